From an optimization exercise on the open Yosys and OpenROAD flow, aimed at small area and a short achievable clock period; shortcuts taken in it are not production practice. Where RTL was checked, it was by simulation tests only, not by an equivalence proof against the original. Runs are listed by start time; runs that overlapped did not see each other's results, and the first one shown may already differ from the original design. Not every run is shown, and edits may drop behaviour that the tests do not exercise. Only the layout flow was run in runs 3 to 7, 14, 17, 18, 20 to 22, 28, 30 to 32, 34 to 36, 38 and 45; the RTL was not checked for function there. Power and IR drop assume default switching activity.

## flow/config.mk

```make
export PLATFORM = sky130hd
export DESIGN_NAME = diffeq_fu_core
export DESIGN_NICKNAME = diffeq_fu_core
export VERILOG_FILES = /design/flow/design.v
export SDC_FILE = /design/flow/constraint.sdc
export NUM_CORES = 4
export LEC_CHECK = 0
export CAP_MARGIN = 20
export CORE_MARGIN = 2
export CORE_UTILIZATION = 40
export SLEW_MARGIN = 20
```

## flow/constraint.sdc

```tcl
create_clock -name core_clock -period 10.0 [get_ports {clk}]
set_input_delay 2.0000 -clock core_clock [delete_from_list [all_inputs] [get_ports {clk}]]
set_output_delay 2.0000 -clock core_clock [all_outputs]
set_load 0.01 [all_outputs]
```

## flow/run.sh

```bash
#!/bin/bash
# synth_recipe.tcl (not shown) runs the flow's synth.tcl, then flattens the netlist and writes it again
# the make line also repeats each setting of config.mk as NAME=value (left out here)
make -C /OpenROAD-flow-scripts/flow DESIGN_CONFIG=/design/flow/config.mk WORK_HOME=/design/flow/orfs CLKGATE_MAP_FILE= SYNTH_SCRIPT=/design/flow/synth_recipe.tcl finish
```

## flow/design.v

```verilog
package diffeq_pkg;
    localparam int unsigned DEFAULT_WIDTH = 16;
    localparam logic MODE_ADD = 1'b0;
    localparam logic MODE_SUB = 1'b1;
endpackage
module multiplier
#(
    parameter int unsigned IN_WIDTH = diffeq_pkg::DEFAULT_WIDTH
) (
    input  logic signed [IN_WIDTH-1:0] in1,
    input  logic signed [IN_WIDTH-1:0] in2,
    output logic signed [IN_WIDTH-1:0] out,
    output logic                       ovf
);
    localparam int unsigned PW = 2 * IN_WIDTH;
    logic signed [PW-1:0]     prod;
    logic        [IN_WIDTH:0] prod_top;
    assign prod     = $signed(PW'(in1)) * $signed(PW'(in2));
    assign out      = prod[IN_WIDTH-1:0];
    assign prod_top = prod[PW-1:IN_WIDTH-1];
    assign ovf      = !((&prod_top) || !(|prod_top));
endmodule
module adder_subtractor
#(
    parameter int unsigned WIDTH = diffeq_pkg::DEFAULT_WIDTH
) (
    input  logic signed [WIDTH-1:0] in1,
    input  logic signed [WIDTH-1:0] in2,
    input  logic                    mode,
    output logic signed [WIDTH-1:0] out,
    output logic                    ovf
);
    logic sign1;
    logic sign2_eff;
    logic sign_out;
    assign out       = (mode == diffeq_pkg::MODE_SUB) ? (in1 - in2) : (in1 + in2);
    assign sign1     = in1[WIDTH-1];
    assign sign2_eff = (mode == diffeq_pkg::MODE_SUB) ? ~in2[WIDTH-1] : in2[WIDTH-1];
    assign sign_out  = out[WIDTH-1];
    assign ovf       = (sign1 == sign2_eff) && (sign_out != sign1);
endmodule
module diffeq_fu_core
#(
    parameter int unsigned WIDTH = diffeq_pkg::DEFAULT_WIDTH
) (
    input  logic                    clk,
    input  logic                    reset,
    input  logic                    en,
    input  logic signed [WIDTH-1:0] v1,
    input  logic signed [WIDTH-1:0] v2,
    input  logic signed [WIDTH-1:0] v3,
    input  logic signed [WIDTH-1:0] v4,
    input  logic signed [WIDTH-1:0] v5,
    input  logic signed [WIDTH-1:0] v6,
    input  logic                    mode,
    output logic signed [WIDTH-1:0] w1,
    output logic signed [WIDTH-1:0] w2,
    output logic signed [WIDTH-1:0] w3,
    output logic signed [WIDTH-1:0] r1,
    output logic signed [WIDTH-1:0] r2,
    output logic signed [WIDTH-1:0] r3,
    output logic                    ovf1,
    output logic                    ovf2,
    output logic                    ovf3,
    output logic                    valid
);
    logic m1_ovf, m2_ovf, a1_ovf;
    logic signed [WIDTH-1:0] r1_d, r1_q;
    logic signed [WIDTH-1:0] r2_d, r2_q;
    logic signed [WIDTH-1:0] r3_d, r3_q;
    logic                    ovf1_d, ovf1_q;
    logic                    ovf2_d, ovf2_q;
    logic                    ovf3_d, ovf3_q;
    logic                    valid_d, valid_q;
    multiplier #(.IN_WIDTH(WIDTH)) u_m1 (
        .in1 (v1),
        .in2 (v2),
        .out (w1),
        .ovf (m1_ovf)
    );
    multiplier #(.IN_WIDTH(WIDTH)) u_m2 (
        .in1 (v3),
        .in2 (v4),
        .out (w2),
        .ovf (m2_ovf)
    );
    adder_subtractor #(.WIDTH(WIDTH)) u_a1 (
        .in1  (v5),
        .in2  (v6),
        .mode (mode),
        .out  (w3),
        .ovf  (a1_ovf)
    );
    always_comb begin
        r1_d    = r1_q;
        r2_d    = r2_q;
        r3_d    = r3_q;
        ovf1_d  = ovf1_q;
        ovf2_d  = ovf2_q;
        ovf3_d  = ovf3_q;
        valid_d = 1'b0;
        if (en) begin
            r1_d    = w1;
            r2_d    = w2;
            r3_d    = w3;
            ovf1_d  = m1_ovf;
            ovf2_d  = m2_ovf;
            ovf3_d  = a1_ovf;
            valid_d = 1'b1;
        end
    end
    always_ff @(posedge clk or posedge reset) begin
        if (reset) begin
            r1_q    <= '0;
            r2_q    <= '0;
            r3_q    <= '0;
            ovf1_q  <= 1'b0;
            ovf2_q  <= 1'b0;
            ovf3_q  <= 1'b0;
            valid_q <= 1'b0;
        end else begin
            r1_q    <= r1_d;
            r2_q    <= r2_d;
            r3_q    <= r3_d;
            ovf1_q  <= ovf1_d;
            ovf2_q  <= ovf2_d;
            ovf3_q  <= ovf3_d;
            valid_q <= valid_d;
        end
    end
    assign r1    = r1_q;
    assign r2    = r2_q;
    assign r3    = r3_q;
    assign ovf1  = ovf1_q;
    assign ovf2  = ovf2_q;
    assign ovf3  = ovf3_q;
    assign valid = valid_q;
endmodule
```

==> results by group, run 1 <==
Run status
  – Status: complete, no violations

Clocking
  – Post_cts resized: 7
  – CTS buffer count: 5
  – CTS tree: built
  – Cts hold-fix bufs: 0
  – Clk sinks: 52
  – Clock tree buffer depth: 2
  – Setup bufs post-CTS: 0
  – Clock transition at path regs: 0.09 ns
  – Clock latency on the worst-skew pair: 0.31 ns
  – H-tree Lvls: 2
  – Clk root buf: clkbuf_16

Timing
  – Final Max Slew Viols: 0
  – Setup Total Neg Slack: 0 ns
  – Measured slew at the worst slew-check pin: a little over 0.8 ns
  – Final number of hold-violating endpoints: 0
  – Final setup vio count: 0
  – Clk_skew: 0 ns
  – Peak Freq: 102 MHz
  – Unrepaired setup endpoints after global routing: true
  – Relative slew slack: 0.459
  – Final period util: 0.979
  – Post-layout min period: 9.79 ns

Routing
  – Post-DRT Antenna Nets: 0
  – Drt total wl: 58800 µm
  – First-pass DRT Iterations: 5
  – DR vias/cell: around 5
  – Via count: 17200
  – DRC: 0
  – DR WL/cell: 17.1 µm
  – Initial DRC Count: between 800 and 900

Flow run
  – Max-cap violations: 0

Global routing
  – Global-route wire length before repair: 98100 µm
  – Antenna violations before repair: 1
  – Met3 Resource Use GR: 0.0363
  – Vias in the first global route: 19100
  – GRT Overall Usage: 0.215
  – Busiest grt layer: met2
  – Met1 usage: 0.288
  – Largest net degree at the start of global routing: 58
  – Met2 usage: 0.365
  – Total congestion overflow after global routing: 0

Placed design
  – Port Buffers: 199
  – GPL Wtd Cong: 0.961
  – Dpl hpwl: 51900 µm

Logic synthesis
  – Cell count after synthesis: 2411
  – Async set-reset flop share out of synthesis: 1.00
  – #FFs+latches synth: 52
  – Avg Inst Size Synth: 9.35 µm²
  – Synthesized area: 0.0225 mm²
  – EDFF count, synth: 0
  – Ys Warns: 1
  – Unique cell type count in the Yosys netlist: 62
  – Seq/Total Area, Yosys: 0.0577
  – Primary FF master, synth: dfrtp_1

Floorplan
  – Die Ht: 241 µm
  – Core area: 0.0561 mm²
  – Io pins: 200
  – Die area: 0.0583 mm²
  – Initial Util: 0.402
  – Rows: 87
  – Width of the chip: 241 µm

Setup path
  – Reg2Reg Depth: 4
  – Crit path from: v3[7]
  – Setup CP Type: input port to output port
  – CP Capture Point: w2[14]
  – WP data required: 8.00 ns
  – Crit path max fanout: 3
  – Worst EP arrival: 7.79 ns
  – Crit Reg-Reg Endpoint: ovf2_q$_DFFE_PP0P_
  – Worst reg2reg setup slack: around 9 ns
  – Worst reg2reg path startpoint: ovf2_q$_DFFE_PP0P_
  – CP Launch Type: input port
  – Setup crit end kind: output port

Cells and area
  – Synth-to-layout area growth: 17.4%
  – Commonest cells after routing, fill and taps aside: fa_1, inv_1, nand2_1, and2_1, ha_1
  – Most common cell after layout, fill and taps aside: fa_1
  – Final Net Count: 3478
  – Layout cell share with drive strength beyond 1: 0.0789
  – Diodes inserted: 0

Hold path
  – HP Class: flop to flop
-- synth_stat cells, types with 9 or more instances --
cell | number | area (µm²)
nor2b_1 | 14 | 87.6
and3_1 | 11 | 68.8
a21oi_1 | 59 | 295
a211oi_1 | 9 | 67.6
a31oi_1 | 9 | 56.3
mux2_2 | 42 | 473
inv_1 | 510 | 1910
nor3_1 | 12 | 60.1
o21a_1 | 12 | 90.1
nand3_1 | 12 | 60.1
a21o_1 | 29 | 218
o21ai_0 | 28 | 140
fa_1 | 525 | 10500
nand2_1 | 295 | 1110
dfrtp_1 | 52 | 1300
ha_1 | 180 | 2250
nand2b_1 | 32 | 200
xnor2_1 | 72 | 631
xor2_1 | 22 | 193
clkbuf_1 | 78 | 293
nor2_1 | 86 | 323
and2_1 | 227 | 1420
-- per-layer routing --
layer,share of wire,up-vias
met2,0.49,470
met4,0.022,0
met3,0.067,68
met1,0.42,8821
li1,-,7814
met5,0,-
-- logic make-up (layout without fill, tap and decap cells) --
logic type      Yosys count  after routing  synth area share
simple gates            726            726             0.160
fa+ha+maj               705            705             0.566
buf+inv                 588            851            0.0979
compound gates          201            201            0.0597
xor+xnor                 94             94            0.0365
flops                    52             52            0.0577
mux                      45             45            0.0223
-- area by class of cell --
class / instances / area [µm²]
inverters: 510 / 1910
clock inverters: 3 / 27.5
clock buffers: 5 / 125
well taps: 756 / 946
repair buffers: 333 / 3040
fillers: 5359 / 29600
flip-flops and latches: 52 / 1300
multi-input cells: 1771 / 19100
-- worst max-delay path, stage by stage --
cell and delay [ns]:
clkdlybuf4s50_1 0.43, and2_1 0.19, fa_1 0.53, inv_1 0.06
fa_1 0.47, fa_1 0.52, fa_1 0.56, inv_1 0.05
fa_1 0.48, inv_1 0.05, fa_1 0.47, inv_1 0.04
ha_1 0.27, buf_4 0.11, nand2_1 0.09, o31ai_4 0.33
o21ai_0 0.10, nor2b_2 0.16, xnor2_1 0.16, buf_4 0.17
clkdlybuf4s50_1 0.53
-- per-stage QoR --
stage                      util  hold slack (ns)  std cells  instance area, µm²  setup slack [ns]
final                     0.472            0.507       3430               26500             0.206
after global routing      0.472            0.522       3430               26500            -0.118
after CTS                 0.470            0.514       3430               26400           0.00187
after detailed placement  0.467            0.492       3422               26200            -0.119
after global placement    0.467            0.489       3422               26200           -0.0477
after floorplan               -            0.540       2411               22500              1.16
-- worst min-delay path by stage --
stage                           endpoint                  from  slack (ns)  cells past startpoint
finish              r3_q[15]$_DFFE_PP0P_  r3_q[15]$_DFFE_PP0P_        0.51                      2
floorplan           r3_q[15]$_DFFE_PP0P_  r3_q[15]$_DFFE_PP0P_        0.54                      2
CTS                 r3_q[15]$_DFFE_PP0P_  r3_q[15]$_DFFE_PP0P_        0.51                      2
global placement    r3_q[15]$_DFFE_PP0P_  r3_q[15]$_DFFE_PP0P_        0.49                      2
detailed placement  r3_q[15]$_DFFE_PP0P_  r3_q[15]$_DFFE_PP0P_        0.49                      2
global route         r2_q[1]$_DFFE_PP0P_   r2_q[1]$_DFFE_PP0P_        0.52                      1
-- registers in the layout (all words and copies together), names as in the netlist --
register and flops:
r3_q 16, ovf3_q 1, ovf2_q 1, r2_q 16, valid_q 1, r1_q 16, ovf1_q 1
Power of run 1 is not shown: default switching activity piles up to over one toggle a cycle in this logic, so the estimate is an artifact.
--- run 2: outline of the changes from run 1 ---
flow/design.v: 138 -> 690 lines; modules unchanged: 2
  multiplier: edited, 17 -> 569 lines, shown in part
==> module multiplier, changes in run 2, first 67 of 571 lines <==
@@ -7,11 +7,563 @@
     output logic signed [IN_WIDTH-1:0] out,
     output logic                       ovf
 );
-    localparam int unsigned PW = 2 * IN_WIDTH;
-    logic signed [PW-1:0]     prod;
-    logic        [IN_WIDTH:0] prod_top;
-    assign prod     = $signed(PW'(in1)) * $signed(PW'(in2));
-    assign out      = prod[IN_WIDTH-1:0];
-    assign prod_top = prod[PW-1:IN_WIDTH-1];
-    assign ovf      = !((&prod_top) || !(|prod_top));
+    logic [15:0] a, b;
+    logic [17:0] x, y, p;
+    logic [16:1] ta, tb;
+    logic        fits17;
+    logic s0;
+    logic c0;
+    logic s1;
+    logic c1;
+    logic s2;
+    logic c2;
+    logic s3;
+    logic c3;
+    logic s4;
+    logic c4;
+    logic s5;
+    logic c5;
+    logic s6;
+    logic c6;
+    logic s7;
+    logic c7;
+    logic s8;
+    logic c8;
+    logic s9;
+    logic c9;
+    logic s10;
+    logic c10;
+    logic s11;
+    logic c11;
+    logic s12;
+    logic c12;
+    logic s13;
+    logic c13;
+    logic s14;
+    logic c14;
+    logic s15;
+    logic c15;
+    logic s16;
+    logic c16;
+    logic s17;
+    logic c17;
+    logic s18;
+    logic c18;
+    logic s19;
+    logic c19;
+    logic s20;
+    logic c20;
+    logic s21;
+    logic c21;
+    logic s22;
+    logic c22;
+    logic s23;
+    logic c23;
+    logic s24;
+    logic c24;
+    logic s25;
+    logic c25;
==> results by group, run 2 <==
Run status
  – Status: complete, no violations

Cells and area
  – Diodes inserted: 0 (unchanged)
  – Fin cells: 2154 (-37%)
  – Most common cell after layout, fill and taps aside: inv_1
  – Final Util: 0.485 (+0.0125)
  – Fillcell total: 3247 (-39%)
  – Biggest regs: r1_q: 16 flops, r2_q: 16 flops, r3_q: 16 flops
  – Final Net Count: 2096 (-40%)
  – Layout cell share with drive strength beyond 1: 0.0657 (-0.0133)
  – Commonest cells after routing, fill and taps aside: inv_1, and2_1, fa_1, clkdlybuf4s50_1, nand2_1
  – Synth-to-layout area growth: 20.3%

Setup path
  – Critical path's most frequent cell: fa_1
  – CP Capture Point: w1[15]
  – Crit Reg-Reg Endpoint: r2_q[0]$_DFFE_PP0P_
  – Crit path max fanout: 20 (+17)
  – Worst EP arrival: 7.58 ns (-0.21 ns)
  – Critical Path Stages: 17 (-19%)
  – Slowest cell on crit path: clkdlybuf4s50_1
  – CP bufs+invs: 6 (-2)
  – CP Launch Type: input port
  – Crit path from: v1[2]
  – Reg2Reg Depth: 1 (-3)
  – Setup CP Type: input port to output port
  – CP cell instances: clkdlybuf4s50_1 -> nand2_1 -> fa_1 -> fa_1 -> fa_1 -> inv_1 -> fa_1 -> inv_1 -> fa_1 -> inv_1 -> ha_1 -> and2_1 -> a22oi_1 -> a21oi_1 -> nor3_1 -> inv_1 -> clkdlybuf4s50_1
  – Setup crit end kind: output port
  – WP data required: 8.00 ns (about the same)
  – CP max stage delay: 0.99 ns (+0.43 ns)
  – Worst reg2reg path startpoint: r2_q[0]$_DFFE_PP0P_
  – Worst reg2reg setup slack: 9.21 ns (+0.05 ns)
  – Delay-heaviest family, CP: adder cells

Timing
  – Clk_skew: 0 ns (unchanged)
  – Final Max Slew Viols: 0 (unchanged)
  – Measured slew at the worst slew-check pin: 0.806 ns (-0.00510 ns)
  – Post-layout min period: 9.58 ns (-0.215 ns)
  – Final period util: 0.958 (-0.0215)
  – Relative slew slack: 0.461 (+0.00172)
  – Final number of hold-violating endpoints: 0 (unchanged)
  – Unrepaired setup endpoints after global routing: false
  – Peak Freq: 104 MHz (+2.2%)
  – Final setup vio count: 0 (unchanged)
  – Setup Total Neg Slack: 0 ns (unchanged)

Logic synthesis
  – Unique cell type count in the Yosys netlist: 66 (+6.5%)
  – Avg Inst Size Synth: 8.78 µm² (-6.1%)
  – Async set-reset flop share out of synthesis: 1.00 (unchanged)
  – Primary FF master, synth: dfrtp_1
  – Simple-gate portion of the synthesized area: 0.208 (+0.0483)
  – Main combinational cell family by area after synthesis: adder cells
  – EDFF count, synth: 0 (unchanged)
  – XOR/XNOR share of the synthesized area: 0.0849 (+0.0484)
  – Cell count after synthesis: 1527 (-37%)
  – #FFs+latches synth: 52 (unchanged)
  – Adder-Cell Fraction of Synth Area: 0.391 (-0.175)
  – Synthesized area: 0.0134 mm² (-41%)
  – Ys Warns: 1 (unchanged)
  – Area share of the largest cell type after synthesis: 0.318 (-0.148)
  – Seq/Total Area, Yosys: 0.0970 (+0.0393)
  – Main area contributors after synthesis: fa_1, and2_1, dfrtp_1, inv_1, ha_1
  – Count leader, synth: inv_1
  – Mux cell area share after synthesis: 0.0418 (+0.0195)
  – Cell taking the most area after synthesis: fa_1
  – Commonest cells in the synthesized netlist: inv_1, and2_1, fa_1
  – Compound-Gate Fraction of Synth Area: 0.0771 (+0.0174)

Floorplan
  – Io pins: 200 (unchanged)
  – Die Ht: 187 µm (-22%)
  – Die area: 0.0350 mm² (-40%)
  – Core area: 0.0333 mm² (-41%)
  – Rows: 67 (-23%)
  – Initial Util: 0.403 (+0.000783)
  – Width of the chip: 187 µm (-22%)

Clocking
  – CTS tree: built
  – Clk root buf: clkbuf_16
  – Setup bufs post-CTS: 0 (unchanged)
  – CTS buffer count: 5 (unchanged)
  – Cts hold-fix bufs: 0 (unchanged)
  – Post_cts resized: 0 (-7)
  – Clock tree buffer depth: 2 (unchanged)
  – Clk sinks: 52 (unchanged)
  – Clock transition at path regs: 0.07 ns (-0.02 ns)
  – Clock latency on the worst-skew pair: 0.33 ns (+0.02 ns)
  – H-tree Lvls: 2 (unchanged)

Power and ir drop
  – LEAKAGE: 7.37 nW
  – P per Cell Area: 302 mW/mm²
  – Power consumption: around 5 mW
  – Maximum vdd drop: 300 µV

Routing
  – Post-DRT Antenna Nets: 0 (unchanged)
  – DR vias/cell: 4.99 (-0.38%)
  – Drt total wl: 37200 µm (-37%)
  – DR WL/cell: 17.2 µm (+0.61%)
  – Via count: 10700 (-37%)
  – Initial DRC Count: 633 (-23%)
  – DRC: 0 (unchanged)
  – First-pass DRT Iterations: 6 (+1)

Placed design
  – GPL Wtd Cong: 0.908 (-5.6%)
  – Port Buffers: 199 (unchanged)
  – Placed Instances: 2146 (-37%)
  – Dpl hpwl: 30400 µm (-41%)

Flow run
  – Max-cap violations: 0 (unchanged)

Hold path
  – HP Class: flop to flop
  – Hold_sp: r1_q[7]$_DFFE_PP0P_
  – Worst Hold Depth: 1 (-1)

Global routing
  – Antenna violations before repair: 0 (-1)
  – Vias in the first global route: 11600 (-40%)
  – GRT Overall Usage: 0.223 (+0.00795)
  – Total congestion overflow after global routing: 0 (unchanged)
  – Global-route wire length before repair: 61800 µm (-37%)
  – Largest net degree at the start of global routing: 53 (-8.6%)
run 2: changes by cell type after synthesis, sizes merged, moves of 13 or more:
cell,before,now
nor2,86,48
nand2b,32,8
clkbuf,78,65
ha,180,78
and2,227,247
a21o,29,8
inv,510,280
fa,525,213
nand2,295,109
a21oi,62,40
xnor2,72,90
run 2: worst min path at each step:
| stage | endpoint |
|---|---|
| final | r1_q[7]$_DFFE_PP0P_ |
| after global routing | r1_q[11]$_DFFE_PP0P_ |
| after CTS | r1_q[10]$_DFFE_PP0P_ |
| after detailed placement | r3_q[7]$_DFFE_PP0P_ |
| after global placement | r1_q[0]$_DFFE_PP0P_ |
| after floorplan | ovf1_q$_DFFE_PP0P_ |
run 2: final cells by class:
type	count	area, µm²	share of cell area
clock buffers	5	125	0.00776
clock inverters	3	21.3	0.00132
inverters	280	1050	0.0652
multi-input cells	1124	10800	0.667
flip-flops and latches	52	1300	0.0807
well taps	448	561	0.0347
repair buffers	242	2310	0.143
run 2: where the power goes:
group / internal (mW) / switching [mW] / total [mW]
Sequential: 0.302 / 0.0375 / 0.340
Clock: 0.0940 / 0.0988 / 0.193
Combinational: 2.15 / 2.18 / 4.33
run 2: kinds of logic after synthesis:
logic type | after synthesis
compound gates | 151
simple gates | 506
mux | 50
fa+ha+maj | 291
flops | 52
buf+inv | 351
xor+xnor | 126
run 2: metal layers:
metal	vias up	global-route usage	share of wire
met5	-	0	0
met4	0	0.0665	0.025
met3	51	0.0283	0.053
met2	309	0.382	0.48
met1	5281	0.294	0.44
li1	5103	-	-
run 2: per-stage QoR:
step                      hold WS (ns)  cell area [µm²]  worst slack, ns
after floorplan                  0.537            13400             1.76
after global placement           0.489            16000            0.585
after detailed placement         0.495            16000            0.461
after CTS                        0.511            16100            0.451
after global routing             0.518            16100           0.0187
final                            0.507            16100            0.421
## Run 3: large edit since run 2, in outline
flow/design.v: 690 -> 569 lines; modules unchanged: 2
  diffeq_fa: new, 7 lines
  diffeq_ha: new, 7 lines
  multiplier: edited, 569 -> 434 lines, shown in part
==> module diffeq_fa as of run 3 <==
module diffeq_fa (
    input  logic a, b, c,
    output logic s, co
);
    assign s  = a ^ b ^ c;
    assign co = (a & b) | (a & c) | (b & c);
endmodule
==> module diffeq_ha as of run 3 <==
module diffeq_ha (
    input  logic a, b,
    output logic s, co
);
    assign s  = a ^ b;
    assign co = a & b;
endmodule
==> module multiplier as of run 3, first 40 of 434 lines <==
module multiplier
#(
    parameter int unsigned IN_WIDTH = diffeq_pkg::DEFAULT_WIDTH
) (
    input  logic signed [IN_WIDTH-1:0] in1,
    input  logic signed [IN_WIDTH-1:0] in2,
    output logic signed [IN_WIDTH-1:0] out,
    output logic                       ovf
);
    logic [15:0] a, b;
    logic [17:0] x, y, p;
    logic [16:1] ta, tb;
    logic        fits17;
    logic s0;
    logic c0;
    logic s1;
    logic c1;
    logic s2;
    logic c2;
    logic s3;
    logic c3;
    logic s4;
    logic c4;
    logic s5;
    logic c5;
    logic s6;
    logic c6;
    logic s7;
    logic c7;
    logic s8;
    logic c8;
    logic s9;
    logic c9;
    logic s10;
    logic c10;
    logic s11;
    logic c11;
    logic s12;
    logic c12;
    logic s13;
--- a/flow/config.mk
+++ b/flow/config.mk
@@ -8,4 +8,7 @@
 export CAP_MARGIN = 20
 export CORE_MARGIN = 2
 export CORE_UTILIZATION = 40
+export SETUP_SLACK_MARGIN = 3.5
 export SLEW_MARGIN = 20
+export SYNTH_HIERARCHICAL = 1
+export SYNTH_MINIMUM_KEEP_SIZE = 0
==> results by group, run 3 <==
Setup path
  – Worst reg2reg path startpoint: r2_q[15]$_DFFE_PP0P_
  – Worst reg2reg setup slack: 9.17 ns (-0.04 ns)
  – Setup crit end kind: output port
  – Crit path from: v3[1]
  – CP Launch Type: input port
  – CP cell instances: buf_12 -> buf_6 -> and2_4 -> fa_1 -> fa_1 -> fa_2 -> fa_1 -> fa_1 -> ha_4 -> or3_4 -> nor3_4 -> nor2_2 -> xor2_1 -> buf_2
  – CP Capture Point: w2[13]
  – Worst EP arrival: 6.05 ns (-1.53 ns)
  – CP max stage delay: 0.52 ns (-0.47 ns)
  – Crit path max fanout: 3 (-85%)
  – Slowest cell on crit path: fa_1
  – CP bufs+invs: 3 (-3)
  – Crit Reg-Reg Endpoint: r2_q[15]$_DFFE_PP0P_
  – Delay-heaviest family, CP: adder cells
  – Setup CP Type: input port to output port
  – Critical Path Stages: 14 (-3)
  – Reg2Reg Depth: 1 (unchanged)
  – WP data required: 8.00 ns (about the same)
  – Critical path's most frequent cell: fa_1

Run status
  – Status: complete, no violations

Global routing
  – Vias in the first global route: 11100 (-3.7%)
  – Total congestion overflow after global routing: 0 (unchanged)
  – Largest net degree at the start of global routing: 53 (unchanged)
  – Antenna violations before repair: 0 (unchanged)
  – Global-route wire length before repair: 60800 µm (-1.5%)
  – GRT Overall Usage: 0.228 (+0.00547)

Timing
  – Final setup vio count: 0 (unchanged)
  – Final Max Slew Viols: 0 (unchanged)
  – Final number of hold-violating endpoints: 0 (unchanged)
  – Post-layout min period: 8.05 ns (-1.53 ns)
  – Measured slew at the worst slew-check pin: 0.987 ns (+0.182 ns)
  – Worst hold margin: 0.512 ns (+0.00522 ns)
  – Peak Freq: 124 MHz (+19%)
  – Setup Total Neg Slack: 0 ns (unchanged)
  – Unrepaired setup endpoints after global routing: true
  – Final period util: 0.805 (-0.153)
  – Relative slew slack: 0.342 (-0.119)
  – Clk_skew: 0 ns (unchanged)

Routing
  – Via count: 10500 (-2.2%)
  – Post-DRT Antenna Nets: 0 (unchanged)
  – DRC: 0 (unchanged)
  – Drt total wl: 39800 µm (+7.3%)
  – DR vias/cell: 5.24 (+5.1%)
  – Initial DRC Count: 461 (-27%)
  – First-pass DRT Iterations: 4 (-2)
  – DR WL/cell: 19.9 µm (+15%)

Cells and area
  – Fillcell total: 2836 (-13%)
  – Seq. cell area: 0.00130 mm² (unchanged)
  – Most common cell after layout, fill and taps aside: and2_1
  – Final Net Count: 1981 (-5.5%)
  – Fin cells: 2003 (-7.0%)
  – Diodes inserted: 0 (unchanged)
  – Multi-input logic area: 0.0127 mm² (+18%)
  – Synth-to-layout area growth: 39.5%
  – Post-route cell area: 0.0182 mm² (+13%)
  – Commonest cells after routing, fill and taps aside: and2_1, fa_1, buf_4, clkdlybuf4s50_1, buf_6
  – Layout cell share with drive strength beyond 1: 0.376 (+0.310)
  – Biggest regs: r1_q: 16 flops, r2_q: 16 flops, r3_q: 16 flops

Clocking
  – Clk sinks: 52 (unchanged)
  – Clock tree buffer depth: 2 (unchanged)
  – Clock latency on the worst-skew pair: 0.30 ns (-0.03 ns)
  – H-tree Lvls: 2 (unchanged)
  – CTS tree: built
  – CTS buffer count: 5 (unchanged)
  – Clk root buf: clkbuf_16
  – Clock transition at path regs: 0.07 ns (about the same)

Floorplan
  – Rows: 66 (-1.5%)
  – Io pins: 200 (unchanged)
  – Initial Util: 0.403 (+0.000462)
  – Core area: 0.0324 mm² (-2.7%)
  – Die Ht: 185 µm (-1.3%)
  – Width of the chip: 185 µm (-1.3%)
  – Die area: 0.0341 mm² (-2.6%)

Logic synthesis
  – Area share of the largest cell type after synthesis: 0.369 (+0.0515)
  – #FFs+latches synth: 52 (unchanged)
  – Primary FF master, synth: dfrtp_1
  – Commonest cells in the synthesized netlist: and2_1, fa_1, ha_1
  – Async set-reset flop share out of synthesis: 1.00 (unchanged)
  – Synthesized area: 0.0131 mm² (-2.6%)
  – Cell count after synthesis: 1257 (-18%)
  – EDFF count, synth: 0 (unchanged)
  – Seq/Total Area, Yosys: 0.0996 (+0.00261)
  – Count leader, synth: and2_1
  – Ys Warns: 7 (+6)
  – Cell taking the most area after synthesis: fa_1
  – Main area contributors after synthesis: fa_1, and2_1, dfrtp_1, ha_1, mux2_4
  – Unique cell type count in the Yosys netlist: 62 (-6.1%)
  – Avg Inst Size Synth: 10.4 µm² (+18%)

Placed design
  – Placed Instances: 1842 (-14%)
  – GPL Wtd Cong: 0.853 (-6.1%)
  – Placed Area: 0.0156 mm² (-2.4%)
  – Dpl hpwl: 28200 µm (-7.4%)
  – Port Buffers: 199 (unchanged)

Hold path
  – HP Class: flop to flop

Flow run
  – Max-cap violations: 0 (unchanged)
[run 3: logic make-up (layout without fill, tap and decap cells)]
family                   Yosys count  count (layout)  synth area share
flip-flops                        52              52            0.0996
adder cells (fa/ha/maj)          321             321             0.446
multiplexers                      57              57            0.0631
AO/OA/AOI/OAI                    159             159            0.0815
XOR/XNOR                          68              68            0.0456
AND/OR/NAND/NOR                  497             497             0.222
buffers and inverters            103             407            0.0418
[run 3: worst min path at each step]
| stage | start | endpoint | slack, ns | cells past startpoint |
|---|---|---|---|---|
| global placement | r3_q[6]$_DFFE_PP0P_ | r3_q[6]$_DFFE_PP0P_ | 0.49 | 1 |
| finish | r1_q[13]$_DFFE_PP0P_ | r1_q[13]$_DFFE_PP0P_ | 0.51 | 1 |
| floorplan | r2_q[2]$_DFFE_PP0P_ | r2_q[2]$_DFFE_PP0P_ | 0.55 | 1 |
| CTS | r3_q[10]$_DFFE_PP0P_ | r3_q[10]$_DFFE_PP0P_ | 0.52 | 1 |
| global route | r3_q[10]$_DFFE_PP0P_ | r3_q[10]$_DFFE_PP0P_ | 0.52 | 1 |
| detailed placement | r3_q[10]$_DFFE_PP0P_ | r3_q[10]$_DFFE_PP0P_ | 0.49 | 1 |
[run 3: per-stage QoR]
step / utilization / setup slack [ns]
after detailed placement: 0.482 / 0.715
after global placement: 0.482 / 0.797
after floorplan: - / 2.19
final: 0.563 / 1.95
after CTS: 0.529 / 1.89
after global routing: 0.563 / 1.85
[run 3: timing repair]
item                                    4_1_cts  5_1_grt
cloned                                        1        0
hold buffers                                  0        0
pin swaps                                   155      158
endpoints found under the setup margin       50       35
setup buffers                                94       58
resized for setup                           634      195
[run 3: cell type report]
class,count,area share
multi-input combinational,1102,0.696
timing repair buffer,366,0.186
sequential,52,0.0714
tap,442,0.0304
inverter,33,0.00707
clock buffer,5,0.00687
clock inverter,3,0.00144
[run 3: Yosys stat by module, one instance, submodules excluded, a selection]
| module | flops+latches | cells | cell area (µm²) | copies in the design |
|---|---|---|---|---|
| diffeq_ha | 0 | 1 | 12.5 | 32 |
| diffeq_fu_core | 52 | 110 | 2180 | 1 |
| diffeq_fa | 0 | 1 | 20.0 | 238 |
[run 3: per-layer routing]
metal	share of wire	up-vias	global-route usage
met4	0.023	0	0.0676
li1	-	4770	-
met5	0	-	0
met2	0.49	277	0.385
met3	0.046	52	0.0213
met1	0.45	5405	0.313
Power of run 3 is not shown: the default activity estimate is doubtful for this run.
==> run 4, diff against run 3 <==
--- a/flow/config.mk
+++ b/flow/config.mk
@@ -8,7 +8,7 @@
 export CAP_MARGIN = 20
 export CORE_MARGIN = 2
 export CORE_UTILIZATION = 40
-export SETUP_SLACK_MARGIN = 3.5
+export SETUP_SLACK_MARGIN = 2
 export SLEW_MARGIN = 20
 export SYNTH_HIERARCHICAL = 1
 export SYNTH_MINIMUM_KEEP_SIZE = 0
==> results by group, run 4 <==
Run status
  – Status: complete, no violations

Routing
  – M1 WL: 16800 µm (-5.4%)
  – Met2 wire length: 18000 µm (-6.7%)
  – Initial DRC Count: 473 (+2.6%)
  – Post-DRT Antenna Nets: 0 (unchanged)
  – Drt total wl: 37500 µm (-5.8%)
  – Uppermost layer routed: met4
  – Via count: 9902 (-5.7%)
  – DR vias/cell: 5.28 (+0.60%)
  – DRC: 0 (unchanged)
  – First-pass DRT Iterations: 5 (+1)
  – WL met3: 2210 µm (+20%)
  – DR WL/cell: 20.0 µm (+0.53%)

Cells and area
  – Final Net Count: 1855 (-6.4%)
  – Final Util: 0.497 (-0.0660)
  – Commonest cells after routing, fill and taps aside: and2_1, fa_1, clkdlybuf4s50_1, ha_1
  – Synth-to-layout area growth: 23.2%
  – Most common cell after layout, fill and taps aside: and2_1
  – Diodes inserted: 0 (unchanged)
  – Layout cell share with drive strength beyond 1: 0.187 (-0.189)
  – Biggest regs: r1_q: 16 flops, r2_q: 16 flops, r3_q: 16 flops

Setup path
  – Setup CP Type: input port to output port
  – Setup crit end kind: output port
  – Worst EP arrival: 6.00 ns (-0.05 ns)
  – Crit path max fanout: 19 (+16)
  – WP data required: 8.00 ns (about the same)
  – CP Launch Type: input port

Logic synthesis
  – Main combinational cell family by area after synthesis: adder cells
  – Count leader, synth: and2_1
  – Commonest cells in the synthesized netlist: and2_1, fa_1, ha_1
  – #FFs+latches synth: 52 (unchanged)
  – Cell count after synthesis: 1257 (unchanged)
  – Mux cell area share after synthesis: 0.0631 (unchanged)
  – Synthesized area: 0.0131 mm² (unchanged)
  – Cell taking the most area after synthesis: fa_1
  – Main area contributors after synthesis: fa_1, and2_1, dfrtp_1, ha_1, mux2_4
  – Seq/Total Area, Yosys: 0.0996 (unchanged)
  – Avg Inst Size Synth: 10.4 µm² (unchanged)
  – EDFF count, synth: 0 (unchanged)
  – Compound-Gate Fraction of Synth Area: 0.0815 (unchanged)
  – Area share of the largest cell type after synthesis: 0.369 (unchanged)
  – Primary FF master, synth: dfrtp_1
  – Async set-reset flop share out of synthesis: 1.00 (unchanged)
  – Unique cell type count in the Yosys netlist: 62 (unchanged)
  – XOR/XNOR share of the synthesized area: 0.0456 (unchanged)
  – Adder-Cell Fraction of Synth Area: 0.446 (unchanged)
  – Ys Warns: 7 (unchanged)
  – Simple-gate portion of the synthesized area: 0.222 (unchanged)

Clocking
  – Clk sinks: 52 (unchanged)
  – Clock latency on the worst-skew pair: 0.29 ns (about the same)
  – H-tree Lvls: 2 (unchanged)
  – Cts hold-fix bufs: 0 (unchanged)
  – CTS tree: built
  – CTS buffer count: 5 (unchanged)
  – Clk root buf: clkbuf_16
  – Clock tree buffer depth: 2 (unchanged)
  – Clock transition at path regs: 0.08 ns (about the same)

Hold path
  – HP Class: flop to flop

Global routing
  – Antenna violations before repair: 0 (unchanged)
  – Global-route wire length before repair: 59200 µm (-2.7%)
  – Total congestion overflow after global routing: 0 (unchanged)
  – Vias in the first global route: 10600 (-4.9%)
  – Largest net degree at the start of global routing: 53 (unchanged)
  – GRT Overall Usage: 0.222 (-0.00665)

Placed design
  – Dpl ws: 0.702 ns (-0.0125 ns)
  – Port Buffers: 199 (unchanged)
  – GPL Wtd Cong: 0.899 (+5.4%)
  – Dpl hpwl: 28700 µm (+1.9%)

Timing
  – Relative slew slack: 0.350 (+0.00851)
  – Setup Total Neg Slack: 0 ns (unchanged)
  – Worst setup margin: 2.00 ns (+0.0486 ns)
  – Final period util: 0.800 (-0.00486)
  – Worst hold margin: 0.511 ns (-0.000662 ns)
  – Peak Freq: 125 MHz (+0.61%)
  – Unrepaired setup endpoints after global routing: true
  – Post-layout min period: 8.00 ns (-0.0485 ns)
  – Measured slew at the worst slew-check pin: 0.975 ns (-0.0128 ns)
  – Clk_skew: 0 ns (unchanged)
  – Final number of hold-violating endpoints: 0 (unchanged)
  – Final Max Slew Viols: 0 (unchanged)
  – Final setup vio count: 0 (unchanged)

Power and ir drop
  – Power consumption: 5.64 mW
  – P per Cell Area: 351 mW/mm²
  – LEAKAGE: 7.01 nW
  – Maximum vdd drop: approximately 330 µV

Floorplan
  – Initial Util: 0.403 (unchanged)
  – Width of the chip: 185 µm (unchanged)
  – Io pins: 200 (unchanged)
  – Die area: 0.0341 mm² (unchanged)
  – Die Ht: 185 µm (unchanged)
  – Core area: 0.0324 mm² (unchanged)
  – Rows: 66 (unchanged)

Flow run
  – Max-cap violations: 0 (unchanged)
[run 4: cell counts after synthesis]
No cell type changed its count.
[run 4: worst paths after layout]
check / startpoint / endpoint / slack, ns / depth (start not counted)
min reg2reg: r2_q[2]$_DFFE_PP0P_ / r2_q[2]$_DFFE_PP0P_ / 0.51 / 1
min: r2_q[2]$_DFFE_PP0P_ / r2_q[2]$_DFFE_PP0P_ / 0.51 / 1
max reg2reg: ovf1_q$_DFFE_PP0P_ / ovf1_q$_DFFE_PP0P_ / 9.22 / 1
max: v1[4] / w1[15] / 2.00 / 15
max in group asynchronous: reset / r2_q[11]$_DFFE_PP0P_ / 7.32 / 3
min in group asynchronous: reset / r3_q[15]$_DFFE_PP0P_ / 2.21 / 3
[run 4: what timing repair did]
action                                  in CTS  in global routing
endpoints found under the setup margin      20                 14
pin swaps                                   36                 34
gates cloned                                 0                  1
gates resized for setup                    396                 63
setup buffers                               14                 12
[run 4: logic make-up after synthesis]
logic type | count (synthesis)
mux | 57
compound gates | 159
fa+ha+maj | 321
simple gates | 497
flops | 52
buf+inv | 103
xor+xnor | 68
[run 4: modules after synthesis (local to each module, per instance), excerpt]
module,flops+latches,copies in the design,cells inside
diffeq_fa,0,238,1
diffeq_fu_core,52,1,110
diffeq_ha,0,32,1
[run 4: power breakdown]
group / switching [mW] / total (mW) / internal, mW
logic: 2.51 / 5.10 / 2.60
registers: 0.0467 / 0.352 / 0.305
clock network: 0.0865 / 0.182 / 0.0953
[run 4: layout make-up]
class | instances | area, µm²
fillers | 2965 | 16300
multi-input cells | 1102 | 11700
flip-flops and latches | 52 | 1300
clock inverters | 3 | 27.5
clock buffers | 5 | 125
well taps | 442 | 553
repair buffers | 240 | 2280
inverters | 33 | 124
[run 4: worst max-delay path, stage by stage]
cell	delay, ns
buf_6	0.14
and2_4	0.15
fa_1	0.55
fa_1	0.45
fa_2	0.38
fa_1	0.50
fa_1	0.42
ha_2	0.20
or3_4	0.39
nor3_4	0.22
buf_6	0.13
o31ai_4	0.06
xnor2_2	0.20
inv_2	0.07
buf_6	0.12
[run 4: through the flow]
step	instance area [µm²]	std cells
after floorplan	13100	1257
after global placement	15300	1842
after detailed placement	15300	1842
after CTS	15800	1864
after global routing	16100	1877
final	16100	1877
[run 4: metal layers]
layer	up-vias	global-route usage
li1	4495	-
met1	5057	0.305
met2	312	0.381
met3	38	0.0243
met4	0	0.0416
met5	-	0
==> run 5, diff against run 4 <==
==> flow/design.v (replaced) <==
package diffeq_pkg;
    localparam int unsigned DEFAULT_WIDTH = 16;
    localparam logic MODE_ADD = 1'b0;
    localparam logic MODE_SUB = 1'b1;
endpackage
module diffeq_fa (
    input  logic a, b, c,
    output logic s, co
);
    assign s  = a ^ b ^ c;
    assign co = (a & b) | (a & c) | (b & c);
endmodule
module diffeq_ha (
    input  logic a, b,
    output logic s, co
);
    assign s  = a ^ b;
    assign co = a & b;
endmodule
module multiplier
#(
    parameter int unsigned IN_WIDTH = diffeq_pkg::DEFAULT_WIDTH
) (
    input  logic signed [IN_WIDTH-1:0] in1,
    input  logic signed [IN_WIDTH-1:0] in2,
    output logic signed [IN_WIDTH-1:0] out,
    output logic                       ovf
);
    logic [15:0] a, b;
    logic [17:0] x, y, p;
    logic [16:1] ta, tb;
    logic        fits17;
    logic [7:0]  one, two, neg;
    logic [16:-1] be;
    logic [17:-1] ae;
    logic [17:0] pp0;
    logic [15:0] pp1;
    logic [13:0] pp2;
    logic [11:0] pp3;
    logic [9:0] pp4;
    logic [7:0] pp5;
    logic [5:0] pp6;
    logic [3:0] pp7;
    logic s0;
    logic c0;
    logic s1;
    logic c1;
    logic s2;
    logic c2;
    logic s3;
    logic c3;
    logic s4;
    logic c4;
    logic s5;
    logic c5;
    logic s6;
    logic c6;
    logic s7;
    logic c7;
    logic s8;
    logic c8;
    logic s9;
    logic c9;
    logic s10;
    logic c10;
    logic s11;
    logic c11;
    logic s12;
    logic c12;
    logic s13;
    logic c13;
    logic s14;
    logic c14;
    logic s15;
    logic c15;
    logic s16;
    logic c16;
    logic s17;
    logic c17;
    logic s18;
    logic c18;
    logic s19;
    logic c19;
    logic s20;
    logic c20;
    logic s21;
    logic c21;
    logic s22;
    logic c22;
    logic s23;
    logic c23;
    logic s24;
    logic c24;
    logic s25;
    logic c25;
    logic s26;
    logic c26;
    logic s27;
    logic c27;
    logic s28;
    logic c28;
    logic s29;
    logic c29;
    logic s30;
    logic c30;
    logic s31;
    logic c31;
    logic s32;
    logic c32;
    logic s33;
    logic c33;
    logic s34;
    logic c34;
    logic s35;
    logic c35;
    logic s36;
    logic c36;
    logic s37;
    logic c37;
    logic s38;
    logic c38;
    logic s39;
    logic c39;
    logic s40;
    logic c40;
    logic s41;
    logic c41;
    logic s42;
    logic c42;
    logic s43;
    logic c43;
    logic s44;
    logic c44;
    logic s45;
    logic c45;
    logic s46;
    logic c46;
    logic s47;
    logic c47;
    logic s48;
    logic c48;
    logic s49;
    logic c49;
    logic s50;
    logic c50;
    logic s51;
    logic c51;
    logic s52;
    logic c52;
    logic s53;
    logic c53;
    logic s54;
    logic c54;
    logic s55;
    logic c55;
    logic s56;
    logic c56;
    logic s57;
    logic c57;
    logic s58;
    logic c58;
    logic s59;
    logic c59;
    logic s60;
    logic c60;
    logic s61;
    logic c61;
    logic s62;
    logic c62;
    logic s63;
    logic c63;
    logic s64;
    logic c64;
    logic s65;
    logic c65;
    logic s66;
    logic c66;
    logic s67;
    logic c67;
    logic s68;
    logic c68;
    logic s69;
    logic c69;
    assign a = in1;
    assign b = in2;
    assign be = {b[15], b, 1'b0};
    assign ae = {a[15], a[15], a, 1'b0};
    genvar i, j;
    for (i = 0; i < 8; i++) begin : g_booth
        assign one[i] = be[2*i] ^ be[2*i-1];
        assign two[i] = (be[2*i+1] & ~be[2*i] & ~be[2*i-1]) | (~be[2*i+1] & be[2*i] & be[2*i-1]);
        assign neg[i] = be[2*i+1];
    end
    for (j = 0; j < 18; j++) begin : g_row0
        assign pp0[j] = ((one[0] & ae[j]) | (two[0] & ae[j-1])) ^ neg[0];
    end
    for (j = 0; j < 16; j++) begin : g_row1
        assign pp1[j] = ((one[1] & ae[j]) | (two[1] & ae[j-1])) ^ neg[1];
    end
    for (j = 0; j < 14; j++) begin : g_row2
        assign pp2[j] = ((one[2] & ae[j]) | (two[2] & ae[j-1])) ^ neg[2];
    end
    for (j = 0; j < 12; j++) begin : g_row3
        assign pp3[j] = ((one[3] & ae[j]) | (two[3] & ae[j-1])) ^ neg[3];
    end
    for (j = 0; j < 10; j++) begin : g_row4
        assign pp4[j] = ((one[4] & ae[j]) | (two[4] & ae[j-1])) ^ neg[4];
    end
    for (j = 0; j < 8; j++) begin : g_row5
        assign pp5[j] = ((one[5] & ae[j]) | (two[5] & ae[j-1])) ^ neg[5];
    end
    for (j = 0; j < 6; j++) begin : g_row6
        assign pp6[j] = ((one[6] & ae[j]) | (two[6] & ae[j-1])) ^ neg[6];
    end
    for (j = 0; j < 4; j++) begin : g_row7
        assign pp7[j] = ((one[7] & ae[j]) | (two[7] & ae[j-1])) ^ neg[7];
    end
    diffeq_ha u_ha1 (.a(neg[5]), .b(pp0[10]), .s(s0), .co(c0));
    diffeq_ha u_ha2 (.a(pp0[11]), .b(pp1[9]), .s(s1), .co(c1));
    diffeq_fa u_fa3 (.a(neg[6]), .b(pp0[12]), .c(pp1[10]), .s(s2), .co(c2));
    diffeq_ha u_ha4 (.a(pp2[8]), .b(pp3[6]), .s(s3), .co(c3));
    diffeq_fa u_fa5 (.a(pp0[13]), .b(pp1[11]), .c(pp2[9]), .s(s4), .co(c4));
    diffeq_ha u_ha6 (.a(pp3[7]), .b(pp4[5]), .s(s5), .co(c5));
    diffeq_fa u_fa7 (.a(neg[7]), .b(pp0[14]), .c(pp1[12]), .s(s6), .co(c6));
    diffeq_fa u_fa8 (.a(pp2[10]), .b(pp3[8]), .c(pp4[6]), .s(s7), .co(c7));
    diffeq_ha u_ha9 (.a(pp5[4]), .b(pp6[2]), .s(s8), .co(c8));
    diffeq_fa u_fa10 (.a(pp0[15]), .b(pp1[13]), .c(pp2[11]), .s(s9), .co(c9));
    diffeq_fa u_fa11 (.a(pp3[9]), .b(pp4[7]), .c(pp5[5]), .s(s10), .co(c10));
    diffeq_ha u_ha12 (.a(pp6[3]), .b(pp7[1]), .s(s11), .co(c11));
    diffeq_fa u_fa13 (.a(pp0[16]), .b(pp1[14]), .c(pp2[12]), .s(s12), .co(c12));
    diffeq_fa u_fa14 (.a(pp3[10]), .b(pp4[8]), .c(pp5[6]), .s(s13), .co(c13));
    diffeq_ha u_ha15 (.a(pp6[4]), .b(pp7[2]), .s(s14), .co(c14));
    diffeq_fa u_fa16 (.a(pp0[17]), .b(pp1[15]), .c(pp2[13]), .s(s15), .co(c15));
    diffeq_fa u_fa17 (.a(pp3[11]), .b(pp4[9]), .c(pp5[7]), .s(s16), .co(c16));
    diffeq_ha u_ha18 (.a(pp6[5]), .b(pp7[3]), .s(s17), .co(c17));
    diffeq_ha u_ha19 (.a(neg[3]), .b(pp0[6]), .s(s18), .co(c18));
    diffeq_ha u_ha20 (.a(pp0[7]), .b(pp1[5]), .s(s19), .co(c19));
    diffeq_fa u_fa21 (.a(neg[4]), .b(pp0[8]), .c(pp1[6]), .s(s20), .co(c20));
    diffeq_ha u_ha22 (.a(pp2[4]), .b(pp3[2]), .s(s21), .co(c21));
    diffeq_fa u_fa23 (.a(pp0[9]), .b(pp1[7]), .c(pp2[5]), .s(s22), .co(c22));
    diffeq_ha u_ha24 (.a(pp3[3]), .b(pp4[1]), .s(s23), .co(c23));
    diffeq_fa u_fa25 (.a(pp1[8]), .b(pp2[6]), .c(pp3[4]), .s(s24), .co(c24));
    diffeq_fa u_fa26 (.a(pp4[2]), .b(pp5[0]), .c(s0), .s(s25), .co(c25));
    diffeq_fa u_fa27 (.a(pp2[7]), .b(pp3[5]), .c(pp4[3]), .s(s26), .co(c26));
    diffeq_fa u_fa28 (.a(pp5[1]), .b(c0), .c(s1), .s(s27), .co(c27));
    diffeq_fa u_fa29 (.a(pp4[4]), .b(pp5[2]), .c(pp6[0]), .s(s28), .co(c28));
    diffeq_fa u_fa30 (.a(c1), .b(s3), .c(s2), .s(s29), .co(c29));
    diffeq_fa u_fa31 (.a(pp5[3]), .b(pp6[1]), .c(c3), .s(s30), .co(c30));
    diffeq_fa u_fa32 (.a(s5), .b(c2), .c(s4), .s(s31), .co(c31));
    diffeq_fa u_fa33 (.a(pp7[0]), .b(c5), .c(s8), .s(s32), .co(c32));
    diffeq_fa u_fa34 (.a(c4), .b(s6), .c(s7), .s(s33), .co(c33));
    diffeq_fa u_fa35 (.a(c8), .b(s11), .c(c6), .s(s34), .co(c34));
    diffeq_fa u_fa36 (.a(c7), .b(s9), .c(s10), .s(s35), .co(c35));
    diffeq_fa u_fa37 (.a(c11), .b(s14), .c(c9), .s(s36), .co(c36));
    diffeq_fa u_fa38 (.a(c10), .b(s12), .c(s13), .s(s37), .co(c37));
    diffeq_fa u_fa39 (.a(c14), .b(s17), .c(c12), .s(s38), .co(c38));
    diffeq_fa u_fa40 (.a(c13), .b(s15), .c(s16), .s(s39), .co(c39));
    diffeq_ha u_ha41 (.a(neg[2]), .b(pp0[4]), .s(s40), .co(c40));
    diffeq_ha u_ha42 (.a(pp0[5]), .b(pp1[3]), .s(s41), .co(c41));
    diffeq_fa u_fa43 (.a(pp1[4]), .b(pp2[2]), .c(pp3[0]), .s(s42), .co(c42));
    diffeq_fa u_fa44 (.a(pp2[3]), .b(pp3[1]), .c(c18), .s(s43), .co(c43));
    diffeq_fa u_fa45 (.a(pp4[0]), .b(c19), .c(s21), .s(s44), .co(c44));
    diffeq_fa u_fa46 (.a(c21), .b(s23), .c(c20), .s(s45), .co(c45));
    diffeq_fa u_fa47 (.a(c23), .b(c22), .c(s24), .s(s46), .co(c46));
    diffeq_fa u_fa48 (.a(c24), .b(s26), .c(c25), .s(s47), .co(c47));
    diffeq_fa u_fa49 (.a(c26), .b(s28), .c(c27), .s(s48), .co(c48));
    diffeq_fa u_fa50 (.a(c28), .b(s30), .c(c29), .s(s49), .co(c49));
    diffeq_fa u_fa51 (.a(c30), .b(s32), .c(c31), .s(s50), .co(c50));
    diffeq_fa u_fa52 (.a(c32), .b(c33), .c(s34), .s(s51), .co(c51));
    diffeq_fa u_fa53 (.a(c34), .b(c35), .c(s36), .s(s52), .co(c52));
    diffeq_fa u_fa54 (.a(c36), .b(c37), .c(s38), .s(s53), .co(c53));
    diffeq_ha u_ha55 (.a(neg[1]), .b(pp0[2]), .s(s54), .co(c54));
    diffeq_ha u_ha56 (.a(pp0[3]), .b(pp1[1]), .s(s55), .co(c55));
    diffeq_fa u_fa57 (.a(pp1[2]), .b(pp2[0]), .c(s40), .s(s56), .co(c56));
    diffeq_fa u_fa58 (.a(pp2[1]), .b(c40), .c(s41), .s(s57), .co(c57));
    diffeq_fa u_fa59 (.a(c41), .b(s18), .c(s42), .s(s58), .co(c58));
    diffeq_fa u_fa60 (.a(s19), .b(c42), .c(s43), .s(s59), .co(c59));
    diffeq_fa u_fa61 (.a(s20), .b(c43), .c(s44), .s(s60), .co(c60));
    diffeq_fa u_fa62 (.a(s22), .b(c44), .c(s45), .s(s61), .co(c61));
    diffeq_fa u_fa63 (.a(s25), .b(c45), .c(s46), .s(s62), .co(c62));
    diffeq_fa u_fa64 (.a(s27), .b(c46), .c(s47), .s(s63), .co(c63));
    diffeq_fa u_fa65 (.a(s29), .b(c47), .c(s48), .s(s64), .co(c64));
    diffeq_fa u_fa66 (.a(s31), .b(c48), .c(s49), .s(s65), .co(c65));
    diffeq_fa u_fa67 (.a(s33), .b(c49), .c(s50), .s(s66), .co(c66));
    diffeq_fa u_fa68 (.a(s35), .b(c50), .c(s51), .s(s67), .co(c67));
    diffeq_fa u_fa69 (.a(s37), .b(c51), .c(s52), .s(s68), .co(c68));
    diffeq_fa u_fa70 (.a(s39), .b(c52), .c(s53), .s(s69), .co(c69));
    assign x = {c68, c67, c66, c65, c64, c63, c62, c61, c60, c59, c58, c57, c56, c55, c54, s54, pp0[1], neg[0]};
    assign y = {s69, s68, s67, s66, s65, s64, s63, s62, s61, s60, s59, s58, s57, s56, s55, pp1[0], 1'b0, pp0[0]};
    assign p = x + y;
    assign out = p[15:0];
    assign ta[16] = 1'b1;
    assign tb[16] = 1'b1;
    genvar k;
    for (k = 1; k < 16; k++) begin : g_fit
        assign ta[k] = ta[k+1] & (a[k-1] == a[15]);
        assign tb[k] = tb[k+1] & (b[k-1] == b[15]);
    end
    assign fits17 = ta[3] | tb[3] | (ta[4] & tb[15]) | (ta[5] & tb[14]) | (ta[6] & tb[13]) | (ta[7] & tb[12]) | (ta[8] & tb[11]) | (ta[9] & tb[10]) | (ta[10] & tb[9]) | (ta[11] & tb[8]) | (ta[12] & tb[7]) | (ta[13] & tb[6]) | (ta[14] & tb[5]) | (ta[15] & tb[4]);
    assign ovf = !fits17 || !((&p[17:15]) || !(|p[17:15]));
endmodule
module adder_subtractor
#(
    parameter int unsigned WIDTH = diffeq_pkg::DEFAULT_WIDTH
) (
    input  logic signed [WIDTH-1:0] in1,
    input  logic signed [WIDTH-1:0] in2,
    input  logic                    mode,
    output logic signed [WIDTH-1:0] out,
    output logic                    ovf
);
    logic sign1;
    logic sign2_eff;
    logic sign_out;
    assign out       = (mode == diffeq_pkg::MODE_SUB) ? (in1 - in2) : (in1 + in2);
    assign sign1     = in1[WIDTH-1];
    assign sign2_eff = (mode == diffeq_pkg::MODE_SUB) ? ~in2[WIDTH-1] : in2[WIDTH-1];
    assign sign_out  = out[WIDTH-1];
    assign ovf       = (sign1 == sign2_eff) && (sign_out != sign1);
endmodule
module diffeq_fu_core
#(
    parameter int unsigned WIDTH = diffeq_pkg::DEFAULT_WIDTH
) (
    input  logic                    clk,
    input  logic                    reset,
    input  logic                    en,
    input  logic signed [WIDTH-1:0] v1,
    input  logic signed [WIDTH-1:0] v2,
    input  logic signed [WIDTH-1:0] v3,
    input  logic signed [WIDTH-1:0] v4,
    input  logic signed [WIDTH-1:0] v5,
    input  logic signed [WIDTH-1:0] v6,
    input  logic                    mode,
    output logic signed [WIDTH-1:0] w1,
    output logic signed [WIDTH-1:0] w2,
    output logic signed [WIDTH-1:0] w3,
    output logic signed [WIDTH-1:0] r1,
    output logic signed [WIDTH-1:0] r2,
    output logic signed [WIDTH-1:0] r3,
    output logic                    ovf1,
    output logic                    ovf2,
    output logic                    ovf3,
    output logic                    valid
);
    logic m1_ovf, m2_ovf, a1_ovf;
    logic signed [WIDTH-1:0] r1_d, r1_q;
    logic signed [WIDTH-1:0] r2_d, r2_q;
    logic signed [WIDTH-1:0] r3_d, r3_q;
    logic                    ovf1_d, ovf1_q;
    logic                    ovf2_d, ovf2_q;
    logic                    ovf3_d, ovf3_q;
    logic                    valid_d, valid_q;
    multiplier #(.IN_WIDTH(WIDTH)) u_m1 (
        .in1 (v1),
        .in2 (v2),
        .out (w1),
        .ovf (m1_ovf)
    );
    multiplier #(.IN_WIDTH(WIDTH)) u_m2 (
        .in1 (v3),
        .in2 (v4),
        .out (w2),
        .ovf (m2_ovf)
    );
    adder_subtractor #(.WIDTH(WIDTH)) u_a1 (
        .in1  (v5),
        .in2  (v6),
        .mode (mode),
        .out  (w3),
        .ovf  (a1_ovf)
    );
    always_comb begin
        r1_d    = r1_q;
        r2_d    = r2_q;
        r3_d    = r3_q;
        ovf1_d  = ovf1_q;
        ovf2_d  = ovf2_q;
        ovf3_d  = ovf3_q;
        valid_d = 1'b0;
        if (en) begin
            r1_d    = w1;
            r2_d    = w2;
            r3_d    = w3;
            ovf1_d  = m1_ovf;
            ovf2_d  = m2_ovf;
            ovf3_d  = a1_ovf;
            valid_d = 1'b1;
        end
    end
    always_ff @(posedge clk or posedge reset) begin
        if (reset) begin
            r1_q    <= '0;
            r2_q    <= '0;
            r3_q    <= '0;
            ovf1_q  <= 1'b0;
            ovf2_q  <= 1'b0;
            ovf3_q  <= 1'b0;
            valid_q <= 1'b0;
        end else begin
            r1_q    <= r1_d;
            r2_q    <= r2_d;
            r3_q    <= r3_d;
            ovf1_q  <= ovf1_d;
            ovf2_q  <= ovf2_d;
            ovf3_q  <= ovf3_d;
            valid_q <= valid_d;
        end
    end
    assign r1    = r1_q;
    assign r2    = r2_q;
    assign r3    = r3_q;
    assign ovf1  = ovf1_q;
    assign ovf2  = ovf2_q;
    assign ovf3  = ovf3_q;
    assign valid = valid_q;
endmodule
--- a/flow/config.mk
+++ b/flow/config.mk
@@ -5,6 +5,7 @@
 export SDC_FILE = /design/flow/constraint.sdc
 export NUM_CORES = 4
 export LEC_CHECK = 0
+export ABC_AREA = 1
 export CAP_MARGIN = 20
 export CORE_MARGIN = 2
 export CORE_UTILIZATION = 40
==> results by group, run 5 <==
Logic synthesis
  – Commonest cells in the synthesized netlist: nand2_1, xor2_1, o22ai_1
  – Ys Warns: 7 (unchanged)
  – Cell taking the most area after synthesis: fa_1
  – EDFF count, synth: 0 (unchanged)
  – Unique cell type count in the Yosys netlist: 47 (-24%)
  – Primary FF master, synth: dfrtp_1
  – Synthesized area: 0.0120 mm² (-8.2%)
  – Seq/Total Area, Yosys: 0.109 (+0.00889)
  – #FFs+latches synth: 52 (unchanged)
  – Avg Inst Size Synth: 7.47 µm² (-28%)
  – Area share of the largest cell type after synthesis: 0.182 (-0.187)
  – Main area contributors after synthesis: fa_1, xor2_1, nand2_1, dfrtp_1, ha_1
  – Count leader, synth: nand2_1
  – Async set-reset flop share out of synthesis: 1.00 (unchanged)
  – Cell count after synthesis: 1606 (+28%)

Global routing
  – Antenna violations before repair: 1 (+1)
  – Total congestion overflow after global routing: 0 (unchanged)
  – Vias in the first global route: 11600 (+9.9%)
  – Global-route wire length before repair: 59500 µm (+0.67%)
  – GRT Overall Usage: 0.235 (+0.0132)
  – Largest net degree at the start of global routing: 54 (+1.9%)

Setup path
  – CP max stage delay: 0.54 ns (about the same)
  – Delay-heaviest family, CP: adder cells
  – Crit path max fanout: 8 (-11)
  – Slowest cell on crit path: fa_1
  – WP data required: 8.00 ns (about the same)
  – Setup CP Type: input port to output port
  – Setup crit end kind: output port
  – CP cell instances: dlygate4sd2_1 -> nand2_2 -> nor2_2 -> a21oi_4 -> buf_4 -> o22ai_1 -> xor2_1 -> fa_1 -> fa_1 -> fa_1 -> ha_4 -> nand2_1 -> inv_1 -> nand2_2 -> nor3_2 -> nand2_2 -> nand2_2 -> nand2_2 -> nand2_2 -> inv_2 -> buf_6
  – CP bufs+invs: 5 (+1)
  – Critical path's most frequent cell: nand2_2
  – CP Launch Type: input port
  – Worst EP arrival: 5.97 ns (-0.03 ns)

Clocking
  – Clk root buf: clkbuf_16
  – Clock latency on the worst-skew pair: 0.30 ns (about the same)
  – CTS buffer count: 5 (unchanged)
  – Clk sinks: 52 (unchanged)
  – H-tree Lvls: 2 (unchanged)
  – Clock transition at path regs: 0.07 ns (about the same)
  – CTS tree: built
  – Clock tree buffer depth: 2 (unchanged)

Timing
  – Clk_skew: 0 ns (unchanged)
  – Final Max Slew Viols: 0 (unchanged)
  – Final period util: 0.797 (-0.00241)
  – Final setup vio count: 0 (unchanged)
  – Worst setup margin: 2.03 ns (+0.0241 ns)
  – Setup Total Neg Slack: 0 ns (unchanged)
  – Worst hold margin: 0.472 ns (-0.0394 ns)
  – Final number of hold-violating endpoints: 0 (unchanged)
  – Measured slew at the worst slew-check pin: 0.703 ns (-0.271 ns)
  – Relative slew slack: 0.531 (+0.181)
  – Peak Freq: 125 MHz (+0.30%)
  – Post-layout min period: 7.97 ns (-0.0241 ns)
  – Unrepaired setup endpoints after global routing: true

Run status
  – Status: complete, no violations

Placed design
  – Placed Instances: 2143 (+16%)
  – GPL Wtd Cong: 0.907 (+0.95%)
  – Dpl hpwl: 28800 µm (+0.37%)
  – Port Buffers: 199 (unchanged)
  – Dpl ws: 0.496 ns (-0.206 ns)
  – Placed Area: 0.0142 mm² (-7.2%)

Routing
  – Via count: 11800 (+20%)
  – DR WL/cell: 17.0 µm (-15%)
  – DR vias/cell: 5.24 (-0.74%)
  – Post-DRT Antenna Nets: 0 (unchanged)
  – Drt total wl: 38400 µm (+2.3%)
  – DRC: 0 (unchanged)
  – Initial DRC Count: 817 (+73%)
  – First-pass DRT Iterations: 5 (unchanged)

Cells and area
  – Fillcell total: 2853 (-3.8%)
  – Commonest cells after routing, fill and taps aside: nand2_1, xor2_1, o22ai_1, clkdlybuf4s50_1, buf_4
  – Diodes inserted: 0 (unchanged)
  – Fin cells: 2261 (+20%)
  – Final Util: 0.548 (+0.0512)
  – Synth-to-layout area growth: 35.1%
  – Biggest regs: r1_q: 16 flops, r2_q: 16 flops, r3_q: 16 flops
  – Layout cell share with drive strength beyond 1: 0.231 (+0.0440)
  – Most common cell after layout, fill and taps aside: nand2_1
  – Post-route cell area: 0.0162 mm² (+0.72%)
  – Final Net Count: 2166 (+17%)

Floorplan
  – Die area: 0.0314 mm² (-8.0%)
  – Initial Util: 0.406 (+0.00218)
  – Rows: 63 (-4.5%)
  – Io pins: 200 (unchanged)
  – Core area: 0.0296 mm² (-8.7%)
  – Die Ht: 177 µm (-4.1%)
  – Width of the chip: 177 µm (-4.1%)

Flow run
  – Max-cap violations: 0 (unchanged)

Hold path
  – HP Class: flop to flop
-- run 5: cell count changes after synthesis, moves of 29 or more --
cell      previous run  this run
and2_1             314         1
buf_2                0        31
clkbuf_1            54        22
fa_1               241       109
inv_1               33       142
mux2_4              50         0
nand2_1             43       370
nand2_2              0        36
nand3_1              9        57
nor2_1              42        94
o21ai_1              0        30
o22ai_1              3       152
xnor2_1             49        20
xor2_1              19       206
-- run 5: layer usage --
layer | wire length [µm] | up-vias | track usage
met5 | 0 | - | 0
met4 | 804 | 0 | 0.0527
met3 | 2560 | 56 | 0.0256
met2 | 17900 | 439 | 0.397
met1 | 17100 | 5586 | 0.322
li1 | - | 5759 | -
-- run 5: worst register-to-register path, stage by stage, from the launching register on --
cell,delay (ns)
dfrtp_1,0.40
nand2_1,0.08
nand2_1,0.06
-- run 5: cell type report --
type	count	area [µm²]	share of cell area
Sequential cell	52	1300	0.0803
Inverter	163	723	0.0446
Clock buffer	6	139	0.00857
Clock inverter	1	8.76	0.000541
Multi-Input combinational cell	1317	10500	0.651
Timing Repair inverter	3	20.0	0.00124
Timing Repair Buffer	329	2980	0.184
Tap cell	390	488	0.0301
-- run 5: final timing paths --
check                                    start                   to  slack (ns)  depth (start not counted)
max                                      v4[8]               w2[15]        2.03                         21
min                        r2_q[2]$_DFFE_PP0P_  r2_q[2]$_DFFE_PP0P_        0.47                          2
max reg2reg                r1_q[2]$_DFFE_PP0P_  r1_q[2]$_DFFE_PP0P_        9.36                          2
min reg2reg                r2_q[2]$_DFFE_PP0P_  r2_q[2]$_DFFE_PP0P_        0.47                          2
max in group asynchronous                reset  r3_q[0]$_DFFE_PP0P_        7.30                          3
min in group asynchronous                reset  r2_q[8]$_DFFE_PP0P_        2.22                          3
-- run 5: repair_timing --
| item | in CTS | in global routing |
|---|---|---|
| pin swaps | 33 | 72 |
| setup buffers | 63 | 44 |
| setup endpoints to repair | 21 | 18 |
| hold buffers | 0 | 0 |
| gates resized for setup | 231 | 195 |
| cloned | 4 | 0 |
-- run 5: logic make-up after synthesis --
group / after synthesis / share of synthesized area
buffers and inverters: 238 / 0.0883
flip-flops: 52 / 0.109
AND/OR/NAND/NOR: 612 / 0.222
AO/OA/AOI/OAI: 280 / 0.141
adder cells (fa/ha/maj): 195 / 0.272
multiplexers: 2 / 0.00167
XOR/XNOR: 227 / 0.166
Power of run 5 is not shown: the default activity estimate is doubtful for this run.
==> run 6, diff against run 5 <==
==> flow/design.v: back to that of run 3 <==
==> results by group, run 6 <==
Run status
  – Status: complete, no violations

Timing
  – Setup Total Neg Slack: 0 ns (unchanged)
  – Unrepaired setup endpoints after global routing: true
  – Worst hold margin: 0.471 ns (-0.000327 ns)
  – Peak Freq: 126 MHz (+0.52%)
  – Post-layout min period: 7.93 ns (-0.0412 ns)
  – Measured slew at the worst slew-check pin: 0.820 ns (+0.116 ns)
  – Worst setup margin: 2.07 ns (+0.0412 ns)
  – Clk_skew: 0 ns (unchanged)
  – Relative slew slack: 0.453 (-0.0785)
  – Final Max Slew Viols: 0 (unchanged)
  – Final setup vio count: 0 (unchanged)
  – Final period util: 0.793 (-0.00412)
  – Final number of hold-violating endpoints: 0 (unchanged)

Logic synthesis
  – #FFs+latches synth: 52 (unchanged)
  – Main area contributors after synthesis: fa_1, nand2_1, inv_1, dfrtp_1, ha_1
  – Async set-reset flop share out of synthesis: 1.00 (unchanged)
  – Avg Inst Size Synth: 7.10 µm² (-4.9%)
  – Ys Warns: 7 (unchanged)
  – Seq/Total Area, Yosys: 0.0924 (-0.0161)
  – Area share of the largest cell type after synthesis: 0.343 (+0.161)
  – Unique cell type count in the Yosys netlist: 40 (-15%)
  – Cell taking the most area after synthesis: fa_1
  – Count leader, synth: nand2_1
  – Commonest cells in the synthesized netlist: nand2_1, inv_1, fa_1
  – EDFF count, synth: 0 (unchanged)
  – Cell count after synthesis: 1984 (+24%)
  – Primary FF master, synth: dfrtp_1
  – Synthesized area: 0.0141 mm² (+17%)

Setup path
  – Slowest cell on crit path: fa_1
  – CP Launch Type: input port
  – Crit path max fanout: 3 (-5)
  – CP max stage delay: 0.60 ns (+0.06 ns)
  – Worst EP arrival: 5.93 ns (-0.04 ns)
  – WP data required: 8.00 ns (about the same)
  – CP cell instances: clkdlybuf4s50_1 -> buf_8 -> nand2_2 -> inv_1 -> fa_1 -> fa_1 -> fa_1 -> fa_1 -> fa_1 -> ha_4 -> inv_1 -> nand2_1 -> nand2_2 -> buf_6
  – Critical path's most frequent cell: fa_1
  – Setup CP Type: input port to output port
  – Setup crit end kind: output port

Cells and area
  – Final Util: 0.498 (-0.0504)
  – Post-route cell area: 0.0172 mm² (+6.4%)
  – Seq. cell area: 0.00130 mm² (unchanged)
  – Layout cell share with drive strength beyond 1: 0.142 (-0.0899)
  – Biggest regs: r1_q: 16 flops, r2_q: 16 flops, r3_q: 16 flops
  – Most common cell after layout, fill and taps aside: nand2_1
  – Final Net Count: 2596 (+20%)
  – Synth-to-layout area growth: 22.4%
  – Commonest cells after routing, fill and taps aside: nand2_1, inv_1, fa_1, clkdlybuf4s50_1, buf_4
  – Diodes inserted: 0 (unchanged)
  – Fillcell total: 3396 (+19%)
  – Multi-input logic area: 0.0110 mm² (+4.3%)
  – Fin cells: 2631 (+16%)

Clocking
  – CTS tree: built
  – Clock tree buffer depth: 2 (unchanged)
  – Clock transition at path regs: 0.06 ns (about the same)
  – Clk root buf: clkbuf_16
  – Clk sinks: 52 (unchanged)
  – CTS buffer count: 5 (unchanged)
  – Clock latency on the worst-skew pair: 0.30 ns (about the same)
  – H-tree Lvls: 2 (unchanged)

Floorplan
  – Width of the chip: 192 µm (+8.2%)
  – Initial Util: 0.407 (+0.00112)
  – Die Ht: 192 µm (+8.2%)
  – Rows: 68 (+7.9%)
  – Die area: 0.0367 mm² (+17%)
  – Core area: 0.0346 mm² (+17%)
  – Io pins: 200 (unchanged)

Routing
  – DRC: 0 (unchanged)
  – DR WL/cell: 15.6 µm (-8.1%)
  – DR vias/cell: 4.69 (-10%)
  – Drt total wl: 41100 µm (+6.9%)
  – Via count: 12300 (+4.3%)
  – Initial DRC Count: 590 (-28%)
  – Post-DRT Antenna Nets: 0 (unchanged)
  – First-pass DRT Iterations: 5 (unchanged)

Placed design
  – Dpl ws: 0.869 ns (+0.373 ns)
  – Port Buffers: 199 (unchanged)
  – Placed Instances: 2579 (+20%)
  – Placed Area: 0.0164 mm² (+15%)
  – Dpl hpwl: 32900 µm (+14%)
  – GPL Wtd Cong: 0.900 (-0.77%)

Flow run
  – Max-cap violations: 0 (unchanged)

Global routing
  – Total congestion overflow after global routing: 0 (unchanged)
  – Antenna violations before repair: 0 (-1)
  – GRT Overall Usage: 0.230 (-0.00481)
  – Global-route wire length before repair: 66400 µm (+12%)
  – Vias in the first global route: 12700 (+9.4%)
  – Largest net degree at the start of global routing: 54 (unchanged)

Power and ir drop
  – Power consumption: 5.77 mW
  – P per Cell Area: 335 mW/mm²
  – Maximum vdd drop: 477 µV
  – LEAKAGE: 10.7 nW

Hold path
  – HP Class: flop to flop
## run 6: cell count changes after synthesis, sizes merged, moves of 16 or more
cell	change
o21ai	-18
clkbuf	+34
xor2	-166
nand2	+358
nor2	-50
buf	-16
fa	+132
o22ai	-152
inv	+300
## run 6: repair_timing
item,4_1_cts,5_1_grt
setup buffers,38,6
endpoints found under the setup margin,18,15
pin swaps,41,76
hold buffers,0,0
gates resized for setup,297,179
## run 6: path summary, 6_finish.rpt
kind,from,endpoint,slack [ns],depth (start not counted)
worst max-delay path,v2[15],w1[15],2.07,14
worst min register to register,r2_q[6]$_DFFE_PP0P_,r2_q[6]$_DFFE_PP0P_,0.47,2
max in group asynchronous,reset,r3_q[0]$_DFFE_PP0P_,7.32,3
worst min-delay path,r2_q[6]$_DFFE_PP0P_,r2_q[6]$_DFFE_PP0P_,0.47,2
worst max register to register,r2_q[15]$_DFFE_PP0P_,r2_q[15]$_DFFE_PP0P_,9.35,2
min in group asynchronous,reset,r2_q[10]$_DFFE_PP0P_,2.21,3
## run 6: report_power, final
group	internal [mW]	switching, mW	leakage (nW)
Sequential	0.290	0.0421	0.635
Clock	0.0936	0.0782	0.0681
Combinational	2.34	2.93	9.98
## run 6: kinds of logic after synthesis
kind of cell | Yosys count | share of synthesized area
and+or+nand+nor | 914 | 0.262
AOI/OAI and AO/OA | 86 | 0.0348
DFF | 52 | 0.0924
buffers and inverters | 550 | 0.158
xor gates and xnor gates | 61 | 0.0385
adders and majority gates | 321 | 0.414
## run 6: area by class of cell
cell class	count	area share
clock buffers	7	0.00770
clock inverters	1	0.000508
inverters	457	0.100
multi-input cells	1382	0.638
flip-flops and latches	52	0.0755
well taps	455	0.0330
repair buffers	277	0.145
## run 6: per-module statistics from Yosys (local to each module, per instance), a selection
module / area [µm²] / cells inside / flip-flops and latches / copies in the design
diffeq_ha: 12.5 / 1 / 0 / 32
diffeq_fa: 20.0 / 1 / 0 / 238
diffeq_fu_core: 2070 / 218 / 52 / 1
## run 6: layer usage
metal  vias up  wire length (µm)  global-route usage  part of all wire
met4         0               963              0.0624             0.023
li1       6026                 -                   -                 -
met3        57              2430              0.0270             0.059
met5         -                 0                   0                 0
met1      5888             18600               0.319              0.45
met2       376             19000               0.380              0.46
## run 6: critical path: cells and delay by family
kind                       cells  cell delay [ns]
adders and majority gates      6             2.86
buffers and inverters          5             0.81
and+or+nand+nor                3             0.24
==> run 7, diff against run 6 <==
==> flow/design.v: back to that of run 5 <==
--- a/flow/config.mk
+++ b/flow/config.mk
@@ -5,7 +5,6 @@
 export SDC_FILE = /design/flow/constraint.sdc
 export NUM_CORES = 4
 export LEC_CHECK = 0
-export ABC_AREA = 1
 export CAP_MARGIN = 20
 export CORE_MARGIN = 2
 export CORE_UTILIZATION = 40
==> results by group, run 7 <==
Run status
  – Status: complete, no violations

Cells and area
  – Fillcell total: 2985 (-12%)
  – Synth-to-layout area growth: 38.0%
  – Post-route cell area: 0.0189 mm² (+9.6%)
  – Biggest regs: r1_q: 16 flops, r2_q: 16 flops, r3_q: 16 flops
  – Fin cells: 2456 (-6.7%)
  – Most common cell after layout, fill and taps aside: nand2_1
  – Final Net Count: 2301 (-11%)
  – Layout cell share with drive strength beyond 1: 0.256 (+0.115)
  – Commonest cells after routing, fill and taps aside: nand2_1, a21oi_1, nor2_1, buf_4, clkdlybuf4s50_1

Power and ir drop
  – Maximum vdd drop: 325 µV (-32%)
  – P per Cell Area: 339 mW/mm² (+1.3%)
  – LEAKAGE: 7.78 nW (-27%)
  – Power consumption: 6.41 mW (+11%)

Logic synthesis
  – Adder-Cell Fraction of Synth Area: 0.257 (-0.157)
  – Mux cell area share after synthesis: 0.0633 (+0.0633)
  – Main combinational cell family by area after synthesis: adder cells
  – Ys Warns: 7 (unchanged)
  – Primary FF master, synth: dfrtp_1
  – Async set-reset flop share out of synthesis: 1.00 (unchanged)
  – Commonest cells in the synthesized netlist: nand2_1, a21oi_1, nor2_1
  – Compound-Gate Fraction of Synth Area: 0.252 (+0.217)
  – Cell taking the most area after synthesis: fa_1
  – Simple-gate portion of the synthesized area: 0.200 (-0.0621)
  – Area share of the largest cell type after synthesis: 0.159 (-0.183)
  – Synthesized area: 0.0137 mm² (-2.8%)
  – Unique cell type count in the Yosys netlist: 65 (+63%)
  – Count leader, synth: nand2_1
  – EDFF count, synth: 0 (unchanged)
  – Main area contributors after synthesis: fa_1, dfrtp_1, ha_1, a21oi_1, nand2_1
  – #FFs+latches synth: 52 (unchanged)
  – Cell count after synthesis: 1779 (-10%)
  – Avg Inst Size Synth: 7.69 µm² (+8.4%)
  – XOR/XNOR share of the synthesized area: 0.0704 (+0.0319)
  – Seq/Total Area, Yosys: 0.0951 (+0.00266)

Setup path
  – Setup CP Type: input port to output port
  – Crit Reg-Reg Endpoint: r2_q[13]$_DFFE_PP0P_
  – Crit path from: v4[1]
  – Crit path max fanout: 5 (+2)
  – Reg2Reg Depth: 1 (-1)
  – CP Launch Type: input port
  – Worst reg2reg setup slack: 9.21 ns (-0.14 ns)
  – Worst EP arrival: 6.10 ns (+0.17 ns)
  – WP data required: 8.00 ns (about the same)
  – Worst reg2reg path startpoint: r2_q[13]$_DFFE_PP0P_
  – Setup crit end kind: output port

Routing
  – DR WL/cell: 19.4 µm (+24%)
  – Initial DRC Count: 1213 (+110%)
  – DR vias/cell: 5.89 (+25%)
  – First-pass DRT Iterations: 6 (+1)
  – Drt total wl: 47600 µm (+16%)
  – Post-DRT Antenna Nets: 0 (unchanged)
  – Via count: 14500 (+17%)
  – DRC: 0 (unchanged)

Clocking
  – Clock latency on the worst-skew pair: 0.29 ns (about the same)
  – Clk sinks: 52 (unchanged)
  – H-tree Lvls: 2 (unchanged)
  – Cts hold-fix bufs: 0 (unchanged)
  – Clock transition at path regs: 0.07 ns (about the same)
  – CTS tree: built
  – CTS buffer count: 5 (unchanged)
  – Clock tree buffer depth: 2 (unchanged)
  – Clk root buf: clkbuf_16

Timing
  – Final number of hold-violating endpoints: 0 (unchanged)
  – Final setup vio count: 0 (unchanged)
  – Post-layout min period: 8.10 ns (+0.162 ns)
  – Unrepaired setup endpoints after global routing: true
  – Relative slew slack: 0.335 (-0.117)
  – Final Max Slew Viols: 0 (unchanged)
  – Measured slew at the worst slew-check pin: 0.997 ns (+0.178 ns)
  – Worst setup margin: 1.90 ns (-0.162 ns)
  – Final period util: 0.810 (+0.0162)
  – Peak Freq: 124 MHz (-2.0%)
  – Clk_skew: 0 ns (unchanged)
  – Setup Total Neg Slack: 0 ns (unchanged)

Global routing
  – Global-route wire length before repair: 73200 µm (+10%)
  – Total congestion overflow after global routing: 0 (unchanged)
  – GRT Overall Usage: 0.252 (+0.0221)
  – Largest net degree at the start of global routing: 53 (-1.9%)
  – Vias in the first global route: 13300 (+5.0%)
  – Antenna violations before repair: 2 (+2)

Floorplan
  – Die area: 0.0357 mm² (-2.7%)
  – Die Ht: 189 µm (-1.4%)
  – Rows: 67 (-1.5%)
  – Width of the chip: 189 µm (-1.4%)
  – Core area: 0.0336 mm² (-2.9%)
  – Io pins: 200 (unchanged)
  – Initial Util: 0.407 (+0.000522)

Placed design
  – Placed Area: 0.0160 mm² (-2.2%)
  – Dpl ws: 0.531 ns (-0.338 ns)
  – Dpl hpwl: 33800 µm (+2.8%)
  – GPL Wtd Cong: 0.904 (+0.40%)
  – Placed Instances: 2316 (-10%)
  – Port Buffers: 199 (unchanged)

Hold path
  – Endpoint, Worst Hold: r1_q[10]$_DFFE_PP0P_
  – Worst Hold Depth: 1 (-1)
  – HP Class: flop to flop
  – Hold_sp: r1_q[10]$_DFFE_PP0P_

Flow run
  – Max-cap violations: 0 (unchanged)
-- run 7: worst max-delay path: stages --
cell	delay [ns]
buf_16	0.12
xor2_2	0.17
and2_4	0.18
buf_8	0.13
a221oi_4	0.31
fa_1	0.53
fa_2	0.42
fa_1	0.48
fa_1	0.59
ha_4	0.23
a21o_4	0.24
and2_4	0.16
nor2_2	0.09
o41ai_2	0.09
nor3_4	0.19
buf_6	0.15
-- run 7: final cells by class --
cell class                 instances  area (µm²)  share of cell area
sequential                        52        1300              0.0689
clock buffer                       5         125             0.00662
multi-input combinational       1527       12800               0.676
timing repair buffer             399        4030               0.213
antenna                            1        2.50            0.000132
inverter                          21        78.8             0.00417
tap                              448         561              0.0297
clock inverter                     3        25.0             0.00132
-- run 7: modules after synthesis (local to each module, per instance), a selection --
module / cells inside / cell area (µm²) / copies in the design
diffeq_ha: 1 / 12.5 / 32
diffeq_fa: 1 / 20.0 / 108
diffeq_fu_core: 110 / 2180 / 1
-- run 7: report_power, final --
group / total (mW) / switching, mW / internal [mW]
clock: 0.179 / 0.0844 / 0.0948
combinational: 5.87 / 2.79 / 3.08
sequential: 0.360 / 0.0509 / 0.309
-- run 7: per-stage QoR --
stage | hold WS [ns] | util
2_1_floorplan | 0.551 | -
3_3_place_gp | 0.490 | 0.477
3_5_place_dp | 0.495 | 0.477
4_1_cts | 0.515 | 0.534
5_1_grt | 0.526 | 0.562
6_report | 0.510 | 0.562
-- run 7: how the worst max path moves through the flow --
stage	endpoint	slack, ns
floorplan	w1[15]	2.02
global placement	w2[15]	0.54
finish	w2[15]	1.90
CTS	w2[15]	1.89
detailed placement	w2[15]	0.53
global route	w2[15]	1.74
-- run 7: layer usage --
| metal | track usage | vias up | part of all wire |
|---|---|---|---|
| met1 | 0.370 | 6972 | 0.46 |
| met2 | 0.392 | 630 | 0.44 |
| li1 | - | 6795 | - |
| met4 | 0.0535 | 2 | 0.019 |
| met5 | 0 | - | 0.00015 |
| met3 | 0.0369 | 61 | 0.081 |
-- run 7: timing repair --
item                       CTS  global route
resized for setup          473           178
pin swaps                   58            51
setup buffers               69            52
cloned                       7             3
setup endpoints to repair   21            14
-- run 7: kinds of logic after synthesis --
family,count (synthesis)
and+or+nand+nor,607
adders and majority gates,221
DFF,52
muxes,61
xor gates and xnor gates,110
buffers and inverters,201
AOI/OAI and AO/OA,527
## Run 8: large edit since run 7, in outline
flow/design.v: 417 -> 591 lines; modules unchanged: 4
  diffeq_xnor: new, 6 lines
  multiplier: edited, 282 -> 450 lines, shown in part
==> module diffeq_xnor as of run 8 <==
module diffeq_xnor (
    input  logic a, b,
    output logic y
);
    assign y = ~(a ^ b);
endmodule
==> module multiplier, changes in run 8, first 37 of 416 lines <==
@@ -11,17 +11,6 @@
     logic [17:0] x, y, p;
     logic [16:1] ta, tb;
     logic        fits17;
-    logic [7:0]  one, two, neg;
-    logic [16:-1] be;
-    logic [17:-1] ae;
-    logic [17:0] pp0;
-    logic [15:0] pp1;
-    logic [13:0] pp2;
-    logic [11:0] pp3;
-    logic [9:0] pp4;
-    logic [7:0] pp5;
-    logic [5:0] pp6;
-    logic [3:0] pp7;
     logic s0;
     logic c0;
     logic s1;
@@ -162,113 +151,292 @@
     logic c68;
     logic s69;
     logic c69;
+    logic s70;
+    logic c70;
+    logic s71;
+    logic c71;
+    logic s72;
+    logic c72;
+    logic s73;
+    logic c73;
+    logic s74;
+    logic c74;
+    logic s75;
+    logic c75;
+    logic s76;
+    logic c76;
+    logic s77;
removed: flow/run.sh
==> flow/flow/run.sh (new file) <==
#!/bin/bash
# Standard layout, with the port buffers made from the smallest buffer cell.
export BUFFER_PORTS_ARGS="-buffer_cell sky130_fd_sc_hd__buf_1"

bash standard.sh > standard_run.log 2>&1
==> flow/standard.sh (new file) <==
#!/bin/bash
# synth_recipe.tcl (not shown) runs the flow's synth.tcl, then flattens the netlist and writes it again
# the make line also repeats each setting of config.mk as NAME=value (left out here)
make -C /OpenROAD-flow-scripts/flow DESIGN_CONFIG=/design/flow/config.mk WORK_HOME=/design/flow/orfs CLKGATE_MAP_FILE= SYNTH_SCRIPT=/design/flow/synth_recipe.tcl "${@:-finish}"
==> results by group, run 8 <==
Run status
  – Status: complete, no violations

Timing
  – Measured slew at the worst slew-check pin: 1.09 ns (+0.0926 ns)
  – Setup Total Neg Slack: 0 ns (unchanged)
  – Post-layout min period: 8.08 ns (-0.0156 ns)
  – Final number of hold-violating endpoints: 0 (unchanged)
  – Final setup vio count: 0 (unchanged)
  – Final Max Slew Viols: 0 (unchanged)
  – Final period util: 0.808 (-0.00156)
  – Unrepaired setup endpoints after global routing: true
  – Peak Freq: 124 MHz (+0.19%)
  – Clk_skew: 0 ns (unchanged)
  – Relative slew slack: 0.273 (-0.0617)

Global routing
  – Global-route wire length before repair: 60500 µm (-17%)
  – Largest net degree at the start of global routing: 53 (unchanged)
  – GRT Overall Usage: 0.231 (-0.0215)
  – Total congestion overflow after global routing: 0 (unchanged)
  – Antenna violations before repair: 0 (-2)
  – Vias in the first global route: 11000 (-17%)

Floorplan
  – Io pins: 200 (unchanged)
  – Rows: 64 (-4.5%)
  – Width of the chip: 181 µm (-4.4%)
  – Die area: 0.0326 mm² (-8.6%)
  – Core area: 0.0307 mm² (-8.8%)
  – Initial Util: 0.407 (about the same)
  – Die Ht: 181 µm (-4.4%)

Cells and area
  – Final Net Count: 1934 (-16%)
  – Diodes inserted: 0 (-1)
  – Commonest cells after routing, fill and taps aside: nand2_1, fa_1, buf_1, buf_4, xnor2_1
  – Fillcell total: 2823 (-5.4%)
  – Most common cell after layout, fill and taps aside: nand2_1
  – Layout cell share with drive strength beyond 1: 0.223 (-0.0329)
  – Synth-to-layout area growth: 25.2%
  – Biggest regs: r1_q: 16 flops, r2_q: 16 flops, r3_q: 16 flops

Logic synthesis
  – Async set-reset flop share out of synthesis: 1.00 (unchanged)
  – Seq/Total Area, Yosys: 0.104 (+0.00921)
  – Area share of the largest cell type after synthesis: 0.387 (+0.227)
  – Commonest cells in the synthesized netlist: nand2_1, fa_1, clkbuf_1
  – Ys Warns: 7 (unchanged)
  – Main area contributors after synthesis: fa_1, dfrtp_1, nand2_1, mux2_4, xnor2_1
  – Primary FF master, synth: dfrtp_1
  – #FFs+latches synth: 52 (unchanged)
  – Cell taking the most area after synthesis: fa_1
  – Cell count after synthesis: 1329 (-25%)
  – Unique cell type count in the Yosys netlist: 61 (-6.2%)
  – EDFF count, synth: 0 (unchanged)
  – Count leader, synth: nand2_1
  – Avg Inst Size Synth: 9.39 µm² (+22%)
  – Synthesized area: 0.0125 mm² (-8.8%)

Hold path
  – Worst Hold Depth: 1 (unchanged)
  – Hold_sp: r3_q[12]$_DFFE_PP0P_
  – HP Class: flop to flop
  – Endpoint, Worst Hold: r3_q[12]$_DFFE_PP0P_

Clocking
  – Clk root buf: clkbuf_16
  – Clock latency on the worst-skew pair: 0.30 ns (about the same)
  – H-tree Lvls: 2 (unchanged)
  – Clock tree buffer depth: 2 (unchanged)
  – CTS tree: built
  – Clock transition at path regs: 0.08 ns (about the same)
  – Clk sinks: 52 (unchanged)
  – CTS buffer count: 5 (unchanged)

Routing
  – First-pass DRT Iterations: 5 (-1)
  – DR WL/cell: 19.8 µm (+2.3%)
  – Via count: 10800 (-26%)
  – Initial DRC Count: 874 (-28%)
  – Post-DRT Antenna Nets: 0 (unchanged)
  – DRC: 0 (unchanged)
  – DR vias/cell: 5.54 (-5.9%)
  – Drt total wl: 38500 µm (-19%)

Setup path
  – CP max stage delay: 0.56 ns (-0.03 ns)
  – Reg2Reg Depth: 1 (unchanged)
  – Crit path max fanout: 6 (+1)
  – WP data required: 8.00 ns (about the same)
  – CP cell instances: bufbuf_16 -> nand2_1 -> fa_1 -> fa_2 -> fa_1 -> fa_1 -> fa_1 -> ha_2 -> a21o_1 -> a21o_1 -> a22o_2 -> a311o_1 -> buf_2
  – Crit path from: v1[0]
  – Crit Reg-Reg Endpoint: r2_q[15]$_DFFE_PP0P_
  – Setup crit end kind: output port
  – Critical Path Stages: 13 (-3)
  – Slowest cell on crit path: fa_1
  – Worst reg2reg setup slack: 9.19 ns (-0.02 ns)
  – Critical path's most frequent cell: fa_1
  – Setup CP Type: input port to output port
  – CP bufs+invs: 2 (-1)
  – Delay-heaviest family, CP: adder cells
  – CP Launch Type: input port
  – Worst reg2reg path startpoint: r2_q[15]$_DFFE_PP0P_
  – Worst EP arrival: 6.08 ns (-0.02 ns)

Placed design
  – Port Buffers: 199 (unchanged)
  – Dpl hpwl: 27600 µm (-18%)
  – GPL Wtd Cong: 0.854 (-5.5%)

Flow run
  – Max-cap violations: 0 (unchanged)
[run 8: what timing repair did]
action,in CTS,in global routing
hold buffers,0,0
gates resized for setup,274,78
pin swaps,51,51
cloned,7,1
setup buffers,58,22
endpoints found under the setup margin,15,10
[run 8: cell families (layout without fill, tap and decap cells)]
| logic type | count (synthesis) | in the layout | share of synthesized area |
|---|---|---|---|
| flip-flops | 52 | 52 | 0.104 |
| multiplexers | 55 | 55 | 0.0643 |
| adder cells (fa/ha/maj) | 289 | 289 | 0.435 |
| AO/OA/AOI/OAI | 193 | 193 | 0.103 |
| XOR/XNOR | 98 | 98 | 0.0688 |
| AND/OR/NAND/NOR | 511 | 511 | 0.178 |
| buffers and inverters | 131 | 348 | 0.0465 |
[run 8: layout make-up]
type	count	area [µm²]	area share
clock inverters	3	46.3	0.00296
clock buffers	5	125	0.00801
repair buffers	311	2440	0.156
multi-input cells	1146	11100	0.711
inverters	29	111	0.00712
flip-flops and latches	52	1300	0.0833
well taps	396	495	0.0317
[run 8: layer usage]
metal	GRT usage	vias to the layer above	part of all wire
met5	0	-	0
met3	0.0301	46	0.071
met2	0.368	499	0.47
li1	-	4814	-
met4	0.0503	0	0.015
met1	0.335	5396	0.45
[run 8: worst max-delay path by stage]
| stage | endpoint | slack, ns |
|---|---|---|
| floorplan | w1[15] | 1.96 |
| global placement | w1[14] | 1.18 |
| detailed placement | w1[14] | 1.12 |
| CTS | w2[13] | 1.96 |
| global route | w1[14] | 1.82 |
| finish | w1[15] | 1.92 |
[run 8: modules after synthesis, one instance, submodules excluded, excerpt]
module	times used	area [µm²]
diffeq_fu_core	1	2180
diffeq_fa	238	20.0
diffeq_xnor	32	8.76
[run 8: metrics by stage]
step                      std cells   util  hold WS, ns  instance area (µm²)  worst slack [ns]
final                          1942  0.510        0.512                15600              1.92
after global routing           1942  0.510        0.525                15600              1.82
after CTS                      1919  0.492        0.514                15100              1.96
after detailed placement       1846  0.440        0.491                13500              1.12
after global placement         1846  0.440        0.492                13500              1.18
after floorplan                1329      -        0.551                12600              1.96
Power of run 8 is not shown: the default activity estimate is doubtful for this run.
==> run 9, diff against run 8 <==
==> flow/flow/run.sh (replaced) <==
#!/bin/bash
# Standard layout, with the port buffers made from the smallest buffer cell.
export BUFFER_PORTS_ARGS="-buffer_cell sky130_fd_sc_hd__buf_1"
export RECOVER_POWER=100
bash standard.sh > standard_run.log 2>&1
==> results by group, run 9 <==
Setup path
  – Setup CP Type: input port to output port
  – Crit path max fanout: 12 (+6)
  – Worst EP arrival: 6.53 ns (+0.45 ns)
  – CP Launch Type: input port
  – Setup crit end kind: output port
  – WP data required: 8.00 ns (about the same)

Clocking
  – Clk sinks: 52 (unchanged)
  – Clock latency on the worst-skew pair: 0.30 ns (about the same)
  – CTS buffer count: 5 (unchanged)
  – CTS tree: built
  – Clock transition at path regs: 0.08 ns (about the same)
  – H-tree Lvls: 2 (unchanged)
  – Clk root buf: clkbuf_16
  – Clock tree buffer depth: 2 (unchanged)

Timing
  – Worst hold margin: 0.487 ns (-0.0248 ns)
  – Clk_skew: 0 ns (unchanged)
  – Final period util: 0.853 (+0.0445)
  – Final Max Slew Viols: 53 (+53)
  – Relative slew slack: -1.29 (-1.57)
  – Unrepaired setup endpoints after global routing: true
  – Final setup vio count: 0 (unchanged)
  – Measured slew at the worst slew-check pin: 3.44 ns (+2.35 ns)
  – Setup Total Neg Slack: 0 ns (unchanged)
  – Final number of hold-violating endpoints: 0 (unchanged)
  – Peak Freq: 117 MHz (-5.2%)
  – Worst setup margin: 1.47 ns (-0.445 ns)
  – Post-layout min period: 8.53 ns (+0.445 ns)

Logic synthesis
  – Cell taking the most area after synthesis: fa_1
  – Count leader, synth: nand2_1
  – Seq/Total Area, Yosys: 0.104 (unchanged)
  – #FFs+latches synth: 52 (unchanged)
  – Ys Warns: 7 (unchanged)
  – Avg Inst Size Synth: 9.39 µm² (unchanged)
  – Primary FF master, synth: dfrtp_1
  – Area share of the largest cell type after synthesis: 0.387 (unchanged)
  – Unique cell type count in the Yosys netlist: 61 (unchanged)
  – EDFF count, synth: 0 (unchanged)
  – Cell count after synthesis: 1329 (unchanged)
  – Commonest cells in the synthesized netlist: nand2_1, fa_1, clkbuf_1
  – Async set-reset flop share out of synthesis: 1.00 (unchanged)
  – Synthesized area: 0.0125 mm² (unchanged)
  – Main area contributors after synthesis: fa_1, dfrtp_1, nand2_1, mux2_4, xnor2_1

Routing
  – DR vias/cell: 5.56 (+0.48%)
  – Initial DRC Count: 845 (-3.3%)
  – Via count: 10800 (+0.48%)
  – DRC: 0 (unchanged)
  – Post-DRT Antenna Nets: 0 (unchanged)
  – Drt total wl: 38400 µm (-0.25%)
  – First-pass DRT Iterations: 5 (unchanged)
  – DR WL/cell: 19.8 µm (-0.25%)

Placed design
  – Dpl ws: 1.12 ns (unchanged)
  – Dpl hpwl: 27600 µm (unchanged)
  – Placed Area: 0.0135 mm² (unchanged)
  – Placed Instances: 1846 (unchanged)
  – GPL Wtd Cong: 0.854 (unchanged)
  – Port Buffers: 199 (unchanged)

Global routing
  – Largest net degree at the start of global routing: 53 (unchanged)
  – Global-route wire length before repair: 60500 µm (unchanged)
  – Antenna violations before repair: 0 (unchanged)
  – GRT Overall Usage: 0.231 (unchanged)
  – Total congestion overflow after global routing: 0 (unchanged)
  – Vias in the first global route: 11000 (unchanged)

Floorplan
  – Initial Util: 0.407 (unchanged)
  – Core area: 0.0307 mm² (unchanged)
  – Die Ht: 181 µm (unchanged)
  – Die area: 0.0326 mm² (unchanged)
  – Io pins: 200 (unchanged)
  – Rows: 64 (unchanged)
  – Width of the chip: 181 µm (unchanged)

Cells and area
  – Final Util: 0.499 (-0.0111)
  – Diodes inserted: 0 (unchanged)
  – Synth-to-layout area growth: 22.5%
  – Post-route cell area: 0.0153 mm² (-2.2%)
  – Final Net Count: 1934 (unchanged)
  – Layout cell share with drive strength beyond 1: 0.180 (-0.0427)
  – Fin cells: 1942 (unchanged)
  – Commonest cells after routing, fill and taps aside: nand2_1, fa_1, buf_1, buf_4, xnor2_1
  – Fillcell total: 2896 (+2.6%)
  – Most common cell after layout, fill and taps aside: nand2_1
  – Biggest regs: r1_q: 16 flops, r2_q: 16 flops, r3_q: 16 flops

Flow run
  – Max-cap violations: 2 (+2)

Run status
  – Status: failed layout checks
  – Layout Check Fails: max-capacitance violations, max-slew violations

Hold path
  – HP Class: flop to flop
## run 9: logic make-up after synthesis
group                    after synthesis  synth area share
XOR/XNOR                              98            0.0688
AO/OA/AOI/OAI                        193             0.103
flip-flops                            52             0.104
adder cells (fa/ha/maj)              289             0.435
multiplexers                          55            0.0643
buffers and inverters                131            0.0465
AND/OR/NAND/NOR                      511             0.178
## run 9: worst paths after layout
check                                      from              endpoint  slack [ns]  cells past startpoint
min in group asynchronous                 reset  r3_q[14]$_DFFE_PP0P_        1.92                      2
setup reg to reg           r2_q[15]$_DFFE_PP0P_  r2_q[15]$_DFFE_PP0P_        9.17                      1
hold reg to reg            r3_q[12]$_DFFE_PP0P_  r3_q[12]$_DFFE_PP0P_        0.49                      1
hold / removal             r3_q[12]$_DFFE_PP0P_  r3_q[12]$_DFFE_PP0P_        0.49                      1
setup / recovery                          v4[1]                w2[14]        1.47                     15
max in group asynchronous                 reset   r3_q[1]$_DFFE_PP0P_        6.16                      3
## run 9: modules after synthesis (local to each module, per instance), a selection
module          cells inside  times used  area (µm²)  flops+latches
diffeq_xnor                1          32        8.76              0
diffeq_fa                  1         238        20.0              0
diffeq_fu_core           110           1        2180             52
## run 9: repair_timing
action	CTS	global route
gates cloned	7	1
pin swaps	51	51
setup buffers	58	22
setup endpoints to repair	15	10
resized for setup	274	78
hold buffers	0	0
## run 9: worst max-delay path: stages
cell,delay [ns]
clkbuf_1,0.55
nand2_1,0.17
fa_1,0.55
fa_1,0.46
fa_1,0.54
fa_1,0.42
ha_1,0.36
nand2_1,0.09
a2111oi_0,0.46
o41ai_1,0.22
nand2_1,0.13
a21o_1,0.12
a21oi_2,0.05
xor2_1,0.19
clkbuf_1,0.17
## run 9: layout make-up
class / count / area [µm²] / area share
clock inverter: 3 / 46.3 / 0.00303
clock buffer: 5 / 125 / 0.00818
multi-input combinational: 1146 / 10900 / 0.710
sequential: 52 / 1300 / 0.0851
timing repair buffer: 311 / 2350 / 0.154
tap: 396 / 495 / 0.0324
inverter: 29 / 111 / 0.00728
## run 9: metal layers
metal,GRT usage,part of all wire
met1,0.335,0.44
met2,0.368,0.47
met3,0.0301,0.072
met4,0.0503,0.013
met5,0,0
Power of run 9 is not shown: the default activity estimate is doubtful for this run.
==> run 10, diff against run 9 <==
==> flow/flow/run.sh (replaced) <==
#!/bin/bash
# Standard layout, with the port buffers made from the smallest buffer cell.
export BUFFER_PORTS_ARGS="-buffer_cell sky130_fd_sc_hd__buf_1"

bash standard.sh > standard_run.log 2>&1
--- a/flow/config.mk
+++ b/flow/config.mk
@@ -8,7 +8,7 @@
 export CAP_MARGIN = 20
 export CORE_MARGIN = 2
 export CORE_UTILIZATION = 40
-export SETUP_SLACK_MARGIN = 2
+export SETUP_SLACK_MARGIN = 0.5
 export SLEW_MARGIN = 20
 export SYNTH_HIERARCHICAL = 1
 export SYNTH_MINIMUM_KEEP_SIZE = 0
==> results by group, run 10 <==
Setup path
  – Worst EP arrival: 6.93 ns (+0.40 ns)
  – Slowest cell on crit path: buf_1
  – CP Launch Type: input port
  – Crit Reg-Reg Endpoint: r2_q[15]$_DFFE_PP0P_
  – CP bufs+invs: 3 (+1)
  – Worst reg2reg setup slack: 9.20 ns (+0.03 ns)
  – Reg2Reg Depth: 1 (unchanged)
  – Setup crit end kind: output port
  – Setup CP Type: input port to output port
  – CP max stage delay: 0.71 ns (+0.16 ns)
  – Worst reg2reg path startpoint: r2_q[15]$_DFFE_PP0P_
  – Delay-heaviest family, CP: adder cells
  – Critical path's most frequent cell: fa_1
  – Crit path max fanout: 19 (+7)
  – CP cell instances: buf_1 -> nand2_1 -> fa_1 -> fa_1 -> fa_1 -> fa_1 -> fa_1 -> ha_1 -> inv_1 -> a2111oi_0 -> o41ai_1 -> nand2_1 -> a21o_1 -> a21oi_1 -> xor2_1 -> buf_1
  – WP data required: 8.00 ns (about the same)

Timing
  – Setup Total Neg Slack: 0 ns (unchanged)
  – Unrepaired setup endpoints after global routing: false
  – Final period util: 0.893 (+0.0402)
  – Measured slew at the worst slew-check pin: 1.13 ns (-2.31 ns)
  – Final number of hold-violating endpoints: 0 (unchanged)
  – Peak Freq: 112 MHz (-4.5%)
  – Final Max Slew Viols: 0 (-100%)
  – Relative slew slack: 0.246 (+1.54)
  – Final setup vio count: 0 (unchanged)
  – Post-layout min period: 8.93 ns (+0.402 ns)
  – Clk_skew: 0 ns (unchanged)

Routing
  – DR WL/cell: 19.3 µm (-2.2%)
  – DR vias/cell: 5.54 (-0.51%)
  – DRC: 0 (unchanged)
  – Initial DRC Count: 765 (-9.5%)
  – Via count: 10200 (-5.3%)
  – Drt total wl: 35700 µm (-6.9%)
  – Post-DRT Antenna Nets: 0 (unchanged)

Cells and area
  – Final Util: 0.442 (-0.0564)
  – Most common cell after layout, fill and taps aside: nand2_1
  – Post-route cell area: 0.0136 mm² (-11%)
  – Final Net Count: 1842 (-4.8%)
  – Fin cells: 1848 (-4.8%)
  – Multi-input logic area: 0.0106 mm² (-2.4%)
  – Fillcell total: 2989 (+3.2%)
  – Diodes inserted: 0 (unchanged)
  – Synth-to-layout area growth: 8.66%
  – Commonest cells after routing, fill and taps aside: nand2_1, fa_1, buf_1, xnor2_1, a21oi_1
  – Seq. cell area: 0.00130 mm² (unchanged)
  – Layout cell share with drive strength beyond 1: 0.0689 (-0.112)
  – Biggest regs: r1_q: 16 flops, r2_q: 16 flops, r3_q: 16 flops

Logic synthesis
  – Avg Inst Size Synth: 9.39 µm² (unchanged)
  – Seq/Total Area, Yosys: 0.104 (unchanged)
  – Area share of the largest cell type after synthesis: 0.387 (unchanged)
  – EDFF count, synth: 0 (unchanged)
  – #FFs+latches synth: 52 (unchanged)
  – Main area contributors after synthesis: fa_1, dfrtp_1, nand2_1, mux2_4, xnor2_1
  – Synthesized area: 0.0125 mm² (unchanged)
  – Cell count after synthesis: 1329 (unchanged)
  – Unique cell type count in the Yosys netlist: 61 (unchanged)
  – Count leader, synth: nand2_1
  – Commonest cells in the synthesized netlist: nand2_1, fa_1, clkbuf_1
  – Primary FF master, synth: dfrtp_1
  – Ys Warns: 7 (unchanged)
  – Async set-reset flop share out of synthesis: 1.00 (unchanged)

Hold path
  – Endpoint, Worst Hold: r2_q[1]$_DFFE_PP0P_
  – HP Class: flop to flop
  – Hold_sp: r2_q[1]$_DFFE_PP0P_
  – Worst Hold Depth: 1 (unchanged)

Placed design
  – Port Buffers: 199 (unchanged)
  – Dpl hpwl: 27900 µm (+1.1%)
  – Placed Area: 0.0134 mm² (-0.69%)
  – GPL Wtd Cong: 0.888 (+3.9%)
  – Placed Instances: 1842 (-0.22%)

Global routing
  – Met2 usage: 0.347 (-0.0211)
  – Vias in the first global route: 10400 (-5.6%)
  – Largest net degree at the start of global routing: 53 (unchanged)
  – Total congestion overflow after global routing: 0 (unchanged)
  – Met1 usage: 0.315 (-0.0204)
  – Antenna violations before repair: 0 (unchanged)
  – Met3 Resource Use GR: 0.0340 (+0.00384)
  – Global-route wire length before repair: 57400 µm (-5.0%)
  – GRT Overall Usage: 0.219 (-0.0118)
  – Busiest grt layer: met2

Floorplan
  – Die area: 0.0326 mm² (unchanged)
  – Rows: 64 (unchanged)
  – Io pins: 200 (unchanged)
  – Initial Util: 0.407 (unchanged)
  – Core area: 0.0307 mm² (unchanged)
  – Width of the chip: 181 µm (unchanged)
  – Die Ht: 181 µm (unchanged)

Clocking
  – Clock transition at path regs: 0.07 ns (about the same)
  – Clock latency on the worst-skew pair: 0.29 ns (about the same)
  – CTS buffer count: 5 (unchanged)
  – Clk root buf: clkbuf_16
  – Setup bufs post-CTS: 0 (-100%)
  – Cts hold-fix bufs: 0 (unchanged)
  – Clock tree buffer depth: 2 (unchanged)
  – CTS tree: built
  – Post_cts resized: 0 (-100%)
  – H-tree Lvls: 2 (unchanged)
  – Clk sinks: 52 (unchanged)

Flow run
  – Max-cap violations: 0 (-2)

Power and ir drop
  – Maximum vdd drop: 345 µV
  – LEAKAGE: between 5 and 6 nW

Run status
  – Status: complete, no violations
-- run 10: cell counts after synthesis --
No cell type changed its count.
-- run 10: logic make-up (layout without fill, tap and decap cells) --
kind of cell / count (synthesis) / in the layout / share of synthesized area
and+or+nand+nor: 511 / 511 / 0.178
adders and majority gates: 289 / 289 / 0.435
AOI/OAI and AO/OA: 193 / 193 / 0.103
buffers and inverters: 131 / 254 / 0.0465
xor gates and xnor gates: 98 / 98 / 0.0688
muxes: 55 / 55 / 0.0643
DFF: 52 / 52 / 0.104
-- run 10: per-stage QoR --
step / hold slack (ns) / setup slack [ns] / total power [mW]
floorplan: 0.551 / 1.66 / 3.39
global placement: 0.493 / 1.11 / 4.43
detailed placement: 0.491 / 1.01 / 4.50
CTS: 0.513 / 1.01 / 4.72
global route: 0.530 / 0.748 / 5.19
finish: 0.508 / 1.07 / 4.71
-- run 10: worst max path at each step --
stage	start	endpoint	slack, ns	cells after the start
6_report	v3[2]	w2[14]	1.07	16
2_1_floorplan	v1[3]	w1[15]	1.66	14
4_1_cts	v3[4]	w2[15]	1.01	14
3_3_place_gp	v3[4]	w2[15]	1.11	14
3_5_place_dp	v3[4]	w2[15]	1.01	14
5_1_grt	v1[0]	w1[14]	0.75	16
-- run 10: where the power goes --
part	leakage, nW	switching (mW)	internal [mW]	total, mW
registers	0.608	0.0479	0.308	0.356
clock network	0.0757	0.0790	0.116	0.195
logic	4.40	2.37	1.80	4.16
total	5.08	2.49	2.22	4.71
-- run 10: Yosys stat by module (local to each module, per instance), excerpt --
module          cells inside  flops+latches  area [µm²]
diffeq_xnor                1              0        8.76
diffeq_fu_core           110             52        2180
diffeq_fa                  1              0        20.0
-- run 10: per-layer routing --
| metal | wire length (µm) | vias up |
|---|---|---|
| li1 | - | 4622 |
| met1 | 16000 | 5155 |
| met2 | 16600 | 410 |
| met3 | 2400 | 44 |
| met4 | 718 | 0 |
| met5 | 0 | - |
-- run 10: cell type report --
type | instances | area share
tap | 396 | 0.0365
multi-input combinational | 1146 | 0.782
inverter | 29 | 0.00803
clock inverter | 1 | 0.00221
clock buffer | 5 | 0.00923
sequential | 52 | 0.0959
timing repair buffer | 219 | 0.0665
==> run 11, diff against run 10 <==
--- a/flow/config.mk
+++ b/flow/config.mk
@@ -8,7 +8,7 @@
 export CAP_MARGIN = 20
 export CORE_MARGIN = 2
 export CORE_UTILIZATION = 40
-export SETUP_SLACK_MARGIN = 0.5
+export SETUP_SLACK_MARGIN = 1.2
 export SLEW_MARGIN = 20
 export SYNTH_HIERARCHICAL = 1
 export SYNTH_MINIMUM_KEEP_SIZE = 0
==> results by group, run 11 <==
Power and ir drop
  – Sw frac: 0.529 (about the same)
  – Clock network power share: 0.041 (about the same)
  – Clk. pwr: 0.195 mW (about the same)
  – Seq. pwr: 0.356 mW (about the same)
  – Comb pwr: 4.17 mW (about the same)
  – NetSw: 2.50 mW (+0.10%)
  – Internal power: 2.22 mW (+0.12%)
  – Logic gate share of total power: 0.883 (about the same)
  – Top power group: combinational cells
  – Maximum vdd drop: 344 µV (-0.32%)
  – P per Cell Area: 347 mW/mm²
  – LEAKAGE: 5.18 nW (+2.0%)
  – Share of power burned in registers: 0.075 (about the same)

Routing
  – Post-DRT Antenna Nets: 0 (unchanged)
  – Via count: 10300 (+0.22%)
  – DR WL/cell: 19.3 µm (about the same)
  – DRC: 0 (unchanged)
  – DR vias/cell: 5.55 (+0.22%)
  – First-pass DRT Iterations: 5
  – Drt total wl: 35700 µm (about the same)
  – Initial DRC Count: 744 (-2.7%)

Hold path
  – HP Class: flop to flop

Clocking
  – Clock latency on the worst-skew pair: 0.29 ns (about the same)
  – CTS tree: built
  – Clk sinks: 52 (unchanged)
  – Setup bufs post-CTS: 0 (unchanged)
  – Clock tree buffer depth: 2 (unchanged)
  – H-tree Lvls: 2 (unchanged)
  – Clock transition at path regs: 0.07 ns (about the same)
  – Clk root buf: clkbuf_16
  – CTS buffer count: 5 (unchanged)

Cells and area
  – Layout cell share with drive strength beyond 1: 0.0909 (+0.0220)
  – Synth-to-layout area growth: 9.14%
  – Diodes inserted: 0 (unchanged)
  – Commonest cells after routing, fill and taps aside: nand2_1, fa_1, buf_1, xnor2_1, a21oi_1
  – Final Net Count: 1842 (unchanged)
  – Biggest regs: r1_q: 16 flops, r2_q: 16 flops, r3_q: 16 flops
  – Most common cell after layout, fill and taps aside: nand2_1
  – Final Util: 0.444 (+0.00196)

Timing
  – Relative slew slack: 0.315 (+0.0691)
  – Peak Freq: 116 MHz (+3.3%)
  – Setup Total Neg Slack: 0 ns (unchanged)
  – Final setup vio count: 0 (unchanged)
  – Post-layout min period: 8.64 ns (-0.284 ns)
  – Unrepaired setup endpoints after global routing: true
  – Clk_skew: 0 ns (unchanged)
  – Final Max Slew Viols: 0 (unchanged)
  – Final period util: 0.864 (-0.0284)
  – Measured slew at the worst slew-check pin: 1.03 ns (-0.104 ns)
  – Final number of hold-violating endpoints: 0 (unchanged)

Global routing
  – Global-route wire length before repair: 57400 µm (about the same)
  – GRT Overall Usage: 0.219 (about the same)
  – Vias in the first global route: 10400 (unchanged)
  – Largest net degree at the start of global routing: 53 (unchanged)
  – Total congestion overflow after global routing: 0 (unchanged)
  – Antenna violations before repair: 0 (unchanged)

Setup path
  – Critical path's most frequent cell: fa_1
  – CP max stage delay: 0.59 ns (-0.12 ns)
  – Setup CP Type: input port to output port
  – Worst EP arrival: 6.64 ns (-0.29 ns)
  – Setup crit end kind: output port
  – CP cell instances: buf_1 -> nand2_1 -> fa_1 -> fa_1 -> fa_1 -> fa_1 -> fa_1 -> ha_1 -> a21o_1 -> a21o_1 -> a22o_2 -> a311o_1 -> buf_1
  – CP Launch Type: input port
  – Slowest cell on crit path: fa_1
  – WP data required: 8.00 ns (about the same)
  – Crit path max fanout: 11 (-8)

Floorplan
  – Core area: 0.0307 mm² (unchanged)
  – Die Ht: 181 µm (unchanged)
  – Rows: 64 (unchanged)
  – Die area: 0.0326 mm² (unchanged)
  – Width of the chip: 181 µm (unchanged)
  – Initial Util: 0.407 (unchanged)
  – Io pins: 200 (unchanged)

Logic synthesis
  – EDFF count, synth: 0 (unchanged)
  – Unique cell type count in the Yosys netlist: 61 (unchanged)
  – Cell count after synthesis: 1329 (unchanged)
  – Synthesized area: 0.0125 mm² (unchanged)
  – Avg Inst Size Synth: 9.39 µm² (unchanged)
  – Adder-Cell Fraction of Synth Area: 0.435 (unchanged)
  – Main combinational cell family by area after synthesis: adder cells
  – #FFs+latches synth: 52 (unchanged)
  – Compound-Gate Fraction of Synth Area: 0.103 (unchanged)
  – Area share of the largest cell type after synthesis: 0.387 (unchanged)
  – Cell taking the most area after synthesis: fa_1
  – Ys Warns: 7 (unchanged)
  – Mux cell area share after synthesis: 0.0643 (unchanged)
  – Seq/Total Area, Yosys: 0.104 (unchanged)
  – Async set-reset flop share out of synthesis: 1.00 (unchanged)
  – Count leader, synth: nand2_1
  – Simple-gate portion of the synthesized area: 0.178 (unchanged)
  – Main area contributors after synthesis: fa_1, dfrtp_1, nand2_1, mux2_4, xnor2_1
  – XOR/XNOR share of the synthesized area: 0.0688 (unchanged)
  – Primary FF master, synth: dfrtp_1
  – Commonest cells in the synthesized netlist: nand2_1, fa_1, clkbuf_1

Run status
  – Status: complete, no violations

Placed design
  – Dpl hpwl: 27900 µm (unchanged)
  – Port Buffers: 199 (unchanged)
  – GPL Wtd Cong: 0.888 (unchanged)

Flow run
  – Max-cap violations: 0 (unchanged)
[run 11: changes by cell type in the layout (fill, tap and decap cells not counted), sizes merged]
cell	change
buf	-31
clkbuf	+28
clkdlybuf4s15	+2
clkdlybuf4s18	+1
[run 11: cells by family (layout without fill, tap and decap cells)]
family / after synthesis / count (layout)
simple gates: 511 / 511
fa+ha+maj: 289 / 289
compound gates: 193 / 193
buf+inv: 131 / 254
xor+xnor: 98 / 98
mux: 55 / 55
flops: 52 / 52
[run 11: through the flow]
stage / hold WS, ns / setup slack, ns / power [mW] / area (µm²) / std cells
3_3_place_gp: 0.493 / 1.11 / 4.43 / 13400 / 1842
4_1_cts: 0.513 / 1.19 / 4.72 / 13600 / 1848
5_1_grt: 0.530 / 1.20 / 5.19 / 13600 / 1848
6_report: 0.508 / 1.36 / 4.72 / 13600 / 1848
3_5_place_dp: 0.491 / 1.01 / 4.50 / 13400 / 1842
2_1_floorplan: 0.551 / 1.66 / 3.39 / 12500 / 1329
[run 11: what timing repair did]
action                                  CTS  global route
gates resized for setup                   7            47
endpoints found under the setup margin    5             6
hold buffers                              0             0
[run 11: critical path, delay by kind of cell]
family	cells	cell delay, ns
adder cells (fa/ha/maj)	6	2.85
AO/OA/AOI/OAI	4	0.94
buffers and inverters	2	0.68
AND/OR/NAND/NOR	1	0.18
[run 11: routing by layer]
metal  vias up  global-route usage  share of wire
met3        34              0.0340          0.067
met2       404               0.347           0.47
met1      5185               0.315           0.45
met4         0              0.0523          0.018
li1       4630                   -              -
met5         -                   0              0
[run 11: layout make-up]
| class | count | area, µm² |
|---|---|---|
| fill | 2986 | 17000 |
| multi-input combinational | 1146 | 10600 |
| sequential | 52 | 1300 |
| timing repair buffer | 219 | 962 |
| tap | 396 | 495 |
| clock buffer | 5 | 125 |
| inverter | 29 | 109 |
| clock inverter | 1 | 30.0 |
[run 11: worst paths after layout]
path | from | to | slack, ns | cells past startpoint
max | v1[6] | w1[15] | 1.36 | 13
min | r2_q[1]$_DFFE_PP0P_ | r2_q[1]$_DFFE_PP0P_ | 0.51 | 1
max reg2reg | r2_q[15]$_DFFE_PP0P_ | r2_q[15]$_DFFE_PP0P_ | 9.20 | 1
min reg2reg | r2_q[1]$_DFFE_PP0P_ | r2_q[1]$_DFFE_PP0P_ | 0.51 | 1
max in group asynchronous | reset | r1_q[7]$_DFFE_PP0P_ | 7.46 | 3
min in group asynchronous | reset | r1_q[5]$_DFFE_PP0P_ | 1.72 | 2
==> run 12, diff against run 11 <==
--- a/flow/config.mk
+++ b/flow/config.mk
@@ -8,7 +8,7 @@
 export CAP_MARGIN = 20
 export CORE_MARGIN = 2
 export CORE_UTILIZATION = 40
-export SETUP_SLACK_MARGIN = 1.2
+export SETUP_SLACK_MARGIN = 1.8
 export SLEW_MARGIN = 20
 export SYNTH_HIERARCHICAL = 1
 export SYNTH_MINIMUM_KEEP_SIZE = 0
==> results by group, run 12 <==
Floorplan
  – Core area: 0.0307 mm² (unchanged)
  – Width of the chip: 181 µm (unchanged)
  – Io pins: 200 (unchanged)
  – Die Ht: 181 µm (unchanged)
  – Rows: 64 (unchanged)
  – Die area: 0.0326 mm² (unchanged)
  – Initial Util: 0.407 (unchanged)

Logic synthesis
  – Simple-gate portion of the synthesized area: 0.178 (unchanged)
  – Unique cell type count in the Yosys netlist: 61 (unchanged)
  – Avg Inst Size Synth: 9.39 µm² (unchanged)
  – Async set-reset flop share out of synthesis: 1.00 (unchanged)
  – Seq/Total Area, Yosys: 0.104 (unchanged)
  – Adder-Cell Fraction of Synth Area: 0.435 (unchanged)
  – Cell count after synthesis: 1329 (unchanged)
  – Area share of the largest cell type after synthesis: 0.387 (unchanged)
  – Commonest cells in the synthesized netlist: nand2_1, fa_1, clkbuf_1
  – Compound-Gate Fraction of Synth Area: 0.103 (unchanged)
  – Mux cell area share after synthesis: 0.0643 (unchanged)
  – Cell taking the most area after synthesis: fa_1
  – Synthesized area: 0.0125 mm² (unchanged)
  – #FFs+latches synth: 52 (unchanged)
  – Count leader, synth: nand2_1
  – Ys Warns: 7 (unchanged)
  – Primary FF master, synth: dfrtp_1
  – XOR/XNOR share of the synthesized area: 0.0688 (unchanged)
  – Main area contributors after synthesis: fa_1, dfrtp_1, nand2_1, mux2_4, xnor2_1
  – EDFF count, synth: 0 (unchanged)
  – Main combinational cell family by area after synthesis: adder cells

Cells and area
  – Final Net Count: 1899 (+3.1%)
  – Commonest cells after routing, fill and taps aside: nand2_1, fa_1, buf_1, buf_4, xnor2_1
  – Most common cell after layout, fill and taps aside: nand2_1
  – Biggest regs: r1_q: 16 flops, r2_q: 16 flops, r3_q: 16 flops
  – Diodes inserted: 0 (unchanged)
  – Synth-to-layout area growth: 17.7%
  – Layout cell share with drive strength beyond 1: 0.181 (+0.0904)
  – Fillcell total: 2930 (-1.9%)

Setup path
  – Worst EP arrival: 6.16 ns (-0.48 ns)
  – Critical Path Stages: 15 (+2)
  – Setup CP Type: input port to output port
  – Setup crit end kind: output port
  – WP data required: 8.00 ns (about the same)
  – CP max stage delay: 0.55 ns (-0.04 ns)
  – CP Launch Type: input port
  – Reg2Reg Depth: 1 (unchanged)
  – Delay-heaviest family, CP: adder cells
  – Crit path max fanout: 11 (unchanged)
  – CP bufs+invs: 4 (+2)
  – CP cell instances: buf_6 -> buf_8 -> buf_6 -> nand2_1 -> fa_1 -> fa_1 -> fa_1 -> fa_1 -> fa_1 -> ha_4 -> a21o_1 -> a21o_1 -> a22o_2 -> a311o_1 -> buf_2
  – Worst reg2reg setup slack: 9.20 ns (about the same)
  – Slowest cell on crit path: fa_1
  – Critical path's most frequent cell: fa_1

Run status
  – Status: complete, no violations

Placed design
  – Dpl hpwl: 27700 µm (-0.71%)
  – GPL Wtd Cong: 0.857 (-3.5%)
  – Dpl ws: 1.07 ns (+0.0578 ns)
  – Port Buffers: 199 (unchanged)

Routing
  – Via count: 10600 (+3.2%)
  – DRC: 0 (unchanged)
  – Drt total wl: 36800 µm (+3.0%)
  – Post-DRT Antenna Nets: 0 (unchanged)
  – DR vias/cell: 5.55 (about the same)
  – First-pass DRT Iterations: 5 (unchanged)
  – DR WL/cell: 19.3 µm (-0.20%)
  – Initial DRC Count: 821 (+10%)

Flow run
  – Max-cap violations: 0 (unchanged)

Timing
  – Worst hold margin: 0.512 ns (+0.00432 ns)
  – Unrepaired setup endpoints after global routing: true
  – Setup Total Neg Slack: 0 ns (unchanged)
  – Clk_skew: 0 ns (unchanged)
  – Final number of hold-violating endpoints: 0 (unchanged)
  – Measured slew at the worst slew-check pin: 1.06 ns (+0.0317 ns)
  – Final period util: 0.816 (-0.0479)
  – Worst setup margin: 1.84 ns (+0.479 ns)
  – Post-layout min period: 8.16 ns (-0.479 ns)
  – Final setup vio count: 0 (unchanged)
  – Final Max Slew Viols: 0 (unchanged)
  – Peak Freq: 122 MHz (+5.9%)
  – Relative slew slack: 0.294 (-0.0211)

Clocking
  – Clk sinks: 52 (unchanged)
  – Clk root buf: clkbuf_16
  – CTS tree: built
  – CTS buffer count: 5 (unchanged)
  – H-tree Lvls: 2 (unchanged)
  – Clock transition at path regs: 0.06 ns (about the same)
  – Clock latency on the worst-skew pair: 0.28 ns (about the same)
  – Clock tree buffer depth: 2 (unchanged)

Global routing
  – Global-route wire length before repair: 58400 µm (+1.8%)
  – Antenna violations before repair: 0 (unchanged)
  – Total congestion overflow after global routing: 0 (unchanged)
  – Vias in the first global route: 10700 (+2.9%)
  – GRT Overall Usage: 0.221 (+0.00219)
  – Largest net degree at the start of global routing: 53 (unchanged)

Hold path
  – HP Class: flop to flop
  – Worst Hold Depth: 1 (unchanged)
-- run 12: metrics by stage --
stage | utilization | cell area (µm²) | instances
after floorplan | - | 12500 | 1329
after global placement | 0.439 | 13500 | 1848
after detailed placement | 0.439 | 13500 | 1848
after CTS | 0.460 | 14100 | 1880
after global routing | 0.479 | 14700 | 1907
final | 0.479 | 14700 | 1907
-- run 12: path summary, 6_finish.rpt --
kind | from | end
worst max-delay path | v1[1] | w1[15]
worst min-delay path | r1_q[7]$_DFFE_PP0P_ | r1_q[7]$_DFFE_PP0P_
worst max register to register | r2_q[15]$_DFFE_PP0P_ | r2_q[15]$_DFFE_PP0P_
worst min register to register | r1_q[7]$_DFFE_PP0P_ | r1_q[7]$_DFFE_PP0P_
max in group asynchronous | reset | valid_q$_DFF_PP0_
min in group asynchronous | reset | r1_q[12]$_DFFE_PP0P_
-- run 12: cell type report --
type / instances / area (µm²) / area share
Timing Repair Buffer: 276 / 1720 / 0.117
Sequential cell: 52 / 1300 / 0.0886
Clock buffer: 5 / 125 / 0.00852
Tap cell: 396 / 495 / 0.0337
Clock inverter: 3 / 18.8 / 0.00128
Multi-Input combinational cell: 1146 / 10900 / 0.743
Inverter: 29 / 111 / 0.00758
-- run 12: per-module statistics from Yosys, one instance, submodules excluded, a selection --
| module | cells | area, µm² | copies in the design |
|---|---|---|---|
| diffeq_fu_core | 110 | 2180 | 1 |
| diffeq_fa | 1 | 20.0 | 238 |
| diffeq_xnor | 1 | 8.76 | 32 |
-- run 12: cells by family after synthesis --
group	Yosys count
compound gates	193
xor+xnor	98
fa+ha+maj	289
buf+inv	131
flops	52
mux	55
simple gates	511
-- run 12: routing by layer --
| metal | GRT usage | wire length, µm | vias to the layer above |
|---|---|---|---|
| met5 | 0 | 0 | - |
| met4 | 0.0513 | 576 | 0 |
| met3 | 0.0224 | 2280 | 42 |
| met2 | 0.361 | 17400 | 454 |
| met1 | 0.318 | 16500 | 5339 |
| li1 | - | - | 4746 |
-- run 12: what timing repair did --
action                     CTS  global route
hold buffers                 0             0
setup endpoints to repair   11             8
gates cloned                 2             1
pin swaps                    9            44
resized for setup          155           103
setup buffers               22            26
Power of run 12 is not shown: the default activity estimate is doubtful for this run.
==> run 13, diff against run 12 <==
--- a/flow/config.mk
+++ b/flow/config.mk
@@ -8,7 +8,7 @@
 export CAP_MARGIN = 20
 export CORE_MARGIN = 2
 export CORE_UTILIZATION = 40
-export SETUP_SLACK_MARGIN = 1.8
+export SETUP_SLACK_MARGIN = 1.5
 export SLEW_MARGIN = 20
 export SYNTH_HIERARCHICAL = 1
 export SYNTH_MINIMUM_KEEP_SIZE = 0
==> results by group, run 13 <==
Run status
  – Status: complete, no violations

Clocking
  – Clock latency on the worst-skew pair: 0.29 ns (about the same)
  – Clk sinks: 52 (unchanged)
  – Clock transition at path regs: 0.07 ns (about the same)
  – Clock tree buffer depth: 2 (unchanged)
  – CTS buffer count: 5 (unchanged)
  – Cts hold-fix bufs: 0 (unchanged)
  – CTS tree: built
  – Clk root buf: clkbuf_16
  – H-tree Lvls: 2 (unchanged)

Routing
  – Post-DRT Antenna Nets: 0 (unchanged)
  – DR WL/cell: 19.3 µm (+0.27%)
  – First-pass DRT Iterations: 5 (unchanged)
  – DRC: 0 (unchanged)
  – DR vias/cell: 5.51 (-0.78%)

Logic synthesis
  – Primary FF master, synth: dfrtp_1
  – Area share of the largest cell type after synthesis: 0.387 (unchanged)
  – Cell count after synthesis: 1329 (unchanged)
  – Compound-Gate Fraction of Synth Area: 0.103 (unchanged)
  – Cell taking the most area after synthesis: fa_1
  – Main combinational cell family by area after synthesis: adder cells
  – EDFF count, synth: 0 (unchanged)
  – XOR/XNOR share of the synthesized area: 0.0688 (unchanged)
  – #FFs+latches synth: 52 (unchanged)
  – Seq/Total Area, Yosys: 0.104 (unchanged)
  – Count leader, synth: nand2_1
  – Main area contributors after synthesis: fa_1, dfrtp_1, nand2_1, mux2_4, xnor2_1
  – Async set-reset flop share out of synthesis: 1.00 (unchanged)
  – Unique cell type count in the Yosys netlist: 61 (unchanged)
  – Avg Inst Size Synth: 9.39 µm² (unchanged)

Setup path
  – Crit path max fanout: 14 (+3)
  – CP max stage delay: 0.51 ns (-0.04 ns)
  – Worst EP arrival: 6.37 ns (+0.21 ns)
  – Worst reg2reg setup slack: 9.20 ns (about the same)
  – Setup CP Type: input port to output port
  – Reg2Reg Depth: 1 (unchanged)
  – Slowest cell on crit path: fa_1
  – Critical Path Stages: 15 (unchanged)
  – Crit path from: v1[3]
  – Delay-heaviest family, CP: adder cells
  – Setup crit end kind: output port
  – CP bufs+invs: 3 (-1)
  – CP Capture Point: w1[15]

Placed design
  – Dpl hpwl: 27900 µm (+0.71%)
  – Port Buffers: 199 (unchanged)
  – Placed Area: 0.0134 mm² (-0.33%)
  – GPL Wtd Cong: 0.888 (+3.6%)

Hold path
  – HP Class: flop to flop

Timing
  – Measured slew at the worst slew-check pin: 1.02 ns (-0.0389 ns)
  – Relative slew slack: 0.320 (+0.0259)
  – Final period util: 0.837 (+0.0203)
  – Clk_skew: 0 ns (unchanged)
  – Post-layout min period: 8.37 ns (+0.203 ns)
  – Unrepaired setup endpoints after global routing: true
  – Setup Total Neg Slack: 0 ns (unchanged)
  – Peak Freq: 120 MHz (-2.4%)
  – Final Max Slew Viols: 0 (unchanged)

Floorplan
  – Rows: 64 (unchanged)
  – Io pins: 200 (unchanged)
  – Die area: 0.0326 mm² (unchanged)
  – Initial Util: 0.407 (unchanged)
  – Width of the chip: 181 µm (unchanged)

Global routing
  – Antenna violations before repair: 0 (unchanged)
  – Global-route wire length before repair: 57500 µm (-1.7%)

Flow run
  – Max-cap violations: 0 (unchanged)

Cells and area
  – Synth-to-layout area growth: 10.1%
  – Final Net Count: 1843 (-2.9%)
  – Diodes inserted: 0 (unchanged)
  – Biggest regs: r1_q: 16 flops, r2_q: 16 flops, r3_q: 16 flops
  – Final Util: 0.448 (-0.0308)
  – Commonest cells after routing, fill and taps aside: nand2_1, fa_1, buf_1, xnor2_1, a21oi_1
==> run 13: worst min-delay path by stage <==
stage,startpoint,endpoint,slack (ns),cells after the start
5_1_grt,r3_q[15]$_DFFE_PP0P_,r3_q[15]$_DFFE_PP0P_,0.53,1
6_report,r2_q[1]$_DFFE_PP0P_,r2_q[1]$_DFFE_PP0P_,0.51,1
2_1_floorplan,r2_q[2]$_DFFE_PP0P_,r2_q[2]$_DFFE_PP0P_,0.55,1
3_3_place_gp,r3_q[15]$_DFFE_PP0P_,r3_q[15]$_DFFE_PP0P_,0.49,1
3_5_place_dp,r2_q[1]$_DFFE_PP0P_,r2_q[1]$_DFFE_PP0P_,0.49,1
4_1_cts,r2_q[2]$_DFFE_PP0P_,r2_q[2]$_DFFE_PP0P_,0.51,1
==> run 13: layout make-up <==
| type | count | area [µm²] |
|---|---|---|
| timing repair buffer | 220 | 1040 |
| tap | 396 | 495 |
| sequential | 52 | 1300 |
| clock inverter | 1 | 30.0 |
| inverter | 29 | 109 |
| clock buffer | 5 | 125 |
| fill | 2975 | 16900 |
| multi-input combinational | 1146 | 10600 |
==> run 13: through the flow <==
step           instances  setup slack [ns]  power (mW)
6_report            1849              1.63        4.77
5_1_grt             1849              1.50        5.24
4_1_cts             1848              1.50        4.72
3_5_place_dp        1842              1.01        4.50
3_3_place_gp        1842              1.11        4.43
2_1_floorplan       1329              1.66        3.39
==> run 13: repair_timing <==
action                                  CTS  global route
gates resized for setup                  60            65
endpoints found under the setup margin    9             6
setup buffers                             0             1
gates cloned                              0             0
==> run 13: Yosys stat by module (local to each module, per instance), excerpt <==
module | cell area (µm²) | cells inside | times used
diffeq_fa | 20.0 | 1 | 238
diffeq_xnor | 8.76 | 1 | 32
diffeq_fu_core | 2180 | 110 | 1
==> run 13: power by group through the flow <==
stage	logic (mW)	clock network (mW)	registers, mW
after global placement	4.07	0	0.358
after global routing	4.66	0.210	0.368
after floorplan	3.00	0	0.391
after CTS	4.16	0.203	0.356
after detailed placement	4.14	0	0.358
final	4.22	0.194	0.356
==> run 13: metal layers <==
metal,up-vias,global-route usage,part of all wire
met1,5115,0.315,0.45
li1,4628,-,-
met5,-,0,0
met4,0,0.0532,0.021
met3,42,0.0323,0.065
met2,394,0.348,0.47
==> run 13: cells by family (layout without fill, tap and decap cells) <==
kind of cell	count (synthesis)	after routing
simple gates	511	511
mux	55	55
compound gates	193	193
fa+ha+maj	289	289
flops	52	52
buf+inv	131	255
xor+xnor	98	98
==> run 14: too many edits to list; what changed since run 13 <==
flow/design.v: 591 -> 445 lines; modules unchanged: 5
  diffeq_bsel: new, 6 lines, not shown
  multiplier: edited, 450 -> 298 lines, not shown
==> flow/flow/run.sh (replaced) <==
#!/bin/bash
# The standard layout (standard.sh) with two changes:
#  - the port buffers are the smallest buffer cell, sky130_fd_sc_hd__buf_1;
#  - before floorplanning, flow/downsize.tcl gives each combinational cell its smallest
#    drive strength, so that timing repair upsizes only the cells that need it.
export BUFFER_PORTS_ARGS="-buffer_cell sky130_fd_sc_hd__buf_1"
export PRE_FLOORPLAN_TCL="$PWD/flow/downsize.tcl"
bash standard.sh > standard_run.log 2>&1
==> flow/flow/downsize.tcl (new file) <==
# Before floorplanning: give every combinational cell the smallest drive strength of its
# function; the timing repair later upsizes only the cells that need it.
set n 0
foreach inst [get_cells *] {
  set m [get_property $inst ref_name]
  if { ![regexp {^(sky130_fd_sc_hd__[a-z0-9]+)_([0-9]+)$} $m -> base sz] } { continue }
  if { [regexp {df|dl|sdf|edf|conb|fa$|ha$|tap|fill|decap|clkbuf|buf$|bufbuf|dly|clkinv} $base] } { continue }
  set best $m
  set best_area [get_property [get_lib_cells */$m] area]
  foreach alt [get_lib_cells */${base}_*] {
    set an [get_name $alt]
    if { ![regexp "^${base}_\[0-9\]+\$" $an] } { continue }
    if { [get_property $alt dont_use] } { continue }
    set a [get_property $alt area]
    if { $a < $best_area } { set best $an; set best_area $a }
  }
  if { $best ne $m } {
    replace_cell $inst $best
    incr n
  }
}
puts "downsize.tcl: resized $n instances to their smallest drive"
--- a/flow/config.mk
+++ b/flow/config.mk
@@ -8,7 +8,7 @@
 export CAP_MARGIN = 20
 export CORE_MARGIN = 2
 export CORE_UTILIZATION = 40
-export SETUP_SLACK_MARGIN = 1.5
+export SETUP_SLACK_MARGIN = 1.6
 export SLEW_MARGIN = 20
 export SYNTH_HIERARCHICAL = 1
 export SYNTH_MINIMUM_KEEP_SIZE = 0
==> results by group, run 14 <==
Timing
  – Post-layout min period: 8.30 ns (-0.0697 ns)
  – Peak Freq: 121 MHz (+0.84%)
  – Final Max Slew Viols: 0 (unchanged)
  – Unrepaired setup endpoints after global routing: true
  – Final setup vio count: 0
  – Measured slew at the worst slew-check pin: 0.934 ns (-0.0857 ns)
  – Final period util: 0.830 (-0.00697)
  – Setup Total Neg Slack: 0 ns (unchanged)
  – Relative slew slack: 0.377 (+0.0571)
  – Final number of hold-violating endpoints: 0
  – Clk_skew: 0 ns (unchanged)

Cells and area
  – Fillcell total: 2712 (-8.8%)
  – Layout cell share with drive strength beyond 1: 0.137
  – Biggest regs: r1_q: 16 flops, r2_q: 16 flops, r3_q: 16 flops
  – Diodes inserted: 0 (unchanged)
  – Final Net Count: 1742 (-5.5%)
  – Most common cell after layout, fill and taps aside: xnor2_1
  – Post-route cell area: 0.0138 mm²
  – Commonest cells after routing, fill and taps aside: xnor2_1, a22oi_1, buf_1, fa_1, buf_4

Setup path
  – Delay-heaviest family, CP: adder cells
  – Setup crit end kind: output port
  – Crit path max fanout: 14 (unchanged)
  – WP data required: approximately 8.0 ns
  – Worst EP arrival: 6.30 ns (-0.07 ns)
  – CP bufs+invs: 3 (unchanged)
  – Critical path's most frequent cell: fa_1
  – CP max stage delay: 0.62 ns (+0.11 ns)
  – Slowest cell on crit path: buf_1
  – CP cell instances: buf_1 -> a22oi_1 -> xnor2_1 -> fa_1 -> fa_2 -> fa_1 -> fa_1 -> ha_4 -> inv_1 -> and3_1 -> a21oi_1 -> o21ai_0 -> a311oi_2 -> buf_2
  – CP Launch Type: input port
  – Setup CP Type: input port to output port

Clocking
  – H-tree Lvls: 2 (unchanged)
  – Clk root buf: clkbuf_16
  – Clock latency on the worst-skew pair: 0.29 ns (about the same)
  – CTS buffer count: 5 (unchanged)
  – CTS tree: built
  – Clock tree buffer depth: 2 (unchanged)
  – Clk sinks: 52 (unchanged)
  – Clock transition at path regs: 0.06 ns (about the same)
  – Cts hold-fix bufs: 0 (unchanged)

Routing
  – Initial DRC Count: 760
  – Post-DRT Antenna Nets: 0 (unchanged)
  – DRC: 0 (unchanged)
  – Drt total wl: 32700 µm
  – Via count: about 10000
  – DR vias/cell: 5.55 (+0.82%)
  – First-pass DRT Iterations: 8 (+3)
  – DR WL/cell: 17.6 µm (-8.9%)

Floorplan
  – Width of the chip: 173 µm (-4.0%)
  – Die Ht: 173 µm
  – Io pins: 200 (unchanged)
  – Die area: 0.0300 mm² (-7.9%)
  – Initial Util: 0.410 (+0.00258)
  – Rows: 61 (-4.7%)
  – Core area: 0.0280 mm²

Global routing
  – Vias in the first global route: 9806
  – Global-route wire length before repair: 52700 µm (-8.3%)
  – Total congestion overflow after global routing: 0
  – GRT Overall Usage: 0.212
  – Largest net degree at the start of global routing: 53
  – Antenna violations before repair: 0 (unchanged)

Flow run
  – Max-cap violations: 0 (unchanged)

Hold path
  – HP Class: flop to flop

Placed design
  – GPL Wtd Cong: 0.852 (-4.0%)
  – Placed Area: 0.0128 mm² (-4.8%)
  – Dpl hpwl: 25500 µm (-8.7%)
  – Port Buffers: 199 (unchanged)

Logic synthesis
  – Cell count after synthesis: 1213 (-8.7%)
  – Ys Warns: 7

Run status
  – Status: complete, no violations
-- run 14: cell count changes in the layout (fill, tap and decap cells not counted), moves of 13 or more --
| cell | before | now |
|---|---|---|
| nand2_1 | 345 | 16 |
| xnor2_1 | 73 | 255 |
| a22oi_1 | 2 | 169 |
| fa_1 | 241 | 107 |
| mux2_1 | 0 | 50 |
| mux2_4 | 50 | 0 |
| buf_4 | 21 | 66 |
| a21oi_1 | 66 | 38 |
| buf_1 | 145 | 167 |
| or2_2 | 5 | 23 |
| conb_1 | 0 | 16 |
| nand2b_1 | 10 | 26 |
| clkbuf_4 | 19 | 4 |
| buf_2 | 18 | 5 |
-- run 14: area by class of cell --
| type | instances | area [µm²] | share of cell area |
|---|---|---|---|
| clock buffer | 6 | 139 | 0.0101 |
| sequential | 52 | 1300 | 0.0943 |
| inverter | 51 | 236 | 0.0171 |
| multi-input combinational | 1100 | 10200 | 0.741 |
| clock inverter | 2 | 38.8 | 0.00281 |
| tap | 378 | 473 | 0.0343 |
| timing repair buffer | 269 | 1390 | 0.101 |
-- run 14: timing repair --
| action | in CTS | in global routing |
|---|---|---|
| resized for setup | 61 | 82 |
| pin swaps | 5 | 21 |
| endpoints found under the hold margin | 0 | 0 |
| setup endpoints to repair | 12 | 8 |
| setup buffers | 19 | 25 |
-- run 14: path summary, 6_finish.rpt --
path,cells after the start,endpoint,startpoint,slack (ns)
worst max-delay path,14,w1[15],v1[6],1.70
worst min-delay path,1,r1_q[11]$_DFFE_PP0P_,r1_q[11]$_DFFE_PP0P_,0.48
worst max register to register,1,r1_q[15]$_DFFE_PP0P_,r1_q[15]$_DFFE_PP0P_,9.20
worst min register to register,1,r1_q[11]$_DFFE_PP0P_,r1_q[11]$_DFFE_PP0P_,0.48
max in group asynchronous,3,r1_q[13]$_DFFE_PP0P_,reset,7.67
min in group asynchronous,3,valid_q$_DFF_PP0_,reset,1.85
-- run 14: routing by layer --
layer,track usage,share of wire
met1,0.307,0.47
met2,0.338,0.45
met3,0.0259,0.063
met4,0.0480,0.017
met5,0,0
-- run 14: through the flow --
step	hold WS [ns]	setup slack (ns)	utilization	std cells
2_1_floorplan	0.529	1.62	-	1227
3_3_place_gp	0.466	0.949	0.456	1806
3_5_place_dp	0.473	0.815	0.456	1806
4_1_cts	0.488	1.57	0.476	1833
5_1_grt	0.498	1.57	0.493	1858
6_report	0.483	1.70	0.493	1858
Power of run 14 is not shown: the default activity estimate is doubtful for this run.
==> run 15, diff against run 14 <==
==> flow/design.v: back to that of run 8 <==
==> results by group, run 15 <==
Routing
  – Post-DRT Antenna Nets: 0 (unchanged)
  – Drt total wl: 35800 µm (+9.4%)
  – DRC: 0 (unchanged)
  – Initial DRC Count: 632 (-17%)
  – First-pass DRT Iterations: 5 (-3)
  – Via count: 10200 (-0.87%)
  – DR WL/cell: 19.2 µm (+9.2%)
  – DR vias/cell: 5.49 (-1.1%)

Floorplan
  – Width of the chip: 179 µm (+3.3%)
  – Rows: 64 (+4.9%)
  – Io pins: 200 (unchanged)
  – Core area: 0.0303 mm² (+8.3%)
  – Die area: 0.0320 mm² (+6.6%)
  – Initial Util: 0.404 (-0.00591)
  – Die Ht: 179 µm (+3.3%)

Setup path
  – Critical path's most frequent cell: fa_1
  – Worst EP arrival: 6.28 ns (-0.02 ns)
  – Setup crit end kind: output port
  – Delay-heaviest family, CP: adder cells
  – CP max stage delay: 0.58 ns (-0.04 ns)
  – Slowest cell on crit path: fa_1
  – Setup CP Type: input port to output port
  – CP bufs+invs: 2 (-1)
  – Crit path max fanout: 8 (-6)
  – WP data required: 8.00 ns (about the same)
  – CP cell instances: buf_1 -> nand2_1 -> fa_1 -> fa_1 -> fa_1 -> fa_1 -> fa_1 -> ha_4 -> and3_1 -> and2_1 -> o211a_1 -> a311o_1 -> buf_1
  – CP Launch Type: input port

Global routing
  – Largest net degree at the start of global routing: 53 (unchanged)
  – Total congestion overflow after global routing: 0 (unchanged)
  – GRT Overall Usage: 0.225 (+0.0123)
  – Antenna violations before repair: 0 (unchanged)
  – Vias in the first global route: 10400 (+6.4%)
  – Global-route wire length before repair: 56100 µm (+6.4%)

Cells and area
  – Final Util: 0.452 (-0.0405)
  – Layout cell share with drive strength beyond 1: 0.0832 (-0.0539)
  – Commonest cells after routing, fill and taps aside: nand2_1, fa_1, buf_1, xnor2_1, a21oi_1
  – Most common cell after layout, fill and taps aside: nand2_1
  – Diodes inserted: 0 (unchanged)
  – Biggest regs: r1_q: 16 flops, r2_q: 16 flops, r3_q: 16 flops
  – Final Net Count: 1854 (+6.4%)

Clocking
  – Clock transition at path regs: 0.07 ns (about the same)
  – CTS buffer count: 5 (unchanged)
  – H-tree Lvls: 2 (unchanged)
  – Clock latency on the worst-skew pair: 0.28 ns (about the same)
  – CTS tree: built
  – Clock tree buffer depth: 2 (unchanged)
  – Clk root buf: clkbuf_16
  – Clk sinks: 52 (unchanged)
  – Cts hold-fix bufs: 0 (unchanged)

Timing
  – Setup Total Neg Slack: 0 ns (unchanged)
  – Final Max Slew Viols: 0 (unchanged)
  – Final setup vio count: 0 (unchanged)
  – Peak Freq: 121 MHz (+0.20%)
  – Measured slew at the worst slew-check pin: 0.851 ns (-0.0834 ns)
  – Relative slew slack: 0.433 (+0.0556)
  – Unrepaired setup endpoints after global routing: true
  – Post-layout min period: 8.28 ns (-0.0170 ns)
  – Final number of hold-violating endpoints: 0 (unchanged)
  – Clk_skew: 0 ns (unchanged)
  – Final period util: 0.828 (-0.00170)

Power and ir drop
  – Clock network power share: 0.037
  – Internal power: 2.17 mW
  – Share of power burned in registers: 0.073
  – Sw frac: 0.542
  – P per Cell Area: 345 mW/mm²
  – Maximum vdd drop: 343 µV
  – Logic gate share of total power: 0.890
  – NetSw: ~2.6 mW
  – LEAKAGE: 5.11 nW

Hold path
  – HP Class: flop to flop

Flow run
  – Max-cap violations: 0 (unchanged)

Logic synthesis
  – Cell count after synthesis: 1329 (+9.6%)
  – Ys Warns: 7 (unchanged)

Run status
  – Status: complete, no violations

Placed design
  – Dpl hpwl: 27500 µm (+7.6%)
  – GPL Wtd Cong: 0.856 (+0.46%)
  – Port Buffers: 199 (unchanged)
==> run 15: power by group through the flow <==
stage / Sequential [mW] / Clock [mW] / Combinational (mW)
finish: 0.346 / 0.174 / 4.21
detailed placement: 0.351 / 0 / 3.95
floorplan: 0.386 / 0 / 2.79
CTS: 0.346 / 0.181 / 4.00
global placement: 0.348 / 0 / 3.91
global route: 0.355 / 0.190 / 4.70
==> run 15: final cells by class <==
class	count	area, µm²
Tap cell	396	495
Inverter	29	109
Timing Repair Buffer	231	1160
Sequential cell	52	1300
Fill cell	2989	16600
Multi-Input combinational cell	1146	10500
Clock buffer	5	125
Clock inverter	3	18.8
==> run 15: per-layer routing <==
layer  share of wire  GRT usage  routed length, µm
met5               0          0                  0
met4           0.018     0.0495                631
met3           0.067     0.0199               2410
met2            0.47      0.369              16700
met1            0.45      0.323              16100
==> run 15: final timing paths <==
| check | startpoint | end | slack, ns | depth (start not counted) |
|---|---|---|---|---|
| max reg2reg | r1_q[1]$_DFFE_PP0P_ | r1_q[1]$_DFFE_PP0P_ | 9.18 | 1 |
| max | v1[14] | w1[15] | 1.72 | 13 |
| min | r3_q[5]$_DFFE_PP0P_ | r3_q[5]$_DFFE_PP0P_ | 0.48 | 1 |
| max in group asynchronous | reset | ovf1_q$_DFFE_PP0P_ | 7.65 | 3 |
| min reg2reg | r3_q[5]$_DFFE_PP0P_ | r3_q[5]$_DFFE_PP0P_ | 0.48 | 1 |
| min in group asynchronous | reset | r2_q[6]$_DFFE_PP0P_ | 1.86 | 3 |
==> run 15: what timing repair did <==
item,4_1_cts,5_1_grt
setup buffers,1,8
setup endpoints to repair,10,9
gates resized for setup,75,73
pin swaps,0,5
gates cloned,0,0
==> run 15: stage by stage <==
stage	std cells	instance area [µm²]	power [mW]	setup WS [ns]	hold slack, ns
CTS	1854	13400	4.53	1.60	0.490
detailed placement	1845	13200	4.30	1.03	0.473
finish	1862	13700	4.73	1.72	0.484
floorplan	1329	12200	3.18	1.69	0.529
global placement	1845	13200	4.26	1.13	0.465
global route	1862	13700	5.24	1.58	0.496
--- run 16: outline of the changes from run 15 ---
flow/design.v: 591 -> 564 lines; modules unchanged: 4
  multiplier: edited, 450 -> 404 lines, shown in part
  adder_subtractor: edited, 19 -> 38 lines, not shown
==> module multiplier as of run 16, first 58 of 404 lines <==
module multiplier
#(
    parameter int unsigned IN_WIDTH = diffeq_pkg::DEFAULT_WIDTH
) (
    input  logic signed [IN_WIDTH-1:0] in1,
    input  logic signed [IN_WIDTH-1:0] in2,
    output logic signed [IN_WIDTH-1:0] out,
    output logic                       ovf
);
    logic [15:0] a, b;
    logic [16:0] x, y, p;
    logic [16:1] ta, tb;
    logic        fits17;
    logic s0;
    logic c0;
    logic s1;
    logic c1;
    logic s2;
    logic c2;
    logic s3;
    logic c3;
    logic s4;
    logic c4;
    logic s5;
    logic c5;
    logic s6;
    logic c6;
    logic s7;
    logic c7;
    logic s8;
    logic c8;
    logic s9;
    logic c9;
    logic s10;
    logic c10;
    logic s11;
    logic c11;
    logic s12;
    logic c12;
    logic s13;
    logic c13;
    logic s14;
    logic c14;
    logic s15;
    logic c15;
    logic s16;
    logic c16;
    logic s17;
    logic c17;
    logic s18;
    logic c18;
    logic s19;
    logic c19;
    logic s20;
    logic c20;
    logic s21;
    logic c21;
    logic s22;
--- a/flow/config.mk
+++ b/flow/config.mk
@@ -8,7 +8,7 @@
 export CAP_MARGIN = 20
 export CORE_MARGIN = 2
 export CORE_UTILIZATION = 40
-export SETUP_SLACK_MARGIN = 1.6
+export SETUP_SLACK_MARGIN = 2.0
 export SLEW_MARGIN = 20
 export SYNTH_HIERARCHICAL = 1
 export SYNTH_MINIMUM_KEEP_SIZE = 0
==> results by group, run 16 <==
Run status
  – Status: complete, no violations

Cells and area
  – Most common cell after layout, fill and taps aside: nand2_1
  – Layout cell share with drive strength beyond 1: 0.115 (+0.0318)
  – Fin cells: 1667 (-10%)
  – Commonest cells after routing, fill and taps aside: nand2_1, fa_1, buf_1, xnor2_1, dfrtp_1
  – Biggest regs: r1_q: 16 flops, r2_q: 16 flops, r3_q: 16 flops
  – Final Net Count: 1659 (-11%)
  – Post-route cell area: 0.0127 mm² (-7.1%)
  – Diodes inserted: 0 (unchanged)

Routing
  – Via count: 8853 (-13%)
  – First-pass DRT Iterations: 5 (unchanged)
  – Initial DRC Count: 594 (-6.0%)
  – Post-DRT Antenna Nets: 0 (unchanged)
  – DRC: 0 (unchanged)
  – DR vias/cell: 5.31 (-3.3%)
  – Drt total wl: 30600 µm (-14%)
  – DR WL/cell: 18.4 µm (-4.4%)

Global routing
  – Antenna violations before repair: 0 (unchanged)
  – Global-route wire length before repair: 49100 µm (-12%)
  – Largest net degree at the start of global routing: 53 (unchanged)
  – Vias in the first global route: 9385 (-10%)
  – Total congestion overflow after global routing: 0 (unchanged)
  – GRT Overall Usage: 0.213 (-0.0120)

Floorplan
  – Die area: 0.0291 mm² (-9.2%)
  – Io pins: 200 (unchanged)
  – Width of the chip: 171 µm (-4.7%)
  – Core area: 0.0271 mm² (-11%)
  – Die Ht: 171 µm (-4.7%)
  – Initial Util: 0.410 (+0.00599)
  – Rows: 60 (-6.3%)

Clocking
  – CTS tree: built
  – Clock latency on the worst-skew pair: 0.29 ns (about the same)
  – Clock transition at path regs: 0.06 ns (about the same)
  – CTS buffer count: 5 (unchanged)
  – Clk sinks: 52 (unchanged)
  – H-tree Lvls: 2 (unchanged)
  – Clock tree buffer depth: 2 (unchanged)
  – Clk root buf: clkbuf_16

Flow run
  – Max-cap violations: 0 (unchanged)

Timing
  – Peak Freq: 126 MHz (+4.6%)
  – Setup Total Neg Slack: 0 ns (unchanged)
  – Worst setup margin: 2.08 ns (+0.361 ns)
  – Measured slew at the worst slew-check pin: 0.801 ns (-0.0504 ns)
  – Relative slew slack: 0.466 (+0.0336)
  – Final setup vio count: 0 (unchanged)
  – Final period util: 0.792 (-0.0361)
  – Clk_skew: 0 ns (unchanged)
  – Worst hold margin: 0.483 ns (-0.00162 ns)
  – Unrepaired setup endpoints after global routing: true
  – Final number of hold-violating endpoints: 0 (unchanged)
  – Final Max Slew Viols: 0 (unchanged)
  – Post-layout min period: 7.92 ns (-0.361 ns)

Logic synthesis
  – Ys Warns: 7 (unchanged)
  – Cell count after synthesis: 1155 (-13%)

Placed design
  – GPL Wtd Cong: 0.837 (-2.2%)
  – Dpl hpwl: 23600 µm (-14%)
  – Dpl ws: 1.47 ns (+0.436 ns)
  – Placed Area: 0.0119 mm² (-9.5%)
  – Placed Instances: 1646 (-11%)
  – Port Buffers: 199 (unchanged)

Setup path
  – Crit path max fanout: 11 (+3)
  – Setup crit end kind: output port
  – CP Launch Type: input port
  – Worst EP arrival: 5.92 ns (-0.36 ns)
  – Setup CP Type: input port to output port
  – WP data required: 8.00 ns (about the same)

Hold path
  – HP Class: flop to flop

Power and ir drop
  – Maximum vdd drop: 296 µV (-14%)
  – P per Cell Area: 347 mW/mm² (+0.60%)
  – LEAKAGE: 4.60 nW (-9.9%)
[run 16: cell type report]
class | instances | area, µm²
clock inverters | 2 | 35.0
flip-flops and latches | 52 | 1300
inverters | 16 | 60.1
fillers | 2556 | 14400
repair buffers | 229 | 1280
clock buffers | 6 | 129
multi-input cells | 990 | 9480
well taps | 372 | 465
[run 16: routing by layer]
layer  part of all wire  up-vias  GRT usage
li1                   -     4010          -
met4              0.014        0     0.0468
met5                  0        -          0
met3              0.062       27     0.0211
met2               0.48      311      0.366
met1               0.44     4505      0.291
[run 16: final timing paths]
check | startpoint | to | slack, ns | cells past startpoint
max | v1[0] | w1[15] | 2.08 | 13
max reg2reg | r1_q[13]$_DFFE_PP0P_ | r1_q[13]$_DFFE_PP0P_ | 9.20 | 1
max in group asynchronous | reset | r1_q[3]$_DFFE_PP0P_ | 7.69 | 3
min | r2_q[14]$_DFFE_PP0P_ | r2_q[14]$_DFFE_PP0P_ | 0.48 | 1
min reg2reg | r2_q[14]$_DFFE_PP0P_ | r2_q[14]$_DFFE_PP0P_ | 0.48 | 1
min in group asynchronous | reset | r2_q[1]$_DFFE_PP0P_ | 1.84 | 3
[run 16: metrics by stage]
| step | total power [mW] | utilization |
|---|---|---|
| global placement | 3.69 | 0.441 |
| CTS | 4.11 | 0.454 |
| floorplan | 2.73 | - |
| detailed placement | 3.76 | 0.441 |
| global route | 4.88 | 0.470 |
| finish | 4.42 | 0.470 |
[run 16: power breakdown]
group / total, mW / switching (mW) / internal [mW]
Combinational: 3.88 / 2.10 / 1.77
Sequential: 0.347 / 0.0379 / 0.309
Clock: 0.194 / 0.0766 / 0.118
Total: 4.42 / 2.22 / 2.20
[run 16: worst max-delay path, cell delays in order]
cell	delay (ns)
buf_4	0.15
buf_6	0.16
and2_2	0.25
nand3_1	0.13
fa_1	0.59
fa_1	0.45
fa_1	0.39
fa_1	0.51
fa_1	0.43
ha_2	0.41
xnor2_1	0.10
mux2i_2	0.18
buf_2	0.17
[run 16: what timing repair did]
| action | in CTS | in global routing |
|---|---|---|
| gates resized for setup | 124 | 92 |
| endpoints found under the setup margin | 22 | 18 |
| hold buffers | 0 | 0 |
| cloned | 0 | 3 |
| pin swaps | 4 | 16 |
| setup buffers | 3 | 7 |
==> run 17: too many edits to list; what changed since run 16 <==
flow/design.v: 564 -> 872 lines; modules unchanged: 5
  diffeq_nand: new, 6 lines
  multiplier: edited, 404 -> 706 lines, shown in part
==> module diffeq_nand as of run 17 <==
module diffeq_nand (
    input  logic a, b,
    output logic y
);
    assign y = ~(a & b);
endmodule
==> module multiplier, changes in run 17, first 51 of 502 lines <==
@@ -11,6 +11,157 @@
     logic [16:0] x, y, p;
     logic [16:1] ta, tb;
     logic        fits17;
+    logic q0_0;
+    logic q0_1;
+    logic q0_2;
+    logic q0_3;
+    logic q0_4;
+    logic q0_5;
+    logic q0_6;
+    logic q0_7;
+    logic q0_8;
+    logic q0_9;
+    logic q0_10;
+    logic q0_11;
+    logic q0_12;
+    logic q0_13;
+    logic q0_14;
+    logic q0_15;
+    logic q1_0;
+    logic q1_1;
+    logic q1_2;
+    logic q1_3;
+    logic q1_4;
+    logic q1_5;
+    logic q1_6;
+    logic q1_7;
+    logic q1_8;
+    logic q1_9;
+    logic q1_10;
+    logic q1_11;
+    logic q1_12;
+    logic q1_13;
+    logic q1_14;
+    logic q1_15;
+    logic q2_0;
+    logic q2_1;
+    logic q2_2;
+    logic q2_3;
+    logic q2_4;
+    logic q2_5;
+    logic q2_6;
+    logic q2_7;
+    logic q2_8;
+    logic q2_9;
+    logic q2_10;
+    logic q2_11;
+    logic q2_12;
+    logic q2_13;
+    logic q2_14;
--- a/flow/config.mk
+++ b/flow/config.mk
@@ -8,7 +8,7 @@
 export CAP_MARGIN = 20
 export CORE_MARGIN = 2
 export CORE_UTILIZATION = 40
-export SETUP_SLACK_MARGIN = 2.0
+export SETUP_SLACK_MARGIN = 1.8
 export SLEW_MARGIN = 20
 export SYNTH_HIERARCHICAL = 1
 export SYNTH_MINIMUM_KEEP_SIZE = 0
==> results by group, run 17 <==
Global routing
  – Largest net degree at the start of global routing: 53 (unchanged)
  – Antenna violations before repair: 0 (unchanged)
  – Vias in the first global route: 9346 (-0.42%)
  – Total congestion overflow after global routing: 0 (unchanged)
  – Global-route wire length before repair: 48900 µm (-0.36%)
  – GRT Overall Usage: 0.215 (+0.00246)

Timing
  – Relative slew slack: 0.487 (+0.0210)
  – Final Max Slew Viols: 0 (unchanged)
  – Final number of hold-violating endpoints: 0 (unchanged)
  – Unrepaired setup endpoints after global routing: true
  – Worst setup margin: 1.92 ns (-0.157 ns)
  – Peak Freq: 124 MHz (-1.9%)
  – Clk_skew: 0 ns (unchanged)
  – Final setup vio count: 0 (unchanged)
  – Post-layout min period: 8.08 ns (+0.157 ns)
  – Measured slew at the worst slew-check pin: 0.769 ns (-0.0315 ns)
  – Setup Total Neg Slack: 0 ns (unchanged)
  – Final period util: 0.808 (+0.0157)

Floorplan
  – Io pins: 200 (unchanged)
  – Width of the chip: 169 µm (-1.1%)
  – Die Ht: 169 µm (-1.1%)
  – Die area: 0.0285 mm² (-2.1%)
  – Core area: 0.0268 mm² (-1.1%)
  – Rows: 60 (unchanged)
  – Initial Util: 0.405 (-0.00447)

Setup path
  – Setup crit end kind: output port
  – Crit path max fanout: 10 (-1)
  – Setup CP Type: input port to output port
  – Worst EP arrival: 6.08 ns (+0.16 ns)
  – WP data required: 8.00 ns (about the same)
  – CP Launch Type: input port

Cells and area
  – Biggest regs: r1_q: 16 flops, r2_q: 16 flops, r3_q: 16 flops
  – Final Net Count: 1645 (-0.84%)
  – Final Util: 0.469 (-0.00103)
  – Commonest cells after routing, fill and taps aside: nand2_1, fa_1, buf_1, dfrtp_1, mux2_1
  – Diodes inserted: 0 (unchanged)
  – Layout cell share with drive strength beyond 1: 0.125 (+0.00984)
  – Most common cell after layout, fill and taps aside: nand2_1

Clocking
  – CTS tree: built
  – CTS buffer count: 5 (unchanged)
  – Clk sinks: 52 (unchanged)
  – Clk root buf: clkbuf_16
  – Clock latency on the worst-skew pair: 0.29 ns (about the same)
  – Clock transition at path regs: 0.07 ns (about the same)
  – H-tree Lvls: 2 (unchanged)
  – Cts hold-fix bufs: 0 (unchanged)
  – Clock tree buffer depth: 2 (unchanged)

Placed design
  – Dpl hpwl: 23100 µm (-2.3%)
  – Dpl ws: 1.23 ns (-0.244 ns)
  – Port Buffers: 199 (unchanged)
  – GPL Wtd Cong: 0.857 (+2.4%)

Routing
  – First-pass DRT Iterations: 5 (unchanged)
  – Via count: 8871 (+0.20%)
  – DRC: 0 (unchanged)
  – Initial DRC Count: 567 (-4.5%)
  – DR vias/cell: 5.47 (+3.0%)
  – DR WL/cell: 18.7 µm (+1.8%)
  – Post-DRT Antenna Nets: 0 (unchanged)
  – Drt total wl: 30300 µm (-0.91%)

Hold path
  – HP Class: flop to flop

Logic synthesis
  – Cell count after synthesis: 1073 (-7.1%)
  – Ys Warns: 7 (unchanged)

Flow run
  – Max-cap violations: 0 (unchanged)

Run status
  – Status: complete, no violations
[run 17: cell count changes in the layout (fill, tap and decap cells not counted), sizes merged, moves of 5 or more]
cell | previous run | this run
buf | 200 | 183
xnor2 | 59 | 45
nor2b | 2 | 8
and2 | 10 | 2
or2 | 1 | 29
nand3 | 25 | 7
nand2 | 318 | 324
clkbuf | 35 | 40
nand4 | 22 | 6
a21oi | 34 | 18
[run 17: repair_timing]
item,CTS,global route
setup endpoints to repair,18,15
gates resized for setup,93,106
pin swaps,1,14
setup buffers,0,9
gates cloned,0,1
[run 17: worst paths after layout]
check,from,slack [ns],end,depth (start not counted)
worst max-delay path,mode,1.92,w3[11],12
worst min-delay path,r3_q[6]$_DFFE_PP0P_,0.48,r3_q[6]$_DFFE_PP0P_,1
worst max register to register,r1_q[0]$_DFFE_PP0P_,9.21,r1_q[0]$_DFFE_PP0P_,1
worst min register to register,r3_q[6]$_DFFE_PP0P_,0.48,r3_q[6]$_DFFE_PP0P_,1
max in group asynchronous,reset,7.65,r3_q[9]$_DFFE_PP0P_,3
min in group asynchronous,reset,1.88,r1_q[4]$_DFFE_PP0P_,3
[run 17: worst max-delay path, cell delays in order]
cell	delay (ns)
clkbuf_4	0.19
xor2_1	0.20
fa_1	0.41
fa_1	0.39
fa_1	0.39
fa_2	0.36
fa_1	0.40
fa_2	0.36
fa_2	0.36
fa_2	0.52
mux2_4	0.34
clkbuf_2	0.14
[run 17: stage by stage]
step	hold slack, ns	std cells	area, µm²
floorplan	0.529	1073	10900
global placement	0.467	1604	11900
detailed placement	0.473	1604	11900
CTS	0.489	1612	12200
global route	0.504	1622	12600
finish	0.483	1622	12600
[run 17: final cells by class]
class                      count  area, µm²
fill                        2594      14200
sequential                    52       1300
clock buffer                   6        129
tap                          341        427
inverter                      16       60.1
timing repair buffer         217       1140
clock inverter                 2       16.3
multi-input combinational    988       9510
[run 17: per-layer routing]
metal,global-route usage,up-vias,part of all wire
li1,-,3989,-
met2,0.380,349,0.50
met5,0,-,0
met3,0.0185,21,0.059
met4,0.0371,0,0.0096
met1,0.293,4512,0.43
Power of run 17 is not shown: the default activity estimate is doubtful for this run.
==> run 18, diff against run 17 <==
--- a/flow/config.mk
+++ b/flow/config.mk
@@ -8,7 +8,7 @@
 export CAP_MARGIN = 20
 export CORE_MARGIN = 2
 export CORE_UTILIZATION = 40
-export SETUP_SLACK_MARGIN = 1.8
+export SETUP_SLACK_MARGIN = 1.4
 export SLEW_MARGIN = 20
 export SYNTH_HIERARCHICAL = 1
 export SYNTH_MINIMUM_KEEP_SIZE = 0
==> results by group, run 18 <==
Run status
  – Status: complete, no violations

Cells and area
  – Commonest cells after routing, fill and taps aside: nand2_1, fa_1, buf_1, dfrtp_1, mux2_1
  – Final Net Count: 1635 (-0.61%)
  – Diodes inserted: 0 (unchanged)
  – Post-route cell area: 0.0121 mm² (-3.7%)
  – Most common cell after layout, fill and taps aside: nand2_1
  – Biggest regs: r1_q: 16 flops, r2_q: 16 flops, r3_q: 16 flops
  – Final Util: 0.452 (-0.0171)
  – Fin cells: 1612 (-0.62%)
  – Fillcell total: 2626 (+1.2%)
  – Layout cell share with drive strength beyond 1: 0.0803 (-0.0447)

Setup path
  – CP Launch Type: input port
  – Reg2Reg Depth: 1 (unchanged)
  – Critical path's most frequent cell: fa_1
  – Crit path max fanout: 19 (+9)
  – WP data required: 8.00 ns (about the same)
  – Slowest cell on crit path: fa_1
  – Crit Reg-Reg Endpoint: r1_q[0]$_DFFE_PP0P_
  – CP cell instances: buf_2 -> nand2_1 -> or2_2 -> fa_1 -> fa_1 -> fa_1 -> fa_1 -> fa_1 -> ha_1 -> xor2_1 -> nor2_1 -> a31o_1 -> nor2_1 -> buf_1
  – Setup CP Type: input port to output port
  – Worst reg2reg path startpoint: r1_q[0]$_DFFE_PP0P_
  – Worst EP arrival: 6.42 ns (+0.34 ns)
  – CP max stage delay: 0.52 ns (about the same)
  – Worst reg2reg setup slack: 9.21 ns (about the same)
  – Setup crit end kind: output port

Timing
  – Clk_skew: 0 ns (unchanged)
  – Setup Total Neg Slack: 0 ns (unchanged)
  – Final number of hold-violating endpoints: 0 (unchanged)
  – Final Max Slew Viols: 0 (unchanged)
  – Final period util: 0.842 (+0.0343)
  – Unrepaired setup endpoints after global routing: false
  – Measured slew at the worst slew-check pin: 0.751 ns (-0.0182 ns)
  – Final setup vio count: 0 (unchanged)
  – Post-layout min period: 8.42 ns (+0.343 ns)
  – Relative slew slack: 0.498 (+0.0106)
  – Peak Freq: 119 MHz (-4.1%)
  – Worst setup margin: 1.58 ns (-0.343 ns)
  – Worst hold margin: 0.485 ns (+0.00137 ns)

Global routing
  – GRT Overall Usage: 0.214 (-0.00117)
  – Busiest grt layer: met2
  – Antenna violations before repair: 0 (unchanged)
  – Met3 Resource Use GR: 0.0231 (+0.00468)
  – Vias in the first global route: 9306 (-0.43%)
  – Met1 usage: 0.289 (-0.00366)
  – Largest net degree at the start of global routing: 53 (unchanged)
  – Met2 usage: 0.377 (-0.00339)
  – Global-route wire length before repair: 48700 µm (-0.52%)
  – Total congestion overflow after global routing: 0 (unchanged)

Routing
  – DRC: 0 (unchanged)
  – DR vias/cell: 5.43 (-0.80%)
  – Via count: 8746 (-1.4%)
  – Post-DRT Antenna Nets: 0 (unchanged)
  – Initial DRC Count: 514 (-9.3%)
  – Drt total wl: 29800 µm (-1.7%)
  – First-pass DRT Iterations: 4 (-1)
  – DR WL/cell: 18.5 µm (-1.1%)

Floorplan
  – Core area: 0.0268 mm² (unchanged)
  – Io pins: 200 (unchanged)
  – Die Ht: 169 µm (unchanged)
  – Die area: 0.0285 mm² (unchanged)
  – Width of the chip: 169 µm (unchanged)
  – Initial Util: 0.405 (unchanged)
  – Rows: 60 (unchanged)

Placed design
  – Placed Area: 0.0119 mm² (unchanged)
  – Placed Instances: 1604 (unchanged)
  – Dpl hpwl: 23100 µm (unchanged)
  – GPL Wtd Cong: 0.857 (unchanged)
  – Port Buffers: 199 (unchanged)
  – Dpl ws: 1.23 ns (unchanged)

Hold path
  – HP Class: flop to flop
  – Hold_sp: r1_q[15]$_DFFE_PP0P_
  – Worst Hold Depth: 1 (unchanged)
  – Endpoint, Worst Hold: r1_q[15]$_DFFE_PP0P_

Flow run
  – Max-cap violations: 0 (unchanged)

Clocking
  – CTS buffer count: 5 (unchanged)
  – Setup bufs post-CTS: 0 (unchanged)
  – Clk root buf: clkbuf_16
  – H-tree Lvls: 2 (unchanged)
  – Clock latency on the worst-skew pair: 0.29 ns (about the same)
  – Clock transition at path regs: 0.07 ns (about the same)
  – Clk sinks: 52 (unchanged)
  – Clock tree buffer depth: 2 (unchanged)
  – CTS tree: built

Logic synthesis
  – Cell count after synthesis: 1073 (unchanged)
  – Ys Warns: 7 (unchanged)

Power and ir drop
  – P per Cell Area: 340 mW/mm²
  – LEAKAGE: 4.48 nW
  – Maximum vdd drop: approximately 300 µV
  – Power consumption: 4.12 mW
## run 18: cell type report
cell class                      count  area (µm²)  area share
Tap cell                          341         427      0.0352
Clock buffer                        6         129      0.0106
Clock inverter                      2        16.3     0.00134
Multi-Input combinational cell    988        9320       0.769
Sequential cell                    52        1300       0.107
Timing Repair Buffer              207         870      0.0717
Inverter                           16        60.1     0.00495
## run 18: how the worst max path moves through the flow
stage,startpoint,to,slack (ns)
2_1_floorplan,mode,w3[15],2.20
3_5_place_dp,v1[1],w1[15],1.23
5_1_grt,v3[1],w2[15],1.39
6_report,v3[1],w2[15],1.58
3_3_place_gp,v1[1],w1[15],1.30
4_1_cts,v2[4],w1[15],1.39
## run 18: worst max-delay path: cells and delay by family
family,cells,cell delay (ns)
buffers and inverters,2,0.52
AND/OR/NAND/NOR,4,0.66
adder cells (fa/ha/maj),6,2.72
XOR/XNOR,1,0.27
AO/OA/AOI/OAI,1,0.22
## run 18: power breakdown
group	internal [mW]	switching (mW)	leakage [nW]
clock	0.0937	0.0827	0.0671
combinational	1.48	2.12	3.80
sequential	0.308	0.0368	0.610
total	1.88	2.24	4.48
## run 18: repair_timing
action,in CTS,in global routing
hold buffers,0,0
resized for setup,24,52
endpoints found under the setup margin,4,6
## run 18: per-layer routing
layer | share of wire | wire [µm]
met1 | 0.44 | 13100
met2 | 0.50 | 14800
met3 | 0.054 | 1600
met4 | 0.0090 | 269
met5 | 0 | 0
==> run 19, diff against run 18 <==
==> flow/design.v: back to that of run 16 <==
--- a/flow/config.mk
+++ b/flow/config.mk
@@ -8,7 +8,7 @@
 export CAP_MARGIN = 20
 export CORE_MARGIN = 2
 export CORE_UTILIZATION = 40
-export SETUP_SLACK_MARGIN = 1.4
+export SETUP_SLACK_MARGIN = 1.6
 export SLEW_MARGIN = 20
 export SYNTH_HIERARCHICAL = 1
 export SYNTH_MINIMUM_KEEP_SIZE = 0
==> results by group, run 19 <==
Routing
  – Drt total wl: 30000 µm (+0.56%)
  – DR vias/cell: 5.29 (-2.5%)
  – Post-DRT Antenna Nets: 0 (unchanged)
  – DRC: 0 (unchanged)
  – Uppermost layer routed: met4
  – First-pass DRT Iterations: 5 (+1)
  – Via count: 8756 (+0.11%)
  – WL met3: 1490 µm (-6.8%)
  – DR WL/cell: 18.1 µm (-2.1%)
  – Met2 wire length: 14600 µm (-1.2%)
  – M1 WL: 13600 µm (+3.3%)
  – Initial DRC Count: 626 (+22%)

Global routing
  – Vias in the first global route: 9371 (+0.70%)
  – Largest net degree at the start of global routing: 53 (unchanged)
  – Global-route wire length before repair: 49000 µm (+0.69%)
  – GRT Overall Usage: 0.212 (-0.00168)
  – Total congestion overflow after global routing: 0 (unchanged)
  – Antenna violations before repair: 0 (unchanged)

Floorplan
  – Width of the chip: 171 µm (+1.1%)
  – Die Ht: 171 µm (+1.1%)
  – Core area: 0.0271 mm² (+1.1%)
  – Die area: 0.0291 mm² (+2.2%)
  – Io pins: 200 (unchanged)
  – Rows: 60 (unchanged)
  – Initial Util: 0.410 (+0.00447)

Timing
  – Measured slew at the worst slew-check pin: 0.796 ns (+0.0454 ns)
  – Post-layout min period: 8.26 ns (-0.163 ns)
  – Setup Total Neg Slack: 0 ns (unchanged)
  – Final number of hold-violating endpoints: 0 (unchanged)
  – Clk_skew: 0 ns (unchanged)
  – Peak Freq: 121 MHz (+2.0%)
  – Worst setup margin: 1.74 ns (+0.163 ns)
  – Final Max Slew Viols: 0 (unchanged)
  – Final period util: 0.826 (-0.0163)
  – Unrepaired setup endpoints after global routing: false
  – Relative slew slack: 0.469 (-0.0287)
  – Final setup vio count: 0 (unchanged)

Setup path
  – Worst reg2reg setup slack: 9.20 ns (about the same)
  – WP data required: 8.00 ns (about the same)
  – Setup CP Type: input port to output port
  – Setup crit end kind: output port
  – Worst EP arrival: 6.26 ns (-0.16 ns)
  – CP Launch Type: input port
  – Crit path max fanout: 11 (-8)

Clocking
  – CTS buffer count: 5 (unchanged)
  – Clock latency on the worst-skew pair: 0.29 ns (about the same)
  – Clk sinks: 52 (unchanged)
  – Cts hold-fix bufs: 0 (unchanged)
  – H-tree Lvls: 2 (unchanged)
  – CTS tree: built
  – Clock transition at path regs: 0.07 ns (about the same)
  – Clk root buf: clkbuf_16
  – Post_cts resized: 30 (+25%)
  – Clock tree buffer depth: 2 (unchanged)
  – Setup bufs post-CTS: 0 (unchanged)

Cells and area
  – Most common cell after layout, fill and taps aside: nand2_1
  – Final Util: 0.451 (-0.00160)
  – Final Net Count: 1646 (+0.67%)
  – Layout cell share with drive strength beyond 1: 0.0601 (-0.0202)
  – Commonest cells after routing, fill and taps aside: nand2_1, fa_1, buf_1, xnor2_1, dfrtp_1
  – Biggest regs: r1_q: 16 flops, r2_q: 16 flops, r3_q: 16 flops

Logic synthesis
  – Ys Warns: 7 (unchanged)
  – Cell count after synthesis: 1155 (+7.6%)

Placed design
  – Dpl ws: 1.47 ns (+0.244 ns)
  – Port Buffers: 199 (unchanged)
  – GPL Wtd Cong: 0.837 (-2.3%)
  – Dpl hpwl: 23600 µm (+2.3%)

Flow run
  – Max-cap violations: 0 (unchanged)

Run status
  – Status: complete, no violations

Power and ir drop
  – Maximum vdd drop: 248 µV (-17%)
  – P per Cell Area: 322 mW/mm² (-5.0%)
  – LEAKAGE: 4.41 nW (-1.5%)

Hold path
  – HP Class: flop to flop
## run 19: report_power, final
group	leakage (nW)	total, mW	internal (mW)	switching, mW
Combinational	3.72	3.40	1.42	1.98
Clock	0.0808	0.194	0.118	0.0760
Sequential	0.608	0.347	0.309	0.0379
## run 19: metrics by stage
stage	instance area (µm²)	std cells	hold slack [ns]	total power, mW
5_1_grt	12200	1654	0.501	4.37
3_3_place_gp	11900	1646	0.466	3.69
4_1_cts	12200	1654	0.489	3.97
3_5_place_dp	11900	1646	0.473	3.76
2_1_floorplan	11100	1155	0.529	2.73
6_report	12200	1655	0.484	3.94
## run 19: worst paths after layout
kind / to / cells past startpoint / from
worst max-delay path: w1[15] / 13 / v1[0]
worst min-delay path: r1_q[12]$_DFFE_PP0P_ / 1 / r1_q[12]$_DFFE_PP0P_
worst max register to register: r1_q[13]$_DFFE_PP0P_ / 1 / r1_q[13]$_DFFE_PP0P_
worst min register to register: r1_q[12]$_DFFE_PP0P_ / 1 / r1_q[12]$_DFFE_PP0P_
max in group asynchronous: r1_q[3]$_DFFE_PP0P_ / 3 / reset
min in group asynchronous: r2_q[1]$_DFFE_PP0P_ / 3 / reset
## run 19: routing by layer
layer,GRT usage,vias to the layer above
li1,-,3977
met1,0.289,4507
met2,0.368,253
met3,0.0224,19
met4,0.0442,0
met5,0,-
## run 19: critical path, cell delays in order
cell	delay, ns
clkbuf_2	0.19
buf_4	0.21
and2_1	0.32
nand3_1	0.16
fa_1	0.59
fa_1	0.45
fa_1	0.39
fa_1	0.51
fa_1	0.42
ha_1	0.38
xnor2_1	0.16
mux2i_1	0.27
buf_1	0.19
## run 19: final cells by class
type / count / area [µm²]
antenna: 1 / 2.50
clock buffer: 6 / 129
clock inverter: 2 / 35.0
fill: 2612 / 14900
inverter: 16 / 60.1
multi-input combinational: 990 / 9250
sequential: 52 / 1300
tap: 372 / 465
timing repair buffer: 216 / 973
==> run 20, diff against run 19 <==
==> flow/design.v (replaced) <==
package diffeq_pkg;
    localparam int unsigned DEFAULT_WIDTH = 16;
    localparam logic MODE_ADD = 1'b0;
    localparam logic MODE_SUB = 1'b1;
endpackage
module diffeq_fa (
    input  logic a, b, c,
    output logic s, co
);
    assign s  = a ^ b ^ c;
    assign co = (a & b) | (a & c) | (b & c);
endmodule
module diffeq_ha (
    input  logic a, b,
    output logic s, co
);
    assign s  = a ^ b;
    assign co = a & b;
endmodule
module diffeq_xnor (
    input  logic a, b,
    output logic y
);
    assign y = ~(a ^ b);
endmodule
module diffeq_bsel (
    input  logic one, two, neg, a1, a0,
    output logic pp
);
    assign pp = ((one & a1) | (two & a0)) ^ neg;
endmodule
module multiplier
#(
    parameter int unsigned IN_WIDTH = diffeq_pkg::DEFAULT_WIDTH
) (
    input  logic signed [IN_WIDTH-1:0] in1,
    input  logic signed [IN_WIDTH-1:0] in2,
    output logic signed [IN_WIDTH-1:0] out,
    output logic                       ovf
);
    logic [15:0] a, b;
    logic [16:0] x, y, p;
    logic [16:1] ta, tb;
    logic        fits17;
    logic [7:0]  one, two, neg;
    logic [16:-1] be;
    logic [17:-1] ae;
    logic [16:0] pp0;
    logic [14:0] pp1;
    logic [12:0] pp2;
    logic [10:0] pp3;
    logic [8:0] pp4;
    logic [6:0] pp5;
    logic [4:0] pp6;
    logic [2:0] pp7;
    logic s0;
    logic c0;
    logic s1;
    logic c1;
    logic s2;
    logic c2;
    logic s3;
    logic c3;
    logic s4;
    logic c4;
    logic s5;
    logic c5;
    logic s6;
    logic c6;
    logic s7;
    logic c7;
    logic s8;
    logic c8;
    logic s9;
    logic c9;
    logic s10;
    logic c10;
    logic s11;
    logic c11;
    logic s12;
    logic c12;
    logic s13;
    logic c13;
    logic s14;
    logic c14;
    logic s15;
    logic c15;
    logic s16;
    logic c16;
    logic s17;
    logic c17;
    logic s18;
    logic c18;
    logic s19;
    logic c19;
    logic s20;
    logic c20;
    logic s21;
    logic c21;
    logic s22;
    logic c22;
    logic s23;
    logic c23;
    logic s24;
    logic c24;
    logic s25;
    logic c25;
    logic s26;
    logic c26;
    logic s27;
    logic c27;
    logic s28;
    logic c28;
    logic s29;
    logic c29;
    logic s30;
    logic c30;
    logic s31;
    logic c31;
    logic s32;
    logic c32;
    logic s33;
    logic c33;
    logic s34;
    logic c34;
    logic s35;
    logic c35;
    logic s36;
    logic c36;
    logic s37;
    logic c37;
    logic s38;
    logic c38;
    logic s39;
    logic c39;
    logic s40;
    logic c40;
    logic s41;
    logic c41;
    logic s42;
    logic c42;
    logic s43;
    logic c43;
    logic s44;
    logic c44;
    logic s45;
    logic c45;
    logic s46;
    logic c46;
    logic s47;
    logic c47;
    logic s48;
    logic c48;
    logic s49;
    logic c49;
    logic s50;
    logic c50;
    logic s51;
    logic c51;
    logic s52;
    logic c52;
    logic s53;
    logic c53;
    logic s54;
    logic c54;
    logic s55;
    logic c55;
    logic s56;
    logic c56;
    logic s57;
    logic c57;
    logic s58;
    logic c58;
    logic s59;
    logic c59;
    logic s60;
    logic c60;
    logic s61;
    logic c61;
    logic s62;
    logic c62;
    assign a = in1;
    assign b = in2;
    assign be = {b[15], b, 1'b0};
    assign ae = {a[15], a[15], a, 1'b0};
    genvar i, j;
    for (i = 0; i < 8; i++) begin : g_booth
        assign one[i] = be[2*i] ^ be[2*i-1];
        assign two[i] = (be[2*i+1] & ~be[2*i] & ~be[2*i-1]) | (~be[2*i+1] & be[2*i] & be[2*i-1]);
        assign neg[i] = be[2*i+1];
    end
    for (j = 0; j < 17; j++) begin : g_row0
        diffeq_bsel u_sel (.one(one[0]), .two(two[0]), .neg(~neg[0]), .a1(ae[j]), .a0(ae[j-1]), .pp(pp0[j]));
    end
    for (j = 0; j < 15; j++) begin : g_row1
        diffeq_bsel u_sel (.one(one[1]), .two(two[1]), .neg(~neg[1]), .a1(ae[j]), .a0(ae[j-1]), .pp(pp1[j]));
    end
    for (j = 0; j < 13; j++) begin : g_row2
        diffeq_bsel u_sel (.one(one[2]), .two(two[2]), .neg(~neg[2]), .a1(ae[j]), .a0(ae[j-1]), .pp(pp2[j]));
    end
    for (j = 0; j < 11; j++) begin : g_row3
        diffeq_bsel u_sel (.one(one[3]), .two(two[3]), .neg(~neg[3]), .a1(ae[j]), .a0(ae[j-1]), .pp(pp3[j]));
    end
    for (j = 0; j < 9; j++) begin : g_row4
        diffeq_bsel u_sel (.one(one[4]), .two(two[4]), .neg(~neg[4]), .a1(ae[j]), .a0(ae[j-1]), .pp(pp4[j]));
    end
    for (j = 0; j < 7; j++) begin : g_row5
        diffeq_bsel u_sel (.one(one[5]), .two(two[5]), .neg(~neg[5]), .a1(ae[j]), .a0(ae[j-1]), .pp(pp5[j]));
    end
    for (j = 0; j < 5; j++) begin : g_row6
        diffeq_bsel u_sel (.one(one[6]), .two(two[6]), .neg(~neg[6]), .a1(ae[j]), .a0(ae[j-1]), .pp(pp6[j]));
    end
    for (j = 0; j < 3; j++) begin : g_row7
        diffeq_bsel u_sel (.one(one[7]), .two(two[7]), .neg(~neg[7]), .a1(ae[j]), .a0(ae[j-1]), .pp(pp7[j]));
    end
    diffeq_xnor u_hx1 (.a(~neg[5]), .b(pp0[10]), .y(s0));
    assign c0 = ~neg[5] | pp0[10];
    diffeq_xnor u_hx2 (.a(pp0[11]), .b(pp1[9]), .y(s1));
    assign c1 = pp0[11] | pp1[9];
    diffeq_fa u_fa3 (.a(~neg[6]), .b(pp0[12]), .c(pp1[10]), .s(s2), .co(c2));
    diffeq_xnor u_hx4 (.a(pp2[8]), .b(pp3[6]), .y(s3));
    assign c3 = pp2[8] | pp3[6];
    diffeq_fa u_fa5 (.a(pp0[13]), .b(pp1[11]), .c(pp2[9]), .s(s4), .co(c4));
    diffeq_xnor u_hx6 (.a(pp3[7]), .b(pp4[5]), .y(s5));
    assign c5 = pp3[7] | pp4[5];
    diffeq_fa u_fa7 (.a(~neg[7]), .b(pp0[14]), .c(pp1[12]), .s(s6), .co(c6));
    diffeq_fa u_fa8 (.a(pp2[10]), .b(pp3[8]), .c(pp4[6]), .s(s7), .co(c7));
    diffeq_xnor u_hx9 (.a(pp5[4]), .b(pp6[2]), .y(s8));
    assign c8 = pp5[4] | pp6[2];
    diffeq_fa u_fa10 (.a(pp0[15]), .b(pp1[13]), .c(pp2[11]), .s(s9), .co(c9));
    diffeq_fa u_fa11 (.a(pp3[9]), .b(pp4[7]), .c(pp5[5]), .s(s10), .co(c10));
    diffeq_xnor u_hx12 (.a(pp6[3]), .b(pp7[1]), .y(s11));
    assign c11 = pp6[3] | pp7[1];
    diffeq_fa u_fa13 (.a(pp0[16]), .b(pp1[14]), .c(pp2[12]), .s(s12), .co(c12));
    diffeq_fa u_fa14 (.a(pp3[10]), .b(pp4[8]), .c(pp5[6]), .s(s13), .co(c13));
    diffeq_xnor u_hx15 (.a(pp6[4]), .b(pp7[2]), .y(s14));
    assign c14 = pp6[4] | pp7[2];
    diffeq_xnor u_hx16 (.a(~neg[3]), .b(pp0[6]), .y(s15));
    assign c15 = ~neg[3] | pp0[6];
    diffeq_xnor u_hx17 (.a(pp0[7]), .b(pp1[5]), .y(s16));
    assign c16 = pp0[7] | pp1[5];
    diffeq_fa u_fa18 (.a(~neg[4]), .b(pp0[8]), .c(pp1[6]), .s(s17), .co(c17));
    diffeq_xnor u_hx19 (.a(pp2[4]), .b(pp3[2]), .y(s18));
    assign c18 = pp2[4] | pp3[2];
    diffeq_fa u_fa20 (.a(pp0[9]), .b(pp1[7]), .c(pp2[5]), .s(s19), .co(c19));
    diffeq_xnor u_hx21 (.a(pp3[3]), .b(pp4[1]), .y(s20));
    assign c20 = pp3[3] | pp4[1];
    diffeq_fa u_fa22 (.a(pp1[8]), .b(pp2[6]), .c(pp3[4]), .s(s21), .co(c21));
    diffeq_fa u_fa23 (.a(pp4[2]), .b(pp5[0]), .c(s0), .s(s22), .co(c22));
    diffeq_fa u_fa24 (.a(pp2[7]), .b(pp3[5]), .c(pp4[3]), .s(s23), .co(c23));
    diffeq_fa u_fa25 (.a(pp5[1]), .b(c0), .c(s1), .s(s24), .co(c24));
    diffeq_fa u_fa26 (.a(pp4[4]), .b(pp5[2]), .c(pp6[0]), .s(s25), .co(c25));
    diffeq_fa u_fa27 (.a(c1), .b(s3), .c(s2), .s(s26), .co(c26));
    diffeq_fa u_fa28 (.a(pp5[3]), .b(pp6[1]), .c(c3), .s(s27), .co(c27));
    diffeq_fa u_fa29 (.a(s5), .b(c2), .c(s4), .s(s28), .co(c28));
    diffeq_fa u_fa30 (.a(pp7[0]), .b(c5), .c(s8), .s(s29), .co(c29));
    diffeq_fa u_fa31 (.a(c4), .b(s6), .c(s7), .s(s30), .co(c30));
    diffeq_fa u_fa32 (.a(c8), .b(s11), .c(c6), .s(s31), .co(c31));
    diffeq_fa u_fa33 (.a(c7), .b(s9), .c(s10), .s(s32), .co(c32));
    diffeq_fa u_fa34 (.a(c11), .b(s14), .c(c9), .s(s33), .co(c33));
    diffeq_fa u_fa35 (.a(c10), .b(s12), .c(s13), .s(s34), .co(c34));
    diffeq_xnor u_hx36 (.a(~neg[2]), .b(pp0[4]), .y(s35));
    assign c35 = ~neg[2] | pp0[4];
    diffeq_xnor u_hx37 (.a(pp0[5]), .b(pp1[3]), .y(s36));
    assign c36 = pp0[5] | pp1[3];
    diffeq_fa u_fa38 (.a(pp1[4]), .b(pp2[2]), .c(pp3[0]), .s(s37), .co(c37));
    diffeq_fa u_fa39 (.a(pp2[3]), .b(pp3[1]), .c(c15), .s(s38), .co(c38));
    diffeq_fa u_fa40 (.a(pp4[0]), .b(c16), .c(s18), .s(s39), .co(c39));
    diffeq_fa u_fa41 (.a(c18), .b(s20), .c(c17), .s(s40), .co(c40));
    diffeq_fa u_fa42 (.a(c20), .b(c19), .c(s21), .s(s41), .co(c41));
    diffeq_fa u_fa43 (.a(c21), .b(s23), .c(c22), .s(s42), .co(c42));
    diffeq_fa u_fa44 (.a(c23), .b(s25), .c(c24), .s(s43), .co(c43));
    diffeq_fa u_fa45 (.a(c25), .b(s27), .c(c26), .s(s44), .co(c44));
    diffeq_fa u_fa46 (.a(c27), .b(s29), .c(c28), .s(s45), .co(c45));
    diffeq_fa u_fa47 (.a(c29), .b(c30), .c(s31), .s(s46), .co(c46));
    diffeq_fa u_fa48 (.a(c31), .b(c32), .c(s33), .s(s47), .co(c47));
    diffeq_xnor u_hx49 (.a(~neg[1]), .b(pp0[2]), .y(s48));
    assign c48 = ~neg[1] | pp0[2];
    diffeq_xnor u_hx50 (.a(pp0[3]), .b(pp1[1]), .y(s49));
    assign c49 = pp0[3] | pp1[1];
    diffeq_fa u_fa51 (.a(pp1[2]), .b(pp2[0]), .c(s35), .s(s50), .co(c50));
    diffeq_fa u_fa52 (.a(pp2[1]), .b(c35), .c(s36), .s(s51), .co(c51));
    diffeq_fa u_fa53 (.a(c36), .b(s15), .c(s37), .s(s52), .co(c52));
    diffeq_fa u_fa54 (.a(s16), .b(c37), .c(s38), .s(s53), .co(c53));
    diffeq_fa u_fa55 (.a(s17), .b(c38), .c(s39), .s(s54), .co(c54));
    diffeq_fa u_fa56 (.a(s19), .b(c39), .c(s40), .s(s55), .co(c55));
    diffeq_fa u_fa57 (.a(s22), .b(c40), .c(s41), .s(s56), .co(c56));
    diffeq_fa u_fa58 (.a(s24), .b(c41), .c(s42), .s(s57), .co(c57));
    diffeq_fa u_fa59 (.a(s26), .b(c42), .c(s43), .s(s58), .co(c58));
    diffeq_fa u_fa60 (.a(s28), .b(c43), .c(s44), .s(s59), .co(c59));
    diffeq_fa u_fa61 (.a(s30), .b(c44), .c(s45), .s(s60), .co(c60));
    diffeq_fa u_fa62 (.a(s32), .b(c45), .c(s46), .s(s61), .co(c61));
    diffeq_fa u_fa63 (.a(s34), .b(c46), .c(s47), .s(s62), .co(c62));
    assign x = {c61, c60, c59, c58, c57, c56, c55, c54, c53, c52, c51, c50, c49, c48, s48, pp0[1], ~neg[0]};
    assign y = {s62, s61, s60, s59, s58, s57, s56, s55, s54, s53, s52, s51, s50, s49, pp1[0], 1'b1, pp0[0]};
    assign p = ~(x + y + 17'd1);
    assign out = p[15:0];
    assign ta[16] = 1'b1;
    assign tb[16] = 1'b1;
    genvar k;
    for (k = 1; k < 16; k++) begin : g_fit
        assign ta[k] = ta[k+1] & (a[k-1] == a[15]);
        assign tb[k] = tb[k+1] & (b[k-1] == b[15]);
    end
    assign fits17 = ta[2] | tb[2] | (ta[3] & tb[15]) | (ta[4] & tb[14]) | (ta[5] & tb[13]) | (ta[6] & tb[12]) | (ta[7] & tb[11]) | (ta[8] & tb[10]) | (ta[9] & tb[9]) | (ta[10] & tb[8]) | (ta[11] & tb[7]) | (ta[12] & tb[6]) | (ta[13] & tb[5]) | (ta[14] & tb[4]) | (ta[15] & tb[3]);
    assign ovf = !fits17 || (p[16] != p[15]);
endmodule
module adder_subtractor
#(
    parameter int unsigned WIDTH = diffeq_pkg::DEFAULT_WIDTH
) (
    input  logic signed [WIDTH-1:0] in1,
    input  logic signed [WIDTH-1:0] in2,
    input  logic                    mode,
    output logic signed [WIDTH-1:0] out,
    output logic                    ovf
);
    localparam int unsigned H = WIDTH / 2;
    logic             sub;
    logic [WIDTH-1:0] a, b;
    logic [H:0]       cl;
    logic [WIDTH-1:H] s0, s1;
    logic [WIDTH:H]   c0, c1;
    assign sub = (mode == diffeq_pkg::MODE_SUB);
    assign a   = in1;
    assign b   = in2 ^ {WIDTH{sub}};
    assign cl[0] = sub;
    for (genvar i = 0; i < H; i++) begin : g_lo
        diffeq_fa u_fa (.a(a[i]), .b(b[i]), .c(cl[i]), .s(out[i]), .co(cl[i+1]));
    end
    assign c0[H] = 1'b0;
    assign c1[H] = 1'b1;
    for (genvar i = H; i < WIDTH; i++) begin : g_hi
        if (i == H) begin : g_first
            diffeq_ha   u_h0 (.a(a[i]), .b(b[i]), .s(s0[i]), .co(c0[i+1]));
            diffeq_xnor u_h1 (.a(a[i]), .b(b[i]), .y(s1[i]));
            assign c1[i+1] = a[i] | b[i];
        end else begin : g_rest
            diffeq_fa u_f0 (.a(a[i]), .b(b[i]), .c(c0[i]), .s(s0[i]), .co(c0[i+1]));
            diffeq_fa u_f1 (.a(a[i]), .b(b[i]), .c(c1[i]), .s(s1[i]), .co(c1[i+1]));
        end
    end
    assign out[WIDTH-1:H] = cl[H] ? s1 : s0;
    assign ovf = (a[WIDTH-1] == b[WIDTH-1]) && (out[WIDTH-1] != a[WIDTH-1]);
endmodule
module diffeq_fu_core
#(
    parameter int unsigned WIDTH = diffeq_pkg::DEFAULT_WIDTH
) (
    input  logic                    clk,
    input  logic                    reset,
    input  logic                    en,
    input  logic signed [WIDTH-1:0] v1,
    input  logic signed [WIDTH-1:0] v2,
    input  logic signed [WIDTH-1:0] v3,
    input  logic signed [WIDTH-1:0] v4,
    input  logic signed [WIDTH-1:0] v5,
    input  logic signed [WIDTH-1:0] v6,
    input  logic                    mode,
    output logic signed [WIDTH-1:0] w1,
    output logic signed [WIDTH-1:0] w2,
    output logic signed [WIDTH-1:0] w3,
    output logic signed [WIDTH-1:0] r1,
    output logic signed [WIDTH-1:0] r2,
    output logic signed [WIDTH-1:0] r3,
    output logic                    ovf1,
    output logic                    ovf2,
    output logic                    ovf3,
    output logic                    valid
);
    logic m1_ovf, m2_ovf, a1_ovf;
    logic signed [WIDTH-1:0] r1_d, r1_q;
    logic signed [WIDTH-1:0] r2_d, r2_q;
    logic signed [WIDTH-1:0] r3_d, r3_q;
    logic                    ovf1_d, ovf1_q;
    logic                    ovf2_d, ovf2_q;
    logic                    ovf3_d, ovf3_q;
    logic                    valid_d, valid_q;
    multiplier #(.IN_WIDTH(WIDTH)) u_m1 (
        .in1 (v1),
        .in2 (v2),
        .out (w1),
        .ovf (m1_ovf)
    );
    multiplier #(.IN_WIDTH(WIDTH)) u_m2 (
        .in1 (v3),
        .in2 (v4),
        .out (w2),
        .ovf (m2_ovf)
    );
    adder_subtractor #(.WIDTH(WIDTH)) u_a1 (
        .in1  (v5),
        .in2  (v6),
        .mode (mode),
        .out  (w3),
        .ovf  (a1_ovf)
    );
    always_comb begin
        r1_d    = r1_q;
        r2_d    = r2_q;
        r3_d    = r3_q;
        ovf1_d  = ovf1_q;
        ovf2_d  = ovf2_q;
        ovf3_d  = ovf3_q;
        valid_d = 1'b0;
        if (en) begin
            r1_d    = w1;
            r2_d    = w2;
            r3_d    = w3;
            ovf1_d  = m1_ovf;
            ovf2_d  = m2_ovf;
            ovf3_d  = a1_ovf;
            valid_d = 1'b1;
        end
    end
    always_ff @(posedge clk or posedge reset) begin
        if (reset) begin
            r1_q    <= '0;
            r2_q    <= '0;
            r3_q    <= '0;
            ovf1_q  <= 1'b0;
            ovf2_q  <= 1'b0;
            ovf3_q  <= 1'b0;
            valid_q <= 1'b0;
        end else begin
            r1_q    <= r1_d;
            r2_q    <= r2_d;
            r3_q    <= r3_d;
            ovf1_q  <= ovf1_d;
            ovf2_q  <= ovf2_d;
            ovf3_q  <= ovf3_d;
            valid_q <= valid_d;
        end
    end
    assign r1    = r1_q;
    assign r2    = r2_q;
    assign r3    = r3_q;
    assign ovf1  = ovf1_q;
    assign ovf2  = ovf2_q;
    assign ovf3  = ovf3_q;
    assign valid = valid_q;
endmodule
==> results by group, run 20 <==
Run status
  – Status: complete, no violations

Clocking
  – H-tree Lvls: 2 (unchanged)
  – Clock transition at path regs: 0.07 ns (about the same)
  – Clk sinks: 52 (unchanged)
  – Clk root buf: clkbuf_16
  – Clock tree buffer depth: 2 (unchanged)
  – CTS buffer count: 5 (unchanged)
  – CTS tree: built
  – Clock latency on the worst-skew pair: 0.30 ns (about the same)
  – Cts hold-fix bufs: 0 (unchanged)

Cells and area
  – Biggest regs: r1_q: 16 flops, r2_q: 16 flops, r3_q: 16 flops
  – Fillcell total: 2538 (-2.8%)
  – Post-route cell area: 0.0122 mm² (about the same)
  – Most common cell after layout, fill and taps aside: xnor2_1
  – Final Util: 0.470 (+0.0197)
  – Layout cell share with drive strength beyond 1: 0.0918 (+0.0318)
  – Commonest cells after routing, fill and taps aside: xnor2_1, buf_1, a22oi_1, fa_1, dfrtp_1
  – Final Net Count: 1561 (-5.2%)

Timing
  – Clk_skew: 0 ns (unchanged)
  – Post-layout min period: 8.24 ns (-0.0127 ns)
  – Final setup vio count: 0 (unchanged)
  – Unrepaired setup endpoints after global routing: true
  – Setup Total Neg Slack: 0 ns (unchanged)
  – Worst setup margin: 1.76 ns (+0.0127 ns)
  – Peak Freq: 121 MHz (+0.15%)
  – Final period util: 0.824 (-0.00127)
  – Relative slew slack: 0.324 (-0.145)
  – Measured slew at the worst slew-check pin: 1.01 ns (+0.217 ns)
  – Final number of hold-violating endpoints: 0 (unchanged)
  – Final Max Slew Viols: 0 (unchanged)

Setup path
  – CP Launch Type: input port
  – WP data required: 8.00 ns (about the same)
  – Setup CP Type: input port to output port
  – Setup crit end kind: output port
  – Crit path max fanout: 17 (+6)
  – Slowest cell on crit path: fa_2
  – Worst reg2reg setup slack: 9.20 ns (about the same)
  – Worst EP arrival: 6.24 ns (-0.02 ns)
  – CP max stage delay: 0.53 ns (-0.06 ns)
  – CP cell instances: buf_1 -> buf_12 -> xor2_1 -> fa_1 -> fa_2 -> fa_2 -> fa_2 -> fa_1 -> fa_1 -> fa_1 -> fa_2 -> mux2_2 -> buf_1

Hold path
  – HP Class: flop to flop

Floorplan
  – Rows: 59 (-1.7%)
  – Die area: 0.0277 mm² (-4.8%)
  – Core area: 0.0260 mm² (-4.1%)
  – Width of the chip: 166 µm (-2.4%)
  – Initial Util: 0.406 (-0.00340)
  – Io pins: 200 (unchanged)
  – Die Ht: 166 µm (-2.4%)

Routing
  – DR vias/cell: 5.59 (+5.7%)
  – First-pass DRT Iterations: 5 (unchanged)
  – DRC: 0 (unchanged)
  – Initial DRC Count: 583 (-6.9%)
  – Via count: 9190 (+5.0%)
  – Drt total wl: 30100 µm (+0.42%)
  – DR WL/cell: 18.3 µm (+1.2%)
  – Post-DRT Antenna Nets: 0 (unchanged)

Global routing
  – Total congestion overflow after global routing: 0 (unchanged)
  – Global-route wire length before repair: 47900 µm (-2.2%)
  – Antenna violations before repair: 0 (unchanged)
  – Vias in the first global route: 8895 (-5.1%)
  – Largest net degree at the start of global routing: 53 (unchanged)
  – GRT Overall Usage: 0.213 (+0.000533)

Flow run
  – Max-cap violations: 0 (unchanged)

Placed design
  – Placed Area: 0.0117 mm² (-1.8%)
  – Dpl hpwl: 23700 µm (+0.19%)
  – Dpl ws: 1.19 ns (-0.278 ns)
  – Port Buffers: 199 (unchanged)
  – GPL Wtd Cong: 0.900 (+7.6%)

Logic synthesis
  – Ys Warns: 7 (unchanged)
  – Cell count after synthesis: 1077 (-6.8%)
-- run 20: cell count changes in the layout (fill, tap and decap cells not counted), moves of 26 or more --
| cell | delta |
|---|---|
| buf_1 | +26 |
| fa_1 | -119 |
| nand2_1 | -300 |
| xnor2_1 | +144 |
| a22oi_1 | +160 |
-- run 20: per-stage QoR --
step           hold slack [ns]  cells
2_1_floorplan            0.529   1091
3_3_place_gp             0.466   1623
3_5_place_dp             0.473   1623
4_1_cts                  0.489   1637
5_1_grt                  0.495   1642
6_report                 0.485   1643
-- run 20: worst max-delay path, delay by kind of cell --
family / cells / cell delay (ns)
fa+ha+maj: 8 / 3.32
xor+xnor: 1 / 0.18
mux: 1 / 0.33
buf+inv: 3 / 0.41
-- run 20: area by class of cell --
| type | instances | area, µm² | share of cell area |
|---|---|---|---|
| sequential | 52 | 1300 | 0.106 |
| antenna | 1 | 2.50 | 0.000205 |
| inverter | 36 | 161 | 0.0132 |
| multi-input combinational | 982 | 9160 | 0.749 |
| clock inverter | 3 | 46.3 | 0.00379 |
| timing repair buffer | 229 | 1010 | 0.0826 |
| clock buffer | 5 | 125 | 0.0102 |
| tap | 335 | 419 | 0.0343 |
-- run 20: what timing repair did --
item,CTS,global route
gates cloned,0,0
setup buffers,6,5
setup endpoints to repair,22,17
pin swaps,0,2
gates resized for setup,27,42
-- run 20: path summary, 6_finish.rpt --
check                                     start                    to  cells past startpoint
min reg2reg                r3_q[10]$_DFFE_PP0P_  r3_q[10]$_DFFE_PP0P_                      1
min in group asynchronous                 reset   r1_q[4]$_DFFE_PP0P_                      3
max reg2reg                r2_q[15]$_DFFE_PP0P_  r2_q[15]$_DFFE_PP0P_                      1
max                                        mode                w3[14]                     13
min                        r3_q[10]$_DFFE_PP0P_  r3_q[10]$_DFFE_PP0P_                      1
max in group asynchronous                 reset  r2_q[14]$_DFFE_PP0P_                      3
-- run 20: layer usage --
layer	vias to the layer above	GRT usage	part of all wire
met5	-	0	0
met4	0	0.0637	0.025
met3	44	0.0252	0.047
met2	275	0.369	0.49
met1	4511	0.279	0.43
li1	4360	-	-
Power of run 20 is not shown: the default activity estimate is doubtful for this run.
==> run 21, diff against run 20 <==
--- a/flow/design.v
+++ b/flow/design.v
@@ -315,23 +315,23 @@
     output logic signed [WIDTH-1:0] out,
     output logic                    ovf
 );
-    localparam int unsigned H = WIDTH / 2;
+    localparam int unsigned B1 = 6;
+    localparam int unsigned B2 = 11;
     logic             sub;
     logic [WIDTH-1:0] a, b;
-    logic [H:0]       cl;
-    logic [WIDTH-1:H] s0, s1;
-    logic [WIDTH:H]   c0, c1;
+    logic [B1:0]      cl;
+    logic [WIDTH-1:B1] s0, s1;
+    logic [WIDTH:B1]   c0, c1;
+    logic             cm;
     assign sub = (mode == diffeq_pkg::MODE_SUB);
     assign a   = in1;
     assign b   = in2 ^ {WIDTH{sub}};
     assign cl[0] = sub;
-    for (genvar i = 0; i < H; i++) begin : g_lo
+    for (genvar i = 0; i < B1; i++) begin : g_lo
         diffeq_fa u_fa (.a(a[i]), .b(b[i]), .c(cl[i]), .s(out[i]), .co(cl[i+1]));
     end
-    assign c0[H] = 1'b0;
-    assign c1[H] = 1'b1;
-    for (genvar i = H; i < WIDTH; i++) begin : g_hi
-        if (i == H) begin : g_first
+    for (genvar i = B1; i < WIDTH; i++) begin : g_hi
+        if (i == B1 || i == B2) begin : g_first
             diffeq_ha   u_h0 (.a(a[i]), .b(b[i]), .s(s0[i]), .co(c0[i+1]));
             diffeq_xnor u_h1 (.a(a[i]), .b(b[i]), .y(s1[i]));
             assign c1[i+1] = a[i] | b[i];
@@ -340,7 +340,11 @@
             diffeq_fa u_f1 (.a(a[i]), .b(b[i]), .c(c1[i]), .s(s1[i]), .co(c1[i+1]));
         end
     end
-    assign out[WIDTH-1:H] = cl[H] ? s1 : s0;
+    assign c0[B1] = 1'b0;
+    assign c1[B1] = 1'b1;
+    assign cm            = cl[B1] ? c1[B2] : c0[B2];
+    assign out[B2-1:B1]  = cl[B1] ? s1[B2-1:B1] : s0[B2-1:B1];
+    assign out[WIDTH-1:B2] = cm ? s1[WIDTH-1:B2] : s0[WIDTH-1:B2];
     assign ovf = (a[WIDTH-1] == b[WIDTH-1]) && (out[WIDTH-1] != a[WIDTH-1]);
 endmodule
 module diffeq_fu_core
==> results by group, run 21 <==
Run status
  – Status: complete, no violations

Cells and area
  – Layout cell share with drive strength beyond 1: 0.105 (+0.0134)
  – Biggest regs: r1_q: 16 flops, r2_q: 16 flops, r3_q: 16 flops
  – Post-route cell area: 0.0124 mm² (+1.7%)
  – Final Net Count: 1585 (+1.5%)
  – Most common cell after layout, fill and taps aside: xnor2_1
  – Commonest cells after routing, fill and taps aside: xnor2_1, buf_1, a22oi_1, fa_1, dfrtp_1
  – Diodes inserted: 0 (-1)

Floorplan
  – Initial Util: 0.407 (+0.000866)
  – Width of the chip: 167 µm (+0.24%)
  – Die Ht: 167 µm (+0.24%)
  – Die area: 0.0278 mm² (+0.48%)
  – Io pins: 200 (unchanged)
  – Core area: 0.0261 mm² (+0.28%)
  – Rows: 59 (unchanged)

Clocking
  – CTS tree: built
  – Clock latency on the worst-skew pair: 0.29 ns (about the same)
  – Clk sinks: 52 (unchanged)
  – Clock tree buffer depth: 2 (unchanged)
  – H-tree Lvls: 2 (unchanged)
  – CTS buffer count: 5 (unchanged)
  – Clock transition at path regs: 0.07 ns (about the same)
  – Clk root buf: clkbuf_16

Setup path
  – Crit path max fanout: 16 (-1)
  – CP Launch Type: input port
  – Setup CP Type: input port to output port
  – WP data required: 8.00 ns (about the same)
  – Worst EP arrival: 6.22 ns (-0.02 ns)
  – Setup crit end kind: output port

Timing
  – Final number of hold-violating endpoints: 0 (unchanged)
  – Clk_skew: 0 ns (unchanged)
  – Final Max Slew Viols: 0 (unchanged)
  – Final period util: 0.822 (-0.00214)
  – Relative slew slack: 0.376 (+0.0516)
  – Setup Total Neg Slack: 0 ns (unchanged)
  – Peak Freq: 122 MHz (+0.26%)
  – Final setup vio count: 0 (unchanged)
  – Worst hold margin: 0.482 ns (-0.00287 ns)
  – Unrepaired setup endpoints after global routing: true
  – Measured slew at the worst slew-check pin: 0.936 ns (-0.0774 ns)
  – Post-layout min period: 8.22 ns (-0.0214 ns)

Routing
  – Post-DRT Antenna Nets: 0 (unchanged)
  – DR vias/cell: 5.57 (-0.46%)
  – DR WL/cell: 18.3 µm (-0.12%)
  – DRC: 0 (unchanged)
  – Drt total wl: 30500 µm (+1.2%)
  – Via count: 9270 (+0.87%)
  – First-pass DRT Iterations: 6 (+1)
  – Initial DRC Count: 671 (+15%)

Placed design
  – Placed Area: 0.0119 mm² (+1.3%)
  – Port Buffers: 199 (unchanged)
  – GPL Wtd Cong: 0.847 (-5.9%)
  – Dpl hpwl: 23600 µm (-0.18%)

Global routing
  – Antenna violations before repair: 1 (+1)
  – Largest net degree at the start of global routing: 53 (unchanged)
  – Global-route wire length before repair: 48900 µm (+2.0%)
  – Total congestion overflow after global routing: 0 (unchanged)
  – GRT Overall Usage: 0.213 (about the same)
  – Vias in the first global route: 9145 (+2.8%)

Logic synthesis
  – Cell count after synthesis: 1083 (+0.56%)
  – Ys Warns: 7 (unchanged)

Flow run
  – Max-cap violations: 0 (unchanged)

Hold path
  – HP Class: flop to flop
==> run 21: cell types whose count changed in the layout (fill, tap and decap cells not counted), sizes merged, moves of 2 or more <==
cell  previous run  this run
or2             23        25
mux2            62        65
inv             30        28
buf            216       232
==> run 21: worst paths after layout <==
path                                     start                    to  slack (ns)  cells past startpoint
min in group asynchronous                reset   r1_q[7]$_DFFE_PP0P_        1.87                      3
hold reg to reg            r3_q[7]$_DFFE_PP0P_   r3_q[7]$_DFFE_PP0P_        0.48                      1
max in group asynchronous                reset  r2_q[15]$_DFFE_PP0P_        7.63                      3
setup / recovery                         v3[0]                w2[12]        1.78                     14
hold / removal             r3_q[7]$_DFFE_PP0P_   r3_q[7]$_DFFE_PP0P_        0.48                      1
setup reg to reg           r3_q[9]$_DFFE_PP0P_   r3_q[9]$_DFFE_PP0P_        9.20                      1
==> run 21: final cells by class <==
| type | count | area, µm² |
|---|---|---|
| Tap cell | 335 | 419 |
| Multi-Input combinational cell | 989 | 9210 |
| Inverter | 35 | 158 |
| Clock buffer | 5 | 125 |
| Timing Repair Buffer | 246 | 1170 |
| Clock inverter | 3 | 42.5 |
| Sequential cell | 52 | 1300 |
| Fill cell | 2549 | 13600 |
==> run 21: through the flow <==
stage	util	cells	setup WS, ns
2_1_floorplan	-	1097	1.85
6_report	0.477	1665	1.78
3_5_place_dp	0.456	1640	1.29
3_3_place_gp	0.456	1640	1.37
4_1_cts	0.467	1655	1.59
5_1_grt	0.477	1665	1.57
==> run 21: worst max-delay path, stage by stage <==
cell       delay [ns]
buf_1            0.65
a22oi_1          0.23
xnor2_1          0.34
fa_1             0.50
fa_1             0.45
ha_1             0.25
or4_1            0.52
o2111ai_1        0.11
a21oi_1          0.11
nand2b_1         0.22
a21o_1           0.19
a21oi_1          0.16
xor2_1           0.29
buf_1            0.19
==> run 21: per-layer routing <==
metal  GRT usage  part of all wire  vias to the layer above
met1       0.301              0.45                     4560
met5           0                 0                        -
met2       0.364              0.49                      297
li1            -                 -                     4394
met4      0.0307            0.0079                        0
met3      0.0171             0.053                       19
==> run 21: timing repair <==
action,in CTS,in global routing
pin swaps,0,9
setup buffers,7,9
hold buffers,0,0
hold endpoints to repair,0,0
gates resized for setup,23,49
cloned,0,1
setup endpoints to repair,7,9
Power of run 21 is not shown: the default activity estimate is doubtful for this run.
==> run 22, diff against run 21 <==
--- a/flow/config.mk
+++ b/flow/config.mk
@@ -8,7 +8,7 @@
 export CAP_MARGIN = 20
 export CORE_MARGIN = 2
 export CORE_UTILIZATION = 40
-export SETUP_SLACK_MARGIN = 1.6
+export SETUP_SLACK_MARGIN = 2.0
 export SLEW_MARGIN = 20
 export SYNTH_HIERARCHICAL = 1
 export SYNTH_MINIMUM_KEEP_SIZE = 0
==> results by group, run 22 <==
Run status
  – Status: complete, no violations

Clocking
  – Clock latency on the worst-skew pair: 0.29 ns (about the same)
  – Clk root buf: clkbuf_16
  – Clock transition at path regs: 0.07 ns (about the same)
  – Cts hold-fix bufs: 0 (unchanged)
  – H-tree Lvls: 2 (unchanged)
  – CTS tree: built
  – Clk sinks: 52 (unchanged)
  – Clock tree buffer depth: 2 (unchanged)
  – CTS buffer count: 5 (unchanged)

Floorplan
  – Die Ht: 167 µm (unchanged)
  – Rows: 59 (unchanged)
  – Width of the chip: 167 µm (unchanged)
  – Die area: 0.0278 mm² (unchanged)
  – Core area: 0.0261 mm² (unchanged)
  – Initial Util: 0.407 (unchanged)
  – Io pins: 200 (unchanged)

Timing
  – Peak Freq: 126 MHz (+3.5%)
  – Unrepaired setup endpoints after global routing: true
  – Worst setup margin: 2.06 ns (+0.281 ns)
  – Final Max Slew Viols: 0 (unchanged)
  – Final number of hold-violating endpoints: 0 (unchanged)
  – Setup Total Neg Slack: 0 ns (unchanged)
  – Clk_skew: 0 ns (unchanged)
  – Relative slew slack: 0.442 (+0.0665)
  – Final period util: 0.794 (-0.0281)
  – Measured slew at the worst slew-check pin: 0.837 ns (-0.0997 ns)
  – Final setup vio count: 0 (unchanged)
  – Post-layout min period: 7.94 ns (-0.281 ns)

Placed design
  – GPL Wtd Cong: 0.858 (+1.3%)
  – Dpl ws: 0.872 ns (-0.416 ns)
  – Dpl hpwl: 23800 µm (+0.82%)
  – Port Buffers: 199 (unchanged)

Setup path
  – Worst EP arrival: 5.94 ns (-0.28 ns)
  – Reg2Reg Depth: 1 (unchanged)
  – Setup CP Type: input port to output port
  – Worst reg2reg setup slack: 9.18 ns (-0.02 ns)
  – Worst reg2reg path startpoint: r1_q[15]$_DFFE_PP0P_
  – Crit path max fanout: 8 (-8)
  – CP Capture Point: w1[15]
  – Setup crit end kind: output port
  – CP Launch Type: input port
  – WP data required: 8.00 ns (about the same)
  – Crit Reg-Reg Endpoint: r1_q[15]$_DFFE_PP0P_
  – Crit path from: v2[3]

Logic synthesis
  – Ys Warns: 7 (unchanged)
  – Cell count after synthesis: 1083 (unchanged)

Global routing
  – Total congestion overflow after global routing: 0 (unchanged)
  – Antenna violations before repair: 1 (unchanged)
  – Vias in the first global route: 9495 (+3.8%)
  – Global-route wire length before repair: 50600 µm (+3.5%)
  – Largest net degree at the start of global routing: 53 (unchanged)
  – GRT Overall Usage: 0.222 (+0.00907)

Routing
  – DR WL/cell: 19.0 µm (+3.6%)
  – First-pass DRT Iterations: 5 (-1)
  – Initial DRC Count: 705 (+5.1%)
  – DRC: 0 (unchanged)
  – Via count: 9855 (+6.3%)
  – Drt total wl: 33000 µm (+8.1%)
  – DR vias/cell: 5.67 (+1.9%)
  – Post-DRT Antenna Nets: 0 (unchanged)

Cells and area
  – Fillcell total: 2387 (-6.4%)
  – Multi-input logic area: 0.00993 mm² (+7.8%)
  – Biggest regs: r1_q: 16 flops, r2_q: 16 flops, r3_q: 16 flops
  – Commonest cells after routing, fill and taps aside: xnor2_1, buf_1, a22oi_1, fa_1, buf_4
  – Layout cell share with drive strength beyond 1: 0.243 (+0.138)
  – Most common cell after layout, fill and taps aside: xnor2_1
  – Seq. cell area: 0.00130 mm² (unchanged)
  – Final Net Count: 1656 (+4.5%)

Hold path
  – HP Class: flop to flop

Flow run
  – Max-cap violations: 0 (unchanged)
run 22: metal layers:
metal / vias to the layer above / global-route usage / routed length, µm
met2: 363 / 0.370 / 16200
met1: 4889 / 0.304 / 14100
li1: 4554 / - / -
met4: 0 / 0.0652 / 738
met3: 49 / 0.0247 / 1890
met5: - / 0 / 0
run 22: through the flow:
stage                     cell area (µm²)  instances   util  hold slack (ns)
final                               13900       1737  0.534            0.484
after global routing                13900       1736  0.534            0.501
after CTS                           12800       1676  0.491            0.489
after detailed placement            11900       1635  0.455            0.473
after global placement              11900       1635  0.455            0.465
after floorplan                     10700       1097      -            0.529
run 22: cell type report:
type / instances / share of cell area
multi-input combinational: 991 / 0.713
timing repair buffer: 315 / 0.139
sequential: 52 / 0.0934
tap: 335 / 0.0301
inverter: 35 / 0.0127
clock buffer: 5 / 0.00898
clock inverter: 3 / 0.00305
antenna: 1 / 0.000180
run 22: critical path, stage by stage:
cell        delay [ns]
buf_8             0.15
clkinvlp_4        0.12
nand3_2           0.10
o21ai_4           0.09
buf_4             0.15
a22oi_2           0.19
xnor2_2           0.14
fa_1              0.46
fa_1              0.40
fa_1              0.51
fa_1              0.47
ha_4              0.32
o21ai_1           0.11
a21oi_1           0.21
nor3_2            0.06
a21oi_1           0.13
o211ai_1          0.14
buf_2             0.18
run 22: how the worst min path moves through the flow:
| stage | end | slack, ns | depth (start not counted) | from |
|---|---|---|---|---|
| after floorplan | ovf1_q$_DFFE_PP0P_ | 0.53 | 1 | ovf1_q$_DFFE_PP0P_ |
| after global placement | r2_q[4]$_DFFE_PP0P_ | 0.47 | 1 | r2_q[4]$_DFFE_PP0P_ |
| after detailed placement | r2_q[9]$_DFFE_PP0P_ | 0.47 | 1 | r2_q[9]$_DFFE_PP0P_ |
| after CTS | r2_q[5]$_DFFE_PP0P_ | 0.49 | 1 | r2_q[5]$_DFFE_PP0P_ |
| after global routing | r2_q[9]$_DFFE_PP0P_ | 0.50 | 1 | r2_q[9]$_DFFE_PP0P_ |
| final | r2_q[5]$_DFFE_PP0P_ | 0.48 | 1 | r2_q[5]$_DFFE_PP0P_ |
run 22: what timing repair did:
item,CTS,global route
pin swaps,22,93
hold endpoints to repair,0,0
setup endpoints to repair,20,15
setup buffers,31,56
resized for setup,113,169
cloned,2,4
Power of run 22 is not shown: the default activity estimate is doubtful for this run.
==> run 23, diff against run 22 <==
==> flow/design.v: back to that of run 16 <==
==> flow/config.mk (replaced) <==
export PLATFORM = sky130hd
export DESIGN_NAME = diffeq_fu_core
export DESIGN_NICKNAME = diffeq_fu_core
export VERILOG_FILES = /design/flow/design.v
export SDC_FILE = /design/flow/constraint.sdc
export NUM_CORES = 4
export LEC_CHECK = 0
export CAP_MARGIN = 0
export CORE_MARGIN = 2
export CORE_UTILIZATION = 40
export CTS_BUF_LIST = sky130_fd_sc_hd__clkbuf_4 sky130_fd_sc_hd__clkbuf_8
export SETUP_SLACK_MARGIN = 1.6
export SLEW_MARGIN = 0
export SYNTH_HIERARCHICAL = 1
export SYNTH_MINIMUM_KEEP_SIZE = 0
==> results by group, run 23 <==
Setup path
  – WP data required: 8.00 ns (about the same)
  – Critical path's most frequent cell: fa_1
  – Worst reg2reg path startpoint: r1_q[13]$_DFFE_PP0P_
  – CP max stage delay: 0.59 ns (+0.08 ns)
  – Crit path from: v1[0]
  – Worst EP arrival: 6.25 ns (+0.31 ns)
  – Worst reg2reg setup slack: 9.20 ns (+0.02 ns)
  – Setup CP Type: input port to output port
  – Crit Reg-Reg Endpoint: r1_q[13]$_DFFE_PP0P_
  – Slowest cell on crit path: fa_1
  – CP Launch Type: input port
  – Crit path max fanout: 11 (+3)
  – CP cell instances: clkbuf_2 -> buf_4 -> and2_1 -> nand3_1 -> fa_1 -> fa_1 -> fa_1 -> fa_1 -> fa_1 -> ha_1 -> xnor2_1 -> mux2i_1 -> buf_1
  – Reg2Reg Depth: 1 (unchanged)
  – Setup crit end kind: output port

Placed design
  – GPL Wtd Cong: 0.837 (-2.4%)
  – Placed Instances: 1646 (+0.67%)
  – Dpl ws: 1.47 ns (+0.598 ns)
  – Dpl hpwl: 23600 µm (-0.83%)
  – Port Buffers: 199 (unchanged)

Global routing
  – Global-route wire length before repair: 49000 µm (-3.1%)
  – GRT Overall Usage: 0.212 (-0.00940)
  – Antenna violations before repair: 0 (-1)
  – Largest net degree at the start of global routing: 53 (unchanged)
  – Vias in the first global route: 9388 (-1.1%)
  – Total congestion overflow after global routing: 0 (unchanged)

Power and ir drop
  – Clock network power share: 0.038
  – Logic gate share of total power: 0.873
  – Sw frac: 0.536
  – P per Cell Area: 320 mW/mm²
  – Share of power burned in registers: 0.089
  – LEAKAGE: 4.39 nW
  – NetSw: 2.09 mW
  – Internal power: around 1.8 mW
  – Maximum vdd drop: ~250 µV

Routing
  – Drt total wl: 30000 µm (-9.0%)
  – Post-DRT Antenna Nets: 0 (unchanged)
  – M1 WL: 13400 µm (-4.6%)
  – DR WL/cell: 18.1 µm (-4.5%)
  – Via count: 8745 (-11%)
  – First-pass DRT Iterations: 5 (unchanged)
  – Uppermost layer routed: met4
  – DR vias/cell: 5.28 (-6.9%)
  – Initial DRC Count: 613 (-13%)
  – Met2 wire length: 14500 µm (-10%)
  – DRC: 0 (unchanged)
  – WL met3: 1700 µm (-9.9%)

Timing
  – Post-layout min period: 8.25 ns (+0.309 ns)
  – Final number of hold-violating endpoints: 0 (unchanged)
  – Setup Total Neg Slack: 0 ns (unchanged)
  – Clk_skew: 0 ns (unchanged)
  – Measured slew at the worst slew-check pin: 0.810 ns (-0.0265 ns)
  – Peak Freq: 121 MHz (-3.7%)
  – Unrepaired setup endpoints after global routing: false
  – Final setup vio count: 0 (unchanged)
  – Worst setup margin: 1.75 ns (-0.309 ns)
  – Final Max Slew Viols: 0 (unchanged)
  – Relative slew slack: 0.460 (+0.0176)
  – Final period util: 0.825 (+0.0309)

Floorplan
  – Rows: 60 (+1.7%)
  – Initial Util: 0.410 (+0.00254)
  – Core area: 0.0271 mm² (+4.0%)
  – Die area: 0.0291 mm² (+4.5%)
  – Io pins: 200 (unchanged)
  – Die Ht: 171 µm (+2.2%)
  – Width of the chip: 171 µm (+2.2%)

Clocking
  – Post_cts resized: 30 (-73%)
  – Setup bufs post-CTS: 0 (-100%)
  – Clock tree buffer depth: 2 (unchanged)
  – CTS buffer count: 5 (unchanged)
  – Clock latency on the worst-skew pair: 0.31 ns (+0.02 ns)
  – Clk sinks: 52 (unchanged)
  – Clock transition at path regs: 0.08 ns (about the same)
  – Cts hold-fix bufs: 0 (unchanged)
  – CTS tree: built
  – H-tree Lvls: 2 (unchanged)
  – Clk root buf: clkbuf_8

Logic synthesis
  – Ys Warns: 7 (unchanged)
  – Cell count after synthesis: 1155 (+6.6%)

Cells and area
  – Biggest regs: r1_q: 16 flops, r2_q: 16 flops, r3_q: 16 flops
  – Most common cell after layout, fill and taps aside: nand2_1
  – Final Net Count: 1646 (-0.60%)
  – Fin cells: 1655 (-4.7%)
  – Commonest cells after routing, fill and taps aside: nand2_1, fa_1, buf_1, xnor2_1, dfrtp_1
  – Layout cell share with drive strength beyond 1: 0.0608 (-0.183)

Hold path
  – Endpoint, Worst Hold: r2_q[14]$_DFFE_PP0P_
  – Hold_sp: r2_q[14]$_DFFE_PP0P_
  – HP Class: flop to flop
  – Worst Hold Depth: 1 (unchanged)

Flow run
  – Max-cap violations: 0 (unchanged)

Run status
  – Status: complete, no violations
## run 23: cell types whose count changed in the layout (fill, tap and decap cells not counted), moves of 18 or more
cell / previous run / this run
fa_1: 111 / 233
buf_6: 19 / 1
or2_2: 25 / 0
nand2_1: 19 / 318
xnor2_1: 198 / 59
a22oi_1: 144 / 0
buf_4: 93 / 16
nand4_1: 2 / 22
## run 23: layer usage
| metal | up-vias | GRT usage |
|---|---|---|
| met5 | - | 0 |
| met4 | 0 | 0.0431 |
| met3 | 16 | 0.0231 |
| met2 | 277 | 0.368 |
| met1 | 4472 | 0.289 |
| li1 | 3980 | - |
## run 23: critical path, delay by kind of cell
family        cells  cell delay (ns)
fa+ha+maj         6             2.74
buf+inv           3             0.59
mux               1             0.27
xor+xnor          1             0.16
simple gates      2             0.47
## run 23: area by class of cell
| class | count | area (µm²) |
|---|---|---|
| diodes | 1 | 2.50 |
| clock buffers | 6 | 76.3 |
| clock inverters | 2 | 35.0 |
| fillers | 2617 | 14900 |
| inverters | 16 | 60.1 |
| multi-input cells | 990 | 9250 |
| flip-flops and latches | 52 | 1300 |
| well taps | 372 | 465 |
| repair buffers | 216 | 973 |
## run 23: worst max path at each step
stage / endpoint / slack (ns)
after floorplan: w1[15] / 2.00
after global placement: w2[15] / 1.47
after detailed placement: w1[15] / 1.47
after CTS: w1[15] / 1.60
after global routing: w1[15] / 1.60
final: w1[15] / 1.75
## run 23: per-stage QoR
step	instance area, µm²	power, mW	util	hold slack (ns)
floorplan	11100	2.73	-	0.529
global placement	11900	3.69	0.441	0.466
detailed placement	11900	3.76	0.441	0.473
CTS	12200	3.92	0.449	0.494
global route	12200	4.32	0.449	0.508
finish	12200	3.89	0.449	0.489
## run 23: power by group through the flow
| stage | Combinational [mW] | Sequential [mW] | Clock [mW] |
|---|---|---|---|
| final | 3.40 | 0.346 | 0.147 |
| after floorplan | 2.34 | 0.387 | 0 |
| after CTS | 3.42 | 0.347 | 0.154 |
| after global routing | 3.81 | 0.356 | 0.161 |
| after global placement | 3.34 | 0.347 | 0 |
| after detailed placement | 3.41 | 0.352 | 0 |
==> run 24, diff against run 23 <==
--- a/flow/config.mk
+++ b/flow/config.mk
@@ -7,8 +7,7 @@
 export LEC_CHECK = 0
 export CAP_MARGIN = 0
 export CORE_MARGIN = 2
-export CORE_UTILIZATION = 40
-export CTS_BUF_LIST = sky130_fd_sc_hd__clkbuf_4 sky130_fd_sc_hd__clkbuf_8
+export CORE_UTILIZATION = 50
 export SETUP_SLACK_MARGIN = 1.6
 export SLEW_MARGIN = 0
 export SYNTH_HIERARCHICAL = 1
==> results by group, run 24 <==
Run status
  – Status: complete, no violations

Routing
  – First-pass DRT Iterations: 5 (unchanged)
  – DR vias/cell: 5.55 (+5.0%)
  – DR WL/cell: 19.0 µm (+4.8%)
  – DRC: 0 (unchanged)
  – Met2 wire length: 14000 µm (-3.9%)
  – Uppermost layer routed: met4
  – Post-DRT Antenna Nets: 0 (unchanged)
  – WL met3: 1880 µm (+10%)
  – Drt total wl: 29600 µm (-1.1%)
  – Initial DRC Count: 586 (-4.4%)
  – Via count: 8666 (-0.90%)
  – M1 WL: 13400 µm (-0.60%)

Power and ir drop
  – P per Cell Area: 332 mW/mm² (+3.9%)
  – NetSw: 2.16 mW (+3.5%)
  – Maximum vdd drop: 244 µV (-1.4%)
  – Power consumption: 4.02 mW (+3.3%)
  – Internal power: 1.86 mW (+3.0%)
  – Share of power burned in registers: 0.086 (-0.003)
  – Sw frac: 0.537 (+0.00106)
  – LEAKAGE: 4.39 nW (about the same)
  – Logic gate share of total power: 0.872 (about the same)
  – Clock network power share: 0.042 (+0.004)

Timing
  – Peak Freq: 121 MHz (about the same)
  – Setup Total Neg Slack: 0 ns (unchanged)
  – Final setup vio count: 0 (unchanged)
  – Clk_skew: 0 ns (unchanged)
  – Final period util: 0.826 (about the same)
  – Worst setup margin: 1.74 ns (-0.00590 ns)
  – Unrepaired setup endpoints after global routing: true
  – Final Max Slew Viols: 0 (unchanged)
  – Final number of hold-violating endpoints: 0 (unchanged)
  – Post-layout min period: 8.26 ns (+0.00590 ns)
  – Measured slew at the worst slew-check pin: 1.09 ns (+0.275 ns)
  – Relative slew slack: 0.275 (-0.185)

Setup path
  – Worst EP arrival: 6.26 ns (about the same)
  – Setup crit end kind: output port
  – Crit path max fanout: 13 (+2)
  – CP Launch Type: input port
  – WP data required: 8.00 ns (about the same)
  – Setup CP Type: input port to output port

Cells and area
  – Layout cell share with drive strength beyond 1: 0.0616 (+0.000780)
  – Biggest regs: r1_q: 16 flops, r2_q: 16 flops, r3_q: 16 flops
  – Final Net Count: 1646 (unchanged)
  – Fin cells: 1562 (-5.6%)
  – Final Util: 0.554 (+0.105)
  – Fillcell total: 2040 (-22%)
  – Most common cell after layout, fill and taps aside: nand2_1
  – Commonest cells after routing, fill and taps aside: nand2_1, fa_1, buf_1, xnor2_1, dfrtp_1
  – Diodes inserted: 0 (-1)

Logic synthesis
  – Ys Warns: 7 (unchanged)
  – Cell count after synthesis: 1155 (unchanged)

Clocking
  – CTS buffer count: 5 (unchanged)
  – Clk root buf: clkbuf_16
  – Clock latency on the worst-skew pair: 0.29 ns (-0.02 ns)
  – Clock transition at path regs: 0.07 ns (about the same)
  – Cts hold-fix bufs: 0 (unchanged)
  – CTS tree: built
  – Clock tree buffer depth: 2 (unchanged)
  – H-tree Lvls: 2 (unchanged)
  – Clk sinks: 52 (unchanged)

Floorplan
  – Rows: 54 (-10%)
  – Core area: 0.0218 mm² (-19%)
  – Width of the chip: 153 µm (-10%)
  – Io pins: 200 (unchanged)
  – Initial Util: 0.509 (+0.0991)
  – Die Ht: 153 µm (-10%)
  – Die area: 0.0234 mm² (-20%)

Flow run
  – Max-cap violations: 0 (unchanged)

Placed design
  – Port Buffers: 199 (unchanged)
  – GPL Wtd Cong: 0.845 (+0.93%)
  – Dpl ws: 1.29 ns (-0.180 ns)
  – Dpl hpwl: 23200 µm (-1.8%)
  – Placed Instances: 1553 (-5.7%)

Global routing
  – Global-route wire length before repair: 49500 µm (+1.0%)
  – Antenna violations before repair: 0 (unchanged)
  – Total congestion overflow after global routing: 0 (unchanged)
  – GRT Overall Usage: 0.263 (+0.0507)
  – Largest net degree at the start of global routing: 53 (unchanged)
  – Vias in the first global route: 9204 (-2.0%)

Hold path
  – HP Class: flop to flop
## run 24: final timing paths
| kind | slack, ns | start | endpoint | cells after the start |
|---|---|---|---|---|
| max | 1.74 | v2[6] | w1[15] | 14 |
| min | 0.48 | r1_q[14]$_DFFE_PP0P_ | r1_q[14]$_DFFE_PP0P_ | 1 |
| max reg2reg | 9.20 | r3_q[14]$_DFFE_PP0P_ | r3_q[14]$_DFFE_PP0P_ | 1 |
| min reg2reg | 0.48 | r1_q[14]$_DFFE_PP0P_ | r1_q[14]$_DFFE_PP0P_ | 1 |
| max in group asynchronous | 7.36 | reset | r2_q[0]$_DFFE_PP0P_ | 2 |
| min in group asynchronous | 1.95 | reset | r1_q[15]$_DFFE_PP0P_ | 2 |
## run 24: critical path, stage by stage
cell and delay, ns:
buf_1 0.22, buf_4 0.30, nand2_1 0.12, fa_1 0.59
fa_1 0.44, fa_1 0.40, fa_1 0.55, fa_1 0.42
ha_1 0.36, o21a_1 0.21, nor2_1 0.11, xnor2_1 0.10
mux2i_2 0.25, buf_1 0.19
## run 24: cell type report
class,instances,area [µm²],share of cell area
multi-input combinational,990,9260,0.766
timing repair buffer,216,973,0.0805
tap,280,350,0.0290
sequential,52,1300,0.108
clock inverter,2,16.3,0.00135
clock buffer,6,129,0.0107
inverter,16,60.1,0.00497
## run 24: power groups by stage
| stage | Sequential (mW) | Combinational, mW | Clock, mW |
|---|---|---|---|
| 2_1_floorplan | 0.387 | 2.34 | 0 |
| 3_3_place_gp | 0.345 | 3.34 | 0 |
| 3_5_place_dp | 0.351 | 3.39 | 0 |
| 4_1_cts | 0.347 | 3.44 | 0.175 |
| 5_1_grt | 0.359 | 3.89 | 0.182 |
| 6_report | 0.346 | 3.50 | 0.170 |
## run 24: timing repair
item,in CTS,in global routing
setup buffers,0,1
endpoints found under the setup margin,6,8
resized for setup,37,31
## run 24: stage by stage
step                cell area [µm²]  hold slack, ns
finish                        12100           0.485
global route                  12100           0.495
CTS                           12100           0.489
detailed placement            11800           0.473
global placement              11800           0.465
floorplan                     11100           0.529
## run 24: layer usage
metal,vias to the layer above,GRT usage
met5,-,0
met4,0,0.0542
met3,27,0.0394
met2,315,0.434
met1,4345,0.374
li1,3979,-
==> run 25, diff against run 24 <==
--- a/flow/config.mk
+++ b/flow/config.mk
@@ -7,8 +7,8 @@
 export LEC_CHECK = 0
 export CAP_MARGIN = 0
 export CORE_MARGIN = 2
-export CORE_UTILIZATION = 50
-export SETUP_SLACK_MARGIN = 1.6
+export CORE_UTILIZATION = 40
+export SETUP_SLACK_MARGIN = 2.0
 export SLEW_MARGIN = 0
 export SYNTH_HIERARCHICAL = 1
 export SYNTH_MINIMUM_KEEP_SIZE = 0
==> results by group, run 25 <==
Run status
  – Status: complete, no violations

Placed design
  – Dpl hpwl: 23600 µm (+1.9%)
  – GPL Wtd Cong: 0.837 (-0.92%)
  – Port Buffers: 199 (unchanged)

Clocking
  – CTS buffer count: 5 (unchanged)
  – Clock latency on the worst-skew pair: 0.29 ns (about the same)
  – H-tree Lvls: 2 (unchanged)
  – CTS tree: built
  – Clk root buf: clkbuf_16
  – Clock tree buffer depth: 2 (unchanged)
  – Clk sinks: 52 (unchanged)
  – Clock transition at path regs: 0.06 ns (about the same)

Global routing
  – GRT Overall Usage: 0.213 (-0.0505)
  – Total congestion overflow after global routing: 0 (unchanged)
  – Largest net degree at the start of global routing: 53 (unchanged)
  – Vias in the first global route: 9385 (+2.0%)
  – Global-route wire length before repair: 49100 µm (-0.85%)
  – Antenna violations before repair: 0 (unchanged)

Logic synthesis
  – Ys Warns: 7 (unchanged)
  – Cell count after synthesis: 1155 (unchanged)

Power and ir drop
  – LEAKAGE: 4.60 nW (+4.7%)
  – P per Cell Area: 347 mW/mm² (+4.3%)
  – Maximum vdd drop: 296 µV (+21%)

Cells and area
  – Layout cell share with drive strength beyond 1: 0.115 (+0.0534)
  – Diodes inserted: 0 (unchanged)
  – Commonest cells after routing, fill and taps aside: nand2_1, fa_1, buf_1, xnor2_1, dfrtp_1
  – Biggest regs: r1_q: 16 flops, r2_q: 16 flops, r3_q: 16 flops
  – Final Net Count: 1659 (+0.79%)
  – Most common cell after layout, fill and taps aside: nand2_1

Floorplan
  – Initial Util: 0.410 (-0.0991)
  – Rows: 60 (+11%)
  – Core area: 0.0271 mm² (+24%)
  – Io pins: 200 (unchanged)
  – Die area: 0.0291 mm² (+24%)
  – Die Ht: 171 µm (+11%)
  – Width of the chip: 171 µm (+11%)

Routing
  – Drt total wl: 30600 µm (+3.3%)
  – First-pass DRT Iterations: 5 (unchanged)
  – Via count: 8853 (+2.2%)
  – DRC: 0 (unchanged)
  – DR WL/cell: 18.4 µm (-3.2%)
  – DR vias/cell: 5.31 (-4.3%)
  – Initial DRC Count: 594 (+1.4%)
  – Post-DRT Antenna Nets: 0 (unchanged)

Timing
  – Final setup vio count: 0 (unchanged)
  – Relative slew slack: 0.466 (+0.191)
  – Final number of hold-violating endpoints: 0 (unchanged)
  – Clk_skew: 0 ns (unchanged)
  – Post-layout min period: 7.92 ns (-0.336 ns)
  – Unrepaired setup endpoints after global routing: true
  – Peak Freq: 126 MHz (+4.2%)
  – Final Max Slew Viols: 0 (unchanged)
  – Setup Total Neg Slack: 0 ns (unchanged)
  – Measured slew at the worst slew-check pin: 0.801 ns (-0.285 ns)
  – Worst hold margin: 0.483 ns (-0.00208 ns)
  – Final period util: 0.792 (-0.0336)

Setup path
  – CP Launch Type: input port
  – Worst EP arrival: 5.92 ns (-0.34 ns)
  – Setup CP Type: input port to output port
  – Setup crit end kind: output port
  – CP bufs+invs: 3 (unchanged)
  – WP data required: 8.00 ns (about the same)
  – CP max stage delay: 0.59 ns (about the same)
  – Crit path max fanout: 11 (-2)
  – Slowest cell on crit path: fa_1
  – Critical path's most frequent cell: fa_1
  – Delay-heaviest family, CP: adder cells
  – CP cell instances: buf_4 -> buf_6 -> and2_2 -> nand3_1 -> fa_1 -> fa_1 -> fa_1 -> fa_1 -> fa_1 -> ha_2 -> xnor2_1 -> mux2i_2 -> buf_2

Flow run
  – Max-cap violations: 0 (unchanged)

Hold path
  – HP Class: flop to flop
[run 25: power by group]
group	total [mW]	internal, mW	switching, mW
registers	0.347	0.309	0.0379
logic	3.88	1.77	2.10
clock network	0.194	0.118	0.0766
total	4.42	2.20	2.22
[run 25: per-layer routing]
| layer | GRT usage | vias up | wire length (µm) |
|---|---|---|---|
| met5 | 0 | - | 0 |
| met4 | 0.0468 | 0 | 418 |
| li1 | - | 4010 | - |
| met3 | 0.0211 | 27 | 1900 |
| met1 | 0.291 | 4505 | 13500 |
| met2 | 0.366 | 311 | 14800 |
[run 25: cell type report]
type	count	area, µm²
Clock inverter	2	35.0
Clock buffer	6	129
Tap cell	372	465
Sequential cell	52	1300
Fill cell	2556	14400
Inverter	16	60.1
Timing Repair Buffer	229	1280
Multi-Input combinational cell	990	9480
[run 25: worst paths after layout]
kind	start	endpoint	slack [ns]	depth (start not counted)
min reg2reg	r2_q[14]$_DFFE_PP0P_	r2_q[14]$_DFFE_PP0P_	0.48	1
min	r2_q[14]$_DFFE_PP0P_	r2_q[14]$_DFFE_PP0P_	0.48	1
min in group asynchronous	reset	r2_q[1]$_DFFE_PP0P_	1.84	3
max reg2reg	r1_q[13]$_DFFE_PP0P_	r1_q[13]$_DFFE_PP0P_	9.20	1
max in group asynchronous	reset	r1_q[3]$_DFFE_PP0P_	7.69	3
max	v1[0]	w1[15]	2.08	13
[run 25: metrics by stage]
step	cell area [µm²]	setup WS, ns	power [mW]	util	std cells
6_report	12700	2.08	4.42	0.470	1667
5_1_grt	12700	1.96	4.88	0.470	1667
4_1_cts	12300	1.99	4.11	0.454	1657
3_5_place_dp	11900	1.47	3.76	0.441	1646
3_3_place_gp	11900	1.47	3.69	0.441	1646
2_1_floorplan	11100	2.00	2.73	-	1155
[run 25: repair_timing]
item	CTS	global route
hold buffers	0	0
pin swaps	4	16
gates cloned	0	3
setup endpoints to repair	22	18
setup buffers	3	7
resized for setup	124	92
==> run 26, diff against run 25 <==
--- a/flow/config.mk
+++ b/flow/config.mk
@@ -8,7 +8,7 @@
 export CAP_MARGIN = 0
 export CORE_MARGIN = 2
 export CORE_UTILIZATION = 40
-export SETUP_SLACK_MARGIN = 2.0
+export SETUP_SLACK_MARGIN = 2.3
 export SLEW_MARGIN = 0
 export SYNTH_HIERARCHICAL = 1
 export SYNTH_MINIMUM_KEEP_SIZE = 0
==> results by group, run 26 <==
Run status
  – Status: complete, no violations

Clocking
  – Clock transition at path regs: 0.07 ns (about the same)
  – CTS buffer count: 5 (unchanged)
  – Clk sinks: 52 (unchanged)
  – Clock latency on the worst-skew pair: 0.30 ns (about the same)
  – CTS tree: built
  – H-tree Lvls: 2 (unchanged)
  – Clock tree buffer depth: 2 (unchanged)
  – Clk root buf: clkbuf_16
  – Cts hold-fix bufs: 0 (unchanged)

Setup path
  – Worst reg2reg setup slack: 9.17 ns (-0.03 ns)
  – WP data required: 8.00 ns (about the same)
  – Crit Reg-Reg Endpoint: r2_q[10]$_DFFE_PP0P_
  – Slowest cell on crit path: fa_1
  – Setup CP Type: input port to output port
  – Worst EP arrival: 5.85 ns (-0.07 ns)
  – Crit path max fanout: 16 (+5)
  – CP max stage delay: 0.58 ns (about the same)
  – Critical path's most frequent cell: fa_1
  – CP Launch Type: input port
  – CP cell instances: buf_6 -> nand2_2 -> fa_1 -> fa_2 -> fa_1 -> fa_1 -> fa_1 -> ha_4 -> a21o_1 -> a31oi_1 -> xor2_1 -> buf_2
  – Worst reg2reg path startpoint: r2_q[10]$_DFFE_PP0P_
  – Reg2Reg Depth: 1 (unchanged)
  – Setup crit end kind: output port

Cells and area
  – Diodes inserted: 0 (unchanged)
  – Commonest cells after routing, fill and taps aside: nand2_1, fa_1, buf_1, buf_4
  – Layout cell share with drive strength beyond 1: 0.189 (+0.0743)
  – Most common cell after layout, fill and taps aside: nand2_1
  – Biggest regs: r1_q: 16 flops, r2_q: 16 flops, r3_q: 16 flops
  – Final Net Count: 1700 (+2.5%)

Floorplan
  – Die area: 0.0291 mm² (unchanged)
  – Io pins: 200 (unchanged)
  – Die Ht: 171 µm (unchanged)
  – Rows: 60 (unchanged)
  – Width of the chip: 171 µm (unchanged)
  – Core area: 0.0271 mm² (unchanged)
  – Initial Util: 0.410 (unchanged)

Routing
  – Drt total wl: 32000 µm (+4.7%)
  – First-pass DRT Iterations: 5 (unchanged)
  – WL met3: 2040 µm (+7.4%)
  – Met2 wire length: 15500 µm (+5.4%)
  – DR WL/cell: 18.8 µm (+2.2%)
  – DRC: 0 (unchanged)
  – Initial DRC Count: 574 (-3.4%)
  – M1 WL: 13700 µm (+1.5%)
  – Via count: 9258 (+4.6%)
  – Uppermost layer routed: met4
  – Post-DRT Antenna Nets: 0 (unchanged)
  – DR vias/cell: 5.42 (+2.1%)

Timing
  – Relative slew slack: 0.528 (+0.0621)
  – Unrepaired setup endpoints after global routing: true
  – Final setup vio count: 0 (unchanged)
  – Clk_skew: 0 ns (unchanged)
  – Final period util: 0.785 (-0.00726)
  – Final number of hold-violating endpoints: 0 (unchanged)
  – Final Max Slew Viols: 0 (unchanged)
  – Setup Total Neg Slack: 0 ns (unchanged)
  – Post-layout min period: 7.85 ns (-0.0726 ns)
  – Measured slew at the worst slew-check pin: 0.707 ns (-0.0932 ns)
  – Peak Freq: 127 MHz (+0.93%)

Global routing
  – Largest net degree at the start of global routing: 53 (unchanged)
  – GRT Overall Usage: 0.219 (+0.00635)
  – Antenna violations before repair: 0 (unchanged)
  – Global-route wire length before repair: 50500 µm (+2.9%)
  – Vias in the first global route: 9563 (+1.9%)
  – Total congestion overflow after global routing: 0 (unchanged)

Flow run
  – Max-cap violations: 0 (unchanged)

Placed design
  – Dpl hpwl: 23300 µm (-1.5%)
  – GPL Wtd Cong: 0.850 (+1.5%)
  – Port Buffers: 199 (unchanged)

Hold path
  – Hold_sp: r1_q[10]$_DFFE_PP0P_
  – Worst Hold Depth: 1 (unchanged)
  – HP Class: flop to flop
  – Endpoint, Worst Hold: r1_q[10]$_DFFE_PP0P_

Logic synthesis
  – Ys Warns: 7 (unchanged)
  – Cell count after synthesis: 1155 (unchanged)
run 26: timing repair:
action,4_1_cts,5_1_grt
cloned,1,2
pin swaps,22,52
gates resized for setup,264,107
setup buffers,31,22
endpoints found under the setup margin,27,20
run 26: per-layer routing:
metal | track usage | vias up
li1 | - | 4093
met1 | 0.294 | 4739
met2 | 0.371 | 377
met3 | 0.0282 | 49
met4 | 0.0669 | 0
met5 | 0 | -
run 26: final cells by class:
class,count,area (µm²)
repair buffers,270,1930
fillers,2491,13400
flip-flops and latches,52,1300
multi-input cells,990,9810
inverters,16,60.1
well taps,372,465
clock buffers,7,143
clock inverters,1,7.51
run 26: how the worst max path moves through the flow:
stage / from / end / cells past startpoint
2_1_floorplan: v2[1] / w1[15] / 13
3_3_place_gp: v3[3] / w2[15] / 13
3_5_place_dp: v3[3] / w2[15] / 13
4_1_cts: mode / w3[14] / 13
5_1_grt: v3[7] / w2[14] / 13
6_report: v4[5] / w2[14] / 12
run 26: worst max-delay path: cells and delay by family:
family	cells	cell delay (ns)
adder cells (fa/ha/maj)	6	2.65
XOR/XNOR	1	0.33
AND/OR/NAND/NOR	1	0.08
buffers and inverters	2	0.39
AO/OA/AOI/OAI	2	0.38
run 26: through the flow:
stage	cell area (µm²)	setup WS (ns)	utilization	hold slack, ns	instances
after floorplan	11200	2.29	-	0.529	1155
after global placement	12000	1.44	0.441	0.466	1644
after detailed placement	12000	1.38	0.441	0.473	1644
after CTS	13100	2.07	0.483	0.489	1684
after global routing	13700	2.07	0.506	0.494	1708
final	13700	2.15	0.506	0.483	1708
Power of run 26 is not shown: the default activity estimate is doubtful for this run.
==> run 27, diff against run 26 <==
--- a/flow/config.mk
+++ b/flow/config.mk
@@ -8,7 +8,7 @@
 export CAP_MARGIN = 0
 export CORE_MARGIN = 2
 export CORE_UTILIZATION = 40
-export SETUP_SLACK_MARGIN = 2.3
+export SETUP_SLACK_MARGIN = 1.9
 export SLEW_MARGIN = 0
 export SYNTH_HIERARCHICAL = 1
 export SYNTH_MINIMUM_KEEP_SIZE = 0
==> results by group, run 27 <==
Global routing
  – Vias in the first global route: 9393 (-1.8%)
  – Global-route wire length before repair: 49100 µm (-2.9%)
  – GRT Overall Usage: 0.212 (-0.00652)
  – Antenna violations before repair: 0 (unchanged)
  – Largest net degree at the start of global routing: 53 (unchanged)
  – Total congestion overflow after global routing: 0 (unchanged)

Routing
  – First-pass DRT Iterations: 7 (+2)
  – DR WL/cell: 18.1 µm (-3.4%)
  – Post-DRT Antenna Nets: 0 (unchanged)
  – Via count: 8791 (-5.0%)
  – Drt total wl: 30100 µm (-6.2%)
  – DR vias/cell: 5.30 (-2.2%)
  – Initial DRC Count: 646 (+13%)
  – DRC: 0 (unchanged)

Cells and area
  – Layout cell share with drive strength beyond 1: 0.0925 (-0.0969)
  – Final Util: 0.460 (-0.0460)
  – Fin cells: 1659 (-2.9%)
  – Commonest cells after routing, fill and taps aside: nand2_1, fa_1, buf_1, xnor2_1, dfrtp_1
  – Most common cell after layout, fill and taps aside: nand2_1
  – Final Net Count: 1651 (-2.9%)
  – Diodes inserted: 0 (unchanged)
  – Fillcell total: 2596 (+4.2%)
  – Post-route cell area: 0.0125 mm² (-9.1%)
  – Biggest regs: r1_q: 16 flops, r2_q: 16 flops, r3_q: 16 flops

Run status
  – Status: complete, no violations

Logic synthesis
  – Ys Warns: 7 (unchanged)
  – Cell count after synthesis: 1155 (unchanged)

Clocking
  – CTS buffer count: 5 (unchanged)
  – Clk root buf: clkbuf_16
  – H-tree Lvls: 2 (unchanged)
  – Clk sinks: 52 (unchanged)
  – Clock latency on the worst-skew pair: 0.29 ns (about the same)
  – CTS tree: built
  – Clock transition at path regs: 0.06 ns (about the same)
  – Clock tree buffer depth: 2 (unchanged)

Timing
  – Worst hold margin: 0.483 ns (-0.000209 ns)
  – Relative slew slack: 0.470 (-0.0583)
  – Measured slew at the worst slew-check pin: 0.795 ns (+0.0874 ns)
  – Peak Freq: 126 MHz (-1.4%)
  – Final setup vio count: 0 (unchanged)
  – Worst setup margin: 2.04 ns (-0.113 ns)
  – Final period util: 0.796 (+0.0113)
  – Final number of hold-violating endpoints: 0 (unchanged)
  – Post-layout min period: 7.96 ns (+0.113 ns)
  – Setup Total Neg Slack: 0 ns (unchanged)
  – Unrepaired setup endpoints after global routing: true
  – Final Max Slew Viols: 0 (unchanged)
  – Clk_skew: 0 ns (unchanged)

Placed design
  – Dpl hpwl: 23600 µm (+1.5%)
  – Placed Area: 0.0119 mm² (about the same)
  – GPL Wtd Cong: 0.837 (-1.5%)
  – Port Buffers: 199 (unchanged)
  – Placed Instances: 1646 (+0.12%)
  – Dpl ws: 1.47 ns (+0.0942 ns)

Setup path
  – Setup crit end kind: output port
  – CP Launch Type: input port
  – Crit path max fanout: 11 (-5)
  – Setup CP Type: input port to output port
  – Worst reg2reg setup slack: 9.20 ns (+0.03 ns)
  – Worst EP arrival: 5.96 ns (+0.11 ns)
  – WP data required: 8.00 ns (about the same)

Floorplan
  – Rows: 60 (unchanged)
  – Io pins: 200 (unchanged)
  – Die Ht: 171 µm (unchanged)
  – Initial Util: 0.410 (unchanged)
  – Die area: 0.0291 mm² (unchanged)
  – Width of the chip: 171 µm (unchanged)
  – Core area: 0.0271 mm² (unchanged)

Flow run
  – Max-cap violations: 0 (unchanged)

Power and ir drop
  – Clock network power share: 0.047
  – Sw frac: 0.517
  – LEAKAGE: about 4.5 nW
  – NetSw: 2.13 mW
  – Maximum vdd drop: 267 µV
  – Internal power: 1.99 mW
  – Logic gate share of total power: 0.869
  – P per Cell Area: ~330 mW/mm²
  – Power consumption: a little over 4 mW
  – Share of power burned in registers: 0.084

Hold path
  – HP Class: flop to flop
-- run 27: layout make-up --
cell class / instances / area (µm²) / share of cell area
Tap cell: 372 / 465 / 0.0373
Clock inverter: 2 / 35.0 / 0.00281
Sequential cell: 52 / 1300 / 0.104
Multi-Input combinational cell: 990 / 9360 / 0.750
Timing Repair Buffer: 221 / 1130 / 0.0903
Clock buffer: 6 / 129 / 0.0103
Inverter: 16 / 60.1 / 0.00481
-- run 27: final timing paths --
path | start | to | cells past startpoint
worst max-delay path | v1[0] | w1[15] | 13
worst min-delay path | r2_q[14]$_DFFE_PP0P_ | r2_q[14]$_DFFE_PP0P_ | 1
worst max register to register | r2_q[8]$_DFFE_PP0P_ | r2_q[8]$_DFFE_PP0P_ | 1
worst min register to register | r2_q[14]$_DFFE_PP0P_ | r2_q[14]$_DFFE_PP0P_ | 1
max in group asynchronous | reset | r1_q[3]$_DFFE_PP0P_ | 3
min in group asynchronous | reset | r2_q[1]$_DFFE_PP0P_ | 3
-- run 27: power by group through the flow --
| stage | Combinational (mW) | Clock [mW] | Sequential (mW) |
|---|---|---|---|
| floorplan | 2.34 | 0 | 0.387 |
| global placement | 3.34 | 0 | 0.347 |
| detailed placement | 3.41 | 0 | 0.352 |
| CTS | 3.46 | 0.199 | 0.348 |
| global route | 4.00 | 0.207 | 0.357 |
| finish | 3.57 | 0.194 | 0.347 |
-- run 27: critical path, stage by stage --
cell      delay (ns)
clkbuf_4        0.18
buf_8           0.15
and2_2          0.24
nand3_1         0.13
fa_1            0.59
fa_1            0.45
fa_1            0.39
fa_1            0.51
fa_1            0.43
ha_2            0.41
xnor2_1         0.10
mux2i_2         0.21
buf_2           0.18
-- run 27: repair_timing --
action / 4_1_cts / 5_1_grt
setup endpoints to repair: 21 / 18
hold buffers: 0 / 0
pin swaps: 3 / 7
gates resized for setup: 96 / 88
gates cloned: 0 / 0
setup buffers: 2 / 3
-- run 27: metal layers --
| layer | up-vias | track usage | part of all wire |
|---|---|---|---|
| met5 | - | 0 | 0 |
| met4 | 0 | 0.0457 | 0.014 |
| met3 | 31 | 0.0224 | 0.062 |
| met2 | 312 | 0.366 | 0.48 |
| met1 | 4457 | 0.290 | 0.44 |
| li1 | 3991 | - | - |
==> run 28, diff against run 27 <==
==> flow/design.v: back to that of run 17 <==
--- a/flow/config.mk
+++ b/flow/config.mk
@@ -8,7 +8,7 @@
 export CAP_MARGIN = 0
 export CORE_MARGIN = 2
 export CORE_UTILIZATION = 40
-export SETUP_SLACK_MARGIN = 1.9
+export SETUP_SLACK_MARGIN = 1.8
 export SLEW_MARGIN = 0
 export SYNTH_HIERARCHICAL = 1
 export SYNTH_MINIMUM_KEEP_SIZE = 0
==> results by group, run 28 <==
Run status
  – Status: complete, no violations

Placed design
  – GPL Wtd Cong: 0.857 (+2.4%)
  – Dpl hpwl: 23100 µm (-2.3%)
  – Placed Area: 0.0119 mm² (-0.37%)
  – Placed Instances: 1604 (-2.6%)
  – Port Buffers: 199 (unchanged)

Cells and area
  – Diodes inserted: 0 (unchanged)
  – Most common cell after layout, fill and taps aside: nand2_1
  – Fin cells: 1622 (-2.2%)
  – Commonest cells after routing, fill and taps aside: nand2_1, fa_1, buf_1, dfrtp_1, mux2_1
  – Biggest regs: r1_q: 16 flops, r2_q: 16 flops, r3_q: 16 flops
  – Seq. cell area: 0.00130 mm² (unchanged)
  – Final Net Count: 1645 (-0.36%)
  – Post-route cell area: 0.0126 mm² (+0.85%)
  – Final Util: 0.469 (+0.00913)
  – Multi-input logic area: 0.00951 mm² (+1.6%)
  – Fillcell total: 2594 (-0.077%)
  – Layout cell share with drive strength beyond 1: 0.125 (+0.0324)

Routing
  – Via count: 8871 (+0.91%)
  – DRC: 0 (unchanged)
  – DR vias/cell: 5.47 (+3.2%)
  – Post-DRT Antenna Nets: 0 (unchanged)
  – Drt total wl: 30300 µm (+0.90%)
  – DR WL/cell: 18.7 µm (+3.2%)
  – Initial DRC Count: 567 (-12%)
  – First-pass DRT Iterations: 5 (-2)

Floorplan
  – Rows: 60 (unchanged)
  – Die Ht: 169 µm (-1.1%)
  – Core area: 0.0268 mm² (-1.1%)
  – Io pins: 200 (unchanged)
  – Initial Util: 0.405 (-0.00447)
  – Die area: 0.0285 mm² (-2.1%)
  – Width of the chip: 169 µm (-1.1%)

Logic synthesis
  – Ys Warns: 7 (unchanged)
  – Cell count after synthesis: 1073 (-7.1%)

Setup path
  – WP data required: 8.00 ns (about the same)
  – Worst EP arrival: 6.08 ns (+0.12 ns)
  – Setup crit end kind: output port
  – Setup CP Type: input port to output port
  – CP cell instances: clkbuf_4 -> xor2_1 -> fa_1 -> fa_1 -> fa_1 -> fa_2 -> fa_1 -> fa_2 -> fa_2 -> fa_2 -> mux2_4 -> clkbuf_2
  – Worst reg2reg path startpoint: r1_q[0]$_DFFE_PP0P_
  – Slowest cell on crit path: fa_2
  – Crit Reg-Reg Endpoint: r1_q[0]$_DFFE_PP0P_
  – Reg2Reg Depth: 1 (unchanged)
  – CP Launch Type: input port
  – Crit path from: mode
  – Crit path max fanout: 10 (-1)
  – CP max stage delay: 0.52 ns (-0.07 ns)
  – Worst reg2reg setup slack: 9.21 ns (about the same)

Timing
  – Post-layout min period: 8.08 ns (+0.116 ns)
  – Setup Total Neg Slack: 0 ns (unchanged)
  – Final setup vio count: 0 (unchanged)
  – Final period util: 0.808 (+0.0116)
  – Relative slew slack: 0.487 (+0.0171)
  – Final Max Slew Viols: 0 (unchanged)
  – Peak Freq: 124 MHz (-1.4%)
  – Unrepaired setup endpoints after global routing: true
  – Measured slew at the worst slew-check pin: 0.769 ns (-0.0257 ns)
  – Clk_skew: 0 ns (unchanged)
  – Final number of hold-violating endpoints: 0 (unchanged)

Global routing
  – Antenna violations before repair: 0 (unchanged)
  – GRT Overall Usage: 0.215 (+0.00263)
  – Global-route wire length before repair: 48900 µm (-0.28%)
  – Total congestion overflow after global routing: 0 (unchanged)
  – Vias in the first global route: 9346 (-0.50%)
  – Largest net degree at the start of global routing: 53 (unchanged)

Clocking
  – Clock latency on the worst-skew pair: 0.29 ns (about the same)
  – Clock tree buffer depth: 2 (unchanged)
  – H-tree Lvls: 2 (unchanged)
  – Clock transition at path regs: 0.07 ns (about the same)
  – CTS tree: built
  – Clk root buf: clkbuf_16
  – CTS buffer count: 5 (unchanged)
  – Clk sinks: 52 (unchanged)

Hold path
  – Worst Hold Depth: 1 (unchanged)
  – Hold_sp: r3_q[6]$_DFFE_PP0P_
  – HP Class: flop to flop
  – Endpoint, Worst Hold: r3_q[6]$_DFFE_PP0P_

Flow run
  – Max-cap violations: 0 (unchanged)
==> run 28: cell types whose count changed in the layout (fill, tap and decap cells not counted), moves of 8 or more <==
| cell | change |
|---|---|
| buf_6 | +8 |
| nand4_1 | -16 |
| or2_2 | +28 |
| buf_1 | -13 |
| nand3_1 | -18 |
| a21oi_1 | -18 |
| xnor2_1 | -12 |
==> run 28: how the worst max path moves through the flow <==
stage | cells past startpoint | endpoint
final | 12 | w3[11]
after global routing | 15 | w1[15]
after CTS | 14 | w1[15]
after detailed placement | 13 | w1[15]
after global placement | 13 | w1[15]
after floorplan | 13 | w3[15]
==> run 28: metal layers <==
layer / GRT usage / share of wire / vias to the layer above
li1: - / - / 3989
met4: 0.0371 / 0.0096 / 0
met5: 0 / 0 / -
met3: 0.0185 / 0.059 / 21
met1: 0.293 / 0.43 / 4512
met2: 0.380 / 0.50 / 349
==> run 28: area by class of cell <==
type / count / share of cell area
clock buffers: 6 / 0.0102
clock inverters: 2 / 0.00129
inverters: 16 / 0.00477
multi-input cells: 988 / 0.756
flip-flops and latches: 52 / 0.103
well taps: 341 / 0.0339
repair buffers: 217 / 0.0906
==> run 28: critical path, delay by kind of cell <==
kind | cells | cell delay [ns]
xor gates and xnor gates | 1 | 0.20
buffers and inverters | 2 | 0.33
muxes | 1 | 0.34
adders and majority gates | 8 | 3.19
==> run 28: timing repair <==
item / in CTS / in global routing
hold buffers: 0 / 0
endpoints found under the hold margin: 0 / 0
gates resized for setup: 93 / 106
pin swaps: 1 / 14
cloned: 0 / 1
endpoints found under the setup margin: 18 / 15
setup buffers: 0 / 9
==> run 28: through the flow <==
stage	worst slack (ns)	hold slack (ns)
6_report	1.92	0.483
5_1_grt	1.75	0.504
4_1_cts	1.71	0.489
3_5_place_dp	1.23	0.473
3_3_place_gp	1.30	0.467
2_1_floorplan	2.20	0.529
Power of run 28 is not shown: the default activity estimate is doubtful for this run.
==> run 29, diff against run 28 <==
==> flow/design.v: back to that of run 16 <==
==> results by group, run 29 <==
Run status
  – Status: complete, no violations

Setup path
  – Setup crit end kind: output port
  – WP data required: 8.00 ns (about the same)
  – Crit path from: mode
  – CP Launch Type: input port
  – Reg2Reg Depth: 1 (unchanged)
  – Worst reg2reg path startpoint: r2_q[8]$_DFFE_PP0P_
  – Worst EP arrival: 6.04 ns (-0.04 ns)
  – Setup CP Type: input port to output port
  – Crit path max fanout: 17 (+7)

Logic synthesis
  – Cell count after synthesis: 1155 (+7.6%)
  – Ys Warns: 7 (unchanged)

Timing
  – Unrepaired setup endpoints after global routing: true
  – Peak Freq: 124 MHz (+0.49%)
  – Final setup vio count: 0 (unchanged)
  – Final number of hold-violating endpoints: 0 (unchanged)
  – Measured slew at the worst slew-check pin: 0.809 ns (+0.0395 ns)
  – Clk_skew: 0 ns (unchanged)
  – Setup Total Neg Slack: 0 ns (unchanged)
  – Post-layout min period: 8.04 ns (-0.0398 ns)
  – Relative slew slack: 0.461 (-0.0263)
  – Final period util: 0.804 (-0.00398)
  – Final Max Slew Viols: 0 (unchanged)
  – Worst setup margin: 1.96 ns (+0.0398 ns)

Global routing
  – Antenna violations before repair: 0 (unchanged)
  – GRT Overall Usage: 0.212 (-0.00264)
  – Global-route wire length before repair: 49100 µm (+0.28%)
  – Largest net degree at the start of global routing: 53 (unchanged)
  – Vias in the first global route: 9376 (+0.32%)
  – Total congestion overflow after global routing: 0 (unchanged)

Clocking
  – Clk sinks: 52 (unchanged)
  – Clk root buf: clkbuf_16
  – CTS tree: built
  – CTS buffer count: 5 (unchanged)
  – Clock transition at path regs: 0.06 ns (about the same)
  – H-tree Lvls: 2 (unchanged)
  – Cts hold-fix bufs: 0 (unchanged)
  – Clock tree buffer depth: 2 (unchanged)
  – Clock latency on the worst-skew pair: 0.29 ns (about the same)

Placed design
  – Port Buffers: 199 (unchanged)
  – Dpl ws: 1.47 ns (+0.244 ns)
  – Dpl hpwl: 23600 µm (+2.3%)
  – GPL Wtd Cong: 0.837 (-2.3%)
  – Placed Instances: 1646 (+2.6%)

Hold path
  – Worst Hold Depth: 1 (unchanged)
  – HP Class: flop to flop
  – Hold_sp: r2_q[14]$_DFFE_PP0P_

Cells and area
  – Fillcell total: 2614 (+0.77%)
  – Diodes inserted: 0 (unchanged)
  – Commonest cells after routing, fill and taps aside: nand2_1, fa_1, buf_1, xnor2_1, dfrtp_1
  – Final Net Count: 1647 (+0.12%)
  – Most common cell after layout, fill and taps aside: nand2_1
  – Fin cells: 1655 (+2.0%)
  – Layout cell share with drive strength beyond 1: 0.0764 (-0.0485)
  – Multi-input logic area: 0.00928 mm² (-2.4%)
  – Biggest regs: r1_q: 16 flops, r2_q: 16 flops, r3_q: 16 flops
  – Seq. cell area: 0.00130 mm² (unchanged)

Floorplan
  – Die Ht: 171 µm (+1.1%)
  – Initial Util: 0.410 (+0.00447)
  – Rows: 60 (unchanged)
  – Width of the chip: 171 µm (+1.1%)
  – Io pins: 200 (unchanged)
  – Die area: 0.0291 mm² (+2.2%)
  – Core area: 0.0271 mm² (+1.1%)

Routing
  – DR vias/cell: 5.28 (-3.4%)
  – DRC: 0 (unchanged)
  – Initial DRC Count: 597 (+5.3%)
  – DR WL/cell: 18.1 µm (-3.0%)
  – Post-DRT Antenna Nets: 0 (unchanged)
  – First-pass DRT Iterations: 5 (unchanged)
  – Drt total wl: 30000 µm (-1.0%)
  – Via count: 8745 (-1.4%)

Power and ir drop
  – Internal power: between 1.5 and 2 mW
  – Logic gate share of total power: 0.866
  – Maximum vdd drop: between 200 and 300 µV
  – Power consumption: 4.04 mW
  – Share of power burned in registers: 0.086
  – NetSw: 2.12 mW
  – LEAKAGE: 4.45 nW
  – P per Cell Area: 329 mW/mm²
  – Clock network power share: 0.048
  – Sw frac: 0.524

Flow run
  – Max-cap violations: 0 (unchanged)
run 29: layout make-up:
type / instances / share of cell area
inverters: 16 / 0.00488
clock inverters: 2 / 0.00285
multi-input cells: 990 / 0.755
clock buffers: 6 / 0.0105
repair buffers: 217 / 0.0830
flip-flops and latches: 52 / 0.106
well taps: 372 / 0.0379
run 29: what timing repair did:
item	4_1_cts	5_1_grt
cloned	0	0
gates resized for setup	62	77
setup buffers	0	1
setup endpoints to repair	19	15
pin swaps	0	4
run 29: through the flow:
stage,util,instance area [µm²],hold WS [ns]
2_1_floorplan,-,11100,0.529
3_3_place_gp,0.441,11900,0.466
3_5_place_dp,0.441,11900,0.473
4_1_cts,0.452,12200,0.489
5_1_grt,0.454,12300,0.501
6_report,0.454,12300,0.483
run 29: critical path: stages:
cell and delay [ns]:
buf_1 0.09, buf_8 0.17, xor2_1 0.18, fa_1 0.41, fa_1 0.40, fa_2 0.36, fa_2 0.35, fa_1 0.39
fa_2 0.35, fa_2 0.35, fa_2 0.50, mux2_2 0.33, buf_1 0.14
run 29: path summary, 6_finish.rpt:
| kind | endpoint | slack, ns |
|---|---|---|
| setup / recovery | w3[14] | 1.96 |
| hold / removal | r2_q[14]$_DFFE_PP0P_ | 0.48 |
| setup reg to reg | r2_q[8]$_DFFE_PP0P_ | 9.20 |
| hold reg to reg | r2_q[14]$_DFFE_PP0P_ | 0.48 |
| max in group asynchronous | r1_q[3]$_DFFE_PP0P_ | 7.68 |
| min in group asynchronous | r2_q[1]$_DFFE_PP0P_ | 1.85 |
run 29: power by group through the flow:
stage | Clock, mW | Sequential, mW | Combinational [mW]
after floorplan | 0 | 0.387 | 2.34
after global placement | 0 | 0.347 | 3.34
after detailed placement | 0 | 0.352 | 3.41
after CTS | 0.199 | 0.348 | 3.42
after global routing | 0.207 | 0.357 | 3.91
final | 0.194 | 0.347 | 3.50
run 29: per-layer routing:
| layer | up-vias | GRT usage | share of wire |
|---|---|---|---|
| met5 | - | 0 | 0 |
| met4 | 0 | 0.0438 | 0.012 |
| met3 | 23 | 0.0224 | 0.056 |
| met2 | 277 | 0.368 | 0.49 |
| met1 | 4461 | 0.290 | 0.45 |
| li1 | 3984 | - | - |
==> run 30, diff against run 29 <==
==> flow/design.v: back to that of run 20 <==
==> results by group, run 30 <==
Timing
  – Setup Total Neg Slack: 0 ns (unchanged)
  – Worst hold margin: 0.485 ns (+0.00204 ns)
  – Peak Freq: 124 MHz (-0.31%)
  – Clk_skew: 0 ns (unchanged)
  – Final period util: 0.806 (+0.00247)
  – Final number of hold-violating endpoints: 0 (unchanged)
  – Unrepaired setup endpoints after global routing: true
  – Final Max Slew Viols: 0 (unchanged)
  – Final setup vio count: 0 (unchanged)
  – Measured slew at the worst slew-check pin: 0.868 ns (+0.0589 ns)
  – Relative slew slack: 0.422 (-0.0393)
  – Worst setup margin: 1.94 ns (-0.0247 ns)
  – Post-layout min period: 8.06 ns (+0.0247 ns)

Floorplan
  – Initial Util: 0.406 (-0.00340)
  – Core area: 0.0260 mm² (-4.1%)
  – Io pins: 200 (unchanged)
  – Rows: 59 (-1.7%)
  – Die Ht: 166 µm (-2.4%)
  – Width of the chip: 166 µm (-2.4%)
  – Die area: 0.0277 mm² (-4.8%)

Setup path
  – Crit path max fanout: 8 (-9)
  – Critical path's most frequent cell: fa_1
  – Setup crit end kind: output port
  – Worst reg2reg setup slack: 9.20 ns (about the same)
  – Slowest cell on crit path: fa_1
  – CP Launch Type: input port
  – CP max stage delay: 0.54 ns (+0.04 ns)
  – WP data required: 8.00 ns (about the same)
  – Setup CP Type: input port to output port
  – CP cell instances: clkbuf_2 -> nand2b_1 -> o21ai_4 -> buf_4 -> a22oi_1 -> xnor2_1 -> fa_1 -> fa_1 -> fa_1 -> fa_1 -> ha_1 -> nand3b_1 -> o211ai_1 -> clkbuf_2
  – Worst EP arrival: 6.06 ns (+0.02 ns)

Placed design
  – Placed Area: 0.0117 mm² (-1.8%)
  – GPL Wtd Cong: 0.900 (+7.6%)
  – Dpl hpwl: 23700 µm (+0.19%)
  – Dpl ws: 1.14 ns (-0.328 ns)
  – Port Buffers: 199 (unchanged)

Logic synthesis
  – Cell count after synthesis: 1077 (-6.8%)
  – Ys Warns: 7 (unchanged)

Cells and area
  – Fillcell total: 2495 (-4.6%)
  – Final Net Count: 1590 (-3.5%)
  – Commonest cells after routing, fill and taps aside: xnor2_1, buf_1, a22oi_1, fa_1, buf_4
  – Post-route cell area: 0.0126 mm² (+2.8%)
  – Most common cell after layout, fill and taps aside: xnor2_1
  – Biggest regs: r1_q: 16 flops, r2_q: 16 flops, r3_q: 16 flops
  – Layout cell share with drive strength beyond 1: 0.141 (+0.0651)

Clocking
  – Cts hold-fix bufs: 0 (unchanged)
  – Clock tree buffer depth: 2 (unchanged)
  – Clk root buf: clkbuf_16
  – Clock transition at path regs: 0.07 ns (about the same)
  – H-tree Lvls: 2 (unchanged)
  – CTS buffer count: 5 (unchanged)
  – CTS tree: built
  – Clock latency on the worst-skew pair: 0.31 ns (+0.02 ns)
  – Clk sinks: 52 (unchanged)

Global routing
  – GRT Overall Usage: 0.213 (+0.000954)
  – Antenna violations before repair: 0 (unchanged)
  – Vias in the first global route: 8933 (-4.7%)
  – Largest net degree at the start of global routing: 53 (unchanged)
  – Total congestion overflow after global routing: 0 (unchanged)
  – Global-route wire length before repair: 48100 µm (-2.0%)

Routing
  – DR vias/cell: 5.58 (+5.7%)
  – M1 WL: 13200 µm (-1.2%)
  – Drt total wl: 30500 µm (+1.6%)
  – First-pass DRT Iterations: 5 (unchanged)
  – Uppermost layer routed: met4
  – Via count: 9334 (+6.7%)
  – Initial DRC Count: 547 (-8.4%)
  – Post-DRT Antenna Nets: 0 (unchanged)
  – Met2 wire length: 15100 µm (+3.6%)
  – DR WL/cell: 18.2 µm (+0.56%)
  – WL met3: 1380 µm (-18%)
  – DRC: 0 (unchanged)

Flow run
  – Max-cap violations: 0 (unchanged)

Run status
  – Status: complete, no violations

Hold path
  – HP Class: flop to flop
==> run 30: critical path, delay by kind of cell <==
family          cells  cell delay (ns)
xor+xnor            1             0.28
compound gates      3             0.61
buf+inv             3             0.55
simple gates        2             0.40
fa+ha+maj           5             2.22
==> run 30: repair_timing <==
action / in CTS / in global routing
pin swaps: 2 / 20
setup buffers: 7 / 33
setup endpoints to repair: 22 / 18
gates resized for setup: 53 / 78
==> run 30: metal layers <==
| layer | track usage | vias up |
|---|---|---|
| met5 | 0 | - |
| met4 | 0.0573 | 0 |
| met3 | 0.0252 | 51 |
| met2 | 0.375 | 297 |
| met1 | 0.279 | 4571 |
| li1 | - | 4415 |
==> run 30: final timing paths <==
| path | start | endpoint | cells past startpoint |
|---|---|---|---|
| setup / recovery | v2[4] | w1[15] | 14 |
| hold / removal | r3_q[5]$_DFFE_PP0P_ | r3_q[5]$_DFFE_PP0P_ | 1 |
| setup reg to reg | r2_q[15]$_DFFE_PP0P_ | r2_q[15]$_DFFE_PP0P_ | 1 |
| hold reg to reg | r3_q[5]$_DFFE_PP0P_ | r3_q[5]$_DFFE_PP0P_ | 1 |
| max in group asynchronous | reset | r2_q[14]$_DFFE_PP0P_ | 3 |
| min in group asynchronous | reset | r1_q[12]$_DFFE_PP0P_ | 3 |
==> run 30: area by class of cell <==
type	instances	area, µm²	share of cell area
Sequential cell	52	1300	0.103
Inverter	36	165	0.0131
Timing Repair Buffer	258	1290	0.102
Clock buffer	5	125	0.00990
Antenna cell	1	2.50	0.000198
Multi-Input combinational cell	982	9280	0.735
Clock inverter	3	46.3	0.00366
Tap cell	335	419	0.0332
==> run 30: stage by stage <==
stage                util  instances
floorplan               -       1091
global placement    0.451       1623
detailed placement  0.451       1623
CTS                 0.467       1638
global route        0.486       1671
finish              0.486       1672
Power of run 30 is not shown: the default activity estimate is doubtful for this run.
--- run 31: outline of the changes from run 30 ---
flow/design.v: 442 -> 568 lines; modules unchanged: 4
  multiplier: edited, 276 -> 404 lines, shown in part
  adder_subtractor: edited, 38 -> 42 lines, not shown
  removed: diffeq_bsel
==> module multiplier, changes in run 31, first 75 of 390 lines <==
@@ -11,17 +11,6 @@
     logic [16:0] x, y, p;
     logic [16:1] ta, tb;
     logic        fits17;
-    logic [7:0]  one, two, neg;
-    logic [16:-1] be;
-    logic [17:-1] ae;
-    logic [16:0] pp0;
-    logic [14:0] pp1;
-    logic [12:0] pp2;
-    logic [10:0] pp3;
-    logic [8:0] pp4;
-    logic [6:0] pp5;
-    logic [4:0] pp6;
-    logic [2:0] pp7;
     logic s0;
     logic c0;
     logic s1;
@@ -148,120 +137,259 @@
     logic c61;
     logic s62;
     logic c62;
+    logic s63;
+    logic c63;
+    logic s64;
+    logic c64;
+    logic s65;
+    logic c65;
+    logic s66;
+    logic c66;
+    logic s67;
+    logic c67;
+    logic s68;
+    logic c68;
+    logic s69;
+    logic c69;
+    logic s70;
+    logic c70;
+    logic s71;
+    logic c71;
+    logic s72;
+    logic c72;
+    logic s73;
+    logic c73;
+    logic s74;
+    logic c74;
+    logic s75;
+    logic c75;
+    logic s76;
+    logic c76;
+    logic s77;
+    logic c77;
+    logic s78;
+    logic c78;
+    logic s79;
+    logic c79;
+    logic s80;
+    logic c80;
+    logic s81;
+    logic c81;
+    logic s82;
+    logic c82;
+    logic s83;
+    logic c83;
+    logic s84;
+    logic c84;
+    logic s85;
+    logic c85;
+    logic s86;
+    logic c86;
+    logic s87;
+    logic c87;
+    logic s88;
+    logic c88;
+    logic s89;
==> results by group, run 31 <==
Run status
  – Status: complete, no violations

Setup path
  – Critical Path Stages: 11 (-3)
  – CP cell instances: clkdlybuf4s18_2 -> nand2_1 -> fa_1 -> fa_1 -> fa_1 -> fa_1 -> fa_1 -> ha_1 -> xnor2_1 -> mux2i_1 -> buf_1
  – Reg2Reg Depth: 1 (unchanged)
  – Crit path max fanout: 20 (+12)
  – Setup CP Type: input port to output port
  – Slowest cell on crit path: fa_1
  – CP bufs+invs: 2 (-1)
  – Worst EP arrival: 6.14 ns (+0.08 ns)
  – CP max stage delay: 0.58 ns (+0.04 ns)
  – Critical path's most frequent cell: fa_1
  – Setup crit end kind: output port
  – CP Launch Type: input port
  – WP data required: 8.00 ns (about the same)
  – Delay-heaviest family, CP: adder cells

Clocking
  – H-tree Lvls: 2 (unchanged)
  – CTS tree: built
  – Clock tree buffer depth: 2 (unchanged)
  – CTS buffer count: 5 (unchanged)
  – Clock transition at path regs: 0.06 ns (about the same)
  – Clk root buf: clkbuf_16
  – Setup bufs post-CTS: 0 (-7)
  – Clock latency on the worst-skew pair: 0.29 ns (-0.02 ns)
  – Clk sinks: 52 (unchanged)

Floorplan
  – Io pins: 200 (unchanged)
  – Width of the chip: 171 µm (+2.7%)
  – Initial Util: 0.404 (-0.00252)
  – Die area: 0.0292 mm² (+5.5%)
  – Die Ht: 171 µm (+2.7%)
  – Rows: 61 (+3.4%)
  – Core area: 0.0276 mm² (+6.3%)

Routing
  – DR WL/cell: 18.1 µm (-0.95%)
  – Drt total wl: 30100 µm (-1.3%)
  – Via count: 8916 (-4.5%)
  – First-pass DRT Iterations: 5 (unchanged)
  – Post-DRT Antenna Nets: 0 (unchanged)
  – Initial DRC Count: 533 (-2.6%)
  – DRC: 0 (unchanged)
  – DR vias/cell: 5.35 (-4.1%)

Power and ir drop
  – Power consumption: 4.05 mW
  – P per Cell Area: 328 mW/mm²
  – LEAKAGE: around 4.5 nW
  – Maximum vdd drop: 305 µV

Timing
  – Relative slew slack: 0.483 (+0.0609)
  – Setup Total Neg Slack: 0 ns (unchanged)
  – Final setup vio count: 0 (unchanged)
  – Final Max Slew Viols: 0 (unchanged)
  – Clk_skew: 0 ns (unchanged)
  – Final number of hold-violating endpoints: 0 (unchanged)
  – Unrepaired setup endpoints after global routing: true
  – Peak Freq: 123 MHz (-0.99%)
  – Post-layout min period: 8.14 ns (+0.0810 ns)
  – Measured slew at the worst slew-check pin: 0.776 ns (-0.0914 ns)
  – Final period util: 0.814 (+0.00810)

Hold path
  – HP Class: flop to flop
  – Worst Hold Depth: 1 (unchanged)

Placed design
  – Port Buffers: 199 (unchanged)
  – Placed Instances: 1658 (+2.2%)
  – GPL Wtd Cong: 0.809 (-10%)
  – Dpl hpwl: 23500 µm (-0.73%)

Cells and area
  – Final Net Count: 1653 (+4.0%)
  – Seq. cell area: 0.00130 mm² (unchanged)
  – Most common cell after layout, fill and taps aside: nand2_1
  – Final Util: 0.446 (-0.0398)
  – Commonest cells after routing, fill and taps aside: nand2_1, fa_1, buf_1, xnor2_1, dfrtp_1
  – Biggest regs: r1_q: 16 flops, r2_q: 16 flops, r3_q: 16 flops
  – Diodes inserted: 0 (-1)
  – Layout cell share with drive strength beyond 1: 0.0769 (-0.0646)
  – Multi-input logic area: 0.00936 mm² (+0.88%)
  – Fin cells: 1666 (-0.36%)
  – Fillcell total: 2664 (+6.8%)

Global routing
  – Global-route wire length before repair: 47700 µm (-0.75%)
  – Total congestion overflow after global routing: 0 (unchanged)
  – GRT Overall Usage: 0.206 (-0.00762)
  – Vias in the first global route: 8965 (+0.36%)
  – Antenna violations before repair: 0 (unchanged)
  – Largest net degree at the start of global routing: 53 (unchanged)

Logic synthesis
  – Cell count after synthesis: 1161 (+7.8%)
  – Ys Warns: 7 (unchanged)

Flow run
  – Max-cap violations: 0 (unchanged)
[run 31: cell type report]
| class | instances | share of cell area |
|---|---|---|
| Multi-Input combinational cell | 997 | 0.759 |
| Clock buffer | 6 | 0.0113 |
| Clock inverter | 2 | 0.00122 |
| Tap cell | 378 | 0.0383 |
| Inverter | 15 | 0.00456 |
| Timing Repair Buffer | 216 | 0.0800 |
| Sequential cell | 52 | 0.105 |
[run 31: stage by stage]
stage	cell area, µm²	hold slack, ns	setup slack, ns
5_1_grt	12300	0.496	1.63
3_3_place_gp	12000	0.466	1.46
4_1_cts	12300	0.488	1.76
6_report	12300	0.483	1.86
2_1_floorplan	11200	0.529	2.00
3_5_place_dp	12000	0.473	1.41
[run 31: path summary, 6_finish.rpt]
check	startpoint	to	slack, ns
max in group asynchronous	reset	r2_q[0]$_DFFE_PP0P_	7.68
hold / removal	ovf3_q$_DFFE_PP0P_	ovf3_q$_DFFE_PP0P_	0.48
hold reg to reg	ovf3_q$_DFFE_PP0P_	ovf3_q$_DFFE_PP0P_	0.48
setup reg to reg	r2_q[13]$_DFFE_PP0P_	r2_q[13]$_DFFE_PP0P_	9.18
setup / recovery	v2[15]	w1[15]	1.86
min in group asynchronous	reset	r1_q[9]$_DFFE_PP0P_	1.86
[run 31: power breakdown]
part           total (mW)  switching (mW)  internal (mW)
logic                3.52            2.04           1.48
registers           0.348          0.0397          0.309
clock network       0.178          0.0787         0.0997
[run 31: metal layers]
layer  GRT usage  vias to the layer above  wire (µm)
met2       0.351                      332      14500
met3      0.0160                       29       1700
met1       0.288                     4549      13500
li1            -                     4006          -
met4      0.0435                        0        415
met5           0                        -          0
[run 31: what timing repair did]
action / in CTS / in global routing
endpoints found under the setup margin: 15 / 13
gates cloned: 0 / 0
pin swaps: 0 / 1
gates resized for setup: 78 / 46
hold buffers: 0 / 0
==> run 32, diff against run 31 <==
--- a/flow/config.mk
+++ b/flow/config.mk
@@ -8,7 +8,7 @@
 export CAP_MARGIN = 0
 export CORE_MARGIN = 2
 export CORE_UTILIZATION = 40
-export SETUP_SLACK_MARGIN = 1.8
+export SETUP_SLACK_MARGIN = 2.0
 export SLEW_MARGIN = 0
 export SYNTH_HIERARCHICAL = 1
 export SYNTH_MINIMUM_KEEP_SIZE = 0
==> results by group, run 32 <==
Placed design
  – Port Buffers: 199 (unchanged)
  – GPL Wtd Cong: 0.809 (unchanged)
  – Placed Area: 0.0120 mm² (unchanged)
  – Dpl hpwl: 23500 µm (unchanged)
  – Placed Instances: 1658 (unchanged)

Floorplan
  – Width of the chip: 171 µm (unchanged)
  – Core area: 0.0276 mm² (unchanged)
  – Initial Util: 0.404 (unchanged)
  – Rows: 61 (unchanged)
  – Io pins: 200 (unchanged)
  – Die Ht: 171 µm (unchanged)
  – Die area: 0.0292 mm² (unchanged)

Flow run
  – Max-cap violations: 0 (unchanged)

Power and ir drop
  – Internal power: 2.05 mW (+8.8%)
  – P per Cell Area: 339 mW/mm² (+3.3%)
  – Logic gate share of total power: 0.877 (+0.007)
  – Share of power burned in registers: 0.082 (-0.004)
  – Clock network power share: 0.042 (-0.002)
  – Power consumption: 4.27 mW (+5.6%)
  – NetSw: 2.22 mW (+2.8%)
  – LEAKAGE: 4.56 nW (+2.1%)
  – Maximum vdd drop: 279 µV (-8.5%)
  – Sw frac: 0.520 (-0.0141)

Cells and area
  – Diodes inserted: 0 (unchanged)
  – Commonest cells after routing, fill and taps aside: nand2_1, fa_1, buf_1, xnor2_1, dfrtp_1
  – Most common cell after layout, fill and taps aside: nand2_1
  – Layout cell share with drive strength beyond 1: 0.0999 (+0.0231)
  – Final Net Count: 1656 (+0.18%)
  – Post-route cell area: 0.0126 mm² (+2.2%)
  – Biggest regs: r1_q: 16 flops, r2_q: 16 flops, r3_q: 16 flops
  – Fin cells: 1669 (+0.18%)

Routing
  – DR vias/cell: 5.36 (+0.10%)
  – DRC: 0 (unchanged)
  – First-pass DRT Iterations: 5 (unchanged)
  – Drt total wl: 30400 µm (+0.98%)
  – DR WL/cell: 18.2 µm (+0.80%)
  – Initial DRC Count: 547 (+2.6%)
  – Post-DRT Antenna Nets: 0 (unchanged)
  – Via count: 8941 (+0.28%)

Setup path
  – CP Launch Type: input port
  – Setup CP Type: input port to output port
  – Crit path max fanout: 20 (unchanged)
  – Setup crit end kind: output port
  – Worst EP arrival: 5.98 ns (-0.16 ns)
  – Slowest cell on crit path: fa_1
  – CP cell instances: buf_2 -> nand2_1 -> fa_1 -> fa_1 -> fa_1 -> fa_1 -> fa_1 -> ha_1 -> xnor2_1 -> mux2i_2 -> buf_1
  – CP max stage delay: 0.58 ns (about the same)
  – Critical path's most frequent cell: fa_1
  – WP data required: 8.00 ns (about the same)

Clocking
  – H-tree Lvls: 2 (unchanged)
  – Clk root buf: clkbuf_16
  – CTS tree: built
  – Clock tree buffer depth: 2 (unchanged)
  – Clk sinks: 52 (unchanged)
  – CTS buffer count: 5 (unchanged)
  – Clock latency on the worst-skew pair: 0.29 ns (about the same)
  – Cts hold-fix bufs: 0 (unchanged)
  – Clock transition at path regs: 0.06 ns (about the same)

Timing
  – Post-layout min period: 7.98 ns (-0.160 ns)
  – Final setup vio count: 0 (unchanged)
  – Setup Total Neg Slack: 0 ns (unchanged)
  – Final number of hold-violating endpoints: 0 (unchanged)
  – Final period util: 0.798 (-0.0160)
  – Measured slew at the worst slew-check pin: 0.708 ns (-0.0685 ns)
  – Peak Freq: 125 MHz (+2.0%)
  – Clk_skew: 0 ns (unchanged)
  – Unrepaired setup endpoints after global routing: true
  – Relative slew slack: 0.528 (+0.0457)
  – Final Max Slew Viols: 0 (unchanged)

Logic synthesis
  – Ys Warns: 7 (unchanged)
  – Cell count after synthesis: 1161 (unchanged)

Global routing
  – GRT Overall Usage: 0.207 (+0.000911)
  – Global-route wire length before repair: 47900 µm (+0.40%)
  – Total congestion overflow after global routing: 0 (unchanged)
  – Vias in the first global route: 8987 (+0.25%)
  – Antenna violations before repair: 0 (unchanged)
  – Largest net degree at the start of global routing: 53 (unchanged)

Hold path
  – HP Class: flop to flop

Run status
  – Status: complete, no violations
-- run 32: repair_timing --
action / in CTS / in global routing
setup buffers: 0 / 2
gates resized for setup: 134 / 67
hold endpoints to repair: 0 / 0
setup endpoints to repair: 17 / 10
gates cloned: 0 / 1
pin swaps: 3 / 9
-- run 32: layer usage --
metal	vias up	GRT usage	part of all wire
met5	-	0	0
met4	0	0.0438	0.016
met3	34	0.0153	0.060
met2	336	0.352	0.48
met1	4564	0.290	0.45
li1	4007	-	-
-- run 32: layout make-up --
class / instances / area, µm²
clock buffer: 6 / 139
clock inverter: 2 / 15.0
fill: 2645 / 15000
inverter: 15 / 56.3
multi-input combinational: 997 / 9470
sequential: 52 / 1300
tap: 378 / 473
timing repair buffer: 219 / 1150
-- run 32: power by group through the flow --
stage                     sequential (mW)  clock [mW]  combinational (mW)
final                               0.348       0.178                3.75
after global routing                0.360       0.194                4.18
after CTS                           0.349       0.185                3.53
after detailed placement            0.353           0                3.43
after global placement              0.349           0                3.38
after floorplan                     0.388           0                2.34
-- run 32: final timing paths --
check | cells past startpoint | slack, ns | endpoint | start
max in group asynchronous | 3 | 7.69 | r2_q[0]$_DFFE_PP0P_ | reset
max | 11 | 2.02 | w1[15] | v2[15]
min in group asynchronous | 3 | 1.85 | r1_q[9]$_DFFE_PP0P_ | reset
max reg2reg | 1 | 9.18 | r2_q[13]$_DFFE_PP0P_ | r2_q[13]$_DFFE_PP0P_
min reg2reg | 1 | 0.48 | ovf3_q$_DFFE_PP0P_ | ovf3_q$_DFFE_PP0P_
min | 1 | 0.48 | ovf3_q$_DFFE_PP0P_ | ovf3_q$_DFFE_PP0P_
-- run 32: worst max-delay path: cells and delay by family --
family                     cells  cell delay (ns)
adders and majority gates      6             2.83
and+or+nand+nor                1             0.19
muxes                          1             0.24
buffers and inverters          2             0.53
xor gates and xnor gates       1             0.19
-- run 32: metrics by stage --
stage	hold WS [ns]	setup slack (ns)	utilization
4_1_cts	0.488	1.97	0.447
5_1_grt	0.496	1.80	0.456
6_report	0.483	2.02	0.456
3_3_place_gp	0.466	1.46	0.435
2_1_floorplan	0.529	2.00	-
3_5_place_dp	0.473	1.41	0.435
==> run 33, diff against run 32 <==
--- a/flow/design.v
+++ b/flow/design.v
@@ -437,23 +437,23 @@
     output logic signed [WIDTH-1:0] out,
     output logic                    ovf
 );
-    localparam int unsigned B1 = 6;
-    localparam int unsigned B2 = 11;
+    localparam int unsigned H = WIDTH / 2;
     logic             sub;
     logic [WIDTH-1:0] a, b;
-    logic [B1:0]      cl;
-    logic [WIDTH-1:B1] s0, s1;
-    logic [WIDTH:B1]   c0, c1;
-    logic             cm;
+    logic [H:0]       cl;
+    logic [WIDTH-1:H] s0, s1;
+    logic [WIDTH:H]   c0, c1;
     assign sub = (mode == diffeq_pkg::MODE_SUB);
     assign a   = in1;
     assign b   = in2 ^ {WIDTH{sub}};
     assign cl[0] = sub;
-    for (genvar i = 0; i < B1; i++) begin : g_lo
+    for (genvar i = 0; i < H; i++) begin : g_lo
         diffeq_fa u_fa (.a(a[i]), .b(b[i]), .c(cl[i]), .s(out[i]), .co(cl[i+1]));
     end
-    for (genvar i = B1; i < WIDTH; i++) begin : g_hi
-        if (i == B1 || i == B2) begin : g_first
+    assign c0[H] = 1'b0;
+    assign c1[H] = 1'b1;
+    for (genvar i = H; i < WIDTH; i++) begin : g_hi
+        if (i == H) begin : g_first
             diffeq_ha   u_h0 (.a(a[i]), .b(b[i]), .s(s0[i]), .co(c0[i+1]));
             diffeq_xnor u_h1 (.a(a[i]), .b(b[i]), .y(s1[i]));
             assign c1[i+1] = a[i] | b[i];
@@ -462,11 +462,7 @@
             diffeq_fa u_f1 (.a(a[i]), .b(b[i]), .c(c1[i]), .s(s1[i]), .co(c1[i+1]));
         end
     end
-    assign c0[B1] = 1'b0;
-    assign c1[B1] = 1'b1;
-    assign cm            = cl[B1] ? c1[B2] : c0[B2];
-    assign out[B2-1:B1]  = cl[B1] ? s1[B2-1:B1] : s0[B2-1:B1];
-    assign out[WIDTH-1:B2] = cm ? s1[WIDTH-1:B2] : s0[WIDTH-1:B2];
+    assign out[WIDTH-1:H] = cl[H] ? s1 : s0;
     assign ovf = (a[WIDTH-1] == b[WIDTH-1]) && (out[WIDTH-1] != a[WIDTH-1]);
 endmodule
 module diffeq_fu_core
--- a/flow/config.mk
+++ b/flow/config.mk
@@ -8,7 +8,7 @@
 export CAP_MARGIN = 0
 export CORE_MARGIN = 2
 export CORE_UTILIZATION = 40
-export SETUP_SLACK_MARGIN = 2.0
+export SETUP_SLACK_MARGIN = 1.7
 export SLEW_MARGIN = 0
 export SYNTH_HIERARCHICAL = 1
 export SYNTH_MINIMUM_KEEP_SIZE = 0
==> results by group, run 33 <==
Timing
  – Unrepaired setup endpoints after global routing: true
  – Final Max Slew Viols: 0 (unchanged)
  – Peak Freq: 122 MHz (-2.2%)
  – Clk_skew: 0 ns (unchanged)
  – Final setup vio count: 0 (unchanged)
  – Measured slew at the worst slew-check pin: 0.776 ns (+0.0685 ns)
  – Relative slew slack: 0.483 (-0.0457)
  – Final period util: 0.816 (+0.0181)
  – Post-layout min period: 8.16 ns (+0.181 ns)
  – Setup Total Neg Slack: 0 ns (unchanged)
  – Final number of hold-violating endpoints: 0 (unchanged)

Placed design
  – Placed Instances: 1646 (-0.72%)
  – Port Buffers: 199 (unchanged)
  – GPL Wtd Cong: 0.837 (+3.5%)
  – Dpl hpwl: 23600 µm (+0.54%)

Global routing
  – Largest net degree at the start of global routing: 53 (unchanged)
  – Met1 usage: 0.289 (-0.00152)
  – Vias in the first global route: 9372 (+4.3%)
  – Global-route wire length before repair: 49000 µm (+2.3%)
  – Busiest grt layer: met2
  – Met3 Resource Use GR: 0.0224 (+0.00717)
  – Antenna violations before repair: 0 (unchanged)
  – Total congestion overflow after global routing: 0 (unchanged)
  – Met2 usage: 0.368 (+0.0159)
  – GRT Overall Usage: 0.212 (+0.00560)

Cells and area
  – Biggest regs: r1_q: 16 flops, r2_q: 16 flops, r3_q: 16 flops
  – Final Net Count: 1647 (-0.54%)
  – Fin cells: 1656 (-0.78%)
  – Most common cell after layout, fill and taps aside: nand2_1
  – Layout cell share with drive strength beyond 1: 0.0686 (-0.0313)
  – Commonest cells after routing, fill and taps aside: nand2_1, fa_1, buf_1, xnor2_1, dfrtp_1
  – Seq. cell area: 0.00130 mm² (unchanged)
  – Fillcell total: 2604 (-1.6%)
  – Multi-input logic area: 0.00927 mm² (-2.2%)

Clocking
  – H-tree Lvls: 2 (unchanged)
  – Clock tree buffer depth: 2 (unchanged)
  – Clock transition at path regs: 0.07 ns (about the same)
  – Cts hold-fix bufs: 0 (unchanged)
  – Clock latency on the worst-skew pair: 0.29 ns (about the same)
  – CTS buffer count: 5 (unchanged)
  – CTS tree: built
  – Clk sinks: 52 (unchanged)
  – Clk root buf: clkbuf_16

Setup path
  – Crit Reg-Reg Endpoint: r2_q[8]$_DFFE_PP0P_
  – Reg2Reg Depth: 1 (unchanged)
  – Crit path from: v4[15]
  – CP Capture Point: w2[15]
  – Setup CP Type: input port to output port
  – Setup crit end kind: output port
  – WP data required: 8.00 ns (about the same)
  – Worst reg2reg path startpoint: r2_q[8]$_DFFE_PP0P_
  – Worst EP arrival: 6.16 ns (+0.18 ns)
  – CP Launch Type: input port
  – Worst reg2reg setup slack: 9.20 ns (+0.02 ns)
  – Crit path max fanout: 20 (unchanged)

Routing
  – WL met3: 1670 µm (-7.7%)
  – Drt total wl: 29900 µm (-1.5%)
  – DRC: 0 (unchanged)
  – First-pass DRT Iterations: 5 (unchanged)
  – M1 WL: 13400 µm (-1.5%)
  – DR vias/cell: 5.29 (-1.2%)
  – DR WL/cell: 18.1 µm (-0.76%)
  – Via count: 8763 (-2.0%)
  – Initial DRC Count: 594 (+8.6%)
  – Post-DRT Antenna Nets: 0 (unchanged)
  – Uppermost layer routed: met4
  – Met2 wire length: 14600 µm (+0.34%)

Floorplan
  – Rows: 60 (-1.6%)
  – Width of the chip: 171 µm (-0.23%)
  – Io pins: 200 (unchanged)
  – Die area: 0.0291 mm² (-0.46%)
  – Initial Util: 0.410 (+0.00593)
  – Die Ht: 171 µm (-0.23%)
  – Core area: 0.0271 mm² (-1.9%)

Hold path
  – HP Class: flop to flop

Power and ir drop
  – LEAKAGE: 4.43 nW (-2.8%)
  – P per Cell Area: 327 mW/mm² (-3.5%)
  – Power consumption: 4.00 mW (-6.4%)
  – Maximum vdd drop: 263 µV (-5.9%)

Logic synthesis
  – Cell count after synthesis: 1155 (-0.52%)
  – Ys Warns: 7 (unchanged)

Flow run
  – Max-cap violations: 0 (unchanged)

Run status
  – Status: complete, no violations
-- run 33: cell type report --
cell class | instances | share of cell area
multi-input cells | 990 | 0.758
flip-flops and latches | 52 | 0.106
repair buffers | 217 | 0.0795
well taps | 372 | 0.0381
clock buffers | 6 | 0.0105
inverters | 16 | 0.00491
clock inverters | 2 | 0.00286
diodes | 1 | 0.000205
-- run 33: worst max-delay path: stages --
cell and delay, ns:
clkdlybuf4s18_2 0.45, nand2_1 0.19, fa_1 0.58, fa_1 0.45
fa_1 0.52, fa_1 0.46, fa_1 0.48, ha_1 0.39
xnor2_1 0.17, mux2i_1 0.13, buf_4 0.15, buf_1 0.18
-- run 33: worst min-delay path by stage --
stage | startpoint | to | slack [ns] | cells past startpoint
floorplan | ovf1_q$_DFFE_PP0P_ | ovf1_q$_DFFE_PP0P_ | 0.53 | 1
detailed placement | r3_q[5]$_DFFE_PP0P_ | r3_q[5]$_DFFE_PP0P_ | 0.47 | 1
finish | r1_q[12]$_DFFE_PP0P_ | r1_q[12]$_DFFE_PP0P_ | 0.48 | 1
CTS | r3_q[5]$_DFFE_PP0P_ | r3_q[5]$_DFFE_PP0P_ | 0.49 | 1
global placement | r3_q[2]$_DFFE_PP0P_ | r3_q[2]$_DFFE_PP0P_ | 0.47 | 1
global route | r2_q[7]$_DFFE_PP0P_ | r2_q[7]$_DFFE_PP0P_ | 0.50 | 1
-- run 33: what timing repair did --
| item | CTS | global route |
|---|---|---|
| gates cloned | 0 | 0 |
| endpoints found under the setup margin | 15 | 18 |
| pin swaps | 0 | 3 |
| setup buffers | 0 | 1 |
| gates resized for setup | 40 | 66 |
-- run 33: stage by stage --
stage / hold slack [ns] / utilization / instance area, µm² / setup WS (ns)
2_1_floorplan: 0.529 / - / 11100 / 2.00
3_3_place_gp: 0.466 / 0.441 / 11900 / 1.47
3_5_place_dp: 0.473 / 0.441 / 11900 / 1.47
4_1_cts: 0.489 / 0.451 / 12200 / 1.69
5_1_grt: 0.501 / 0.451 / 12200 / 1.66
6_report: 0.484 / 0.451 / 12200 / 1.84
-- run 33: power breakdown --
| group | switching [mW] | internal, mW | total (mW) | leakage [nW] |
|---|---|---|---|---|
| combinational | 1.99 | 1.47 | 3.46 | 3.74 |
| clock | 0.0759 | 0.118 | 0.194 | 0.0808 |
| sequential | 0.0380 | 0.309 | 0.347 | 0.608 |
| total | 2.11 | 1.89 | 4.00 | 4.43 |
==> run 34, diff against run 33 <==
==> flow/design.v: back to that of run 17 <==
--- a/flow/config.mk
+++ b/flow/config.mk
@@ -8,7 +8,7 @@
 export CAP_MARGIN = 0
 export CORE_MARGIN = 2
 export CORE_UTILIZATION = 40
-export SETUP_SLACK_MARGIN = 1.7
+export SETUP_SLACK_MARGIN = 1.6
 export SLEW_MARGIN = 0
 export SYNTH_HIERARCHICAL = 1
 export SYNTH_MINIMUM_KEEP_SIZE = 0
==> results by group, run 34 <==
Run status
  – Status: complete, no violations

Placed design
  – Port Buffers: 199 (unchanged)
  – GPL Wtd Cong: 0.857 (+2.4%)
  – Dpl hpwl: 23100 µm (-2.3%)

Timing
  – Peak Freq: 121 MHz (-1.2%)
  – Final setup vio count: 0 (unchanged)
  – Final period util: 0.826 (+0.00989)
  – Relative slew slack: 0.481 (-0.00200)
  – Unrepaired setup endpoints after global routing: true
  – Clk_skew: 0 ns (unchanged)
  – Setup Total Neg Slack: 0 ns (unchanged)
  – Measured slew at the worst slew-check pin: 0.779 ns (+0.00300 ns)
  – Worst hold margin: 0.485 ns (+0.000703 ns)
  – Final Max Slew Viols: 0 (unchanged)
  – Post-layout min period: 8.26 ns (+0.0989 ns)
  – Final number of hold-violating endpoints: 0 (unchanged)

Clocking
  – H-tree Lvls: 2 (unchanged)
  – Clk root buf: clkbuf_16
  – Clock transition at path regs: 0.07 ns (about the same)
  – Cts hold-fix bufs: 0 (unchanged)
  – CTS buffer count: 5 (unchanged)
  – Clock latency on the worst-skew pair: 0.29 ns (about the same)
  – Clock tree buffer depth: 2 (unchanged)
  – Clk sinks: 52 (unchanged)
  – CTS tree: built

Global routing
  – Global-route wire length before repair: 48700 µm (-0.66%)
  – Antenna violations before repair: 0 (unchanged)
  – Vias in the first global route: 9306 (-0.70%)
  – Total congestion overflow after global routing: 0 (unchanged)
  – GRT Overall Usage: 0.214 (+0.00194)
  – Largest net degree at the start of global routing: 53 (unchanged)

Floorplan
  – Io pins: 200 (unchanged)
  – Width of the chip: 169 µm (-1.1%)
  – Initial Util: 0.405 (-0.00447)
  – Rows: 60 (unchanged)
  – Core area: 0.0268 mm² (-1.1%)
  – Die area: 0.0285 mm² (-2.1%)
  – Die Ht: 169 µm (-1.1%)

Setup path
  – Crit path from: v1[1]
  – Critical Path Stages: 14 (+2)
  – Critical path's most frequent cell: fa_1
  – CP bufs+invs: 2 (-1)
  – Setup crit end kind: output port
  – CP cell instances: clkbuf_4 -> nand2_1 -> or2_2 -> fa_1 -> fa_1 -> fa_1 -> fa_1 -> fa_1 -> ha_1 -> xor2_1 -> nor2_1 -> a31o_1 -> nor2_1 -> buf_1
  – Worst EP arrival: 6.26 ns (+0.10 ns)
  – CP max stage delay: 0.53 ns (-0.05 ns)
  – WP data required: 8.00 ns (about the same)
  – Worst reg2reg path startpoint: r1_q[8]$_DFFE_PP0P_
  – Slowest cell on crit path: fa_1
  – Reg2Reg Depth: 1 (unchanged)
  – CP Launch Type: input port
  – Delay-heaviest family, CP: adder cells
  – Crit path max fanout: 19 (-5.0%)
  – Setup CP Type: input port to output port

Routing
  – Initial DRC Count: 516 (-13%)
  – Via count: 8742 (-0.24%)
  – DR WL/cell: 18.6 µm (+2.7%)
  – Drt total wl: 29900 µm (about the same)
  – DRC: 0 (unchanged)
  – Post-DRT Antenna Nets: 0 (unchanged)
  – DR vias/cell: 5.42 (+2.4%)
  – First-pass DRT Iterations: 5 (unchanged)

Cells and area
  – Diodes inserted: 0 (-1)
  – Final Net Count: 1636 (-0.67%)
  – Most common cell after layout, fill and taps aside: nand2_1
  – Commonest cells after routing, fill and taps aside: nand2_1, fa_1, buf_1, dfrtp_1, mux2_1
  – Multi-input logic area: 0.00935 mm² (+0.86%)
  – Layout cell share with drive strength beyond 1: 0.0912 (+0.0226)
  – Biggest regs: r1_q: 16 flops, r2_q: 16 flops, r3_q: 16 flops
  – Seq. cell area: 0.00130 mm² (unchanged)
  – Fillcell total: 2622 (+0.69%)

Hold path
  – Worst Hold Depth: 1 (unchanged)
  – Hold_sp: r1_q[15]$_DFFE_PP0P_
  – HP Class: flop to flop

Logic synthesis
  – Cell count after synthesis: 1073 (-7.1%)
  – Ys Warns: 7 (unchanged)

Flow run
  – Max-cap violations: 0 (unchanged)
run 34: cell count changes in the layout (fill, tap and decap cells not counted), sizes merged, moves of 6 or more:
cell    change
and2        -8
xnor2      -14
clkbuf     +14
nand4      -16
nand3      -18
buf        -21
nor2b       +6
or2        +28
nand2       +6
a21oi      -16
run 34: area by class of cell:
cell class | instances | share of cell area
Tap cell | 341 | 0.0349
Clock buffer | 6 | 0.0106
Sequential cell | 52 | 0.107
Timing Repair Buffer | 208 | 0.0764
Inverter | 16 | 0.00492
Clock inverter | 2 | 0.00133
Multi-Input combinational cell | 988 | 0.765
run 34: stage by stage:
stage,std cells,setup slack (ns),area (µm²),utilization
finish,1613,1.74,12200,0.456
global route,1613,1.54,12200,0.456
CTS,1612,1.46,12100,0.453
detailed placement,1604,1.23,11900,0.444
global placement,1604,1.30,11900,0.444
floorplan,1073,2.20,10900,-
run 34: repair_timing:
item	CTS	global route
setup buffers	0	1
resized for setup	45	68
pin swaps	0	1
setup endpoints to repair	14	8
run 34: routing by layer:
| metal | global-route usage | wire length (µm) | up-vias |
|---|---|---|---|
| li1 | - | - | 3966 |
| met1 | 0.292 | 13200 | 4458 |
| met2 | 0.376 | 14900 | 301 |
| met3 | 0.0215 | 1590 | 17 |
| met4 | 0.0371 | 260 | 0 |
| met5 | 0 | 0 | - |
run 34: final timing paths:
kind	slack, ns	endpoint
worst max register to register	9.21	r1_q[8]$_DFFE_PP0P_
min in group asynchronous	1.88	r1_q[4]$_DFFE_PP0P_
worst max-delay path	1.74	w1[15]
max in group asynchronous	7.66	r3_q[9]$_DFFE_PP0P_
worst min-delay path	0.48	r1_q[15]$_DFFE_PP0P_
worst min register to register	0.48	r1_q[15]$_DFFE_PP0P_
Power of run 34 is not shown: the default activity estimate is doubtful for this run.
==> run 35, diff against run 34 <==
--- a/flow/design.v
+++ b/flow/design.v
@@ -745,23 +745,23 @@
     output logic signed [WIDTH-1:0] out,
     output logic                    ovf
 );
-    localparam int unsigned H = WIDTH / 2;
+    localparam int unsigned B1 = 6;
+    localparam int unsigned B2 = 11;
     logic             sub;
     logic [WIDTH-1:0] a, b;
-    logic [H:0]       cl;
-    logic [WIDTH-1:H] s0, s1;
-    logic [WIDTH:H]   c0, c1;
+    logic [B1:0]      cl;
+    logic [WIDTH-1:B1] s0, s1;
+    logic [WIDTH:B1]   c0, c1;
+    logic             cm;
     assign sub = (mode == diffeq_pkg::MODE_SUB);
     assign a   = in1;
     assign b   = in2 ^ {WIDTH{sub}};
     assign cl[0] = sub;
-    for (genvar i = 0; i < H; i++) begin : g_lo
+    for (genvar i = 0; i < B1; i++) begin : g_lo
         diffeq_fa u_fa (.a(a[i]), .b(b[i]), .c(cl[i]), .s(out[i]), .co(cl[i+1]));
     end
-    assign c0[H] = 1'b0;
-    assign c1[H] = 1'b1;
-    for (genvar i = H; i < WIDTH; i++) begin : g_hi
-        if (i == H) begin : g_first
+    for (genvar i = B1; i < WIDTH; i++) begin : g_hi
+        if (i == B1 || i == B2) begin : g_first
             diffeq_ha   u_h0 (.a(a[i]), .b(b[i]), .s(s0[i]), .co(c0[i+1]));
             diffeq_xnor u_h1 (.a(a[i]), .b(b[i]), .y(s1[i]));
             assign c1[i+1] = a[i] | b[i];
@@ -770,7 +770,11 @@
             diffeq_fa u_f1 (.a(a[i]), .b(b[i]), .c(c1[i]), .s(s1[i]), .co(c1[i+1]));
         end
     end
-    assign out[WIDTH-1:H] = cl[H] ? s1 : s0;
+    assign c0[B1] = 1'b0;
+    assign c1[B1] = 1'b1;
+    assign cm            = cl[B1] ? c1[B2] : c0[B2];
+    assign out[B2-1:B1]  = cl[B1] ? s1[B2-1:B1] : s0[B2-1:B1];
+    assign out[WIDTH-1:B2] = cm ? s1[WIDTH-1:B2] : s0[WIDTH-1:B2];
     assign ovf = (a[WIDTH-1] == b[WIDTH-1]) && (out[WIDTH-1] != a[WIDTH-1]);
 endmodule
 module diffeq_fu_core
--- a/flow/config.mk
+++ b/flow/config.mk
@@ -8,7 +8,7 @@
 export CAP_MARGIN = 0
 export CORE_MARGIN = 2
 export CORE_UTILIZATION = 40
-export SETUP_SLACK_MARGIN = 1.6
+export SETUP_SLACK_MARGIN = 1.8
 export SLEW_MARGIN = 0
 export SYNTH_HIERARCHICAL = 1
 export SYNTH_MINIMUM_KEEP_SIZE = 0
==> results by group, run 35 <==
Clocking
  – Clk sinks: 52 (unchanged)
  – CTS tree: built
  – CTS buffer count: 5 (unchanged)
  – Clock tree buffer depth: 2 (unchanged)
  – H-tree Lvls: 2 (unchanged)
  – Cts hold-fix bufs: 0 (unchanged)
  – Clock transition at path regs: 0.06 ns (about the same)
  – Clk root buf: clkbuf_16
  – Clock latency on the worst-skew pair: 0.28 ns (about the same)

Run status
  – Status: complete, no violations

Timing
  – Final Max Slew Viols: 0 (unchanged)
  – Relative slew slack: 0.421 (-0.0600)
  – Final period util: 0.814 (-0.0127)
  – Setup Total Neg Slack: 0 ns (unchanged)
  – Peak Freq: 123 MHz (+1.6%)
  – Clk_skew: 0 ns (unchanged)
  – Final setup vio count: 0 (unchanged)
  – Worst hold margin: 0.483 ns (-0.00148 ns)
  – Post-layout min period: 8.14 ns (-0.127 ns)
  – Final number of hold-violating endpoints: 0 (unchanged)
  – Unrepaired setup endpoints after global routing: true
  – Measured slew at the worst slew-check pin: 0.866 ns (+0.0873 ns)

Setup path
  – Worst EP arrival: 6.14 ns (-0.12 ns)
  – Setup crit end kind: output port
  – CP Launch Type: input port
  – Crit path max fanout: 9 (-10)
  – WP data required: 8.00 ns (about the same)
  – Setup CP Type: input port to output port

Routing
  – Via count: 8877 (+1.5%)
  – DR WL/cell: 18.7 µm (+0.93%)
  – DR vias/cell: 5.48 (+1.2%)
  – First-pass DRT Iterations: 6 (+1)
  – DRC: 0 (unchanged)
  – Post-DRT Antenna Nets: 0 (unchanged)
  – Drt total wl: 30300 µm (+1.3%)
  – Initial DRC Count: 529 (+2.5%)

Global routing
  – Total congestion overflow after global routing: 0 (unchanged)
  – Global-route wire length before repair: 49100 µm (+0.81%)
  – Largest net degree at the start of global routing: 53 (unchanged)
  – Vias in the first global route: 9346 (+0.43%)
  – GRT Overall Usage: 0.214 (-0.000513)
  – Antenna violations before repair: 0 (unchanged)

Floorplan
  – Die area: 0.0286 mm² (+0.47%)
  – Core area: 0.0269 mm² (+0.28%)
  – Die Ht: 169 µm (+0.24%)
  – Io pins: 200 (unchanged)
  – Width of the chip: 169 µm (+0.24%)
  – Rows: 60 (unchanged)
  – Initial Util: 0.406 (+0.000824)

Placed design
  – Dpl hpwl: 23300 µm (+0.73%)
  – Port Buffers: 199 (unchanged)
  – GPL Wtd Cong: 0.836 (-2.5%)

Logic synthesis
  – Ys Warns: 7 (unchanged)
  – Cell count after synthesis: 1079 (+0.56%)

Cells and area
  – Most common cell after layout, fill and taps aside: nand2_1
  – Diodes inserted: 0 (unchanged)
  – Commonest cells after routing, fill and taps aside: nand2_1, fa_1, buf_1, dfrtp_1, mux2_1
  – Biggest regs: r1_q: 16 flops, r2_q: 16 flops, r3_q: 16 flops
  – Final Net Count: 1643 (+0.43%)
  – Layout cell share with drive strength beyond 1: 0.114 (+0.0230)

Flow run
  – Max-cap violations: 0 (unchanged)

Hold path
  – HP Class: flop to flop
==> run 35: critical path: stages <==
cell,delay (ns)
clkbuf_4,0.19
nand2_1,0.10
or2_2,0.32
fa_1,0.52
fa_1,0.43
fa_1,0.40
fa_1,0.47
fa_1,0.54
ha_2,0.32
xor2_1,0.19
buf_4,0.15
o41ai_4,0.27
nor2_2,0.09
clkbuf_2,0.14
==> run 35: repair_timing <==
item / in CTS / in global routing
gates resized for setup: 116 / 73
setup endpoints to repair: 14 / 11
pin swaps: 1 / 7
setup buffers: 1 / 1
==> run 35: layout make-up <==
class | instances | area, µm²
tap | 341 | 427
sequential | 52 | 1300
clock buffer | 6 | 139
clock inverter | 2 | 38.8
inverter | 15 | 56.3
multi-input combinational | 995 | 9550
timing repair buffer | 208 | 1040
fill | 2556 | 14300
==> run 35: layer usage <==
| layer | up-vias | part of all wire | global-route usage |
|---|---|---|---|
| li1 | 3989 | - | - |
| met1 | 4530 | 0.45 | 0.299 |
| met2 | 334 | 0.48 | 0.358 |
| met3 | 24 | 0.060 | 0.0299 |
| met4 | 0 | 0.011 | 0.0420 |
| met5 | - | 0 | 0 |
==> run 35: final timing paths <==
check / startpoint / to / slack, ns / depth (start not counted)
max in group asynchronous: reset / r2_q[15]$_DFFE_PP0P_ / 7.69 / 3
min reg2reg: r2_q[13]$_DFFE_PP0P_ / r2_q[13]$_DFFE_PP0P_ / 0.48 / 1
max: v2[12] / w1[15] / 1.86 / 14
min in group asynchronous: reset / r1_q[1]$_DFFE_PP0P_ / 1.87 / 3
min: r2_q[13]$_DFFE_PP0P_ / r2_q[13]$_DFFE_PP0P_ / 0.48 / 1
max reg2reg: r3_q[15]$_DFFE_PP0P_ / r3_q[15]$_DFFE_PP0P_ / 9.21 / 1
==> run 35: per-stage QoR <==
stage               cell area, µm²  utilization  worst slack (ns)  std cells
floorplan                    10900            -              2.40       1079
global placement             12000        0.445              1.28       1609
detailed placement           12000        0.445              1.21       1609
CTS                          12300        0.457              1.75       1618
global route                 12500        0.467              1.68       1619
finish                       12500        0.467              1.86       1619
Power of run 35 is not shown: the default activity estimate is doubtful for this run.
==> run 36, diff against run 35 <==
--- a/flow/design.v
+++ b/flow/design.v
@@ -723,7 +723,110 @@
     diffeq_fa u_fa120 (.a(s90), .b(c103), .c(s104), .s(s119), .co(c119));
     assign x = {c118, c117, c116, c115, c114, c113, c112, c111, c110, c109, c108, c107, c106, c105, s105, q0_1, q0_0};
     assign y = {s119, s118, s117, s116, s115, s114, s113, s112, s111, s110, s109, s108, s107, s106, q2_0, q1_0, 1'b1};
-    assign p = ~(x + y + 17'd1);
+    logic [16:0] fg, fp, cy;
+    assign fg = x & y;
+    assign fp = x ^ y;
+    logic pg0, pp0;
+    assign pg0 = fg[1] | (fp[1] & (fg[0] | fp[0]));
+    assign pp0 = fp[1] & fp[0];
+    logic pg1, pp1;
+    assign pg1 = fg[3] | (fp[3] & fg[2]);
+    assign pp1 = fp[3] & fp[2];
+    logic pg2, pp2;
+    assign pg2 = fg[5] | (fp[5] & fg[4]);
+    assign pp2 = fp[5] & fp[4];
+    logic pg3, pp3;
+    assign pg3 = fg[7] | (fp[7] & fg[6]);
+    assign pp3 = fp[7] & fp[6];
+    logic pg4, pp4;
+    assign pg4 = fg[9] | (fp[9] & fg[8]);
+    assign pp4 = fp[9] & fp[8];
+    logic pg5, pp5;
+    assign pg5 = fg[11] | (fp[11] & fg[10]);
+    assign pp5 = fp[11] & fp[10];
+    logic pg6, pp6;
+    assign pg6 = fg[13] | (fp[13] & fg[12]);
+    assign pp6 = fp[13] & fp[12];
+    logic pg7, pp7;
+    assign pg7 = fg[15] | (fp[15] & fg[14]);
+    assign pp7 = fp[15] & fp[14];
+    logic pg8, pp8;
+    assign pg8 = fg[2] | (fp[2] & pg0);
+    assign pp8 = fp[2] & pp0;
+    logic pg9, pp9;
+    assign pg9 = pg1 | (pp1 & pg0);
+    assign pp9 = pp1 & pp0;
+    logic pg10, pp10;
+    assign pg10 = fg[6] | (fp[6] & pg2);
+    assign pp10 = fp[6] & pp2;
+    logic pg11, pp11;
+    assign pg11 = pg3 | (pp3 & pg2);
+    assign pp11 = pp3 & pp2;
+    logic pg12, pp12;
+    assign pg12 = fg[10] | (fp[10] & pg4);
+    assign pp12 = fp[10] & pp4;
+    logic pg13, pp13;
+    assign pg13 = pg5 | (pp5 & pg4);
+    assign pp13 = pp5 & pp4;
+    logic pg14, pp14;
+    assign pg14 = fg[14] | (fp[14] & pg6);
+    assign pp14 = fp[14] & pp6;
+    logic pg15, pp15;
+    assign pg15 = pg7 | (pp7 & pg6);
+    assign pp15 = pp7 & pp6;
+    logic pg16, pp16;
+    assign pg16 = fg[4] | (fp[4] & pg9);
+    assign pp16 = fp[4] & pp9;
+    logic pg17, pp17;
+    assign pg17 = pg2 | (pp2 & pg9);
+    assign pp17 = pp2 & pp9;
+    logic pg18, pp18;
+    assign pg18 = pg10 | (pp10 & pg9);
+    assign pp18 = pp10 & pp9;
+    logic pg19, pp19;
+    assign pg19 = pg11 | (pp11 & pg9);
+    assign pp19 = pp11 & pp9;
+    logic pg20, pp20;
+    assign pg20 = fg[12] | (fp[12] & pg13);
+    assign pp20 = fp[12] & pp13;
+    logic pg21, pp21;
+    assign pg21 = pg6 | (pp6 & pg13);
+    assign pp21 = pp6 & pp13;
+    logic pg22, pp22;
+    assign pg22 = pg14 | (pp14 & pg13);
+    assign pp22 = pp14 & pp13;
+    logic pg23, pp23;
+    assign pg23 = pg15 | (pp15 & pg13);
+    assign pp23 = pp15 & pp13;
+    logic pg24, pp24;
+    assign pg24 = fg[8] | (fp[8] & pg19);
+    assign pp24 = fp[8] & pp19;
+    logic pg25, pp25;
+    assign pg25 = pg4 | (pp4 & pg19);
+    assign pp25 = pp4 & pp19;
+    logic pg26, pp26;
+    assign pg26 = pg12 | (pp12 & pg19);
+    assign pp26 = pp12 & pp19;
+    logic pg27, pp27;
+    assign pg27 = pg13 | (pp13 & pg19);
+    assign pp27 = pp13 & pp19;
+    logic pg28, pp28;
+    assign pg28 = pg20 | (pp20 & pg19);
+    assign pp28 = pp20 & pp19;
+    logic pg29, pp29;
+    assign pg29 = pg21 | (pp21 & pg19);
+    assign pp29 = pp21 & pp19;
+    logic pg30, pp30;
+    assign pg30 = pg22 | (pp22 & pg19);
+    assign pp30 = pp22 & pp19;
+    logic pg31, pp31;
+    assign pg31 = pg23 | (pp23 & pg19);
+    assign pp31 = pp23 & pp19;
+    logic pg32, pp32;
+    assign pg32 = fg[16] | (fp[16] & pg31);
+    assign pp32 = fp[16] & pp31;
+    assign cy = {pg31, pg30, pg29, pg28, pg27, pg26, pg25, pg24, pg19, pg18, pg17, pg16, pg9, pg8, pg0, (fg[0] | fp[0]), 1'b1};
+    assign p = ~(fp ^ cy);
     assign out = p[15:0];
     assign ta[16] = 1'b1;
     assign tb[16] = 1'b1;
==> results by group, run 36 <==
Run status
  – Status: complete, no violations

Routing
  – Post-DRT Antenna Nets: 0 (unchanged)
  – DRC: 0 (unchanged)
  – DR vias/cell: 5.36 (-2.2%)
  – Initial DRC Count: 498 (-5.9%)
  – First-pass DRT Iterations: 7 (+1)
  – Drt total wl: 30300 µm (about the same)
  – DR WL/cell: 18.6 µm (-0.62%)
  – Via count: 8730 (-1.7%)

Floorplan
  – Die area: 0.0283 mm² (-1.1%)
  – Width of the chip: 168 µm (-0.57%)
  – Io pins: 200 (unchanged)
  – Rows: 60 (unchanged)
  – Initial Util: 0.403 (-0.00249)
  – Core area: 0.0267 mm² (-0.56%)
  – Die Ht: 168 µm (-0.57%)

Cells and area
  – Diodes inserted: 0 (unchanged)
  – Seq. cell area: 0.00130 mm² (unchanged)
  – Commonest cells after routing, fill and taps aside: nand2_1, fa_1, buf_1, dfrtp_1, mux2_1
  – Final Util: 0.467 (about the same)
  – Fillcell total: 2546 (-0.39%)
  – Multi-input logic area: 0.00929 mm² (-2.7%)
  – Post-route cell area: 0.0125 mm² (-0.62%)
  – Most common cell after layout, fill and taps aside: nand2_1
  – Final Net Count: 1656 (+0.79%)
  – Biggest regs: r1_q: 16 flops, r2_q: 16 flops, r3_q: 16 flops
  – Layout cell share with drive strength beyond 1: 0.117 (+0.00309)

Placed design
  – GPL Wtd Cong: 0.905 (+8.3%)
  – Dpl hpwl: 23200 µm (-0.16%)
  – Port Buffers: 199 (unchanged)
  – Placed Area: 0.0120 mm² (about the same)

Setup path
  – Delay-heaviest family, CP: adder cells
  – Reg2Reg Depth: 1 (unchanged)
  – WP data required: 8.00 ns (about the same)
  – Critical path's most frequent cell: fa_1
  – Crit path max fanout: 13 (+4)
  – Setup CP Type: input port to output port
  – Worst reg2reg path startpoint: r1_q[10]$_DFFE_PP0P_
  – CP cell instances: buf_2 -> nand2_1 -> fa_1 -> fa_1 -> fa_1 -> fa_1 -> fa_1 -> ha_1 -> a21o_1 -> a21oi_2 -> o21ai_1 -> xnor2_1 -> buf_2
  – CP max stage delay: 0.54 ns (about the same)
  – Setup crit end kind: output port
  – Worst reg2reg setup slack: 9.20 ns (about the same)
  – Crit Reg-Reg Endpoint: r1_q[10]$_DFFE_PP0P_
  – Worst EP arrival: 6.07 ns (-0.07 ns)
  – CP bufs+invs: 2 (-1)
  – CP Launch Type: input port
  – Slowest cell on crit path: fa_1

Timing
  – Post-layout min period: 8.07 ns (-0.0694 ns)
  – Final period util: 0.807 (-0.00694)
  – Final Max Slew Viols: 0 (unchanged)
  – Peak Freq: 124 MHz (+0.86%)
  – Final number of hold-violating endpoints: 0 (unchanged)
  – Relative slew slack: 0.464 (+0.0430)
  – Measured slew at the worst slew-check pin: 0.805 ns (-0.0618 ns)
  – Worst hold margin: 0.489 ns (+0.00607 ns)
  – Setup Total Neg Slack: 0 ns (unchanged)
  – Unrepaired setup endpoints after global routing: false
  – Final setup vio count: 0 (unchanged)
  – Clk_skew: 0 ns (unchanged)

Power and ir drop
  – P per Cell Area: 322 mW/mm²
  – LEAKAGE: between 4 and 5 nW
  – Maximum vdd drop: 378 µV

Hold path
  – HP Class: flop to flop
  – Hold_sp: r2_q[3]$_DFFE_PP0P_
  – Endpoint, Worst Hold: r2_q[3]$_DFFE_PP0P_
  – Worst Hold Depth: 1 (unchanged)

Clocking
  – Clk sinks: 52 (unchanged)
  – CTS buffer count: 5 (unchanged)
  – H-tree Lvls: 2 (unchanged)
  – Cts hold-fix bufs: 0 (unchanged)
  – Clock transition at path regs: 0.08 ns (+0.02 ns)
  – Clock latency on the worst-skew pair: 0.29 ns (about the same)
  – CTS tree: built
  – Clk root buf: clkbuf_16
  – Clock tree buffer depth: 2 (unchanged)

Logic synthesis
  – Cell count after synthesis: 1057 (-2.0%)
  – Ys Warns: 7 (unchanged)

Global routing
  – Largest net degree at the start of global routing: 53 (unchanged)
  – Vias in the first global route: 9066 (-3.0%)
  – GRT Overall Usage: 0.219 (+0.00570)
  – Global-route wire length before repair: 48800 µm (-0.51%)
  – Antenna violations before repair: 1 (+1)
  – Total congestion overflow after global routing: 0 (unchanged)

Flow run
  – Max-cap violations: 0 (unchanged)
run 36: changes by cell type in the layout (fill, tap and decap cells not counted), sizes merged, moves of 8 or more:
cell / previous run / this run
a31oi: 14 / 4
buf: 183 / 219
clkbuf: 31 / 23
inv: 15 / 30
nor2: 28 / 20
or3: 10 / 2
run 36: per-stage QoR:
step                power (mW)  setup slack (ns)  instances
finish                    4.01              1.93       1628
global route              4.42              1.80       1628
CTS                       3.86              1.77       1615
detailed placement        3.55              1.22       1603
global placement          3.50              1.30       1603
floorplan                 2.51              2.33       1057
run 36: power breakdown:
part	total (mW)	internal (mW)	switching (mW)
clock network	0.225	0.120	0.105
logic	3.44	1.46	1.99
registers	0.344	0.307	0.0368
run 36: repair_timing:
action,4_1_cts,5_1_grt
setup endpoints to repair,12,12
hold endpoints to repair,0,0
setup buffers,4,13
resized for setup,55,44
pin swaps,1,5
run 36: per-layer routing:
layer  track usage  share of wire  up-vias
li1              -              -     3924
met1         0.308           0.45     4441
met2         0.363           0.47      333
met3        0.0341          0.065       32
met4        0.0465          0.015        0
met5             0              0        -
run 36: cell type report:
cell class | count | area share
Clock buffer | 5 | 0.0100
Sequential cell | 52 | 0.104
Clock inverter | 3 | 0.00371
Inverter | 29 | 0.00873
Tap cell | 341 | 0.0342
Multi-Input combinational cell | 961 | 0.745
Timing Repair Buffer | 237 | 0.0941
run 36: how the worst max path moves through the flow:
stage	depth (start not counted)	slack [ns]	start	endpoint
finish	13	1.93	v3[8]	w2[15]
global route	13	1.80	v2[12]	w1[15]
CTS	15	1.77	v3[2]	w2[14]
detailed placement	15	1.22	v3[1]	w2[14]
global placement	15	1.30	v3[1]	w2[14]
floorplan	13	2.33	v1[0]	w1[14]
==> run 37, diff against run 36 <==
==> flow/design.v: back to that of run 16 <==
--- a/flow/flow/run.sh
+++ b/flow/flow/run.sh
@@ -5,4 +5,5 @@
 #    drive strength, so that timing repair upsizes only the cells that need it.
 export BUFFER_PORTS_ARGS="-buffer_cell sky130_fd_sc_hd__buf_1"
 export PRE_FLOORPLAN_TCL="$PWD/flow/downsize.tcl"
+export SETUP_MOVE_SEQUENCE="unbuffer,sizeup,swap"
 bash standard.sh > standard_run.log 2>&1
==> results by group, run 37 <==
Global routing
  – Largest net degree at the start of global routing: 53 (unchanged)
  – Total congestion overflow after global routing: 0 (unchanged)
  – GRT Overall Usage: 0.212 (-0.00697)
  – Antenna violations before repair: 0 (-1)
  – Vias in the first global route: 9376 (+3.4%)
  – Global-route wire length before repair: 49100 µm (+0.45%)

Setup path
  – Slowest cell on crit path: fa_1
  – Setup CP Type: input port to output port
  – Worst EP arrival: 6.06 ns (about the same)
  – Reg2Reg Depth: 1 (unchanged)
  – Crit path max fanout: 11 (-2)
  – WP data required: 8.00 ns (about the same)
  – CP max stage delay: 0.56 ns (+0.02 ns)
  – CP bufs+invs: 3 (+1)
  – Critical path's most frequent cell: fa_1
  – CP Launch Type: input port
  – Delay-heaviest family, CP: adder cells
  – Setup crit end kind: output port
  – CP cell instances: clkbuf_4 -> buf_6 -> nand2_1 -> fa_1 -> fa_1 -> fa_1 -> fa_1 -> fa_1 -> ha_1 -> nor2_1 -> o21ai_0 -> o21bai_1 -> a21o_1 -> mux2i_2 -> clkbuf_2
  – Critical Path Stages: 15 (+2)

Timing
  – Unrepaired setup endpoints after global routing: true
  – Worst hold margin: 0.483 ns (-0.00640 ns)
  – Relative slew slack: 0.459 (-0.00420)
  – Post-layout min period: 8.06 ns (-0.00322 ns)
  – Final number of hold-violating endpoints: 0 (unchanged)
  – Setup Total Neg Slack: 0 ns (unchanged)
  – Measured slew at the worst slew-check pin: 0.811 ns (+0.00630 ns)
  – Peak Freq: 124 MHz (about the same)
  – Final period util: 0.806 (about the same)
  – Clk_skew: 0 ns (unchanged)
  – Final Max Slew Viols: 0 (unchanged)
  – Final setup vio count: 0 (unchanged)

Floorplan
  – Io pins: 200 (unchanged)
  – Rows: 60 (unchanged)
  – Width of the chip: 171 µm (+1.4%)
  – Core area: 0.0271 mm² (+1.4%)
  – Die Ht: 171 µm (+1.4%)
  – Initial Util: 0.410 (+0.00614)
  – Die area: 0.0291 mm² (+2.9%)

Cells and area
  – Final Net Count: 1646 (-0.60%)
  – Fillcell total: 2615 (+2.7%)
  – Fin cells: 1654 (+1.6%)
  – Layout cell share with drive strength beyond 1: 0.0749 (-0.0424)
  – Final Util: 0.454 (-0.0130)
  – Most common cell after layout, fill and taps aside: nand2_1
  – Biggest regs: r1_q: 16 flops, r2_q: 16 flops, r3_q: 16 flops
  – Commonest cells after routing, fill and taps aside: nand2_1, fa_1, buf_1, xnor2_1, dfrtp_1
  – Diodes inserted: 0 (unchanged)

Power and ir drop
  – Logic gate share of total power: 0.866 (+0.008)
  – LEAKAGE: 4.45 nW (-4.4%)
  – Clock network power share: 0.048 (-0.008)
  – P per Cell Area: 328 mW/mm² (+1.8%)
  – Sw frac: 0.526 (-0.00500)
  – NetSw: 2.12 mW (-0.57%)
  – Share of power burned in registers: 0.086 (about the same)
  – Internal power: 1.91 mW (+1.4%)
  – Maximum vdd drop: 264 µV (-30%)

Routing
  – Post-DRT Antenna Nets: 0 (unchanged)
  – DRC: 0 (unchanged)
  – DR vias/cell: 5.30 (-1.1%)
  – Via count: 8773 (+0.49%)
  – DR WL/cell: 18.1 µm (-2.6%)
  – First-pass DRT Iterations: 5 (-2)
  – Initial DRC Count: 580 (+16%)
  – Drt total wl: 30000 µm (-1.0%)

Clocking
  – CTS tree: built
  – Clock tree buffer depth: 2 (unchanged)
  – Clk root buf: clkbuf_16
  – H-tree Lvls: 2 (unchanged)
  – Clock latency on the worst-skew pair: 0.29 ns (about the same)
  – Clock transition at path regs: 0.06 ns (-0.02 ns)
  – Setup bufs post-CTS: 0 (-4)
  – CTS buffer count: 5 (unchanged)
  – Clk sinks: 52 (unchanged)

Placed design
  – GPL Wtd Cong: 0.837 (-7.5%)
  – Placed Instances: 1646 (+2.7%)
  – Port Buffers: 199 (unchanged)
  – Dpl hpwl: 23600 µm (+1.8%)

Flow run
  – Max-cap violations: 0 (unchanged)

Hold path
  – HP Class: flop to flop
  – Worst Hold Depth: 1 (unchanged)

Logic synthesis
  – Cell count after synthesis: 1155 (+9.3%)
  – Ys Warns: 7 (unchanged)

Run status
  – Status: complete, no violations
==> run 37: layout make-up <==
type / count / area [µm²] / share of cell area
flip-flops and latches: 52 / 1300 / 0.106
well taps: 372 / 465 / 0.0379
clock inverters: 2 / 35.0 / 0.00285
clock buffers: 6 / 129 / 0.0105
multi-input cells: 990 / 9290 / 0.755
repair buffers: 216 / 1020 / 0.0826
inverters: 16 / 60.1 / 0.00488
==> run 37: worst paths after layout <==
path	to	start	slack, ns
setup / recovery	w1[15]	v1[0]	1.94
hold / removal	r2_q[14]$_DFFE_PP0P_	r2_q[14]$_DFFE_PP0P_	0.48
setup reg to reg	r2_q[8]$_DFFE_PP0P_	r2_q[8]$_DFFE_PP0P_	9.20
hold reg to reg	r2_q[14]$_DFFE_PP0P_	r2_q[14]$_DFFE_PP0P_	0.48
max in group asynchronous	r1_q[3]$_DFFE_PP0P_	reset	7.69
min in group asynchronous	r2_q[1]$_DFFE_PP0P_	reset	1.85
==> run 37: power groups by stage <==
stage | registers [mW] | clock network, mW | logic (mW)
after detailed placement | 0.352 | 0 | 3.41
after CTS | 0.348 | 0.199 | 3.42
after global routing | 0.357 | 0.207 | 3.90
after floorplan | 0.387 | 0 | 2.34
after global placement | 0.347 | 0 | 3.34
final | 0.347 | 0.194 | 3.49
==> run 37: repair_timing <==
item	4_1_cts	5_1_grt
resized for setup	62	76
pin swaps	0	5
endpoints found under the setup margin	19	15
hold buffers	0	0
==> run 37: layer usage <==
layer  track usage  vias to the layer above  part of all wire
met4        0.0438                        0             0.012
met3        0.0224                       23             0.061
li1              -                     3980                 -
met1         0.290                     4466              0.44
met5             0                        -                 0
met2         0.368                      304              0.48
==> run 37: through the flow <==
| stage | total power [mW] | area, µm² | worst slack (ns) |
|---|---|---|---|
| 2_1_floorplan | 2.73 | 11100 | 2.00 |
| 3_3_place_gp | 3.69 | 11900 | 1.47 |
| 3_5_place_dp | 3.76 | 11900 | 1.47 |
| 4_1_cts | 3.97 | 12200 | 1.80 |
| 5_1_grt | 4.46 | 12300 | 1.78 |
| 6_report | 4.03 | 12300 | 1.94 |
==> run 38, diff against run 37 <==
==> flow/design.v: back to that of run 36 <==
==> results by group, run 38 <==
Run status
  – Status: complete, no violations

Cells and area
  – Fillcell total: 2572 (-1.6%)
  – Post-route cell area: 0.0123 mm² (about the same)
  – Final Net Count: 1639 (-0.43%)
  – Layout cell share with drive strength beyond 1: 0.103 (+0.0283)
  – Fin cells: 1611 (-2.6%)
  – Most common cell after layout, fill and taps aside: nand2_1
  – Commonest cells after routing, fill and taps aside: nand2_1, fa_1, buf_1, dfrtp_1, mux2_1
  – Diodes inserted: 0 (unchanged)
  – Biggest regs: r1_q: 16 flops, r2_q: 16 flops, r3_q: 16 flops
  – Final Util: 0.460 (+0.00670)

Routing
  – Post-DRT Antenna Nets: 0 (unchanged)
  – DR vias/cell: 5.38 (+1.4%)
  – Initial DRC Count: 502 (-13%)
  – DR WL/cell: 18.7 µm (+2.9%)
  – First-pass DRT Iterations: 5 (unchanged)
  – Drt total wl: 30100 µm (+0.27%)
  – Via count: 8668 (-1.2%)
  – DRC: 0 (unchanged)

Power and ir drop
  – Maximum vdd drop: 378 µV (+43%)
  – Power consumption: 3.86 mW (-4.2%)
  – P per Cell Area: 314 mW/mm² (-4.3%)
  – LEAKAGE: 4.56 nW (+2.5%)

Clocking
  – CTS tree: built
  – H-tree Lvls: 2 (unchanged)
  – Clock transition at path regs: 0.08 ns (+0.02 ns)
  – Cts hold-fix bufs: 0 (unchanged)
  – Setup bufs post-CTS: 0 (unchanged)
  – Clock latency on the worst-skew pair: 0.29 ns (about the same)
  – Clock tree buffer depth: 2 (unchanged)
  – Clk root buf: clkbuf_16
  – Clk sinks: 52 (unchanged)
  – CTS buffer count: 5 (unchanged)

Setup path
  – Worst EP arrival: 6.13 ns (+0.07 ns)
  – Worst reg2reg path startpoint: r1_q[10]$_DFFE_PP0P_
  – Setup crit end kind: output port
  – CP Launch Type: input port
  – Setup CP Type: input port to output port
  – WP data required: 8.00 ns (about the same)
  – Crit Reg-Reg Endpoint: r1_q[10]$_DFFE_PP0P_
  – CP Capture Point: w2[15]
  – Reg2Reg Depth: 1 (unchanged)
  – Crit path max fanout: 17 (+6)
  – Worst reg2reg setup slack: 9.20 ns (about the same)
  – Crit path from: v3[3]

Timing
  – Unrepaired setup endpoints after global routing: true
  – Setup Total Neg Slack: 0 ns (unchanged)
  – Final Max Slew Viols: 0 (unchanged)
  – Post-layout min period: 8.13 ns (+0.0667 ns)
  – Measured slew at the worst slew-check pin: 0.814 ns (+0.00316 ns)
  – Final number of hold-violating endpoints: 0 (unchanged)
  – Peak Freq: 123 MHz (-0.82%)
  – Clk_skew: 0 ns (unchanged)
  – Worst hold margin: 0.488 ns (+0.00559 ns)
  – Final setup vio count: 0 (unchanged)
  – Final period util: 0.813 (+0.00667)
  – Worst setup margin: 1.87 ns (-0.0667 ns)
  – Relative slew slack: 0.457 (-0.00211)

Hold path
  – HP Class: flop to flop

Global routing
  – Antenna violations before repair: 1 (+1)
  – Largest net degree at the start of global routing: 53 (unchanged)
  – Total congestion overflow after global routing: 0 (unchanged)
  – Vias in the first global route: 9041 (-3.6%)
  – GRT Overall Usage: 0.219 (+0.00641)
  – Global-route wire length before repair: 48700 µm (-0.68%)

Floorplan
  – Die Ht: 168 µm (-1.4%)
  – Rows: 60 (unchanged)
  – Die area: 0.0283 mm² (-2.8%)
  – Core area: 0.0267 mm² (-1.4%)
  – Width of the chip: 168 µm (-1.4%)
  – Initial Util: 0.403 (-0.00614)
  – Io pins: 200 (unchanged)

Placed design
  – Dpl ws: 1.22 ns (-0.251 ns)
  – GPL Wtd Cong: 0.905 (+8.2%)
  – Placed Area: 0.0120 mm² (about the same)
  – Dpl hpwl: 23200 µm (-1.7%)
  – Port Buffers: 199 (unchanged)
  – Placed Instances: 1603 (-2.6%)

Flow run
  – Max-cap violations: 0 (unchanged)

Logic synthesis
  – Ys Warns: 7 (unchanged)
  – Cell count after synthesis: 1057 (-8.5%)
[run 38: layer usage]
metal / up-vias / global-route usage / wire [µm]
li1: 3897 / - / -
met1: 4416 / 0.307 / 13500
met2: 318 / 0.362 / 14000
met3: 37 / 0.0341 / 2020
met4: 0 / 0.0465 / 510
met5: - / 0 / 0
[run 38: how the worst min path moves through the flow]
stage,start,endpoint,slack [ns],cells after the start
finish,r1_q[2]$_DFFE_PP0P_,r1_q[2]$_DFFE_PP0P_,0.49,1
global route,r2_q[14]$_DFFE_PP0P_,r2_q[14]$_DFFE_PP0P_,0.51,1
CTS,r2_q[3]$_DFFE_PP0P_,r2_q[3]$_DFFE_PP0P_,0.49,1
detailed placement,r2_q[3]$_DFFE_PP0P_,r2_q[3]$_DFFE_PP0P_,0.47,1
global placement,r2_q[7]$_DFFE_PP0P_,r2_q[7]$_DFFE_PP0P_,0.47,1
floorplan,ovf1_q$_DFFE_PP0P_,ovf1_q$_DFFE_PP0P_,0.53,1
[run 38: repair_timing]
item	4_1_cts	5_1_grt
pin swaps	5	10
endpoints found under the setup margin	12	12
resized for setup	61	28
[run 38: area by class of cell]
type                    count  area (µm²)  area share
multi-input cells         961        9270       0.754
flip-flops and latches     52        1300       0.106
repair buffers            220        1020      0.0832
well taps                 341         427      0.0347
clock buffers               5         125      0.0102
inverters                  29         109     0.00885
clock inverters             3        46.3     0.00376
[run 38: power breakdown]
| part | internal [mW] | switching, mW |
|---|---|---|
| logic | 1.35 | 1.94 |
| clock network | 0.120 | 0.103 |
| registers | 0.307 | 0.0368 |
[run 38: worst max-delay path: stages]
cell	delay, ns
buf_1	0.09
buf_6	0.19
nand2_1	0.10
fa_1	0.56
fa_1	0.43
fa_1	0.40
fa_1	0.54
fa_1	0.45
ha_1	0.36
a21o_1	0.20
a21oi_2	0.20
o21ai_0	0.13
xnor2_1	0.25
buf_2	0.21
## Run 39: large edit since run 38, in outline
flow/design.v: 979 -> 518 lines; modules unchanged: 4
  multiplier: edited, 809 -> 358 lines, shown in part
  adder_subtractor: edited, 42 -> 38 lines, not shown
  removed: diffeq_nand
==> module multiplier as of run 39, first 57 of 358 lines <==
module multiplier
#(
    parameter int unsigned IN_WIDTH = diffeq_pkg::DEFAULT_WIDTH
) (
    input  logic signed [IN_WIDTH-1:0] in1,
    input  logic signed [IN_WIDTH-1:0] in2,
    output logic signed [IN_WIDTH-1:0] out,
    output logic                       ovf
);
    logic [15:0] a, b;
    logic [15:0] x, y, p;
    logic [16:1] ta, tb;
    logic        fits17;
    logic s0;
    logic c0;
    logic s1;
    logic c1;
    logic s2;
    logic c2;
    logic s3;
    logic c3;
    logic s4;
    logic c4;
    logic s5;
    logic c5;
    logic s6;
    logic c6;
    logic s7;
    logic c7;
    logic s8;
    logic c8;
    logic s9;
    logic c9;
    logic s10;
    logic c10;
    logic s11;
    logic c11;
    logic s12;
    logic c12;
    logic s13;
    logic c13;
    logic s14;
    logic c14;
    logic s15;
    logic c15;
    logic s16;
    logic c16;
    logic s17;
    logic c17;
    logic s18;
    logic c18;
    logic s19;
    logic c19;
    logic s20;
    logic c20;
    logic s21;
    logic c21;
--- a/flow/flow/run.sh
+++ b/flow/flow/run.sh
@@ -5,5 +5,4 @@
 #    drive strength, so that timing repair upsizes only the cells that need it.
 export BUFFER_PORTS_ARGS="-buffer_cell sky130_fd_sc_hd__buf_1"
 export PRE_FLOORPLAN_TCL="$PWD/flow/downsize.tcl"
-export SETUP_MOVE_SEQUENCE="unbuffer,sizeup,swap"
 bash standard.sh > standard_run.log 2>&1
==> results by group, run 39 <==
Clocking
  – CTS buffer count: 5 (unchanged)
  – Clock latency on the worst-skew pair: 0.29 ns (about the same)
  – Clock tree buffer depth: 2 (unchanged)
  – Clk root buf: clkbuf_16
  – CTS tree: built
  – Clk sinks: 52 (unchanged)
  – H-tree Lvls: 2 (unchanged)
  – Clock transition at path regs: 0.07 ns (about the same)

Routing
  – DR WL/cell: 18.7 µm (+0.32%)
  – Post-DRT Antenna Nets: 0 (unchanged)
  – Drt total wl: 29500 µm (-1.9%)
  – Initial DRC Count: 663 (+32%)
  – DRC: 0 (unchanged)
  – DR vias/cell: 5.46 (+1.5%)
  – First-pass DRT Iterations: 5 (unchanged)
  – Via count: 8603 (-0.75%)

Flow run
  – Max-cap violations: 0 (unchanged)

Setup path
  – Slowest cell on crit path: fa_2
  – CP max stage delay: 0.46 ns (-0.10 ns)
  – CP bufs+invs: 3 (unchanged)
  – Worst EP arrival: 6.07 ns (-0.06 ns)
  – Worst reg2reg setup slack: 9.17 ns (-0.03 ns)
  – Reg2Reg Depth: 1 (unchanged)
  – CP Launch Type: input port
  – Delay-heaviest family, CP: adder cells
  – Setup CP Type: input port to output port
  – Crit path from: mode
  – Crit path max fanout: 17 (unchanged)
  – WP data required: 8.00 ns (about the same)
  – CP cell instances: buf_1 -> buf_6 -> xor2_1 -> fa_1 -> fa_1 -> fa_1 -> fa_2 -> fa_1 -> fa_2 -> fa_2 -> fa_2 -> mux2_4 -> buf_1
  – Setup crit end kind: output port
  – Critical Path Stages: 13 (-1)
  – CP Capture Point: w3[14]
  – Crit Reg-Reg Endpoint: r2_q[5]$_DFFE_PP0P_
  – Worst reg2reg path startpoint: r2_q[5]$_DFFE_PP0P_

Hold path
  – HP Class: flop to flop

Timing
  – Unrepaired setup endpoints after global routing: true
  – Relative slew slack: 0.537 (+0.0798)
  – Clk_skew: 0 ns (unchanged)
  – Final Max Slew Viols: 0 (unchanged)
  – Peak Freq: 124 MHz (+0.72%)
  – Final number of hold-violating endpoints: 0 (unchanged)
  – Post-layout min period: 8.07 ns (-0.0585 ns)
  – Final setup vio count: 0 (unchanged)
  – Measured slew at the worst slew-check pin: 0.695 ns (-0.120 ns)
  – Setup Total Neg Slack: 0 ns (unchanged)
  – Final period util: 0.807 (-0.00585)

Floorplan
  – Initial Util: 0.404 (+0.000797)
  – Core area: 0.0258 mm² (-3.3%)
  – Rows: 59 (-1.7%)
  – Width of the chip: 166 µm (-1.5%)
  – Die Ht: 166 µm (-1.5%)
  – Die area: 0.0274 mm² (-3.1%)
  – Io pins: 200 (unchanged)

Placed design
  – Dpl hpwl: 22700 µm (-2.4%)
  – GPL Wtd Cong: 0.912 (+0.72%)
  – Port Buffers: 199 (unchanged)

Logic synthesis
  – Cell count after synthesis: 1089 (+3.0%)
  – Ys Warns: 7 (unchanged)

Cells and area
  – Fillcell total: 2461 (-4.3%)
  – Biggest regs: r1_q: 16 flops, r2_q: 16 flops, r3_q: 16 flops
  – Commonest cells after routing, fill and taps aside: nand2_1, fa_1, buf_1, dfrtp_1, mux2_1
  – Most common cell after layout, fill and taps aside: nand2_1
  – Layout cell share with drive strength beyond 1: 0.111 (+0.00814)
  – Diodes inserted: 0 (unchanged)
  – Final Net Count: 1574 (-4.0%)

Run status
  – Status: complete, no violations

Global routing
  – Antenna violations before repair: 1 (unchanged)
  – Largest net degree at the start of global routing: 53 (unchanged)
  – Total congestion overflow after global routing: 0 (unchanged)
  – GRT Overall Usage: 0.212 (-0.00673)
  – Vias in the first global route: 8480 (-6.2%)
  – Global-route wire length before repair: 45400 µm (-6.9%)
-- run 39: what timing repair did --
| item | in CTS | in global routing |
|---|---|---|
| cloned | 1 | 1 |
| pin swaps | 5 | 19 |
| endpoints found under the hold margin | 0 | 0 |
| setup buffers | 4 | 5 |
| hold buffers | 0 | 0 |
| resized for setup | 73 | 90 |
| endpoints found under the setup margin | 16 | 15 |
-- run 39: cell type report --
type,count,area (µm²),share of cell area
Multi-Input combinational cell,924,8830,0.733
Clock buffer,7,153,0.0127
Tap cell,335,419,0.0348
Inverter,26,97.6,0.00810
Sequential cell,52,1300,0.108
Timing Repair Buffer,230,1210,0.101
Clock inverter,1,30.0,0.00249
-- run 39: how the worst min path moves through the flow --
| stage | startpoint | to | slack [ns] | cells after the start |
|---|---|---|---|---|
| after floorplan | ovf1_q$_DFFE_PP0P_ | ovf1_q$_DFFE_PP0P_ | 0.53 | 1 |
| final | r1_q[10]$_DFFE_PP0P_ | r1_q[10]$_DFFE_PP0P_ | 0.48 | 1 |
| after detailed placement | ovf2_q$_DFFE_PP0P_ | ovf2_q$_DFFE_PP0P_ | 0.47 | 1 |
| after CTS | r1_q[4]$_DFFE_PP0P_ | r1_q[4]$_DFFE_PP0P_ | 0.49 | 1 |
| after global placement | r3_q[10]$_DFFE_PP0P_ | r3_q[10]$_DFFE_PP0P_ | 0.47 | 1 |
| after global routing | ovf2_q$_DFFE_PP0P_ | ovf2_q$_DFFE_PP0P_ | 0.50 | 1 |
-- run 39: routing by layer --
metal  share of wire  track usage  vias to the layer above  wire (µm)
li1                -            -                     3883          -
met1            0.45        0.299                     4343      13100
met2            0.46        0.349                      340      13700
met3           0.077       0.0280                       35       2290
met4           0.014       0.0486                        2        401
met5         0.00041            0                        -         12
-- run 39: per-stage QoR --
step | util | worst slack [ns] | cell area [µm²] | hold slack, ns | std cells
global route | 0.466 | 1.76 | 12000 | 0.500 | 1575
floorplan | - | 1.84 | 10400 | 0.529 | 1089
detailed placement | 0.438 | 1.19 | 11300 | 0.473 | 1556
global placement | 0.438 | 1.31 | 11300 | 0.466 | 1556
CTS | 0.453 | 1.80 | 11700 | 0.489 | 1569
finish | 0.466 | 1.93 | 12000 | 0.483 | 1575
Power of run 39 is not shown: the default activity estimate is doubtful for this run.
==> run 40, diff against run 39 <==
==> flow/design.v (replaced) <==
package diffeq_pkg;
    localparam int unsigned DEFAULT_WIDTH = 16;
    localparam logic MODE_ADD = 1'b0;
    localparam logic MODE_SUB = 1'b1;
endpackage
module diffeq_fa (
    input  logic a, b, c,
    output logic s, co
);
    assign s  = a ^ b ^ c;
    assign co = (a & b) | (a & c) | (b & c);
endmodule
module diffeq_ha (
    input  logic a, b,
    output logic s, co
);
    assign s  = a ^ b;
    assign co = a & b;
endmodule
module diffeq_xnor (
    input  logic a, b,
    output logic y
);
    assign y = ~(a ^ b);
endmodule
module diffeq_bsel (
    input  logic one, two, neg, a1, a0,
    output logic pp
);
    assign pp = ((one & a1) | (two & a0)) ^ neg;
endmodule
module multiplier
#(
    parameter int unsigned IN_WIDTH = diffeq_pkg::DEFAULT_WIDTH
) (
    input  logic signed [IN_WIDTH-1:0] in1,
    input  logic signed [IN_WIDTH-1:0] in2,
    output logic signed [IN_WIDTH-1:0] out,
    output logic                       ovf
);
    logic [15:0] a, b;
    logic [15:0] x, y, p;
    logic [16:1] ta, tb;
    logic        fits17;
    logic [7:0]  one, two, neg;
    logic [16:-1] be;
    logic [17:-1] ae;
    logic [15:0] pp0;
    logic [13:0] pp1;
    logic [11:0] pp2;
    logic [9:0] pp3;
    logic [7:0] pp4;
    logic [5:0] pp5;
    logic [3:0] pp6;
    logic [1:0] pp7;
    logic s0;
    logic c0;
    logic s1;
    logic c1;
    logic s2;
    logic c2;
    logic s3;
    logic c3;
    logic s4;
    logic c4;
    logic s5;
    logic c5;
    logic s6;
    logic c6;
    logic s7;
    logic c7;
    logic s8;
    logic c8;
    logic s9;
    logic c9;
    logic s10;
    logic c10;
    logic s11;
    logic c11;
    logic s12;
    logic c12;
    logic s13;
    logic c13;
    logic s14;
    logic c14;
    logic s15;
    logic c15;
    logic s16;
    logic c16;
    logic s17;
    logic c17;
    logic s18;
    logic c18;
    logic s19;
    logic c19;
    logic s20;
    logic c20;
    logic s21;
    logic c21;
    logic s22;
    logic c22;
    logic s23;
    logic c23;
    logic s24;
    logic c24;
    logic s25;
    logic c25;
    logic s26;
    logic c26;
    logic s27;
    logic c27;
    logic s28;
    logic c28;
    logic s29;
    logic c29;
    logic s30;
    logic c30;
    logic s31;
    logic c31;
    logic s32;
    logic c32;
    logic s33;
    logic c33;
    logic s34;
    logic c34;
    logic s35;
    logic c35;
    logic s36;
    logic c36;
    logic s37;
    logic c37;
    logic s38;
    logic c38;
    logic s39;
    logic c39;
    logic s40;
    logic c40;
    logic s41;
    logic c41;
    logic s42;
    logic c42;
    logic s43;
    logic c43;
    logic s44;
    logic c44;
    logic s45;
    logic c45;
    logic s46;
    logic c46;
    logic s47;
    logic c47;
    logic s48;
    logic c48;
    logic s49;
    logic c49;
    logic s50;
    logic c50;
    logic s51;
    logic c51;
    logic s52;
    logic c52;
    logic s53;
    logic c53;
    logic s54;
    logic c54;
    logic s55;
    logic c55;
    assign a = in1;
    assign b = in2;
    assign be = {b[15], b, 1'b0};
    assign ae = {a[15], a[15], a, 1'b0};
    genvar i, j;
    for (i = 0; i < 8; i++) begin : g_booth
        assign one[i] = be[2*i] ^ be[2*i-1];
        assign two[i] = (be[2*i+1] & ~be[2*i] & ~be[2*i-1]) | (~be[2*i+1] & be[2*i] & be[2*i-1]);
        assign neg[i] = be[2*i+1];
    end
    for (j = 0; j < 16; j++) begin : g_row0
        diffeq_bsel u_sel (.one(one[0]), .two(two[0]), .neg(~neg[0]), .a1(ae[j]), .a0(ae[j-1]), .pp(pp0[j]));
    end
    for (j = 0; j < 14; j++) begin : g_row1
        diffeq_bsel u_sel (.one(one[1]), .two(two[1]), .neg(~neg[1]), .a1(ae[j]), .a0(ae[j-1]), .pp(pp1[j]));
    end
    for (j = 0; j < 12; j++) begin : g_row2
        diffeq_bsel u_sel (.one(one[2]), .two(two[2]), .neg(~neg[2]), .a1(ae[j]), .a0(ae[j-1]), .pp(pp2[j]));
    end
    for (j = 0; j < 10; j++) begin : g_row3
        diffeq_bsel u_sel (.one(one[3]), .two(two[3]), .neg(~neg[3]), .a1(ae[j]), .a0(ae[j-1]), .pp(pp3[j]));
    end
    for (j = 0; j < 8; j++) begin : g_row4
        diffeq_bsel u_sel (.one(one[4]), .two(two[4]), .neg(~neg[4]), .a1(ae[j]), .a0(ae[j-1]), .pp(pp4[j]));
    end
    for (j = 0; j < 6; j++) begin : g_row5
        diffeq_bsel u_sel (.one(one[5]), .two(two[5]), .neg(~neg[5]), .a1(ae[j]), .a0(ae[j-1]), .pp(pp5[j]));
    end
    for (j = 0; j < 4; j++) begin : g_row6
        diffeq_bsel u_sel (.one(one[6]), .two(two[6]), .neg(~neg[6]), .a1(ae[j]), .a0(ae[j-1]), .pp(pp6[j]));
    end
    for (j = 0; j < 2; j++) begin : g_row7
        diffeq_bsel u_sel (.one(one[7]), .two(two[7]), .neg(~neg[7]), .a1(ae[j]), .a0(ae[j-1]), .pp(pp7[j]));
    end
    diffeq_xnor u_hx1 (.a(~neg[5]), .b(pp0[10]), .y(s0));
    assign c0 = ~neg[5] | pp0[10];
    diffeq_xnor u_hx2 (.a(pp0[11]), .b(pp1[9]), .y(s1));
    assign c1 = pp0[11] | pp1[9];
    diffeq_fa u_fa3 (.a(~neg[6]), .b(pp0[12]), .c(pp1[10]), .s(s2), .co(c2));
    diffeq_xnor u_hx4 (.a(pp2[8]), .b(pp3[6]), .y(s3));
    assign c3 = pp2[8] | pp3[6];
    diffeq_fa u_fa5 (.a(pp0[13]), .b(pp1[11]), .c(pp2[9]), .s(s4), .co(c4));
    diffeq_xnor u_hx6 (.a(pp3[7]), .b(pp4[5]), .y(s5));
    assign c5 = pp3[7] | pp4[5];
    diffeq_fa u_fa7 (.a(~neg[7]), .b(pp0[14]), .c(pp1[12]), .s(s6), .co(c6));
    diffeq_fa u_fa8 (.a(pp2[10]), .b(pp3[8]), .c(pp4[6]), .s(s7), .co(c7));
    diffeq_xnor u_hx9 (.a(pp5[4]), .b(pp6[2]), .y(s8));
    assign c8 = pp5[4] | pp6[2];
    diffeq_fa u_fa10 (.a(pp0[15]), .b(pp1[13]), .c(pp2[11]), .s(s9), .co(c9));
    diffeq_fa u_fa11 (.a(pp3[9]), .b(pp4[7]), .c(pp5[5]), .s(s10), .co(c10));
    diffeq_xnor u_hx12 (.a(pp6[3]), .b(pp7[1]), .y(s11));
    assign c11 = pp6[3] | pp7[1];
    diffeq_xnor u_hx13 (.a(~neg[3]), .b(pp0[6]), .y(s12));
    assign c12 = ~neg[3] | pp0[6];
    diffeq_xnor u_hx14 (.a(pp0[7]), .b(pp1[5]), .y(s13));
    assign c13 = pp0[7] | pp1[5];
    diffeq_fa u_fa15 (.a(~neg[4]), .b(pp0[8]), .c(pp1[6]), .s(s14), .co(c14));
    diffeq_xnor u_hx16 (.a(pp2[4]), .b(pp3[2]), .y(s15));
    assign c15 = pp2[4] | pp3[2];
    diffeq_fa u_fa17 (.a(pp0[9]), .b(pp1[7]), .c(pp2[5]), .s(s16), .co(c16));
    diffeq_xnor u_hx18 (.a(pp3[3]), .b(pp4[1]), .y(s17));
    assign c17 = pp3[3] | pp4[1];
    diffeq_fa u_fa19 (.a(pp1[8]), .b(pp2[6]), .c(pp3[4]), .s(s18), .co(c18));
    diffeq_fa u_fa20 (.a(pp4[2]), .b(pp5[0]), .c(s0), .s(s19), .co(c19));
    diffeq_fa u_fa21 (.a(pp2[7]), .b(pp3[5]), .c(pp4[3]), .s(s20), .co(c20));
    diffeq_fa u_fa22 (.a(pp5[1]), .b(c0), .c(s1), .s(s21), .co(c21));
    diffeq_fa u_fa23 (.a(pp4[4]), .b(pp5[2]), .c(pp6[0]), .s(s22), .co(c22));
    diffeq_fa u_fa24 (.a(c1), .b(s3), .c(s2), .s(s23), .co(c23));
    diffeq_fa u_fa25 (.a(pp5[3]), .b(pp6[1]), .c(c3), .s(s24), .co(c24));
    diffeq_fa u_fa26 (.a(s5), .b(c2), .c(s4), .s(s25), .co(c25));
    diffeq_fa u_fa27 (.a(pp7[0]), .b(c5), .c(s8), .s(s26), .co(c26));
    diffeq_fa u_fa28 (.a(c4), .b(s6), .c(s7), .s(s27), .co(c27));
    diffeq_fa u_fa29 (.a(c8), .b(s11), .c(c6), .s(s28), .co(c28));
    diffeq_fa u_fa30 (.a(c7), .b(s9), .c(s10), .s(s29), .co(c29));
    diffeq_xnor u_hx31 (.a(~neg[2]), .b(pp0[4]), .y(s30));
    assign c30 = ~neg[2] | pp0[4];
    diffeq_xnor u_hx32 (.a(pp0[5]), .b(pp1[3]), .y(s31));
    assign c31 = pp0[5] | pp1[3];
    diffeq_fa u_fa33 (.a(pp1[4]), .b(pp2[2]), .c(pp3[0]), .s(s32), .co(c32));
    diffeq_fa u_fa34 (.a(pp2[3]), .b(pp3[1]), .c(c12), .s(s33), .co(c33));
    diffeq_fa u_fa35 (.a(pp4[0]), .b(c13), .c(s15), .s(s34), .co(c34));
    diffeq_fa u_fa36 (.a(c15), .b(s17), .c(c14), .s(s35), .co(c35));
    diffeq_fa u_fa37 (.a(c17), .b(c16), .c(s18), .s(s36), .co(c36));
    diffeq_fa u_fa38 (.a(c18), .b(s20), .c(c19), .s(s37), .co(c37));
    diffeq_fa u_fa39 (.a(c20), .b(s22), .c(c21), .s(s38), .co(c38));
    diffeq_fa u_fa40 (.a(c22), .b(s24), .c(c23), .s(s39), .co(c39));
    diffeq_fa u_fa41 (.a(c24), .b(s26), .c(c25), .s(s40), .co(c40));
    diffeq_fa u_fa42 (.a(c26), .b(c27), .c(s28), .s(s41), .co(c41));
    diffeq_xnor u_hx43 (.a(~neg[1]), .b(pp0[2]), .y(s42));
    assign c42 = ~neg[1] | pp0[2];
    diffeq_xnor u_hx44 (.a(pp0[3]), .b(pp1[1]), .y(s43));
    assign c43 = pp0[3] | pp1[1];
    diffeq_fa u_fa45 (.a(pp1[2]), .b(pp2[0]), .c(s30), .s(s44), .co(c44));
    diffeq_fa u_fa46 (.a(pp2[1]), .b(c30), .c(s31), .s(s45), .co(c45));
    diffeq_fa u_fa47 (.a(c31), .b(s12), .c(s32), .s(s46), .co(c46));
    diffeq_fa u_fa48 (.a(s13), .b(c32), .c(s33), .s(s47), .co(c47));
    diffeq_fa u_fa49 (.a(s14), .b(c33), .c(s34), .s(s48), .co(c48));
    diffeq_fa u_fa50 (.a(s16), .b(c34), .c(s35), .s(s49), .co(c49));
    diffeq_fa u_fa51 (.a(s19), .b(c35), .c(s36), .s(s50), .co(c50));
    diffeq_fa u_fa52 (.a(s21), .b(c36), .c(s37), .s(s51), .co(c51));
    diffeq_fa u_fa53 (.a(s23), .b(c37), .c(s38), .s(s52), .co(c52));
    diffeq_fa u_fa54 (.a(s25), .b(c38), .c(s39), .s(s53), .co(c53));
    diffeq_fa u_fa55 (.a(s27), .b(c39), .c(s40), .s(s54), .co(c54));
    diffeq_fa u_fa56 (.a(s29), .b(c40), .c(s41), .s(s55), .co(c55));
    assign x = {c54, c53, c52, c51, c50, c49, c48, c47, c46, c45, c44, c43, c42, s42, pp0[1], ~neg[0]};
    assign y = {s55, s54, s53, s52, s51, s50, s49, s48, s47, s46, s45, s44, s43, pp1[0], 1'b1, pp0[0]};
    assign p = ~(x + y + 16'd1);
    assign out = p[15:0];
    assign ta[16] = 1'b1;
    assign tb[16] = 1'b1;
    genvar k;
    for (k = 1; k < 16; k++) begin : g_fit
        assign ta[k] = ta[k+1] & (a[k-1] == a[15]);
        assign tb[k] = tb[k+1] & (b[k-1] == b[15]);
    end
    assign fits17 = ta[2] | tb[2] | (ta[3] & tb[15]) | (ta[4] & tb[14]) | (ta[5] & tb[13]) | (ta[6] & tb[12]) | (ta[7] & tb[11]) | (ta[8] & tb[10]) | (ta[9] & tb[9]) | (ta[10] & tb[8]) | (ta[11] & tb[7]) | (ta[12] & tb[6]) | (ta[13] & tb[5]) | (ta[14] & tb[4]) | (ta[15] & tb[3]);
    assign ovf = !fits17 || ((p == 16'd0) ? (a[15] & b[15]) : (p[15] ^ a[15] ^ b[15]));
endmodule
module adder_subtractor
#(
    parameter int unsigned WIDTH = diffeq_pkg::DEFAULT_WIDTH
) (
    input  logic signed [WIDTH-1:0] in1,
    input  logic signed [WIDTH-1:0] in2,
    input  logic                    mode,
    output logic signed [WIDTH-1:0] out,
    output logic                    ovf
);
    localparam int unsigned H = WIDTH / 2;
    logic             sub;
    logic [WIDTH-1:0] a, b;
    logic [H:0]       cl;
    logic [WIDTH-1:H] s0, s1;
    logic [WIDTH:H]   c0, c1;
    assign sub = (mode == diffeq_pkg::MODE_SUB);
    assign a   = in1;
    assign b   = in2 ^ {WIDTH{sub}};
    assign cl[0] = sub;
    for (genvar i = 0; i < H; i++) begin : g_lo
        diffeq_fa u_fa (.a(a[i]), .b(b[i]), .c(cl[i]), .s(out[i]), .co(cl[i+1]));
    end
    assign c0[H] = 1'b0;
    assign c1[H] = 1'b1;
    for (genvar i = H; i < WIDTH; i++) begin : g_hi
        if (i == H) begin : g_first
            diffeq_ha   u_h0 (.a(a[i]), .b(b[i]), .s(s0[i]), .co(c0[i+1]));
            diffeq_xnor u_h1 (.a(a[i]), .b(b[i]), .y(s1[i]));
            assign c1[i+1] = a[i] | b[i];
        end else begin : g_rest
            diffeq_fa u_f0 (.a(a[i]), .b(b[i]), .c(c0[i]), .s(s0[i]), .co(c0[i+1]));
            diffeq_fa u_f1 (.a(a[i]), .b(b[i]), .c(c1[i]), .s(s1[i]), .co(c1[i+1]));
        end
    end
    assign out[WIDTH-1:H] = cl[H] ? s1 : s0;
    assign ovf = (a[WIDTH-1] == b[WIDTH-1]) && (out[WIDTH-1] != a[WIDTH-1]);
endmodule
module diffeq_fu_core
#(
    parameter int unsigned WIDTH = diffeq_pkg::DEFAULT_WIDTH
) (
    input  logic                    clk,
    input  logic                    reset,
    input  logic                    en,
    input  logic signed [WIDTH-1:0] v1,
    input  logic signed [WIDTH-1:0] v2,
    input  logic signed [WIDTH-1:0] v3,
    input  logic signed [WIDTH-1:0] v4,
    input  logic signed [WIDTH-1:0] v5,
    input  logic signed [WIDTH-1:0] v6,
    input  logic                    mode,
    output logic signed [WIDTH-1:0] w1,
    output logic signed [WIDTH-1:0] w2,
    output logic signed [WIDTH-1:0] w3,
    output logic signed [WIDTH-1:0] r1,
    output logic signed [WIDTH-1:0] r2,
    output logic signed [WIDTH-1:0] r3,
    output logic                    ovf1,
    output logic                    ovf2,
    output logic                    ovf3,
    output logic                    valid
);
    logic m1_ovf, m2_ovf, a1_ovf;
    logic signed [WIDTH-1:0] r1_d, r1_q;
    logic signed [WIDTH-1:0] r2_d, r2_q;
    logic signed [WIDTH-1:0] r3_d, r3_q;
    logic                    ovf1_d, ovf1_q;
    logic                    ovf2_d, ovf2_q;
    logic                    ovf3_d, ovf3_q;
    logic                    valid_d, valid_q;
    multiplier #(.IN_WIDTH(WIDTH)) u_m1 (
        .in1 (v1),
        .in2 (v2),
        .out (w1),
        .ovf (m1_ovf)
    );
    multiplier #(.IN_WIDTH(WIDTH)) u_m2 (
        .in1 (v3),
        .in2 (v4),
        .out (w2),
        .ovf (m2_ovf)
    );
    adder_subtractor #(.WIDTH(WIDTH)) u_a1 (
        .in1  (v5),
        .in2  (v6),
        .mode (mode),
        .out  (w3),
        .ovf  (a1_ovf)
    );
    always_comb begin
        r1_d    = r1_q;
        r2_d    = r2_q;
        r3_d    = r3_q;
        ovf1_d  = ovf1_q;
        ovf2_d  = ovf2_q;
        ovf3_d  = ovf3_q;
        valid_d = 1'b0;
        if (en) begin
            r1_d    = w1;
            r2_d    = w2;
            r3_d    = w3;
            ovf1_d  = m1_ovf;
            ovf2_d  = m2_ovf;
            ovf3_d  = a1_ovf;
            valid_d = 1'b1;
        end
    end
    always_ff @(posedge clk or posedge reset) begin
        if (reset) begin
            r1_q    <= '0;
            r2_q    <= '0;
            r3_q    <= '0;
            ovf1_q  <= 1'b0;
            ovf2_q  <= 1'b0;
            ovf3_q  <= 1'b0;
            valid_q <= 1'b0;
        end else begin
            r1_q    <= r1_d;
            r2_q    <= r2_d;
            r3_q    <= r3_d;
            ovf1_q  <= ovf1_d;
            ovf2_q  <= ovf2_d;
            ovf3_q  <= ovf3_d;
            valid_q <= valid_d;
        end
    end
    assign r1    = r1_q;
    assign r2    = r2_q;
    assign r3    = r3_q;
    assign ovf1  = ovf1_q;
    assign ovf2  = ovf2_q;
    assign ovf3  = ovf3_q;
    assign valid = valid_q;
endmodule
==> results by group, run 40 <==
Run status
  – Status: complete, no violations

Clocking
  – Cts hold-fix bufs: 0 (unchanged)
  – Clk root buf: clkbuf_16
  – Setup bufs post-CTS: 12 (+8)
  – Post_cts resized: 60 (-18%)
  – Clock transition at path regs: 0.06 ns (about the same)
  – Clock tree buffer depth: 2 (unchanged)
  – Clock latency on the worst-skew pair: 0.28 ns (about the same)
  – CTS tree: built
  – CTS buffer count: 5 (unchanged)
  – Clk sinks: 52 (unchanged)
  – H-tree Lvls: 2 (unchanged)

Timing
  – Post-layout min period: 8.11 ns (+0.0385 ns)
  – Peak Freq: 123 MHz (-0.47%)
  – Measured slew at the worst slew-check pin: 0.978 ns (+0.284 ns)
  – Relative slew slack: 0.348 (-0.189)
  – Clk_skew: 0 ns (unchanged)
  – Worst hold margin: 0.483 ns (-0.000373 ns)
  – Final number of hold-violating endpoints: 0 (unchanged)
  – Final Max Slew Viols: 0 (unchanged)
  – Final period util: 0.811 (+0.00385)
  – Final setup vio count: 0 (unchanged)
  – Unrepaired setup endpoints after global routing: true
  – Setup Total Neg Slack: 0 ns (unchanged)

Global routing
  – GRT Overall Usage: 0.216 (+0.00384)
  – Met1 usage: 0.302 (+0.00286)
  – Busiest grt layer: met2
  – Total congestion overflow after global routing: 0 (unchanged)
  – Met2 usage: 0.360 (+0.0106)
  – Met3 Resource Use GR: 0.0274 (-0.000596)
  – Antenna violations before repair: 0 (-1)
  – Largest net degree at the start of global routing: 53 (unchanged)
  – Global-route wire length before repair: 45100 µm (-0.71%)
  – Vias in the first global route: 8425 (-0.65%)

Flow run
  – Max-cap violations: 0 (unchanged)

Placed design
  – Dpl hpwl: 22100 µm (-2.3%)
  – Placed Area: 0.0110 mm² (-3.1%)
  – GPL Wtd Cong: 0.833 (-8.7%)
  – Placed Instances: 1533 (-1.5%)
  – Port Buffers: 199 (unchanged)

Routing
  – First-pass DRT Iterations: 5 (unchanged)
  – DRC: 0 (unchanged)
  – Post-DRT Antenna Nets: 0 (unchanged)
  – Via count: 8838 (+2.7%)
  – DR WL/cell: 18.3 µm (-2.4%)
  – Drt total wl: 29300 µm (-0.75%)
  – DR vias/cell: 5.52 (+1.1%)
  – Initial DRC Count: 663 (unchanged)

Cells and area
  – Fin cells: 1601 (+1.7%)
  – Post-route cell area: 0.0122 mm² (+1.6%)
  – Commonest cells after routing, fill and taps aside: xnor2_1, buf_1, a22oi_1, fa_1, buf_4
  – Layout cell share with drive strength beyond 1: 0.176 (+0.0644)
  – Final Net Count: 1516 (-3.7%)
  – Most common cell after layout, fill and taps aside: xnor2_1
  – Biggest regs: r1_q: 16 flops, r2_q: 16 flops, r3_q: 16 flops

Setup path
  – CP Capture Point: w1[15]
  – Setup CP Type: input port to output port
  – Worst EP arrival: 6.11 ns (+0.04 ns)
  – Reg2Reg Depth: 1 (unchanged)
  – Crit path max fanout: 5 (-12)
  – CP Launch Type: input port
  – WP data required: 8.00 ns (about the same)
  – Crit path from: v2[6]
  – Worst reg2reg path startpoint: r3_q[0]$_DFFE_PP0P_
  – Worst reg2reg setup slack: 9.19 ns (+0.02 ns)
  – Setup crit end kind: output port
  – Crit Reg-Reg Endpoint: r3_q[0]$_DFFE_PP0P_

Logic synthesis
  – Cell count after synthesis: 1001 (-8.1%)
  – Ys Warns: 7 (unchanged)

Floorplan
  – Initial Util: 0.406 (+0.00147)
  – Core area: 0.0242 mm² (-6.4%)
  – Die area: 0.0258 mm² (-5.9%)
  – Rows: 57 (-3.4%)
  – Die Ht: 161 µm (-3.0%)
  – Width of the chip: 161 µm (-3.0%)
  – Io pins: 200 (unchanged)

Hold path
  – HP Class: flop to flop
## run 40: cell count changes in the layout (fill, tap and decap cells not counted), moves of 11 or more
cell | before | now
a22oi_1 | 0 | 143
buf_1 | 150 | 167
conb_1 | 0 | 16
o21ai_0 | 12 | 29
nand4_1 | 34 | 6
fa_1 | 199 | 96
or2_2 | 6 | 20
nand2b_1 | 2 | 25
buf_4 | 23 | 65
and2_1 | 13 | 2
xnor2_1 | 45 | 187
buf_2 | 18 | 7
nand2_1 | 283 | 22
## run 40: layer usage
| layer | share of wire | up-vias |
|---|---|---|
| met3 | 0.068 | 31 |
| met5 | 0 | - |
| li1 | - | 4141 |
| met1 | 0.45 | 4330 |
| met2 | 0.46 | 336 |
| met4 | 0.015 | 0 |
## run 40: how the worst min path moves through the flow
| stage | from | to | slack [ns] | cells after the start |
|---|---|---|---|---|
| 2_1_floorplan | ovf1_q$_DFFE_PP0P_ | ovf1_q$_DFFE_PP0P_ | 0.53 | 1 |
| 3_3_place_gp | r2_q[13]$_DFFE_PP0P_ | r2_q[13]$_DFFE_PP0P_ | 0.47 | 1 |
| 3_5_place_dp | r2_q[6]$_DFFE_PP0P_ | r2_q[6]$_DFFE_PP0P_ | 0.47 | 1 |
| 4_1_cts | r1_q[8]$_DFFE_PP0P_ | r1_q[8]$_DFFE_PP0P_ | 0.49 | 1 |
| 5_1_grt | r3_q[10]$_DFFE_PP0P_ | r3_q[10]$_DFFE_PP0P_ | 0.50 | 1 |
| 6_report | r1_q[10]$_DFFE_PP0P_ | r1_q[10]$_DFFE_PP0P_ | 0.48 | 1 |
## run 40: through the flow
stage               utilization  setup slack (ns)
floorplan                     -              1.81
global placement          0.454              1.05
detailed placement        0.454             0.898
CTS                       0.473              1.71
global route              0.506              1.70
finish                    0.506              1.89
## run 40: cell type report
class / count / area [µm²]
fill: 2293 / 11900
multi-input combinational: 904 / 8700
timing repair buffer: 278 / 1520
sequential: 52 / 1300
tap: 324 / 405
inverter: 34 / 156
clock buffer: 7 / 153
antenna: 2 / 5.00
## run 40: worst max-delay path, cell delays in order
cell and delay (ns):
buf_2 0.16, nand2b_1 0.16, o21ai_1 0.18, buf_4 0.19, a22oi_1 0.08, xnor2_1 0.25, fa_1 0.48, fa_1 0.47
fa_1 0.57, ha_4 0.22, nor2_2 0.13, nor2b_1 0.09, o31ai_2 0.24, a31oi_2 0.08, a21o_1 0.22, a21oi_2 0.18
xor2_2 0.18, inv_1 0.09, buf_2 0.15
Power of run 40 is not shown: the default activity estimate is doubtful for this run.
==> run 41, diff against run 40 <==
==> flow/design.v: back to that of run 39 <==
--- a/flow/config.mk
+++ b/flow/config.mk
@@ -8,7 +8,7 @@
 export CAP_MARGIN = 0
 export CORE_MARGIN = 2
 export CORE_UTILIZATION = 40
-export SETUP_SLACK_MARGIN = 1.8
+export SETUP_SLACK_MARGIN = 1.6
 export SLEW_MARGIN = 0
 export SYNTH_HIERARCHICAL = 1
 export SYNTH_MINIMUM_KEEP_SIZE = 0
==> results by group, run 41 <==
Run status
  – Status: complete, no violations

Timing
  – Post-layout min period: 8.26 ns (+0.153 ns)
  – Relative slew slack: 0.318 (-0.0292)
  – Clk_skew: 0 ns (unchanged)
  – Setup Total Neg Slack: 0 ns (unchanged)
  – Final number of hold-violating endpoints: 0 (unchanged)
  – Unrepaired setup endpoints after global routing: true
  – Peak Freq: 121 MHz (-1.8%)
  – Final period util: 0.826 (+0.0153)
  – Final Max Slew Viols: 0 (unchanged)
  – Measured slew at the worst slew-check pin: 1.02 ns (+0.0438 ns)
  – Final setup vio count: 0 (unchanged)

Logic synthesis
  – Ys Warns: 7 (unchanged)
  – Cell count after synthesis: 1089 (+8.8%)

Setup path
  – Setup crit end kind: output port
  – Worst reg2reg setup slack: 9.18 ns (about the same)
  – CP Launch Type: input port
  – WP data required: 8.00 ns (about the same)
  – Crit path max fanout: 17 (+12)
  – Setup CP Type: input port to output port
  – Worst EP arrival: 6.26 ns (+0.15 ns)

Floorplan
  – Core area: 0.0258 mm² (+6.9%)
  – Width of the chip: 166 µm (+3.1%)
  – Rows: 59 (+3.5%)
  – Initial Util: 0.404 (-0.00147)
  – Die Ht: 166 µm (+3.1%)
  – Io pins: 200 (unchanged)
  – Die area: 0.0274 mm² (+6.3%)

Routing
  – First-pass DRT Iterations: 5 (unchanged)
  – DRC: 0 (unchanged)
  – Post-DRT Antenna Nets: 0 (unchanged)
  – Via count: 8448 (-4.4%)
  – Drt total wl: 28900 µm (-1.3%)
  – Initial DRC Count: 496 (-25%)
  – DR WL/cell: 18.4 µm (+0.82%)
  – DR vias/cell: 5.39 (-2.4%)

Clocking
  – Clock transition at path regs: 0.07 ns (about the same)
  – Clk root buf: clkbuf_16
  – Clock latency on the worst-skew pair: 0.29 ns (about the same)
  – Clock tree buffer depth: 2 (unchanged)
  – Clk sinks: 52 (unchanged)
  – H-tree Lvls: 2 (unchanged)
  – CTS tree: built
  – Cts hold-fix bufs: 0 (unchanged)
  – CTS buffer count: 5 (unchanged)

Power and ir drop
  – NetSw: 2.17 mW
  – Power consumption: 3.96 mW
  – Top power group: combinational cells
  – Maximum vdd drop: 312 µV
  – LEAKAGE: 4.28 nW
  – Clk. pwr: just over 0.2 mW
  – Seq. pwr: between 0.3 and 0.4 mW
  – P per Cell Area: about 340 mW/mm²
  – Clock network power share: 0.051
  – Internal power: 1.79 mW
  – Logic gate share of total power: 0.862
  – Share of power burned in registers: 0.087
  – Sw frac: 0.547
  – Comb pwr: roughly 3.4 mW

Cells and area
  – Most common cell after layout, fill and taps aside: nand2_1
  – Biggest regs: r1_q: 16 flops, r2_q: 16 flops, r3_q: 16 flops
  – Fillcell total: 2530 (+10%)
  – Seq. cell area: 0.00130 mm² (unchanged)
  – Commonest cells after routing, fill and taps aside: nand2_1, fa_1, buf_1, dfrtp_1, mux2_1
  – Layout cell share with drive strength beyond 1: 0.0811 (-0.0946)
  – Multi-input logic area: 0.00868 mm² (-0.26%)
  – Diodes inserted: 0 (-2)
  – Final Net Count: 1567 (+3.4%)

Flow run
  – Max-cap violations: 0 (unchanged)

Global routing
  – GRT Overall Usage: 0.209 (-0.00731)
  – Vias in the first global route: 8363 (-0.74%)
  – Antenna violations before repair: 0 (unchanged)
  – Total congestion overflow after global routing: 0 (unchanged)
  – Largest net degree at the start of global routing: 53 (unchanged)
  – Global-route wire length before repair: 44500 µm (-1.2%)

Placed design
  – Dpl hpwl: 23000 µm (+3.7%)
  – Port Buffers: 199 (unchanged)
  – GPL Wtd Cong: 0.830 (-0.30%)

Hold path
  – HP Class: flop to flop
-- run 41: cell count changes in the layout (fill, tap and decap cells not counted), moves of 16 or more --
cell	previous run	this run
buf_2	7	25
xnor2_1	187	47
nand2_1	22	285
fa_1	96	204
nand4_1	6	34
nand2b_1	25	2
a22oi_1	143	0
conb_1	16	0
buf_4	65	17
-- run 41: layer usage --
layer | vias up | global-route usage | wire length, µm
li1 | 3859 | - | -
met1 | 4242 | 0.292 | 13100
met2 | 327 | 0.346 | 13500
met3 | 20 | 0.0290 | 2090
met4 | 0 | 0.0435 | 277
met5 | - | 0 | 0
-- run 41: final timing paths --
kind / start / cells past startpoint / end
max in group asynchronous: reset / 3 / ovf2_q$_DFFE_PP0P_
min: r2_q[15]$_DFFE_PP0P_ / 1 / r2_q[15]$_DFFE_PP0P_
max reg2reg: r3_q[7]$_DFFE_PP0P_ / 1 / r3_q[7]$_DFFE_PP0P_
min reg2reg: r2_q[15]$_DFFE_PP0P_ / 1 / r2_q[15]$_DFFE_PP0P_
min in group asynchronous: reset / 3 / r1_q[4]$_DFFE_PP0P_
max: mode / 14 / w3[15]
-- run 41: layout make-up --
class                      count  share of cell area
tap                          335              0.0359
clock inverter                 2             0.00332
multi-input combinational    924               0.742
sequential                    52               0.111
inverter                      26             0.00835
timing repair buffer         223              0.0872
clock buffer                   6              0.0119
-- run 41: worst max-delay path, stage by stage --
cell and delay [ns]:
buf_1 0.09, buf_8 0.17, xor2_1 0.20, fa_1 0.42, fa_1 0.39, fa_1 0.40
fa_2 0.37, fa_1 0.40, fa_1 0.40, fa_1 0.41, fa_2 0.52, mux2i_4 0.24
inv_1 0.11, clkbuf_2 0.15
-- run 41: what timing repair did --
action | 4_1_cts | 5_1_grt
setup buffers | 0 | 3
setup endpoints to repair | 10 | 11
gates resized for setup | 36 | 44
pin swaps | 0 | 3
-- run 41: metrics by stage --
| step | instances | setup slack, ns | instance area (µm²) | utilization | hold slack, ns |
|---|---|---|---|---|---|
| final | 1568 | 1.74 | 11700 | 0.452 | 0.483 |
| after global routing | 1568 | 1.52 | 11700 | 0.452 | 0.496 |
| after CTS | 1565 | 1.55 | 11600 | 0.448 | 0.489 |
| after detailed placement | 1557 | 1.26 | 11300 | 0.439 | 0.473 |
| after global placement | 1557 | 1.30 | 11300 | 0.439 | 0.465 |
| after floorplan | 1089 | 1.78 | 10400 | - | 0.529 |
==> run 42, diff against run 41 <==
--- a/flow/config.mk
+++ b/flow/config.mk
@@ -8,7 +8,7 @@
 export CAP_MARGIN = 0
 export CORE_MARGIN = 2
 export CORE_UTILIZATION = 40
-export SETUP_SLACK_MARGIN = 1.6
+export SETUP_SLACK_MARGIN = 1.4
 export SLEW_MARGIN = 0
 export SYNTH_HIERARCHICAL = 1
 export SYNTH_MINIMUM_KEEP_SIZE = 0
==> results by group, run 42 <==
Run status
  – Status: complete, no violations

Routing
  – DR vias/cell: 5.42 (+0.59%)
  – Via count: 8482 (+0.40%)
  – Post-DRT Antenna Nets: 0 (unchanged)
  – Initial DRC Count: 581 (+17%)
  – Drt total wl: 28600 µm (-0.92%)
  – DR WL/cell: 18.3 µm (-0.73%)
  – DRC: 0 (unchanged)
  – First-pass DRT Iterations: 5 (unchanged)

Power and ir drop
  – LEAKAGE: 4.24 nW (-1.1%)
  – P per Cell Area: 324 mW/mm² (-4.3%)
  – Maximum vdd drop: 286 µV (-8.5%)
  – Power consumption: 3.75 mW (-5.1%)

Global routing
  – GRT Overall Usage: 0.208 (about the same)
  – Total congestion overflow after global routing: 0 (unchanged)
  – Largest net degree at the start of global routing: 53 (unchanged)
  – Vias in the first global route: 8352 (-0.13%)
  – Antenna violations before repair: 0 (unchanged)
  – Global-route wire length before repair: 44500 µm (about the same)

Placed design
  – Dpl ws: 1.26 ns (unchanged)
  – Port Buffers: 199 (unchanged)
  – GPL Wtd Cong: 0.830 (unchanged)
  – Dpl hpwl: 23000 µm (unchanged)

Setup path
  – Crit path max fanout: 22 (+5)
  – Worst reg2reg path startpoint: r3_q[7]$_DFFE_PP0P_
  – Setup CP Type: input port to output port
  – Worst EP arrival: 6.36 ns (+0.10 ns)
  – Worst reg2reg setup slack: 9.17 ns (about the same)
  – CP Launch Type: input port
  – Crit path from: v3[0]
  – Setup crit end kind: output port
  – WP data required: 8.00 ns (about the same)

Clocking
  – Clk root buf: clkbuf_16
  – CTS tree: built
  – Clk sinks: 52 (unchanged)
  – Cts hold-fix bufs: 0 (unchanged)
  – Setup bufs post-CTS: 0 (unchanged)
  – Post_cts resized: 7 (-81%)
  – Clock latency on the worst-skew pair: 0.29 ns (about the same)
  – CTS buffer count: 5 (unchanged)
  – H-tree Lvls: 2 (unchanged)
  – Clock transition at path regs: 0.07 ns (about the same)
  – Clock tree buffer depth: 2 (unchanged)

Timing
  – Post-layout min period: 8.36 ns (+0.0930 ns)
  – Relative slew slack: 0.330 (+0.0115)
  – Clk_skew: 0 ns (unchanged)
  – Measured slew at the worst slew-check pin: 1.01 ns (-0.0172 ns)
  – Peak Freq: 120 MHz (-1.1%)
  – Unrepaired setup endpoints after global routing: false
  – Final number of hold-violating endpoints: 0 (unchanged)
  – Final period util: 0.836 (+0.00930)
  – Worst setup margin: 1.64 ns (-0.0930 ns)
  – Final Max Slew Viols: 0 (unchanged)
  – Setup Total Neg Slack: 0 ns (unchanged)
  – Final setup vio count: 0 (unchanged)

Cells and area
  – Biggest regs: r1_q: 16 flops, r2_q: 16 flops, r3_q: 16 flops
  – Diodes inserted: 0 (unchanged)
  – Most common cell after layout, fill and taps aside: nand2_1
  – Commonest cells after routing, fill and taps aside: nand2_1, fa_1, buf_1, dfrtp_1, mux2_1
  – Fillcell total: 2541 (+0.43%)
  – Layout cell share with drive strength beyond 1: 0.0683 (-0.0128)
  – Final Net Count: 1564 (-0.19%)

Floorplan
  – Die Ht: 166 µm (unchanged)
  – Die area: 0.0274 mm² (unchanged)
  – Width of the chip: 166 µm (unchanged)
  – Io pins: 200 (unchanged)
  – Initial Util: 0.404 (unchanged)
  – Core area: 0.0258 mm² (unchanged)
  – Rows: 59 (unchanged)

Flow run
  – Max-cap violations: 0 (unchanged)

Logic synthesis
  – Cell count after synthesis: 1089 (unchanged)
  – Ys Warns: 7 (unchanged)

Hold path
  – Hold_sp: r2_q[15]$_DFFE_PP0P_
  – HP Class: flop to flop
## run 42: cell type report
cell class / count / area (µm²) / area share
clock buffer: 6 / 139 / 0.0120
tap: 335 / 419 / 0.0362
inverter: 26 / 97.6 / 0.00842
timing repair buffer: 220 / 960 / 0.0828
sequential: 52 / 1300 / 0.112
multi-input combinational: 924 / 8630 / 0.745
clock inverter: 2 / 38.8 / 0.00335
## run 42: where the power goes
group	internal (mW)	switching, mW	leakage, nW	total [mW]
Clock	0.125	0.0762	0.0871	0.202
Combinational	1.23	1.98	3.54	3.21
Sequential	0.308	0.0373	0.608	0.345
Total	1.66	2.09	4.24	3.75
## run 42: path summary, 6_finish.rpt
kind | endpoint | depth (start not counted)
worst max-delay path | w2[14] | 15
worst min-delay path | r2_q[15]$_DFFE_PP0P_ | 1
worst max register to register | r3_q[7]$_DFFE_PP0P_ | 1
worst min register to register | r2_q[15]$_DFFE_PP0P_ | 1
max in group asynchronous | r2_q[8]$_DFFE_PP0P_ | 3
min in group asynchronous | r1_q[4]$_DFFE_PP0P_ | 3
## run 42: critical path: stages
cell and delay [ns]:
buf_1 0.07, buf_4 0.26, nand2_1 0.12, fa_1 0.56, fa_1 0.43, fa_1 0.41, fa_1 0.51, fa_1 0.41
ha_1 0.33, and2_1 0.15, a311oi_1 0.41, a21oi_1 0.17, xor2_1 0.24, inv_1 0.12, buf_1 0.16
## run 42: per-layer routing
layer / global-route usage / vias to the layer above / part of all wire
met5: 0 / - / 0
met4: 0.0439 / 0 / 0.0088
met3: 0.0290 / 16 / 0.071
met2: 0.346 / 306 / 0.47
met1: 0.292 / 4299 / 0.45
li1: - / 3861 / -
## run 42: metrics by stage
step / hold slack, ns / util / area [µm²] / instances
2_1_floorplan: 0.529 / - / 10400 / 1089
3_3_place_gp: 0.465 / 0.439 / 11300 / 1557
3_5_place_dp: 0.473 / 0.439 / 11300 / 1557
4_1_cts: 0.489 / 0.446 / 11500 / 1565
5_1_grt: 0.496 / 0.448 / 11600 / 1565
6_report: 0.482 / 0.448 / 11600 / 1565
==> run 43, diff against run 42 <==
==> flow/design.v: back to that of run 40 <==
--- a/flow/config.mk
+++ b/flow/config.mk
@@ -8,7 +8,7 @@
 export CAP_MARGIN = 0
 export CORE_MARGIN = 2
 export CORE_UTILIZATION = 40
-export SETUP_SLACK_MARGIN = 1.4
+export SETUP_SLACK_MARGIN = 1.6
 export SLEW_MARGIN = 0
 export SYNTH_HIERARCHICAL = 1
 export SYNTH_MINIMUM_KEEP_SIZE = 0
==> results by group, run 43 <==
Clocking
  – Clk sinks: 52 (unchanged)
  – Clock tree buffer depth: 2 (unchanged)
  – H-tree Lvls: 2 (unchanged)
  – Clock latency on the worst-skew pair: 0.30 ns (about the same)
  – CTS tree: built
  – CTS buffer count: 5 (unchanged)
  – Clock transition at path regs: 0.07 ns (about the same)
  – Clk root buf: clkbuf_16
  – Cts hold-fix bufs: 0 (unchanged)

Routing
  – DR WL/cell: 17.9 µm (-2.3%)
  – Initial DRC Count: 596 (+2.6%)
  – DRC: 0 (unchanged)
  – Post-DRT Antenna Nets: 0 (unchanged)
  – First-pass DRT Iterations: 5 (unchanged)
  – Via count: 8552 (+0.83%)
  – Drt total wl: 27900 µm (-2.7%)
  – DR vias/cell: 5.49 (+1.2%)

Timing
  – Final Max Slew Viols: 0 (unchanged)
  – Final period util: 0.822 (-0.0133)
  – Peak Freq: 122 MHz (+1.6%)
  – Relative slew slack: 0.296 (-0.0335)
  – Measured slew at the worst slew-check pin: 1.06 ns (+0.0503 ns)
  – Final number of hold-violating endpoints: 0 (unchanged)
  – Final setup vio count: 0 (unchanged)
  – Setup Total Neg Slack: 0 ns (unchanged)
  – Unrepaired setup endpoints after global routing: true
  – Post-layout min period: 8.22 ns (-0.133 ns)
  – Clk_skew: 0 ns (unchanged)

Hold path
  – Worst Hold Depth: 1 (unchanged)
  – Hold_sp: r3_q[4]$_DFFE_PP0P_
  – Endpoint, Worst Hold: r3_q[4]$_DFFE_PP0P_
  – HP Class: flop to flop

Setup path
  – CP Launch Type: input port
  – Setup crit end kind: output port
  – WP data required: 8.00 ns (about the same)
  – Critical path's most frequent cell: fa_1
  – CP max stage delay: 0.63 ns (+0.07 ns)
  – CP bufs+invs: 3 (-1)
  – Worst reg2reg path startpoint: r3_q[11]$_DFFE_PP0P_
  – Setup CP Type: input port to output port
  – Worst EP arrival: 6.22 ns (-0.14 ns)
  – Reg2Reg Depth: 1 (unchanged)
  – Slowest cell on crit path: buf_1
  – CP cell instances: buf_1 -> a22oi_1 -> xnor2_1 -> fa_1 -> fa_1 -> fa_1 -> ha_1 -> or2_2 -> o31ai_1 -> a31oi_1 -> a21o_1 -> a21oi_1 -> xor2_1 -> inv_1 -> buf_1
  – Delay-heaviest family, CP: adder cells
  – Crit path max fanout: 16 (-27%)
  – Crit Reg-Reg Endpoint: r3_q[11]$_DFFE_PP0P_
  – Worst reg2reg setup slack: 9.21 ns (+0.04 ns)

Floorplan
  – Core area: 0.0242 mm² (-6.4%)
  – Rows: 57 (-3.4%)
  – Initial Util: 0.406 (+0.00147)
  – Die area: 0.0258 mm² (-5.9%)
  – Die Ht: 161 µm (-3.0%)
  – Io pins: 200 (unchanged)
  – Width of the chip: 161 µm (-3.0%)

Global routing
  – Vias in the first global route: 8445 (+1.1%)
  – Largest net degree at the start of global routing: 53 (unchanged)
  – Antenna violations before repair: 1 (+1)
  – Total congestion overflow after global routing: 0 (unchanged)
  – Global-route wire length before repair: 44500 µm (+0.11%)
  – GRT Overall Usage: 0.213 (+0.00457)

Run status
  – Status: complete, no violations

Placed design
  – GPL Wtd Cong: 0.874 (+5.3%)
  – Dpl hpwl: 21800 µm (-5.0%)
  – Port Buffers: 199 (unchanged)

Flow run
  – Max-cap violations: 0 (unchanged)

Cells and area
  – Biggest regs: r1_q: 16 flops, r2_q: 16 flops, r3_q: 16 flops
  – Fillcell total: 2358 (-7.2%)
  – Final Net Count: 1475 (-5.7%)
  – Commonest cells after routing, fill and taps aside: xnor2_1, buf_1, a22oi_1, fa_1, dfrtp_1
  – Layout cell share with drive strength beyond 1: 0.115 (+0.0468)
  – Most common cell after layout, fill and taps aside: xnor2_1

Logic synthesis
  – Ys Warns: 7 (unchanged)
  – Cell count after synthesis: 1001 (-8.1%)
-- run 43: cell type report --
class | instances | area [µm²] | share of cell area
Multi-Input combinational cell | 904 | 8500 | 0.732
Sequential cell | 52 | 1300 | 0.112
Timing Repair Buffer | 237 | 1120 | 0.0963
Tap cell | 324 | 405 | 0.0349
Inverter | 34 | 154 | 0.0132
Clock buffer | 5 | 125 | 0.0108
Clock inverter | 2 | 12.5 | 0.00108
Antenna cell | 1 | 2.50 | 0.000215
-- run 43: through the flow --
stage | utilization | setup slack (ns) | hold slack (ns) | area [µm²] | std cells
after floorplan | - | 1.71 | 0.529 | 9860 | 1015
after global placement | 0.452 | 0.975 | 0.466 | 10900 | 1530
after detailed placement | 0.452 | 0.925 | 0.473 | 10900 | 1530
after CTS | 0.466 | 1.55 | 0.489 | 11300 | 1544
after global routing | 0.481 | 1.59 | 0.500 | 11600 | 1559
final | 0.481 | 1.78 | 0.483 | 11600 | 1559
-- run 43: how the worst max path moves through the flow --
| stage | start | to | slack, ns | cells past startpoint |
|---|---|---|---|---|
| 2_1_floorplan | v2[3] | w1[15] | 1.71 | 17 |
| 3_3_place_gp | v2[5] | w1[15] | 0.97 | 19 |
| 3_5_place_dp | v2[5] | w1[15] | 0.93 | 19 |
| 4_1_cts | v2[9] | w1[15] | 1.55 | 17 |
| 5_1_grt | v2[3] | w1[15] | 1.59 | 20 |
| 6_report | v3[0] | w2[15] | 1.78 | 15 |
-- run 43: repair_timing --
action                     in CTS  in global routing
setup endpoints to repair      19                 15
pin swaps                       0                 16
gates resized for setup        40                 61
setup buffers                   7                 14
-- run 43: routing by layer --
| metal | track usage | vias to the layer above | wire (µm) |
|---|---|---|---|
| met5 | 0 | - | 0 |
| met4 | 0.0356 | 0 | 192 |
| met3 | 0.0266 | 11 | 1640 |
| met2 | 0.351 | 285 | 13000 |
| met1 | 0.305 | 4191 | 13100 |
| li1 | - | 4065 | - |
Power of run 43 is not shown: the default activity estimate is doubtful for this run.
==> run 44, diff against run 43 <==
--- a/flow/config.mk
+++ b/flow/config.mk
@@ -8,7 +8,7 @@
 export CAP_MARGIN = 0
 export CORE_MARGIN = 2
 export CORE_UTILIZATION = 40
-export SETUP_SLACK_MARGIN = 1.6
+export SETUP_SLACK_MARGIN = 1.2
 export SLEW_MARGIN = 0
 export SYNTH_HIERARCHICAL = 1
 export SYNTH_MINIMUM_KEEP_SIZE = 0
==> results by group, run 44 <==
Clocking
  – H-tree Lvls: 2 (unchanged)
  – Cts hold-fix bufs: 0 (unchanged)
  – Clock latency on the worst-skew pair: 0.30 ns (about the same)
  – Clock transition at path regs: 0.07 ns (about the same)
  – Clock tree buffer depth: 2 (unchanged)
  – Clk root buf: clkbuf_16
  – Clk sinks: 52 (unchanged)
  – CTS tree: built
  – CTS buffer count: 5 (unchanged)

Setup path
  – Slowest cell on crit path: xor2_1
  – Crit path max fanout: 9 (-7)
  – Crit Reg-Reg Endpoint: r3_q[11]$_DFFE_PP0P_
  – Critical Path Stages: 16 (+1)
  – CP bufs+invs: 3 (unchanged)
  – Reg2Reg Depth: 1 (unchanged)
  – CP Launch Type: input port
  – Setup CP Type: input port to output port
  – CP cell instances: buf_1 -> xor2_1 -> a22oi_1 -> xnor2_1 -> fa_1 -> fa_1 -> fa_1 -> ha_1 -> or2_2 -> o31ai_1 -> a31oi_1 -> a21o_1 -> a21oi_1 -> xor2_1 -> inv_1 -> buf_1
  – Worst reg2reg path startpoint: r3_q[11]$_DFFE_PP0P_
  – Worst EP arrival: 6.57 ns (+0.35 ns)
  – Critical path's most frequent cell: fa_1
  – Delay-heaviest family, CP: adder cells
  – Setup crit end kind: output port
  – Worst reg2reg setup slack: 9.21 ns (about the same)
  – CP max stage delay: 0.65 ns (+0.02 ns)
  – WP data required: 8.00 ns (about the same)

Floorplan
  – Core area: 0.0242 mm² (unchanged)
  – Io pins: 200 (unchanged)
  – Initial Util: 0.406 (unchanged)
  – Rows: 57 (unchanged)
  – Die Ht: 161 µm (unchanged)
  – Die area: 0.0258 mm² (unchanged)
  – Width of the chip: 161 µm (unchanged)

Timing
  – Post-layout min period: 8.57 ns (+0.343 ns)
  – Final number of hold-violating endpoints: 0 (unchanged)
  – Final period util: 0.857 (+0.0343)
  – Clk_skew: 0 ns (unchanged)
  – Setup Total Neg Slack: 0 ns (unchanged)
  – Final Max Slew Viols: 0 (unchanged)
  – Peak Freq: 117 MHz (-4.0%)
  – Final setup vio count: 0 (unchanged)
  – Measured slew at the worst slew-check pin: 1.04 ns (-0.0147 ns)
  – Relative slew slack: 0.306 (+0.00980)
  – Worst setup margin: 1.43 ns (-0.343 ns)
  – Unrepaired setup endpoints after global routing: true

Routing
  – DR WL/cell: 17.8 µm (-0.33%)
  – DR vias/cell: 5.47 (-0.21%)
  – First-pass DRT Iterations: 5 (unchanged)
  – Drt total wl: 27600 µm (-1.1%)
  – DRC: 0 (unchanged)
  – Initial DRC Count: 636 (+6.7%)
  – Post-DRT Antenna Nets: 0 (unchanged)
  – Via count: 8468 (-0.98%)

Global routing
  – Global-route wire length before repair: 44400 µm (-0.31%)
  – Largest net degree at the start of global routing: 53 (unchanged)
  – Total congestion overflow after global routing: 0 (unchanged)
  – GRT Overall Usage: 0.212 (-0.000558)
  – Antenna violations before repair: 1 (unchanged)
  – Vias in the first global route: 8421 (-0.28%)

Cells and area
  – Biggest regs: r1_q: 16 flops, r2_q: 16 flops, r3_q: 16 flops
  – Post-route cell area: 0.0112 mm² (-3.2%)
  – Final Util: 0.465 (-0.0155)
  – Commonest cells after routing, fill and taps aside: xnor2_1, buf_1, a22oi_1, fa_1, dfrtp_1
  – Final Net Count: 1463 (-0.81%)
  – Fillcell total: 2389 (+1.3%)
  – Layout cell share with drive strength beyond 1: 0.0745 (-0.0406)

Logic synthesis
  – Cell count after synthesis: 1001 (unchanged)
  – Ys Warns: 7 (unchanged)

Placed design
  – Dpl hpwl: 21800 µm (unchanged)
  – Placed Area: 0.0109 mm² (unchanged)
  – Port Buffers: 199 (unchanged)
  – GPL Wtd Cong: 0.874 (unchanged)
  – Dpl ws: 0.925 ns (unchanged)

Run status
  – Status: complete, no violations

Hold path
  – Worst Hold Depth: 1 (unchanged)
  – Hold_sp: r3_q[4]$_DFFE_PP0P_
  – HP Class: flop to flop
  – Endpoint, Worst Hold: r3_q[4]$_DFFE_PP0P_

Flow run
  – Max-cap violations: 0 (unchanged)
-- run 44: cell type report --
cell class	instances	area, µm²	share of cell area
Timing Repair Buffer	225	950	0.0845
Inverter	34	154	0.0137
Clock inverter	2	12.5	0.00111
Multi-Input combinational cell	904	8290	0.738
Tap cell	324	405	0.0361
Clock buffer	5	125	0.0111
Sequential cell	52	1300	0.116
Antenna cell	1	2.50	0.000223
-- run 44: repair_timing --
item                       in CTS  in global routing
gates cloned                    0                  0
setup buffers                   5                  4
resized for setup               9                 23
setup endpoints to repair       3                  5
-- run 44: metrics by stage --
| step | hold slack (ns) | instances |
|---|---|---|
| 2_1_floorplan | 0.529 | 1015 |
| 3_3_place_gp | 0.466 | 1530 |
| 3_5_place_dp | 0.473 | 1530 |
| 4_1_cts | 0.489 | 1542 |
| 5_1_grt | 0.500 | 1547 |
| 6_report | 0.483 | 1547 |
-- run 44: how the worst max path moves through the flow --
stage	endpoint	slack (ns)	from
global route	w1[15]	1.15	v2[1]
finish	w2[15]	1.43	v4[7]
detailed placement	w1[15]	0.93	v2[5]
CTS	w1[15]	1.22	v2[3]
floorplan	w1[15]	1.71	v2[3]
global placement	w1[15]	0.97	v2[5]
-- run 44: per-layer routing --
| metal | vias to the layer above | wire length [µm] | GRT usage |
|---|---|---|---|
| met4 | 0 | 276 | 0.0381 |
| met2 | 285 | 12700 | 0.349 |
| li1 | 4035 | - | - |
| met1 | 4135 | 13000 | 0.302 |
| met5 | - | 0 | 0 |
| met3 | 13 | 1690 | 0.0302 |
Power of run 44 is not shown: the default activity estimate is doubtful for this run.
==> run 45, diff against run 44 <==
--- a/flow/design.v
+++ b/flow/design.v
@@ -293,23 +293,23 @@
     output logic signed [WIDTH-1:0] out,
     output logic                    ovf
 );
-    localparam int unsigned H = WIDTH / 2;
+    localparam int unsigned B1 = 6;
+    localparam int unsigned B2 = 11;
     logic             sub;
     logic [WIDTH-1:0] a, b;
-    logic [H:0]       cl;
-    logic [WIDTH-1:H] s0, s1;
-    logic [WIDTH:H]   c0, c1;
+    logic [B1:0]      cl;
+    logic [WIDTH-1:B1] s0, s1;
+    logic [WIDTH:B1]   c0, c1;
+    logic             cm;
     assign sub = (mode == diffeq_pkg::MODE_SUB);
     assign a   = in1;
     assign b   = in2 ^ {WIDTH{sub}};
     assign cl[0] = sub;
-    for (genvar i = 0; i < H; i++) begin : g_lo
+    for (genvar i = 0; i < B1; i++) begin : g_lo
         diffeq_fa u_fa (.a(a[i]), .b(b[i]), .c(cl[i]), .s(out[i]), .co(cl[i+1]));
     end
-    assign c0[H] = 1'b0;
-    assign c1[H] = 1'b1;
-    for (genvar i = H; i < WIDTH; i++) begin : g_hi
-        if (i == H) begin : g_first
+    for (genvar i = B1; i < WIDTH; i++) begin : g_hi
+        if (i == B1 || i == B2) begin : g_first
             diffeq_ha   u_h0 (.a(a[i]), .b(b[i]), .s(s0[i]), .co(c0[i+1]));
             diffeq_xnor u_h1 (.a(a[i]), .b(b[i]), .y(s1[i]));
             assign c1[i+1] = a[i] | b[i];
@@ -318,7 +318,11 @@
             diffeq_fa u_f1 (.a(a[i]), .b(b[i]), .c(c1[i]), .s(s1[i]), .co(c1[i+1]));
         end
     end
-    assign out[WIDTH-1:H] = cl[H] ? s1 : s0;
+    assign c0[B1] = 1'b0;
+    assign c1[B1] = 1'b1;
+    assign cm            = cl[B1] ? c1[B2] : c0[B2];
+    assign out[B2-1:B1]  = cl[B1] ? s1[B2-1:B1] : s0[B2-1:B1];
+    assign out[WIDTH-1:B2] = cm ? s1[WIDTH-1:B2] : s0[WIDTH-1:B2];
     assign ovf = (a[WIDTH-1] == b[WIDTH-1]) && (out[WIDTH-1] != a[WIDTH-1]);
 endmodule
 module diffeq_fu_core
--- a/flow/config.mk
+++ b/flow/config.mk
@@ -8,7 +8,7 @@
 export CAP_MARGIN = 0
 export CORE_MARGIN = 2
 export CORE_UTILIZATION = 40
-export SETUP_SLACK_MARGIN = 1.2
+export SETUP_SLACK_MARGIN = 1.4
 export SLEW_MARGIN = 0
 export SYNTH_HIERARCHICAL = 1
 export SYNTH_MINIMUM_KEEP_SIZE = 0
==> results by group, run 45 <==
Setup path
  – Worst EP arrival: 6.40 ns (-0.17 ns)
  – Setup CP Type: input port to output port
  – Delay-heaviest family, CP: adder cells
  – CP cell instances: buf_1 -> clkinvlp_4 -> nand3_1 -> o21ai_0 -> buf_4 -> a22oi_1 -> xnor2_1 -> fa_1 -> fa_1 -> fa_1 -> ha_1 -> or2_2 -> o31ai_1 -> a31oi_1 -> a21o_1 -> a21oi_1 -> xor2_1 -> inv_1 -> buf_1
  – Slowest cell on crit path: fa_1
  – CP Launch Type: input port
  – CP bufs+invs: 5 (+2)
  – Setup crit end kind: output port
  – Critical path's most frequent cell: fa_1
  – CP max stage delay: 0.54 ns (-0.11 ns)
  – WP data required: 8.00 ns (about the same)
  – Crit path max fanout: 8 (-1)

Floorplan
  – Io pins: 200 (unchanged)
  – Width of the chip: 161 µm (+0.26%)
  – Initial Util: 0.407 (+0.000974)
  – Die Ht: 161 µm (+0.26%)
  – Die area: 0.0259 mm² (+0.52%)
  – Rows: 57 (unchanged)
  – Core area: 0.0242 mm² (+0.30%)

Cells and area
  – Most common cell after layout, fill and taps aside: xnor2_1
  – Final Net Count: 1488 (+1.7%)
  – Fillcell total: 2346 (-1.8%)
  – Biggest regs: r1_q: 16 flops, r2_q: 16 flops, r3_q: 16 flops
  – Layout cell share with drive strength beyond 1: 0.0978 (+0.0234)
  – Commonest cells after routing, fill and taps aside: xnor2_1, buf_1, a22oi_1, fa_1, dfrtp_1
  – Post-route cell area: 0.0116 mm² (+2.9%)

Timing
  – Setup Total Neg Slack: 0 ns (unchanged)
  – Post-layout min period: 8.40 ns (-0.164 ns)
  – Clk_skew: 0 ns (unchanged)
  – Final setup vio count: 0 (unchanged)
  – Final number of hold-violating endpoints: 0 (unchanged)
  – Relative slew slack: 0.330 (+0.0234)
  – Measured slew at the worst slew-check pin: 1.01 ns (-0.0351 ns)
  – Peak Freq: 119 MHz (+2.0%)
  – Unrepaired setup endpoints after global routing: true
  – Final Max Slew Viols: 0 (unchanged)
  – Final period util: 0.840 (-0.0164)

Clocking
  – Clk root buf: clkbuf_16
  – H-tree Lvls: 2 (unchanged)
  – Clock transition at path regs: 0.07 ns (about the same)
  – CTS tree: built
  – Clock latency on the worst-skew pair: 0.29 ns (about the same)
  – Clk sinks: 52 (unchanged)
  – CTS buffer count: 5 (unchanged)
  – Clock tree buffer depth: 2 (unchanged)

Logic synthesis
  – Ys Warns: 7 (unchanged)
  – Cell count after synthesis: 1007 (+0.60%)

Routing
  – DRC: 0 (unchanged)
  – First-pass DRT Iterations: 8 (+3)
  – Post-DRT Antenna Nets: 0 (unchanged)
  – Drt total wl: 28000 µm (+1.7%)
  – Initial DRC Count: 565 (-11%)
  – DR vias/cell: 5.47 (-0.16%)
  – Via count: 8591 (+1.5%)
  – DR WL/cell: 17.8 µm (about the same)

Hold path
  – HP Class: flop to flop

Placed design
  – Port Buffers: 199 (unchanged)
  – GPL Wtd Cong: 0.866 (-0.97%)
  – Placed Area: 0.0110 mm² (+0.80%)
  – Dpl hpwl: 21900 µm (+0.46%)

Global routing
  – GRT Overall Usage: 0.214 (+0.00167)
  – Global-route wire length before repair: 44800 µm (+0.93%)
  – Largest net degree at the start of global routing: 53 (unchanged)
  – Total congestion overflow after global routing: 0 (unchanged)
  – Antenna violations before repair: 1 (unchanged)
  – Vias in the first global route: 8342 (-0.94%)

Run status
  – Status: complete, no violations

Flow run
  – Max-cap violations: 0 (unchanged)
[run 45: layer usage]
layer / routed length [µm] / vias to the layer above / GRT usage / share of wire
li1: - / 4098 / - / -
met4: 389 / 0 / 0.0434 / 0.014
met5: 0 / - / 0 / 0
met3: 1650 / 20 / 0.0213 / 0.059
met1: 12800 / 4187 / 0.300 / 0.46
met2: 13200 / 286 / 0.362 / 0.47
[run 45: final cells by class]
class	count	area, µm²	area share
multi-input combinational	911	8420	0.728
sequential	52	1300	0.113
timing repair buffer	243	1140	0.0983
tap	324	405	0.0350
inverter	33	150	0.0130
clock buffer	7	143	0.0123
clock inverter	1	7.51	0.000649
antenna	1	2.50	0.000216
[run 45: metrics by stage]
step / setup WS, ns / instances / hold slack [ns] / util
CTS: 1.39 / 1552 / 0.488 / 0.465
global route: 1.38 / 1572 / 0.499 / 0.477
global placement: 1.01 / 1539 / 0.466 / 0.455
finish: 1.60 / 1572 / 0.484 / 0.477
floorplan: 1.71 / 1021 / 0.529 / -
detailed placement: 0.929 / 1539 / 0.473 / 0.455
[run 45: worst paths after layout]
check	from	endpoint	slack, ns	depth (start not counted)
worst max register to register	r3_q[9]$_DFFE_PP0P_	r3_q[9]$_DFFE_PP0P_	9.21	1
max in group asynchronous	reset	r3_q[13]$_DFFE_PP0P_	7.68	3
worst min-delay path	r3_q[13]$_DFFE_PP0P_	r3_q[13]$_DFFE_PP0P_	0.48	1
min in group asynchronous	reset	r1_q[1]$_DFFE_PP0P_	1.87	3
worst min register to register	r3_q[13]$_DFFE_PP0P_	r3_q[13]$_DFFE_PP0P_	0.48	1
worst max-delay path	v2[9]	w1[15]	1.60	19
[run 45: what timing repair did]
item | 4_1_cts | 5_1_grt
pin swaps | 0 | 2
gates resized for setup | 18 | 37
gates cloned | 0 | 1
hold buffers | 0 | 0
setup buffers | 5 | 18
endpoints found under the setup margin | 6 | 9
Power of run 45 is not shown: the default activity estimate is doubtful for this run.
==> run 46, diff against run 45 <==
--- a/flow/design.v
+++ b/flow/design.v
@@ -293,23 +293,23 @@
     output logic signed [WIDTH-1:0] out,
     output logic                    ovf
 );
-    localparam int unsigned B1 = 6;
-    localparam int unsigned B2 = 11;
+    localparam int unsigned H = WIDTH / 2;
     logic             sub;
     logic [WIDTH-1:0] a, b;
-    logic [B1:0]      cl;
-    logic [WIDTH-1:B1] s0, s1;
-    logic [WIDTH:B1]   c0, c1;
-    logic             cm;
+    logic [H:0]       cl;
+    logic [WIDTH-1:H] s0, s1;
+    logic [WIDTH:H]   c0, c1;
     assign sub = (mode == diffeq_pkg::MODE_SUB);
     assign a   = in1;
     assign b   = in2 ^ {WIDTH{sub}};
     assign cl[0] = sub;
-    for (genvar i = 0; i < B1; i++) begin : g_lo
+    for (genvar i = 0; i < H; i++) begin : g_lo
         diffeq_fa u_fa (.a(a[i]), .b(b[i]), .c(cl[i]), .s(out[i]), .co(cl[i+1]));
     end
-    for (genvar i = B1; i < WIDTH; i++) begin : g_hi
-        if (i == B1 || i == B2) begin : g_first
+    assign c0[H] = 1'b0;
+    assign c1[H] = 1'b1;
+    for (genvar i = H; i < WIDTH; i++) begin : g_hi
+        if (i == H) begin : g_first
             diffeq_ha   u_h0 (.a(a[i]), .b(b[i]), .s(s0[i]), .co(c0[i+1]));
             diffeq_xnor u_h1 (.a(a[i]), .b(b[i]), .y(s1[i]));
             assign c1[i+1] = a[i] | b[i];
@@ -318,11 +318,7 @@
             diffeq_fa u_f1 (.a(a[i]), .b(b[i]), .c(c1[i]), .s(s1[i]), .co(c1[i+1]));
         end
     end
-    assign c0[B1] = 1'b0;
-    assign c1[B1] = 1'b1;
-    assign cm            = cl[B1] ? c1[B2] : c0[B2];
-    assign out[B2-1:B1]  = cl[B1] ? s1[B2-1:B1] : s0[B2-1:B1];
-    assign out[WIDTH-1:B2] = cm ? s1[WIDTH-1:B2] : s0[WIDTH-1:B2];
+    assign out[WIDTH-1:H] = cl[H] ? s1 : s0;
     assign ovf = (a[WIDTH-1] == b[WIDTH-1]) && (out[WIDTH-1] != a[WIDTH-1]);
 endmodule
 module diffeq_fu_core
==> results by group, run 46 <==
Floorplan
  – Width of the chip: 161 µm (-0.26%)
  – Die Ht: 161 µm (-0.26%)
  – Initial Util: 0.406 (-0.000974)
  – Rows: 57 (unchanged)
  – Io pins: 200 (unchanged)
  – Core area: 0.0242 mm² (-0.29%)
  – Die area: 0.0258 mm² (-0.52%)

Routing
  – First-pass DRT Iterations: 5 (-3)
  – Via count: 8512 (-0.92%)
  – DR vias/cell: 5.49 (+0.49%)
  – DR WL/cell: 17.9 µm (+0.22%)
  – Drt total wl: 27700 µm (-1.2%)
  – DRC: 0 (unchanged)
  – Initial DRC Count: 601 (+6.4%)
  – Post-DRT Antenna Nets: 0 (unchanged)

Placed design
  – Port Buffers: 199 (unchanged)
  – Placed Instances: 1530 (-0.58%)
  – Dpl hpwl: 21800 µm (-0.46%)
  – GPL Wtd Cong: 0.874 (+0.98%)

Cells and area
  – Layout cell share with drive strength beyond 1: 0.0873 (-0.0105)
  – Commonest cells after routing, fill and taps aside: xnor2_1, buf_1, a22oi_1, fa_1, dfrtp_1
  – Final Net Count: 1466 (-1.5%)
  – Multi-input logic area: 0.00834 mm² (-0.91%)
  – Biggest regs: r1_q: 16 flops, r2_q: 16 flops, r3_q: 16 flops
  – Fillcell total: 2385 (+1.7%)
  – Seq. cell area: 0.00130 mm² (unchanged)
  – Most common cell after layout, fill and taps aside: xnor2_1
  – Fin cells: 1550 (-1.4%)

Timing
  – Unrepaired setup endpoints after global routing: true
  – Peak Freq: 120 MHz (+0.51%)
  – Final Max Slew Viols: 0 (unchanged)
  – Final setup vio count: 0 (unchanged)
  – Measured slew at the worst slew-check pin: 1.04 ns (+0.0375 ns)
  – Clk_skew: 0 ns (unchanged)
  – Post-layout min period: 8.36 ns (-0.0424 ns)
  – Setup Total Neg Slack: 0 ns (unchanged)
  – Relative slew slack: 0.305 (-0.0250)
  – Final number of hold-violating endpoints: 0 (unchanged)
  – Final period util: 0.836 (-0.00424)

Setup path
  – Delay-heaviest family, CP: adder cells
  – CP bufs+invs: 4 (-1)
  – WP data required: 8.00 ns (about the same)
  – Setup CP Type: input port to output port
  – Setup crit end kind: output port
  – Worst EP arrival: 6.36 ns (-0.04 ns)
  – Crit path max fanout: 9 (+1)
  – CP cell instances: buf_1 -> nand2b_1 -> o21ai_2 -> buf_4 -> a22oi_1 -> xnor2_1 -> or2_2 -> fa_1 -> fa_1 -> ha_1 -> and2_1 -> and4_1 -> a32oi_2 -> a31oi_1 -> a21o_1 -> a21oi_1 -> xor2_1 -> inv_1 -> buf_1
  – Slowest cell on crit path: fa_1
  – CP Launch Type: input port
  – CP max stage delay: 0.53 ns (about the same)

Global routing
  – Largest net degree at the start of global routing: 53 (unchanged)
  – Global-route wire length before repair: 44500 µm (-0.74%)
  – Antenna violations before repair: 1 (unchanged)
  – GRT Overall Usage: 0.213 (-0.00125)
  – Vias in the first global route: 8437 (+1.1%)
  – Total congestion overflow after global routing: 0 (unchanged)

Clocking
  – Clock tree buffer depth: 2 (unchanged)
  – Clk root buf: clkbuf_16
  – CTS tree: built
  – H-tree Lvls: 2 (unchanged)
  – CTS buffer count: 5 (unchanged)
  – Clock transition at path regs: 0.07 ns (about the same)
  – Clk sinks: 52 (unchanged)
  – Clock latency on the worst-skew pair: 0.30 ns (about the same)

Logic synthesis
  – Cell count after synthesis: 1001 (-0.60%)
  – Ys Warns: 7 (unchanged)

Hold path
  – HP Class: flop to flop

Run status
  – Status: complete, no violations

Flow run
  – Max-cap violations: 0 (unchanged)
run 46: metal layers:
layer / GRT usage / routed length (µm) / vias to the layer above
li1: - / - / 4038
met2: 0.350 / 12700 / 280
met3: 0.0302 / 1630 / 13
met4: 0.0369 / 277 / 0
met1: 0.303 / 13100 / 4181
met5: 0 / 0 / -
run 46: stage by stage:
stage	util	worst slack, ns	area [µm²]	hold slack [ns]
floorplan	-	1.71	9860	0.529
global placement	0.452	0.975	10900	0.466
detailed placement	0.452	0.925	10900	0.473
CTS	0.462	1.34	11200	0.489
global route	0.469	1.34	11300	0.500
finish	0.469	1.64	11300	0.483
run 46: worst paths after layout:
path | from | end | slack (ns) | cells past startpoint
min in group asynchronous | reset | r2_q[1]$_DFFE_PP0P_ | 1.86 | 3
max in group asynchronous | reset | r2_q[3]$_DFFE_PP0P_ | 7.65 | 3
worst min register to register | r3_q[4]$_DFFE_PP0P_ | r3_q[4]$_DFFE_PP0P_ | 0.48 | 1
worst min-delay path | r3_q[4]$_DFFE_PP0P_ | r3_q[4]$_DFFE_PP0P_ | 0.48 | 1
worst max-delay path | v2[2] | w1[15] | 1.64 | 19
worst max register to register | r3_q[11]$_DFFE_PP0P_ | r3_q[11]$_DFFE_PP0P_ | 9.21 | 1
run 46: repair_timing:
action,CTS,global route
setup buffers,7,5
hold buffers,0,0
setup endpoints to repair,6,8
gates resized for setup,19,30
endpoints found under the hold margin,0,0
pin swaps,0,3
run 46: final cells by class:
class,instances,share of cell area
sequential,52,0.115
clock inverter,2,0.00110
tap,324,0.0358
clock buffer,5,0.0110
antenna,1,0.000221
multi-input combinational,904,0.736
timing repair buffer,228,0.0875
inverter,34,0.0136
Power of run 46 is not shown: the default activity estimate is doubtful for this run.
==> run 47, diff against run 46 <==
--- a/flow/config.mk
+++ b/flow/config.mk
@@ -8,6 +8,7 @@
 export CAP_MARGIN = 0
 export CORE_MARGIN = 2
 export CORE_UTILIZATION = 40
+export GPL_ROUTABILITY_DRIVEN = 0
 export SETUP_SLACK_MARGIN = 1.4
 export SLEW_MARGIN = 0
 export SYNTH_HIERARCHICAL = 1
==> results by group, run 47 <==
Global routing
  – GRT Overall Usage: 0.213 (unchanged)
  – Vias in the first global route: 8437 (unchanged)
  – Largest net degree at the start of global routing: 53 (unchanged)
  – Total congestion overflow after global routing: 0 (unchanged)
  – Global-route wire length before repair: 44500 µm (unchanged)
  – Antenna violations before repair: 1 (unchanged)

Clocking
  – CTS buffer count: 5 (unchanged)
  – Clk root buf: clkbuf_16
  – CTS tree: built
  – Clk sinks: 52 (unchanged)
  – Clock transition at path regs: 0.07 ns (about the same)
  – Clock latency on the worst-skew pair: 0.30 ns (about the same)
  – Cts hold-fix bufs: 0 (unchanged)
  – H-tree Lvls: 2 (unchanged)
  – Clock tree buffer depth: 2 (unchanged)

Routing
  – DRC: 0 (unchanged)
  – Initial DRC Count: 601 (unchanged)
  – First-pass DRT Iterations: 5 (unchanged)
  – DR WL/cell: 17.9 µm (unchanged)
  – DR vias/cell: 5.49 (unchanged)
  – Post-DRT Antenna Nets: 0 (unchanged)
  – Via count: 8512 (unchanged)
  – Drt total wl: 27700 µm (unchanged)

Setup path
  – Setup CP Type: input port to output port
  – Crit Reg-Reg Endpoint: r3_q[11]$_DFFE_PP0P_
  – Setup crit end kind: output port
  – Reg2Reg Depth: 1 (unchanged)
  – Worst reg2reg setup slack: 9.21 ns (about the same)
  – CP Capture Point: w1[15]
  – Crit path max fanout: 9 (unchanged)
  – Worst EP arrival: 6.36 ns (about the same)
  – Worst reg2reg path startpoint: r3_q[11]$_DFFE_PP0P_
  – WP data required: 8.00 ns (about the same)
  – Slowest cell on crit path: fa_1
  – CP max stage delay: 0.53 ns (about the same)
  – CP Launch Type: input port
  – Crit path from: v2[2]
  – CP cell instances: buf_1 -> nand2b_1 -> o21ai_2 -> buf_4 -> a22oi_1 -> xnor2_1 -> or2_2 -> fa_1 -> fa_1 -> ha_1 -> and2_1 -> and4_1 -> a32oi_2 -> a31oi_1 -> a21o_1 -> a21oi_1 -> xor2_1 -> inv_1 -> buf_1

Logic synthesis
  – Ys Warns: 7 (unchanged)
  – Cell count after synthesis: 1001 (unchanged)

Floorplan
  – Initial Util: 0.406 (unchanged)
  – Io pins: 200 (unchanged)
  – Die area: 0.0258 mm² (unchanged)
  – Width of the chip: 161 µm (unchanged)
  – Die Ht: 161 µm (unchanged)
  – Rows: 57 (unchanged)
  – Core area: 0.0242 mm² (unchanged)

Timing
  – Relative slew slack: 0.305 (unchanged)
  – Measured slew at the worst slew-check pin: 1.04 ns (unchanged)
  – Clk_skew: 0 ns (unchanged)
  – Peak Freq: 120 MHz (unchanged)
  – Setup Total Neg Slack: 0 ns (unchanged)
  – Final Max Slew Viols: 0 (unchanged)
  – Post-layout min period: 8.36 ns (unchanged)
  – Final number of hold-violating endpoints: 0 (unchanged)
  – Unrepaired setup endpoints after global routing: true
  – Final period util: 0.836 (unchanged)
  – Final setup vio count: 0 (unchanged)

Hold path
  – HP Class: flop to flop
  – Hold_sp: r3_q[4]$_DFFE_PP0P_

Cells and area
  – Biggest regs: r1_q: 16 flops, r2_q: 16 flops, r3_q: 16 flops
  – Final Net Count: 1466 (unchanged)
  – Commonest cells after routing, fill and taps aside: xnor2_1, buf_1, a22oi_1, fa_1, dfrtp_1
  – Layout cell share with drive strength beyond 1: 0.0873 (unchanged)
  – Fin cells: 1550 (unchanged)
  – Final Util: 0.469 (unchanged)
  – Most common cell after layout, fill and taps aside: xnor2_1

Placed design
  – Port Buffers: 199 (unchanged)
  – Placed Instances: 1530 (unchanged)
  – Dpl hpwl: 21800 µm (unchanged)

Run status
  – Status: complete, no violations

Flow run
  – Max-cap violations: 0 (unchanged)
## run 47: timing repair
action                                  4_1_cts  5_1_grt
endpoints found under the setup margin        6        8
pin swaps                                     0        3
resized for setup                            19       30
endpoints found under the hold margin         0        0
setup buffers                                 7        5
## run 47: how the worst min path moves through the flow
stage	to	slack (ns)	cells after the start
after floorplan	ovf1_q$_DFFE_PP0P_	0.53	1
after global placement	r2_q[1]$_DFFE_PP0P_	0.47	1
after detailed placement	r2_q[10]$_DFFE_PP0P_	0.47	1
after CTS	r2_q[10]$_DFFE_PP0P_	0.49	1
after global routing	r3_q[10]$_DFFE_PP0P_	0.50	1
final	r3_q[4]$_DFFE_PP0P_	0.48	1
## run 47: area by class of cell
| cell class | count | area (µm²) |
|---|---|---|
| inverters | 34 | 154 |
| clock buffers | 5 | 125 |
| multi-input cells | 904 | 8340 |
| flip-flops and latches | 52 | 1300 |
| diodes | 1 | 2.50 |
| well taps | 324 | 405 |
| fillers | 2385 | 12800 |
| clock inverters | 2 | 12.5 |
| repair buffers | 228 | 992 |
## run 47: through the flow
stage / hold WS [ns] / setup WS, ns / instance area, µm²
2_1_floorplan: 0.529 / 1.71 / 9860
3_3_place_gp: 0.466 / 0.975 / 10900
3_5_place_dp: 0.473 / 0.925 / 10900
4_1_cts: 0.489 / 1.34 / 11200
5_1_grt: 0.500 / 1.34 / 11300
6_report: 0.483 / 1.64 / 11300
## run 47: worst max-delay path, delay by kind of cell
| family | cells | cell delay [ns] |
|---|---|---|
| simple gates | 4 | 0.90 |
| buf+inv | 4 | 0.62 |
| compound gates | 6 | 1.15 |
| xor+xnor | 2 | 0.42 |
| fa+ha+maj | 3 | 1.27 |
## run 47: metal layers
layer	share of wire	track usage	vias up	wire, µm
met5	0	0	-	0
met4	0.010	0.0369	0	277
met3	0.059	0.0302	13	1630
met2	0.46	0.350	280	12700
met1	0.47	0.303	4181	13100
li1	-	-	4038	-
Power of run 47 is not shown: the default activity estimate is doubtful for this run.
==> run 48, diff against run 47 <==
--- a/flow/config.mk
+++ b/flow/config.mk
@@ -8,7 +8,7 @@
 export CAP_MARGIN = 0
 export CORE_MARGIN = 2
 export CORE_UTILIZATION = 40
-export GPL_ROUTABILITY_DRIVEN = 0
+export PLACE_DENSITY = 0.7
 export SETUP_SLACK_MARGIN = 1.4
 export SLEW_MARGIN = 0
 export SYNTH_HIERARCHICAL = 1
==> results by group, run 48 <==
Clocking
  – Clk root buf: clkbuf_16
  – Clk sinks: 52 (unchanged)
  – CTS tree: built
  – Cts hold-fix bufs: 0 (unchanged)
  – Clock transition at path regs: 0.07 ns (about the same)
  – CTS buffer count: 5 (unchanged)
  – Clock tree buffer depth: 2 (unchanged)
  – Clock latency on the worst-skew pair: 0.32 ns (+0.02 ns)
  – H-tree Lvls: 2 (unchanged)

Placed design
  – Port Buffers: 199 (unchanged)
  – Dpl ws: 0.658 ns (-0.268 ns)
  – Placed Instances: 1527 (-0.20%)
  – GPL Wtd Cong: between 0.8 and 0.9
  – Dpl hpwl: 21200 µm (-2.8%)

Floorplan
  – Width of the chip: 161 µm (unchanged)
  – Initial Util: 0.406 (unchanged)
  – Core area: 0.0242 mm² (unchanged)
  – Die Ht: 161 µm (unchanged)
  – Io pins: 200 (unchanged)
  – Rows: 57 (unchanged)
  – Die area: 0.0258 mm² (unchanged)

Global routing
  – Global-route wire length before repair: 44200 µm (-0.74%)
  – Total congestion overflow after global routing: 0 (unchanged)
  – Largest net degree at the start of global routing: 53 (unchanged)
  – GRT Overall Usage: 0.211 (-0.00176)
  – Antenna violations before repair: 0 (-1)
  – Vias in the first global route: 8531 (+1.1%)

Timing
  – Final period util: 0.838 (+0.00227)
  – Final Max Slew Viols: 0 (unchanged)
  – Relative slew slack: 0.344 (+0.0391)
  – Measured slew at the worst slew-check pin: 0.984 ns (-0.0587 ns)
  – Clk_skew: 0 ns (unchanged)
  – Worst setup margin: 1.62 ns (-0.0227 ns)
  – Final setup vio count: 0 (unchanged)
  – Setup Total Neg Slack: 0 ns (unchanged)
  – Unrepaired setup endpoints after global routing: false
  – Peak Freq: 119 MHz (-0.27%)
  – Post-layout min period: 8.38 ns (+0.0227 ns)
  – Final number of hold-violating endpoints: 0 (unchanged)

Cells and area
  – Biggest regs: r1_q: 16 flops, r2_q: 16 flops, r3_q: 16 flops
  – Final Net Count: 1467 (+0.068%)
  – Diodes inserted: 0 (-1)
  – Most common cell after layout, fill and taps aside: xnor2_1
  – Layout cell share with drive strength beyond 1: 0.0937 (+0.00638)
  – Fin cells: 1551 (+0.065%)
  – Commonest cells after routing, fill and taps aside: xnor2_1, buf_1, a22oi_1, fa_1, dfrtp_1
  – Fillcell total: 2273 (-4.7%)

Logic synthesis
  – Cell count after synthesis: 1001 (unchanged)
  – Ys Warns: 7 (unchanged)

Setup path
  – Worst EP arrival: 6.38 ns (+0.02 ns)
  – Setup crit end kind: output port
  – CP cell instances: buf_1 -> buf_6 -> xor2_1 -> fa_1 -> fa_1 -> fa_1 -> fa_1 -> fa_1 -> fa_1 -> fa_1 -> fa_2 -> mux2i_1 -> inv_1 -> buf_1
  – CP max stage delay: 0.47 ns (-0.06 ns)
  – Delay-heaviest family, CP: adder cells
  – Setup CP Type: input port to output port
  – Slowest cell on crit path: fa_2
  – Critical path's most frequent cell: fa_1
  – WP data required: 8.00 ns (about the same)
  – Crit path max fanout: 17 (+8)
  – CP bufs+invs: 4 (unchanged)
  – CP Launch Type: input port

Routing
  – Post-DRT Antenna Nets: 0 (unchanged)
  – DR WL/cell: 17.7 µm (-1.1%)
  – DRC: 0 (unchanged)
  – Initial DRC Count: 760 (+26%)
  – Drt total wl: 27400 µm (-1.1%)
  – Via count: 8659 (+1.7%)
  – First-pass DRT Iterations: 5 (unchanged)
  – DR vias/cell: 5.58 (+1.7%)

Run status
  – Status: complete, no violations

Hold path
  – HP Class: flop to flop

Flow run
  – Max-cap violations: 0 (unchanged)
-- run 48: layout make-up --
| cell class | instances | area, µm² | share of cell area |
|---|---|---|---|
| clock inverters | 3 | 28.8 | 0.00252 |
| repair buffers | 229 | 1000 | 0.0875 |
| inverters | 34 | 158 | 0.0138 |
| multi-input cells | 904 | 8400 | 0.736 |
| flip-flops and latches | 52 | 1300 | 0.114 |
| clock buffers | 5 | 125 | 0.0110 |
| well taps | 324 | 405 | 0.0355 |
-- run 48: final timing paths --
kind                       depth (start not counted)  slack (ns)                 start                    to
max                                               14        1.62                  mode                w3[15]
min reg2reg                                        1        0.48   r2_q[4]$_DFFE_PP0P_   r2_q[4]$_DFFE_PP0P_
max reg2reg                                        1        9.19  r2_q[12]$_DFFE_PP0P_  r2_q[12]$_DFFE_PP0P_
min in group asynchronous                          3        1.87                 reset   r2_q[2]$_DFFE_PP0P_
min                                                1        0.48   r2_q[4]$_DFFE_PP0P_   r2_q[4]$_DFFE_PP0P_
max in group asynchronous                          3        7.63                 reset  r2_q[10]$_DFFE_PP0P_
-- run 48: metrics by stage --
stage | hold slack, ns | util | area, µm²
final | 0.485 | 0.472 | 11400
after CTS | 0.491 | 0.465 | 11200
after floorplan | 0.529 | - | 9860
after detailed placement | 0.473 | 0.451 | 10900
after global placement | 0.466 | 0.451 | 10900
after global routing | 0.498 | 0.472 | 11400
-- run 48: routing by layer --
metal,vias up,wire (µm),track usage
li1,4048,-,-
met3,45,1470,0.0235
met2,310,12900,0.349
met1,4256,12400,0.290
met4,0,674,0.0688
met5,-,0,0
-- run 48: timing repair --
item	in CTS	in global routing
gates resized for setup	27	36
setup buffers	8	8
cloned	0	0
endpoints found under the setup margin	12	15
pin swaps	0	2
Power of run 48 is not shown: the default activity estimate is doubtful for this run.
==> run 49, diff against run 48 <==
--- a/flow/config.mk
+++ b/flow/config.mk
@@ -8,8 +8,7 @@
 export CAP_MARGIN = 0
 export CORE_MARGIN = 2
 export CORE_UTILIZATION = 40
-export PLACE_DENSITY = 0.7
-export SETUP_SLACK_MARGIN = 1.4
+export SETUP_SLACK_MARGIN = 1.5
 export SLEW_MARGIN = 0
 export SYNTH_HIERARCHICAL = 1
 export SYNTH_MINIMUM_KEEP_SIZE = 0
==> results by group, run 49 <==
Global routing
  – Global-route wire length before repair: 44500 µm (+0.70%)
  – Total congestion overflow after global routing: 0 (unchanged)
  – Vias in the first global route: 8431 (-1.2%)
  – Antenna violations before repair: 1 (+1)
  – GRT Overall Usage: 0.213 (+0.00167)
  – Largest net degree at the start of global routing: 53 (unchanged)

Routing
  – First-pass DRT Iterations: 5 (unchanged)
  – Post-DRT Antenna Nets: 0 (unchanged)
  – DR WL/cell: 17.9 µm (+1.2%)
  – DR vias/cell: 5.49 (-1.7%)
  – DRC: 0 (unchanged)
  – Via count: 8537 (-1.4%)
  – Initial DRC Count: 594 (-22%)
  – Drt total wl: 27800 µm (+1.5%)

Placed design
  – Port Buffers: 199 (unchanged)
  – Placed Instances: 1530 (+0.20%)
  – Dpl hpwl: 21800 µm (+2.9%)
  – GPL Wtd Cong: 0.874 (+1.2%)

Cells and area
  – Biggest regs: r1_q: 16 flops, r2_q: 16 flops, r3_q: 16 flops
  – Fin cells: 1556 (+0.32%)
  – Commonest cells after routing, fill and taps aside: xnor2_1, buf_1, a22oi_1, fa_1, dfrtp_1
  – Layout cell share with drive strength beyond 1: 0.0942 (+0.000508)
  – Final Net Count: 1472 (+0.34%)
  – Most common cell after layout, fill and taps aside: xnor2_1

Floorplan
  – Io pins: 200 (unchanged)
  – Core area: 0.0242 mm² (unchanged)
  – Rows: 57 (unchanged)
  – Initial Util: 0.406 (unchanged)
  – Die Ht: 161 µm (unchanged)
  – Die area: 0.0258 mm² (unchanged)
  – Width of the chip: 161 µm (unchanged)

Timing
  – Setup Total Neg Slack: 0 ns (unchanged)
  – Post-layout min period: 8.34 ns (-0.0422 ns)
  – Peak Freq: 120 MHz (+0.51%)
  – Final Max Slew Viols: 0 (unchanged)
  – Measured slew at the worst slew-check pin: 1.04 ns (+0.0587 ns)
  – Final setup vio count: 0 (unchanged)
  – Relative slew slack: 0.305 (-0.0391)
  – Final period util: 0.834 (-0.00422)
  – Unrepaired setup endpoints after global routing: true
  – Final number of hold-violating endpoints: 0 (unchanged)
  – Clk_skew: 0 ns (unchanged)

Hold path
  – HP Class: flop to flop
  – Hold_sp: r3_q[4]$_DFFE_PP0P_

Setup path
  – Setup crit end kind: output port
  – CP Launch Type: input port
  – CP bufs+invs: 3 (-1)
  – Critical path's most frequent cell: fa_1
  – Delay-heaviest family, CP: adder cells
  – Setup CP Type: input port to output port
  – Crit path from: v4[9]
  – Worst EP arrival: 6.34 ns (-0.04 ns)
  – CP max stage delay: 0.55 ns (+0.08 ns)
  – CP cell instances: buf_1 -> nand2b_1 -> o21ai_2 -> a22oi_1 -> xnor2_1 -> fa_1 -> fa_1 -> fa_1 -> ha_1 -> or2_2 -> o31ai_1 -> a31oi_1 -> a21o_1 -> a21oi_1 -> xor2_1 -> inv_1 -> buf_1
  – Slowest cell on crit path: fa_1
  – Worst reg2reg path startpoint: r3_q[11]$_DFFE_PP0P_
  – Crit path max fanout: 8 (-9)
  – WP data required: 8.00 ns (about the same)

Flow run
  – Max-cap violations: 0 (unchanged)

Clocking
  – CTS tree: built
  – Clk sinks: 52 (unchanged)
  – Clock tree buffer depth: 2 (unchanged)
  – Cts hold-fix bufs: 0 (unchanged)
  – CTS buffer count: 5 (unchanged)
  – Clk root buf: clkbuf_16
  – H-tree Lvls: 2 (unchanged)
  – Clock transition at path regs: 0.07 ns (about the same)
  – Clock latency on the worst-skew pair: 0.30 ns (-0.02 ns)

Logic synthesis
  – Cell count after synthesis: 1001 (unchanged)
  – Ys Warns: 7 (unchanged)

Run status
  – Status: complete, no violations
-- run 49: final timing paths --
kind	to	slack [ns]	cells past startpoint
setup / recovery	w2[15]	1.66	17
hold / removal	r3_q[4]$_DFFE_PP0P_	0.48	1
setup reg to reg	r3_q[11]$_DFFE_PP0P_	9.21	1
hold reg to reg	r3_q[4]$_DFFE_PP0P_	0.48	1
max in group asynchronous	r2_q[3]$_DFFE_PP0P_	7.65	3
min in group asynchronous	r2_q[1]$_DFFE_PP0P_	1.86	3
-- run 49: what timing repair did --
item / in CTS / in global routing
setup endpoints to repair: 11 / 13
gates cloned: 0 / 0
gates resized for setup: 30 / 37
pin swaps: 0 / 10
setup buffers: 7 / 11
-- run 49: final cells by class --
cell class | count | area [µm²]
inverter | 34 | 154
multi-input combinational | 904 | 8430
timing repair buffer | 234 | 1060
sequential | 52 | 1300
clock buffer | 5 | 125
antenna | 1 | 2.50
tap | 324 | 405
fill | 2371 | 12700
clock inverter | 2 | 12.5
-- run 49: per-layer routing --
layer	vias to the layer above	wire length, µm	GRT usage
li1	4052	-	-
met1	4181	13200	0.304
met2	293	12800	0.351
met3	11	1580	0.0266
met4	0	195	0.0356
met5	-	0	0
-- run 49: through the flow --
stage | hold slack [ns] | cell area [µm²] | utilization | setup WS [ns]
after detailed placement | 0.473 | 10900 | 0.452 | 0.925
final | 0.483 | 11500 | 0.475 | 1.66
after floorplan | 0.529 | 9860 | - | 1.71
after global placement | 0.466 | 10900 | 0.452 | 0.975
after CTS | 0.489 | 11200 | 0.464 | 1.47
after global routing | 0.500 | 11500 | 0.475 | 1.47
Power of run 49 is not shown: the default activity estimate is doubtful for this run.
==> run 50, diff against run 49 <==
--- a/flow/config.mk
+++ b/flow/config.mk
@@ -8,7 +8,7 @@
 export CAP_MARGIN = 0
 export CORE_MARGIN = 2
 export CORE_UTILIZATION = 40
-export SETUP_SLACK_MARGIN = 1.5
+export SETUP_SLACK_MARGIN = 1.3
 export SLEW_MARGIN = 0
 export SYNTH_HIERARCHICAL = 1
 export SYNTH_MINIMUM_KEEP_SIZE = 0
==> results by group, run 50 <==
Run status
  – Status: complete, no violations

Timing
  – Final period util: 0.849 (+0.0150)
  – Unrepaired setup endpoints after global routing: false
  – Clk_skew: 0 ns (unchanged)
  – Relative slew slack: 0.304 (-0.000703)
  – Final number of hold-violating endpoints: 0 (unchanged)
  – Measured slew at the worst slew-check pin: 1.04 ns (+0.00105 ns)
  – Setup Total Neg Slack: 0 ns (unchanged)
  – Final Max Slew Viols: 0 (unchanged)
  – Peak Freq: 118 MHz (-1.8%)
  – Final setup vio count: 0 (unchanged)
  – Post-layout min period: 8.49 ns (+0.150 ns)

Setup path
  – Worst EP arrival: 6.49 ns (+0.15 ns)
  – Worst reg2reg setup slack: 9.21 ns (about the same)
  – Setup CP Type: input port to output port
  – CP Launch Type: input port
  – Setup crit end kind: output port
  – Crit path max fanout: 17 (+9)
  – WP data required: 8.00 ns (about the same)

Cells and area
  – Fillcell total: 2384 (+0.55%)
  – Layout cell share with drive strength beyond 1: 0.0826 (-0.0116)
  – Most common cell after layout, fill and taps aside: xnor2_1
  – Commonest cells after routing, fill and taps aside: xnor2_1, buf_1, a22oi_1, fa_1, dfrtp_1
  – Fin cells: 1548 (-0.51%)
  – Biggest regs: r1_q: 16 flops, r2_q: 16 flops, r3_q: 16 flops
  – Final Net Count: 1464 (-0.54%)

Placed design
  – Placed Instances: 1530 (unchanged)
  – GPL Wtd Cong: 0.874 (unchanged)
  – Dpl hpwl: 21800 µm (unchanged)
  – Port Buffers: 199 (unchanged)

Global routing
  – Antenna violations before repair: 1 (unchanged)
  – Global-route wire length before repair: 44500 µm (unchanged)
  – Largest net degree at the start of global routing: 53 (unchanged)
  – GRT Overall Usage: 0.213 (about the same)
  – Vias in the first global route: 8437 (+0.071%)
  – Total congestion overflow after global routing: 0 (unchanged)

Clocking
  – Clock latency on the worst-skew pair: 0.30 ns (about the same)
  – H-tree Lvls: 2 (unchanged)
  – Clk root buf: clkbuf_16
  – CTS buffer count: 5 (unchanged)
  – Cts hold-fix bufs: 0 (unchanged)
  – CTS tree: built
  – Clk sinks: 52 (unchanged)
  – Clock transition at path regs: 0.07 ns (about the same)
  – Clock tree buffer depth: 2 (unchanged)

Hold path
  – HP Class: flop to flop

Floorplan
  – Core area: 0.0242 mm² (unchanged)
  – Io pins: 200 (unchanged)
  – Die area: 0.0258 mm² (unchanged)
  – Width of the chip: 161 µm (unchanged)
  – Rows: 57 (unchanged)
  – Die Ht: 161 µm (unchanged)
  – Initial Util: 0.406 (unchanged)

Logic synthesis
  – Ys Warns: 7 (unchanged)
  – Cell count after synthesis: 1001 (unchanged)

Routing
  – Via count: 8463 (-0.87%)
  – First-pass DRT Iterations: 5 (unchanged)
  – Initial DRC Count: 629 (+5.9%)
  – DRC: 0 (unchanged)
  – Post-DRT Antenna Nets: 0 (unchanged)
  – DR vias/cell: 5.47 (-0.35%)
  – Drt total wl: 27600 µm (-0.82%)
  – DR WL/cell: 17.8 µm (-0.31%)

Flow run
  – Max-cap violations: 0 (unchanged)
run 50: routing by layer:
| layer | vias up | track usage | routed length [µm] |
|---|---|---|---|
| met5 | - | 0 | 0 |
| met4 | 0 | 0.0377 | 283 |
| met3 | 15 | 0.0307 | 1690 |
| met2 | 284 | 0.350 | 12700 |
| met1 | 4127 | 0.302 | 12900 |
| li1 | 4037 | - | - |
run 50: area by class of cell:
class	instances	area (µm²)	area share
antenna	1	2.50	0.000222
clock buffer	5	125	0.0111
clock inverter	2	12.5	0.00111
inverter	34	154	0.0136
multi-input combinational	904	8320	0.737
sequential	52	1300	0.115
tap	324	405	0.0359
timing repair buffer	226	973	0.0862
run 50: critical path, stage by stage:
cell and delay, ns:
buf_1 0.07, buf_4 0.28, xor2_1 0.14, fa_1 0.43, fa_1 0.42, fa_1 0.40, fa_1 0.43, fa_1 0.41
fa_1 0.39, fa_1 0.40, fa_1 0.57, mux2i_2 0.32, inv_1 0.09, buf_1 0.14
run 50: through the flow:
stage | hold WS [ns] | cell area (µm²) | setup slack [ns] | util
final | 0.483 | 11300 | 1.51 | 0.467
after global routing | 0.500 | 11300 | 1.32 | 0.467
after CTS | 0.489 | 11200 | 1.29 | 0.462
after detailed placement | 0.473 | 10900 | 0.925 | 0.452
after global placement | 0.466 | 10900 | 0.975 | 0.452
after floorplan | 0.529 | 9860 | 1.71 | -
run 50: final timing paths:
kind	to	start	cells past startpoint
worst max-delay path	w3[15]	mode	14
worst min-delay path	r3_q[4]$_DFFE_PP0P_	r3_q[4]$_DFFE_PP0P_	1
worst max register to register	r3_q[11]$_DFFE_PP0P_	r3_q[11]$_DFFE_PP0P_	1
worst min register to register	r3_q[4]$_DFFE_PP0P_	r3_q[4]$_DFFE_PP0P_	1
max in group asynchronous	r2_q[3]$_DFFE_PP0P_	reset	3
min in group asynchronous	r2_q[1]$_DFFE_PP0P_	reset	3
run 50: repair_timing:
item                                    in CTS  in global routing
endpoints found under the setup margin       5                  9
pin swaps                                    0                  1
setup buffers                                7                  3
resized for setup                           13                 30
Power of run 50 is not shown: the default activity estimate is doubtful for this run.
==> run 51, diff against run 50 <==
--- a/flow/config.mk
+++ b/flow/config.mk
@@ -7,8 +7,8 @@
 export LEC_CHECK = 0
 export CAP_MARGIN = 0
 export CORE_MARGIN = 2
-export CORE_UTILIZATION = 40
-export SETUP_SLACK_MARGIN = 1.3
+export CORE_UTILIZATION = 50
+export SETUP_SLACK_MARGIN = 1.4
 export SLEW_MARGIN = 0
 export SYNTH_HIERARCHICAL = 1
 export SYNTH_MINIMUM_KEEP_SIZE = 0
==> results by group, run 51 <==
Run status
  – Status: complete, no violations

Global routing
  – Largest net degree at the start of global routing: 53 (unchanged)
  – Total congestion overflow after global routing: 0 (unchanged)
  – Antenna violations before repair: 0 (-1)
  – Global-route wire length before repair: 41000 µm (-7.8%)
  – Vias in the first global route: 7752 (-8.1%)
  – GRT Overall Usage: 0.250 (+0.0370)

Routing
  – DR vias/cell: 5.69 (+4.1%)
  – DRC: 0 (unchanged)
  – First-pass DRT Iterations: 5 (unchanged)
  – Initial DRC Count: 532 (-15%)
  – Drt total wl: 26900 µm (-2.5%)
  – DR WL/cell: 18.0 µm (+1.1%)
  – Post-DRT Antenna Nets: 0 (unchanged)
  – Via count: 8495 (+0.38%)

Setup path
  – CP max stage delay: 0.53 ns (-0.04 ns)
  – CP cell instances: clkbuf_4 -> inv_1 -> buf_12 -> nand3_1 -> o21ai_2 -> buf_4 -> a22oi_2 -> xnor2_1 -> or2_2 -> fa_1 -> fa_1 -> ha_1 -> and2_1 -> and4_1 -> a32oi_2 -> a31oi_2 -> a21o_1 -> a21oi_2 -> xor2_1 -> inv_1 -> buf_1
  – Crit path max fanout: 17 (unchanged)
  – WP data required: 8.00 ns (about the same)
  – Worst EP arrival: 6.33 ns (-0.16 ns)
  – Worst reg2reg setup slack: 9.16 ns (-0.05 ns)
  – CP Launch Type: input port
  – Setup crit end kind: output port
  – Setup CP Type: input port to output port
  – Slowest cell on crit path: fa_1

Placed design
  – GPL Wtd Cong: 0.885 (+1.2%)
  – Dpl hpwl: 21200 µm (-3.1%)
  – Placed Instances: 1470 (-3.9%)
  – Port Buffers: 199 (unchanged)

Clocking
  – Clk sinks: 52 (unchanged)
  – Clock latency on the worst-skew pair: 0.28 ns (-0.02 ns)
  – Clk root buf: clkbuf_16
  – CTS buffer count: 5 (unchanged)
  – H-tree Lvls: 2 (unchanged)
  – CTS tree: built
  – Clock tree buffer depth: 2 (unchanged)
  – Clock transition at path regs: 0.06 ns (about the same)

Floorplan
  – Width of the chip: 144 µm (-10%)
  – Core area: 0.0193 mm² (-20%)
  – Die area: 0.0208 mm² (-20%)
  – Die Ht: 144 µm (-10%)
  – Rows: 51 (-11%)
  – Initial Util: 0.507 (+0.102)
  – Io pins: 200 (unchanged)

Timing
  – Unrepaired setup endpoints after global routing: true
  – Final number of hold-violating endpoints: 0 (unchanged)
  – Setup Total Neg Slack: 0 ns (unchanged)
  – Measured slew at the worst slew-check pin: 1.03 ns (-0.0111 ns)
  – Post-layout min period: 8.33 ns (-0.159 ns)
  – Clk_skew: 0 ns (unchanged)
  – Relative slew slack: 0.311 (+0.00739)
  – Peak Freq: 120 MHz (+1.9%)
  – Final setup vio count: 0 (unchanged)
  – Worst hold margin: 0.479 ns (-0.00397 ns)
  – Final period util: 0.833 (-0.0159)
  – Final Max Slew Viols: 0 (unchanged)

Logic synthesis
  – Cell count after synthesis: 1001 (unchanged)
  – Ys Warns: 7 (unchanged)

Cells and area
  – Most common cell after layout, fill and taps aside: xnor2_1
  – Commonest cells after routing, fill and taps aside: xnor2_1, buf_1, a22oi_1, fa_1, dfrtp_1
  – Diodes inserted: 0 (-1)
  – Layout cell share with drive strength beyond 1: 0.0929 (+0.0103)
  – Final Net Count: 1468 (+0.27%)
  – Fin cells: 1492 (-3.6%)
  – Biggest regs: r1_q: 16 flops, r2_q: 16 flops, r3_q: 16 flops

Hold path
  – HP Class: flop to flop

Flow run
  – Max-cap violations: 0 (unchanged)
run 51: cell types whose count changed in the layout (fill, tap and decap cells not counted), sizes merged:
cell      before  now
diode          1    0
clkbuf        13   14
clkinvlp       8    7
buf          218  221
bufinv         0    2
clkinv         1    0
run 51: routing by layer:
| layer | share of wire | GRT usage |
|---|---|---|
| met2 | 0.45 | 0.393 |
| met5 | 0 | 0 |
| met4 | 0.013 | 0.0542 |
| met1 | 0.47 | 0.367 |
| met3 | 0.070 | 0.0344 |
run 51: final timing paths:
path                                     startpoint                    to  cells past startpoint
max in group asynchronous                     reset  r2_q[10]$_DFFE_PP0P_                      3
worst max register to register  r3_q[2]$_DFFE_PP0P_   r3_q[2]$_DFFE_PP0P_                      1
worst min-delay path            r1_q[8]$_DFFE_PP0P_   r1_q[8]$_DFFE_PP0P_                      1
min in group asynchronous                     reset  r3_q[15]$_DFFE_PP0P_                      3
worst max-delay path                          v4[3]                w2[15]                     21
worst min register to register  r1_q[8]$_DFFE_PP0P_   r1_q[8]$_DFFE_PP0P_                      1
run 51: stage by stage:
stage / util / setup WS [ns] / area (µm²)
final: 0.588 / 1.67 / 11400
after global routing: 0.588 / 1.38 / 11400
after CTS: 0.577 / 1.41 / 11100
after detailed placement: 0.562 / 0.934 / 10900
after global placement: 0.562 / 1.02 / 10900
after floorplan: - / 1.71 / 9860
run 51: timing repair:
item,in CTS,in global routing
resized for setup,22,40
hold buffers,0,0
pin swaps,0,5
setup endpoints to repair,9,6
gates cloned,0,1
hold endpoints to repair,0,0
setup buffers,7,7
run 51: critical path, delay by kind of cell:
family	cells	cell delay, ns
buffers and inverters	6	0.90
adders and majority gates	3	1.27
AOI/OAI and AO/OA	6	0.91
and+or+nand+nor	4	0.82
xor gates and xnor gates	2	0.41
run 51: layout make-up:
| class | count | area (µm²) |
|---|---|---|
| Inverter | 34 | 154 |
| Tap cell | 265 | 332 |
| Fill cell | 1771 | 7960 |
| Clock inverter | 2 | 60.1 |
| Clock buffer | 5 | 125 |
| Sequential cell | 52 | 1300 |
| Multi-Input combinational cell | 904 | 8390 |
| Timing Repair Buffer | 230 | 1020 |
Power of run 51 is not shown: the default activity estimate is doubtful for this run.
==> run 52, diff against run 51 <==
--- a/flow/config.mk
+++ b/flow/config.mk
@@ -7,8 +7,9 @@
 export LEC_CHECK = 0
 export CAP_MARGIN = 0
 export CORE_MARGIN = 2
-export CORE_UTILIZATION = 50
+export CORE_UTILIZATION = 40
 export SETUP_SLACK_MARGIN = 1.4
 export SLEW_MARGIN = 0
 export SYNTH_HIERARCHICAL = 1
 export SYNTH_MINIMUM_KEEP_SIZE = 0
+export TNS_END_PERCENT = 0
==> results by group, run 52 <==
Routing
  – Via count: 8505 (+0.12%)
  – Post-DRT Antenna Nets: 0 (unchanged)
  – DR WL/cell: 17.8 µm (-0.97%)
  – DRC: 0 (unchanged)
  – Drt total wl: 27600 µm (+2.7%)
  – DR vias/cell: 5.49 (-3.5%)
  – First-pass DRT Iterations: 5 (unchanged)
  – Initial DRC Count: 741 (+39%)

Floorplan
  – Die Ht: 161 µm (+11%)
  – Io pins: 200 (unchanged)
  – Rows: 57 (+12%)
  – Initial Util: 0.406 (-0.102)
  – Core area: 0.0242 mm² (+25%)
  – Die area: 0.0258 mm² (+24%)
  – Width of the chip: 161 µm (+11%)

Global routing
  – Largest net degree at the start of global routing: 53 (unchanged)
  – Global-route wire length before repair: 44500 µm (+8.5%)
  – Vias in the first global route: 8437 (+8.8%)
  – Antenna violations before repair: 1 (+1)
  – Total congestion overflow after global routing: 0 (unchanged)
  – GRT Overall Usage: 0.213 (-0.0369)

Setup path
  – Reg2Reg Depth: 1 (unchanged)
  – CP Launch Type: input port
  – Worst reg2reg setup slack: 9.21 ns (+0.05 ns)
  – Crit Reg-Reg Endpoint: r3_q[11]$_DFFE_PP0P_
  – Setup crit end kind: output port
  – WP data required: 8.00 ns (about the same)
  – Crit path max fanout: 8 (-9)
  – Worst reg2reg path startpoint: r3_q[11]$_DFFE_PP0P_
  – Setup CP Type: input port to output port
  – Worst EP arrival: 6.45 ns (+0.12 ns)

Timing
  – Final Max Slew Viols: 0 (unchanged)
  – Post-layout min period: 8.45 ns (+0.122 ns)
  – Worst hold margin: 0.483 ns (+0.00397 ns)
  – Final setup vio count: 0 (unchanged)
  – Unrepaired setup endpoints after global routing: true
  – Relative slew slack: 0.303 (-0.00822)
  – Clk_skew: 0 ns (unchanged)
  – Final number of hold-violating endpoints: 0 (unchanged)
  – Measured slew at the worst slew-check pin: 1.05 ns (+0.0123 ns)
  – Final period util: 0.845 (+0.0122)
  – Peak Freq: 118 MHz (-1.4%)
  – Setup Total Neg Slack: 0 ns (unchanged)

Flow run
  – Max-cap violations: 0 (unchanged)

Hold path
  – Endpoint, Worst Hold: r3_q[4]$_DFFE_PP0P_
  – HP Class: flop to flop
  – Hold_sp: r3_q[4]$_DFFE_PP0P_
  – Worst Hold Depth: 1 (unchanged)

Placed design
  – Port Buffers: 199 (unchanged)
  – Placed Area: 0.0109 mm² (+0.75%)
  – Dpl hpwl: 21800 µm (+3.2%)
  – GPL Wtd Cong: 0.874 (-1.2%)

Clocking
  – Clock transition at path regs: 0.07 ns (about the same)
  – CTS tree: built
  – Clk sinks: 52 (unchanged)
  – CTS buffer count: 5 (unchanged)
  – Clock latency on the worst-skew pair: 0.30 ns (+0.02 ns)
  – Cts hold-fix bufs: 0 (unchanged)
  – Clk root buf: clkbuf_16
  – Clock tree buffer depth: 2 (unchanged)
  – H-tree Lvls: 2 (unchanged)

Cells and area
  – Layout cell share with drive strength beyond 1: 0.0850 (-0.00787)
  – Most common cell after layout, fill and taps aside: xnor2_1
  – Biggest regs: r1_q: 16 flops, r2_q: 16 flops, r3_q: 16 flops
  – Final Net Count: 1464 (-0.27%)
  – Final Util: 0.468 (-0.120)
  – Commonest cells after routing, fill and taps aside: xnor2_1, buf_1, a22oi_1, fa_1, dfrtp_1
  – Post-route cell area: 0.0113 mm² (-0.56%)

Run status
  – Status: complete, no violations

Logic synthesis
  – Cell count after synthesis: 1001 (unchanged)
  – Ys Warns: 7 (unchanged)
## run 52: worst max-delay path, stage by stage
cell and delay (ns):
buf_1 0.38, nand2b_1 0.10, o21ai_1 0.53, a22oi_1 0.17, xnor2_1 0.27, fa_1 0.45
fa_1 0.54, fa_1 0.42, ha_1 0.31, or2_2 0.30, o31ai_1 0.07, a31oi_1 0.10
a21o_1 0.20, a21oi_1 0.16, xor2_1 0.21, inv_1 0.10, buf_1 0.13
## run 52: what timing repair did
item | in CTS | in global routing
setup buffers | 7 | 3
setup endpoints to repair | 6 | 8
pin swaps | 0 | 1
resized for setup | 19 | 28
## run 52: cell type report
class / count / area (µm²)
Timing Repair Buffer: 226 / 973
Fill cell: 2385 / 12900
Antenna cell: 1 / 2.50
Sequential cell: 52 / 1300
Tap cell: 324 / 405
Multi-Input combinational cell: 904 / 8340
Inverter: 34 / 154
Clock inverter: 2 / 12.5
Clock buffer: 5 / 125
## run 52: through the flow
stage,setup WS (ns),std cells
6_report,1.55,1548
5_1_grt,1.34,1548
4_1_cts,1.34,1544
3_5_place_dp,0.925,1530
3_3_place_gp,0.975,1530
2_1_floorplan,1.71,1015
## run 52: layer usage
| metal | track usage | share of wire | vias up |
|---|---|---|---|
| li1 | - | - | 4040 |
| met1 | 0.303 | 0.47 | 4162 |
| met2 | 0.350 | 0.46 | 290 |
| met3 | 0.0302 | 0.061 | 13 |
| met4 | 0.0369 | 0.010 | 0 |
| met5 | 0 | 0 | - |
## run 52: how the worst max path moves through the flow
stage	cells past startpoint	endpoint	slack, ns	startpoint
global placement	19	w1[15]	0.97	v2[5]
finish	17	w2[15]	1.55	v4[9]
global route	18	w1[15]	1.34	v2[5]
floorplan	17	w1[15]	1.71	v2[3]
CTS	19	w1[15]	1.34	v2[3]
detailed placement	19	w1[15]	0.93	v2[5]
Power of run 52 is not shown: the default activity estimate is doubtful for this run.
==> run 53, diff against run 52 <==
--- a/flow/config.mk
+++ b/flow/config.mk
@@ -12,4 +12,4 @@
 export SLEW_MARGIN = 0
 export SYNTH_HIERARCHICAL = 1
 export SYNTH_MINIMUM_KEEP_SIZE = 0
-export TNS_END_PERCENT = 0
+export TNS_END_PERCENT = 20
==> results by group, run 53 <==
Routing
  – DR WL/cell: 17.8 µm (unchanged)
  – Initial DRC Count: 741 (unchanged)
  – DR vias/cell: 5.49 (unchanged)
  – Via count: 8505 (unchanged)
  – Drt total wl: 27600 µm (unchanged)
  – First-pass DRT Iterations: 5 (unchanged)
  – Post-DRT Antenna Nets: 0 (unchanged)
  – DRC: 0 (unchanged)

Global routing
  – Global-route wire length before repair: 44500 µm (unchanged)
  – GRT Overall Usage: 0.213 (unchanged)
  – Vias in the first global route: 8437 (unchanged)
  – Antenna violations before repair: 1 (unchanged)
  – Largest net degree at the start of global routing: 53 (unchanged)
  – Total congestion overflow after global routing: 0 (unchanged)

Clocking
  – Clk root buf: clkbuf_16
  – Clock tree buffer depth: 2 (unchanged)
  – Clock transition at path regs: 0.07 ns (about the same)
  – CTS tree: built
  – H-tree Lvls: 2 (unchanged)
  – CTS buffer count: 5 (unchanged)
  – Clock latency on the worst-skew pair: 0.30 ns (about the same)
  – Clk sinks: 52 (unchanged)

Setup path
  – Crit path max fanout: 8 (unchanged)
  – Worst EP arrival: 6.45 ns (about the same)
  – CP Launch Type: input port
  – Slowest cell on crit path: fa_1
  – WP data required: 8.00 ns (about the same)
  – Setup CP Type: input port to output port
  – Critical path's most frequent cell: fa_1
  – CP cell instances: buf_1 -> nand2b_1 -> o21ai_1 -> a22oi_1 -> xnor2_1 -> fa_1 -> fa_1 -> fa_1 -> ha_1 -> or2_2 -> o31ai_1 -> a31oi_1 -> a21o_1 -> a21oi_1 -> xor2_1 -> inv_1 -> buf_1
  – Setup crit end kind: output port
  – CP max stage delay: 0.54 ns (about the same)

Timing
  – Final period util: 0.845 (unchanged)
  – Unrepaired setup endpoints after global routing: true
  – Clk_skew: 0 ns (unchanged)
  – Measured slew at the worst slew-check pin: 1.05 ns (unchanged)
  – Final number of hold-violating endpoints: 0 (unchanged)
  – Peak Freq: 118 MHz (unchanged)
  – Relative slew slack: 0.303 (unchanged)
  – Setup Total Neg Slack: 0 ns (unchanged)
  – Post-layout min period: 8.45 ns (unchanged)
  – Final setup vio count: 0 (unchanged)
  – Final Max Slew Viols: 0 (unchanged)

Cells and area
  – Biggest regs: r1_q: 16 flops, r2_q: 16 flops, r3_q: 16 flops
  – Most common cell after layout, fill and taps aside: xnor2_1
  – Layout cell share with drive strength beyond 1: 0.0850 (unchanged)
  – Final Net Count: 1464 (unchanged)
  – Commonest cells after routing, fill and taps aside: xnor2_1, buf_1, a22oi_1, fa_1, dfrtp_1

Flow run
  – Max-cap violations: 0 (unchanged)

Floorplan
  – Die Ht: 161 µm (unchanged)
  – Io pins: 200 (unchanged)
  – Core area: 0.0242 mm² (unchanged)
  – Width of the chip: 161 µm (unchanged)
  – Initial Util: 0.406 (unchanged)
  – Rows: 57 (unchanged)
  – Die area: 0.0258 mm² (unchanged)

Hold path
  – HP Class: flop to flop

Placed design
  – Dpl hpwl: 21800 µm (unchanged)
  – Port Buffers: 199 (unchanged)
  – GPL Wtd Cong: 0.874 (unchanged)

Logic synthesis
  – Cell count after synthesis: 1001 (unchanged)
  – Ys Warns: 7 (unchanged)

Run status
  – Status: complete, no violations
run 53: cell counts in the layout (fill, tap and decap cells not counted):
Identical to the previous run, type by type.
run 53: critical path, delay by kind of cell:
family / cells / cell delay [ns]
adders and majority gates: 4 / 1.72
buffers and inverters: 3 / 0.61
AOI/OAI and AO/OA: 6 / 1.23
and+or+nand+nor: 2 / 0.40
xor gates and xnor gates: 2 / 0.48
run 53: per-stage QoR:
step,utilization,setup slack (ns),hold WS (ns),std cells,cell area [µm²]
after floorplan,-,1.71,0.529,1015,9860
after global placement,0.452,0.975,0.466,1530,10900
after detailed placement,0.452,0.925,0.473,1530,10900
after CTS,0.462,1.34,0.489,1544,11200
after global routing,0.468,1.34,0.500,1548,11300
final,0.468,1.55,0.483,1548,11300
run 53: repair_timing:
action / 4_1_cts / 5_1_grt
hold buffers: 0 / 0
pin swaps: 0 / 1
gates resized for setup: 19 / 28
setup endpoints to repair: 6 / 8
setup buffers: 7 / 3
run 53: final cells by class:
type	instances	area, µm²
Antenna cell	1	2.50
Clock buffer	5	125
Clock inverter	2	12.5
Fill cell	2385	12900
Inverter	34	154
Multi-Input combinational cell	904	8340
Sequential cell	52	1300
Tap cell	324	405
Timing Repair Buffer	226	973
run 53: final timing paths:
| kind | end | slack [ns] | cells after the start | from |
|---|---|---|---|---|
| worst min-delay path | r3_q[4]$_DFFE_PP0P_ | 0.48 | 1 | r3_q[4]$_DFFE_PP0P_ |
| max in group asynchronous | r2_q[3]$_DFFE_PP0P_ | 7.65 | 3 | reset |
| worst min register to register | r3_q[4]$_DFFE_PP0P_ | 0.48 | 1 | r3_q[4]$_DFFE_PP0P_ |
| min in group asynchronous | r2_q[1]$_DFFE_PP0P_ | 1.86 | 3 | reset |
| worst max register to register | r3_q[11]$_DFFE_PP0P_ | 9.21 | 1 | r3_q[11]$_DFFE_PP0P_ |
| worst max-delay path | w2[15] | 1.55 | 17 | v4[9] |
run 53: routing by layer:
metal / share of wire / GRT usage / vias to the layer above / routed length [µm]
met3: 0.061 / 0.0302 / 13 / 1690
met4: 0.010 / 0.0369 / 0 / 278
met2: 0.46 / 0.350 / 290 / 12700
met1: 0.47 / 0.303 / 4162 / 13000
li1: - / - / 4040 / -
met5: 0 / 0 / - / 0
Power of run 53 is not shown: the default activity estimate is doubtful for this run.

[static timing again, ports no longer ideal]
How much do the figures lean on ideal ports? The routed layouts below were timed once more, with nothing changed but the port constraints. Step 1: set_driving_cell puts a clkbuf_16 on clk and a buf_2 on each other input, an assumption about the parent block. Step 2 moves the port delays by t, midway between the first and last clock arrival at a register: inputs arrive t later, outputs are due t later. That takes back most of the time a late clock gives input paths. Three values: ideal, step 1, step 2; two values: the first two.
run | t, ns | slack for setup (ns) | worst register clock-pin slew, ns | cell pins on the clock port's net
run 1 | 0.365 | 0.206 / 0.181 / 0.181 | 0.09 / 0.09 | 1
run 2 | 0.367 | 0.421 / 0.399 / 0.399 | 0.10 / 0.10 | 1
run 3 | 0.347 | 1.953 / 1.888 / 1.888 | 0.08 / 0.08 | 1
run 4 | 0.330 | 2.001 / 1.920 / 1.920 | 0.08 / 0.08 | 1
run 5 | 0.337 | 2.025 / 2.007 / 2.007 | 0.07 / 0.07 | 1
run 6 | 0.341 | 2.066 / 2.045 / 1.806 | 0.07 / 0.07 | 1
run 7 | 0.336 | 1.904 / 1.827 / 1.827 | 0.08 / 0.08 | 1
run 8 | 0.340 | 1.920 / 1.783 / 1.783 | 0.08 / 0.08 | 1
run 9 | 0.341 | 1.475 / 1.360 / 1.360 | 0.08 / 0.08 | 1
run 10 | 0.331 | 1.073 / 1.003 / 1.003 | 0.07 / 0.07 | 1
run 11 | 0.331 | 1.357 / 1.331 / 1.331 | 0.07 / 0.07 | 1
run 12 | 0.328 | 1.836 / 1.795 / 1.514 | 0.08 / 0.08 | 1
run 13 | 0.330 | 1.632 / 1.601 / 1.601 | 0.07 / 0.07 | 1
run 14 | 0.329 | 1.702 / 1.673 / 1.673 | 0.07 / 0.07 | 1
run 15 | 0.333 | 1.719 / 1.689 / 1.689 | 0.08 / 0.08 | 1
run 16 | 0.328 | 2.080 / 2.053 / 2.053 | 0.07 / 0.07 | 1
run 17 | 0.331 | 1.924 / 1.901 / 1.901 | 0.07 / 0.07 | 1
run 18 | 0.331 | 1.580 / 1.560 / 1.560 | 0.07 / 0.07 | 1
run 19 | 0.328 | 1.744 / 1.717 / 1.717 | 0.07 / 0.07 | 1
run 20 | 0.343 | 1.756 / 1.729 / 1.729 | 0.08 / 0.08 | 1
run 21 | 0.334 | 1.778 / 1.751 / 1.751 | 0.08 / 0.08 | 1
run 22 | 0.337 | 2.059 / 2.004 / 2.004 | 0.08 / 0.08 | 1
run 23 | 0.342 | 1.750 / 1.724 / 1.724 | 0.10 / 0.10 | 1
run 24 | 0.331 | 1.744 / 1.723 / 1.723 | 0.07 / 0.07 | 1
run 25 | 0.328 | 2.080 / 2.053 / 2.053 | 0.07 / 0.07 | 1
run 26 | 0.335 | 2.153 / 2.056 / 2.056 | 0.07 / 0.07 | 1
run 27 | 0.328 | 2.040 / 2.014 / 2.014 | 0.07 / 0.07 | 1
run 28 | 0.331 | 1.924 / 1.901 / 1.901 | 0.07 / 0.07 | 1
run 29 | 0.328 | 1.963 / 1.943 / 1.943 | 0.07 / 0.07 | 1
run 30 | 0.346 | 1.939 / 1.912 / 1.912 | 0.08 / 0.08 | 1
run 31 | 0.329 | 1.858 / 1.812 / 1.812 | 0.08 / 0.08 | 1
run 32 | 0.330 | 2.017 / 1.976 / 1.976 | 0.07 / 0.07 | 1
run 33 | 0.328 | 1.836 / 1.805 / 1.805 | 0.07 / 0.07 | 1
run 34 | 0.331 | 1.737 / 1.693 / 1.693 | 0.07 / 0.07 | 1
run 35 | 0.324 | 1.864 / 1.837 / 1.837 | 0.07 / 0.07 | 1
run 36 | 0.350 | 1.934 / 1.912 / 1.912 | 0.10 / 0.10 | 1
run 37 | 0.328 | 1.937 / 1.911 / 1.911 | 0.07 / 0.07 | 1
run 38 | 0.350 | 1.870 / 1.848 / 1.848 | 0.10 / 0.10 | 1
run 39 | 0.330 | 1.929 / 1.903 / 1.903 | 0.07 / 0.07 | 1
run 40 | 0.324 | 1.890 / 1.862 / 1.862 | 0.07 / 0.07 | 1
run 41 | 0.335 | 1.738 / 1.676 / 1.676 | 0.07 / 0.07 | 1
run 42 | 0.335 | 1.644 / 1.622 / 1.622 | 0.07 / 0.07 | 1
run 43 | 0.330 | 1.777 / 1.750 / 1.750 | 0.09 / 0.09 | 1
run 44 | 0.329 | 1.434 / 1.382 / 1.382 | 0.09 / 0.09 | 1
run 45 | 0.330 | 1.598 / 1.576 / 1.576 | 0.07 / 0.07 | 1
run 46 | 0.329 | 1.641 / 1.584 / 1.584 | 0.09 / 0.09 | 1
run 47 | 0.329 | 1.641 / 1.584 / 1.584 | 0.09 / 0.09 | 1
run 48 | 0.355 | 1.618 / 1.596 / 1.596 | 0.09 / 0.09 | 1
run 49 | 0.329 | 1.660 / 1.636 / 1.636 | 0.09 / 0.09 | 1
run 50 | 0.329 | 1.510 / 1.485 / 1.485 | 0.09 / 0.09 | 1
run 51 | 0.325 | 1.669 / 1.645 / 1.645 | 0.07 / 0.07 | 1
run 52 | 0.329 | 1.547 / 1.523 / 1.523 | 0.09 / 0.09 | 1
run 53 | 0.329 | 1.547 / 1.523 / 1.523 | 0.09 / 0.09 | 1
For run 12, which loses most, drivers alone change the setup slack by -0.041 ns; drivers and shift together by -0.322 ns.
